Background: an optimization exercise with open tools, aiming at small area, a short achievable clock period and few clock cycles per item. Do not read the settings as production practice.
RTL that was checked went through simulation tests only; none was proved equivalent to the original.
Runs are listed by start time; runs that overlapped did not see each other's results, and the first one shown may already differ from the original design.
Not every run is shown, and edits may drop behaviour that the tests do not exercise.
For runs 2 to 7, 12, 18 to 21, 23, 31 to 33, 35, 41 and 42, only the layout was checked, not whether the RTL still works.

--- flow/config.mk ---
export PLATFORM = sky130hd
export DESIGN_NAME = pe_requant
export DESIGN_NICKNAME = pe_requant
export VERILOG_FILES = /design/flow/design.v
export SDC_FILE = /design/flow/constraint.sdc
export NUM_CORES = 4
export LEC_CHECK = 0
export CAP_MARGIN = 20
export CORE_MARGIN = 2
export CORE_UTILIZATION = 40
export SLEW_MARGIN = 20
--- flow/constraint.sdc ---
create_clock -name core_clock -period 9.0 [get_ports {clk}]
set_input_delay 1.8000 -clock core_clock [delete_from_list [all_inputs] [get_ports {clk}]]
set_output_delay 1.8000 -clock core_clock [all_outputs]
set_load 0.01 [all_outputs]
--- flow/design.v ---
module pe_requant #(
    parameter int ACC_W  = 32,
    parameter int MULT_W = 16,
    parameter int CNT_W  = 16
) (
    input  logic              clk,
    input  logic              rst_n,
    input  logic              in_valid,
    output logic              in_ready,
    input  logic [ACC_W-1:0]  in_acc,
    input  logic [ACC_W-1:0]  in_bias,
    input  logic              in_last,
    output logic              out_valid,
    input  logic              out_ready,
    output logic [7:0]        out_data,
    output logic              out_last,
    input  logic              cfg_we,
    input  logic [MULT_W-1:0] cfg_mult,
    input  logic [4:0]        cfg_shift,
    input  logic [7:0]        cfg_zp,
    output logic              busy,
    output logic [CNT_W-1:0]  out_count
);
    localparam int SUM_W  = ACC_W + 1;             
    localparam int PROD_W = SUM_W + MULT_W + 1;    
    localparam int RND_W  = PROD_W + 2;            
    logic [MULT_W-1:0] cfg_mult_q;
    logic [4:0]        cfg_shift_q;
    logic [7:0]        cfg_zp_q;
    logic                     s1_vld, s2_vld, s3_vld;
    logic                     s1_last, s2_last, s3_last;
    logic signed [SUM_W-1:0]  s1_sum;
    logic signed [PROD_W-1:0] s2_prod;
    logic [7:0]               s3_dat;
    logic adv1, adv2, adv3;
    logic in_fire, out_fire, cfg_apply;
    logic signed [SUM_W-1:0]  sum_nxt;
    logic signed [PROD_W-1:0] prod_nxt;
    logic signed [RND_W-1:0]  p_ext, rnd_bias, rounded, v;
    logic [7:0]               sat_nxt;
    assign adv3      = !s3_vld || out_ready;
    assign adv2      = !s2_vld || adv3;
    assign adv1      = !s1_vld || adv2;
    assign in_ready  = adv1;
    assign in_fire   = in_valid && in_ready;
    assign out_fire  = s3_vld && out_ready;
    assign busy      = s1_vld || s2_vld || s3_vld || in_fire;
    assign cfg_apply = cfg_we && !busy;
    assign out_valid = s3_vld;
    assign out_data  = s3_dat;
    assign out_last  = s3_last;
    always_comb begin
        sum_nxt  = $signed({in_acc[ACC_W-1], in_acc}) + $signed({in_bias[ACC_W-1], in_bias});
        prod_nxt = $signed({{(PROD_W-SUM_W){s1_sum[SUM_W-1]}}, s1_sum})
                 * $signed({{(PROD_W-MULT_W){1'b0}}, cfg_mult_q});
    end
    always_comb begin
        p_ext    = {{(RND_W-PROD_W){s2_prod[PROD_W-1]}}, s2_prod};
        rnd_bias = (RND_W'(1) << cfg_shift_q) >>> 1;
        rounded  = (p_ext + rnd_bias) >>> cfg_shift_q;
        v        = rounded + $signed({{(RND_W-8){1'b0}}, cfg_zp_q});
        sat_nxt  = v[7:0];
        if (v[RND_W-1]) begin
            sat_nxt = 8'd0;
        end else if (|v[RND_W-2:8]) begin
            sat_nxt = 8'd255;
        end
    end
    always_ff @(posedge clk or negedge rst_n) begin
        if (!rst_n) begin
            cfg_mult_q  <= MULT_W'(1);
            cfg_shift_q <= 5'd0;
            cfg_zp_q    <= 8'd0;
        end else if (cfg_apply) begin
            cfg_mult_q  <= cfg_mult;
            cfg_shift_q <= cfg_shift;
            cfg_zp_q    <= cfg_zp;
        end
    end
    always_ff @(posedge clk or negedge rst_n) begin
        if (!rst_n) begin
            s1_vld  <= 1'b0;
            s1_last <= 1'b0;
            s1_sum  <= '0;
        end else if (adv1) begin
            s1_vld <= in_valid;
            if (in_valid) begin
                s1_sum  <= sum_nxt;
                s1_last <= in_last;
            end
        end
    end
    always_ff @(posedge clk or negedge rst_n) begin
        if (!rst_n) begin
            s2_vld  <= 1'b0;
            s2_last <= 1'b0;
            s2_prod <= '0;
        end else if (adv2) begin
            s2_vld <= s1_vld;
            if (s1_vld) begin
                s2_prod <= prod_nxt;
                s2_last <= s1_last;
            end
        end
    end
    always_ff @(posedge clk or negedge rst_n) begin
        if (!rst_n) begin
            s3_vld  <= 1'b0;
            s3_last <= 1'b0;
            s3_dat  <= 8'd0;
        end else if (adv3) begin
            s3_vld <= s2_vld;
            if (s2_vld) begin
                s3_dat  <= sat_nxt;
                s3_last <= s2_last;
            end
        end
    end
    always_ff @(posedge clk or negedge rst_n) begin
        if (!rst_n) begin
            out_count <= '0;
        end else if (cfg_apply) begin
            out_count <= '0;
        end else if (out_fire) begin
            out_count <= out_count + CNT_W'(1);
        end
    end
endmodule
--- flow/run.sh ---
#!/bin/bash
# synth_recipe.tcl (not shown) runs the flow's synth.tcl, then flattens the netlist and writes it again
# the make line also repeats each setting of config.mk as NAME=value (left out here)
make -C /OpenROAD-flow-scripts/flow DESIGN_CONFIG=/design/flow/config.mk WORK_HOME=/design/flow/orfs CLKGATE_MAP_FILE= SYNTH_SCRIPT=/design/flow/synth_recipe.tcl finish
==> results of run 1 <==
==> worst register-to-register path: cells and delay by family (launching register included) <==
family	cells	cell delay [ns]
flops	1	0.69
fa+ha+maj	7	3.36
buf+inv	6	0.68
simple gates	3	0.40
xor+xnor	1	0.18
compound gates	13	2.99
==> cell usage after synthesis, types with 22 or more instances <==
master,instances,area [sq um]
nand4_1,47,294
nor2_1,220,826
a31oi_1,32,200
nand3_1,76,380
nand2_1,614,2300
o31ai_1,26,195
a21o_1,60,450
inv_1,592,2220
o211ai_1,32,240
clkbuf_1,174,653
and2_1,235,1470
dfrtp_1,141,3530
and3_1,38,238
o21ai_0,184,921
a21oi_1,172,861
nor3_1,50,250
buf_2,28,140
nand2b_1,38,238
fa_1,506,10100
mux2_2,54,608
mux2i_1,38,380
nor4_1,22,138
xnor2_1,68,596
ha_1,191,2390
a211oi_1,32,240
o21a_1,31,233
xor2_1,60,526
==> what timing repair did <==
action                                  CTS  global route
pin swaps                                 0             2
setup buffers                             0             3
endpoints found under the setup margin    2             8
resized for setup                         1             9
cloned                                    0             1
hold endpoints to repair                  0             0
==> cells by family (layout without fill, tap and decap cells) <==
group,after synthesis,count (layout),share of synthesized area (%)
xor+xnor,128,128,3.27
simple gates,1444,1445,20.3
flops,142,142,10.4
compound gates,833,833,16.7
mux,107,107,3.84
buf+inv,812,896,9.02
fa+ha+maj,697,697,36.5
==> how the worst max path moves through the flow <==
stage / startpoint / endpoint / slack, ns / depth (start not counted)
after floorplan: cfg_shift_q[2] / s3_dat[0] / 0.89 / 35
after global placement: cfg_shift_q[0] / s3_dat[1] / 0.22 / 34
after detailed placement: cfg_shift_q[2] / s3_dat[4] / 0.07 / 34
after CTS: cfg_shift_q[2] / s3_dat[1] / 0.23 / 34
after global routing: cfg_mult_q[2] / s2_prod[48] / 0.02 / 30
final: cfg_mult_q[2] / s2_prod[48] / 0.55 / 30
==> sequential cells by signal, summed over array words and instances, names as in the netlist <==
signal       flops
cfg_shift_q      5
cfg_zp_q         8
out_count       16
s1_last          1
s2_vld           1
s2_prod         50
s1_sum          33
s3_dat           8
s3_last          1
s2_last          1
cfg_mult_q      16
s3_vld           1
s1_vld           1
==> through the flow <==
step                util, %  setup slack, ns
global route           44.5           0.0210
CTS                    44.4            0.232
floorplan                 -            0.894
detailed placement     43.7           0.0686
finish                 44.5            0.548
global placement       43.7            0.220
==> routing by layer <==
metal	part of all wire [%]	routed length, um	track usage [%]
met4	3.1	3480	8.35
met3	6.2	6890	3.51
met1	46	50500	35.5
met2	45	49600	40.0
met5	0	0	0
==> cells in the final DEF, fill, tap and decap left out, types with 38 or more instances in the layout <==
cell	instances
nor3_1	49
fa_1	506
mux2_2	54
nor2_1	220
buf_4	143
ha_1	191
xor2_1	59
a21oi_1	172
inv_1	590
and3_1	38
clkdlybuf4s50_1	125
o21ai_0	184
dfrtp_1	139
nand4_1	48
a21o_1	60
and2_1	234
mux2i_1	38
nand2_1	610
xnor2_1	68
nand3_1	76
nand2b_1	38
==> area by class of cell <==
class	count	area, sq um	share of cell area [%]
inverters	594	2230	5.89
flip-flops and latches	142	3560	9.40
clock buffers	19	443	1.17
well taps	1144	1430	3.78
clock inverters	13	133	0.350
multi-input cells	3210	27700	73.2
repair buffers	270	2360	6.23
==> metrics.md, run 1 <==
| Metric | Value |
|---|---|
| Mapped Cells | `4163` |
| Post-Layout Inst Area | `0.0378 sq mm` |
| Hpwl dp | `88.6 mm` |
| Fin Setup TNS | `0 ns` |
| Number of vias per cell | `5.66` |
| Area of the die | `0.0880 sq mm` |
| Vias in the first global route | `30.9k` |
| Fraction of layout cells with a size suffix above 1 | `7.65%` |
| Post-route ant nets | `0` |
| CTS tree | `built` |
| Post-CTS Hold Buffers | `0` |
| Final hold slack | `0.500 ns` |
| Number of port buffers | `126` |
| Final setup fails | `0` |
| Largest net degree at the start of global routing | `97` |
| Library cells used by synthesis | `99` |
| DRC violation total after the first TritonRoute iteration | `2547` |
| DIE WIDTH | `297 um` |
| Critical path's top delay family | `adder cells` |
| Clk buf depth | `2` |
| Gr ovfl total | `0` |
| Setup Skew | `0.0225 ns` |
| H-tree depth | `4` |
| Site Rows | `107` |
| FF-to-FF Start | `cfg_mult_q[2]` |
| Nets | `5031` |
| Slowest Stage Delay on Critical Path | `0.69 ns` |
| Final Hold Fails | `0` |
| Max Freq | `118 MHz` |
| Worst-skew pair later-pin latency | `0.51 ns` |
| Routability cong. | `0.986` |
| End of the worst register-to-register path | `s2_prod[48]` |
| I/O pin count | `127` |
| Most frequent cell on the critical path | `fa_1` |
| CP startpoint kind | `register` |
| Period utilization | `93.9%` |
| Hold path cells | `2` |
| Worst-path clk slew | `0.07 ns` |
| Post-synth EDFFs | `0` |
| WL/cell | `20.5 um` |
| RSZ-0062 raised after global routing | `no` |
| Non-Filler Instances | `5392` |
| GRT Overall Usage | `25.2%` |
| CP max FO | `21` |
| Hold Path Class | `register to register` |
| Async SR Flop Fraction | `100%` |
| CP Buf/Inv Count | `6` |
| Initial antenna violation count | `1` |
| Setup Crit Path Kind | `register to register` |
| Clock root cell | `clkbuf_16` |
| Primary FF master, synth | `dfrtp_1` |
| Register bit total from synthesis | `142` |
| Placement Cell Area | `0.0372 sq mm` |
| Post-synthesis cell area | `0.0343 sq mm` |
| Crit end category | `register` |
| Area growth syn-to-layout | `10.4%` |
| Die height | `297 um` |
| R2R cell count | `30` |
| Worst EP arrival | `8.80 ns` |
| Initial Util | `40.3%` |
| Detailed Routing Iterations Pass 1 | `6` |
| Placed Cells | `5356` |
| Ant diodes | `0` |
| Hold Crit Endpoint | `s2_prod[14]` |
| Critical Path RT | `9.34 ns` |
| Fin. max-slew vios | `0` |
| Cts bufs inserted | `17` |
| Max-cap violations | `0` |
| First-pass GRT wire length | `177 mm` |
| DRT Wirelength | `111 mm` |
| HP Start | `s2_prod[14]` |
| Via count | `30.5k` |
| Slowest-stage cell, CP | `dfrtp_1` |
| # fillers | `8627` |
| Residual DRC | `0` |
| Slew margin rel. | `34.2%` |
| Register area share after synthesis | `10.4%` |
| Pin slew with the least headroom to its limit | `0.979 ns` |
| Flop-to-flop setup slack | `0.55 ns` |
| Run status | `finished clean` |
| Synthesized area per cell | `8.23 sq um` |
| Min Clock Period, post-route | `8.45 ns` |
| Sink Count | `142` |
| Ys Warns | `1` |
| Total core area | `0.0850 sq mm` |
| Syn_nets | `4959` |
Testbench counts, summed over its fixed seeds: cycles 11,204, items 10,948.
Power of run 1 is not shown: default switching activity piles up to over one toggle a cycle in this logic, so the estimate is an artifact.
==> run 2: changes to the inputs <==
==> flow/design.v (replaced) <==
module pe_requant #(
    parameter int ACC_W  = 32,
    parameter int MULT_W = 16,
    parameter int CNT_W  = 16
) (
    input  logic              clk,
    input  logic              rst_n,
    input  logic              in_valid,
    output logic              in_ready,
    input  logic [ACC_W-1:0]  in_acc,
    input  logic [ACC_W-1:0]  in_bias,
    input  logic              in_last,
    output logic              out_valid,
    input  logic              out_ready,
    output logic [7:0]        out_data,
    output logic              out_last,
    input  logic              cfg_we,
    input  logic [MULT_W-1:0] cfg_mult,
    input  logic [4:0]        cfg_shift,
    input  logic [7:0]        cfg_zp,
    output logic              busy,
    output logic [CNT_W-1:0]  out_count
);
    localparam int SUM_W = ACC_W + 1;    
    localparam int W     = 50;           
    localparam int NDIG  = 9;            
    logic [NDIG-1:0] bone;
    logic [NDIG-2:0] btwo, bneg;
    logic [4:0]      cfg_shift_q;
    logic [7:0]      cfg_zp_q;
    logic        s1_vld, s2_vld;
    logic        s1_last, s2_last;
    logic [2:0]  fq_vld;                  
    logic [8:0]  fq_dat [3];              
    logic        room_q;                  
    logic        any_q;                   
    logic        in_fire, pop, cfg_apply;
    assign in_ready  = room_q || out_ready;
    assign in_fire   = in_valid && in_ready;
    assign busy      = any_q || in_valid;
    assign cfg_apply = cfg_we && !busy;
    assign out_valid = fq_vld[0];
    assign out_data  = fq_dat[0][7:0];
    assign out_last  = fq_dat[0][8];
    assign pop       = fq_vld[0] && out_ready;
    logic [SUM_W-1:0] s1_sum;
    always_ff @(posedge clk) begin
        s1_sum  <= {in_acc[ACC_W-1], in_acc} + {in_bias[ACC_W-1], in_bias};
        s1_last <= in_last;
    end
    logic [SUM_W:0] pp0, pp1, pp2, pp3, pp4, pp5, pp6, pp7, pp8;
    logic [SUM_W+1:0] se;
    assign se = {s1_sum[SUM_W-1], s1_sum, 1'b0};
    function automatic [SUM_W:0] brow(input [SUM_W+1:0] s, input one, input two, input ng);
        brow = (({(SUM_W+1){one}} & s[SUM_W+1:1]) | ({(SUM_W+1){two}} & s[SUM_W:0]))
             ^ {(SUM_W+1){ng}};
    endfunction
    assign pp0 = brow(se, bone[0], btwo[0], bneg[0]);
    assign pp1 = brow(se, bone[1], btwo[1], bneg[1]);
    assign pp2 = brow(se, bone[2], btwo[2], bneg[2]);
    assign pp3 = brow(se, bone[3], btwo[3], bneg[3]);
    assign pp4 = brow(se, bone[4], btwo[4], bneg[4]);
    assign pp5 = brow(se, bone[5], btwo[5], bneg[5]);
    assign pp6 = brow(se, bone[6], btwo[6], bneg[6]);
    assign pp7 = brow(se, bone[7], btwo[7], bneg[7]);
    assign pp8 = brow(se, bone[8], 1'b0, 1'b0);
    logic [39:0] bsh;
    logic [39:0] adda;
    assign bsh  = 40'({cfg_zp_q, 1'b1}) << cfg_shift_q;
    assign adda = {1'b0, bsh[39:1]} + 40'h5600000000;
    logic t0, t1, t2, t3, t4, t5, t6, t7, t8, t9, t10, t11, t12, t13, t14, t15, t16, t17, t18, t19, t20, t21, t22, t23, t24, t25, t26, t27, t28, t29, t30, t31, t32, t33, t34, t35, t36, t37, t38, t39, t40, t41, t42, t43, t44, t45, t46, t47, t48, t49, t50, t51, t52, t53, t54, t55, t56, t57, t58, t59, t60, t61, t62, t63, t64, t65, t66, t67, t68, t69, t70, t71, t72, t73, t74, t75, t76, t77, t78, t79, t80, t81, t82, t83, t84, t85, t86, t87, t88, t89, t90, t91, t92, t93, t94, t95, t96, t97, t98, t99, t100, t101, t102, t103, t104, t105, t106, t107, t108, t109, t110, t111, t112, t113, t114, t115, t116, t117, t118, t119, t120, t121, t122, t123, t124, t125, t126, t127, t128, t129, t130, t131, t132, t133, t134, t135, t136, t137, t138, t139, t140, t141, t142, t143, t144, t145, t146, t147, t148, t149, t150, t151, t152, t153, t154, t155, t156, t157, t158, t159, t160, t161, t162, t163, t164, t165, t166, t167, t168, t169, t170, t171, t172, t173, t174, t175, t176, t177, t178, t179, t180, t181, t182, t183, t184, t185, t186, t187, t188, t189, t190, t191, t192, t193, t194, t195, t196, t197, t198, t199, t200, t201, t202, t203, t204, t205, t206, t207, t208, t209, t210, t211, t212, t213, t214, t215, t216, t217, t218, t219, t220, t221, t222, t223, t224, t225, t226, t227, t228, t229, t230, t231, t232, t233, t234, t235, t236, t237, t238, t239, t240, t241, t242, t243, t244, t245, t246, t247, t248, t249, t250, t251, t252, t253, t254, t255, t256, t257, t258, t259, t260, t261, t262, t263, t264, t265, t266, t267, t268, t269, t270, t271, t272, t273, t274, t275, t276, t277, t278, t279, t280, t281, t282, t283, t284, t285, t286, t287, t288, t289, t290, t291, t292, t293, t294, t295, t296, t297, t298, t299, t300, t301, t302, t303, t304, t305, t306, t307, t308, t309, t310, t311, t312, t313, t314, t315, t316, t317, t318, t319, t320, t321, t322, t323, t324, t325, t326, t327, t328, t329, t330, t331, t332, t333, t334, t335, t336, t337, t338, t339, t340, t341, t342, t343, t344, t345, t346, t347, t348, t349, t350, t351, t352, t353, t354, t355, t356, t357, t358, t359, t360, t361, t362, t363, t364, t365, t366, t367, t368, t369, t370, t371, t372, t373, t374, t375, t376, t377, t378, t379, t380, t381, t382, t383, t384, t385, t386, t387, t388, t389, t390, t391, t392, t393, t394, t395, t396, t397, t398, t399, t400, t401, t402, t403, t404, t405, t406, t407, t408, t409, t410, t411, t412, t413, t414, t415, t416, t417, t418, t419, t420, t421, t422, t423, t424, t425, t426, t427, t428, t429, t430, t431, t432, t433, t434, t435, t436, t437, t438, t439, t440, t441, t442, t443, t444, t445, t446, t447, t448, t449, t450, t451, t452, t453, t454, t455, t456, t457, t458, t459, t460, t461, t462, t463, t464, t465, t466, t467, t468, t469, t470, t471, t472, t473, t474, t475, t476, t477, t478, t479, t480, t481, t482, t483, t484, t485, t486, t487, t488, t489, t490, t491, t492, t493, t494, t495, t496, t497, t498, t499, t500, t501, t502, t503, t504, t505, t506, t507, t508, t509, t510, t511, t512, t513, t514, t515, t516, t517, t518, t519, t520, t521, t522, t523, t524, t525, t526, t527, t528, t529, t530, t531, t532, t533, t534, t535, t536, t537, t538, t539, t540, t541, t542, t543, t544, t545, t546, t547, t548, t549, t550, t551, t552, t553, t554, t555, t556, t557, t558, t559, t560, t561, t562, t563, t564, t565, t566, t567, t568, t569, t570, t571, t572, t573, t574, t575, t576, t577;
    assign t0 = pp0[10] ^ pp1[8];
    assign t1 = pp0[10] & pp1[8];
    assign t2 = pp0[11] ^ pp1[9];
    assign t3 = pp0[11] & pp1[9];
    assign t4 = pp0[12] ^ pp1[10] ^ pp2[8];
    assign t5 = (pp0[12] & pp1[10]) | (pp0[12] & pp2[8]) | (pp1[10] & pp2[8]);
    assign t6 = pp3[6] ^ pp4[4];
    assign t7 = pp3[6] & pp4[4];
    assign t8 = pp0[13] ^ pp1[11] ^ pp2[9];
    assign t9 = (pp0[13] & pp1[11]) | (pp0[13] & pp2[9]) | (pp1[11] & pp2[9]);
    assign t10 = pp3[7] ^ pp4[5];
    assign t11 = pp3[7] & pp4[5];
    assign t12 = pp0[14] ^ pp1[12] ^ pp2[10];
    assign t13 = (pp0[14] & pp1[12]) | (pp0[14] & pp2[10]) | (pp1[12] & pp2[10]);
    assign t14 = pp3[8] ^ pp4[6] ^ pp5[4];
    assign t15 = (pp3[8] & pp4[6]) | (pp3[8] & pp5[4]) | (pp4[6] & pp5[4]);
    assign t16 = pp6[2] ^ pp7[0];
    assign t17 = pp6[2] & pp7[0];
    assign t18 = pp0[15] ^ pp1[13] ^ pp2[11];
    assign t19 = (pp0[15] & pp1[13]) | (pp0[15] & pp2[11]) | (pp1[13] & pp2[11]);
    assign t20 = pp3[9] ^ pp4[7] ^ pp5[5];
    assign t21 = (pp3[9] & pp4[7]) | (pp3[9] & pp5[5]) | (pp4[7] & pp5[5]);
    assign t22 = pp6[3] ^ pp7[1];
    assign t23 = pp6[3] & pp7[1];
    assign t24 = pp0[16] ^ pp1[14] ^ pp2[12];
    assign t25 = (pp0[16] & pp1[14]) | (pp0[16] & pp2[12]) | (pp1[14] & pp2[12]);
    assign t26 = pp3[10] ^ pp4[8] ^ pp5[6];
    assign t27 = (pp3[10] & pp4[8]) | (pp3[10] & pp5[6]) | (pp4[8] & pp5[6]);
    assign t28 = pp6[4] ^ pp7[2] ^ pp8[0];
    assign t29 = (pp6[4] & pp7[2]) | (pp6[4] & pp8[0]) | (pp7[2] & pp8[0]);
    assign t30 = pp0[17] ^ pp1[15] ^ pp2[13];
    assign t31 = (pp0[17] & pp1[15]) | (pp0[17] & pp2[13]) | (pp1[15] & pp2[13]);
    assign t32 = pp3[11] ^ pp4[9] ^ pp5[7];
    assign t33 = (pp3[11] & pp4[9]) | (pp3[11] & pp5[7]) | (pp4[9] & pp5[7]);
    assign t34 = pp6[5] ^ pp7[3] ^ pp8[1];
    assign t35 = (pp6[5] & pp7[3]) | (pp6[5] & pp8[1]) | (pp7[3] & pp8[1]);
    assign t36 = pp0[18] ^ pp1[16] ^ pp2[14];
    assign t37 = (pp0[18] & pp1[16]) | (pp0[18] & pp2[14]) | (pp1[16] & pp2[14]);
    assign t38 = pp3[12] ^ pp4[10] ^ pp5[8];
    assign t39 = (pp3[12] & pp4[10]) | (pp3[12] & pp5[8]) | (pp4[10] & pp5[8]);
    assign t40 = pp6[6] ^ pp7[4] ^ pp8[2];
    assign t41 = (pp6[6] & pp7[4]) | (pp6[6] & pp8[2]) | (pp7[4] & pp8[2]);
    assign t42 = pp0[19] ^ pp1[17] ^ pp2[15];
    assign t43 = (pp0[19] & pp1[17]) | (pp0[19] & pp2[15]) | (pp1[17] & pp2[15]);
    assign t44 = pp3[13] ^ pp4[11] ^ pp5[9];
    assign t45 = (pp3[13] & pp4[11]) | (pp3[13] & pp5[9]) | (pp4[11] & pp5[9]);
    assign t46 = pp6[7] ^ pp7[5] ^ pp8[3];
    assign t47 = (pp6[7] & pp7[5]) | (pp6[7] & pp8[3]) | (pp7[5] & pp8[3]);
    assign t48 = pp0[20] ^ pp1[18] ^ pp2[16];
    assign t49 = (pp0[20] & pp1[18]) | (pp0[20] & pp2[16]) | (pp1[18] & pp2[16]);
    assign t50 = pp3[14] ^ pp4[12] ^ pp5[10];
    assign t51 = (pp3[14] & pp4[12]) | (pp3[14] & pp5[10]) | (pp4[12] & pp5[10]);
    assign t52 = pp6[8] ^ pp7[6] ^ pp8[4];
    assign t53 = (pp6[8] & pp7[6]) | (pp6[8] & pp8[4]) | (pp7[6] & pp8[4]);
    assign t54 = pp0[21] ^ pp1[19] ^ pp2[17];
    assign t55 = (pp0[21] & pp1[19]) | (pp0[21] & pp2[17]) | (pp1[19] & pp2[17]);
    assign t56 = pp3[15] ^ pp4[13] ^ pp5[11];
    assign t57 = (pp3[15] & pp4[13]) | (pp3[15] & pp5[11]) | (pp4[13] & pp5[11]);
    assign t58 = pp6[9] ^ pp7[7] ^ pp8[5];
    assign t59 = (pp6[9] & pp7[7]) | (pp6[9] & pp8[5]) | (pp7[7] & pp8[5]);
    assign t60 = pp0[22] ^ pp1[20] ^ pp2[18];
    assign t61 = (pp0[22] & pp1[20]) | (pp0[22] & pp2[18]) | (pp1[20] & pp2[18]);
    assign t62 = pp3[16] ^ pp4[14] ^ pp5[12];
    assign t63 = (pp3[16] & pp4[14]) | (pp3[16] & pp5[12]) | (pp4[14] & pp5[12]);
    assign t64 = pp6[10] ^ pp7[8] ^ pp8[6];
    assign t65 = (pp6[10] & pp7[8]) | (pp6[10] & pp8[6]) | (pp7[8] & pp8[6]);
    assign t66 = pp0[23] ^ pp1[21] ^ pp2[19];
    assign t67 = (pp0[23] & pp1[21]) | (pp0[23] & pp2[19]) | (pp1[21] & pp2[19]);
    assign t68 = pp3[17] ^ pp4[15] ^ pp5[13];
    assign t69 = (pp3[17] & pp4[15]) | (pp3[17] & pp5[13]) | (pp4[15] & pp5[13]);
    assign t70 = pp6[11] ^ pp7[9] ^ pp8[7];
    assign t71 = (pp6[11] & pp7[9]) | (pp6[11] & pp8[7]) | (pp7[9] & pp8[7]);
    assign t72 = pp0[24] ^ pp1[22] ^ pp2[20];
    assign t73 = (pp0[24] & pp1[22]) | (pp0[24] & pp2[20]) | (pp1[22] & pp2[20]);
    assign t74 = pp3[18] ^ pp4[16] ^ pp5[14];
    assign t75 = (pp3[18] & pp4[16]) | (pp3[18] & pp5[14]) | (pp4[16] & pp5[14]);
    assign t76 = pp6[12] ^ pp7[10] ^ pp8[8];
    assign t77 = (pp6[12] & pp7[10]) | (pp6[12] & pp8[8]) | (pp7[10] & pp8[8]);
    assign t78 = pp0[25] ^ pp1[23] ^ pp2[21];
    assign t79 = (pp0[25] & pp1[23]) | (pp0[25] & pp2[21]) | (pp1[23] & pp2[21]);
    assign t80 = pp3[19] ^ pp4[17] ^ pp5[15];
    assign t81 = (pp3[19] & pp4[17]) | (pp3[19] & pp5[15]) | (pp4[17] & pp5[15]);
    assign t82 = pp6[13] ^ pp7[11] ^ pp8[9];
    assign t83 = (pp6[13] & pp7[11]) | (pp6[13] & pp8[9]) | (pp7[11] & pp8[9]);
    assign t84 = pp0[26] ^ pp1[24] ^ pp2[22];
    assign t85 = (pp0[26] & pp1[24]) | (pp0[26] & pp2[22]) | (pp1[24] & pp2[22]);
    assign t86 = pp3[20] ^ pp4[18] ^ pp5[16];
    assign t87 = (pp3[20] & pp4[18]) | (pp3[20] & pp5[16]) | (pp4[18] & pp5[16]);
    assign t88 = pp6[14] ^ pp7[12] ^ pp8[10];
    assign t89 = (pp6[14] & pp7[12]) | (pp6[14] & pp8[10]) | (pp7[12] & pp8[10]);
    assign t90 = pp0[27] ^ pp1[25] ^ pp2[23];
    assign t91 = (pp0[27] & pp1[25]) | (pp0[27] & pp2[23]) | (pp1[25] & pp2[23]);
    assign t92 = pp3[21] ^ pp4[19] ^ pp5[17];
    assign t93 = (pp3[21] & pp4[19]) | (pp3[21] & pp5[17]) | (pp4[19] & pp5[17]);
    assign t94 = pp6[15] ^ pp7[13] ^ pp8[11];
    assign t95 = (pp6[15] & pp7[13]) | (pp6[15] & pp8[11]) | (pp7[13] & pp8[11]);
    assign t96 = pp0[28] ^ pp1[26] ^ pp2[24];
    assign t97 = (pp0[28] & pp1[26]) | (pp0[28] & pp2[24]) | (pp1[26] & pp2[24]);
    assign t98 = pp3[22] ^ pp4[20] ^ pp5[18];
    assign t99 = (pp3[22] & pp4[20]) | (pp3[22] & pp5[18]) | (pp4[20] & pp5[18]);
    assign t100 = pp6[16] ^ pp7[14] ^ pp8[12];
    assign t101 = (pp6[16] & pp7[14]) | (pp6[16] & pp8[12]) | (pp7[14] & pp8[12]);
    assign t102 = pp0[29] ^ pp1[27] ^ pp2[25];
    assign t103 = (pp0[29] & pp1[27]) | (pp0[29] & pp2[25]) | (pp1[27] & pp2[25]);
    assign t104 = pp3[23] ^ pp4[21] ^ pp5[19];
    assign t105 = (pp3[23] & pp4[21]) | (pp3[23] & pp5[19]) | (pp4[21] & pp5[19]);
    assign t106 = pp6[17] ^ pp7[15] ^ pp8[13];
    assign t107 = (pp6[17] & pp7[15]) | (pp6[17] & pp8[13]) | (pp7[15] & pp8[13]);
    assign t108 = pp0[30] ^ pp1[28] ^ pp2[26];
    assign t109 = (pp0[30] & pp1[28]) | (pp0[30] & pp2[26]) | (pp1[28] & pp2[26]);
    assign t110 = pp3[24] ^ pp4[22] ^ pp5[20];
    assign t111 = (pp3[24] & pp4[22]) | (pp3[24] & pp5[20]) | (pp4[22] & pp5[20]);
    assign t112 = pp6[18] ^ pp7[16] ^ pp8[14];
    assign t113 = (pp6[18] & pp7[16]) | (pp6[18] & pp8[14]) | (pp7[16] & pp8[14]);
    assign t114 = pp0[31] ^ pp1[29] ^ pp2[27];
    assign t115 = (pp0[31] & pp1[29]) | (pp0[31] & pp2[27]) | (pp1[29] & pp2[27]);
    assign t116 = pp3[25] ^ pp4[23] ^ pp5[21];
    assign t117 = (pp3[25] & pp4[23]) | (pp3[25] & pp5[21]) | (pp4[23] & pp5[21]);
    assign t118 = pp6[19] ^ pp7[17] ^ pp8[15];
    assign t119 = (pp6[19] & pp7[17]) | (pp6[19] & pp8[15]) | (pp7[17] & pp8[15]);
    assign t120 = pp0[32] ^ pp1[30] ^ pp2[28];
    assign t121 = (pp0[32] & pp1[30]) | (pp0[32] & pp2[28]) | (pp1[30] & pp2[28]);
    assign t122 = pp3[26] ^ pp4[24] ^ pp5[22];
    assign t123 = (pp3[26] & pp4[24]) | (pp3[26] & pp5[22]) | (pp4[24] & pp5[22]);
    assign t124 = pp6[20] ^ pp7[18] ^ pp8[16];
    assign t125 = (pp6[20] & pp7[18]) | (pp6[20] & pp8[16]) | (pp7[18] & pp8[16]);
    assign t126 = ~pp0[33] ^ pp1[31] ^ pp2[29];
    assign t127 = (~pp0[33] & pp1[31]) | (~pp0[33] & pp2[29]) | (pp1[31] & pp2[29]);
    assign t128 = pp3[27] ^ pp4[25] ^ pp5[23];
    assign t129 = (pp3[27] & pp4[25]) | (pp3[27] & pp5[23]) | (pp4[25] & pp5[23]);
    assign t130 = pp6[21] ^ pp7[19] ^ pp8[17];
    assign t131 = (pp6[21] & pp7[19]) | (pp6[21] & pp8[17]) | (pp7[19] & pp8[17]);
    assign t132 = pp1[32] ^ pp2[30] ^ pp3[28];
    assign t133 = (pp1[32] & pp2[30]) | (pp1[32] & pp3[28]) | (pp2[30] & pp3[28]);
    assign t134 = pp4[26] ^ pp5[24] ^ pp6[22];
    assign t135 = (pp4[26] & pp5[24]) | (pp4[26] & pp6[22]) | (pp5[24] & pp6[22]);
    assign t136 = pp7[20] ^ pp8[18];
    assign t137 = pp7[20] & pp8[18];
    assign t138 = ~pp1[33] ^ pp2[31] ^ pp3[29];
    assign t139 = (~pp1[33] & pp2[31]) | (~pp1[33] & pp3[29]) | (pp2[31] & pp3[29]);
    assign t140 = pp4[27] ^ pp5[25] ^ pp6[23];
    assign t141 = (pp4[27] & pp5[25]) | (pp4[27] & pp6[23]) | (pp5[25] & pp6[23]);
    assign t142 = pp7[21] ^ pp8[19];
    assign t143 = pp7[21] & pp8[19];
    assign t144 = pp2[32] ^ pp3[30] ^ pp4[28];
    assign t145 = (pp2[32] & pp3[30]) | (pp2[32] & pp4[28]) | (pp3[30] & pp4[28]);
    assign t146 = pp5[26] ^ pp6[24] ^ pp7[22];
    assign t147 = (pp5[26] & pp6[24]) | (pp5[26] & pp7[22]) | (pp6[24] & pp7[22]);
    assign t148 = ~pp2[33] ^ pp3[31] ^ pp4[29];
    assign t149 = (~pp2[33] & pp3[31]) | (~pp2[33] & pp4[29]) | (pp3[31] & pp4[29]);
    assign t150 = pp5[27] ^ pp6[25];
    assign t151 = pp5[27] & pp6[25];
    assign t152 = pp3[32] ^ pp4[30] ^ pp5[28];
    assign t153 = (pp3[32] & pp4[30]) | (pp3[32] & pp5[28]) | (pp4[30] & pp5[28]);
    assign t154 = ~pp3[33] ^ pp4[31];
    assign t155 = ~pp3[33] & pp4[31];
    assign t156 = pp4[32] ^ pp5[30];
    assign t157 = pp4[32] & pp5[30];
    assign t158 = pp0[6] ^ pp1[4];
    assign t159 = pp0[6] & pp1[4];
    assign t160 = pp0[7] ^ pp1[5];
    assign t161 = pp0[7] & pp1[5];
    assign t162 = pp0[8] ^ pp1[6] ^ pp2[4];
    assign t163 = (pp0[8] & pp1[6]) | (pp0[8] & pp2[4]) | (pp1[6] & pp2[4]);
    assign t164 = pp3[2] ^ pp4[0];
    assign t165 = pp3[2] & pp4[0];
    assign t166 = pp0[9] ^ pp1[7] ^ pp2[5];
    assign t167 = (pp0[9] & pp1[7]) | (pp0[9] & pp2[5]) | (pp1[7] & pp2[5]);
    assign t168 = pp3[3] ^ pp4[1];
    assign t169 = pp3[3] & pp4[1];
    assign t170 = t0 ^ pp2[6] ^ pp3[4];
    assign t171 = (t0 & pp2[6]) | (t0 & pp3[4]) | (pp2[6] & pp3[4]);
    assign t172 = pp4[2] ^ pp5[0] ^ bneg[5];
    assign t173 = (pp4[2] & pp5[0]) | (pp4[2] & bneg[5]) | (pp5[0] & bneg[5]);
    assign t174 = t2 ^ pp2[7] ^ pp3[5];
    assign t175 = (t2 & pp2[7]) | (t2 & pp3[5]) | (pp2[7] & pp3[5]);
    assign t176 = pp4[3] ^ pp5[1] ^ t1;
    assign t177 = (pp4[3] & pp5[1]) | (pp4[3] & t1) | (pp5[1] & t1);
    assign t178 = t4 ^ t6 ^ pp5[2];
    assign t179 = (t4 & t6) | (t4 & pp5[2]) | (t6 & pp5[2]);
    assign t180 = pp6[0] ^ bneg[6] ^ t3;
    assign t181 = (pp6[0] & bneg[6]) | (pp6[0] & t3) | (bneg[6] & t3);
    assign t182 = t8 ^ t10 ^ pp5[3];
    assign t183 = (t8 & t10) | (t8 & pp5[3]) | (t10 & pp5[3]);
    assign t184 = pp6[1] ^ t5 ^ t7;
    assign t185 = (pp6[1] & t5) | (pp6[1] & t7) | (t5 & t7);
    assign t186 = t12 ^ t14 ^ t16;
    assign t187 = (t12 & t14) | (t12 & t16) | (t14 & t16);
    assign t188 = bneg[7] ^ t9 ^ t11;
    assign t189 = (bneg[7] & t9) | (bneg[7] & t11) | (t9 & t11);
    assign t190 = t18 ^ t20 ^ t22;
    assign t191 = (t18 & t20) | (t18 & t22) | (t20 & t22);
    assign t192 = t13 ^ t15 ^ t17;
    assign t193 = (t13 & t15) | (t13 & t17) | (t15 & t17);
    assign t194 = t24 ^ t26 ^ t28;
    assign t195 = (t24 & t26) | (t24 & t28) | (t26 & t28);
    assign t196 = t19 ^ t21 ^ t23;
    assign t197 = (t19 & t21) | (t19 & t23) | (t21 & t23);
    assign t198 = t30 ^ t32 ^ t34;
    assign t199 = (t30 & t32) | (t30 & t34) | (t32 & t34);
    assign t200 = t25 ^ t27 ^ t29;
    assign t201 = (t25 & t27) | (t25 & t29) | (t27 & t29);
    assign t202 = t36 ^ t38 ^ t40;
    assign t203 = (t36 & t38) | (t36 & t40) | (t38 & t40);
    assign t204 = t31 ^ t33 ^ t35;
    assign t205 = (t31 & t33) | (t31 & t35) | (t33 & t35);
    assign t206 = t42 ^ t44 ^ t46;
    assign t207 = (t42 & t44) | (t42 & t46) | (t44 & t46);
    assign t208 = t37 ^ t39 ^ t41;
    assign t209 = (t37 & t39) | (t37 & t41) | (t39 & t41);
    assign t210 = t48 ^ t50 ^ t52;
    assign t211 = (t48 & t50) | (t48 & t52) | (t50 & t52);
    assign t212 = t43 ^ t45 ^ t47;
    assign t213 = (t43 & t45) | (t43 & t47) | (t45 & t47);
    assign t214 = t54 ^ t56 ^ t58;
    assign t215 = (t54 & t56) | (t54 & t58) | (t56 & t58);
    assign t216 = t49 ^ t51 ^ t53;
    assign t217 = (t49 & t51) | (t49 & t53) | (t51 & t53);
    assign t218 = t60 ^ t62 ^ t64;
    assign t219 = (t60 & t62) | (t60 & t64) | (t62 & t64);
    assign t220 = t55 ^ t57 ^ t59;
    assign t221 = (t55 & t57) | (t55 & t59) | (t57 & t59);
    assign t222 = t66 ^ t68 ^ t70;
    assign t223 = (t66 & t68) | (t66 & t70) | (t68 & t70);
    assign t224 = t61 ^ t63 ^ t65;
    assign t225 = (t61 & t63) | (t61 & t65) | (t63 & t65);
    assign t226 = t72 ^ t74 ^ t76;
    assign t227 = (t72 & t74) | (t72 & t76) | (t74 & t76);
    assign t228 = t67 ^ t69 ^ t71;
    assign t229 = (t67 & t69) | (t67 & t71) | (t69 & t71);
    assign t230 = t78 ^ t80 ^ t82;
    assign t231 = (t78 & t80) | (t78 & t82) | (t80 & t82);
    assign t232 = t73 ^ t75 ^ t77;
    assign t233 = (t73 & t75) | (t73 & t77) | (t75 & t77);
    assign t234 = t84 ^ t86 ^ t88;
    assign t235 = (t84 & t86) | (t84 & t88) | (t86 & t88);
    assign t236 = t79 ^ t81 ^ t83;
    assign t237 = (t79 & t81) | (t79 & t83) | (t81 & t83);
    assign t238 = t90 ^ t92 ^ t94;
    assign t239 = (t90 & t92) | (t90 & t94) | (t92 & t94);
    assign t240 = t85 ^ t87 ^ t89;
    assign t241 = (t85 & t87) | (t85 & t89) | (t87 & t89);
    assign t242 = t96 ^ t98 ^ t100;
    assign t243 = (t96 & t98) | (t96 & t100) | (t98 & t100);
    assign t244 = t91 ^ t93 ^ t95;
    assign t245 = (t91 & t93) | (t91 & t95) | (t93 & t95);
    assign t246 = t102 ^ t104 ^ t106;
    assign t247 = (t102 & t104) | (t102 & t106) | (t104 & t106);
    assign t248 = t97 ^ t99 ^ t101;
    assign t249 = (t97 & t99) | (t97 & t101) | (t99 & t101);
    assign t250 = t108 ^ t110 ^ t112;
    assign t251 = (t108 & t110) | (t108 & t112) | (t110 & t112);
    assign t252 = t103 ^ t105 ^ t107;
    assign t253 = (t103 & t105) | (t103 & t107) | (t105 & t107);
    assign t254 = t114 ^ t116 ^ t118;
    assign t255 = (t114 & t116) | (t114 & t118) | (t116 & t118);
    assign t256 = t109 ^ t111 ^ t113;
    assign t257 = (t109 & t111) | (t109 & t113) | (t111 & t113);
    assign t258 = t120 ^ t122 ^ t124;
    assign t259 = (t120 & t122) | (t120 & t124) | (t122 & t124);
    assign t260 = t115 ^ t117 ^ t119;
    assign t261 = (t115 & t117) | (t115 & t119) | (t117 & t119);
    assign t262 = t126 ^ t128 ^ t130;
    assign t263 = (t126 & t128) | (t126 & t130) | (t128 & t130);
    assign t264 = t121 ^ t123 ^ t125;
    assign t265 = (t121 & t123) | (t121 & t125) | (t123 & t125);
    assign t266 = t132 ^ t134 ^ t136;
    assign t267 = (t132 & t134) | (t132 & t136) | (t134 & t136);
    assign t268 = t127 ^ t129 ^ t131;
    assign t269 = (t127 & t129) | (t127 & t131) | (t129 & t131);
    assign t270 = t138 ^ t140 ^ t142;
    assign t271 = (t138 & t140) | (t138 & t142) | (t140 & t142);
    assign t272 = t133 ^ t135 ^ t137;
    assign t273 = (t133 & t135) | (t133 & t137) | (t135 & t137);
    assign t274 = t144 ^ t146 ^ pp8[20];
    assign t275 = (t144 & t146) | (t144 & pp8[20]) | (t146 & pp8[20]);
    assign t276 = t139 ^ t141 ^ t143;
    assign t277 = (t139 & t141) | (t139 & t143) | (t141 & t143);
    assign t278 = t148 ^ t150 ^ pp7[23];
    assign t279 = (t148 & t150) | (t148 & pp7[23]) | (t150 & pp7[23]);
    assign t280 = pp8[21] ^ t145 ^ t147;
    assign t281 = (pp8[21] & t145) | (pp8[21] & t147) | (t145 & t147);
    assign t282 = t152 ^ pp6[26] ^ pp7[24];
    assign t283 = (t152 & pp6[26]) | (t152 & pp7[24]) | (pp6[26] & pp7[24]);
    assign t284 = pp8[22] ^ t149 ^ t151;
    assign t285 = (pp8[22] & t149) | (pp8[22] & t151) | (t149 & t151);
    assign t286 = t154 ^ pp5[29] ^ pp6[27];
    assign t287 = (t154 & pp5[29]) | (t154 & pp6[27]) | (pp5[29] & pp6[27]);
    assign t288 = pp7[25] ^ pp8[23] ^ t153;
    assign t289 = (pp7[25] & pp8[23]) | (pp7[25] & t153) | (pp8[23] & t153);
    assign t290 = t156 ^ pp6[28] ^ pp7[26];
    assign t291 = (t156 & pp6[28]) | (t156 & pp7[26]) | (pp6[28] & pp7[26]);
    assign t292 = pp8[24] ^ 1'b1 ^ t155;
    assign t293 = (pp8[24] & 1'b1) | (pp8[24] & t155) | (1'b1 & t155);
    assign t294 = ~pp4[33] ^ pp5[31] ^ pp6[29];
    assign t295 = (~pp4[33] & pp5[31]) | (~pp4[33] & pp6[29]) | (pp5[31] & pp6[29]);
    assign t296 = pp7[27] ^ pp8[25] ^ t157;
    assign t297 = (pp7[27] & pp8[25]) | (pp7[27] & t157) | (pp8[25] & t157);
    assign t298 = pp5[32] ^ pp6[30] ^ pp7[28];
    assign t299 = (pp5[32] & pp6[30]) | (pp5[32] & pp7[28]) | (pp6[30] & pp7[28]);
    assign t300 = pp8[26] ^ 1'b1;
    assign t301 = pp8[26] & 1'b1;
    assign t302 = ~pp5[33] ^ pp6[31] ^ pp7[29];
    assign t303 = (~pp5[33] & pp6[31]) | (~pp5[33] & pp7[29]) | (pp6[31] & pp7[29]);
    assign t304 = pp6[32] ^ pp7[30];
    assign t305 = pp6[32] & pp7[30];
    assign t306 = pp0[4] ^ pp1[2];
    assign t307 = pp0[4] & pp1[2];
    assign t308 = pp0[5] ^ pp1[3];
    assign t309 = pp0[5] & pp1[3];
    assign t310 = t158 ^ pp2[2] ^ pp3[0];
    assign t311 = (t158 & pp2[2]) | (t158 & pp3[0]) | (pp2[2] & pp3[0]);
    assign t312 = t160 ^ pp2[3] ^ pp3[1];
    assign t313 = (t160 & pp2[3]) | (t160 & pp3[1]) | (pp2[3] & pp3[1]);
    assign t314 = t162 ^ t164 ^ bneg[4];
    assign t315 = (t162 & t164) | (t162 & bneg[4]) | (t164 & bneg[4]);
    assign t316 = t166 ^ t168 ^ t163;
    assign t317 = (t166 & t168) | (t166 & t163) | (t168 & t163);
    assign t318 = t170 ^ t172 ^ t167;
    assign t319 = (t170 & t172) | (t170 & t167) | (t172 & t167);
    assign t320 = t174 ^ t176 ^ t171;
    assign t321 = (t174 & t176) | (t174 & t171) | (t176 & t171);
    assign t322 = t178 ^ t180 ^ t175;
    assign t323 = (t178 & t180) | (t178 & t175) | (t180 & t175);
    assign t324 = t182 ^ t184 ^ t179;
    assign t325 = (t182 & t184) | (t182 & t179) | (t184 & t179);
    assign t326 = t186 ^ t188 ^ t183;
    assign t327 = (t186 & t188) | (t186 & t183) | (t188 & t183);
    assign t328 = t190 ^ t192 ^ t187;
    assign t329 = (t190 & t192) | (t190 & t187) | (t192 & t187);
    assign t330 = t194 ^ t196 ^ t191;
    assign t331 = (t194 & t196) | (t194 & t191) | (t196 & t191);
    assign t332 = t198 ^ t200 ^ t195;
    assign t333 = (t198 & t200) | (t198 & t195) | (t200 & t195);
    assign t334 = t202 ^ t204 ^ t199;
    assign t335 = (t202 & t204) | (t202 & t199) | (t204 & t199);
    assign t336 = t206 ^ t208 ^ t203;
    assign t337 = (t206 & t208) | (t206 & t203) | (t208 & t203);
    assign t338 = t210 ^ t212 ^ t207;
    assign t339 = (t210 & t212) | (t210 & t207) | (t212 & t207);
    assign t340 = t214 ^ t216 ^ t211;
    assign t341 = (t214 & t216) | (t214 & t211) | (t216 & t211);
    assign t342 = t218 ^ t220 ^ t215;
    assign t343 = (t218 & t220) | (t218 & t215) | (t220 & t215);
    assign t344 = t222 ^ t224 ^ t219;
    assign t345 = (t222 & t224) | (t222 & t219) | (t224 & t219);
    assign t346 = t226 ^ t228 ^ t223;
    assign t347 = (t226 & t228) | (t226 & t223) | (t228 & t223);
    assign t348 = t230 ^ t232 ^ t227;
    assign t349 = (t230 & t232) | (t230 & t227) | (t232 & t227);
    assign t350 = t234 ^ t236 ^ t231;
    assign t351 = (t234 & t236) | (t234 & t231) | (t236 & t231);
    assign t352 = t238 ^ t240 ^ t235;
    assign t353 = (t238 & t240) | (t238 & t235) | (t240 & t235);
    assign t354 = t242 ^ t244 ^ t239;
    assign t355 = (t242 & t244) | (t242 & t239) | (t244 & t239);
    assign t356 = t246 ^ t248 ^ t243;
    assign t357 = (t246 & t248) | (t246 & t243) | (t248 & t243);
    assign t358 = t250 ^ t252 ^ t247;
    assign t359 = (t250 & t252) | (t250 & t247) | (t252 & t247);
    assign t360 = t254 ^ t256 ^ t251;
    assign t361 = (t254 & t256) | (t254 & t251) | (t256 & t251);
    assign t362 = t258 ^ t260 ^ t255;
    assign t363 = (t258 & t260) | (t258 & t255) | (t260 & t255);
    assign t364 = t262 ^ t264 ^ t259;
    assign t365 = (t262 & t264) | (t262 & t259) | (t264 & t259);
    assign t366 = t266 ^ t268 ^ t263;
    assign t367 = (t266 & t268) | (t266 & t263) | (t268 & t263);
    assign t368 = t270 ^ t272 ^ t267;
    assign t369 = (t270 & t272) | (t270 & t267) | (t272 & t267);
    assign t370 = t274 ^ t276 ^ t271;
    assign t371 = (t274 & t276) | (t274 & t271) | (t276 & t271);
    assign t372 = t278 ^ t280 ^ t275;
    assign t373 = (t278 & t280) | (t278 & t275) | (t280 & t275);
    assign t374 = t282 ^ t284 ^ t279;
    assign t375 = (t282 & t284) | (t282 & t279) | (t284 & t279);
    assign t376 = t286 ^ t288 ^ t283;
    assign t377 = (t286 & t288) | (t286 & t283) | (t288 & t283);
    assign t378 = t290 ^ t292;
    assign t379 = t290 & t292;
    assign t380 = t294 ^ t296;
    assign t381 = t294 & t296;
    assign t382 = t298 ^ t300;
    assign t383 = t298 & t300;
    assign t384 = t302 ^ pp8[27];
    assign t385 = t302 & pp8[27];
    assign t386 = t304 ^ pp8[28];
    assign t387 = t304 & pp8[28];
    assign t388 = ~pp6[33] ^ pp7[31];
    assign t389 = ~pp6[33] & pp7[31];
    assign t390 = pp0[2] ^ pp1[0];
    assign t391 = pp0[2] & pp1[0];
    assign t392 = pp0[3] ^ pp1[1];
    assign t393 = pp0[3] & pp1[1];
    assign t394 = t306 ^ pp2[0] ^ bneg[2];
    assign t395 = (t306 & pp2[0]) | (t306 & bneg[2]) | (pp2[0] & bneg[2]);
    assign t396 = t308 ^ pp2[1] ^ adda[5];
    assign t397 = (t308 & pp2[1]) | (t308 & adda[5]) | (pp2[1] & adda[5]);
    assign t398 = t310 ^ bneg[3] ^ adda[6];
    assign t399 = (t310 & bneg[3]) | (t310 & adda[6]) | (bneg[3] & adda[6]);
    assign t400 = t312 ^ t159 ^ adda[7];
    assign t401 = (t312 & t159) | (t312 & adda[7]) | (t159 & adda[7]);
    assign t402 = t314 ^ t161 ^ adda[8];
    assign t403 = (t314 & t161) | (t314 & adda[8]) | (t161 & adda[8]);
    assign t404 = t316 ^ t165 ^ adda[9];
    assign t405 = (t316 & t165) | (t316 & adda[9]) | (t165 & adda[9]);
    assign t406 = t318 ^ t169 ^ adda[10];
    assign t407 = (t318 & t169) | (t318 & adda[10]) | (t169 & adda[10]);
    assign t408 = t320 ^ t173 ^ adda[11];
    assign t409 = (t320 & t173) | (t320 & adda[11]) | (t173 & adda[11]);
    assign t410 = t322 ^ t177 ^ adda[12];
    assign t411 = (t322 & t177) | (t322 & adda[12]) | (t177 & adda[12]);
    assign t412 = t324 ^ t181 ^ adda[13];
    assign t413 = (t324 & t181) | (t324 & adda[13]) | (t181 & adda[13]);
    assign t414 = t326 ^ t185 ^ adda[14];
    assign t415 = (t326 & t185) | (t326 & adda[14]) | (t185 & adda[14]);
    assign t416 = t328 ^ t189 ^ adda[15];
    assign t417 = (t328 & t189) | (t328 & adda[15]) | (t189 & adda[15]);
    assign t418 = t330 ^ t193 ^ adda[16];
    assign t419 = (t330 & t193) | (t330 & adda[16]) | (t193 & adda[16]);
    assign t420 = t332 ^ t197 ^ adda[17];
    assign t421 = (t332 & t197) | (t332 & adda[17]) | (t197 & adda[17]);
    assign t422 = t334 ^ t201 ^ adda[18];
    assign t423 = (t334 & t201) | (t334 & adda[18]) | (t201 & adda[18]);
    assign t424 = t336 ^ t205 ^ adda[19];
    assign t425 = (t336 & t205) | (t336 & adda[19]) | (t205 & adda[19]);
    assign t426 = t338 ^ t209 ^ adda[20];
    assign t427 = (t338 & t209) | (t338 & adda[20]) | (t209 & adda[20]);
    assign t428 = t340 ^ t213 ^ adda[21];
    assign t429 = (t340 & t213) | (t340 & adda[21]) | (t213 & adda[21]);
    assign t430 = t342 ^ t217 ^ adda[22];
    assign t431 = (t342 & t217) | (t342 & adda[22]) | (t217 & adda[22]);
    assign t432 = t344 ^ t221 ^ adda[23];
    assign t433 = (t344 & t221) | (t344 & adda[23]) | (t221 & adda[23]);
    assign t434 = t346 ^ t225 ^ adda[24];
    assign t435 = (t346 & t225) | (t346 & adda[24]) | (t225 & adda[24]);
    assign t436 = t348 ^ t229 ^ adda[25];
    assign t437 = (t348 & t229) | (t348 & adda[25]) | (t229 & adda[25]);
    assign t438 = t350 ^ t233 ^ adda[26];
    assign t439 = (t350 & t233) | (t350 & adda[26]) | (t233 & adda[26]);
    assign t440 = t352 ^ t237 ^ adda[27];
    assign t441 = (t352 & t237) | (t352 & adda[27]) | (t237 & adda[27]);
    assign t442 = t354 ^ t241 ^ adda[28];
    assign t443 = (t354 & t241) | (t354 & adda[28]) | (t241 & adda[28]);
    assign t444 = t356 ^ t245 ^ adda[29];
    assign t445 = (t356 & t245) | (t356 & adda[29]) | (t245 & adda[29]);
    assign t446 = t358 ^ t249 ^ adda[30];
    assign t447 = (t358 & t249) | (t358 & adda[30]) | (t249 & adda[30]);
    assign t448 = t360 ^ t253 ^ adda[31];
    assign t449 = (t360 & t253) | (t360 & adda[31]) | (t253 & adda[31]);
    assign t450 = t362 ^ t257 ^ adda[32];
    assign t451 = (t362 & t257) | (t362 & adda[32]) | (t257 & adda[32]);
    assign t452 = t364 ^ t261 ^ adda[33];
    assign t453 = (t364 & t261) | (t364 & adda[33]) | (t261 & adda[33]);
    assign t454 = t366 ^ t265 ^ adda[34];
    assign t455 = (t366 & t265) | (t366 & adda[34]) | (t265 & adda[34]);
    assign t456 = t368 ^ t269 ^ adda[35];
    assign t457 = (t368 & t269) | (t368 & adda[35]) | (t269 & adda[35]);
    assign t458 = t370 ^ t273 ^ adda[36];
    assign t459 = (t370 & t273) | (t370 & adda[36]) | (t273 & adda[36]);
    assign t460 = t372 ^ t277 ^ adda[37];
    assign t461 = (t372 & t277) | (t372 & adda[37]) | (t277 & adda[37]);
    assign t462 = t374 ^ t281 ^ adda[38];
    assign t463 = (t374 & t281) | (t374 & adda[38]) | (t281 & adda[38]);
    assign t464 = t376 ^ t285 ^ adda[39];
    assign t465 = (t376 & t285) | (t376 & adda[39]) | (t285 & adda[39]);
    assign t466 = t378 ^ t287 ^ t289;
    assign t467 = (t378 & t287) | (t378 & t289) | (t287 & t289);
    assign t468 = t380 ^ t291 ^ t293;
    assign t469 = (t380 & t291) | (t380 & t293) | (t291 & t293);
    assign t470 = t382 ^ t295 ^ t297;
    assign t471 = (t382 & t295) | (t382 & t297) | (t295 & t297);
    assign t472 = t384 ^ t299 ^ t301;
    assign t473 = (t384 & t299) | (t384 & t301) | (t299 & t301);
    assign t474 = t386 ^ 1'b1 ^ t303;
    assign t475 = (t386 & 1'b1) | (t386 & t303) | (1'b1 & t303);
    assign t476 = t388 ^ pp8[29] ^ t305;
    assign t477 = (t388 & pp8[29]) | (t388 & t305) | (pp8[29] & t305);
    assign t478 = pp7[32] ^ pp8[30] ^ 1'b1;
    assign t479 = (pp7[32] & pp8[30]) | (pp7[32] & 1'b1) | (pp8[30] & 1'b1);
    assign t480 = pp0[0] ^ bneg[0];
    assign t481 = pp0[0] & bneg[0];
    assign t482 = pp0[1] ^ adda[1];
    assign t483 = pp0[1] & adda[1];
    assign t484 = t390 ^ bneg[1] ^ adda[2];
    assign t485 = (t390 & bneg[1]) | (t390 & adda[2]) | (bneg[1] & adda[2]);
    assign t486 = t392 ^ adda[3] ^ t391;
    assign t487 = (t392 & adda[3]) | (t392 & t391) | (adda[3] & t391);
    assign t488 = t394 ^ adda[4] ^ t393;
    assign t489 = (t394 & adda[4]) | (t394 & t393) | (adda[4] & t393);
    assign t490 = t396 ^ t307 ^ t395;
    assign t491 = (t396 & t307) | (t396 & t395) | (t307 & t395);
    assign t492 = t398 ^ t309 ^ t397;
    assign t493 = (t398 & t309) | (t398 & t397) | (t309 & t397);
    assign t494 = t400 ^ t311 ^ t399;
    assign t495 = (t400 & t311) | (t400 & t399) | (t311 & t399);
    assign t496 = t402 ^ t313 ^ t401;
    assign t497 = (t402 & t313) | (t402 & t401) | (t313 & t401);
    assign t498 = t404 ^ t315 ^ t403;
    assign t499 = (t404 & t315) | (t404 & t403) | (t315 & t403);
    assign t500 = t406 ^ t317 ^ t405;
    assign t501 = (t406 & t317) | (t406 & t405) | (t317 & t405);
    assign t502 = t408 ^ t319 ^ t407;
    assign t503 = (t408 & t319) | (t408 & t407) | (t319 & t407);
    assign t504 = t410 ^ t321 ^ t409;
    assign t505 = (t410 & t321) | (t410 & t409) | (t321 & t409);
    assign t506 = t412 ^ t323 ^ t411;
    assign t507 = (t412 & t323) | (t412 & t411) | (t323 & t411);
    assign t508 = t414 ^ t325 ^ t413;
    assign t509 = (t414 & t325) | (t414 & t413) | (t325 & t413);
    assign t510 = t416 ^ t327 ^ t415;
    assign t511 = (t416 & t327) | (t416 & t415) | (t327 & t415);
    assign t512 = t418 ^ t329 ^ t417;
    assign t513 = (t418 & t329) | (t418 & t417) | (t329 & t417);
    assign t514 = t420 ^ t331 ^ t419;
    assign t515 = (t420 & t331) | (t420 & t419) | (t331 & t419);
    assign t516 = t422 ^ t333 ^ t421;
    assign t517 = (t422 & t333) | (t422 & t421) | (t333 & t421);
    assign t518 = t424 ^ t335 ^ t423;
    assign t519 = (t424 & t335) | (t424 & t423) | (t335 & t423);
    assign t520 = t426 ^ t337 ^ t425;
    assign t521 = (t426 & t337) | (t426 & t425) | (t337 & t425);
    assign t522 = t428 ^ t339 ^ t427;
    assign t523 = (t428 & t339) | (t428 & t427) | (t339 & t427);
    assign t524 = t430 ^ t341 ^ t429;
    assign t525 = (t430 & t341) | (t430 & t429) | (t341 & t429);
    assign t526 = t432 ^ t343 ^ t431;
    assign t527 = (t432 & t343) | (t432 & t431) | (t343 & t431);
    assign t528 = t434 ^ t345 ^ t433;
    assign t529 = (t434 & t345) | (t434 & t433) | (t345 & t433);
    assign t530 = t436 ^ t347 ^ t435;
    assign t531 = (t436 & t347) | (t436 & t435) | (t347 & t435);
    assign t532 = t438 ^ t349 ^ t437;
    assign t533 = (t438 & t349) | (t438 & t437) | (t349 & t437);
    assign t534 = t440 ^ t351 ^ t439;
    assign t535 = (t440 & t351) | (t440 & t439) | (t351 & t439);
    assign t536 = t442 ^ t353 ^ t441;
    assign t537 = (t442 & t353) | (t442 & t441) | (t353 & t441);
    assign t538 = t444 ^ t355 ^ t443;
    assign t539 = (t444 & t355) | (t444 & t443) | (t355 & t443);
    assign t540 = t446 ^ t357 ^ t445;
    assign t541 = (t446 & t357) | (t446 & t445) | (t357 & t445);
    assign t542 = t448 ^ t359 ^ t447;
    assign t543 = (t448 & t359) | (t448 & t447) | (t359 & t447);
    assign t544 = t450 ^ t361 ^ t449;
    assign t545 = (t450 & t361) | (t450 & t449) | (t361 & t449);
    assign t546 = t452 ^ t363 ^ t451;
    assign t547 = (t452 & t363) | (t452 & t451) | (t363 & t451);
    assign t548 = t454 ^ t365 ^ t453;
    assign t549 = (t454 & t365) | (t454 & t453) | (t365 & t453);
    assign t550 = t456 ^ t367 ^ t455;
    assign t551 = (t456 & t367) | (t456 & t455) | (t367 & t455);
    assign t552 = t458 ^ t369 ^ t457;
    assign t553 = (t458 & t369) | (t458 & t457) | (t369 & t457);
    assign t554 = t460 ^ t371 ^ t459;
    assign t555 = (t460 & t371) | (t460 & t459) | (t371 & t459);
    assign t556 = t462 ^ t373 ^ t461;
    assign t557 = (t462 & t373) | (t462 & t461) | (t373 & t461);
    assign t558 = t464 ^ t375 ^ t463;
    assign t559 = (t464 & t375) | (t464 & t463) | (t375 & t463);
    assign t560 = t466 ^ t377 ^ t465;
    assign t561 = (t466 & t377) | (t466 & t465) | (t377 & t465);
    assign t562 = t468 ^ t379 ^ t467;
    assign t563 = (t468 & t379) | (t468 & t467) | (t379 & t467);
    assign t564 = t470 ^ t381 ^ t469;
    assign t565 = (t470 & t381) | (t470 & t469) | (t381 & t469);
    assign t566 = t472 ^ t383 ^ t471;
    assign t567 = (t472 & t383) | (t472 & t471) | (t383 & t471);
    assign t568 = t474 ^ t385 ^ t473;
    assign t569 = (t474 & t385) | (t474 & t473) | (t385 & t473);
    assign t570 = t476 ^ t387 ^ t475;
    assign t571 = (t476 & t387) | (t476 & t475) | (t387 & t475);
    assign t572 = t478 ^ t389 ^ t477;
    assign t573 = (t478 & t389) | (t478 & t477) | (t389 & t477);
    assign t574 = ~pp7[33] ^ pp8[31] ^ t479;
    assign t575 = (~pp7[33] & pp8[31]) | (~pp7[33] & t479) | (pp8[31] & t479);
    assign t576 = pp8[32] ^ 1'b1;
    assign t577 = pp8[32] & 1'b1;
    logic [W-1:0] cs_x, cs_y;
    assign cs_x = {~pp8[33], t576, t574, t572, t570, t568, t566, t564, t562, t560, t558, t556, t554, t552, t550, t548, t546, t544, t542, t540, t538, t536, t534, t532, t530, t528, t526, t524, t522, t520, t518, t516, t514, t512, t510, t508, t506, t504, t502, t500, t498, t496, t494, t492, t490, t488, t486, t484, t482, t480};
    assign cs_y = {t577, t575, t573, t571, t569, t567, t565, t563, t561, t559, t557, t555, t553, t551, t549, t547, t545, t543, t541, t539, t537, t535, t533, t531, t529, t527, t525, t523, t521, t519, t517, t515, t513, t511, t509, t507, t505, t503, t501, t499, t497, t495, t493, t491, t489, t487, t485, t483, t481, adda[0]};
    logic [W-1:0] s2_x, s2_y;
    always_ff @(posedge clk) begin
        s2_x    <= cs_x;
        s2_y    <= cs_y;
        s2_last <= s1_last;
    end
    logic [W-1:0] p;
    logic [40:0]  hmask;
    logic [7:0]   win, res;
    logic         hi;
    always_comb begin
        p     = s2_x + s2_y;
        win   = 8'(p[38:0] >> cfg_shift_q);
        hmask = {41{1'b1}} << cfg_shift_q;
        hi    = |(p[48:8] & hmask);
        if (p[W-1])  res = 8'd0;
        else if (hi) res = 8'd255;
        else         res = win;
    end
    logic [2:0] vld_sh;
    logic [8:0] dat_sh [3];
    logic [8:0] res_w;
    assign res_w = {s2_last, res};
    always_comb begin
        if (pop) begin
            vld_sh    = {1'b0, fq_vld[2:1]};
            dat_sh[0] = fq_dat[1];
            dat_sh[1] = fq_dat[2];
            dat_sh[2] = fq_dat[2];
        end else begin
            vld_sh    = fq_vld;
            dat_sh[0] = fq_dat[0];
            dat_sh[1] = fq_dat[1];
            dat_sh[2] = fq_dat[2];
        end
    end
    always_ff @(posedge clk) begin
        for (int k = 0; k < 3; k++) begin
            if (s2_vld && !vld_sh[k] && (k == 0 || vld_sh[k-1])) fq_dat[k] <= res_w;
            else                                                  fq_dat[k] <= dat_sh[k];
        end
    end
    logic [2:0] vld_nxt;
    logic       v1_nxt, v2_nxt;
    always_comb begin
        vld_nxt = s2_vld ? {vld_sh[1:0], 1'b1} : vld_sh;
        v1_nxt  = in_fire;
        v2_nxt  = s1_vld;
    end
    always_ff @(posedge clk or negedge rst_n) begin
        if (!rst_n) begin
            s1_vld <= 1'b0;
            s2_vld <= 1'b0;
            fq_vld <= 3'b000;
            room_q <= 1'b1;
            any_q  <= 1'b0;
        end else begin
            s1_vld <= v1_nxt;
            s2_vld <= v2_nxt;
            fq_vld <= vld_nxt;
            room_q <= (32'(vld_nxt[0]) + 32'(vld_nxt[1]) + 32'(vld_nxt[2]) + 32'(v1_nxt) + 32'(v2_nxt)) < 3;
            any_q  <= vld_nxt[0] || v1_nxt || v2_nxt;
        end
    end
    logic [17:0] mx;
    logic [NDIG-1:0] bone_n;
    logic [NDIG-2:0] btwo_n, bneg_n;
    assign mx = {2'b00, cfg_mult};
    always_comb begin
        for (int j = 0; j < NDIG; j++) begin
            logic m2, m1, m0;
            m2 = mx[2*j+1];
            m1 = mx[2*j];
            m0 = (j == 0) ? 1'b0 : mx[2*j-1];
            bone_n[j] = m1 ^ m0;
            if (j < NDIG - 1) begin
                btwo_n[j] = (m2 & ~m1 & ~m0) | (~m2 & m1 & m0);
                bneg_n[j] = m2 & ~(m1 & m0);
            end
        end
    end
    always_ff @(posedge clk or negedge rst_n) begin
        if (!rst_n) begin
            bone        <= NDIG'(1);         
            btwo        <= '0;
            bneg        <= '0;
            cfg_shift_q <= 5'd0;
            cfg_zp_q    <= 8'd0;
        end else if (cfg_apply) begin
            bone        <= bone_n;
            btwo        <= btwo_n;
            bneg        <= bneg_n;
            cfg_shift_q <= cfg_shift;
            cfg_zp_q    <= cfg_zp;
        end
    end
    always_ff @(posedge clk or negedge rst_n) begin
        if (!rst_n) begin
            out_count <= '0;
        end else if (cfg_apply) begin
            out_count <= '0;
        end else if (pop) begin
            out_count <= out_count + CNT_W'(1);
        end
    end
endmodule
==> run 2 against run 1 <==
Synthesized cell count fell by 28%. Sequential share of layout area increased by 8.1 points. First-iteration DRC count is 4.3% lower. Die area down 23%. Setup slack better by 3.5 ns. Critical endpoint is now s1_sum[31]. Global-route usage shrank 0.35 points. Design area decreased by 24%. Core utilization decreased by 0.10 points. Largest cell class unchanged. Register-to-register slack better by 3.6 ns. Final cell count is 29% lower. Clock skew is 0.010 ns higher. Critical path type is now primary input to register.
==> metrics.md, run 2 <==
| Metric | Value |
|---|---|
| Cts bufs inserted | `26` |
| Area growth syn-to-layout | `9.56%` |
| Max FFs per register | `50` |
| Fin Setup TNS | `0 ns` |
| Fraction of layout cells with a size suffix above 1 | `6.04%` |
| Area leader, netlist | `fa_1` |
| Initial antenna violation count | `0` |
| Primary FF master, synth | `dfxtp_1` |
| Clock root cell | `clkbuf_16` |
| GRT Overall Usage | `24.9%` |
| Commonest non-fill, non-tap cell in the layout | `inv_1` |
| Syn_nets | `3470` |
| Hpwl dp | `62.2 mm` |
| Area of the die | `0.0676 sq mm` |
| Detailed Routing Iterations Pass 1 | `9` |
| Via count | `22.3k` |
| Hold Crit Endpoint | `s2_last` |
| Number of vias per cell | `5.87` |
| Hold Path Class | `register to register` |
| Yosys top cell area share | `19.6%` |
| Ys Warns | `4` |
| # fillers | `6308` |
| H-tree depth | `1` |
| Worst-skew pair later-pin latency | `0.58 ns` |
| Clk buf depth | `3` |
| Largest family of logic cells by synthesized area | `adder cells` |
| Post-route ant nets | `0` |
| First-pass GRT wire length | `133 mm` |
| Post-synthesis cell area | `0.0262 sq mm` |
| Post-synth EDFFs | `27` |
| Number of port buffers | `126` |
| Hold path cells | `0` |
| CP Buf/Inv Count | `1` |
| WL/cell | `22.2 um` |
| Post-CTS setup buffers | `0` |
| Largest regs | `s2_y x50, s2_x x49, s1_sum x33` |
| CP startpoint kind | `primary input` |
| End of the worst register-to-register path | `fq_dat[1][4]` |
| I/O pin count | `127` |
| Async SR Flop Fraction | `27.5%` |
| Crit end category | `register` |
| Final setup fails | `0` |
| Critical Path RT | `9.43 ns` |
| Top cells by area, synth | `fa_1 (20%), dfxtp_1 (10%), xnor2_1 (7.7%)` |
| Mapped Cells | `2992` |
| Setup Crit Path Kind | `primary input to register` |
| DRC violation total after the first TritonRoute iteration | `2437` |
| Resized cells post-CTS | `0` |
| Adder-Cell Fraction of Synth Area | `25.4%` |
| Simple-gate share of the synthesized area | `12.6%` |
| Worst EP arrival | `5.43 ns` |
| Post-synthesis compound-gate area fraction | `20.3%` |
| Register area share after synthesis | `19.1%` |
| Nets | `3408` |
| Routability cong. | `0.934` |
| Min Clock Period, post-route | `5.00 ns` |
| Initial Util | `40.5%` |
| Ranking of synthesized cells by instance count | `inv_1 (294), a22oi_1 (257), fa_1 (257), nand2_1 (253), xnor2_1 (230)` |
| Gr ovfl total | `0` |
| Setup Skew | `0.0326 ns` |
| Die height | `260 um` |
| Largest net degree at the start of global routing | `68` |
| Site Rows | `93` |
| Top-count cell post-synth | `inv_1` |
| R2R cell count | `13` |
| Worst-path clk slew | `0.06 ns` |
| Slowest-stage cell, CP | `a31oi_1` |
| Max Freq | `200 MHz` |
| Library cells used by synthesis | `100` |
| Xor/xnor share of the synthesized area | `11.5%` |
| Post-CTS Hold Buffers | `0` |
| Sink Count | `222` |
| Max-cap violations | `0` |
| Flop-to-flop setup slack | `4.13 ns` |
| CP max FO | `5` |
| Pin slew with the least headroom to its limit | `1.04 ns` |
| Total core area | `0.0647 sq mm` |
| FF-to-FF Start | `s2_x[3]` |
| Period utilization | `55.5%` |
| Register bit total from synthesis | `222` |
| HP Start | `s1_last` |
| Commonest cells after routing, fill and taps aside | `inv_1 (294), a22oi_1 (257), fa_1 (257)` |
| Run status | `finished clean` |
| Critical path's top delay family | `compound AO/OA/AOI/OAI gates` |
| Synthesized area per cell | `8.77 sq um` |
| Mux contribution to synthesized area | `3.08%` |
| Vias in the first global route | `22.8k` |
| CP Cell Sequence | `clkdlybuf4s50_1, ha_1, a21o_1, a21oi_1, o21bai_1, a21oi_1, nor3_1, o21ai_0, o21ai_0, a31oi_1, o311ai_0, o31a_1, mux2i_1, nand2_1` |
| RSZ-0062 raised after global routing | `no` |
| Slowest Stage Delay on Critical Path | `0.48 ns` |
| Slew margin rel. | `30.1%` |
| DIE WIDTH | `260 um` |
| Fin. max-slew vios | `0` |
| Residual DRC | `0` |
| Biggest register | `s2_y` |
| Final Hold Fails | `0` |
| CTS tree | `built` |
| DRT Wirelength | `84.6 mm` |
==> run 2: cell count changes after synthesis, sizes merged, moves of 70 or more <==
cell   before  now
xnor2      68  230
inv       594  296
o21ai     198  113
dfrtp     141   59
dfxtp       0  134
a22oi      15  257
nand2     614  253
fa        506  257
nor2      222  152
and2      236   40
==> run 2: final cells by class <==
cell class              instances  area (sq um)  share of cell area (%)
inverters                     298          1120                    3.89
diodes                          1          2.50                 0.00871
well taps                     855          1070                    3.72
flip-flops and latches        222          5030                    17.5
clock buffers                  31           691                    2.40
clock inverters                15           176                   0.614
repair buffers                162          1530                    5.31
multi-input cells            2220         19100                    66.5
==> run 2: logic make-up after synthesis <==
logic type	after synthesis
AND/OR/NAND/NOR	680
XOR/XNOR	344
AO/OA/AOI/OAI	754
multiplexers	63
buffers and inverters	550
adder cells (fa/ha/maj)	379
flip-flops	222
==> run 2: worst max path at each step <==
stage / start / slack (ns) / depth (start not counted) / to
finish: in_acc[1] / 4.00 / 14 / s1_sum[31]
global route: in_acc[1] / 3.84 / 14 / s1_sum[31]
CTS: in_acc[1] / 4.01 / 14 / s1_sum[31]
detailed placement: in_acc[1] / 3.45 / 14 / s1_sum[31]
global placement: in_acc[1] / 3.48 / 14 / s1_sum[31]
floorplan: in_acc[1] / 4.60 / 13 / s1_sum[31]
==> run 2: metrics by stage <==
stage	hold slack, ns	util (%)	setup slack, ns	area, sq um	std cells
floorplan	0.310	-	4.60	26200	2992
global placement	0.320	43.1	3.48	27900	3757
detailed placement	0.314	43.1	3.45	27900	3757
CTS	0.329	44.4	4.01	28700	3803
global route	0.339	44.4	3.84	28700	3803
finish	0.327	44.4	4.00	28700	3804
==> run 2: worst register-to-register path: cells and delay by family (launching register included) <==
kind            cells  cell delay [ns]
compound gates      8             2.80
simple gates        3             0.78
fa+ha+maj           1             0.37
xor+xnor            1             0.34
flops               1             0.31
==> run 2: metal layers <==
layer	global-route usage, %	up-vias	routed length [um]
li1	-	10148	-
met1	33.6	10779	35600
met2	40.5	1186	38900
met3	3.56	213	6990
met4	9.13	0	3100
met5	0	-	0
Power of run 2 is left out for the same reason.
==> run 3: changes to the inputs <==
--- a/flow/config.mk
+++ b/flow/config.mk
@@ -6,6 +6,8 @@
 export NUM_CORES = 4
 export LEC_CHECK = 0
+export ABC_CLOCK_PERIOD_IN_PS = 4400
 export CAP_MARGIN = 20
 export CORE_MARGIN = 2
-export CORE_UTILIZATION = 40
+export CORE_UTILIZATION = 55
+export SETUP_SLACK_MARGIN = 4.6
 export SLEW_MARGIN = 20
==> run 3 against run 2 <==
Die area down 27%. Critical path depth is the same. Flip-flop and latch count unchanged. Design area increased by 2.1%. Clock skew shrank 0.013 ns. Critical path type is now register to register. Global-route usage increased by 8.9 points. Final cell count shrank 5.6%. Via count rose by 2.0%. Hold slack better by 0.026 ns.
==> metrics.md, run 3 <==
| Metric | Value |
|---|---|
| Simple-gate share of the synthesized area | `12.6%` |
| Library cells used by synthesis | `100` |
| Final setup fails | `0` |
| I/O pin count | `127` |
| Max-cap violations | `0` |
| Total core area | `0.0474 sq mm` |
| Area growth syn-to-layout | `11.8%` |
| Uppermost layer routed | `met5` |
| Routability cong. | `0.985` |
| Final critical-path setup slack | `4.63 ns` |
| Number of port buffers | `126` |
| Post-synth EDFFs | `27` |
| Mux contribution to synthesized area | `3.08%` |
| Primary FF master, synth | `dfxtp_1` |
| Commonest non-fill, non-tap cell in the layout | `inv_1` |
| Ranking of synthesized cells by instance count | `inv_1 (294), a22oi_1 (257), fa_1 (257), nand2_1 (253), xnor2_1 (230)` |
| First-pass GRT wire length | `132 mm` |
| Ys Warns | `4` |
| M1 wire length | `35.2 mm` |
| Die height | `222 um` |
| Placed Cells | `3514` |
| Async SR Flop Fraction | `27.5%` |
| CP max FO | `7` |
| GRT Overall Usage | `33.8%` |
| Post-synthesis compound-gate area fraction | `20.3%` |
| Number of vias per cell | `6.34` |
| Xor/xnor share of the synthesized area | `11.5%` |
| CTS tree | `built` |
| Largest family of logic cells by synthesized area | `adder cells` |
| Via count | `22.8k` |
| Detailed Routing Iterations Pass 1 | `7` |
| RSZ-0062 raised after global routing | `yes` |
| Crit end category | `register` |
| Gr ovfl total | `0` |
| Worst EP arrival | `4.75 ns` |
| Fraction of layout cells with a size suffix above 1 | `9.95%` |
| Fin Setup TNS | `0 ns` |
| DRC violation total after the first TritonRoute iteration | `2458` |
| Register area share after synthesis | `19.1%` |
| Run status | `finished clean` |
| Pin slew with the least headroom to its limit | `1.01 ns` |
| Worst-path clk slew | `0.06 ns` |
| Initial Util | `55.3%` |
| Min Clock Period, post-route | `4.37 ns` |
| Adder-Cell Fraction of Synth Area | `25.4%` |
| Post-CTS Hold Buffers | `0` |
| Clock root cell | `clkbuf_16` |
| DIE WIDTH | `222 um` |
| Fin. max-slew vios | `0` |
| Routed wl met2 | `39.2 mm` |
| Mapped Cells | `2992` |
| WL/cell | `23.7 um` |
| Largest net degree at the start of global routing | `68` |
| H-tree depth | `1` |
| Critical Path RT | `9.38 ns` |
| Non-Filler Instances | `3591` |
| Max FFs per register | `50` |
| CP startpoint kind | `register` |
| Max Freq | `229 MHz` |
| Sink Count | `222` |
| Period utilization | `48.6%` |
| Post-route ant nets | `0` |
| Commonest cells after routing, fill and taps aside | `inv_1 (294), a22oi_1 (257), fa_1 (255)` |
| Worst-skew pair later-pin latency | `0.57 ns` |
| Pre-CTS WS | `3.56 ns` |
| Biggest register | `s2_y` |
| Clk buf depth | `3` |
| Top cells by area, synth | `fa_1 (20%), dfxtp_1 (10%), xnor2_1 (7.7%)` |
| Hpwl dp | `60.5 mm` |
| Final Hold Fails | `0` |
| Register bit total from synthesis | `222` |
| Initial antenna violation count | `1` |
| Synthesized area per cell | `8.77 sq um` |
| Setup Crit Path Kind | `register to register` |
| Cts bufs inserted | `26` |
| Ant diodes | `0` |
| Top-count cell post-synth | `inv_1` |
| Met3 WL | `7.64 mm` |
| Syn_nets | `3470` |
| Slew margin rel. | `32.2%` |
| Setup Skew | `0.0192 ns` |
| Yosys top cell area share | `19.6%` |
| Site Rows | `80` |
| Vias in the first global route | `23.3k` |
| Area of the die | `0.0494 sq mm` |
| Hold Path Class | `register to register` |
| Largest regs | `s2_y x50, s2_x x49, s1_sum x33` |
| Post-synthesis cell area | `0.0262 sq mm` |
| Residual DRC | `0` |
| Area leader, netlist | `fa_1` |
| Nets | `3434` |
| Fin util | `61.8%` |
| DRT Wirelength | `85.1 mm` |
[run 3: what timing repair did]
item,CTS,global route
endpoints found under the setup margin,87,58
cloned,0,0
gates resized for setup,63,104
setup buffers,9,20
pin swaps,19,40
[run 3: critical path: stages (launching register included)]
cell	delay, ns
dfxtp_1	0.32
ha_2	0.21
fa_2	0.23
a211oi_1	0.08
or3_4	0.42
a211o_4	0.37
a21oi_4	0.30
o41a_1	0.18
o311ai_0	0.32
and3_1	0.33
or4_1	0.56
a2bb2oi_1	0.30
a211oi_2	0.12
buf_4	0.21
o31ai_1	0.23
[run 3: per-stage QoR]
step	instance area (sq um)	hold slack, ns
after floorplan	26200	0.310
after global placement	27500	0.312
after detailed placement	27500	0.344
after CTS	28700	0.356
after global routing	29300	0.353
final	29300	0.353
[run 3: area by class of cell]
cell class                 instances  area [sq um]
multi-input combinational       2220         19800
fill                            4141         18100
timing repair buffer             188          1760
clock buffer                      37           712
clock inverter                    11           138
tap                              615           769
sequential                       222          5050
inverter                         298          1120
[run 3: cells by family after synthesis]
| family | after synthesis |
|---|---|
| adder cells (fa/ha/maj) | 379 |
| multiplexers | 63 |
| AND/OR/NAND/NOR | 680 |
| buffers and inverters | 550 |
| AO/OA/AOI/OAI | 754 |
| flip-flops | 222 |
| XOR/XNOR | 344 |
[run 3: worst paths after layout]
path	slack, ns	depth (start not counted)	from	end
max	4.63	14	s2_x[0]	fq_dat[0][6]
min	0.35	0	s1_last	s2_last
max reg2reg	4.63	14	s2_x[0]	fq_dat[0][6]
min reg2reg	0.35	0	s1_last	s2_last
max in group asynchronous	6.94	2	rst_n	cfg_shift_q[3]
min in group asynchronous	1.41	2	rst_n	out_count[7]
[run 3: per-layer routing]
layer  track usage [%]  up-vias
met5             0.293        -
met4              12.8        2
met3              6.23      228
met2              54.5     1275
met1              45.3    11069
li1                  -    10209
Power of run 3 is left out for the same reason.
==> run 4: changes to the inputs <==
--- a/flow/config.mk
+++ b/flow/config.mk
@@ -6,8 +6,8 @@
 export NUM_CORES = 4
 export LEC_CHECK = 0
-export ABC_CLOCK_PERIOD_IN_PS = 4400
+export ABC_CLOCK_PERIOD_IN_PS = 4000
 export CAP_MARGIN = 20
 export CORE_MARGIN = 2
 export CORE_UTILIZATION = 55
-export SETUP_SLACK_MARGIN = 4.6
+export SETUP_SLACK_MARGIN = 5.0
 export SLEW_MARGIN = 20
==> run 4 against run 3 <==
Still clean on timing, DRC and antenna. Critical path depth increased by 2. Maximum frequency is 1.7% higher. Clock skew is 0.0020 ns lower. Setup slack improved by 0.074 ns. Via count grew 2.0%. Hold slack lost 0.024 ns. Core utilization is 2.7 points higher. Design area increased by 4.3%. Register-to-register slack gained 0.07 ns. Critical path type unchanged. Largest cell class unchanged.
==> metrics.md, run 4 <==
| Metric | Value |
|---|---|
| Slowest Stage Delay on Critical Path | `0.40 ns` |
| Post-Layout Inst Area | `0.0306 sq mm` |
| Library cells used by synthesis | `100` |
| Area leader, netlist | `fa_1` |
| Total core area | `0.0474 sq mm` |
| Top cells by area, synth | `fa_1 (20%), dfxtp_1 (10%), xnor2_1 (7.7%)` |
| CP Cell Sequence | `ha_4, fa_2, a21o_1, a221o_1, a31oi_4, buf_6, a21o_1, buf_6, a21o_4, xnor2_4, nor4_4, nand4b_1, a221oi_2, nand4_4, o31a_1, mux2_2` |
| Die height | `222 um` |
| # fillers | `3965` |
| DRT Wirelength | `88.4 mm` |
| Clock root cell | `clkbuf_16` |
| GRT Overall Usage | `34.4%` |
| H-tree depth | `1` |
| Final Hold Fails | `0` |
| Area of the die | `0.0494 sq mm` |
| Final setup fails | `0` |
| Hold Path Class | `register to register` |
| Commonest non-fill, non-tap cell in the layout | `inv_1` |
| Worst-skew pair later-pin latency | `0.56 ns` |
| Non-Filler Instances | `3651` |
| Fraction of layout cells with a size suffix above 1 | `15.1%` |
| Period utilization | `47.8%` |
| CP startpoint kind | `register` |
| Fin. max-slew vios | `0` |
| Vias in the first global route | `23.0k` |
| CP max FO | `8` |
| Critical path's top delay family | `compound AO/OA/AOI/OAI gates` |
| Setup Skew | `0.0172 ns` |
| Site Rows | `80` |
| Placement Cell Area | `0.0276 sq mm` |
| Min Clock Period, post-route | `4.30 ns` |
| Largest regs | `s2_y x50, s2_x x49, s1_sum x33` |
| Post-CTS Hold Buffers | `0` |
| Clk buf depth | `3` |
| WL/cell | `24.2 um` |
| Cts bufs inserted | `25` |
| DRC violation total after the first TritonRoute iteration | `2453` |
| Setup Crit Path Kind | `register to register` |
| Initial antenna violation count | `0` |
| Ant diodes | `0` |
| Area growth syn-to-layout | `16.7%` |
| Biggest register | `s2_y` |
| Largest net degree at the start of global routing | `62` |
| Critical Path RT | `9.31 ns` |
| Sink Count | `222` |
| Slew margin rel. | `38.7%` |
| Commonest cells after routing, fill and taps aside | `inv_1 (293), nand2_1 (250), fa_1 (250)` |
| Post-route ant nets | `0` |
| Register area share after synthesis | `19.1%` |
| I/O pin count | `127` |
| Max-cap violations | `0` |
| R2R cell count | `16` |
| Gr ovfl total | `0` |
| Yosys top cell area share | `19.6%` |
| Fin Setup TNS | `0 ns` |
| Hold path cells | `0` |
| Max Freq | `233 MHz` |
| Initial Util | `55.3%` |
| Run status | `finished clean` |
| Placed Cells | `3513` |
| Crit end category | `register` |
| Worst path depth | `16` |
| Mapped Cells | `2992` |
| Pin slew with the least headroom to its limit | `0.917 ns` |
| RSZ-0062 raised after global routing | `yes` |
| Slowest-stage cell, CP | `a221oi_2` |
| Detailed Routing Iterations Pass 1 | `6` |
| Post-synthesis cell area | `0.0262 sq mm` |
| Synthesized area per cell | `8.77 sq um` |
| Max FFs per register | `50` |
| Nets | `3495` |
| Primary FF master, synth | `dfxtp_1` |
| Ys Warns | `4` |
| Number of port buffers | `126` |
| Via count | `23.3k` |
| Async SR Flop Fraction | `27.5%` |
| Hpwl dp | `61.5 mm` |
| Register bit total from synthesis | `222` |
| Top-count cell post-synth | `inv_1` |
| First-pass GRT wire length | `133 mm` |
| CTS tree | `built` |
| Residual DRC | `0` |
| CP Buf/Inv Count | `2` |
| Worst EP arrival | `4.61 ns` |
| Post-synth EDFFs | `27` |
| DIE WIDTH | `222 um` |
| Number of vias per cell | `6.37` |
| Ranking of synthesized cells by instance count | `inv_1 (294), a22oi_1 (257), fa_1 (257), nand2_1 (253), xnor2_1 (230)` |
| Routability cong. | `0.957` |
| Worst-path clk slew | `0.06 ns` |
| Syn_nets | `3470` |
run 4: cell type report:
| cell class | count | area (sq um) | share of cell area (%) |
|---|---|---|---|
| multi-input combinational | 2220 | 20100 | 65.6 |
| sequential | 222 | 5110 | 16.7 |
| timing repair buffer | 250 | 2660 | 8.69 |
| inverter | 298 | 1120 | 3.67 |
| tap | 615 | 769 | 2.51 |
| clock buffer | 32 | 746 | 2.44 |
| clock inverter | 14 | 120 | 0.392 |
run 4: final timing paths:
kind / slack, ns / startpoint / end
min reg2reg: 0.33 / s1_last / s2_last
min in group asynchronous: 1.41 / rst_n / out_count[10]
min: 0.33 / s1_last / s2_last
max in group asynchronous: 6.93 / rst_n / cfg_shift_q[2]
max reg2reg: 4.70 / s2_y[0] / fq_dat[0][2]
max: 4.70 / s2_y[0] / fq_dat[0][2]
run 4: kinds of logic after synthesis:
group / after synthesis / share of synthesized area [%]
compound gates: 754 / 20.3
mux: 63 / 3.08
fa+ha+maj: 379 / 25.4
xor+xnor: 344 / 11.5
simple gates: 680 / 12.6
flops: 222 / 19.1
buf+inv: 550 / 8.01
run 4: routing by layer:
metal | GRT usage [%] | part of all wire, %
met1 | 44.3 | 39
met2 | 56.4 | 46
met3 | 6.92 | 9.6
met4 | 14.9 | 5.5
met5 | 0 | 0
run 4: metrics by stage:
stage / setup WS, ns / hold slack, ns / util, %
2_1_floorplan: 4.95 / 0.310 / -
3_3_place_gp: 4.10 / 0.312 / 58.1
3_5_place_dp: 4.08 / 0.318 / 58.1
4_1_cts: 4.72 / 0.332 / 61.8
5_1_grt: 4.54 / 0.344 / 64.5
6_report: 4.70 / 0.330 / 64.5
run 4: repair_timing:
item                       4_1_cts  5_1_grt
gates resized for setup        171      173
setup buffers                   33       55
setup endpoints to repair       98       79
pin swaps                       52      111
gates cloned                     0        4
Power of run 4 is left out for the same reason.
==> run 5: changes to the inputs <==
--- a/flow/config.mk
+++ b/flow/config.mk
@@ -6,8 +6,8 @@
 export NUM_CORES = 4
 export LEC_CHECK = 0
-export ABC_CLOCK_PERIOD_IN_PS = 4000
+export ABC_CLOCK_PERIOD_IN_PS = 4400
 export CAP_MARGIN = 20
 export CORE_MARGIN = 2
-export CORE_UTILIZATION = 55
+export CORE_UTILIZATION = 65
 export SETUP_SLACK_MARGIN = 5.0
 export SLEW_MARGIN = 20
==> run 5 against run 4 <==
Still clean. Area after synthesis unchanged. Setup slack worse by 0.073 ns. Via count up 3.1%. Maximum frequency down 1.7%. Sequential share of layout area up 0.20 points.
==> metrics.md, run 5 <==
| Metric | Value |
|---|---|
| Post-CTS Hold Buffers | `0` |
| Post-Layout Inst Area | `0.0301 sq mm` |
| FF-to-FF Start | `s2_x[1]` |
| Primary FF master, synth | `dfxtp_1` |
| HP Start | `s1_last` |
| Critical path origin | `s2_x[1]` |
| Vias in the first global route | `23.9k` |
| Largest net degree at the start of global routing | `62` |
| Initial Util | `65.9%` |
| Area leader, netlist | `fa_1` |
| Register bit total from synthesis | `222` |
| DIE WIDTH | `205 um` |
| Worst-skew pair later-pin latency | `0.57 ns` |
| Syn_nets | `3470` |
| Post-route ant nets | `0` |
| Commonest cells after routing, fill and taps aside | `inv_1 (290), nand2_1 (250), fa_1 (248)` |
| Period utilization | `48.6%` |
| Biggest register | `s2_y` |
| Site Rows | `73` |
| First-pass GRT wire length | `130 mm` |
| Final setup fails | `0` |
| Via count | `24.0k` |
| DRC violation total after the first TritonRoute iteration | `3250` |
| Sink Count | `222` |
| Commonest non-fill, non-tap cell in the layout | `inv_1` |
| Residual DRC | `0` |
| Detailed Routing Iterations Pass 1 | `9` |
| Largest regs | `s2_y x50, s2_x x49, s1_sum x33` |
| Die height | `205 um` |
| Area growth syn-to-layout | `14.9%` |
| Worst EP arrival | `4.69 ns` |
| Initial antenna violation count | `0` |
| Fin. max-slew vios | `0` |
| Max Freq | `229 MHz` |
| Uppermost layer routed | `met4` |
| CP startpoint kind | `register` |
| CTS tree | `built` |
| Run status | `finished clean` |
| Met3 WL | `10.3 mm` |
| WL/cell | `24.3 um` |
| Slew margin rel. | `40.2%` |
| Crit end category | `register` |
| Total core area | `0.0398 sq mm` |
| Register area share after synthesis | `19.1%` |
| Mapped Cells | `2992` |
| Pin slew with the least headroom to its limit | `0.894 ns` |
| Async SR Flop Fraction | `27.5%` |
| Clk buf depth | `3` |
| Ys Warns | `4` |
| Hpwl dp | `58.9 mm` |
| Synthesized area per cell | `8.77 sq um` |
| Library cells used by synthesis | `100` |
| Critical Path RT | `9.31 ns` |
| Routed wl met2 | `38.9 mm` |
| Area of the die | `0.0420 sq mm` |
| Clock root cell | `clkbuf_16` |
| Setup Skew | `0.0241 ns` |
| Fin Setup TNS | `0 ns` |
| Post-synth EDFFs | `27` |
| Post-synthesis cell area | `0.0262 sq mm` |
| DRT Wirelength | `86.2 mm` |
| Max FFs per register | `50` |
| Top cells by area, synth | `fa_1 (20%), dfxtp_1 (10%), xnor2_1 (7.7%)` |
| Ant diodes | `0` |
| CP max FO | `8` |
| Yosys top cell area share | `19.6%` |
| RSZ-0062 raised after global routing | `yes` |
| I/O pin count | `127` |
| Min Clock Period, post-route | `4.37 ns` |
| Number of port buffers | `126` |
| Placement Cell Area | `0.0275 sq mm` |
| Fraction of layout cells with a size suffix above 1 | `13.6%` |
| Final Hold Fails | `0` |
| Top-count cell post-synth | `inv_1` |
| Routability cong. | `1.01` |
| Gr ovfl total | `0` |
| Hold Path Class | `register to register` |
| Number of vias per cell | `6.76` |
| Ranking of synthesized cells by instance count | `inv_1 (294), a22oi_1 (257), fa_1 (257), nand2_1 (253), xnor2_1 (230)` |
| M1 wire length | `31.7 mm` |
| # fillers | `2727` |
| Cts bufs inserted | `25` |
| Nets | `3478` |
| Setup Crit Path Kind | `register to register` |
| Max-cap violations | `0` |
| Worst-path clk slew | `0.06 ns` |
| H-tree depth | `1` |
| GRT Overall Usage | `39.5%` |
run 5: final timing paths:
check	slack, ns	depth (start not counted)	to
setup / recovery	4.63	14	fq_dat[0][2]
hold / removal	0.35	0	s2_last
setup reg to reg	4.63	14	fq_dat[0][2]
hold reg to reg	0.35	0	s2_last
max in group asynchronous	6.94	2	cfg_shift_q[3]
min in group asynchronous	1.41	2	out_count[4]
run 5: area by class of cell:
class                   count  area, sq um  area share, %
multi-input cells        2220        19900           66.2
flip-flops and latches    222         5090           16.9
repair buffers            233         2470           8.20
inverters                 298         1120           3.73
clock buffers              31          668           2.22
well taps                 525          657           2.18
clock inverters            15          178          0.590
run 5: worst max-delay path, stage by stage, from the launching register on:
cell and delay, ns:
dfxtp_1 0.34, ha_1 0.33, a211oi_2 0.29, o211ai_1 0.19, a21oi_2 0.28, buf_4 0.18
xor2_2 0.26, o22ai_1 0.12, nand4b_1 0.24, a2111oi_4 0.41, nand4b_1 0.17, a221oi_2 0.38
nand4_4 0.26, o31a_1 0.38, mux2_4 0.28
run 5: cell families after synthesis:
| kind of cell | count (synthesis) | synth area share [%] |
|---|---|---|
| AOI/OAI and AO/OA | 754 | 20.3 |
| adders and majority gates | 379 | 25.4 |
| DFF | 222 | 19.1 |
| buffers and inverters | 550 | 8.01 |
| xor gates and xnor gates | 344 | 11.5 |
| muxes | 63 | 3.08 |
| and+or+nand+nor | 680 | 12.6 |
run 5: stage by stage:
stage	setup WS [ns]	util (%)	hold WS, ns	cells
2_1_floorplan	4.95	-	0.310	2992
3_3_place_gp	4.11	69.0	0.310	3425
3_5_place_dp	4.08	69.0	0.343	3425
4_1_cts	4.79	73.4	0.355	3507
5_1_grt	4.57	75.6	0.361	3544
6_report	4.63	75.6	0.348	3544
run 5: repair_timing:
| action | 4_1_cts | 5_1_grt |
|---|---|---|
| endpoints found under the setup margin | 95 | 85 |
| cloned | 0 | 4 |
| setup buffers | 36 | 33 |
| pin swaps | 57 | 106 |
| gates resized for setup | 174 | 154 |
run 5: metal layers:
layer | track usage, % | up-vias
li1 | - | 10308
met4 | 19.4 | 0
met1 | 50.1 | 11468
met3 | 9.23 | 452
met5 | 0 | -
met2 | 63.6 | 1747
Power of run 5 is left out for the same reason.
==> run 6: changes to the inputs <==
--- a/flow/design.v
+++ b/flow/design.v
@@ -31,6 +31,4 @@
     logic        s1_vld, s2_vld;
     logic        s1_last, s2_last;
-    logic [2:0]  fq_vld;                  
-    logic [8:0]  fq_dat [3];              
     logic        room_q;                  
     logic        any_q;                   
@@ -40,8 +38,4 @@
     assign busy      = any_q || in_valid;
     assign cfg_apply = cfg_we && !busy;
-    assign out_valid = fq_vld[0];
-    assign out_data  = fq_dat[0][7:0];
-    assign out_last  = fq_dat[0][8];
-    assign pop       = fq_vld[0] && out_ready;
     logic [SUM_W-1:0] s1_sum;
     always_ff @(posedge clk) begin
@@ -648,13 +642,106 @@
     assign t576 = pp8[32] ^ 1'b1;
     assign t577 = pp8[32] & 1'b1;
-    logic [W-1:0] cs_x, cs_y;
-    assign cs_x = {~pp8[33], t576, t574, t572, t570, t568, t566, t564, t562, t560, t558, t556, t554, t552, t550, t548, t546, t544, t542, t540, t538, t536, t534, t532, t530, t528, t526, t524, t522, t520, t518, t516, t514, t512, t510, t508, t506, t504, t502, t500, t498, t496, t494, t492, t490, t488, t486, t484, t482, t480};
-    assign cs_y = {t577, t575, t573, t571, t569, t567, t565, t563, t561, t559, t557, t555, t553, t551, t549, t547, t545, t543, t541, t539, t537, t535, t533, t531, t529, t527, t525, t523, t521, t519, t517, t515, t513, t511, t509, t507, t505, t503, t501, t499, t497, t495, t493, t491, t489, t487, t485, t483, t481, adda[0]};
     logic [W-1:0] s2_x, s2_y;
-    always_ff @(posedge clk) begin
-        s2_x    <= cs_x;
-        s2_y    <= cs_y;
-        s2_last <= s1_last;
-    end
+    always_ff @(posedge clk) s2_x[0] <= t480;
+    always_ff @(posedge clk) s2_x[1] <= t482;
+    always_ff @(posedge clk) s2_x[2] <= t484;
+    always_ff @(posedge clk) s2_x[3] <= t486;
+    always_ff @(posedge clk) s2_x[4] <= t488;
+    always_ff @(posedge clk) s2_x[5] <= t490;
+    always_ff @(posedge clk) s2_x[6] <= t492;
+    always_ff @(posedge clk) s2_x[7] <= t494;
+    always_ff @(posedge clk) s2_x[8] <= t496;
+    always_ff @(posedge clk) s2_x[9] <= t498;
+    always_ff @(posedge clk) s2_x[10] <= t500;
+    always_ff @(posedge clk) s2_x[11] <= t502;
+    always_ff @(posedge clk) s2_x[12] <= t504;
+    always_ff @(posedge clk) s2_x[13] <= t506;
+    always_ff @(posedge clk) s2_x[14] <= t508;
+    always_ff @(posedge clk) s2_x[15] <= t510;
+    always_ff @(posedge clk) s2_x[16] <= t512;
+    always_ff @(posedge clk) s2_x[17] <= t514;
+    always_ff @(posedge clk) s2_x[18] <= t516;
+    always_ff @(posedge clk) s2_x[19] <= t518;
+    always_ff @(posedge clk) s2_x[20] <= t520;
+    always_ff @(posedge clk) s2_x[21] <= t522;
+    always_ff @(posedge clk) s2_x[22] <= t524;
+    always_ff @(posedge clk) s2_x[23] <= t526;
+    always_ff @(posedge clk) s2_x[24] <= t528;
+    always_ff @(posedge clk) s2_x[25] <= t530;
+    always_ff @(posedge clk) s2_x[26] <= t532;
+    always_ff @(posedge clk) s2_x[27] <= t534;
+    always_ff @(posedge clk) s2_x[28] <= t536;
+    always_ff @(posedge clk) s2_x[29] <= t538;
+    always_ff @(posedge clk) s2_x[30] <= t540;
+    always_ff @(posedge clk) s2_x[31] <= t542;
+    always_ff @(posedge clk) s2_x[32] <= t544;
+    always_ff @(posedge clk) s2_x[33] <= t546;
+    always_ff @(posedge clk) s2_x[34] <= t548;
+    always_ff @(posedge clk) s2_x[35] <= t550;
+    always_ff @(posedge clk) s2_x[36] <= t552;
+    always_ff @(posedge clk) s2_x[37] <= t554;
+    always_ff @(posedge clk) s2_x[38] <= t556;
+    always_ff @(posedge clk) s2_x[39] <= t558;
+    always_ff @(posedge clk) s2_x[40] <= t560;
+    always_ff @(posedge clk) s2_x[41] <= t562;
+    always_ff @(posedge clk) s2_x[42] <= t564;
+    always_ff @(posedge clk) s2_x[43] <= t566;
+    always_ff @(posedge clk) s2_x[44] <= t568;
+    always_ff @(posedge clk) s2_x[45] <= t570;
+    always_ff @(posedge clk) s2_x[46] <= t572;
+    always_ff @(posedge clk) s2_x[47] <= t574;
+    always_ff @(posedge clk) s2_x[48] <= t576;
+    always_ff @(posedge clk) s2_x[49] <= ~pp8[33];
+    always_ff @(posedge clk) s2_y[0] <= adda[0];
+    always_ff @(posedge clk) s2_y[1] <= t481;
+    always_ff @(posedge clk) s2_y[2] <= t483;
+    always_ff @(posedge clk) s2_y[3] <= t485;
+    always_ff @(posedge clk) s2_y[4] <= t487;
+    always_ff @(posedge clk) s2_y[5] <= t489;
+    always_ff @(posedge clk) s2_y[6] <= t491;
+    always_ff @(posedge clk) s2_y[7] <= t493;
+    always_ff @(posedge clk) s2_y[8] <= t495;
+    always_ff @(posedge clk) s2_y[9] <= t497;
+    always_ff @(posedge clk) s2_y[10] <= t499;
+    always_ff @(posedge clk) s2_y[11] <= t501;
+    always_ff @(posedge clk) s2_y[12] <= t503;
+    always_ff @(posedge clk) s2_y[13] <= t505;
+    always_ff @(posedge clk) s2_y[14] <= t507;
+    always_ff @(posedge clk) s2_y[15] <= t509;
+    always_ff @(posedge clk) s2_y[16] <= t511;
+    always_ff @(posedge clk) s2_y[17] <= t513;
+    always_ff @(posedge clk) s2_y[18] <= t515;
+    always_ff @(posedge clk) s2_y[19] <= t517;
+    always_ff @(posedge clk) s2_y[20] <= t519;
+    always_ff @(posedge clk) s2_y[21] <= t521;
+    always_ff @(posedge clk) s2_y[22] <= t523;
+    always_ff @(posedge clk) s2_y[23] <= t525;
+    always_ff @(posedge clk) s2_y[24] <= t527;
+    always_ff @(posedge clk) s2_y[25] <= t529;
+    always_ff @(posedge clk) s2_y[26] <= t531;
+    always_ff @(posedge clk) s2_y[27] <= t533;
+    always_ff @(posedge clk) s2_y[28] <= t535;
+    always_ff @(posedge clk) s2_y[29] <= t537;
+    always_ff @(posedge clk) s2_y[30] <= t539;
+    always_ff @(posedge clk) s2_y[31] <= t541;
+    always_ff @(posedge clk) s2_y[32] <= t543;
+    always_ff @(posedge clk) s2_y[33] <= t545;
+    always_ff @(posedge clk) s2_y[34] <= t547;
+    always_ff @(posedge clk) s2_y[35] <= t549;
+    always_ff @(posedge clk) s2_y[36] <= t551;
+    always_ff @(posedge clk) s2_y[37] <= t553;
+    always_ff @(posedge clk) s2_y[38] <= t555;
+    always_ff @(posedge clk) s2_y[39] <= t557;
+    always_ff @(posedge clk) s2_y[40] <= t559;
+    always_ff @(posedge clk) s2_y[41] <= t561;
+    always_ff @(posedge clk) s2_y[42] <= t563;
+    always_ff @(posedge clk) s2_y[43] <= t565;
+    always_ff @(posedge clk) s2_y[44] <= t567;
+    always_ff @(posedge clk) s2_y[45] <= t569;
+    always_ff @(posedge clk) s2_y[46] <= t571;
+    always_ff @(posedge clk) s2_y[47] <= t573;
+    always_ff @(posedge clk) s2_y[48] <= t575;
+    always_ff @(posedge clk) s2_y[49] <= t577;
+    always_ff @(posedge clk) s2_last <= s1_last;
     logic [W-1:0] p;
     logic [40:0]  hmask;
@@ -670,39 +757,39 @@
         else         res = win;
     end
-    logic [2:0] vld_sh;
-    logic [8:0] dat_sh [3];
-    logic [8:0] res_w;
-    assign res_w = {s2_last, res};
+    logic       r3_vld;
+    logic [8:0] r3_dat;
+    logic [2:0] h_vld;
+    logic [8:0] h_dat [3];
+    always_ff @(posedge clk) r3_dat <= {s2_last, res};
+    assign out_valid = h_vld[0] || r3_vld;
+    assign out_data  = h_vld[0] ? h_dat[0][7:0] : r3_dat[7:0];
+    assign out_last  = h_vld[0] ? h_dat[0][8]   : r3_dat[8];
+    assign pop       = out_valid && out_ready;
+    logic [2:0] nh_vld;
+    logic       v1_nxt, v2_nxt;
     always_comb begin
-        if (pop) begin
-            vld_sh    = {1'b0, fq_vld[2:1]};
-            dat_sh[0] = fq_dat[1];
-            dat_sh[1] = fq_dat[2];
-            dat_sh[2] = fq_dat[2];
-        end else begin
-            vld_sh    = fq_vld;
-            dat_sh[0] = fq_dat[0];
-            dat_sh[1] = fq_dat[1];
-            dat_sh[2] = fq_dat[2];
-        end
+        logic [2:0] cnt;
+        cnt = 3'(h_vld[0]) + 3'(h_vld[1]) + 3'(h_vld[2]) + 3'(r3_vld) - 3'(pop);
+        nh_vld = {cnt > 3'd2, cnt > 3'd1, cnt > 3'd0};
+        v1_nxt = in_fire;
+        v2_nxt = s1_vld;
     end
     always_ff @(posedge clk) begin
         for (int k = 0; k < 3; k++) begin
-            if (s2_vld && !vld_sh[k] && (k == 0 || vld_sh[k-1])) fq_dat[k] <= res_w;
-            else                                                  fq_dat[k] <= dat_sh[k];
+            if (pop) begin
+                if (k < 2 && h_vld[k+1]) h_dat[k] <= h_dat[k+1];
+                else                     h_dat[k] <= r3_dat;
+            end else begin
+                if (h_vld[k])            h_dat[k] <= h_dat[k];
+                else                     h_dat[k] <= r3_dat;
+            end
         end
     end
-    logic [2:0] vld_nxt;
-    logic       v1_nxt, v2_nxt;
-    always_comb begin
-        vld_nxt = s2_vld ? {vld_sh[1:0], 1'b1} : vld_sh;
-        v1_nxt  = in_fire;
-        v2_nxt  = s1_vld;
-    end
     always_ff @(posedge clk or negedge rst_n) begin
         if (!rst_n) begin
             s1_vld <= 1'b0;
             s2_vld <= 1'b0;
-            fq_vld <= 3'b000;
+            r3_vld <= 1'b0;
+            h_vld  <= 3'b000;
             room_q <= 1'b1;
             any_q  <= 1'b0;
@@ -710,7 +797,9 @@
             s1_vld <= v1_nxt;
             s2_vld <= v2_nxt;
-            fq_vld <= vld_nxt;
-            room_q <= (32'(vld_nxt[0]) + 32'(vld_nxt[1]) + 32'(vld_nxt[2]) + 32'(v1_nxt) + 32'(v2_nxt)) < 3;
-            any_q  <= vld_nxt[0] || v1_nxt || v2_nxt;
+            r3_vld <= s2_vld;
+            h_vld  <= nh_vld;
+            room_q <= (32'(nh_vld[0]) + 32'(nh_vld[1]) + 32'(nh_vld[2]) + 32'(s2_vld)
+                       + 32'(v1_nxt) + 32'(v2_nxt)) < 3;
+            any_q  <= nh_vld[0] || s2_vld || v1_nxt || v2_nxt;
         end
     end
--- a/flow/config.mk
+++ b/flow/config.mk
@@ -9,5 +9,5 @@
 export CAP_MARGIN = 20
 export CORE_MARGIN = 2
-export CORE_UTILIZATION = 65
+export CORE_UTILIZATION = 55
 export SETUP_SLACK_MARGIN = 5.0
 export SLEW_MARGIN = 20
==> run 6 against run 5 <==
Still clean. Non-clock buffer count down 6. Die area up 18%. Final cell count up 1.6%. Critical path depth up 5.
==> metrics.md, run 6 <==
| Metric | Value |
|---|---|
| Run status | `finished clean` |
| Nets | `3456` |
| Slew margin rel. | `35.1%` |
| Yosys top cell area share | `19.9%` |
| Detailed Routing Iterations Pass 1 | `6` |
| Total core area | `0.0468 sq mm` |
| DRC violation total after the first TritonRoute iteration | `2281` |
| GRT Overall Usage | `33.1%` |
| RSZ-0062 raised after global routing | `yes` |
| Largest net degree at the start of global routing | `69` |
| Commonest cells after routing, fill and taps aside | `inv_1 (282), a22oi_1 (258), fa_1 (255)` |
| Gr ovfl total | `0` |
| Register area share after synthesis | `19.3%` |
| Sink Count | `232` |
| Area growth syn-to-layout | `15.9%` |
| Mux contribution to synthesized area | `4.38%` |
| Ys Warns | `3` |
| Post-synthesis cell area | `0.0262 sq mm` |
| Xor/xnor share of the synthesized area | `11.6%` |
| Simple-gate share of the synthesized area | `11.8%` |
| Min Clock Period, post-route | `5.03 ns` |
| Ant diodes | `0` |
| Largest family of logic cells by synthesized area | `adder cells` |
| Fin util | `64.9%` |
| Top cells by area, synth | `fa_1 (20%), dfxtp_1 (12%), xnor2_1 (7.5%)` |
| First-pass GRT wire length | `129 mm` |
| Biggest register | `s2_y` |
| Commonest non-fill, non-tap cell in the layout | `inv_1` |
| Cts bufs inserted | `28` |
| Synthesized area per cell | `8.86 sq um` |
| CP max FO | `8` |
| Die height | `222 um` |
| Mapped Cells | `2954` |
| Primary FF master, synth | `dfxtp_1` |
| WL/cell | `23.2 um` |
| Final Hold Fails | `0` |
| Post-synth EDFFs | `9` |
| DRT Wirelength | `83.4 mm` |
| Library cells used by synthesis | `95` |
| Fin Setup TNS | `0 ns` |
| Fraction of layout cells with a size suffix above 1 | `14.9%` |
| Ranking of synthesized cells by instance count | `inv_1 (287), a22oi_1 (261), fa_1 (260), xnor2_1 (225), nand2_1 (222)` |
| Post-synthesis compound-gate area fraction | `19.3%` |
| CP Buf/Inv Count | `7` |
| CP Cell Sequence | `buf_8, nand2_8, inv_8, ha_4, fa_1, inv_1, ha_2, fa_2, xor2_1, or2_4, fa_1, inv_1, fa_1, inv_1, ha_1, inv_1, fa_1, inv_1, a21boi_2` |
| Fin. max-slew vios | `0` |
| Initial antenna violation count | `0` |
| Clk buf depth | `3` |
| Max FFs per register | `50` |
| CTS tree | `built` |
| Max Freq | `199 MHz` |
| Clock root cell | `clkbuf_16` |
| Critical path's top delay family | `adder cells` |
| Final setup fails | `0` |
| Initial Util | `56.0%` |
| Register bit total from synthesis | `232` |
| Hpwl dp | `59.3 mm` |
| Via count | `22.5k` |
| Pin slew with the least headroom to its limit | `0.960 ns` |
| Most frequent cell on the critical path | `inv_1` |
| Syn_nets | `3438` |
| Post-route ant nets | `0` |
| Period utilization | `55.8%` |
| Worst-skew pair later-pin latency | `0.60 ns` |
| Critical Path RT | `9.54 ns` |
| Site Rows | `79` |
| Crit end category | `register` |
| Area of the die | `0.0493 sq mm` |
| Routability cong. | `0.956` |
| Slowest Stage Delay on Critical Path | `0.54 ns` |
| Async SR Flop Fraction | `26.7%` |
| Area leader, netlist | `fa_1` |
| # fillers | `3983` |
| DIE WIDTH | `222 um` |
| CP startpoint kind | `primary input` |
| Setup Crit Path Kind | `primary input to register` |
| Top-count cell post-synth | `inv_1` |
| Max-cap violations | `0` |
| Final critical-path setup slack | `3.97 ns` |
| Multi-input logic area | `0.0200 sq mm` |
| Number of port buffers | `126` |
| I/O pin count | `127` |
| Number of vias per cell | `6.26` |
| Residual DRC | `0` |
| Worst EP arrival | `5.57 ns` |
| FF+latch area | `0.00513 sq mm` |
| Worst-path clk slew | `0.06 ns` |
| Slowest-stage cell, CP | `fa_1` |
| Adder-Cell Fraction of Synth Area | `25.9%` |
| Pre-CTS WS | `2.78 ns` |
| Vias in the first global route | `23.0k` |
| Largest regs | `s2_y x50, s2_x x49, s1_sum x33` |
| Hold Path Class | `register to register` |
| Setup Skew | `0.0260 ns` |
| H-tree depth | `1` |
[run 6: cell count changes in the layout (fill, tap and decap cells not counted), sizes merged, moves of 9 or more]
cell    previous run  this run
nand3             59        31
a211oi            34        23
mux2i             29        38
mux2              22        40
nand2            253       223
o21ai            113        91
a21oi            114       128
edfxtp            27         9
nor3              23        34
dfxtp            134       161
[run 6: worst paths after layout]
path	slack [ns]	cells after the start	startpoint	end
min	0.33	0	s2_last	r3_dat[8]
max reg2reg	4.32	19	h_vld[0]	room_q
max in group asynchronous	6.88	2	rst_n	bneg[0]
max	3.97	19	out_ready	room_q
min reg2reg	0.33	0	s2_last	r3_dat[8]
min in group asynchronous	1.06	1	rst_n	any_q
[run 6: cell type report]
type                       instances  share of cell area, %
multi-input combinational       2189                   66.0
inverter                         292                   3.66
clock buffer                      33                   2.44
sequential                       232                   16.9
timing repair buffer             227                   7.73
timing repair inverter             2                 0.0330
clock inverter                    19                  0.710
tap                              607                   2.50
[run 6: stage by stage]
step                      std cells  hold slack (ns)  cell area [sq um]
final                          3601            0.330              30300
after global routing           3601            0.336              30300
after CTS                      3556            0.330              29300
after detailed placement       3482            0.314              27700
after global placement         3482            0.310              27700
after floorplan                2954            0.310              26300
[run 6: cell families (layout without fill, tap and decap cells)]
kind of cell	after synthesis	count (layout)
buf+inv	533	573
fa+ha+maj	385	385
compound gates	725	725
flops	232	232
mux	92	92
xor+xnor	346	346
simple gates	641	641
[run 6: timing repair]
action	CTS	global route
hold buffers	0	0
setup endpoints to repair	86	68
gates resized for setup	174	162
setup buffers	20	45
gates cloned	2	0
pin swaps	33	81
[run 6: layer usage]
layer  up-vias  routed length, um  share of wire [%]  global-route usage (%)
met3       227               7770                9.3                    6.85
met1     10958              35000                 42                    45.0
met4         0               3480                4.2                    12.9
li1      10159                  -                  -                       -
met2      1196              37200                 45                    52.1
met5         -                  0                  0                       0
Power of run 6 is left out for the same reason.
==> run 7: changes to the inputs <==
==> flow/flow/run.sh (new file) <==
#!/bin/bash
# Standard layout, with plain buffers (not delay buffers) on the ports.
export BUFFER_PORTS_ARGS="-buffer_cell sky130_fd_sc_hd__buf_1"
bash standard.sh > standard.log 2>&1
==> flow/standard.sh (new file) <==
#!/bin/bash
# synth_recipe.tcl (not shown) runs the flow's synth.tcl, then flattens the netlist and writes it again
# the make line also repeats each setting of config.mk as NAME=value (left out here)
make -C /OpenROAD-flow-scripts/flow DESIGN_CONFIG=/design/flow/config.mk WORK_HOME=/design/flow/orfs CLKGATE_MAP_FILE= SYNTH_SCRIPT=/design/flow/synth_recipe.tcl "${@:-finish}"
removed: flow/run.sh
==> run 7 against run 6 <==
Still clean on timing, DRC and antenna. Final cell count is 0.69% lower. Wire length is 2.1% higher. Flip-flop and latch count stayed put. Maximum frequency is 0.20% lower. Non-clock buffer count is 19 lower. Via count is 0.57% higher. Global-route usage is 0.39 points higher. Count of clock-buffer cells in the layout is 1 lower. Area after synthesis stayed put. Critical endpoint unchanged. Largest cell class unchanged.
==> metrics.md, run 7 <==
| Metric | Value |
|---|---|
| Slowest-stage cell, CP | `fa_1` |
| Largest regs | `s2_y x50, s2_x x49, s1_sum x33` |
| Slowest Stage Delay on Critical Path | `0.53 ns` |
| Max-cap violations | `0` |
| Initial Util | `56.0%` |
| Critical path's top delay family | `adder cells` |
| Fin. max-slew vios | `0` |
| Pin slew with the least headroom to its limit | `1.02 ns` |
| Number of vias per cell | `6.34` |
| Top cells by area, synth | `fa_1 (20%), dfxtp_1 (12%), xnor2_1 (7.5%)` |
| Yosys top cell area share | `19.9%` |
| Clk buf depth | `3` |
| Routed wl met2 | `38.6 mm` |
| CP Buf/Inv Count | `7` |
| Worst-path clk slew | `0.07 ns` |
| Fraction of layout cells with a size suffix above 1 | `14.0%` |
| Final Hold Fails | `0` |
| Post-synthesis cell area | `0.0262 sq mm` |
| CP startpoint kind | `primary input` |
| Most frequent cell on the critical path | `inv_1` |
| Non-Filler Instances | `3576` |
| Met3 WL | `7.35 mm` |
| Fin util | `62.7%` |
| Critical Path RT | `9.52 ns` |
| Detailed Routing Iterations Pass 1 | `6` |
| Setup Skew | `0.0243 ns` |
| Total core area | `0.0468 sq mm` |
| DIE WIDTH | `222 um` |
| Gr ovfl total | `0` |
| RSZ-0062 raised after global routing | `yes` |
| Register area share after synthesis | `19.3%` |
| M1 wire length | `35.9 mm` |
| Area leader, netlist | `fa_1` |
| Syn_nets | `3438` |
| Clock root cell | `clkbuf_16` |
| CTS tree | `built` |
| Area of the die | `0.0493 sq mm` |
| Sink Count | `232` |
| Ys Warns | `3` |
| Worst-skew pair later-pin latency | `0.59 ns` |
| Routability cong. | `0.965` |
| Primary FF master, synth | `dfxtp_1` |
| Post-CTS Hold Buffers | `0` |
| Commonest non-fill, non-tap cell in the layout | `inv_1` |
| Nets | `3435` |
| Placed Cells | `3483` |
| Synthesized area per cell | `8.86 sq um` |
| DRT Wirelength | `85.1 mm` |
| Critical path origin | `out_ready` |
| Max FFs per register | `50` |
| I/O pin count | `127` |
| Final setup fails | `0` |
| Cts bufs inserted | `26` |
| CP max FO | `8` |
| Area growth syn-to-layout | `12.0%` |
| FF-to-FF Start | `h_vld[0]` |
| Commonest cells after routing, fill and taps aside | `inv_1 (282), a22oi_1 (250), fa_1 (245)` |
| Hold Path Class | `register to register` |
| Post-route ant nets | `0` |
| Setup Crit Path Kind | `primary input to register` |
| Min Clock Period, post-route | `5.04 ns` |
| Residual DRC | `0` |
| Worst EP arrival | `5.55 ns` |
| Register bit total from synthesis | `232` |
| H-tree depth | `1` |
| Ranking of synthesized cells by instance count | `inv_1 (287), a22oi_1 (261), fa_1 (260), xnor2_1 (225), nand2_1 (222)` |
| Uppermost layer routed | `met4` |
| First-pass GRT wire length | `130 mm` |
| Crit end category | `register` |
| Initial antenna violation count | `0` |
| Top-count cell post-synth | `inv_1` |
| Mapped Cells | `2954` |
| Via count | `22.7k` |
| DRC violation total after the first TritonRoute iteration | `2627` |
| Slew margin rel. | `31.4%` |
| Max Freq | `199 MHz` |
| Period utilization | `56.0%` |
| Hpwl dp | `60.3 mm` |
| Post-synth EDFFs | `9` |
| Site Rows | `79` |
| Run status | `finished clean` |
| WL/cell | `23.8 um` |
| Die height | `222 um` |
| Async SR Flop Fraction | `26.7%` |
| Largest net degree at the start of global routing | `69` |
| Ant diodes | `0` |
| HP Start | `s1_last` |
| Vias in the first global route | `22.7k` |
| CP Cell Sequence | `buf_8, nand2_8, inv_8, ha_4, fa_1, inv_1, ha_2, fa_2, xor2_1, or2_4, fa_1, inv_1, fa_1, inv_1, ha_1, inv_1, fa_1, inv_1, a21boi_1` |
| GRT Overall Usage | `33.5%` |
| Fin Setup TNS | `0 ns` |
| Biggest register | `s2_y` |
| Number of port buffers | `126` |
| Library cells used by synthesis | `95` |
-- run 7: final cells by class --
| type | instances | area, sq um |
|---|---|---|
| tap | 607 | 759 |
| clock buffer | 32 | 693 |
| timing repair buffer | 208 | 1530 |
| timing repair inverter | 2 | 10.0 |
| sequential | 232 | 5130 |
| multi-input combinational | 2189 | 19900 |
| inverter | 292 | 1110 |
| clock inverter | 14 | 180 |
| fill | 4093 | 17400 |
-- run 7: through the flow --
step,hold slack [ns],cell area (sq um),setup slack [ns]
2_1_floorplan,0.310,26300,3.60
3_3_place_gp,0.310,26900,3.21
3_5_place_dp,0.318,26900,3.17
4_1_cts,0.333,28400,3.99
5_1_grt,0.344,29300,3.82
6_report,0.337,29300,3.96
-- run 7: kinds of logic after synthesis --
kind of cell	synth area share [%]
AO/OA/AOI/OAI	19.3
AND/OR/NAND/NOR	11.8
buffers and inverters	7.72
adder cells (fa/ha/maj)	25.9
XOR/XNOR	11.6
flip-flops	19.3
multiplexers	4.38
-- run 7: worst paths after layout --
path                                       end  slack, ns  cells past startpoint
worst max-delay path                    room_q       3.96                     19
worst min-delay path                   s2_last       0.34                      0
worst max register to register          room_q       4.21                     19
worst min register to register         s2_last       0.34                      0
max in group asynchronous              bneg[2]       6.81                      2
min in group asynchronous       cfg_shift_q[4]       1.13                      1
-- run 7: routing by layer --
layer	global-route usage, %	vias to the layer above
li1	-	10121
met1	45.9	11211
met2	53.4	1139
met3	5.43	198
met4	12.9	0
met5	0	-
-- run 7: timing repair --
action	CTS	global route
cloned	2	5
setup buffers	18	22
endpoints found under the setup margin	70	69
hold endpoints to repair	0	0
gates resized for setup	125	156
pin swaps	12	84
Power of run 7 is left out for the same reason.
==> run 8: changes to the inputs <==
--- a/flow/design.v
+++ b/flow/design.v
@@ -745,21 +745,29 @@
     always_ff @(posedge clk) s2_last <= s1_last;
     logic [W-1:0] p;
-    logic [40:0]  hmask;
-    logic [7:0]   win, res;
-    logic         hi;
+    logic [30:0]  hmask;
+    logic [7:0]   win;
+    logic         neg, hi_fix, hi_var;
     always_comb begin
-        p     = s2_x + s2_y;
-        win   = 8'(p[38:0] >> cfg_shift_q);
-        hmask = {41{1'b1}} << cfg_shift_q;
-        hi    = |(p[48:8] & hmask);
-        if (p[W-1])  res = 8'd0;
-        else if (hi) res = 8'd255;
-        else         res = win;
-    end
-    logic       r3_vld;
-    logic [8:0] r3_dat;
-    logic [2:0] h_vld;
-    logic [8:0] h_dat [3];
-    always_ff @(posedge clk) r3_dat <= {s2_last, res};
+        p      = s2_x + s2_y;
+        win    = 8'(p[38:0] >> cfg_shift_q);
+        hmask  = {31{1'b1}} << cfg_shift_q;       
+        neg    = p[W-1];
+        hi_fix = |p[48:39];                       
+        hi_var = |(p[38:8] & hmask);
+    end
+    logic        r3_vld;
+    logic        r3_last, r3_neg, r3_hfix, r3_hvar;
+    logic [7:0]  r3_win;
+    logic [8:0]  r3_dat;
+    logic [2:0]  h_vld;
+    logic [8:0]  h_dat [3];
+    always_ff @(posedge clk) begin
+        r3_last <= s2_last;
+        r3_neg  <= neg;
+        r3_hfix <= hi_fix;
+        r3_hvar <= hi_var;
+        r3_win  <= win;
+    end
+    assign r3_dat = {r3_last, {8{!r3_neg}} & ({8{r3_hfix | r3_hvar}} | r3_win)};
     assign out_valid = h_vld[0] || r3_vld;
     assign out_data  = h_vld[0] ? h_dat[0][7:0] : r3_dat[7:0];
@@ -769,10 +777,21 @@
     logic       v1_nxt, v2_nxt;
     always_comb begin
-        logic [2:0] cnt;
-        cnt = 3'(h_vld[0]) + 3'(h_vld[1]) + 3'(h_vld[2]) + 3'(r3_vld) - 3'(pop);
-        nh_vld = {cnt > 3'd2, cnt > 3'd1, cnt > 3'd0};
+        if (r3_vld && !pop)      nh_vld = {h_vld[1:0], 1'b1};
+        else if (!r3_vld && pop) nh_vld = {1'b0, h_vld[2:1]};
+        else                     nh_vld = h_vld;
         v1_nxt = in_fire;
         v2_nxt = s1_vld;
     end
+    logic [2:0] fl_q, fl_nxt;
+    logic       fl_inc, fl_dec;
+    assign fl_inc = in_fire && !pop;
+    assign fl_dec = pop && !in_fire;
+    always_comb begin
+        if (fl_inc)      fl_nxt = {fl_q[1:0], 1'b1};
+        else if (fl_dec) fl_nxt = {1'b0, fl_q[2:1]};
+        else             fl_nxt = fl_q;
+    end
+    assign room_q = !fl_q[2];
+    assign any_q  = fl_q[0];
     always_ff @(posedge clk) begin
         for (int k = 0; k < 3; k++) begin
@@ -792,6 +811,5 @@
             r3_vld <= 1'b0;
             h_vld  <= 3'b000;
-            room_q <= 1'b1;
-            any_q  <= 1'b0;
+            fl_q   <= 3'b000;
         end else begin
             s1_vld <= v1_nxt;
@@ -799,7 +817,5 @@
             r3_vld <= s2_vld;
             h_vld  <= nh_vld;
-            room_q <= (32'(nh_vld[0]) + 32'(nh_vld[1]) + 32'(nh_vld[2]) + 32'(s2_vld)
-                       + 32'(v1_nxt) + 32'(v2_nxt)) < 3;
-            any_q  <= nh_vld[0] || s2_vld || v1_nxt || v2_nxt;
+            fl_q   <= fl_nxt;
         end
     end
==> flow/run.sh (new file) <==
#!/bin/bash
# synth_recipe.tcl (not shown) runs the flow's synth.tcl, then flattens the netlist and writes it again
# the make line also repeats each setting of config.mk as NAME=value (left out here)
make -C /OpenROAD-flow-scripts/flow DESIGN_CONFIG=/design/flow/config.mk WORK_HOME=/design/flow/orfs CLKGATE_MAP_FILE= SYNTH_SCRIPT=/design/flow/synth_recipe.tcl finish
removed: flow/flow/run.sh
removed: flow/standard.sh
==> run 8 against run 7 <==
Still clean. Final cell count increased by 2.0%. Area after synthesis is 0.41% higher. Critical endpoint is now in_ready. Global-route usage up 0.74 points. Hold slack lost 0.0038 ns. Critical path depth is 16 lower. Register-to-register slack better by 0.81 ns. Largest cell class unchanged.
==> metrics.md, run 8 <==
| Metric | Value |
|---|---|
| Run status | `finished clean` |
| Fraction of layout cells with a size suffix above 1 | `12.0%` |
| Cts bufs inserted | `29` |
| GRT Overall Usage | `34.3%` |
| Hold path cells | `0` |
| Critical Path RT | `7.20 ns` |
| Initial Util | `55.4%` |
| Ant diodes | `0` |
| DRC violation total after the first TritonRoute iteration | `2450` |
| Area leader, netlist | `fa_1` |
| Detailed Routing Iterations Pass 1 | `8` |
| Register bit total from synthesis | `236` |
| First-pass GRT wire length | `132 mm` |
| Slowest-stage cell, CP | `nand2b_4` |
| Sink Count | `236` |
| Via count | `23.0k` |
| Total core area | `0.0474 sq mm` |
| Min Clock Period, post-route | `3.99 ns` |
| HP Start | `s2_last` |
| FF-to-FF Start | `bone[6]` |
| Flop-to-flop setup slack | `5.02 ns` |
| Crit end category | `output pin` |
| Number of port buffers | `126` |
| CP max FO | `4` |
| Final critical-path setup slack | `5.01 ns` |
| Slew margin rel. | `30.2%` |
| R2R cell count | `13` |
| WL/cell | `24.1 um` |
| Final setup fails | `0` |
| Largest net degree at the start of global routing | `69` |
| Syn_nets | `3488` |
| RSZ-0062 raised after global routing | `yes` |
| Register area share after synthesis | `19.5%` |
| Fin. max-slew vios | `0` |
| Placed Cells | `3534` |
| Ys Warns | `3` |
| Post-synth EDFFs | `9` |
| Worst-path clk slew | `0.07 ns` |
| Final Hold Fails | `0` |
| Largest regs | `s2_y x50, s2_x x49, s1_sum x33` |
| Pin slew with the least headroom to its limit | `1.04 ns` |
| Setup Crit Path Kind | `primary input to output pin` |
| Mapped Cells | `3011` |
| DRT Wirelength | `88.1 mm` |
| Vias in the first global route | `22.7k` |
| Post-synthesis cell area | `0.0263 sq mm` |
| Library cells used by synthesis | `110` |
| Post-CTS Hold Buffers | `0` |
| GR Util met2 | `54.6%` |
| Max Freq | `251 MHz` |
| CTS tree | `built` |
| Pre-CTS WS | `4.19 ns` |
| Primary FF master, synth | `dfxtp_1` |
| Slowest Stage Delay on Critical Path | `0.14 ns` |
| Async SR Flop Fraction | `26.7%` |
| Commonest non-fill, non-tap cell in the layout | `inv_1` |
| I/O pin count | `127` |
| M1 GR Usage | `45.5%` |
| DIE WIDTH | `223 um` |
| Hold Crit Endpoint | `r3_last` |
| Clk buf depth | `3` |
| Max-cap violations | `0` |
| Fin Setup TNS | `0 ns` |
| CP Cell Sequence | `buf_2, nand2b_4, buf_6` |
| Fin util | `63.2%` |
| Commonest cells after routing, fill and taps aside | `inv_1 (318), nand2_1 (266), fa_1 (251)` |
| Worst-skew pair later-pin latency | `0.58 ns` |
| Biggest register | `s2_y` |
| Max FFs per register | `50` |
| H-tree depth | `1` |
| GR peak layer | `met2` |
| Area growth syn-to-layout | `14.2%` |
| CP startpoint kind | `primary input` |
| Setup Skew | `0.0284 ns` |
| Initial antenna violation count | `1` |
| Top-count cell post-synth | `inv_1` |
| Hpwl dp | `61.9 mm` |
| End of the worst register-to-register path | `s2_x[37]` |
| Ranking of synthesized cells by instance count | `inv_1 (322), nand2_1 (266), a22oi_1 (260), fa_1 (255), xnor2_1 (207)` |
| Routability cong. | `0.922` |
| Met3 Use GR | `6.45%` |
| Post-route ant nets | `0` |
| Nets | `3488` |
| Hold Path Class | `register to register` |
| Area of the die | `0.0495 sq mm` |
| Residual DRC | `0` |
| Synthesized area per cell | `8.72 sq um` |
| Worst EP arrival | `2.19 ns` |
| Die height | `223 um` |
| Clock root cell | `clkbuf_16` |
| Top cells by area, synth | `fa_1 (19%), dfxtp_1 (12%), a22oi_1 (7.4%)` |
| Non-Filler Instances | `3649` |
| Gr ovfl total | `0` |
| Yosys top cell area share | `19.4%` |
| Number of vias per cell | `6.31` |
| Period utilization | `44.3%` |
| Site Rows | `80` |
run 8: repair_timing:
| item | 4_1_cts | 5_1_grt |
|---|---|---|
| pin swaps | 15 | 82 |
| gates resized for setup | 106 | 132 |
| setup buffers | 17 | 41 |
| cloned | 1 | 2 |
| setup endpoints to repair | 73 | 83 |
run 8: worst max-delay path, delay by kind of cell:
| kind | cells | cell delay (ns) |
|---|---|---|
| buffers and inverters | 2 | 0.25 |
| and+or+nand+nor | 1 | 0.14 |
run 8: worst max-delay path by stage:
stage / start / end / slack, ns
6_report: out_ready / in_ready / 5.01
5_1_grt: bone[6] / s2_x[37] / 4.91
4_1_cts: out_ready / in_ready / 4.91
3_5_place_dp: out_ready / in_ready / 4.19
3_3_place_gp: out_ready / in_ready / 4.22
2_1_floorplan: in_acc[2] / s1_sum[24] / 4.98
run 8: cell families after synthesis:
group,count (synthesis),synth area share [%]
DFF,236,19.5
xor gates and xnor gates,341,11.4
buffers and inverters,570,8.59
adders and majority gates,379,25.3
AOI/OAI and AO/OA,762,20.1
muxes,52,2.82
and+or+nand+nor,671,12.2
run 8: cell type report:
| class | instances | area (sq um) |
|---|---|---|
| Multi-Input combinational cell | 2205 | 19500 |
| Sequential cell | 236 | 5230 |
| Tap cell | 615 | 769 |
| Clock buffer | 37 | 806 |
| Clock inverter | 17 | 143 |
| Fill cell | 4059 | 17500 |
| Inverter | 325 | 1230 |
| Timing Repair Buffer | 214 | 2360 |
run 8: layer usage:
metal / up-vias / wire length [um] / part of all wire, %
li1: 10279 / - / -
met1: 11199 / 35400 / 40
met2: 1263 / 39800 / 45
met3: 282 / 8270 / 9.4
met4: 2 / 4660 / 5.3
met5: - / 13 / 0.015
run 8: per-stage QoR:
step	hold slack, ns	instance area (sq um)
after global routing	0.337	30000
final	0.333	30000
after global placement	0.312	27500
after CTS	0.332	29000
after detailed placement	0.316	27500
after floorplan	0.310	26300
Testbench counts for the RTL of run 8, summed over its fixed seeds: cycles 11,204, items 10,948.
Power of run 8 is left out for the same reason.
==> run 9: changes to the inputs <==
==> flow/flow/run.sh (new file) <==
#!/bin/bash
# Standard layout, with plain buffers (not delay buffers) on the ports.
export BUFFER_PORTS_ARGS="-buffer_cell sky130_fd_sc_hd__buf_1"
bash standard.sh > standard.log 2>&1
==> flow/standard.sh (new file) <==
#!/bin/bash
# synth_recipe.tcl (not shown) runs the flow's synth.tcl, then flattens the netlist and writes it again
# the make line also repeats each setting of config.mk as NAME=value (left out here)
make -C /OpenROAD-flow-scripts/flow DESIGN_CONFIG=/design/flow/config.mk WORK_HOME=/design/flow/orfs CLKGATE_MAP_FILE= SYNTH_SCRIPT=/design/flow/synth_recipe.tcl "${@:-finish}"
--- a/flow/config.mk
+++ b/flow/config.mk
@@ -10,4 +10,6 @@
 export CORE_MARGIN = 2
 export CORE_UTILIZATION = 55
+export CTS_BUF_LIST = sky130_fd_sc_hd__clkbuf_4 sky130_fd_sc_hd__clkbuf_8
+export CTS_CLUSTER_SIZE = 30
 export SETUP_SLACK_MARGIN = 5.0
 export SLEW_MARGIN = 20
removed: flow/run.sh
==> run 9 against run 8 <==
Setup slack worse by 0.011 ns. Global-route usage up 0.58 points. Synthesized cell count unchanged. Area after synthesis unchanged. Clock skew up 0.020 ns. Maximum frequency down 0.26%. Sequential share of layout area up 0.78 points. Count of clock-buffer cells in the layout up 25. First-iteration DRC count up 3.5%.
==> metrics.md, run 9 <==
| Metric | Value |
|---|---|
| Worst-path clk slew | `0.06 ns` |
| Most frequent cell on the critical path | `o211ai_1` |
| Crit end category | `register` |
| Initial antenna violation count | `2` |
| CTS tree | `built` |
| Number of port buffers | `126` |
| Fin. max-slew vios | `0` |
| Final Hold Fails | `0` |
| Post-route ant nets | `0` |
| Primary FF master, synth | `dfxtp_1` |
| Setup Skew | `0.0480 ns` |
| Max FFs per register | `50` |
| First-pass GRT wire length | `133 mm` |
| Fraction of layout cells with a size suffix above 1 | `11.1%` |
| Max Freq | `250 MHz` |
| Largest net degree at the start of global routing | `68` |
| Slew margin rel. | `32.0%` |
| Detailed Routing Iterations Pass 1 | `6` |
| WL/cell | `24.1 um` |
| Pre-CTS WS | `4.33 ns` |
| Library cells used by synthesis | `110` |
| Routability cong. | `0.946` |
| CP Buf/Inv Count | `0` |
| H-tree depth | `2` |
| Biggest register | `s2_y` |
| Hpwl dp | `63.5 mm` |
| Register area share after synthesis | `19.5%` |
| Number of vias per cell | `6.31` |
| Commonest non-fill, non-tap cell in the layout | `inv_1` |
| Yosys top cell area share | `19.4%` |
| Gr ovfl total | `0` |
| Total core area | `0.0474 sq mm` |
| Synthesized area per cell | `8.72 sq um` |
| Area leader, netlist | `fa_1` |
| DIE WIDTH | `223 um` |
| Die height | `223 um` |
| CP max FO | `8` |
| Top-count cell post-synth | `inv_1` |
| Register bit total from synthesis | `236` |
| Async SR Flop Fraction | `26.7%` |
| Period utilization | `44.4%` |
| Commonest cells after routing, fill and taps aside | `inv_1 (319), nand2_1 (266), fa_1 (253)` |
| I/O pin count | `127` |
| Critical path's top delay family | `compound AO/OA/AOI/OAI gates` |
| Clock root cell | `clkbuf_8` |
| Slowest Stage Delay on Critical Path | `0.65 ns` |
| Syn_nets | `3488` |
| Slowest-stage cell, CP | `nor4_4` |
| Post-synth EDFFs | `9` |
| GRT Overall Usage | `34.9%` |
| Vias in the first global route | `23.0k` |
| Setup Crit Path Kind | `register to register` |
| Cts bufs inserted | `44` |
| Area growth syn-to-layout | `9.63%` |
| Pin slew with the least headroom to its limit | `1.02 ns` |
| Nets | `3483` |
| Worst-skew pair later-pin latency | `0.63 ns` |
| Post-CTS Hold Buffers | `0` |
| Area of the die | `0.0495 sq mm` |
| Mapped Cells | `3011` |
| Run status | `finished clean` |
| Final critical-path setup slack | `5.00 ns` |
| Final setup fails | `0` |
| Sink Count | `236` |
| DRT Wirelength | `88.0 mm` |
| Worst EP arrival | `4.48 ns` |
| CP startpoint kind | `register` |
| Min Clock Period, post-route | `4.00 ns` |
| Clk buf depth | `3` |
| Top cells by area, synth | `fa_1 (19%), dfxtp_1 (12%), a22oi_1 (7.4%)` |
| Final hold slack | `0.329 ns` |
| Largest regs | `s2_y x50, s2_x x49, s1_sum x33` |
| Post-synthesis cell area | `0.0263 sq mm` |
| Hold Path Class | `register to register` |
| RSZ-0062 raised after global routing | `yes` |
| Ys Warns | `3` |
| Max-cap violations | `0` |
| Site Rows | `80` |
| DRC violation total after the first TritonRoute iteration | `2536` |
| Residual DRC | `0` |
| Ranking of synthesized cells by instance count | `inv_1 (322), nand2_1 (266), a22oi_1 (260), fa_1 (255), xnor2_1 (207)` |
| Initial Util | `55.4%` |
| Via count | `23.1k` |
| CP Cell Sequence | `ha_1, a21oi_1, o21ai_1, a211oi_2, nor4_4, o211ai_1, nand4b_1, nand2_1, a2111oi_1, a31o_2, o211ai_1` |
| Fin Setup TNS | `0 ns` |
| Critical Path RT | `9.48 ns` |
-- run 9: stage by stage --
| stage | cells | instance area [sq um] | utilization, % |
|---|---|---|---|
| 2_1_floorplan | 3011 | 26300 | - |
| 3_3_place_gp | 3535 | 26700 | 56.4 |
| 3_5_place_dp | 3535 | 26700 | 56.4 |
| 4_1_cts | 3638 | 28200 | 59.4 |
| 5_1_grt | 3658 | 28800 | 60.7 |
| 6_report | 3658 | 28800 | 60.7 |
-- run 9: cell families after synthesis --
| family | after synthesis | share of synthesized area (%) |
|---|---|---|
| flip-flops | 236 | 19.5 |
| multiplexers | 52 | 2.82 |
| adder cells (fa/ha/maj) | 379 | 25.3 |
| XOR/XNOR | 341 | 11.4 |
| AND/OR/NAND/NOR | 671 | 12.2 |
| AO/OA/AOI/OAI | 762 | 20.1 |
| buffers and inverters | 570 | 8.59 |
-- run 9: final timing paths --
path | start | to | slack, ns | depth (start not counted)
worst max register to register | s2_x[17] | r3_hvar | 5.00 | 11
worst max-delay path | s2_x[17] | r3_hvar | 5.00 | 11
worst min register to register | s1_last | s2_last | 0.33 | 0
max in group asynchronous | rst_n | bneg[6] | 6.88 | 2
min in group asynchronous | rst_n | cfg_shift_q[0] | 1.37 | 2
worst min-delay path | s1_last | s2_last | 0.33 | 0
-- run 9: timing repair --
item | 4_1_cts | 5_1_grt
gates cloned | 0 | 3
setup buffers | 22 | 15
gates resized for setup | 71 | 107
pin swaps | 0 | 41
setup endpoints to repair | 59 | 63
-- run 9: metal layers --
layer | vias up | GRT usage, % | wire, um
met5 | - | 0 | 0
met2 | 1221 | 56.3 | 40700
met1 | 11267 | 44.8 | 35200
met3 | 304 | 7.51 | 7620
li1 | 10276 | - | -
met4 | 0 | 16.2 | 4500
-- run 9: final cells by class --
class	instances	area (sq um)
Antenna cell	2	5.00
Timing Repair Buffer	194	1340
Clock buffer	62	785
Clock inverter	19	219
Inverter	325	1230
Tap cell	615	769
Multi-Input combinational cell	2205	19200
Sequential cell	236	5250
Fill cell	4177	18600
Power of run 9 is left out for the same reason.
--- run 10: outline of the changes from run 9 ---
flow/design.v: 863 -> 1262 lines; modules unchanged: 0
  pe_requant: edited, 863 -> 1243 lines, not shown
  pe_requant_fa: new, 10 lines
  pe_requant_ha: new, 9 lines
==> module pe_requant_fa as of run 10 <==
module pe_requant_fa (
    input  logic a,
    input  logic b,
    input  logic c,
    output logic s,
    output logic co
);
    assign s  = a ^ b ^ c;
    assign co = (a & b) | (a & c) | (b & c);
endmodule
==> module pe_requant_ha as of run 10 <==
module pe_requant_ha (
    input  logic a,
    input  logic b,
    output logic s,
    output logic co
);
    assign s  = a ^ b;
    assign co = a & b;
endmodule
--- a/flow/config.mk
+++ b/flow/config.mk
@@ -14,2 +14,4 @@
 export SETUP_SLACK_MARGIN = 5.0
 export SLEW_MARGIN = 20
+export SYNTH_HIERARCHICAL = 1
+export SYNTH_MINIMUM_KEEP_SIZE = 0
==> run 10 against run 9 <==
Still clean on timing, DRC and antenna. Area after synthesis decreased by 13%. Setup slack improved by 0.0099 ns. Maximum frequency increased by 0.25%. Sequential share of layout area increased by 2.4 points. Die area decreased by 12%. Count of clock-buffer cells in the layout increased by 10. Global-route usage decreased by 3.2 points. Critical endpoint is now in_ready.
==> metrics.md, run 10 <==
| Metric | Value |
|---|---|
| Crit end category | `output pin` |
| Hold Crit Endpoint | `r3_last` |
| Hpwl dp | `47.6 mm` |
| Area growth syn-to-layout | `10.5%` |
| Run status | `finished clean` |
| Largest regs | `s2_y x50, s2_x x49, s1_sum x33` |
| Fraction of layout cells with a size suffix above 1 | `10.9%` |
| Critical Path RT | `7.20 ns` |
| Pin slew with the least headroom to its limit | `1.00 ns` |
| Ranking of synthesized cells by instance count | `xnor2_1 (299), fa_1 (267), a22oi_1 (257), nand2_1 (210), clkbuf_1 (199)` |
| Fin. max-slew vios | `0` |
| Met3 Use GR | `6.32%` |
| Slowest-stage cell, CP | `nand2b_4` |
| DRT Wirelength | `72.2 mm` |
| Vias in the first global route | `18.9k` |
| RSZ-0062 raised after global routing | `yes` |
| Library cells used by synthesis | `81` |
| Area leader, netlist | `fa_1` |
| Residual DRC | `0` |
| Die height | `208 um` |
| Critical path origin | `out_ready` |
| Async SR Flop Fraction | `26.7%` |
| Clock root cell | `clkbuf_8` |
| CP startpoint kind | `primary input` |
| GRT Overall Usage | `31.6%` |
| Biggest register | `s2_y` |
| Worst-path clk slew | `0.06 ns` |
| M1 GR Usage | `42.6%` |
| Hold path cells | `0` |
| Synthesized area per cell | `9.57 sq um` |
| Slew margin rel. | `33.2%` |
| Register area share after synthesis | `22.3%` |
| Post-route ant nets | `0` |
| H-tree depth | `2` |
| Site Rows | `74` |
| Ys Warns | `9` |
| Worst EP arrival | `2.19 ns` |
| CP Cell Sequence | `buf_4, nand2b_4, buf_6` |
| WL/cell | `24.2 um` |
| GR peak layer | `met2` |
| Post-synth EDFFs | `9` |
| R2R cell count | `8` |
| Worst-skew pair later-pin latency | `0.63 ns` |
| Detailed Routing Iterations Pass 1 | `6` |
| Routability cong. | `0.947` |
| Max Freq | `251 MHz` |
| Largest net degree at the start of global routing | `64` |
| Via count | `19.1k` |
| Initial Util | `56.0%` |
| Gr ovfl total | `0` |
| Clk buf depth | `3` |
| Slowest Stage Delay on Critical Path | `0.14 ns` |
| Initial antenna violation count | `0` |
| Yosys top cell area share | `23.3%` |
| Period utilization | `44.3%` |
| HP Start | `s2_last` |
| Primary FF master, synth | `dfxtp_1` |
| Flop-to-flop setup slack | `5.06 ns` |
| Total core area | `0.0410 sq mm` |
| GR Util met2 | `50.2%` |
| Top-count cell post-synth | `xnor2_1` |
| Max FFs per register | `50` |
| Hold Path Class | `register to register` |
| Final setup fails | `0` |
| Cts bufs inserted | `46` |
| End of the worst register-to-register path | `s2_x[12]` |
| Top cells by area, synth | `fa_1 (23%), dfxtp_1 (14%), xnor2_1 (11%)` |
| Number of vias per cell | `6.41` |
| Fin Setup TNS | `0 ns` |
| First-pass GRT wire length | `108 mm` |
| Setup Crit Path Kind | `primary input to output pin` |
| Commonest non-fill, non-tap cell in the layout | `xnor2_1` |
| Post-synthesis cell area | `0.0230 sq mm` |
| CP max FO | `4` |
| Commonest cells after routing, fill and taps aside | `xnor2_1 (297), fa_1 (264), a22oi_1 (257)` |
| Area of the die | `0.0434 sq mm` |
| Mapped Cells | `2400` |
| Min Clock Period, post-route | `3.99 ns` |
| FF-to-FF Start | `bone[0]` |
| Sink Count | `236` |
| CTS tree | `built` |
| Number of port buffers | `126` |
| I/O pin count | `127` |
| DRC violation total after the first TritonRoute iteration | `1923` |
| Max-cap violations | `0` |
| Setup Skew | `0.0321 ns` |
| Final Hold Fails | `0` |
| Register bit total from synthesis | `236` |
| Syn_nets | `2887` |
| Nets | `2898` |
| DIE WIDTH | `208 um` |
==> run 10: cell types whose count changed in the layout (fill, tap and decap cells not counted), moves of 15 or more <==
cell	before	now
a22oi_2	22	0
xnor2_1	206	297
inv_1	319	52
a22oi_1	238	257
nand2_1	266	210
nand3_1	40	25
nor3_1	46	21
xor2_1	129	31
o21ai_0	119	97
==> run 10: worst max-delay path by stage <==
stage,endpoint,slack [ns]
CTS,s2_x[39],4.96
global placement,s2_x[39],4.39
floorplan,s1_sum[32],4.77
global route,r3_hvar,4.95
finish,in_ready,5.01
detailed placement,s2_x[39],4.19
==> run 10: final cells by class <==
type / instances / area [sq um]
Antenna cell: 1 / 2.50
Clock buffer: 72 / 903
Clock inverter: 13 / 151
Fill cell: 3544 / 15600
Inverter: 55 / 214
Multi-Input combinational cell: 1889 / 17000
Sequential cell: 236 / 5230
Tap cell: 532 / 666
Timing Repair Buffer: 183 / 1210
==> run 10: modules after synthesis (local to each module, per instance) <==
module | flip-flops and latches | cell area, sq um | copies in the design | cells inside
pe_requant | 236 | 17500 | 1 | 2116
pe_requant_fa | 0 | 20.0 | 256 | 1
pe_requant_ha | 0 | 12.5 | 28 | 1
==> run 10: timing repair <==
| item | CTS | global route |
|---|---|---|
| hold endpoints to repair | 0 | 0 |
| gates resized for setup | 46 | 60 |
| pin swaps | 5 | 23 |
| endpoints found under the setup margin | 76 | 72 |
| hold buffers | 0 | 0 |
| setup buffers | 7 | 30 |
==> run 10: routing by layer <==
| metal | up-vias | part of all wire [%] |
|---|---|---|
| met4 | 0 | 3.8 |
| met2 | 1058 | 46 |
| met3 | 235 | 10 |
| met1 | 9454 | 40 |
| met5 | - | 0 |
| li1 | 8357 | - |
==> run 10: cells by family (layout without fill, tap and decap cells) <==
group / after synthesis / after routing / synth area share, %
AOI/OAI and AO/OA: 628 / 628 / 18.9
DFF: 236 / 236 / 22.3
other: 0 / 1 / 0
and+or+nand+nor: 511 / 511 / 10.1
xor gates and xnor gates: 334 / 334 / 12.8
adders and majority gates: 388 / 388 / 29.9
muxes: 28 / 28 / 1.48
buffers and inverters: 275 / 323 / 4.53
==> run 10: critical path: cells and delay by family <==
kind          cells  cell delay (ns)
buf+inv           2             0.25
simple gates      1             0.14
==> run 10: through the flow <==
stage	setup WS, ns	util (%)	hold WS (ns)	instances	area [sq um]
CTS	4.96	60.3	0.329	2950	24700
global placement	4.39	57.2	0.313	2858	23500
global route	4.95	61.9	0.351	2980	25400
detailed placement	4.19	57.2	0.317	2858	23500
finish	5.01	61.9	0.327	2981	25400
floorplan	4.77	-	0.310	2400	23000
Testbench counts for the RTL of run 10, summed over its fixed seeds: cycles 11,204, items 10,948.
Power of run 10 is left out for the same reason.
==> run 11: changes to the inputs <==
==> flow/flow/run.sh (replaced) <==
#!/bin/bash
# Standard layout, with plain buffers (not delay buffers) on the ports and a
# clock tree without dummy loads.
export BUFFER_PORTS_ARGS="-buffer_cell sky130_fd_sc_hd__buf_1"
export CTS_ARGS="-sink_clustering_enable -repair_clock_nets -dont_use_dummy_load -sink_clustering_size 20 -sink_clustering_max_diameter 100 -buf_list {sky130_fd_sc_hd__clkbuf_8 sky130_fd_sc_hd__clkbuf_16}"
bash standard.sh > standard.log 2>&1
==> run 11 against run 10 <==
Via count down 1.2%. Core utilization fell by 1.1 points. Synthesized cell count unchanged. Hold slack improved by 0.011 ns. Final cell count down 2.1%. Area after synthesis unchanged. Global-route usage fell by 0.23 points. Die area unchanged. Maximum frequency about the same. Sequential share of layout area grew 0.39 points. Setup slack gained 0.00058 ns. Critical path type unchanged.
==> metrics.md, run 11 <==
| Metric | Value |
|---|---|
| Run status | `finished clean` |
| Syn_nets | `2887` |
| Site Rows | `74` |
| Worst EP arrival | `2.19 ns` |
| Slowest Stage Delay on Critical Path | `0.14 ns` |
| Critical Path End | `in_ready` |
| Hpwl dp | `47.6 mm` |
| Via count | `18.9k` |
| Biggest register | `s2_y` |
| Period utilization | `44.3%` |
| DRC violation total after the first TritonRoute iteration | `2116` |
| Critical Path RT | `7.20 ns` |
| Top-count cell post-synth | `xnor2_1` |
| Sink Count | `236` |
| Setup Crit Path Kind | `primary input to output pin` |
| Post-synth EDFFs | `9` |
| Top cells by area, synth | `fa_1 (23%), dfxtp_1 (14%), xnor2_1 (11%)` |
| RSZ-0062 raised after global routing | `yes` |
| Clk buf depth | `3` |
| Mapped Cells | `2400` |
| Detailed Routing Iterations Pass 1 | `6` |
| End of the worst register-to-register path | `s2_x[14]` |
| Non-Filler Instances | `2917` |
| Total core area | `0.0410 sq mm` |
| Hold Path Class | `register to register` |
| Pre-CTS WS | `4.19 ns` |
| Max FFs per register | `50` |
| Area leader, netlist | `fa_1` |
| Fin. max-slew vios | `0` |
| Gr ovfl total | `0` |
| Fin util | `60.8%` |
| Hold path cells | `0` |
| Fraction of layout cells with a size suffix above 1 | `9.06%` |
| Number of vias per cell | `6.47` |
| Pin slew with the least headroom to its limit | `1.03 ns` |
| Final Hold Fails | `0` |
| Ys Warns | `9` |
| Min Clock Period, post-route | `3.99 ns` |
| GRT Overall Usage | `31.4%` |
| Library cells used by synthesis | `81` |
| Primary FF master, synth | `dfxtp_1` |
| Yosys top cell area share | `23.3%` |
| Post-route ant nets | `0` |
| DIE WIDTH | `208 um` |
| Clock root cell | `clkbuf_16` |
| Largest regs | `s2_y x50, s2_x x49, s1_sum x33` |
| Register bit total from synthesis | `236` |
| Flop-to-flop setup slack | `5.04 ns` |
| R2R cell count | `8` |
| Commonest cells after routing, fill and taps aside | `xnor2_1 (297), fa_1 (263), a22oi_1 (257)` |
| Setup Skew | `0.0422 ns` |
| Number of port buffers | `126` |
| Ranking of synthesized cells by instance count | `xnor2_1 (299), fa_1 (267), a22oi_1 (257), nand2_1 (210), clkbuf_1 (199)` |
| Register area share after synthesis | `22.3%` |
| Initial Util | `56.0%` |
| H-tree depth | `1` |
| Fin Setup TNS | `0 ns` |
| Cts bufs inserted | `17` |
| FF-to-FF Start | `bone[0]` |
| Final critical-path setup slack | `5.01 ns` |
| Commonest non-fill, non-tap cell in the layout | `xnor2_1` |
| Placed Cells | `2858` |
| CP startpoint kind | `primary input` |
| Slew margin rel. | `31.7%` |
| Nets | `2873` |
| Routability cong. | `0.947` |
| DRT Wirelength | `72.1 mm` |
| I/O pin count | `127` |
| Area of the die | `0.0434 sq mm` |
| Slowest-stage cell, CP | `nand2b_4` |
| CP Cell Sequence | `buf_4, nand2b_4, buf_6` |
| Post-synthesis cell area | `0.0230 sq mm` |
| Worst-skew pair later-pin latency | `0.53 ns` |
| Critical path origin | `out_ready` |
| First-pass GRT wire length | `107 mm` |
| Vias in the first global route | `18.6k` |
| Async SR Flop Fraction | `26.7%` |
| Final setup fails | `0` |
| Max Freq | `251 MHz` |
| Worst-path clk slew | `0.08 ns` |
| WL/cell | `24.7 um` |
| Synthesized area per cell | `9.57 sq um` |
| CTS tree | `built` |
| Area growth syn-to-layout | `8.52%` |
| Initial antenna violation count | `0` |
| CP max FO | `4` |
| Max-cap violations | `0` |
| Die height | `208 um` |
| Crit end category | `output pin` |
| Post-CTS Hold Buffers | `0` |
| Residual DRC | `0` |
| Largest net degree at the start of global routing | `64` |
run 11: cell types whose count changed in the layout (fill, tap and decap cells not counted), sizes merged:
| cell | delta |
|---|---|
| inv | -2 |
| buf | +1 |
| bufinv | -2 |
| clkbuf | -52 |
| clkinv | -6 |
| clkinvlp | -3 |
run 11: cell families after synthesis:
kind of cell               count (synthesis)  share of synthesized area [%]
AOI/OAI and AO/OA                        628                           18.9
buffers and inverters                    275                           4.53
muxes                                     28                           1.48
and+or+nand+nor                          511                           10.1
DFF                                      236                           22.3
xor gates and xnor gates                 334                           12.8
adders and majority gates                388                           29.9
run 11: through the flow:
stage	area (sq um)	hold slack (ns)
final	24900	0.338
after global routing	24900	0.362
after detailed placement	23500	0.317
after floorplan	23000	0.310
after global placement	23500	0.313
after CTS	24100	0.336
run 11: Yosys stat by module, one instance, submodules excluded:
module         times used  area (sq um)
pe_requant              1         17500
pe_requant_ha          28          12.5
pe_requant_fa         256          20.0
run 11: final cells by class:
| class | count | area, sq um |
|---|---|---|
| clock buffers | 17 | 425 |
| fillers | 3582 | 16100 |
| well taps | 532 | 666 |
| flip-flops and latches | 236 | 5230 |
| multi-input cells | 1889 | 17100 |
| inverters | 55 | 214 |
| diodes | 1 | 2.50 |
| repair buffers | 187 | 1310 |
run 11: how the worst min path moves through the flow:
stage | startpoint | to
5_1_grt | s1_last | s2_last
4_1_cts | s1_last | s2_last
6_report | s1_last | s2_last
3_3_place_gp | s1_last | s2_last
3_5_place_dp | s1_last | s2_last
2_1_floorplan | s2_last | r3_last
run 11: critical path, delay by kind of cell:
family	cells	cell delay, ns
simple gates	1	0.14
buf+inv	2	0.25
run 11: timing repair:
action	CTS	global route
pin swaps	10	45
endpoints found under the setup margin	78	70
setup buffers	9	32
gates resized for setup	49	76
hold endpoints to repair	0	0
gates cloned	0	0
run 11: per-layer routing:
metal,wire (um),global-route usage (%),up-vias
li1,-,-,8274
met1,29900,42.9,9351
met2,33000,50.5,1065
met3,6700,5.78,192
met4,2520,10.3,0
met5,0,0,-
Power of run 11 is left out for the same reason.
--- run 12: outline of the changes from run 11 ---
flow/design.v: 1262 -> 1213 lines; modules unchanged: 2
  pe_requant: edited, 1243 -> 1194 lines, shown in part
==> module pe_requant as of run 12, first 41 of 1194 lines <==
module pe_requant #(
    parameter int ACC_W  = 32,
    parameter int MULT_W = 16,
    parameter int CNT_W  = 16
) (
    input  logic              clk,
    input  logic              rst_n,
    input  logic              in_valid,
    output logic              in_ready,
    input  logic [ACC_W-1:0]  in_acc,
    input  logic [ACC_W-1:0]  in_bias,
    input  logic              in_last,
    output logic              out_valid,
    input  logic              out_ready,
    output logic [7:0]        out_data,
    output logic              out_last,
    input  logic              cfg_we,
    input  logic [MULT_W-1:0] cfg_mult,
    input  logic [4:0]        cfg_shift,
    input  logic [7:0]        cfg_zp,
    output logic              busy,
    output logic [CNT_W-1:0]  out_count
);
    localparam int SUM_W = ACC_W + 1;    
    localparam int W     = 49;           
    localparam int NDIG  = 9;            
    localparam int NH    = 4;            
    logic [NDIG-1:0] bone;
    logic [NDIG-2:0] btwo, bneg;
    logic [4:0]      cfg_shift_q;
    logic [7:0]      cfg_zp_q;
    logic        s1_vld, s2_vld, r3_vld;
    logic        s1_last, s2_last;
    logic        room_q;                  
    logic        any_q;                   
    logic        in_fire, pop, cfg_apply;
    assign in_ready  = room_q || out_ready;
    assign in_fire   = in_valid && in_ready;
    assign busy      = any_q || in_valid;
    assign cfg_apply = cfg_we && !busy;
    logic [SUM_W-1:0] s1_sum;
==> flow/flow/run.sh (replaced) <==
#!/bin/bash
# Standard layout, with plain buffers (not delay buffers) on the ports and a
# clock tree without dummy loads.
export BUFFER_PORTS_ARGS="-buffer_cell sky130_fd_sc_hd__buf_1"
export CTS_ARGS="-sink_clustering_enable -repair_clock_nets -dont_use_dummy_load -sink_clustering_size 30 -buf_list {sky130_fd_sc_hd__clkbuf_4 sky130_fd_sc_hd__clkbuf_8}"
bash standard.sh > standard.log 2>&1
==> run 12 against run 11 <==
Synthesized cell count decreased by 1.1%. Die area decreased by 0.25%. Count of clock-buffer cells in the layout increased by 29. Global-route usage increased by 0.18 points. Core utilization decreased by 0.59 points. Setup slack got worse by 0.068 ns. Clock skew increased by 0.032 ns. Maximum frequency decreased by 1.7%. Largest cell class unchanged. Highest routed layer unchanged.
==> metrics.md, run 12 <==
| Metric | Value |
|---|---|
| Area growth syn-to-layout | `7.51%` |
| Detailed Routing Iterations Pass 1 | `8` |
| Max FFs per register | `49` |
| Final Hold Fails | `0` |
| Site Rows | `74` |
| Mapped Cells | `2374` |
| Initial Util | `56.0%` |
| DIE WIDTH | `208 um` |
| GRT Overall Usage | `31.6%` |
| Min Clock Period, post-route | `4.05 ns` |
| Library cells used by synthesis | `86` |
| Hpwl dp | `45.8 mm` |
| Top-count cell post-synth | `xnor2_1` |
| Initial antenna violation count | `2` |
| Cts bufs inserted | `46` |
| Worst EP arrival | `4.56 ns` |
| Register area share after synthesis | `23.4%` |
| Slowest-stage cell, CP | `or3_4` |
| RSZ-0062 raised after global routing | `yes` |
| Area leader, netlist | `fa_1` |
| Area of the die | `0.0433 sq mm` |
| First-pass GRT wire length | `108 mm` |
| Post-synth EDFFs | `9` |
| Ys Warns | `10` |
| Largest regs | `s2_x x49, s2_y x48, h_dat x36` |
| Period utilization | `45.1%` |
| Slowest Stage Delay on Critical Path | `0.45 ns` |
| Die height | `208 um` |
| Most frequent cell on the critical path | `nand4_1` |
| Top cells by area, synth | `fa_1 (20%), dfxtp_1 (15%), xnor2_1 (12%)` |
| Max Freq | `247 MHz` |
| CTS tree | `built` |
| Post-CTS Hold Buffers | `0` |
| Ranking of synthesized cells by instance count | `xnor2_1 (307), a22oi_1 (258), fa_1 (232), clkbuf_1 (182), nand2_1 (181)` |
| CP startpoint kind | `register` |
| Max-cap violations | `0` |
| Number of port buffers | `126` |
| Synthesized area per cell | `9.65 sq um` |
| CP max FO | `5` |
| Ant diodes | `0` |
| I/O pin count | `127` |
| FF+latch area | `0.00539 sq mm` |
| Pin slew with the least headroom to its limit | `1.05 ns` |
| Critical Path RT | `9.50 ns` |
| # fillers | `3630` |
| Vias in the first global route | `19.0k` |
| Multi-input logic area | `0.0168 sq mm` |
| Slew margin rel. | `30.1%` |
| Setup Skew | `0.0743 ns` |
| Biggest register | `s2_x` |
| Run status | `finished clean` |
| Hold Path Class | `register to register` |
| Clock root cell | `clkbuf_8` |
| Commonest cells after routing, fill and taps aside | `xnor2_1 (305), a22oi_1 (258), fa_1 (230)` |
| Post-route ant nets | `0` |
| Fin Setup TNS | `0 ns` |
| Async SR Flop Fraction | `26.3%` |
| Worst-path clk slew | `0.05 ns` |
| Fraction of layout cells with a size suffix above 1 | `9.67%` |
| Primary FF master, synth | `dfxtp_1` |
| Nets | `2830` |
| Sink Count | `247` |
| Commonest non-fill, non-tap cell in the layout | `xnor2_1` |
| Yosys top cell area share | `20.3%` |
| Final setup fails | `0` |
| R2R cell count | `18` |
| Residual DRC | `0` |
| Total core area | `0.0409 sq mm` |
| Largest net degree at the start of global routing | `61` |
| Fin. max-slew vios | `0` |
| CP Cell Sequence | `ha_4, nand4_1, or3_4, a21boi_4, o21ai_2, nand2_2, inv_2, fa_2, xor2_4, a21oi_2, o22ai_1, o21ai_1, a221o_1, a211oi_2, nand4_1, a2111oi_2, o2111ai_1, o41a_1` |
| H-tree depth | `2` |
| Crit end category | `register` |
| Gr ovfl total | `0` |
| Setup Crit Path Kind | `register to register` |
| Post-synthesis cell area | `0.0229 sq mm` |
| Clk buf depth | `3` |
| Syn_nets | `2823` |
| DRT Wirelength | `68.9 mm` |
| WL/cell | `23.7 um` |
| Register bit total from synthesis | `247` |
| Worst-skew pair later-pin latency | `0.62 ns` |
| DRC violation total after the first TritonRoute iteration | `1748` |
| Routability cong. | `0.925` |
| Number of vias per cell | `6.38` |
| Via count | `18.6k` |
| Hold path cells | `0` |
-- run 12: cell types whose count changed after synthesis, sizes merged, moves of 8 or more --
cell,change
nor2,-20
mux4,+10
clkbuf,-17
a21oi,-16
nand2,-28
fa,-35
inv,+24
xnor2,+8
dfxtp,+9
nand4,+8
mux2,+15
o22ai,+12
-- run 12: path summary, 6_finish.rpt --
path	startpoint	endpoint	slack, ns
worst max-delay path	s2_x[7]	r3_ovar	4.95
min in group asynchronous	rst_n	cfg_shift_q[3]	0.99
worst min-delay path	s1_last	s2_last	0.33
worst min register to register	s1_last	s2_last	0.33
max in group asynchronous	rst_n	bneg[7]	6.78
worst max register to register	s2_x[7]	r3_ovar	4.95
-- run 12: per-stage QoR --
step           instances  area, sq um  hold WS (ns)  setup WS [ns]  util, %
2_1_floorplan       2374        22900         0.310           4.76        -
4_1_cts             2895        24300         0.332           4.92     59.4
3_5_place_dp        2844        23500         0.314           4.25     57.4
6_report            2911        24600         0.333           4.95     60.2
3_3_place_gp        2844        23500         0.321           4.33     57.4
5_1_grt             2911        24600         0.351           4.76     60.2
-- run 12: worst max-delay path: cells and delay by family (launching register included) --
family,cells,cell delay [ns]
simple gates,4,0.84
compound gates,10,1.79
xor+xnor,1,0.26
flops,1,0.33
buf+inv,1,0.05
fa+ha+maj,2,0.67
-- run 12: final cells by class --
| class | instances | area share [%] |
|---|---|---|
| inverters | 79 | 1.20 |
| well taps | 532 | 2.70 |
| multi-input cells | 1838 | 68.3 |
| flip-flops and latches | 247 | 21.9 |
| repair buffers | 169 | 3.31 |
| clock buffers | 46 | 2.57 |
-- run 12: logic make-up (layout without fill, tap and decap cells) --
group	Yosys count	count (layout)	synth area share (%)
AO/OA/AOI/OAI	613	613	18.7
buffers and inverters	289	294	4.76
flip-flops	247	247	23.4
XOR/XNOR	348	348	13.3
multiplexers	56	56	3.34
adder cells (fa/ha/maj)	350	350	26.7
AND/OR/NAND/NOR	471	471	9.76
-- run 12: per-module statistics from Yosys, one instance, submodules excluded --
| module | copies in the design | cells |
|---|---|---|
| pe_requant_ha | 18 | 1 |
| pe_requant | 1 | 2136 |
| pe_requant_fa | 220 | 1 |
-- run 12: repair_timing --
item,CTS,global route
setup endpoints to repair,13,18
pin swaps,9,28
setup buffers,5,16
resized for setup,32,38
-- run 12: layer usage --
metal | up-vias | track usage [%] | wire length (um)
li1 | 8280 | - | -
met1 | 9145 | 42.9 | 28600
met2 | 1004 | 49.8 | 31400
met3 | 146 | 7.31 | 6940
met4 | 0 | 10.7 | 1890
met5 | - | 0 | 0
Power of run 12 is left out for the same reason.
==> run 13: changes to the inputs <==
==> flow/design.v: back to that of run 10 <==
==> run 13 against run 12 <==
Critical path depth down 15. Hold slack got worse by 0.014 ns. Area after synthesis grew 0.26%. Still clean on timing, DRC and antenna.
==> metrics.md, run 13 <==
| Metric | Value |
|---|---|
| Worst-skew pair later-pin latency | `0.63 ns` |
| Commonest non-fill, non-tap cell in the layout | `xnor2_1` |
| Post-CTS Hold Buffers | `0` |
| Commonest cells after routing, fill and taps aside | `xnor2_1 (297), fa_1 (262), a22oi_1 (257)` |
| Biggest register | `s2_y` |
| # fillers | `3594` |
| Setup Skew | `0.0692 ns` |
| Residual DRC | `0` |
| Gr ovfl total | `0` |
| Detailed Routing Iterations Pass 1 | `7` |
| Die height | `208 um` |
| Number of port buffers | `126` |
| Critical path origin | `out_ready` |
| Max-cap violations | `0` |
| Syn_nets | `2887` |
| CP max FO | `4` |
| Via count | `18.9k` |
| Area growth syn-to-layout | `8.58%` |
| Cts bufs inserted | `46` |
| Crit end category | `output pin` |
| H-tree depth | `2` |
| Post-route ant nets | `0` |
| Fin Setup TNS | `0 ns` |
| Sink Count | `236` |
| RSZ-0062 raised after global routing | `yes` |
| Setup Crit Path Kind | `primary input to output pin` |
| HP Start | `s2_last` |
| Clk buf depth | `3` |
| Largest regs | `s2_y x50, s2_x x49, s1_sum x33` |
| Initial Util | `56.0%` |
| Async SR Flop Fraction | `26.7%` |
| Worst EP arrival | `2.19 ns` |
| Register bit total from synthesis | `236` |
| Area of the die | `0.0434 sq mm` |
| Post-synthesis cell area | `0.0230 sq mm` |
| DRC violation total after the first TritonRoute iteration | `1871` |
| Hpwl dp | `47.6 mm` |
| Mapped Cells | `2400` |
| Critical Path RT | `7.20 ns` |
| Fraction of layout cells with a size suffix above 1 | `9.40%` |
| I/O pin count | `127` |
| Nets | `2894` |
| Synthesized area per cell | `9.57 sq um` |
| Pin slew with the least headroom to its limit | `1.02 ns` |
| Run status | `finished clean` |
| Library cells used by synthesis | `81` |
| Fin. max-slew vios | `0` |
| DIE WIDTH | `208 um` |
| Post-synth EDFFs | `9` |
| CTS tree | `built` |
| Vias in the first global route | `18.8k` |
| Final Hold Fails | `0` |
| Top cells by area, synth | `fa_1 (23%), dfxtp_1 (14%), xnor2_1 (11%)` |
| Min Clock Period, post-route | `3.99 ns` |
| DRT Wirelength | `71.5 mm` |
| Register area share after synthesis | `22.3%` |
| Slew margin rel. | `32.2%` |
| Number of vias per cell | `6.43` |
| Final setup fails | `0` |
| Top-count cell post-synth | `xnor2_1` |
| WL/cell | `24.3 um` |
| CP startpoint kind | `primary input` |
| Clock root cell | `clkbuf_8` |
| GRT Overall Usage | `31.8%` |
| Ys Warns | `9` |
| Period utilization | `44.3%` |
| Routability cong. | `0.947` |
| Area leader, netlist | `fa_1` |
| Max Freq | `251 MHz` |
| Primary FF master, synth | `dfxtp_1` |
| FF-to-FF Start | `bone[0]` |
| Worst-path clk slew | `0.06 ns` |
| Hold Path Class | `register to register` |
| Ranking of synthesized cells by instance count | `xnor2_1 (299), fa_1 (267), a22oi_1 (257), nand2_1 (210), clkbuf_1 (199)` |
| Largest net degree at the start of global routing | `64` |
| Initial antenna violation count | `0` |
| Total core area | `0.0410 sq mm` |
| Max FFs per register | `50` |
| First-pass GRT wire length | `108 mm` |
| Site Rows | `74` |
| Yosys top cell area share | `23.3%` |
-- run 13: layout make-up --
cell class              count  area, sq um  area share, %
clock buffers              46          633           2.54
diodes                      1         2.50         0.0100
repair buffers            179         1170           4.68
multi-input cells        1889        17000           68.3
flip-flops and latches    236         5230           21.0
inverters                  55          211          0.848
well taps                 532          666           2.67
-- run 13: through the flow --
step	instance area (sq um)	util [%]	setup slack, ns	hold slack (ns)	instances
after global routing	24900	60.8	4.93	0.346	2937
final	24900	60.8	5.01	0.319	2938
after CTS	24300	59.4	5.00	0.325	2912
after detailed placement	23500	57.2	4.19	0.317	2858
after global placement	23500	57.2	4.39	0.313	2858
after floorplan	23000	-	4.77	0.310	2400
-- run 13: path summary, 6_finish.rpt --
path,to,slack (ns),depth (start not counted)
setup reg to reg,s2_x[12],5.07,8
setup / recovery,in_ready,5.01,3
hold / removal,r3_last,0.32,0
hold reg to reg,r3_last,0.32,0
max in group asynchronous,btwo[3],6.96,2
min in group asynchronous,fl_q[1],1.36,2
-- run 13: layer usage --
layer,up-vias,part of all wire [%],routed length [um],global-route usage (%)
li1,8310,-,-,-
met1,9334,41,29600,42.6
met2,1042,46,32900,50.7
met3,204,9.4,6700,6.78
met4,0,3.3,2330,12.2
met5,-,0,0,0
-- run 13: cells by family after synthesis --
| family | share of synthesized area [%] |
|---|---|
| AOI/OAI and AO/OA | 18.9 |
| and+or+nand+nor | 10.1 |
| adders and majority gates | 29.9 |
| xor gates and xnor gates | 12.8 |
| buffers and inverters | 4.53 |
| DFF | 22.3 |
| muxes | 1.48 |
-- run 13: per-module statistics from Yosys, one instance, submodules excluded --
module         cells  flip-flops and latches  cell area (sq um)  copies in the design
pe_requant_ha      1                       0               12.5                    28
pe_requant_fa      1                       0               20.0                   256
pe_requant      2116                     236              17500                     1
-- run 13: worst max-delay path: stages --
cell and delay, ns:
buf_4 0.13, nand2b_4 0.14, buf_6 0.12
-- run 13: repair_timing --
item | in CTS | in global routing
pin swaps | 5 | 32
endpoints found under the hold margin | 0 | 0
gates resized for setup | 51 | 61
setup buffers | 8 | 25
endpoints found under the setup margin | 77 | 65
Testbench counts for the RTL of run 13, summed over its fixed seeds: cycles 11,204, items 10,948.
Power of run 13 is left out for the same reason.
==> run 14: changes to the inputs <==
--- a/flow/config.mk
+++ b/flow/config.mk
@@ -6,4 +6,5 @@
 export NUM_CORES = 4
 export LEC_CHECK = 0
+export ABC_AREA = 1
 export ABC_CLOCK_PERIOD_IN_PS = 4400
 export CAP_MARGIN = 20
==> run 14 against run 13 <==
Still clean on timing, DRC and antenna. Critical path depth up 1. Final cell count is 14% higher. Global-route usage grew 1.9 points. Hold slack gained 0.011 ns. Count of clock-buffer cells in the layout fell by 1. Clock skew fell by 0.0065 ns. Register-to-register slack worse by 0.02 ns. Largest cell class unchanged.
==> metrics.md, run 14 <==
| Metric | Value |
|---|---|
| Mux contribution to synthesized area | `0.0874%` |
| Final setup fails | `0` |
| Number of port buffers | `126` |
| Register area share after synthesis | `22.4%` |
| DRT Wirelength | `73.8 mm` |
| Detailed Routing Iterations Pass 1 | `6` |
| Adder-Cell Fraction of Synth Area | `29.9%` |
| Largest family of logic cells by synthesized area | `adder cells` |
| Max FFs per register | `50` |
| Xor/xnor share of the synthesized area | `12.0%` |
| Post-synth EDFFs | `9` |
| Ys Warns | `9` |
| Hpwl dp | `52.0 mm` |
| Largest regs | `s2_y x50, s2_x x49, s1_sum x33` |
| Fin Setup TNS | `0 ns` |
| Commonest non-fill, non-tap cell in the layout | `nand2_1` |
| Max-cap violations | `0` |
| Fin. max-slew vios | `0` |
| First-pass GRT wire length | `113 mm` |
| Clk buf depth | `3` |
| Post-route ant nets | `0` |
| Total core area | `0.0410 sq mm` |
| CP max FO | `3` |
| Primary FF master, synth | `dfxtp_1` |
| Top-count cell post-synth | `nand2_1` |
| Worst EP arrival | `2.17 ns` |
| Worst-path clk slew | `0.05 ns` |
| Gr ovfl total | `0` |
| Multi-input logic area | `0.0163 sq mm` |
| Setup Crit Path Kind | `primary input to output pin` |
| Routability cong. | `0.934` |
| Register bit total from synthesis | `236` |
| Area leader, netlist | `fa_1` |
| Clock root cell | `clkbuf_8` |
| Syn_nets | `3169` |
| Commonest cells after routing, fill and taps aside | `nand2_1 (466), xor2_1 (289), fa_1 (267)` |
| Final Hold Fails | `0` |
| Vias in the first global route | `19.9k` |
| CTS tree | `built` |
| Cts bufs inserted | `45` |
| Post-synthesis cell area | `0.0229 sq mm` |
| Residual DRC | `0` |
| Pin slew with the least headroom to its limit | `1.02 ns` |
| Slew margin rel. | `32.1%` |
| RSZ-0062 raised after global routing | `yes` |
| Fraction of layout cells with a size suffix above 1 | `10.4%` |
| Area of the die | `0.0433 sq mm` |
| Post-CTS Hold Buffers | `0` |
| Max Freq | `252 MHz` |
| DRC violation total after the first TritonRoute iteration | `1966` |
| Simple-gate share of the synthesized area | `14.1%` |
| I/O pin count | `127` |
| Setup Skew | `0.0627 ns` |
| Biggest register | `s2_y` |
| Hold Path Class | `register to register` |
| Critical Path RT | `7.20 ns` |
| Worst-skew pair later-pin latency | `0.61 ns` |
| Via count | `20.1k` |
| Nets | `3303` |
| FF+latch area | `0.00515 sq mm` |
| # fillers | `3550` |
| Min Clock Period, post-route | `3.97 ns` |
| WL/cell | `22.0 um` |
| Ranking of synthesized cells by instance count | `nand2_1 (466), xor2_1 (290), o22ai_1 (274), fa_1 (267), inv_1 (249)` |
| Library cells used by synthesis | `53` |
| Number of vias per cell | `6.02` |
| Run status | `finished clean` |
| Synthesized area per cell | `8.54 sq um` |
| CP startpoint kind | `primary input` |
| Largest net degree at the start of global routing | `64` |
| Period utilization | `44.1%` |
| Initial Util | `55.9%` |
| Initial antenna violation count | `3` |
| Top cells by area, synth | `fa_1 (23%), dfxtp_1 (14%), xor2_1 (11%)` |
| Site Rows | `74` |
| DIE WIDTH | `208 um` |
| Die height | `208 um` |
| Area growth syn-to-layout | `12.1%` |
| Post-synthesis compound-gate area fraction | `14.5%` |
| Async SR Flop Fraction | `26.7%` |
| H-tree depth | `2` |
| Mapped Cells | `2682` |
| Sink Count | `236` |
| Crit end category | `output pin` |
| GRT Overall Usage | `33.7%` |
| Yosys top cell area share | `23.3%` |
-- run 14: cell types whose count changed in the layout (fill, tap and decap cells not counted), sizes merged, moves of 164 or more --
cell	before	now
a22oi	257	5
inv	53	217
nand2	210	484
o22ai	12	274
xnor2	299	25
xor2	35	290
-- run 14: through the flow --
step | util, % | setup slack (ns) | hold WS (ns) | cells | instance area [sq um]
2_1_floorplan | - | 5.06 | 0.310 | 2682 | 22900
3_3_place_gp | 57.7 | 4.72 | 0.311 | 3210 | 23700
3_5_place_dp | 57.7 | 4.71 | 0.316 | 3210 | 23700
4_1_cts | 61.1 | 4.99 | 0.333 | 3308 | 25000
5_1_grt | 62.6 | 4.96 | 0.347 | 3346 | 25700
6_report | 62.6 | 5.03 | 0.329 | 3348 | 25700
-- run 14: timing repair --
action	in CTS	in global routing
pin swaps	4	42
gates resized for setup	43	76
cloned	0	2
setup buffers	53	36
endpoints found under the setup margin	57	56
-- run 14: Yosys stat by module (local to each module, per instance) --
module	times used	cells inside	flops+latches	cell area [sq um]
pe_requant	1	2398	236	17400
pe_requant_fa	256	1	0	20.0
pe_requant_ha	28	1	0	12.5
-- run 14: final timing paths --
kind                           start       end  slack, ns  cells after the start
max                        out_ready  in_ready       5.03                      4
min                          s1_last   s2_last       0.33                      0
max reg2reg                s1_sum[0]  s2_x[10]       5.05                      6
min reg2reg                  s1_last   s2_last       0.33                      0
max in group asynchronous      rst_n   bneg[0]       6.91                      2
min in group asynchronous      rst_n  h_vld[2]       1.37                      2
-- run 14: area by class of cell --
type / instances / area share, %
Antenna cell: 2 / 0.0195
Sequential cell: 236 / 20.1
Clock buffer: 45 / 2.41
Timing Repair inverter: 2 / 0.0487
Multi-Input combinational cell: 2028 / 63.4
Inverter: 256 / 4.30
Timing Repair Buffer: 247 / 7.15
Tap cell: 532 / 2.59
-- run 14: metal layers --
layer / vias up / part of all wire, % / GRT usage [%]
met4: 2 / 5.3 / 17.1
li1: 9136 / - / -
met1: 9576 / 40 / 43.3
met5: - / 0.018 / 0
met3: 286 / 11 / 9.45
met2: 1145 / 44 / 52.4
-- run 14: worst max-delay path: stages --
cell     delay [ns]
buf_1          0.09
inv_1          0.10
nand2_1        0.05
buf_2          0.13
-- run 14: cell families after synthesis --
group           count (synthesis)
compound gates                562
xor+xnor                      315
fa+ha+maj                     388
buf+inv                       418
flops                         236
mux                             2
simple gates                  761
Power of run 14 is left out for the same reason.
==> run 15: changes to the inputs <==
--- a/flow/config.mk
+++ b/flow/config.mk
@@ -6,9 +6,8 @@
 export NUM_CORES = 4
 export LEC_CHECK = 0
-export ABC_AREA = 1
 export ABC_CLOCK_PERIOD_IN_PS = 4400
 export CAP_MARGIN = 20
 export CORE_MARGIN = 2
-export CORE_UTILIZATION = 55
+export CORE_UTILIZATION = 62
 export CTS_BUF_LIST = sky130_fd_sc_hd__clkbuf_4 sky130_fd_sc_hd__clkbuf_8
 export CTS_CLUSTER_SIZE = 30
==> run 15 against run 14 <==
Setup slack lost 0.014 ns. Count of clock-buffer cells in the layout down 2. First-iteration DRC count rose by 5.1%. Critical path depth fell by 1. Sequential share of layout area increased by 0.83 points. Non-clock buffer count shrank 49. Via count is 4.2% lower. Area after synthesis rose by 0.20%. Die area fell by 11%.
==> metrics.md, run 15 <==
| Metric | Value |
|---|---|
| FF+latch area | `0.00523 sq mm` |
| Final Hold Fails | `0` |
| Via count | `19.3k` |
| CP startpoint kind | `primary input` |
| CP max FO | `4` |
| GRT Overall Usage | `35.8%` |
| Worst-path clk slew | `0.06 ns` |
| Register bit total from synthesis | `236` |
| Nets | `2910` |
| Commonest non-fill, non-tap cell in the layout | `xnor2_1` |
| Min Clock Period, post-route | `3.98 ns` |
| Post-synth EDFFs | `9` |
| Slew margin rel. | `34.6%` |
| DRC violation total after the first TritonRoute iteration | `2066` |
| Worst-skew pair later-pin latency | `0.60 ns` |
| Vias in the first global route | `19.0k` |
| Primary FF master, synth | `dfxtp_1` |
| DIE WIDTH | `196 um` |
| # fillers | `2888` |
| Ranking of synthesized cells by instance count | `xnor2_1 (299), fa_1 (267), a22oi_1 (257), nand2_1 (210), clkbuf_1 (199)` |
| Hpwl dp | `46.6 mm` |
| Mapped Cells | `2400` |
| Fin Setup TNS | `0 ns` |
| Placement Cell Area | `0.0234 sq mm` |
| Area of the die | `0.0386 sq mm` |
| Clk buf depth | `3` |
| Setup Crit Path Kind | `primary input to output pin` |
| Initial Util | `62.9%` |
| Fin util | `68.5%` |
| Number of vias per cell | `6.68` |
| Ys Warns | `9` |
| RSZ-0062 raised after global routing | `yes` |
| Area growth syn-to-layout | `9.01%` |
| Multi-input logic area | `0.0170 sq mm` |
| Fin. max-slew vios | `0` |
| Setup Skew | `0.0699 ns` |
| Top-count cell post-synth | `xnor2_1` |
| Synthesized area per cell | `9.57 sq um` |
| Max-cap violations | `0` |
| Residual DRC | `0` |
| Hold Path Class | `register to register` |
| CTS tree | `built` |
| Top cells by area, synth | `fa_1 (23%), dfxtp_1 (14%), xnor2_1 (11%)` |
| DRT Wirelength | `71.9 mm` |
| Largest regs | `s2_y x50, s2_x x49, s1_sum x33` |
| Yosys top cell area share | `23.3%` |
| Fraction of layout cells with a size suffix above 1 | `10.5%` |
| Routability cong. | `0.962` |
| Commonest cells after routing, fill and taps aside | `xnor2_1 (299), a22oi_1 (257), fa_1 (254)` |
| Ant diodes | `0` |
| Total core area | `0.0365 sq mm` |
| Syn_nets | `2887` |
| Clock root cell | `clkbuf_8` |
| Library cells used by synthesis | `81` |
| First-pass GRT wire length | `107 mm` |
| Die height | `196 um` |
| Initial antenna violation count | `0` |
| Detailed Routing Iterations Pass 1 | `7` |
| Run status | `finished clean` |
| H-tree depth | `2` |
| Site Rows | `70` |
| Sink Count | `236` |
| Post-synthesis cell area | `0.0230 sq mm` |
| Async SR Flop Fraction | `26.7%` |
| Worst EP arrival | `2.18 ns` |
| WL/cell | `24.9 um` |
| Pin slew with the least headroom to its limit | `0.981 ns` |
| Number of port buffers | `126` |
| Biggest register | `s2_y` |
| Crit end category | `output pin` |
| Cts bufs inserted | `43` |
| Largest net degree at the start of global routing | `64` |
| Max FFs per register | `50` |
| Max Freq | `251 MHz` |
| Post-route ant nets | `0` |
| Area leader, netlist | `fa_1` |
| Period utilization | `44.3%` |
| Final setup fails | `0` |
| Register area share after synthesis | `22.3%` |
| I/O pin count | `127` |
| Post-Layout Inst Area | `0.0250 sq mm` |
| Critical Path RT | `7.20 ns` |
| Gr ovfl total | `0` |
run 15: worst paths after layout:
check                      startpoint  endpoint  depth (start not counted)  slack, ns
max                         out_ready  in_ready                          3       5.02
max reg2reg                   bone[0]  s2_x[11]                          9       5.02
min reg2reg                   s1_last   s2_last                          0       0.34
min in group asynchronous       rst_n   btwo[7]                          2       1.38
min                           s1_last   s2_last                          0       0.34
max in group asynchronous       rst_n   btwo[0]                          2       6.98
run 15: per-module statistics from Yosys (local to each module, per instance):
| module | flops+latches | cells | times used | cell area (sq um) |
|---|---|---|---|---|
| pe_requant_ha | 0 | 1 | 28 | 12.5 |
| pe_requant_fa | 0 | 1 | 256 | 20.0 |
| pe_requant | 236 | 2116 | 1 | 17500 |
run 15: logic make-up after synthesis:
logic type,share of synthesized area (%)
AND/OR/NAND/NOR,10.1
AO/OA/AOI/OAI,18.9
flip-flops,22.3
multiplexers,1.48
buffers and inverters,4.53
adder cells (fa/ha/maj),29.9
XOR/XNOR,12.8
run 15: metal layers:
metal  part of all wire [%]  track usage (%)
met2                     45             56.1
met3                     11             7.65
met4                    4.4             14.2
met5                      0                0
met1                     39             49.0
run 15: area by class of cell:
class | instances | area share [%]
inverters | 55 | 0.845
flip-flops and latches | 236 | 20.9
clock buffers | 43 | 2.36
multi-input cells | 1889 | 68.0
well taps | 468 | 2.34
repair buffers | 198 | 5.54
run 15: through the flow:
| stage | hold WS (ns) | worst slack [ns] | std cells |
|---|---|---|---|
| 3_3_place_gp | 0.314 | 4.32 | 2795 |
| 3_5_place_dp | 0.328 | 4.26 | 2795 |
| 4_1_cts | 0.333 | 5.00 | 2853 |
| 5_1_grt | 0.354 | 4.94 | 2889 |
| 2_1_floorplan | 0.310 | 4.77 | 2400 |
| 6_report | 0.343 | 5.02 | 2889 |
run 15: worst max-delay path, cell delays in order:
cell and delay, ns:
buf_4 0.13, nand2b_4 0.14, buf_6 0.12
run 15: what timing repair did:
action,in CTS,in global routing
setup buffers,15,35
gates resized for setup,43,82
pin swaps,6,113
hold buffers,0,0
endpoints found under the setup margin,76,69
gates cloned,0,1
Power of run 15 is left out for the same reason.
==> run 16: changes to the inputs <==
--- a/flow/config.mk
+++ b/flow/config.mk
@@ -9,8 +9,8 @@
 export CAP_MARGIN = 20
 export CORE_MARGIN = 2
-export CORE_UTILIZATION = 62
+export CORE_UTILIZATION = 55
 export CTS_BUF_LIST = sky130_fd_sc_hd__clkbuf_4 sky130_fd_sc_hd__clkbuf_8
 export CTS_CLUSTER_SIZE = 30
-export SETUP_SLACK_MARGIN = 5.0
+export SETUP_SLACK_MARGIN = 4.8
 export SLEW_MARGIN = 20
 export SYNTH_HIERARCHICAL = 1
==> run 16 against run 15 <==
Wire length fell by 3.6%. First-iteration DRC count fell by 12%. Global-route usage fell by 4.3 points. Still clean on timing, DRC and antenna.
==> metrics.md, run 16 <==
| Metric | Value |
|---|---|
| Run status | `finished clean` |
| Sink Count | `236` |
| Hpwl dp | `47.6 mm` |
| Post-synthesis cell area | `0.0230 sq mm` |
| Register area share after synthesis | `22.3%` |
| Register bit total from synthesis | `236` |
| Area leader, netlist | `fa_1` |
| Post-route ant nets | `0` |
| Clk buf depth | `3` |
| Ranking of synthesized cells by instance count | `xnor2_1 (299), fa_1 (267), a22oi_1 (257), nand2_1 (210), clkbuf_1 (199)` |
| Yosys top cell area share | `23.3%` |
| Number of vias per cell | `6.37` |
| DRT Wirelength | `69.4 mm` |
| Number of port buffers | `126` |
| Library cells used by synthesis | `81` |
| Initial antenna violation count | `3` |
| Worst-skew pair later-pin latency | `0.63 ns` |
| Top-count cell post-synth | `xnor2_1` |
| Multi-input logic area | `0.0169 sq mm` |
| Syn_nets | `2887` |
| GRT Overall Usage | `31.5%` |
| Commonest cells after routing, fill and taps aside | `xnor2_1 (299), fa_1 (264), a22oi_1 (257)` |
| FF+latch area | `0.00520 sq mm` |
| Area of the die | `0.0434 sq mm` |
| Final Hold Fails | `0` |
| # fillers | `3712` |
| Gr ovfl total | `0` |
| Initial Util | `56.0%` |
| Fin Setup TNS | `0 ns` |
| Mapped Cells | `2400` |
| Largest regs | `s2_y x50, s2_x x49, s1_sum x33` |
| Min Clock Period, post-route | `4.15 ns` |
| Primary FF master, synth | `dfxtp_1` |
| Site Rows | `74` |
| First-pass GRT wire length | `107 mm` |
| Setup Skew | `0.0762 ns` |
| Setup Crit Path Kind | `register to register` |
| CP startpoint kind | `register` |
| Synthesized area per cell | `9.57 sq um` |
| Slew margin rel. | `33.5%` |
| Worst EP arrival | `4.60 ns` |
| Total core area | `0.0410 sq mm` |
| H-tree depth | `2` |
| Clock root cell | `clkbuf_8` |
| Max FFs per register | `50` |
| Residual DRC | `0` |
| Die height | `208 um` |
| Area growth syn-to-layout | `6.19%` |
| Top cells by area, synth | `fa_1 (23%), dfxtp_1 (14%), xnor2_1 (11%)` |
| Largest net degree at the start of global routing | `64` |
| CTS tree | `built` |
| Commonest non-fill, non-tap cell in the layout | `xnor2_1` |
| Flop-to-flop setup slack | `4.85 ns` |
| Routability cong. | `0.942` |
| Final setup fails | `0` |
| RSZ-0062 raised after global routing | `yes` |
| Worst-path clk slew | `0.05 ns` |
| Max Freq | `241 MHz` |
| Period utilization | `46.1%` |
| Nets | `2874` |
| DIE WIDTH | `208 um` |
| Final critical-path setup slack | `4.85 ns` |
| Cts bufs inserted | `45` |
| Fin. max-slew vios | `0` |
| Pre-CTS WS | `4.19 ns` |
| Vias in the first global route | `18.8k` |
| Fraction of layout cells with a size suffix above 1 | `6.62%` |
| Max-cap violations | `0` |
| WL/cell | `23.8 um` |
| CP max FO | `17` |
| Pin slew with the least headroom to its limit | `0.997 ns` |
| Post-synth EDFFs | `9` |
| Ys Warns | `9` |
| Detailed Routing Iterations Pass 1 | `6` |
| DRC violation total after the first TritonRoute iteration | `1826` |
| Biggest register | `s2_y` |
| Crit end category | `register` |
| Hold Path Class | `register to register` |
| Critical Path RT | `9.46 ns` |
| I/O pin count | `127` |
| Async SR Flop Fraction | `26.7%` |
| Via count | `18.6k` |
[run 16: changes by cell type in the layout (fill, tap and decap cells not counted), moves of 7 or more]
cell,delta
dfxtp_2,-26
fa_1,+10
dfxtp_1,+26
buf_6,-12
buf_4,-7
fa_2,-10
buf_12,-16
[run 16: per-stage QoR]
stage | hold WS, ns | area, sq um | instances | util, %
6_report | 0.321 | 24400 | 2920 | 59.4
5_1_grt | 0.329 | 24400 | 2920 | 59.4
4_1_cts | 0.323 | 24100 | 2904 | 58.8
3_5_place_dp | 0.312 | 23500 | 2857 | 57.2
3_3_place_gp | 0.312 | 23500 | 2857 | 57.2
2_1_floorplan | 0.310 | 23000 | 2400 | -
[run 16: repair_timing]
item | CTS | global route
gates resized for setup | 11 | 29
hold buffers | 0 | 0
setup buffers | 2 | 13
pin swaps | 2 | 9
endpoints found under the setup margin | 62 | 52
[run 16: routing by layer]
layer | GRT usage (%) | routed length [um] | vias to the layer above
li1 | - | - | 8264
met1 | 42.6 | 28900 | 9187
met2 | 49.5 | 31900 | 983
met3 | 6.88 | 6400 | 165
met4 | 12.4 | 2140 | 0
met5 | 0 | 0 | -
[run 16: final timing paths]
check | from | to | cells past startpoint
min reg2reg | s1_last | s2_last | 0
min | s1_last | s2_last | 0
min in group asynchronous | rst_n | bone[2] | 2
max reg2reg | s1_sum[22] | s2_x[32] | 7
max in group asynchronous | rst_n | btwo[5] | 2
max | s1_sum[22] | s2_x[32] | 7
[run 16: logic make-up after synthesis]
| logic type | count (synthesis) | synth area share, % |
|---|---|---|
| and+or+nand+nor | 511 | 10.1 |
| DFF | 236 | 22.3 |
| buffers and inverters | 275 | 4.53 |
| muxes | 28 | 1.48 |
| AOI/OAI and AO/OA | 628 | 18.9 |
| adders and majority gates | 388 | 29.9 |
| xor gates and xnor gates | 334 | 12.8 |
[run 16: critical path, cell delays in order (launching register included)]
cell and delay (ns):
dfxtp_1 0.92, a22oi_1 0.25, xnor2_1 0.28, fa_1 0.49, fa_1 0.51, fa_1 0.57, fa_1 0.53, fa_1 0.47
[run 16: per-module statistics from Yosys, one instance, submodules excluded]
module         cells  flops+latches  times used  cell area [sq um]
pe_requant_fa      1              0         256               20.0
pe_requant      2116            236           1              17500
pe_requant_ha      1              0          28               12.5
[run 16: cell type report]
type | instances | share of cell area, %
Multi-Input combinational cell | 1889 | 69.3
Sequential cell | 236 | 21.3
Timing Repair Buffer | 160 | 3.21
Tap cell | 532 | 2.73
Clock buffer | 45 | 2.54
Inverter | 55 | 0.877
Antenna cell | 3 | 0.0308
Power of run 16 is left out for the same reason.
==> run 17: changes to the inputs <==
--- a/flow/config.mk
+++ b/flow/config.mk
@@ -9,8 +9,8 @@
 export CAP_MARGIN = 20
 export CORE_MARGIN = 2
-export CORE_UTILIZATION = 55
+export CORE_UTILIZATION = 48
 export CTS_BUF_LIST = sky130_fd_sc_hd__clkbuf_4 sky130_fd_sc_hd__clkbuf_8
 export CTS_CLUSTER_SIZE = 30
-export SETUP_SLACK_MARGIN = 4.8
+export SETUP_SLACK_MARGIN = 5.0
 export SLEW_MARGIN = 20
 export SYNTH_HIERARCHICAL = 1
==> run 17 against run 16 <==
Still clean. Non-clock buffer count up 43. Sequential share of layout area fell by 0.67 points. Count of clock-buffer cells in the layout rose by 1. Setup slack better by 0.16 ns. Design area up 3.9%. Highest routed layer unchanged.
==> metrics.md, run 17 <==
| Metric | Value |
|---|---|
| Final setup fails | `0` |
| Worst path depth | `3` |
| DRC violation total after the first TritonRoute iteration | `1929` |
| Number of port buffers | `126` |
| Top-count cell post-synth | `xnor2_1` |
| Area leader, netlist | `fa_1` |
| Largest net degree at the start of global routing | `64` |
| CP startpoint kind | `primary input` |
| Uppermost layer routed | `met4` |
| Routed wl met2 | `34.7 mm` |
| Via count | `19.1k` |
| Final Hold Fails | `0` |
| Fin. max-slew vios | `0` |
| Area growth syn-to-layout | `10.3%` |
| Worst-path clk slew | `0.06 ns` |
| Slowest-stage cell, CP | `nand2b_4` |
| H-tree depth | `2` |
| Biggest register | `s2_y` |
| GRT Overall Usage | `28.8%` |
| Post-route ant nets | `0` |
| Routability cong. | `0.892` |
| Worst EP arrival | `2.18 ns` |
| Hold Path Class | `register to register` |
| Vias in the first global route | `19.0k` |
| Max-cap violations | `0` |
| Setup Skew | `0.120 ns` |
| Detailed Routing Iterations Pass 1 | `7` |
| Slowest Stage Delay on Critical Path | `0.14 ns` |
| Post-synthesis cell area | `0.0230 sq mm` |
| Mapped Cells | `2400` |
| CP Cell Sequence | `buf_2, nand2b_4, buf_6` |
| Post-CTS Hold Buffers | `0` |
| Sink Count | `236` |
| Placement Cell Area | `0.0236 sq mm` |
| Period utilization | `44.3%` |
| Fin Setup TNS | `0 ns` |
| Initial antenna violation count | `1` |
| Run status | `finished clean` |
| Max Freq | `251 MHz` |
| Fin util | `53.4%` |
| Crit end category | `output pin` |
| RSZ-0062 raised after global routing | `yes` |
| Ys Warns | `9` |
| Final hold slack | `0.288 ns` |
| Yosys top cell area share | `23.3%` |
| Commonest cells after routing, fill and taps aside | `xnor2_1 (298), fa_1 (261), a22oi_1 (255)` |
| Worst-skew pair later-pin latency | `0.63 ns` |
| I/O pin count | `127` |
| Post-synth EDFFs | `9` |
| Max FFs per register | `50` |
| Gr ovfl total | `0` |
| Largest regs | `s2_y x50, s2_x x49, s1_sum x33` |
| First-pass GRT wire length | `111 mm` |
| CTS tree | `built` |
| Top cells by area, synth | `fa_1 (23%), dfxtp_1 (14%), xnor2_1 (11%)` |
| Library cells used by synthesis | `81` |
| Cts bufs inserted | `46` |
| DRT Wirelength | `74.5 mm` |
| Register area share after synthesis | `22.3%` |
| Site Rows | `80` |
| DIE WIDTH | `223 um` |
| Setup Crit Path Kind | `primary input to output pin` |
| FF-to-FF Start | `bone[0]` |
| Primary FF master, synth | `dfxtp_1` |
| Critical Path End | `in_ready` |
| R2R cell count | `9` |
| Nets | `2918` |
| Min Clock Period, post-route | `3.98 ns` |
| Ranking of synthesized cells by instance count | `xnor2_1 (299), fa_1 (267), a22oi_1 (257), nand2_1 (210), clkbuf_1 (199)` |
| Critical path origin | `out_ready` |
| Residual DRC | `0` |
| Async SR Flop Fraction | `26.7%` |
| HP Start | `s2_last` |
| Die height | `223 um` |
| Register bit total from synthesis | `236` |
| Clock root cell | `clkbuf_8` |
| M1 wire length | `30.4 mm` |
| Area of the die | `0.0496 sq mm` |
| Number of vias per cell | `6.28` |
| Critical Path RT | `7.20 ns` |
| Hpwl dp | `47.6 mm` |
| End of the worst register-to-register path | `s2_x[29]` |
| Clk buf depth | `3` |
| Syn_nets | `2887` |
| Met3 WL | `6.19 mm` |
| Flop-to-flop setup slack | `5.02 ns` |
| Critical path's top delay family | `buffers and inverters` |
| Slew margin rel. | `31.2%` |
| CP Buf/Inv Count | `2` |
| Total core area | `0.0474 sq mm` |
| Post-Layout Inst Area | `0.0253 sq mm` |
| Initial Util | `48.4%` |
| Commonest non-fill, non-tap cell in the layout | `xnor2_1` |
| WL/cell | `24.5 um` |
| Synthesized area per cell | `9.57 sq um` |
| CP max FO | `4` |
| Pin slew with the least headroom to its limit | `1.03 ns` |
| Fraction of layout cells with a size suffix above 1 | `10.6%` |
## run 17: cell counts after synthesis
Identical to the previous run, type by type.
## run 17: kinds of logic (layout without fill, tap and decap cells)
family                     count (synthesis)  count (layout)  synth area share [%]
and+or+nand+nor                          511             511                  10.1
AOI/OAI and AO/OA                        628             628                  18.9
other                                      0               1                     0
adders and majority gates                388             388                  29.9
DFF                                      236             236                  22.3
xor gates and xnor gates                 334             334                  12.8
muxes                                     28              28                  1.48
buffers and inverters                    275             304                  4.53
## run 17: cell type report
type,instances,area (sq um)
multi-input cells,1889,17000
well taps,615,769
repair buffers,203,1470
fillers,4301,22100
inverters,55,211
diodes,1,2.50
flip-flops and latches,236,5230
clock buffers,46,633
## run 17: metrics by stage
stage,cells,setup slack (ns)
3_3_place_gp,2944,4.33
2_1_floorplan,2400,4.77
6_report,3045,5.02
4_1_cts,3006,4.97
3_5_place_dp,2944,4.12
5_1_grt,3045,4.92
## run 17: metal layers
layer / global-route usage (%) / up-vias
met5: 0 / -
met4: 12.0 / 0
met3: 5.71 / 247
met2: 46.6 / 1006
met1: 37.9 / 9513
li1: - / 8360
## run 17: modules after synthesis (local to each module, per instance)
module         cells inside  flip-flops and latches  area, sq um
pe_requant_ha             1                       0         12.5
pe_requant             2116                     236        17500
pe_requant_fa             1                       0         20.0
## run 17: how the worst min path moves through the flow
stage              end  slack [ns]  depth (start not counted)
2_1_floorplan  r3_last        0.31                          0
3_3_place_gp   s2_last        0.31                          0
3_5_place_dp   r3_last        0.32                          0
4_1_cts        r3_last        0.28                          0
5_1_grt        r3_last        0.29                          0
6_report       r3_last        0.29                          0
## run 17: what timing repair did
item / CTS / global route
setup endpoints to repair: 76 / 65
gates cloned: 0 / 2
hold endpoints to repair: 0 / 0
setup buffers: 16 / 36
gates resized for setup: 58 / 60
pin swaps: 4 / 60
## run 17: worst register-to-register path: stages, from the launching register on
cell and delay (ns):
dfstp_2 0.61, buf_12 0.13, clkbuf_16 0.17, a22oi_1 0.12
xnor2_1 0.18, fa_1 0.59, fa_1 0.45, fa_1 0.52
fa_1 0.52, fa_1 0.49
Power of run 17 is left out for the same reason.
==> run 18: changes to the inputs <==
--- a/flow/design.v
+++ b/flow/design.v
@@ -717,5 +717,5 @@
     logic [10:0]  w4;
     logic [8:0]   w2;
-    logic         neg, hi_fix, hi_var;
+    logic         neg, hi_fix, hi_vlo, hi_vhi;
     logic [W-1:0] a3_a, a3_b, a3_s;
     assign a3_a = s2_x;
@@ -1134,8 +1134,9 @@
         neg    = p[W-1];
         hi_fix = |p[48:39];                       
-        hi_var = |(p[38:8] & hmask);
+        hi_vlo = |(p[23:8] & hmask[15:0]);
+        hi_vhi = |(p[38:24] & hmask[30:16]);
     end
     logic        r3_vld;
-    logic        r3_last, r3_neg, r3_hfix, r3_hvar;
+    logic        r3_last, r3_neg, r3_hfix, r3_hvlo, r3_hvhi;
     logic [7:0]  r3_win;
     logic [8:0]  r3_dat;
@@ -1146,8 +1147,9 @@
         r3_neg  <= neg;
         r3_hfix <= hi_fix;
-        r3_hvar <= hi_var;
+        r3_hvlo <= hi_vlo;
+        r3_hvhi <= hi_vhi;
         r3_win  <= win;
     end
-    assign r3_dat = {r3_last, {8{!r3_neg}} & ({8{r3_hfix | r3_hvar}} | r3_win)};
+    assign r3_dat = {r3_last, {8{!r3_neg}} & ({8{r3_hfix | r3_hvlo | r3_hvhi}} | r3_win)};
     assign out_valid = h_vld[0] || r3_vld;
     assign out_data  = h_vld[0] ? h_dat[0][7:0] : r3_dat[7:0];
--- a/flow/config.mk
+++ b/flow/config.mk
@@ -9,5 +9,5 @@
 export CAP_MARGIN = 20
 export CORE_MARGIN = 2
-export CORE_UTILIZATION = 48
+export CORE_UTILIZATION = 55
 export CTS_BUF_LIST = sky130_fd_sc_hd__clkbuf_4 sky130_fd_sc_hd__clkbuf_8
 export CTS_CLUSTER_SIZE = 30
==> run 18 against run 17 <==
Die area fell by 11%. Count of clock-buffer cells in the layout fell by 3. Critical path depth did not move. Via count rose by 1.2%. Flip-flop and latch count rose by 1. Setup slack improved by 0.0035 ns. Clock skew fell by 0.055 ns. Sequential share of layout area rose by 0.17 points. Design area fell by 0.72%. Hold slack improved by 0.037 ns. Highest routed layer is now met5.
==> metrics.md, run 18 <==
| Metric | Value |
|---|---|
| Area of the die | `0.0441 sq mm` |
| Post-route ant nets | `0` |
| Largest regs | `s2_y x50, s2_x x49, s1_sum x33` |
| Fraction of layout cells with a size suffix above 1 | `8.40%` |
| Hold path cells | `0` |
| DRT Wirelength | `73.7 mm` |
| Site Rows | `75` |
| Primary FF master, synth | `dfxtp_1` |
| Slowest-stage cell, CP | `nand2b_4` |
| Clock root cell | `clkbuf_8` |
| Top cells by area, synth | `fa_1 (23%), dfxtp_1 (14%), xnor2_1 (11%)` |
| Top-count cell post-synth | `xnor2_1` |
| Hold Crit Endpoint | `r3_last` |
| Cts bufs inserted | `43` |
| Biggest register | `s2_y` |
| Post-Layout Inst Area | `0.0251 sq mm` |
| Pin slew with the least headroom to its limit | `1.01 ns` |
| Flop-to-flop setup slack | `5.06 ns` |
| Residual DRC | `0` |
| CP Buf/Inv Count | `2` |
| Met3 Use GR | `6.50%` |
| Run status | `finished clean` |
| Max FFs per register | `50` |
| DIE WIDTH | `210 um` |
| Worst-skew pair later-pin latency | `0.61 ns` |
| End of the worst register-to-register path | `s2_x[12]` |
| Critical Path RT | `7.20 ns` |
| Largest net degree at the start of global routing | `64` |
| Synthesized area per cell | `9.47 sq um` |
| Die height | `210 um` |
| Sink Count | `237` |
| RSZ-0062 raised after global routing | `yes` |
| Min Clock Period, post-route | `3.98 ns` |
| Mapped Cells | `2465` |
| H-tree depth | `2` |
| Ranking of synthesized cells by instance count | `xnor2_1 (290), fa_1 (267), a22oi_1 (258), nand2_1 (224), clkbuf_1 (197)` |
| GRT Overall Usage | `32.5%` |
| First-pass GRT wire length | `111 mm` |
| Number of vias per cell | `6.44` |
| Detailed Routing Iterations Pass 1 | `6` |
| HP Start | `s2_last` |
| Placement Cell Area | `0.0238 sq mm` |
| Vias in the first global route | `19.4k` |
| DRC violation total after the first TritonRoute iteration | `2275` |
| R2R cell count | `8` |
| Gr ovfl total | `0` |
| Final hold slack | `0.325 ns` |
| Initial antenna violation count | `2` |
| Yosys top cell area share | `22.9%` |
| Nets | `2954` |
| Critical path's top delay family | `buffers and inverters` |
| GR peak layer | `met2` |
| Worst-path clk slew | `0.05 ns` |
| # fillers | `3662` |
| M1 GR Usage | `43.9%` |
| FF-to-FF Start | `bone[0]` |
| Area growth syn-to-layout | `7.68%` |
| Initial Util | `55.7%` |
| Hpwl dp | `49.0 mm` |
| Max-cap violations | `0` |
| I/O pin count | `127` |
| Area leader, netlist | `fa_1` |
| Commonest non-fill, non-tap cell in the layout | `xnor2_1` |
| WL/cell | `24.5 um` |
| Library cells used by synthesis | `84` |
| Ys Warns | `9` |
| Period utilization | `44.2%` |
| Fin. max-slew vios | `0` |
| Register area share after synthesis | `22.1%` |
| Slew margin rel. | `32.8%` |
| Setup Crit Path Kind | `primary input to output pin` |
| Slowest Stage Delay on Critical Path | `0.14 ns` |
| CP startpoint kind | `primary input` |
| Max Freq | `251 MHz` |
| Register bit total from synthesis | `237` |
| GR Util met2 | `52.4%` |
| Clk buf depth | `3` |
| Total core area | `0.0419 sq mm` |
| Syn_nets | `2952` |
| Post-synthesis cell area | `0.0234 sq mm` |
| Async SR Flop Fraction | `26.6%` |
| Post-synth EDFFs | `9` |
| Final Hold Fails | `0` |
| Setup Skew | `0.0645 ns` |
| CP max FO | `4` |
| CP Cell Sequence | `clkbuf_2, nand2b_4, buf_2` |
| Crit end category | `output pin` |
| CTS tree | `built` |
| Via count | `19.4k` |
| Routability cong. | `0.957` |
| Number of port buffers | `126` |
| Commonest cells after routing, fill and taps aside | `xnor2_1 (290), fa_1 (264), a22oi_1 (258)` |
| Worst EP arrival | `2.18 ns` |
| Fin Setup TNS | `0 ns` |
| Final setup fails | `0` |
| Hold Path Class | `register to register` |
run 18: Yosys stat by module (local to each module, per instance):
module         area, sq um  copies in the design  flip-flops and latches  cells
pe_requant           17900                     1                     237   2181
pe_requant_fa         20.0                   256                       0      1
pe_requant_ha         12.5                    28                       0      1
run 18: worst reg2reg max path, cell delays in order (launching register included):
cell	delay (ns)
dfstp_4	0.73
buf_12	0.16
a22oi_1	0.09
xnor2_1	0.18
fa_1	0.57
fa_1	0.54
fa_1	0.52
fa_1	0.51
fa_1	0.47
run 18: what timing repair did:
item,CTS,global route
cloned,1,1
hold endpoints to repair,0,0
hold buffers,0,0
setup endpoints to repair,71,83
pin swaps,1,21
setup buffers,5,24
gates resized for setup,43,50
run 18: kinds of logic (layout without fill, tap and decap cells):
| group | Yosys count | after routing | synth area share, % |
|---|---|---|---|
| compound gates | 640 | 640 | 18.8 |
| xor+xnor | 330 | 330 | 12.4 |
| buf+inv | 272 | 272 | 4.50 |
| other cells | 0 | 1 | 0 |
| mux | 25 | 25 | 1.42 |
| fa+ha+maj | 388 | 388 | 29.4 |
| simple gates | 573 | 573 | 11.5 |
| flops | 237 | 237 | 22.1 |
run 18: stage by stage:
step	util (%)	setup WS (ns)	std cells
2_1_floorplan	-	5.03	2465
3_3_place_gp	56.8	4.59	2930
3_5_place_dp	56.8	4.56	2930
4_1_cts	58.7	4.98	2979
5_1_grt	59.9	4.93	3005
6_report	59.9	5.02	3005
run 18: final cells by class:
class	instances	area, sq um	share of cell area (%)
Antenna cell	1	2.50	0.00995
Inverter	48	188	0.746
Clock buffer	43	592	2.35
Timing Repair Buffer	180	1180	4.68
Tap cell	539	674	2.68
Timing Repair inverter	1	5.00	0.0199
Multi-Input combinational cell	1956	17300	68.7
Sequential cell	237	5240	20.8
run 18: layer usage:
metal	wire length [um]	part of all wire, %
met3	6930	9.4
met2	33700	46
met1	30200	41
met4	2820	3.8
met5	10	0.014
run 18: worst max-delay path by stage:
| stage | startpoint | to | slack (ns) | cells after the start |
|---|---|---|---|---|
| 3_5_place_dp | in_acc[0] | s1_sum[26] | 4.56 | 14 |
| 5_1_grt | r3_hvlo | out_data[7] | 4.93 | 4 |
| 3_3_place_gp | in_acc[0] | s1_sum[32] | 4.59 | 14 |
| 6_report | out_ready | in_ready | 5.02 | 3 |
| 2_1_floorplan | in_acc[0] | s1_sum[16] | 5.03 | 12 |
| 4_1_cts | cfg_shift_q[4] | s2_x[39] | 4.98 | 10 |
Power of run 18 is left out for the same reason.
## Run 19: large edit since run 18, in outline
flow/design.v: 1264 -> 908 lines; modules unchanged: 2
  pe_requant: edited, 1245 -> 889 lines, shown in part
==> module pe_requant as of run 19, first 49 of 889 lines <==
module pe_requant #(
    parameter int ACC_W  = 32,
    parameter int MULT_W = 16,
    parameter int CNT_W  = 16
) (
    input  logic              clk,
    input  logic              rst_n,
    input  logic              in_valid,
    output logic              in_ready,
    input  logic [ACC_W-1:0]  in_acc,
    input  logic [ACC_W-1:0]  in_bias,
    input  logic              in_last,
    output logic              out_valid,
    input  logic              out_ready,
    output logic [7:0]        out_data,
    output logic              out_last,
    input  logic              cfg_we,
    input  logic [MULT_W-1:0] cfg_mult,
    input  logic [4:0]        cfg_shift,
    input  logic [7:0]        cfg_zp,
    output logic              busy,
    output logic [CNT_W-1:0]  out_count
);
    localparam int SUM_W = ACC_W + 1;    
    localparam int W     = 49;           
    localparam int NDIG  = 9;            
    localparam int NH    = 4;            
    logic [NDIG-1:0] bone;
    logic [NDIG-2:0] btwo, bneg;
    logic [4:0]      cfg_shift_q;
    logic [7:0]      cfg_zp_q;
    logic        s1_vld, s2_vld, r3_vld;
    logic        s1_last, s2_last;
    logic        room_q;                  
    logic        any_q;                   
    logic        in_fire, pop, cfg_apply;
    assign in_ready  = room_q || out_ready;
    assign in_fire   = in_valid && in_ready;
    assign busy      = any_q || in_valid;
    assign cfg_apply = cfg_we && !busy;
    logic [SUM_W-1:0] s1_sum;
    logic [SUM_W-1:0] a1_a, a1_b, a1_s;
    assign a1_a = {in_acc[ACC_W-1], in_acc};
    assign a1_b = {in_bias[ACC_W-1], in_bias};
    logic [32:0] a1_g0, a1_p0;
    assign a1_g0 = a1_a & a1_b;
    assign a1_p0 = a1_a ^ a1_b;
    logic a1_G0, a1_P0;
    assign a1_G0 = a1_g0[1] | (a1_p0[1] & a1_g0[0]);
==> run 19 against run 18 <==
Still clean on timing, DRC and antenna. Maximum frequency is 2.9% lower. Area after synthesis shrank 1.9%. Final cell count unchanged. Wire length fell by 4.0%. Hold slack better by 0.0058 ns. First-iteration DRC count shrank 15%. Critical path depth increased by 9. Design area about the same. Count of clock-buffer cells in the layout fell by 2. Non-clock buffer count up 15. Highest routed layer unchanged.
==> metrics.md, run 19 <==
| Metric | Value |
|---|---|
| Most frequent cell on the critical path | `fa_1` |
| Post-synthesis cell area | `0.0229 sq mm` |
| CTS tree | `built` |
| Worst EP arrival | `4.62 ns` |
| Die height | `208 um` |
| Slew margin rel. | `41.5%` |
| Async SR Flop Fraction | `30.2%` |
| Vias in the first global route | `19.0k` |
| Post-route ant nets | `0` |
| Max Freq | `244 MHz` |
| Final Hold Fails | `0` |
| Post-Layout Inst Area | `0.0252 sq mm` |
| Flop-to-flop setup slack | `4.90 ns` |
| Critical Path RT | `9.52 ns` |
| Sink Count | `215` |
| Largest regs | `s2_bs x49, h_dat x36, s1_sum x33` |
| Largest net degree at the start of global routing | `49` |
| Nets | `2939` |
| Setup Crit Path Kind | `register to register` |
| Register area share after synthesis | `20.6%` |
| Slowest Stage Delay on Critical Path | `0.66 ns` |
| Area growth syn-to-layout | `9.80%` |
| Total core area | `0.0410 sq mm` |
| Syn_nets | `2919` |
| Site Rows | `74` |
| H-tree depth | `2` |
| Number of port buffers | `126` |
| Mapped Cells | `2453` |
| DRT Wirelength | `70.8 mm` |
| Slowest-stage cell, CP | `dfstp_4` |
| Post-CTS Hold Buffers | `0` |
| Via count | `19.1k` |
| CP max FO | `4` |
| Hpwl dp | `46.6 mm` |
| Initial Util | `55.9%` |
| Clock root cell | `clkbuf_8` |
| Worst-path clk slew | `0.06 ns` |
| Hold Crit Endpoint | `s2_last` |
| Critical path's top delay family | `adder cells` |
| RSZ-0062 raised after global routing | `yes` |
| Detailed Routing Iterations Pass 1 | `6` |
| Placement Cell Area | `0.0235 sq mm` |
| Pre-CTS WS | `4.34 ns` |
| Clk buf depth | `3` |
| Area of the die | `0.0433 sq mm` |
| Register bit total from synthesis | `215` |
| Crit end category | `register` |
| Fin Setup TNS | `0 ns` |
| Number of vias per cell | `6.35` |
| Cts bufs inserted | `41` |
| Routability cong. | `0.936` |
| Gr ovfl total | `0` |
| CP startpoint kind | `register` |
| Yosys top cell area share | `20.8%` |
| Residual DRC | `0` |
| Top cells by area, synth | `fa_1 (21%), xnor2_1 (12%), dfxtp_1 (12%)` |
| CP Buf/Inv Count | `2` |
| Pin slew with the least headroom to its limit | `0.878 ns` |
| WL/cell | `23.5 um` |
| Initial antenna violation count | `3` |
| Max-cap violations | `0` |
| Ys Warns | `9` |
| R2R cell count | `12` |
| # fillers | `3537` |
| Fin. max-slew vios | `0` |
| Final critical-path setup slack | `4.90 ns` |
| Ranking of synthesized cells by instance count | `xnor2_1 (325), a22oi_1 (264), fa_1 (238), clkbuf_1 (195), nand2_1 (195)` |
| I/O pin count | `127` |
| Min Clock Period, post-route | `4.10 ns` |
| Area leader, netlist | `fa_1` |
| Post-synth EDFFs | `9` |
| Commonest non-fill, non-tap cell in the layout | `xnor2_1` |
| Biggest register | `s2_bs` |
| First-pass GRT wire length | `108 mm` |
| Worst-skew pair later-pin latency | `0.61 ns` |
| Setup Skew | `0.0685 ns` |
| DIE WIDTH | `208 um` |
| Fraction of layout cells with a size suffix above 1 | `11.8%` |
| Top-count cell post-synth | `xnor2_1` |
| Period utilization | `45.6%` |
| Library cells used by synthesis | `91` |
| FF-to-FF Start | `bone[0]` |
| DRC violation total after the first TritonRoute iteration | `1923` |
| HP Start | `s1_last` |
| Final setup fails | `0` |
| Primary FF master, synth | `dfxtp_1` |
| Run status | `finished clean` |
| Synthesized area per cell | `9.34 sq um` |
| Commonest cells after routing, fill and taps aside | `xnor2_1 (322), a22oi_1 (249), fa_1 (201)` |
| GRT Overall Usage | `31.9%` |
| Hold Path Class | `register to register` |
| End of the worst register-to-register path | `s2_bs[23]` |
| CP Cell Sequence | `buf_6, clkbuf_16, a22oi_1, xnor2_1, fa_1, fa_1, fa_1, fa_1, ha_1, a21o_1, a21oi_1, xnor2_1` |
| Max FFs per register | `49` |
| Hold path cells | `0` |
## run 19: final cells by class
type                       count  area [sq um]  area share, %
multi-input combinational   1913         17400           69.1
timing repair buffer         195          1310           5.20
clock buffer                  41           564           2.24
inverter                     107           402           1.60
tap                          532           666           2.65
sequential                   215          4820           19.2
antenna                        2          5.00         0.0199
## run 19: kinds of logic (layout without fill, tap and decap cells)
family                     after synthesis  after routing  synth area share (%)
and+or+nand+nor                        528            528                  11.1
DFF                                    215            215                  20.6
xor gates and xnor gates               366            366                  14.0
buffers and inverters                  325            343                  5.41
muxes                                   32             32                  1.67
AOI/OAI and AO/OA                      616            616                  19.2
adders and majority gates              371            371                  28.0
other                                    0              2                     0
## run 19: worst max-delay path by stage
stage	start	to	slack [ns]	cells past startpoint
2_1_floorplan	in_acc[0]	s1_sum[32]	4.92	11
3_3_place_gp	in_acc[0]	s1_sum[32]	4.38	12
3_5_place_dp	in_acc[0]	s1_sum[32]	4.34	12
4_1_cts	bone[0]	s2_co[3]	4.93	13
5_1_grt	bone[6]	s2_co[7]	4.81	13
6_report	bone[0]	s2_bs[23]	4.90	12
## run 19: stage by stage
step	utilization, %	hold slack (ns)	std cells
global route	61.3	0.344	3004
global placement	57.3	0.320	2924
floorplan	-	0.310	2453
CTS	59.9	0.337	2984
finish	61.3	0.331	3005
detailed placement	57.3	0.318	2924
## run 19: layer usage
layer / GRT usage (%) / wire length, um
met1: 43.6 / 29800
met2: 50.7 / 31800
met3: 5.66 / 6430
met4: 12.2 / 2680
met5: 0 / 13
## run 19: what timing repair did
action,CTS,global route
pin swaps,57,94
setup buffers,19,17
endpoints found under the setup margin,46,42
gates resized for setup,100,109
cloned,0,2
## run 19: modules after synthesis (local to each module, per instance)
module,cells inside,flops+latches,cell area [sq um]
pe_requant_ha,1,0,12.5
pe_requant_fa,1,0,20.0
pe_requant,2215,215,18300
Power of run 19 is left out for the same reason.
==> run 20: changes to the inputs <==
--- a/flow/design.v
+++ b/flow/design.v
@@ -25,5 +25,5 @@
     localparam int W     = 49;           
     localparam int NDIG  = 9;            
-    localparam int NH    = 4;            
+    localparam int NH    = 3;            
     logic [NDIG-1:0] bone;
     logic [NDIG-2:0] btwo, bneg;
@@ -623,13 +623,5 @@
     end
     always_ff @(posedge clk) s2_last <= s1_last;
-    logic [W-1:0] p;                      
-    logic [30:0]  hmask;
-    logic [9:0]   win;                    
-    logic [24:0]  w16;
-    logic [16:0]  w8;
-    logic [12:0]  w4;
-    logic [10:0]  w2;
-    logic [40:0]  q;
-    logic         sgn, z_fix, o_fix, z_vlo, o_vlo, z_vhi, o_vhi;
+    logic [W-1:0] p;
     logic [11:0] ao;              
     assign ao[0] = &s2_bs[3:0];
@@ -756,4 +748,14 @@
     assign p[47] = s2_bs[47] ^ (bcin[11] & (&s2_bs[46:44]));
     assign p[48] = s2_bs[48] ^ bcin[12];
+    logic [30:0]  hmask;
+    logic [9:0]   win;                    
+    logic [24:0]  w16;
+    logic [16:0]  w8;
+    logic [12:0]  w4;
+    logic [10:0]  w2;
+    logic [40:0]  q;
+    logic         sgn, inrange;
+    logic signed [9:0] v;
+    logic [7:0]   res;
     always_comb begin
         q      = {p[39:0], 1'b0};         
@@ -765,43 +767,21 @@
         hmask  = {31{1'b1}} << cfg_shift_q;       
         sgn    = p[W-1];
-        z_fix  = ~|p[48:39];
-        o_fix  = &p[48:39];
-        z_vlo  = ~|(p[23:8] & hmask[15:0]);
-        o_vlo  = &(p[23:8] | ~hmask[15:0]);
-        z_vhi  = ~|(p[38:24] & hmask[30:16]);
-        o_vhi  = &(p[38:24] | ~hmask[30:16]);
-    end
-    logic       r3_last, r3_sgn, r3_zfix, r3_ofix, r3_zvlo, r3_ovlo, r3_zvhi, r3_ovhi;
-    logic [9:0] r3_win;
-    always_ff @(posedge clk) begin
-        r3_last <= s2_last;
-        r3_sgn  <= sgn;
-        r3_zfix <= z_fix;
-        r3_ofix <= o_fix;
-        r3_zvlo <= z_vlo;
-        r3_ovlo <= o_vlo;
-        r3_zvhi <= z_vhi;
-        r3_ovhi <= o_vhi;
-        r3_win  <= win;
-    end
-    logic signed [9:0] v;
-    logic [7:0]        res;
-    logic [8:0]        r3_dat;            
-    always_comb begin
-        v = $signed({r3_win[9], r3_win[9:1]}) + $signed({9'd0, r3_win[0]})
-          + $signed({2'b00, cfg_zp_q});
-        if (!((r3_zfix && r3_zvlo && r3_zvhi) || (r3_ofix && r3_ovlo && r3_ovhi)))
-                                res = r3_sgn ? 8'd0 : 8'd255;
-        else if (v[9])          res = 8'd0;
-        else if (v[8])          res = 8'd255;
-        else                    res = v[7:0];
+        inrange = ((~|p[48:39]) && (~|(p[38:8] & hmask)))
+               || ((&p[48:39]) && (&(p[38:8] | ~hmask)));
+        v      = $signed({win[9], win[9:1]}) + $signed({9'd0, win[0]})
+               + $signed({2'b00, cfg_zp_q});
+        if (!inrange)  res = sgn ? 8'd0 : 8'd255;
+        else if (v[9]) res = 8'd0;
+        else if (v[8]) res = 8'd255;
+        else           res = v[7:0];
     end
-    assign r3_dat = {r3_last, res};
+    logic [8:0]    r3_dat;                
     logic [NH-1:0] h_vld, nh_vld;
     logic [8:0]    h_dat [NH];
-    assign out_valid = h_vld[0];
-    assign out_data  = h_dat[0][7:0];
-    assign out_last  = h_dat[0][8];
-    assign pop       = h_vld[0] && out_ready;
+    always_ff @(posedge clk) r3_dat <= {s2_last, res};
+    assign out_valid = h_vld[0] || r3_vld;
+    assign out_data  = h_vld[0] ? h_dat[0][7:0] : r3_dat[7:0];
+    assign out_last  = h_vld[0] ? h_dat[0][8]   : r3_dat[8];
+    assign pop       = out_valid && out_ready;
     always_comb begin
         if (r3_vld && !pop)      nh_vld = {h_vld[NH-2:0], 1'b1};
@@ -820,14 +800,14 @@
         end
     end
-    logic [NH-1:0] fl_q, fl_nxt;
-    logic          fl_inc, fl_dec;
+    logic [2:0] fl_q, fl_nxt;
+    logic       fl_inc, fl_dec;
     assign fl_inc = in_fire && !pop;
     assign fl_dec = pop && !in_fire;
     always_comb begin
-        if (fl_inc)      fl_nxt = {fl_q[NH-2:0], 1'b1};
-        else if (fl_dec) fl_nxt = {1'b0, fl_q[NH-1:1]};
+        if (fl_inc)      fl_nxt = {fl_q[1:0], 1'b1};
+        else if (fl_dec) fl_nxt = {1'b0, fl_q[2:1]};
         else             fl_nxt = fl_q;
     end
-    assign room_q = !fl_q[NH-1];
+    assign room_q = !fl_q[2];
     assign any_q  = fl_q[0];
     always_ff @(posedge clk or negedge rst_n) begin
==> run 20 against run 19 <==
Setup slack lost 0.95 ns. Core utilization increased by 4.9 points. Register-to-register slack got worse by 0.95 ns. Global-route usage up 4.7 points. Critical path type unchanged.
==> metrics.md, run 20 <==
| Metric | Value |
|---|---|
| Slowest Stage Delay on Critical Path | `0.41 ns` |
| Residual DRC | `0` |
| CP max FO | `8` |
| Async SR Flop Fraction | `32.3%` |
| Final setup fails | `0` |
| Sink Count | `195` |
| Top-count cell post-synth | `xnor2_1` |
| Routability cong. | `0.957` |
| Gr ovfl total | `0` |
| Area leader, netlist | `fa_1` |
| Number of port buffers | `126` |
| CTS tree | `built` |
| Worst-skew pair later-pin latency | `0.54 ns` |
| Via count | `18.8k` |
| Clock root cell | `clkbuf_8` |
| Top cells by area, synth | `fa_1 (22%), xnor2_1 (13%), dfxtp_1 (11%)` |
| Largest regs | `s2_bs x49, s1_sum x33, h_dat x27` |
| Ys Warns | `9` |
| Clk buf depth | `2` |
| Area of the die | `0.0412 sq mm` |
| Max FFs per register | `49` |
| Post-synth EDFFs | `9` |
| Final Hold Fails | `0` |
| FF-to-FF Start | `s2_bs[20]` |
| First-pass GRT wire length | `113 mm` |
| Cts bufs inserted | `17` |
| Period utilization | `56.1%` |
| Nets | `2879` |
| Primary FF master, synth | `dfxtp_1` |
| Initial antenna violation count | `0` |
| Min Clock Period, post-route | `5.05 ns` |
| Hpwl dp | `42.5 mm` |
| Hold Path Class | `register to register` |
| HP Start | `s1_last` |
| Worst EP arrival | `5.47 ns` |
| Total core area | `0.0389 sq mm` |
| Setup Skew | `0.0388 ns` |
| Vias in the first global route | `19.3k` |
| # fillers | `3174` |
| Post-synthesis cell area | `0.0218 sq mm` |
| Syn_nets | `2772` |
| CP startpoint kind | `register` |
| Register bit total from synthesis | `195` |
| Post-CTS Hold Buffers | `0` |
| Setup Crit Path Kind | `register to register` |
| H-tree depth | `4` |
| Run status | `finished clean` |
| Detailed Routing Iterations Pass 1 | `8` |
| Mapped Cells | `2306` |
| Max Freq | `198 MHz` |
| Post-route ant nets | `0` |
| Yosys top cell area share | `21.9%` |
| Critical Path RT | `9.42 ns` |
| Pin slew with the least headroom to its limit | `1.03 ns` |
| Commonest cells after routing, fill and taps aside | `xnor2_1 (295), a22oi_1 (212), nand2_1 (192)` |
| Area growth syn-to-layout | `18.3%` |
| Initial Util | `56.0%` |
| Largest net degree at the start of global routing | `64` |
| Ant diodes | `0` |
| WL/cell | `25.6 um` |
| GRT Overall Usage | `36.7%` |
| DIE WIDTH | `203 um` |
| Fin. max-slew vios | `0` |
| Worst-path clk slew | `0.11 ns` |
| Synthesized area per cell | `9.45 sq um` |
| Register area share after synthesis | `19.8%` |
| Commonest non-fill, non-tap cell in the layout | `xnor2_1` |
| Slew margin rel. | `31.4%` |
| Library cells used by synthesis | `79` |
| DRT Wirelength | `75.0 mm` |
| Critical path origin | `s2_bs[20]` |
| RSZ-0062 raised after global routing | `yes` |
| Ranking of synthesized cells by instance count | `xnor2_1 (322), a22oi_1 (261), fa_1 (238), nand2_1 (194), clkbuf_1 (167)` |
| Slowest-stage cell, CP | `fa_2` |
| DRC violation total after the first TritonRoute iteration | `2105` |
| Site Rows | `72` |
| Number of vias per cell | `6.43` |
| Fin Setup TNS | `0 ns` |
| Die height | `203 um` |
| I/O pin count | `127` |
| Fraction of layout cells with a size suffix above 1 | `22.9%` |
| Biggest register | `s2_bs` |
| Max-cap violations | `0` |
| Crit end category | `register` |
| Flop-to-flop setup slack | `3.95 ns` |
run 20: changes by cell type after synthesis, sizes merged, moves of 10 or more:
cell    delta
nand3     -10
o22ai     +13
o221ai    -16
buf       +16
mux2      +18
o21ai     -24
nand2b    -13
a21oi     -16
clkbuf    -29
inv       -14
dfxtp     -18
run 20: kinds of logic after synthesis:
kind of cell             synth area share (%)
multiplexers                             3.18
XOR/XNOR                                 14.7
buffers and inverters                    5.21
flip-flops                               19.8
AO/OA/AOI/OAI                            17.2
adder cells (fa/ha/maj)                  29.3
AND/OR/NAND/NOR                          10.5
run 20: critical path: cells and delay by family, from the launching register on:
family	cells	cell delay, ns
flops	1	0.37
fa+ha+maj	3	0.97
xor+xnor	1	0.23
simple gates	12	1.47
mux	1	0.11
compound gates	11	1.79
run 20: metrics by stage:
stage	instance area (sq um)	utilization (%)	setup WS, ns	hold WS [ns]	instances
global placement	22400	57.6	3.65	0.311	2761
global route	25800	66.3	3.69	0.350	2929
floorplan	22000	-	4.22	0.310	2306
finish	25800	66.3	3.95	0.339	2929
detailed placement	22400	57.6	3.47	0.312	2761
CTS	25100	64.5	3.92	0.340	2906
run 20: cell type report:
cell class	count	area [sq um]	share of cell area [%]
Inverter	93	349	1.35
Tap cell	518	648	2.51
Clock buffer	17	234	0.907
Multi-Input combinational cell	1814	17500	68.0
Sequential cell	195	4450	17.3
Timing Repair Buffer	292	2570	9.97
run 20: modules after synthesis, one instance, submodules excluded:
module | cells inside | area (sq um) | flops+latches | times used
pe_requant | 2068 | 17200 | 195 | 1
pe_requant_ha | 1 | 12.5 | 0 | 18
pe_requant_fa | 1 | 20.0 | 0 | 220
run 20: path summary, 6_finish.rpt:
check                            endpoint  depth (start not counted)
min                               s2_last                          0
max                             r3_dat[4]                         28
max reg2reg                     r3_dat[4]                         28
max in group asynchronous         bone[2]                          2
min in group asynchronous  cfg_shift_q[3]                          2
min reg2reg                       s2_last                          0
run 20: repair_timing:
action | CTS | global route
pin swaps | 211 | 133
resized for setup | 244 | 119
endpoints found under the setup margin | 57 | 56
gates cloned | 3 | 0
setup buffers | 125 | 23
run 20: metal layers:
layer / track usage [%] / up-vias / share of wire (%)
li1: - / 8141 / -
met1: 45.9 / 9184 / 38
met2: 56.8 / 1229 / 44
met3: 11.2 / 293 / 11
met4: 19.8 / 0 / 6.0
met5: 0 / - / 0
Power of run 20 is left out for the same reason.
--- run 21: outline of the changes from run 20 ---
flow/design.v: 888 -> 1217 lines; modules unchanged: 2
  pe_requant: edited, 869 -> 1198 lines, shown in part
==> module pe_requant, changes in run 21, first 34 of 824 lines <==
@@ -25,7 +25,8 @@
     localparam int W     = 49;           
     localparam int NDIG  = 9;            
-    localparam int NH    = 3;            
-    logic [NDIG-1:0] bone;
-    logic [NDIG-2:0] btwo, bneg;
+    localparam int NH    = 4;            
+    logic [MULT_W-1:0] cfg_mult_q;
+    logic [NDIG-1:0] bone;                
+    logic [NDIG-2:0] btwo, bneg;          
     logic [4:0]      cfg_shift_q;
     logic [7:0]      cfg_zp_q;
@@ -563,189 +564,105 @@
     assign t488 = ~pp8[32];
     assign t489 = pp8[32];
-    logic [W-1:0]     s2_bs;              
-    logic [12-1:0] s2_co;              
-    logic [W-1:0] cs_x, cs_y, bs_d;
-    logic [11:0] co_d;
-    assign cs_x = {t488, t486, t484, t482, t480, t478, t476, t474, t472, t470, t468, t466, t464, t462, t460, t458, t456, t454, t452, t450, t448, t446, t444, t442, t440, t438, t436, t434, t432, t430, t428, t426, t424, t422, t420, t418, t416, t414, t412, t410, t408, t406, t404, t402, t400, t398, t396, pp0[1], pp0[0]};
-    assign cs_y = {t487, t485, t483, t481, t479, t477, t475, t473, t471, t469, t467, t465, t463, t461, t459, t457, t455, t453, t451, t449, t447, t445, t443, t441, t439, t437, t435, t433, t431, t429, t427, t425, t423, t421, t419, t417, t415, t413, t411, t409, t407, t405, t403, t401, t399, t397, bneg[1], 1'b0, bneg[0]};
-    logic [4:0] blk0;
-    assign blk0 = {1'b0, cs_x[3:0]} + {1'b0, cs_y[3:0]};
-    assign bs_d[3:0] = blk0[3:0];
-    assign co_d[0] = blk0[4];
-    logic [4:0] blk1;
-    assign blk1 = {1'b0, cs_x[7:4]} + {1'b0, cs_y[7:4]};
-    assign bs_d[7:4] = blk1[3:0];
-    assign co_d[1] = blk1[4];
-    logic [4:0] blk2;
-    assign blk2 = {1'b0, cs_x[11:8]} + {1'b0, cs_y[11:8]};
-    assign bs_d[11:8] = blk2[3:0];
-    assign co_d[2] = blk2[4];
-    logic [4:0] blk3;
==> run 21 against run 20 <==
Area after synthesis is 6.6% higher. Sequential share of layout area grew 3.5 points. Global-route usage shrank 3.3 points. Maximum frequency rose by 25%. Flip-flop and latch count rose by 47. Setup slack gained 1.0 ns. Final cell count grew 0.41%. Via count rose by 2.1%. Core utilization shrank 6.1 points. Register-to-register slack better by 1.1 ns. Clock skew is 0.059 ns higher. Still clean. Critical endpoint is now busy. Critical path depth fell by 25.
==> metrics.md, run 21 <==
| Metric | Value |
|---|---|
| Run status | `finished clean` |
| Residual DRC | `0` |
| Initial antenna violation count | `0` |
| Slowest Stage Delay on Critical Path | `0.23 ns` |
| Yosys top cell area share | `20.0%` |
| Vias in the first global route | `19.1k` |
| Clock root cell | `clkbuf_8` |
| FF-to-FF Start | `s2_y[18]` |
| Sink Count | `242` |
| Period utilization | `44.8%` |
| # fillers | `3707` |
| Die height | `210 um` |
| Clk buf depth | `3` |
| Register area share after synthesis | `22.5%` |
| Top cells by area, synth | `fa_1 (20%), dfxtp_1 (15%), xnor2_1 (10%)` |
| Number of vias per cell | `6.54` |
| Biggest register | `s2_x` |
| Critical Path RT | `7.20 ns` |
| Hold Path Class | `register to register` |
| RSZ-0062 raised after global routing | `yes` |
| Fin. max-slew vios | `0` |
| Slowest-stage cell, CP | `or2_4` |
| Pin slew with the least headroom to its limit | `1.08 ns` |
| Fraction of layout cells with a size suffix above 1 | `9.99%` |
| GRT Overall Usage | `33.4%` |
| End of the worst register-to-register path | `r3_win[7]` |
| First-pass GRT wire length | `112 mm` |
| Register bit total from synthesis | `242` |
| Crit end category | `output pin` |
| Critical path origin | `in_valid` |
| Area leader, netlist | `fa_1` |
| Critical Path End | `busy` |
| I/O pin count | `127` |
| Ant diodes | `0` |
| Gr ovfl total | `0` |
| Number of port buffers | `126` |
| Slew margin rel. | `27.8%` |
| R2R cell count | `11` |
| Fin util | `60.1%` |
| CTS tree | `built` |
| Post-synth EDFFs | `9` |
| Final Hold Fails | `0` |
| Hpwl dp | `48.8 mm` |
| WL/cell | `25.2 um` |
| Detailed Routing Iterations Pass 1 | `6` |
| Primary FF master, synth | `dfxtp_1` |
| Top-count cell post-synth | `xnor2_1` |
| CP startpoint kind | `primary input` |
| Syn_nets | `2833` |
| Commonest cells after routing, fill and taps aside | `xnor2_1 (274), fa_1 (231), a22oi_1 (229)` |
| Via count | `19.2k` |
| Min Clock Period, post-route | `4.03 ns` |
| Commonest non-fill, non-tap cell in the layout | `xnor2_1` |
| Async SR Flop Fraction | `23.1%` |
| Total core area | `0.0419 sq mm` |
| Ys Warns | `10` |
| Routability cong. | `0.910` |
| DRC violation total after the first TritonRoute iteration | `1926` |
| Worst EP arrival | `2.23 ns` |
| Largest regs | `s2_x x49, s2_y x48, h_dat x36` |
| Setup Crit Path Kind | `primary input to output pin` |
| Nets | `2853` |
| Synthesized area per cell | `9.75 sq um` |
| DRT Wirelength | `74.1 mm` |
| Cts bufs inserted | `45` |
| Area of the die | `0.0439 sq mm` |
| Setup Skew | `0.0982 ns` |
| CP max FO | `2` |
| Final setup fails | `0` |
| CP Cell Sequence | `buf_1, or2_4, buf_6` |
| H-tree depth | `2` |
| Site Rows | `75` |
| Worst-skew pair later-pin latency | `0.64 ns` |
| Initial Util | `55.5%` |
| Flop-to-flop setup slack | `5.05 ns` |
| Max-cap violations | `0` |
| Post-route ant nets | `0` |
| Mapped Cells | `2384` |
| Worst-path clk slew | `0.06 ns` |
| Max Freq | `248 MHz` |
| DIE WIDTH | `210 um` |
| Max FFs per register | `49` |
| Library cells used by synthesis | `108` |
| Largest net degree at the start of global routing | `59` |
| Ranking of synthesized cells by instance count | `xnor2_1 (274), fa_1 (232), a22oi_1 (230), dfxtp_1 (177), clkbuf_1 (157)` |
| Post-synthesis cell area | `0.0232 sq mm` |
| Fin Setup TNS | `0 ns` |
| Area growth syn-to-layout | `8.35%` |
==> run 21: how the worst min path moves through the flow <==
stage                     endpoint  slack, ns     from  depth (start not counted)
after floorplan            r3_last       0.31  s2_last                          0
after global placement     r3_last       0.31  s2_last                          0
after detailed placement   s2_last       0.32  s1_last                          0
after CTS                  s2_last       0.33  s1_last                          0
after global routing       s2_last       0.34  s1_last                          0
final                      s2_last       0.33  s1_last                          0
==> run 21: per-layer routing <==
layer  wire (um)  track usage [%]  vias up  share of wire [%]
li1            -                -     8523                  -
met1       30400             43.8     9481                 41
met2       33900             53.7     1011                 46
met3        6540             7.29      219                8.8
met4        3230             13.8        0                4.4
met5           0                0        -                  0
==> run 21: logic make-up (layout without fill, tap and decap cells) <==
group / after synthesis / after routing / synth area share, %
flip-flops: 242 / 242 / 22.5
AO/OA/AOI/OAI: 667 / 671 / 20.8
XOR/XNOR: 310 / 310 / 11.7
multiplexers: 95 / 95 / 4.50
adder cells (fa/ha/maj): 351 / 351 / 26.4
AND/OR/NAND/NOR: 432 / 433 / 9.08
buffers and inverters: 287 / 300 / 5.08
==> run 21: per-stage QoR <==
stage               instance area, sq um  hold WS, ns  instances  setup WS, ns
CTS                                24900        0.332       2936          4.97
detailed placement                 23700        0.317       2862          4.32
finish                             25200        0.329       2941          4.97
global placement                   23700        0.310       2862          4.39
global route                       25200        0.343       2941          4.95
floorplan                          23200        0.310       2384          4.98
==> run 21: final cells by class <==
type	count	area, sq um	share of cell area (%)
timing repair buffer	170	1030	4.08
multi-input combinational	1860	17200	68.3
timing repair inverter	3	26.3	0.104
sequential	242	5230	20.8
inverter	82	405	1.61
clock buffer	45	619	2.46
tap	539	674	2.68
==> run 21: timing repair <==
action	CTS	global route
setup buffers	22	4
hold buffers	0	0
cloned	7	1
hold endpoints to repair	0	0
pin swaps	11	6
setup endpoints to repair	79	60
resized for setup	45	49
==> run 21: per-module statistics from Yosys (local to each module, per instance) <==
| module | cell area, sq um | flops+latches |
|---|---|---|
| pe_requant | 18600 | 242 |
| pe_requant_fa | 20.0 | 0 |
| pe_requant_ha | 12.5 | 0 |
==> run 21: worst max-delay path: cells and delay by family <==
family | cells | cell delay, ns
and+or+nand+nor | 1 | 0.23
buffers and inverters | 2 | 0.20
Power of run 21 is left out for the same reason.
==> run 22: changes to the inputs <==
--- a/flow/design.v
+++ b/flow/design.v
@@ -26,7 +26,6 @@
     localparam int NDIG  = 9;            
     localparam int NH    = 4;            
-    logic [MULT_W-1:0] cfg_mult_q;
-    logic [NDIG-1:0] bone;                
-    logic [NDIG-2:0] btwo, bneg;          
+    logic [NDIG-1:0] bone;
+    logic [NDIG-2:0] btwo, bneg;
     logic [4:0]      cfg_shift_q;
     logic [7:0]      cfg_zp_q;
@@ -1162,5 +1161,7 @@
     end
     logic [17:0] mx;
-    assign mx = {2'b00, cfg_mult_q};
+    logic [NDIG-1:0] bone_n;
+    logic [NDIG-2:0] btwo_n, bneg_n;
+    assign mx = {2'b00, cfg_mult};
     always_comb begin
         for (int j = 0; j < NDIG; j++) begin
@@ -1169,8 +1170,8 @@
             m1 = mx[2*j];
             m0 = (j == 0) ? 1'b0 : mx[2*j-1];
-            bone[j] = m1 ^ m0;
+            bone_n[j] = m1 ^ m0;
             if (j < NDIG - 1) begin
-                btwo[j] = (m2 & ~m1 & ~m0) | (~m2 & m1 & m0);
-                bneg[j] = m2 & ~(m1 & m0);
+                btwo_n[j] = (m2 & ~m1 & ~m0) | (~m2 & m1 & m0);
+                bneg_n[j] = m2 & ~(m1 & m0);
             end
         end
@@ -1178,9 +1179,13 @@
     always_ff @(posedge clk or negedge rst_n) begin
         if (!rst_n) begin
-            cfg_mult_q  <= MULT_W'(1);
+            bone        <= NDIG'(1);         
+            btwo        <= '0;
+            bneg        <= '0;
             cfg_shift_q <= 5'd0;
             cfg_zp_q    <= 8'd0;
         end else if (cfg_apply) begin
-            cfg_mult_q  <= cfg_mult;
+            bone        <= bone_n;
+            btwo        <= btwo_n;
+            bneg        <= bneg_n;
             cfg_shift_q <= cfg_shift;
             cfg_zp_q    <= cfg_zp;
==> run 22 against run 21 <==
Non-clock buffer count fell by 20. Critical path type unchanged. Via count is 1.8% lower. Register-to-register slack better by 0.10 ns. Final cell count increased by 0.24%. Clock skew fell by 0.032 ns. Hold slack worse by 0.0049 ns. Still clean on timing, DRC and antenna. Synthesized cell count increased by 1.8%. Highest routed layer unchanged. Area after synthesis down 0.77%.
==> metrics.md, run 22 <==
| Metric | Value |
|---|---|
| Max Freq | `251 MHz` |
| DRT Wirelength | `68.0 mm` |
| WL/cell | `23.1 um` |
| Area of the die | `0.0436 sq mm` |
| Fraction of layout cells with a size suffix above 1 | `6.85%` |
| Site Rows | `75` |
| Final setup fails | `0` |
| Hold Path Class | `register to register` |
| Initial Util | `55.3%` |
| Fin util | `58.5%` |
| Period utilization | `44.3%` |
| Commonest cells after routing, fill and taps aside | `xnor2_1 (300), a22oi_1 (260), fa_1 (231)` |
| Final Hold Fails | `0` |
| Hpwl dp | `45.2 mm` |
| Top cells by area, synth | `fa_1 (20%), dfxtp_1 (15%), xnor2_1 (11%)` |
| Worst EP arrival | `2.18 ns` |
| Area leader, netlist | `fa_1` |
| Placement Cell Area | `0.0236 sq mm` |
| Commonest non-fill, non-tap cell in the layout | `xnor2_1` |
| Nets | `2859` |
| DIE WIDTH | `209 um` |
| Post-Layout Inst Area | `0.0244 sq mm` |
| Register bit total from synthesis | `251` |
| DRC violation total after the first TritonRoute iteration | `1654` |
| Clock root cell | `clkbuf_8` |
| CP Cell Sequence | `buf_1, nand2b_1, clkbuf_2` |
| Fin Setup TNS | `0 ns` |
| Largest net degree at the start of global routing | `66` |
| GRT Overall Usage | `31.5%` |
| Max-cap violations | `0` |
| Ys Warns | `10` |
| Pin slew with the least headroom to its limit | `1.04 ns` |
| Worst-path clk slew | `0.05 ns` |
| Setup Skew | `0.0658 ns` |
| Number of vias per cell | `6.41` |
| Ranking of synthesized cells by instance count | `xnor2_1 (302), a22oi_1 (260), fa_1 (232), clkbuf_1 (187), nand2_1 (180)` |
| Sink Count | `251` |
| Mapped Cells | `2428` |
| Residual DRC | `0` |
| Cts bufs inserted | `47` |
| Initial antenna violation count | `0` |
| Die height | `209 um` |
| CP startpoint kind | `primary input` |
| Worst-skew pair later-pin latency | `0.62 ns` |
| Final hold slack | `0.324 ns` |
| CTS tree | `built` |
| Register area share after synthesis | `23.6%` |
| Setup Crit Path Kind | `primary input to output pin` |
| Slowest Stage Delay on Critical Path | `0.16 ns` |
| Yosys top cell area share | `20.1%` |
| Number of port buffers | `126` |
| Largest regs | `s2_x x49, s2_y x48, h_dat x36` |
| Crit end category | `output pin` |
| R2R cell count | `6` |
| Vias in the first global route | `19.6k` |
| Fin. max-slew vios | `0` |
| Run status | `finished clean` |
| Biggest register | `s2_x` |
| Detailed Routing Iterations Pass 1 | `6` |
| H-tree depth | `2` |
| Total core area | `0.0417 sq mm` |
| Critical Path RT | `7.20 ns` |
| Library cells used by synthesis | `94` |
| Slowest-stage cell, CP | `nand2b_1` |
| Clk buf depth | `3` |
| Syn_nets | `2877` |
| I/O pin count | `127` |
| Slew margin rel. | `30.4%` |
| Critical path's top delay family | `buffers and inverters` |
| Top-count cell post-synth | `xnor2_1` |
| Area growth syn-to-layout | `5.69%` |
| First-pass GRT wire length | `108 mm` |
| Via count | `18.9k` |
| RSZ-0062 raised after global routing | `yes` |
| Routability cong. | `0.924` |
| Async SR Flop Fraction | `25.9%` |
| Max FFs per register | `49` |
| Min Clock Period, post-route | `3.98 ns` |
| Hold path cells | `0` |
| Post-synth EDFFs | `9` |
| Gr ovfl total | `0` |
| Synthesized area per cell | `9.50 sq um` |
| Primary FF master, synth | `dfxtp_1` |
| CP Buf/Inv Count | `2` |
| Worst path depth | `3` |
| CP max FO | `3` |
| Post-synthesis cell area | `0.0231 sq mm` |
| # fillers | `3743` |
| Post-route ant nets | `0` |
run 22: cell types whose count changed after synthesis, sizes merged, moves of 28 or more:
cell   previous run  this run
a22oi           230       261
mux2i            55        16
xnor2           274       302
mux2             36         6
nand2           109       180
a22o             32         3
run 22: through the flow:
stage / std cells / setup slack (ns)
floorplan: 2428 / 5.02
global placement: 2895 / 4.54
detailed placement: 2895 / 4.44
CTS: 2942 / 4.96
global route: 2947 / 4.96
finish: 2948 / 5.02
run 22: Yosys stat by module (local to each module, per instance):
module | cells | cell area, sq um
pe_requant | 2190 | 18400
pe_requant_fa | 1 | 20.0
pe_requant_ha | 1 | 12.5
run 22: per-layer routing:
layer | vias to the layer above | part of all wire, % | track usage (%)
li1 | 8447 | - | -
met1 | 9355 | 41 | 41.5
met2 | 922 | 46 | 50.9
met3 | 159 | 9.4 | 8.18
met4 | 0 | 2.7 | 9.93
met5 | - | 0 | 0
run 22: final timing paths:
| kind | from | end | slack [ns] |
|---|---|---|---|
| min | s2_last | r3_last | 0.32 |
| max | out_ready | in_ready | 5.02 |
| max reg2reg | bone[5] | s2_x[28] | 5.15 |
| max in group asynchronous | rst_n | bone[3] | 6.92 |
| min in group asynchronous | rst_n | out_count[6] | 1.35 |
| min reg2reg | s2_last | r3_last | 0.32 |
run 22: cell type report:
type / instances / area, sq um / area share, %
clock buffer: 47 / 647 / 2.65
antenna: 1 / 2.50 / 0.0103
tap: 539 / 674 / 2.77
inverter: 72 / 270 / 1.11
timing repair buffer: 150 / 656 / 2.69
multi-input combinational: 1888 / 16600 / 68.3
sequential: 251 / 5480 / 22.5
run 22: kinds of logic (layout without fill, tap and decap cells):
| group | after synthesis | in the layout | share of synthesized area [%] |
|---|---|---|---|
| flip-flops | 251 | 251 | 23.6 |
| adder cells (fa/ha/maj) | 350 | 350 | 26.5 |
| other | 0 | 1 | 0 |
| multiplexers | 26 | 26 | 1.38 |
| AND/OR/NAND/NOR | 501 | 501 | 10.3 |
| XOR/XNOR | 340 | 340 | 12.9 |
| AO/OA/AOI/OAI | 671 | 671 | 20.5 |
| buffers and inverters | 289 | 269 | 4.73 |
run 22: timing repair:
| item | 4_1_cts | 5_1_grt |
|---|---|---|
| gates resized for setup | 3 | 26 |
| setup buffers | 0 | 5 |
| hold buffers | 0 | 0 |
| hold endpoints to repair | 0 | 0 |
| setup endpoints to repair | 7 | 23 |
| pin swaps | 0 | 10 |
Testbench counts for the RTL of run 22, summed over its fixed seeds: cycles 11,268, items 10,948.
Power of run 22 is left out for the same reason.
==> run 23: changes to the inputs <==
--- a/flow/design.v
+++ b/flow/design.v
@@ -25,5 +25,5 @@
     localparam int W     = 49;           
     localparam int NDIG  = 9;            
-    localparam int NH    = 4;            
+    localparam int NH    = 3;            
     logic [NDIG-1:0] bone;
     logic [NDIG-2:0] btwo, bneg;
@@ -1114,8 +1114,8 @@
     logic [NH-1:0] h_vld, nh_vld;
     logic [8:0]    h_dat [NH];
-    assign out_valid = h_vld[0];
-    assign out_data  = h_dat[0][7:0];
-    assign out_last  = h_dat[0][8];
-    assign pop       = h_vld[0] && out_ready;
+    assign out_valid = h_vld[0] || r3_vld;
+    assign out_data  = h_vld[0] ? h_dat[0][7:0] : r3_dat[7:0];
+    assign out_last  = h_vld[0] ? h_dat[0][8]   : r3_dat[8];
+    assign pop       = out_valid && out_ready;
     always_comb begin
         if (r3_vld && !pop)      nh_vld = {h_vld[NH-2:0], 1'b1};
==> run 23 against run 22 <==
First-iteration DRC count grew 0.91%. Die area shrank 1.6%. Sequential share of layout area shrank 1.1 points. Highest routed layer is now met5. Design area grew 0.44%. Wire length grew 0.53%. Synthesized cell count shrank 2.1%. Clock skew shrank 0.0077 ns. Final cell count shrank 0.54%. Hold slack gained 0.0034 ns. Area after synthesis shrank 1.6%.
==> metrics.md, run 23 <==
| Metric | Value |
|---|---|
| Crit end category | `output pin` |
| Critical path origin | `cfg_zp_q[0]` |
| First-pass GRT wire length | `105 mm` |
| Slowest-stage cell, CP | `dfrtp_1` |
| Post-synth EDFFs | `9` |
| Detailed Routing Iterations Pass 1 | `6` |
| Biggest register | `s2_x` |
| Gr ovfl total | `0` |
| RSZ-0062 raised after global routing | `yes` |
| Setup Crit Path Kind | `register to output pin` |
| Final Hold Fails | `0` |
| FF-to-FF Start | `s2_x[4]` |
| Max Freq | `192 MHz` |
| WL/cell | `23.3 um` |
| Critical Path RT | `7.20 ns` |
| Vias in the first global route | `19.2k` |
| Setup Skew | `0.0581 ns` |
| DRT Wirelength | `68.3 mm` |
| Register area share after synthesis | `23.0%` |
| Period utilization | `58.0%` |
| Residual DRC | `0` |
| Commonest cells after routing, fill and taps aside | `xnor2_1 (300), a22oi_1 (260), fa_1 (230)` |
| I/O pin count | `127` |
| Area leader, netlist | `fa_1` |
| Async SR Flop Fraction | `26.3%` |
| # fillers | `3612` |
| Die height | `207 um` |
| HP Start | `s1_last` |
| Fin Setup TNS | `0 ns` |
| Primary FF master, synth | `dfxtp_1` |
| Number of vias per cell | `6.40` |
| Post-Layout Inst Area | `0.0245 sq mm` |
| Largest regs | `s2_x x49, s2_y x48, s1_sum x33` |
| Initial antenna violation count | `3` |
| Area of the die | `0.0429 sq mm` |
| CP max FO | `8` |
| Library cells used by synthesis | `92` |
| Hpwl dp | `45.1 mm` |
| GR peak layer | `met2` |
| Worst-skew pair later-pin latency | `0.62 ns` |
| Via count | `18.8k` |
| CP startpoint kind | `register` |
| Slowest Stage Delay on Critical Path | `0.37 ns` |
| Commonest non-fill, non-tap cell in the layout | `xnor2_1` |
| Placement Cell Area | `0.0233 sq mm` |
| Syn_nets | `2827` |
| Critical path's top delay family | `compound AO/OA/AOI/OAI gates` |
| Final setup fails | `0` |
| Ranking of synthesized cells by instance count | `xnor2_1 (305), a22oi_1 (260), fa_1 (232), clkbuf_1 (193), nand2_1 (177)` |
| Max FFs per register | `49` |
| Largest net degree at the start of global routing | `64` |
| Register bit total from synthesis | `240` |
| Worst-path clk slew | `0.05 ns` |
| Fin. max-slew vios | `0` |
| Clock root cell | `clkbuf_8` |
| GRT Overall Usage | `31.1%` |
| CP Buf/Inv Count | `3` |
| Post-CTS Hold Buffers | `0` |
| Total core area | `0.0407 sq mm` |
| Max-cap violations | `0` |
| Area growth syn-to-layout | `7.93%` |
| Ys Warns | `10` |
| Initial Util | `55.7%` |
| Min Clock Period, post-route | `5.22 ns` |
| Site Rows | `74` |
| Hold Path Class | `register to register` |
| Fraction of layout cells with a size suffix above 1 | `10.3%` |
| Pin slew with the least headroom to its limit | `1.01 ns` |
| DIE WIDTH | `207 um` |
| Worst EP arrival | `3.42 ns` |
| DRC violation total after the first TritonRoute iteration | `1669` |
| Number of port buffers | `126` |
| Yosys top cell area share | `20.5%` |
| Slew margin rel. | `32.4%` |
| Nets | `2850` |
| Met3 Use GR | `7.91%` |
| Cts bufs inserted | `43` |
| Post-route ant nets | `0` |
| Synthesized area per cell | `9.54 sq um` |
| CTS tree | `built` |
| Top-count cell post-synth | `xnor2_1` |
| Top cells by area, synth | `fa_1 (20%), dfxtp_1 (15%), xnor2_1 (12%)` |
| CP Cell Sequence | `inv_2, fa_2, inv_2, fa_2, a21o_1, a21oi_2, o21ai_2, a21oi_2, o21ai_2, a21oi_4, xnor2_4, o21ba_4, o21ai_4, mux2_4, buf_6` |
| Routability cong. | `0.963` |
| Post-synthesis cell area | `0.0227 sq mm` |
| Run status | `finished clean` |
| GR Util met2 | `49.3%` |
| M1 GR Usage | `40.8%` |
| Mapped Cells | `2378` |
| Sink Count | `240` |
| H-tree depth | `2` |
| Clk buf depth | `3` |
[run 23: cell count changes in the layout (fill, tap and decap cells not counted), sizes merged, moves of 13 or more]
| cell | change |
|---|---|
| mux2 | +22 |
| buf | +35 |
| nor2 | -15 |
| a21oi | -14 |
| o221ai | -13 |
| nand3 | +19 |
[run 23: through the flow]
step                      setup slack [ns]  utilization (%)  std cells  hold WS (ns)
after detailed placement              4.30             57.1       2847         0.316
after global placement                4.35             57.1       2847         0.310
after global routing                  3.62             60.1       2931         0.339
final                                 3.78             60.1       2932         0.328
after CTS                             3.78             59.2       2908         0.328
after floorplan                       4.69                -       2378         0.310
[run 23: cell families (layout without fill, tap and decap cells)]
logic type,after synthesis,in the layout,share of synthesized area (%)
buf+inv,288,308,4.83
flops,240,240,23.0
compound gates,613,614,18.9
simple gates,491,491,10.2
xor+xnor,336,336,13.0
mux,60,60,3.08
other cells,0,1,0
fa+ha+maj,350,350,27.0
[run 23: repair_timing]
action / 4_1_cts / 5_1_grt
setup endpoints to repair: 18 / 32
endpoints found under the hold margin: 0 / 0
pin swaps: 15 / 20
cloned: 0 / 1
resized for setup: 24 / 49
setup buffers: 18 / 22
[run 23: area by class of cell]
type / count / area [sq um] / share of cell area (%)
repair buffers: 187 / 981 / 4.01
flip-flops and latches: 240 / 5240 / 21.4
inverters: 78 / 293 / 1.20
multi-input cells: 1851 / 16700 / 68.2
clock buffers: 43 / 592 / 2.42
well taps: 532 / 666 / 2.72
diodes: 1 / 2.50 / 0.0102
[run 23: final timing paths]
path / end / depth (start not counted) / slack, ns
worst max-delay path: out_data[7] / 15 / 3.78
worst max register to register: r3_win[9] / 13 / 5.12
min in group asynchronous: out_count[15] / 2 / 1.35
worst min register to register: s2_last / 0 / 0.33
worst min-delay path: s2_last / 0 / 0.33
max in group asynchronous: bone[1] / 2 / 6.98
[run 23: routing by layer]
| layer | routed length [um] | vias up | part of all wire (%) |
|---|---|---|---|
| li1 | - | 8305 | - |
| met1 | 28100 | 9216 | 41 |
| met2 | 31200 | 1060 | 46 |
| met3 | 6730 | 190 | 9.8 |
| met4 | 2380 | 2 | 3.5 |
| met5 | 12 | - | 0.018 |
[run 23: Yosys stat by module (local to each module, per instance)]
| module | copies in the design | area [sq um] | cells inside | flops+latches |
|---|---|---|---|---|
| pe_requant | 1 | 18000 | 2140 | 240 |
| pe_requant_ha | 18 | 12.5 | 1 | 0 |
| pe_requant_fa | 220 | 20.0 | 1 | 0 |
[run 23: worst register-to-register path: cells and delay by family (launching register included)]
kind,cells,cell delay (ns)
flip-flops,1,0.33
AO/OA/AOI/OAI,7,1.88
multiplexers,1,0.49
buffers and inverters,1,0.15
adder cells (fa/ha/maj),1,0.30
AND/OR/NAND/NOR,3,0.60
Power of run 23 is left out for the same reason.
==> run 24: changes to the inputs <==
--- a/flow/design.v
+++ b/flow/design.v
@@ -25,5 +25,5 @@
     localparam int W     = 49;           
     localparam int NDIG  = 9;            
-    localparam int NH    = 3;            
+    localparam int NH    = 4;            
     logic [NDIG-1:0] bone;
     logic [NDIG-2:0] btwo, bneg;
@@ -1114,8 +1114,8 @@
     logic [NH-1:0] h_vld, nh_vld;
     logic [8:0]    h_dat [NH];
-    assign out_valid = h_vld[0] || r3_vld;
-    assign out_data  = h_vld[0] ? h_dat[0][7:0] : r3_dat[7:0];
-    assign out_last  = h_vld[0] ? h_dat[0][8]   : r3_dat[8];
-    assign pop       = out_valid && out_ready;
+    assign out_valid = h_vld[0];
+    assign out_data  = h_dat[0][7:0];
+    assign out_last  = h_dat[0][8];
+    assign pop       = h_vld[0] && out_ready;
     always_comb begin
         if (r3_vld && !pop)      nh_vld = {h_vld[NH-2:0], 1'b1};
==> flow/flow/run.sh (replaced) <==
#!/bin/bash
# Standard layout, with plain buffers (not delay buffers) on the ports and a
# clock tree without dummy loads.
export BUFFER_PORTS_ARGS="-buffer_cell sky130_fd_sc_hd__buf_1"
export CTS_ARGS="-sink_clustering_enable -repair_clock_nets -dont_use_dummy_load -sink_clustering_size 20 -sink_clustering_max_diameter 80 -buf_list {sky130_fd_sc_hd__clkbuf_8}"
bash standard.sh > standard.log 2>&1
==> run 24 against run 23 <==
Critical path depth is 12 lower. Via count is 0.17% lower. Count of clock-buffer cells in the layout is 21 lower. Critical endpoint is now in_ready. Design area is 1.6% lower. Setup slack better by 1.2 ns. Critical path type is now primary input to output pin. Wire length is 1.4% lower. Still clean. Die area is 1.6% higher.
==> metrics.md, run 24 <==
| Metric | Value |
|---|---|
| Post-synthesis cell area | `0.0231 sq mm` |
| DIE WIDTH | `209 um` |
| H-tree depth | `1` |
| Post-CTS Hold Buffers | `0` |
| Primary FF master, synth | `dfxtp_1` |
| Detailed Routing Iterations Pass 1 | `6` |
| Area growth syn-to-layout | `4.43%` |
| Commonest non-fill, non-tap cell in the layout | `xnor2_1` |
| Register area share after synthesis | `23.6%` |
| Sink Count | `251` |
| Fin. max-slew vios | `0` |
| Site Rows | `75` |
| Ys Warns | `10` |
| Final Hold Fails | `0` |
| Slew margin rel. | `30.7%` |
| DRT Wirelength | `67.4 mm` |
| Cts bufs inserted | `22` |
| Mapped Cells | `2428` |
| Largest regs | `s2_x x49, s2_y x48, h_dat x36` |
| Period utilization | `44.3%` |
| Clock root cell | `clkbuf_8` |
| Critical Path RT | `7.20 ns` |
| CTS tree | `built` |
| CP Cell Sequence | `buf_1, nand2b_1, clkbuf_2` |
| Setup Skew | `0.0901 ns` |
| Clk buf depth | `3` |
| Biggest register | `s2_x` |
| Crit end category | `output pin` |
| Number of vias per cell | `6.41` |
| Vias in the first global route | `19.4k` |
| Final setup fails | `0` |
| Max FFs per register | `49` |
| Top-count cell post-synth | `xnor2_1` |
| Area leader, netlist | `fa_1` |
| GRT Overall Usage | `31.0%` |
| Pin slew with the least headroom to its limit | `1.04 ns` |
| Total core area | `0.0417 sq mm` |
| Hold Path Class | `register to register` |
| Slowest Stage Delay on Critical Path | `0.16 ns` |
| Fin Setup TNS | `0 ns` |
| Post-route ant nets | `0` |
| Area of the die | `0.0436 sq mm` |
| Residual DRC | `0` |
| CP max FO | `3` |
| I/O pin count | `127` |
| Commonest cells after routing, fill and taps aside | `xnor2_1 (300), a22oi_1 (260), fa_1 (231)` |
| Syn_nets | `2877` |
| Yosys top cell area share | `20.1%` |
| Run status | `finished clean` |
| RSZ-0062 raised after global routing | `no` |
| Ranking of synthesized cells by instance count | `xnor2_1 (302), a22oi_1 (260), fa_1 (232), clkbuf_1 (187), nand2_1 (180)` |
| WL/cell | `23.0 um` |
| Synthesized area per cell | `9.50 sq um` |
| Largest net degree at the start of global routing | `66` |
| Via count | `18.7k` |
| Top cells by area, synth | `fa_1 (20%), dfxtp_1 (15%), xnor2_1 (11%)` |
| Initial antenna violation count | `0` |
| Gr ovfl total | `0` |
| Min Clock Period, post-route | `3.98 ns` |
| Worst EP arrival | `2.18 ns` |
| Slowest-stage cell, CP | `nand2b_1` |
| Setup Crit Path Kind | `primary input to output pin` |
| Async SR Flop Fraction | `25.9%` |
| Fraction of layout cells with a size suffix above 1 | `6.25%` |
| Library cells used by synthesis | `94` |
| DRC violation total after the first TritonRoute iteration | `1646` |
| Number of port buffers | `126` |
| First-pass GRT wire length | `107 mm` |
| Register bit total from synthesis | `251` |
| Max Freq | `251 MHz` |
| Post-synth EDFFs | `9` |
| Nets | `2836` |
| Worst-skew pair later-pin latency | `0.62 ns` |
| Die height | `209 um` |
| Routability cong. | `0.924` |
| Hpwl dp | `45.2 mm` |
| Worst-path clk slew | `0.12 ns` |
| CP startpoint kind | `primary input` |
| Max-cap violations | `0` |
| Initial Util | `55.3%` |
==> run 24: cell count changes after synthesis, sizes merged, moves of 8 or more <==
cell,delta
buf,+13
a21oi,+14
xor2,+8
mux2,-22
dfxtp,+9
nor2,+15
mux2i,-11
a221oi,+8
nand3,-19
o221ai,+13
==> run 24: repair_timing <==
| action | CTS | global route |
|---|---|---|
| setup buffers | 0 | 7 |
| setup endpoints to repair | 7 | 26 |
| resized for setup | 6 | 31 |
| pin swaps | 1 | 13 |
==> run 24: stage by stage <==
step / area (sq um) / hold WS [ns] / cells / setup WS [ns] / utilization (%)
detailed placement: 23600 / 0.312 / 2895 / 4.44 / 56.5
floorplan: 23100 / 0.310 / 2428 / 5.02 / -
finish: 24100 / 0.340 / 2925 / 5.02 / 57.8
CTS: 23900 / 0.341 / 2917 / 5.00 / 57.3
global placement: 23600 / 0.310 / 2895 / 4.54 / 56.5
global route: 24100 / 0.357 / 2924 / 4.98 / 57.8
==> run 24: routing by layer <==
| layer | part of all wire, % | vias up | global-route usage [%] | wire, um |
|---|---|---|---|---|
| met2 | 47 | 908 | 50.7 | 31400 |
| met1 | 42 | 9285 | 41.7 | 28400 |
| li1 | - | 8412 | - | - |
| met4 | 2.6 | 0 | 9.56 | 1760 |
| met5 | 0 | - | 0 | 0 |
| met3 | 8.7 | 136 | 6.40 | 5860 |
==> run 24: worst paths after layout <==
path                            from            to  slack, ns  cells past startpoint
min reg2reg                  s2_last       r3_last       0.34                      0
max                        out_ready      in_ready       5.02                      3
max in group asynchronous      rst_n       bone[6]       6.99                      2
max reg2reg                  bone[3]      s2_x[28]       5.11                      6
min                          s2_last       r3_last       0.34                      0
min in group asynchronous      rst_n  out_count[2]       1.37                      2
==> run 24: logic make-up (layout without fill, tap and decap cells) <==
group / Yosys count / after routing / synth area share [%]
AND/OR/NAND/NOR: 501 / 501 / 10.3
buffers and inverters: 289 / 246 / 4.73
AO/OA/AOI/OAI: 671 / 671 / 20.5
adder cells (fa/ha/maj): 350 / 350 / 26.5
XOR/XNOR: 340 / 340 / 12.9
multiplexers: 26 / 26 / 1.38
other: 0 / 1 / 0
flip-flops: 251 / 251 / 23.6
==> run 24: per-module statistics from Yosys, one instance, submodules excluded <==
module / flops+latches / area (sq um) / cells / times used
pe_requant: 251 / 18400 / 2190 / 1
pe_requant_fa: 0 / 20.0 / 1 / 220
pe_requant_ha: 0 / 12.5 / 1 / 18
==> run 24: cell type report <==
| cell class | count | area, sq um |
|---|---|---|
| fillers | 3753 | 17600 |
| multi-input cells | 1888 | 16700 |
| flip-flops and latches | 251 | 5470 |
| well taps | 539 | 674 |
| repair buffers | 152 | 671 |
| clock buffers | 22 | 303 |
| inverters | 72 | 270 |
| diodes | 1 | 2.50 |
==> run 24: critical path, delay by kind of cell <==
kind | cells | cell delay [ns]
simple gates | 1 | 0.16
buf+inv | 2 | 0.22
Testbench counts for the RTL of run 24, summed over its fixed seeds: cycles 11,268, items 10,948.
Power of run 24 is left out for the same reason.
==> run 25: changes to the inputs <==
==> flow/flow/run.sh (replaced) <==
#!/bin/bash
# Standard layout, with plain buffers (not delay buffers) on the ports and a
# clock tree without dummy loads.
export BUFFER_PORTS_ARGS="-buffer_cell sky130_fd_sc_hd__buf_1"
export CTS_ARGS="-sink_clustering_enable -repair_clock_nets -dont_use_dummy_load -sink_clustering_size 30 -buf_list {sky130_fd_sc_hd__clkbuf_4 sky130_fd_sc_hd__clkbuf_8}"
bash standard.sh > standard.log 2>&1
--- a/flow/config.mk
+++ b/flow/config.mk
@@ -6,5 +6,5 @@
 export NUM_CORES = 4
 export LEC_CHECK = 0
-export ABC_CLOCK_PERIOD_IN_PS = 4400
+export ABC_CLOCK_PERIOD_IN_PS = 5200
 export CAP_MARGIN = 20
 export CORE_MARGIN = 2
==> run 25 against run 24 <==
Final cell count is 0.79% higher. Global-route usage is 0.44 points higher. Via count is 0.76% higher. Register-to-register slack better by 0.04 ns. Hold slack worse by 0.016 ns. Clock skew is 0.024 ns lower. Critical endpoint unchanged.
==> metrics.md, run 25 <==
| Metric | Value |
|---|---|
| Synthesized area per cell | `9.50 sq um` |
| CP max FO | `3` |
| Fin util | `58.5%` |
| GRT Overall Usage | `31.5%` |
| Largest net degree at the start of global routing | `66` |
| Worst-skew pair later-pin latency | `0.62 ns` |
| Nets | `2859` |
| Die height | `209 um` |
| DIE WIDTH | `209 um` |
| Residual DRC | `0` |
| Pin slew with the least headroom to its limit | `1.04 ns` |
| Slowest-stage cell, CP | `nand2b_1` |
| Routability cong. | `0.924` |
| Clock root cell | `clkbuf_8` |
| Detailed Routing Iterations Pass 1 | `6` |
| Critical path's top delay family | `buffers and inverters` |
| Critical Path RT | `7.20 ns` |
| Cts bufs inserted | `47` |
| Slowest Stage Delay on Critical Path | `0.16 ns` |
| DRC violation total after the first TritonRoute iteration | `1654` |
| Area leader, netlist | `fa_1` |
| Ranking of synthesized cells by instance count | `xnor2_1 (302), a22oi_1 (260), fa_1 (232), clkbuf_1 (187), nand2_1 (180)` |
| Post-synth EDFFs | `9` |
| Hpwl dp | `45.2 mm` |
| Final hold slack | `0.324 ns` |
| CTS tree | `built` |
| # fillers | `3743` |
| Setup Crit Path Kind | `primary input to output pin` |
| Run status | `finished clean` |
| Primary FF master, synth | `dfxtp_1` |
| Initial Util | `55.3%` |
| FF-to-FF Start | `bone[5]` |
| Top cells by area, synth | `fa_1 (20%), dfxtp_1 (15%), xnor2_1 (11%)` |
| Syn_nets | `2877` |
| CP startpoint kind | `primary input` |
| Sink Count | `251` |
| Ys Warns | `10` |
| Fin Setup TNS | `0 ns` |
| Non-Filler Instances | `2948` |
| Max-cap violations | `0` |
| Top-count cell post-synth | `xnor2_1` |
| Fraction of layout cells with a size suffix above 1 | `6.85%` |
| Total core area | `0.0417 sq mm` |
| Worst-path clk slew | `0.05 ns` |
| Clk buf depth | `3` |
| Max Freq | `251 MHz` |
| Post-route ant nets | `0` |
| Vias in the first global route | `19.6k` |
| Via count | `18.9k` |
| First-pass GRT wire length | `108 mm` |
| Commonest non-fill, non-tap cell in the layout | `xnor2_1` |
| Yosys top cell area share | `20.1%` |
| CP Cell Sequence | `buf_1, nand2b_1, clkbuf_2` |
| Commonest cells after routing, fill and taps aside | `xnor2_1 (300), a22oi_1 (260), fa_1 (231)` |
| Critical path origin | `out_ready` |
| HP Start | `s2_last` |
| Multi-input logic area | `0.0166 sq mm` |
| Mapped Cells | `2428` |
| H-tree depth | `2` |
| RSZ-0062 raised after global routing | `yes` |
| Gr ovfl total | `0` |
| DRT Wirelength | `68.0 mm` |
| Async SR Flop Fraction | `25.9%` |
| I/O pin count | `127` |
| Register area share after synthesis | `23.6%` |
| Area of the die | `0.0436 sq mm` |
| FF+latch area | `0.00548 sq mm` |
| Period utilization | `44.3%` |
| Min Clock Period, post-route | `3.98 ns` |
| Number of port buffers | `126` |
| Hold Path Class | `register to register` |
| Library cells used by synthesis | `94` |
| Final Hold Fails | `0` |
| Setup Skew | `0.0658 ns` |
| Slew margin rel. | `30.4%` |
| Number of vias per cell | `6.41` |
| Worst EP arrival | `2.18 ns` |
| CP Buf/Inv Count | `2` |
| Max FFs per register | `49` |
| Largest regs | `s2_x x49, s2_y x48, h_dat x36` |
| Biggest register | `s2_x` |
| Fin. max-slew vios | `0` |
| Site Rows | `75` |
| Placed Cells | `2895` |
| Final setup fails | `0` |
| Post-synthesis cell area | `0.0231 sq mm` |
| Area growth syn-to-layout | `5.69%` |
| Register bit total from synthesis | `251` |
| WL/cell | `23.1 um` |
| Initial antenna violation count | `0` |
| Crit end category | `output pin` |
## run 25: cell counts after synthesis
Identical to the previous run, type by type.
## run 25: layout make-up
type / count / share of cell area (%)
sequential: 251 / 22.5
multi-input combinational: 1888 / 68.3
inverter: 72 / 1.11
timing repair buffer: 150 / 2.69
antenna: 1 / 0.0103
tap: 539 / 2.77
clock buffer: 47 / 2.65
## run 25: Yosys stat by module, one instance, submodules excluded
| module | flops+latches | cell area [sq um] |
|---|---|---|
| pe_requant_fa | 0 | 20.0 |
| pe_requant_ha | 0 | 12.5 |
| pe_requant | 251 | 18400 |
## run 25: through the flow
step           instance area [sq um]  setup WS (ns)
6_report                       24400           5.02
5_1_grt                        24400           4.96
4_1_cts                        24200           4.96
3_5_place_dp                   23600           4.44
3_3_place_gp                   23600           4.54
2_1_floorplan                  23100           5.02
## run 25: per-layer routing
layer  part of all wire [%]  global-route usage, %  vias to the layer above
li1                       -                      -                     8447
met5                      0                      0                        -
met1                     41                   41.5                     9355
met3                    9.4                   8.18                      159
met4                    2.7                   9.93                        0
met2                     46                   50.9                      922
## run 25: worst paths after layout
path,end,slack (ns),cells after the start
min reg2reg,r3_last,0.32,0
min in group asynchronous,out_count[6],1.35,2
max,in_ready,5.02,3
max in group asynchronous,bone[3],6.92,2
min,r3_last,0.32,0
max reg2reg,s2_x[28],5.15,6
## run 25: logic make-up (layout without fill, tap and decap cells)
kind of cell / Yosys count / count (layout) / synth area share [%]
flops: 251 / 251 / 23.6
compound gates: 671 / 671 / 20.5
simple gates: 501 / 501 / 10.3
fa+ha+maj: 350 / 350 / 26.5
mux: 26 / 26 / 1.38
buf+inv: 289 / 269 / 4.73
xor+xnor: 340 / 340 / 12.9
other cells: 0 / 1 / 0
## run 25: repair_timing
action / CTS / global route
pin swaps: 0 / 10
endpoints found under the hold margin: 0 / 0
resized for setup: 3 / 26
endpoints found under the setup margin: 7 / 23
setup buffers: 0 / 5
hold buffers: 0 / 0
Power of run 25 is left out for the same reason.
==> run 26: changes to the inputs <==
==> flow/flow/run.sh (replaced) <==
#!/bin/bash
# Standard layout, with plain buffers (not delay buffers) on the ports and a
# clock tree without dummy loads.
export BUFFER_PORTS_ARGS="-buffer_cell sky130_fd_sc_hd__buf_1"
export CTS_ARGS="-sink_clustering_enable -repair_clock_nets -dont_use_dummy_load -sink_clustering_size 24 -sink_clustering_max_diameter 90 -buf_list {sky130_fd_sc_hd__clkbuf_8 sky130_fd_sc_hd__clkbuf_16}"
bash standard.sh > standard.log 2>&1
--- a/flow/config.mk
+++ b/flow/config.mk
@@ -6,5 +6,5 @@
 export NUM_CORES = 4
 export LEC_CHECK = 0
-export ABC_CLOCK_PERIOD_IN_PS = 5200
+export ABC_CLOCK_PERIOD_IN_PS = 4400
 export CAP_MARGIN = 20
 export CORE_MARGIN = 2
==> run 26 against run 25 <==
Hold slack better by 0.0098 ns. Setup slack better by 0.00089 ns. Area after synthesis unchanged. Largest cell class unchanged.
==> metrics.md, run 26 <==
| Metric | Value |
|---|---|
| GR peak layer | `met2` |
| Hpwl dp | `45.2 mm` |
| Fin Setup TNS | `0 ns` |
| Mapped Cells | `2428` |
| Critical Path End | `in_ready` |
| Max-cap violations | `0` |
| Primary FF master, synth | `dfxtp_1` |
| Xor/xnor share of the synthesized area | `12.9%` |
| Adder-Cell Fraction of Synth Area | `26.5%` |
| Synthesized area per cell | `9.50 sq um` |
| Die height | `209 um` |
| Worst-path clk slew | `0.09 ns` |
| FF-to-FF Start | `bone[5]` |
| Post-synth EDFFs | `9` |
| R2R cell count | `6` |
| Final setup fails | `0` |
| Post-synthesis compound-gate area fraction | `20.5%` |
| H-tree depth | `1` |
| Clk buf depth | `3` |
| Area of the die | `0.0436 sq mm` |
| Area leader, netlist | `fa_1` |
| Commonest non-fill, non-tap cell in the layout | `xnor2_1` |
| Syn_nets | `2877` |
| First-pass GRT wire length | `107 mm` |
| Hold Path Class | `register to register` |
| Initial antenna violation count | `0` |
| Area growth syn-to-layout | `4.91%` |
| CP startpoint kind | `primary input` |
| Flop-to-flop setup slack | `5.09 ns` |
| Period utilization | `44.3%` |
| Number of vias per cell | `6.41` |
| Critical Path RT | `7.20 ns` |
| CP max FO | `3` |
| Max FFs per register | `49` |
| Worst-skew pair later-pin latency | `0.54 ns` |
| Met3 Use GR | `6.85%` |
| Simple-gate share of the synthesized area | `10.3%` |
| Crit end category | `output pin` |
| End of the worst register-to-register path | `s2_x[28]` |
| Gr ovfl total | `0` |
| DRT Wirelength | `67.4 mm` |
| Clock root cell | `clkbuf_16` |
| Register bit total from synthesis | `251` |
| Nets | `2831` |
| Routability cong. | `0.924` |
| Number of port buffers | `126` |
| Critical path origin | `out_ready` |
| Site Rows | `75` |
| CTS tree | `built` |
| GRT Overall Usage | `31.0%` |
| I/O pin count | `127` |
| Sink Count | `251` |
| Total core area | `0.0417 sq mm` |
| Ranking of synthesized cells by instance count | `xnor2_1 (302), a22oi_1 (260), fa_1 (232), clkbuf_1 (187), nand2_1 (180)` |
| Via count | `18.7k` |
| Vias in the first global route | `19.4k` |
| Run status | `finished clean` |
| Post-synthesis cell area | `0.0231 sq mm` |
| Final Hold Fails | `0` |
| Library cells used by synthesis | `94` |
| Mux contribution to synthesized area | `1.38%` |
| Post-CTS Hold Buffers | `0` |
| Max Freq | `251 MHz` |
| Biggest register | `s2_x` |
| DRC violation total after the first TritonRoute iteration | `1650` |
| Residual DRC | `0` |
| WL/cell | `23.1 um` |
| Top cells by area, synth | `fa_1 (20%), dfxtp_1 (15%), xnor2_1 (11%)` |
| Largest net degree at the start of global routing | `66` |
| Setup Crit Path Kind | `primary input to output pin` |
| M1 GR Usage | `41.4%` |
| Cts bufs inserted | `18` |
| Largest regs | `s2_x x49, s2_y x48, h_dat x36` |
| Worst EP arrival | `2.18 ns` |
| Fin. max-slew vios | `0` |
| Detailed Routing Iterations Pass 1 | `6` |
| Min Clock Period, post-route | `3.98 ns` |
| GR Util met2 | `50.8%` |
| Commonest cells after routing, fill and taps aside | `xnor2_1 (300), a22oi_1 (260), fa_1 (231)` |
| Slew margin rel. | `29.9%` |
| Hold path cells | `0` |
| Async SR Flop Fraction | `25.9%` |
| Post-route ant nets | `0` |
| Register area share after synthesis | `23.6%` |
| Top-count cell post-synth | `xnor2_1` |
| Ys Warns | `10` |
| Fraction of layout cells with a size suffix above 1 | `5.88%` |
| Initial Util | `55.3%` |
| Pin slew with the least headroom to its limit | `1.05 ns` |
| Largest family of logic cells by synthesized area | `adder cells` |
| DIE WIDTH | `209 um` |
| HP Start | `s2_last` |
| RSZ-0062 raised after global routing | `yes` |
| Setup Skew | `0.0695 ns` |
| Yosys top cell area share | `20.1%` |
-- run 26: cell counts after synthesis --
Identical to the previous run, type by type.
-- run 26: worst max-delay path: stages --
cell,delay (ns)
buf_1,0.09
nand2b_1,0.16
clkbuf_2,0.13
-- run 26: what timing repair did --
item | 4_1_cts | 5_1_grt
endpoints found under the setup margin | 8 | 25
gates resized for setup | 4 | 27
setup buffers | 0 | 6
pin swaps | 0 | 12
-- run 26: final cells by class --
type                            count  area, sq um
Clock buffer                       18          450
Fill cell                        3735        17500
Sequential cell                   251         5470
Multi-Input combinational cell   1888        16700
Antenna cell                        1         2.50
Timing Repair Buffer              151          663
Inverter                           72          270
Tap cell                          539          674
-- run 26: worst min path at each step --
stage / to
final: r3_last
after global routing: r3_last
after CTS: r3_last
after detailed placement: r3_last
after global placement: r3_last
after floorplan: r3_last
-- run 26: stage by stage --
step / util, % / worst slack (ns) / instance area [sq um] / std cells / hold WS [ns]
floorplan: - / 5.02 / 23100 / 2428 / 0.310
global placement: 56.5 / 4.54 / 23600 / 2895 / 0.310
detailed placement: 56.5 / 4.44 / 23600 / 2895 / 0.312
CTS: 57.6 / 4.96 / 24000 / 2913 / 0.335
global route: 58.0 / 4.96 / 24200 / 2919 / 0.354
finish: 58.1 / 5.02 / 24200 / 2920 / 0.334
-- run 26: per-module statistics from Yosys (local to each module, per instance) --
module / cell area [sq um] / cells inside / times used / flip-flops and latches
pe_requant: 18400 / 2190 / 1 / 251
pe_requant_ha: 12.5 / 1 / 18 / 0
pe_requant_fa: 20.0 / 1 / 220 / 0
-- run 26: logic make-up (layout without fill, tap and decap cells) --
kind of cell	after synthesis	count (layout)
DFF	251	251
adders and majority gates	350	350
xor gates and xnor gates	340	340
muxes	26	26
other	0	1
buffers and inverters	289	241
AOI/OAI and AO/OA	671	671
and+or+nand+nor	501	501
-- run 26: routing by layer --
metal  wire length [um]  share of wire, %
met5                  0                 0
met4               1720               2.6
met3               5870               8.7
met2              31500                47
met1              28300                42
Power of run 26 is left out for the same reason.
==> run 27: changes to the inputs <==
==> flow/flow/run.sh (replaced) <==
#!/bin/bash
# Standard layout, with plain buffers (not delay buffers) on the ports and a
# clock tree without dummy loads.
export BUFFER_PORTS_ARGS="-buffer_cell sky130_fd_sc_hd__buf_1"
export CTS_ARGS="-sink_clustering_enable -repair_clock_nets -dont_use_dummy_load -sink_clustering_size 20 -sink_clustering_max_diameter 80 -buf_list {sky130_fd_sc_hd__clkbuf_8 sky130_fd_sc_hd__clkbuf_16}"
bash standard.sh > standard.log 2>&1
==> run 27 against run 26 <==
Clock skew down 0.0016 ns. Non-clock buffer count down 1. Final cell count up 0.14%. Critical path depth unchanged. Synthesized cell count unchanged. Setup slack worse by 0.0013 ns. Count of clock-buffer cells in the layout up 4. Wire length down 0.18%. Maximum frequency about the same.
==> metrics.md, run 27 <==
| Metric | Value |
|---|---|
| Run status | `finished clean` |
| FF+latch area | `0.00547 sq mm` |
| Nets | `2834` |
| Pin slew with the least headroom to its limit | `1.05 ns` |
| End of the worst register-to-register path | `s2_x[28]` |
| WL/cell | `23.0 um` |
| Critical path origin | `out_ready` |
| Site Rows | `75` |
| Gr ovfl total | `0` |
| Vias in the first global route | `19.4k` |
| Top cells by area, synth | `fa_1 (20%), dfxtp_1 (15%), xnor2_1 (11%)` |
| Post-CTS Hold Buffers | `0` |
| Area leader, netlist | `fa_1` |
| Hpwl dp | `45.2 mm` |
| Max FFs per register | `49` |
| Largest regs | `s2_x x49, s2_y x48, h_dat x36` |
| Final Hold Fails | `0` |
| Ys Warns | `10` |
| # fillers | `3729` |
| CP startpoint kind | `primary input` |
| DRC violation total after the first TritonRoute iteration | `1699` |
| Final setup fails | `0` |
| Max-cap violations | `0` |
| Number of vias per cell | `6.41` |
| HP Start | `s2_last` |
| Worst-path clk slew | `0.08 ns` |
| Routability cong. | `0.924` |
| Final hold slack | `0.332 ns` |
| Slew margin rel. | `30.2%` |
| Fin Setup TNS | `0 ns` |
| Clock root cell | `clkbuf_16` |
| Top-count cell post-synth | `xnor2_1` |
| Post-synthesis cell area | `0.0231 sq mm` |
| Mapped Cells | `2428` |
| DIE WIDTH | `209 um` |
| Async SR Flop Fraction | `25.9%` |
| Critical Path End | `in_ready` |
| Cts bufs inserted | `22` |
| Library cells used by synthesis | `94` |
| Crit end category | `output pin` |
| Total core area | `0.0417 sq mm` |
| Register bit total from synthesis | `251` |
| Detailed Routing Iterations Pass 1 | `5` |
| GRT Overall Usage | `31.0%` |
| CTS tree | `built` |
| Worst EP arrival | `2.18 ns` |
| CP max FO | `3` |
| Post-route ant nets | `0` |
| First-pass GRT wire length | `107 mm` |
| Area of the die | `0.0436 sq mm` |
| Die height | `209 um` |
| Commonest non-fill, non-tap cell in the layout | `xnor2_1` |
| Biggest register | `s2_x` |
| Synthesized area per cell | `9.50 sq um` |
| DRT Wirelength | `67.3 mm` |
| H-tree depth | `1` |
| Syn_nets | `2877` |
| Via count | `18.7k` |
| Hold path cells | `0` |
| R2R cell count | `6` |
| Largest net degree at the start of global routing | `66` |
| FF-to-FF Start | `bone[3]` |
| Worst-skew pair later-pin latency | `0.55 ns` |
| Post-synth EDFFs | `9` |
| Multi-input logic area | `0.0167 sq mm` |
| Initial antenna violation count | `1` |
| I/O pin count | `127` |
| Period utilization | `44.3%` |
| Flop-to-flop setup slack | `5.08 ns` |
| Critical Path RT | `7.20 ns` |
| Area growth syn-to-layout | `5.37%` |
| Register area share after synthesis | `23.6%` |
| Number of port buffers | `126` |
| Residual DRC | `0` |
| Max Freq | `251 MHz` |
| Primary FF master, synth | `dfxtp_1` |
| Sink Count | `251` |
| RSZ-0062 raised after global routing | `yes` |
| Min Clock Period, post-route | `3.98 ns` |
| Initial Util | `55.3%` |
| Commonest cells after routing, fill and taps aside | `xnor2_1 (300), a22oi_1 (260), fa_1 (231)` |
| Setup Crit Path Kind | `primary input to output pin` |
| Fraction of layout cells with a size suffix above 1 | `6.04%` |
| Hold Path Class | `register to register` |
| Yosys top cell area share | `20.1%` |
| Fin. max-slew vios | `0` |
| Fin util | `58.3%` |
| Ranking of synthesized cells by instance count | `xnor2_1 (302), a22oi_1 (260), fa_1 (232), clkbuf_1 (187), nand2_1 (180)` |
| Setup Skew | `0.0678 ns` |
| Clk buf depth | `3` |
==> run 27: changes by cell type in the layout (fill, tap and decap cells not counted) <==
cell / before / now
mux2i_2: 0 / 1
a211oi_2: 4 / 3
diode_2: 1 / 2
buf_4: 25 / 24
mux2i_1: 16 / 15
a211oi_4: 0 / 1
clkbuf_16: 18 / 22
==> run 27: timing repair <==
action | in CTS | in global routing
setup buffers | 0 | 5
resized for setup | 7 | 26
endpoints found under the setup margin | 8 | 23
pin swaps | 1 | 10
==> run 27: how the worst min path moves through the flow <==
| stage | end | slack [ns] |
|---|---|---|
| after global routing | r3_last | 0.35 |
| after global placement | r3_last | 0.31 |
| after detailed placement | r3_last | 0.31 |
| after floorplan | r3_last | 0.31 |
| final | r3_last | 0.33 |
| after CTS | r3_last | 0.33 |
==> run 27: worst max-delay path: stages <==
cell and delay, ns:
buf_1 0.09, nand2b_1 0.16, clkbuf_2 0.13
==> run 27: Yosys stat by module (local to each module, per instance) <==
| module | cells | flip-flops and latches | cell area, sq um |
|---|---|---|---|
| pe_requant | 2190 | 251 | 18400 |
| pe_requant_fa | 1 | 0 | 20.0 |
| pe_requant_ha | 1 | 0 | 12.5 |
==> run 27: kinds of logic (layout without fill, tap and decap cells) <==
family	count (synthesis)	count (layout)	share of synthesized area, %
XOR/XNOR	340	340	12.9
flip-flops	251	251	23.6
AND/OR/NAND/NOR	501	501	10.3
multiplexers	26	26	1.38
AO/OA/AOI/OAI	671	671	20.5
buffers and inverters	289	244	4.73
adder cells (fa/ha/maj)	350	350	26.5
other	0	2	0
==> run 27: layout make-up <==
| class | instances | area share [%] |
|---|---|---|
| antenna | 2 | 0.0206 |
| clock buffer | 22 | 2.27 |
| inverter | 72 | 1.11 |
| multi-input combinational | 1888 | 68.6 |
| sequential | 251 | 22.5 |
| tap | 539 | 2.78 |
| timing repair buffer | 150 | 2.70 |
==> run 27: routing by layer <==
layer	up-vias	global-route usage [%]	share of wire [%]
met5	-	0	0
met4	0	9.41	2.6
met1	9285	41.5	42
li1	8414	-	-
met3	134	6.79	9.0
met2	898	50.7	47
==> run 27: metrics by stage <==
stage	instance area (sq um)	std cells	setup slack [ns]
6_report	24300	2924	5.02
5_1_grt	24300	2922	4.93
3_5_place_dp	23600	2895	4.44
2_1_floorplan	23100	2428	5.02
4_1_cts	24100	2917	5.00
3_3_place_gp	23600	2895	4.54
Power of run 27 is left out for the same reason.
==> run 28: changes to the inputs <==
==> flow/flow/run.sh (replaced) <==
#!/bin/bash
# Standard layout, with plain buffers (not delay buffers) on the ports and a
# clock tree without dummy loads.
export BUFFER_PORTS_ARGS="-buffer_cell sky130_fd_sc_hd__buf_1"
export CTS_ARGS="-sink_clustering_enable -repair_clock_nets -dont_use_dummy_load -sink_clustering_size 16 -sink_clustering_max_diameter 70 -buf_list {sky130_fd_sc_hd__clkbuf_8}"
bash standard.sh > standard.log 2>&1
==> run 28 against run 27 <==
Area after synthesis stayed put. Count of clock-buffer cells in the layout grew 2. First-iteration DRC count shrank 1.4%. Critical endpoint unchanged.
==> metrics.md, run 28 <==
| Metric | Value |
|---|---|
| Placement Cell Area | `0.0236 sq mm` |
| Die height | `209 um` |
| Setup Crit Path Kind | `primary input to output pin` |
| Mapped Cells | `2428` |
| Area growth syn-to-layout | `4.43%` |
| Fin util | `57.8%` |
| Worst-skew pair later-pin latency | `0.62 ns` |
| Commonest cells after routing, fill and taps aside | `xnor2_1 (300), a22oi_1 (260), fa_1 (231)` |
| Critical path's top delay family | `buffers and inverters` |
| Register area share after synthesis | `23.6%` |
| Synthesized area per cell | `9.50 sq um` |
| Yosys top cell area share | `20.1%` |
| Post-synth EDFFs | `9` |
| Via count | `18.7k` |
| Slew margin rel. | `30.6%` |
| CP Buf/Inv Count | `2` |
| Fin Setup TNS | `0 ns` |
| DIE WIDTH | `209 um` |
| Max FFs per register | `49` |
| Setup Skew | `0.0789 ns` |
| DRT Wirelength | `67.5 mm` |
| Residual DRC | `0` |
| First-pass GRT wire length | `108 mm` |
| Largest net degree at the start of global routing | `66` |
| Critical Path RT | `7.20 ns` |
| Register bit total from synthesis | `251` |
| Crit end category | `output pin` |
| Number of vias per cell | `6.39` |
| FF+latch area | `0.00547 sq mm` |
| Detailed Routing Iterations Pass 1 | `5` |
| Max Freq | `250 MHz` |
| Ys Warns | `10` |
| Top-count cell post-synth | `xnor2_1` |
| Fin. max-slew vios | `0` |
| Period utilization | `44.4%` |
| Gr ovfl total | `0` |
| GRT Overall Usage | `31.1%` |
| Sink Count | `251` |
| Largest regs | `s2_x x49, s2_y x48, h_dat x36` |
| Final Hold Fails | `0` |
| Total core area | `0.0417 sq mm` |
| Pin slew with the least headroom to its limit | `1.04 ns` |
| Cts bufs inserted | `24` |
| Final critical-path setup slack | `5.01 ns` |
| Nets | `2838` |
| Number of port buffers | `126` |
| Vias in the first global route | `19.4k` |
| Initial Util | `55.3%` |
| Worst EP arrival | `2.19 ns` |
| Commonest non-fill, non-tap cell in the layout | `xnor2_1` |
| DRC violation total after the first TritonRoute iteration | `1676` |
| Worst-path clk slew | `0.10 ns` |
| Max-cap violations | `0` |
| Clock root cell | `clkbuf_8` |
| Syn_nets | `2877` |
| Hold Path Class | `register to register` |
| Clk buf depth | `3` |
| Area leader, netlist | `fa_1` |
| CP startpoint kind | `primary input` |
| CTS tree | `built` |
| Biggest register | `s2_x` |
| H-tree depth | `1` |
| WL/cell | `23.1 um` |
| Post-route ant nets | `0` |
| Slowest-stage cell, CP | `nand2b_1` |
| CP Cell Sequence | `buf_1, nand2b_1, clkbuf_2` |
| Post-Layout Inst Area | `0.0241 sq mm` |
| Ranking of synthesized cells by instance count | `xnor2_1 (302), a22oi_1 (260), fa_1 (232), clkbuf_1 (187), nand2_1 (180)` |
| Final setup fails | `0` |
| Slowest Stage Delay on Critical Path | `0.14 ns` |
| Multi-input logic area | `0.0167 sq mm` |
| Run status | `finished clean` |
| # fillers | `3761` |
| Post-synthesis cell area | `0.0231 sq mm` |
| Initial antenna violation count | `1` |
| Site Rows | `75` |
| CP max FO | `3` |
| Fraction of layout cells with a size suffix above 1 | `6.16%` |
| Top cells by area, synth | `fa_1 (20%), dfxtp_1 (15%), xnor2_1 (11%)` |
| Pre-CTS WS | `4.44 ns` |
| Async SR Flop Fraction | `25.9%` |
| Hpwl dp | `45.2 mm` |
| Library cells used by synthesis | `94` |
| Routability cong. | `0.924` |
| Primary FF master, synth | `dfxtp_1` |
| Area of the die | `0.0436 sq mm` |
| I/O pin count | `127` |
| Min Clock Period, post-route | `3.99 ns` |
| RSZ-0062 raised after global routing | `yes` |
run 28: cell counts after synthesis:
Identical to the previous run, type by type.
run 28: modules after synthesis, one instance, submodules excluded:
module | area (sq um) | flip-flops and latches | cells inside | times used
pe_requant | 18400 | 251 | 2190 | 1
pe_requant_fa | 20.0 | 0 | 1 | 220
pe_requant_ha | 12.5 | 0 | 1 | 18
run 28: routing by layer:
layer  track usage (%)  share of wire, %
met4              9.56               2.8
met5                 0             0.019
met3              7.06               8.8
met2              50.8                46
met1              41.3                42
run 28: path summary, 6_finish.rpt:
check                           from           end  slack (ns)  depth (start not counted)
max                        out_ready      in_ready        5.01                          3
max reg2reg                  bone[2]      s2_x[28]        5.10                          6
min                          s2_last       r3_last        0.34                          0
min in group asynchronous      rst_n  out_count[6]        1.35                          2
max in group asynchronous      rst_n       bneg[1]        6.92                          2
min reg2reg                  s2_last       r3_last        0.34                          0
run 28: metrics by stage:
stage,instances,hold WS [ns]
floorplan,2428,0.310
global placement,2895,0.310
detailed placement,2895,0.312
CTS,2919,0.337
global route,2926,0.356
finish,2927,0.337
run 28: cell type report:
| cell class | count | area share [%] |
|---|---|---|
| sequential | 251 | 22.7 |
| timing repair buffer | 152 | 2.79 |
| tap | 539 | 2.80 |
| multi-input combinational | 1888 | 69.2 |
| antenna | 1 | 0.0104 |
| clock buffer | 24 | 1.37 |
| inverter | 72 | 1.12 |
run 28: timing repair:
action                                 4_1_cts  5_1_grt
setup endpoints to repair                    8       25
setup buffers                                0        7
pin swaps                                    0       12
endpoints found under the hold margin        0        0
hold buffers                                 0        0
gates resized for setup                      5       26
run 28: worst reg2reg max path, stage by stage, from the launching register on:
cell,delay [ns]
dfrtp_2,1.04
a22oi_1,0.27
xnor2_1,0.27
fa_1,0.48
fa_1,0.55
fa_1,0.53
fa_1,0.64
run 28: logic make-up after synthesis:
group | synth area share (%)
adder cells (fa/ha/maj) | 26.5
multiplexers | 1.38
XOR/XNOR | 12.9
buffers and inverters | 4.73
AO/OA/AOI/OAI | 20.5
AND/OR/NAND/NOR | 10.3
flip-flops | 23.6
Power of run 28 is left out for the same reason.
==> run 29: changes to the inputs <==
==> flow/flow/run.sh (replaced) <==
#!/bin/bash
# Standard layout, with plain buffers (not delay buffers) on the ports, a clock
# tree without dummy loads, and timing repair aimed at a larger setup margin.
export BUFFER_PORTS_ARGS="-buffer_cell sky130_fd_sc_hd__buf_1"
export CTS_ARGS="-sink_clustering_enable -repair_clock_nets -dont_use_dummy_load -sink_clustering_size 24 -sink_clustering_max_diameter 90 -buf_list {sky130_fd_sc_hd__clkbuf_8 sky130_fd_sc_hd__clkbuf_16}"
sed 's/SETUP_SLACK_MARGIN=[0-9.]*/SETUP_SLACK_MARGIN=5.2/' standard.sh > standard_margin.sh
bash standard_margin.sh > standard.log 2>&1
==> run 29 against run 28 <==
Largest cell class unchanged. Die area is the same. Final cell count grew 0.24%. Design area grew 2.7%. Clock skew grew 0.0046 ns. Hold slack lost 0.0027 ns. Still clean on timing, DRC and antenna. Global-route usage shrank 0.34 points. Critical endpoint unchanged.
==> metrics.md, run 29 <==
| Metric | Value |
|---|---|
| Clock root cell | `clkbuf_16` |
| Worst-path clk slew | `0.10 ns` |
| Area of the die | `0.0436 sq mm` |
| Hold Path Class | `register to register` |
| Register bit total from synthesis | `251` |
| Hold Crit Endpoint | `s2_last` |
| CTS tree | `built` |
| Top-count cell post-synth | `xnor2_1` |
| Nets | `2846` |
| Fraction of layout cells with a size suffix above 1 | `8.52%` |
| M1 wire length | `28.1 mm` |
| CP max FO | `2` |
| Clk buf depth | `3` |
| Post-synthesis cell area | `0.0231 sq mm` |
| Post-synth EDFFs | `9` |
| Vias in the first global route | `19.5k` |
| Total core area | `0.0417 sq mm` |
| Final setup fails | `0` |
| Final Hold Fails | `0` |
| CP startpoint kind | `primary input` |
| Pin slew with the least headroom to its limit | `0.995 ns` |
| Library cells used by synthesis | `94` |
| Commonest cells after routing, fill and taps aside | `xnor2_1 (298), a22oi_1 (260), fa_1 (229)` |
| Syn_nets | `2877` |
| Period utilization | `43.7%` |
| First-pass GRT wire length | `107 mm` |
| WL/cell | `23.0 um` |
| End of the worst register-to-register path | `s2_x[18]` |
| RSZ-0062 raised after global routing | `yes` |
| Number of port buffers | `126` |
| Site Rows | `75` |
| Routed wl met2 | `31.4 mm` |
| Area leader, netlist | `fa_1` |
| Worst-skew pair later-pin latency | `0.55 ns` |
| Setup Crit Path Kind | `primary input to output pin` |
| Largest regs | `s2_x x49, s2_y x48, h_dat x36` |
| Max FFs per register | `49` |
| Ys Warns | `10` |
| Slew margin rel. | `33.7%` |
| Largest net degree at the start of global routing | `66` |
| Routability cong. | `0.929` |
| Top cells by area, synth | `fa_1 (20%), dfxtp_1 (15%), xnor2_1 (11%)` |
| Fin Setup TNS | `0 ns` |
| Biggest register | `s2_x` |
| Post-CTS Hold Buffers | `0` |
| Min Clock Period, post-route | `3.94 ns` |
| GRT Overall Usage | `30.8%` |
| Flop-to-flop setup slack | `5.28 ns` |
| Setup Skew | `0.0835 ns` |
| Primary FF master, synth | `dfxtp_1` |
| Cts bufs inserted | `19` |
| Crit end category | `output pin` |
| R2R cell count | `6` |
| Hpwl dp | `45.2 mm` |
| DIE WIDTH | `209 um` |
| Synthesized area per cell | `9.50 sq um` |
| Yosys top cell area share | `20.1%` |
| Number of vias per cell | `6.40` |
| Uppermost layer routed | `met5` |
| Max-cap violations | `0` |
| Mapped Cells | `2428` |
| DRC violation total after the first TritonRoute iteration | `1598` |
| DRT Wirelength | `67.4 mm` |
| Initial antenna violation count | `2` |
| Ant diodes | `0` |
| HP Start | `s1_last` |
| Via count | `18.8k` |
| I/O pin count | `127` |
| Post-route ant nets | `0` |
| Register area share after synthesis | `23.6%` |
| Fin. max-slew vios | `0` |
| Async SR Flop Fraction | `25.9%` |
| Sink Count | `251` |
| Area growth syn-to-layout | `7.27%` |
| Ranking of synthesized cells by instance count | `xnor2_1 (302), a22oi_1 (260), fa_1 (232), clkbuf_1 (187), nand2_1 (180)` |
| Initial Util | `55.3%` |
| Max Freq | `254 MHz` |
| Hold path cells | `0` |
| Residual DRC | `0` |
| FF-to-FF Start | `btwo[2]` |
| Commonest non-fill, non-tap cell in the layout | `xnor2_1` |
| Gr ovfl total | `0` |
| Detailed Routing Iterations Pass 1 | `6` |
| Die height | `209 um` |
| Run status | `finished clean` |
| Critical Path RT | `7.20 ns` |
| Worst EP arrival | `2.14 ns` |
| H-tree depth | `1` |
| Met3 WL | `6.07 mm` |
[run 29: critical path: stages]
cell and delay [ns]:
buf_6 0.09, nand2b_4 0.13, buf_6 0.12
[run 29: per-stage QoR]
stage	setup WS (ns)	hold slack (ns)	std cells	utilization (%)	area, sq um
4_1_cts	5.06	0.336	2920	58.1	24200
5_1_grt	5.05	0.341	2934	59.4	24700
3_5_place_dp	4.55	0.312	2895	56.6	23600
6_report	5.06	0.335	2934	59.4	24700
2_1_floorplan	5.11	0.310	2428	-	23100
3_3_place_gp	4.63	0.311	2895	56.6	23600
[run 29: metal layers]
layer  global-route usage (%)  up-vias
li1                         -     8431
met1                     41.2     9302
met2                     49.4      903
met3                     6.97      150
met4                     10.4        2
met5                        0        -
[run 29: how the worst max path moves through the flow]
stage | from | endpoint | slack [ns] | cells past startpoint
after detailed placement | in_acc[8] | s1_sum[31] | 4.55 | 12
after floorplan | in_acc[8] | s1_sum[31] | 5.11 | 11
after global routing | in_valid | busy | 5.05 | 4
after CTS | out_ready | in_ready | 5.06 | 3
after global placement | in_acc[8] | s1_sum[31] | 4.63 | 12
final | out_ready | in_ready | 5.06 | 3
[run 29: per-module statistics from Yosys, one instance, submodules excluded]
module / flip-flops and latches / cells inside
pe_requant: 251 / 2190
pe_requant_fa: 0 / 1
pe_requant_ha: 0 / 1
[run 29: area by class of cell]
| cell class | count | area (sq um) |
|---|---|---|
| Clock buffer | 19 | 475 |
| Fill cell | 3714 | 16900 |
| Inverter | 72 | 273 |
| Multi-Input combinational cell | 1888 | 17000 |
| Sequential cell | 251 | 5500 |
| Tap cell | 539 | 674 |
| Timing Repair Buffer | 165 | 807 |
[run 29: cell families (layout without fill, tap and decap cells)]
kind of cell / after synthesis / after routing / synth area share (%)
and+or+nand+nor: 501 / 501 / 10.3
muxes: 26 / 26 / 1.38
AOI/OAI and AO/OA: 671 / 671 / 20.5
adders and majority gates: 350 / 350 / 26.5
buffers and inverters: 289 / 256 / 4.73
DFF: 251 / 251 / 23.6
xor gates and xnor gates: 340 / 340 / 12.9
[run 29: timing repair]
item,in CTS,in global routing
pin swaps,5,36
setup endpoints to repair,53,64
setup buffers,6,14
resized for setup,22,81
hold endpoints to repair,0,0
Power of run 29 is left out for the same reason.
==> run 30: changes to the inputs <==
--- a/flow/design.v
+++ b/flow/design.v
@@ -1112,24 +1112,27 @@
     end
     assign r3_dat = {r3_last, res};
-    logic [NH-1:0] h_vld, nh_vld;
+    logic [NH-1:0] h_vld;                 
     logic [8:0]    h_dat [NH];
-    assign out_valid = h_vld[0];
-    assign out_data  = h_dat[0][7:0];
-    assign out_last  = h_dat[0][8];
-    assign pop       = h_vld[0] && out_ready;
-    always_comb begin
-        if (r3_vld && !pop)      nh_vld = {h_vld[NH-2:0], 1'b1};
-        else if (!r3_vld && pop) nh_vld = {1'b0, h_vld[NH-1:1]};
-        else                     nh_vld = h_vld;
-    end
+    logic [1:0]    h_wp, h_rp;
+    assign out_valid = h_vld[h_rp];
+    assign out_data  = h_dat[h_rp][7:0];
+    assign out_last  = h_dat[h_rp][8];
+    assign pop       = out_valid && out_ready;
     always_ff @(posedge clk) begin
-        for (int k = 0; k < NH; k++) begin
-            if (pop) begin
-                if (k < NH - 1 && h_vld[k+1]) h_dat[k] <= h_dat[k+1];
-                else                          h_dat[k] <= r3_dat;
-            end else begin
-                if (h_vld[k])                 h_dat[k] <= h_dat[k];
-                else                          h_dat[k] <= r3_dat;
+        for (int k = 0; k < NH; k++)
+            if (r3_vld && h_wp == 2'(k)) h_dat[k] <= r3_dat;
+    end
+    always_ff @(posedge clk or negedge rst_n) begin
+        if (!rst_n) begin
+            h_vld <= '0;
+            h_wp  <= 2'd0;
+            h_rp  <= 2'd0;
+        end else begin
+            for (int k = 0; k < NH; k++) begin
+                if (r3_vld && h_wp == 2'(k))   h_vld[k] <= 1'b1;
+                else if (pop && h_rp == 2'(k)) h_vld[k] <= 1'b0;
             end
+            if (r3_vld) h_wp <= h_wp + 2'd1;
+            if (pop)    h_rp <= h_rp + 2'd1;
         end
     end
@@ -1150,5 +1153,4 @@
             s2_vld <= 1'b0;
             r3_vld <= 1'b0;
-            h_vld  <= '0;
             fl_q   <= '0;
         end else begin
@@ -1156,5 +1158,4 @@
             s2_vld <= s1_vld;
             r3_vld <= s2_vld;
-            h_vld  <= nh_vld;
             fl_q   <= fl_nxt;
         end
==> flow/flow/run.sh (replaced) <==
#!/bin/bash
# Standard layout, with plain buffers (not delay buffers) on the ports and a
# clock tree without dummy loads.
export BUFFER_PORTS_ARGS="-buffer_cell sky130_fd_sc_hd__buf_1"
export CTS_ARGS="-sink_clustering_enable -repair_clock_nets -dont_use_dummy_load -sink_clustering_size 16 -sink_clustering_max_diameter 70 -buf_list {sky130_fd_sc_hd__clkbuf_8}"
bash standard.sh > standard.log 2>&1
==> run 30 against run 29 <==
Sequential share of layout area up 2.1 points. Core utilization down 0.56 points. Maximum frequency down 0.89%. Die area down 1.2%. Wire length down 3.9%. Final cell count down 4.5%. Clock skew down 0.023 ns. Still clean on timing, DRC and antenna. Global-route usage down 1.1 points. First-iteration DRC count down 0.50%. Largest cell class unchanged. Flip-flop and latch count up 4. Critical path depth up 1.
==> metrics.md, run 30 <==
| Metric | Value |
|---|---|
| Slowest-stage cell, CP | `buf_2` |
| Routability cong. | `0.884` |
| Ranking of synthesized cells by instance count | `xnor2_1 (309), a22oi_1 (259), fa_1 (232), clkbuf_1 (184), nand2_1 (168)` |
| Multi-input logic area | `0.0161 sq mm` |
| Largest net degree at the start of global routing | `70` |
| Commonest cells after routing, fill and taps aside | `xnor2_1 (308), a22oi_1 (259), fa_1 (229)` |
| Detailed Routing Iterations Pass 1 | `7` |
| Register bit total from synthesis | `255` |
| Setup Crit Path Kind | `primary input to output pin` |
| Yosys top cell area share | `20.4%` |
| Min Clock Period, post-route | `3.97 ns` |
| Commonest non-fill, non-tap cell in the layout | `xnor2_1` |
| Clk buf depth | `3` |
| Register area share after synthesis | `25.5%` |
| Mapped Cells | `2295` |
| Cts bufs inserted | `24` |
| Pin slew with the least headroom to its limit | `1.06 ns` |
| Worst EP arrival | `2.17 ns` |
| FF+latch area | `0.00584 sq mm` |
| Clock root cell | `clkbuf_8` |
| Residual DRC | `0` |
| Initial antenna violation count | `0` |
| WL/cell | `23.1 um` |
| Critical Path RT | `7.20 ns` |
| Top cells by area, synth | `fa_1 (20%), dfxtp_1 (13%), xnor2_1 (12%)` |
| Vias in the first global route | `18.2k` |
| Post-synthesis cell area | `0.0228 sq mm` |
| Crit end category | `output pin` |
| Worst-skew pair later-pin latency | `0.61 ns` |
| Post-CTS Hold Buffers | `0` |
| Fin Setup TNS | `0 ns` |
| DIE WIDTH | `208 um` |
| Period utilization | `44.1%` |
| DRC violation total after the first TritonRoute iteration | `1590` |
| Final setup fails | `0` |
| Post-route ant nets | `0` |
| Async SR Flop Fraction | `27.1%` |
| CTS tree | `built` |
| CP max FO | `3` |
| Ant diodes | `0` |
| Max FFs per register | `49` |
| Site Rows | `74` |
| Library cells used by synthesis | `83` |
| Worst-path clk slew | `0.08 ns` |
| Max Freq | `252 MHz` |
| H-tree depth | `1` |
| Fin. max-slew vios | `0` |
| Biggest register | `s2_x` |
| Final Hold Fails | `0` |
| Hold Path Class | `register to register` |
| Total core area | `0.0408 sq mm` |
| Top-count cell post-synth | `xnor2_1` |
| Run status | `finished clean` |
| Slew margin rel. | `29.4%` |
| CP Cell Sequence | `clkbuf_2, nor2_4, inv_1, buf_2` |
| Area growth syn-to-layout | `5.37%` |
| Synthesized area per cell | `9.93 sq um` |
| Largest regs | `s2_x x49, s2_y x48, h_dat x36` |
| Syn_nets | `2752` |
| Primary FF master, synth | `dfxtp_1` |
| # fillers | `3600` |
| Area leader, netlist | `fa_1` |
| Via count | `17.5k` |
| Fraction of layout cells with a size suffix above 1 | `7.27%` |
| Slowest Stage Delay on Critical Path | `0.13 ns` |
| First-pass GRT wire length | `101 mm` |
| Post-synth EDFFs | `36` |
| Number of vias per cell | `6.25` |
| RSZ-0062 raised after global routing | `yes` |
| Initial Util | `55.8%` |
| Sink Count | `255` |
| CP startpoint kind | `primary input` |
| Max-cap violations | `0` |
| GRT Overall Usage | `29.6%` |
| Setup Skew | `0.0606 ns` |
| Gr ovfl total | `0` |
| Number of port buffers | `126` |
| Ys Warns | `9` |
| I/O pin count | `127` |
| Hpwl dp | `43.0 mm` |
| Nets | `2730` |
| Die height | `208 um` |
| DRT Wirelength | `64.8 mm` |
| Area of the die | `0.0431 sq mm` |
==> run 30: metal layers <==
metal  vias to the layer above  track usage (%)  wire length, um
li1                       7884                -                -
met1                      8657             39.9            27100
met2                       832             48.2            30300
met3                       132             5.72             5470
met4                         0             9.85             1910
met5                         -                0                0
==> run 30: modules after synthesis (local to each module, per instance) <==
module / times used / cells / cell area [sq um]
pe_requant_ha: 18 / 1 / 12.5
pe_requant: 1 / 2057 / 18200
pe_requant_fa: 220 / 1 / 20.0
==> run 30: layout make-up <==
| type | instances | share of cell area, % |
|---|---|---|
| multi-input cells | 1746 | 67.1 |
| clock buffers | 24 | 1.38 |
| flip-flops and latches | 255 | 24.3 |
| inverters | 88 | 1.39 |
| well taps | 532 | 2.77 |
| repair buffers | 158 | 3.01 |
==> run 30: stage by stage <==
| stage | util (%) | cell area (sq um) | std cells | hold WS (ns) | setup slack (ns) |
|---|---|---|---|---|---|
| floorplan | - | 22800 | 2295 | 0.310 | 4.96 |
| global placement | 57.3 | 23400 | 2768 | 0.310 | 4.45 |
| detailed placement | 57.3 | 23400 | 2768 | 0.315 | 4.36 |
| CTS | 58.2 | 23800 | 2792 | 0.336 | 5.00 |
| global route | 58.8 | 24000 | 2803 | 0.349 | 4.96 |
| finish | 58.8 | 24000 | 2803 | 0.333 | 5.03 |
==> run 30: path summary, 6_finish.rpt <==
path | startpoint | end | slack [ns] | cells past startpoint
max | in_valid | busy | 5.03 | 4
min | s2_last | r3_last | 0.33 | 0
max reg2reg | bone[4] | s2_x[32] | 5.12 | 6
min reg2reg | s2_last | r3_last | 0.33 | 0
max in group asynchronous | rst_n | bone[1] | 6.89 | 2
min in group asynchronous | rst_n | cfg_zp_q[0] | 1.40 | 2
==> run 30: what timing repair did <==
action | CTS | global route
pin swaps | 0 | 18
setup buffers | 0 | 11
setup endpoints to repair | 15 | 24
gates resized for setup | 9 | 37
==> run 30: cells by family after synthesis <==
family | share of synthesized area, %
compound gates | 17.7
buf+inv | 4.85
simple gates | 8.58
flops | 25.5
mux | 2.38
xor+xnor | 13.6
fa+ha+maj | 27.4
==> run 30: worst max-delay path, delay by kind of cell <==
kind	cells	cell delay [ns]
AND/OR/NAND/NOR	1	0.09
buffers and inverters	3	0.28
Testbench counts for the RTL of run 30, summed over its fixed seeds: cycles 11,268, items 10,948.
Power of run 30 is left out for the same reason.
==> run 31: changes to the inputs <==
--- a/flow/design.v
+++ b/flow/design.v
@@ -1086,15 +1086,11 @@
         o_vhi  = &(p[38:24] | ~hmask[30:16]);
     end
-    logic       r3_last, r3_sgn, r3_zfix, r3_ofix, r3_zvlo, r3_ovlo, r3_zvhi, r3_ovhi;
+    logic       r3_last, r3_sgn, r3_z, r3_o;
     logic [9:0] r3_win;
     always_ff @(posedge clk) begin
         r3_last <= s2_last;
         r3_sgn  <= sgn;
-        r3_zfix <= z_fix;
-        r3_ofix <= o_fix;
-        r3_zvlo <= z_vlo;
-        r3_ovlo <= o_vlo;
-        r3_zvhi <= z_vhi;
-        r3_ovhi <= o_vhi;
+        r3_z    <= z_fix && z_vlo && z_vhi;
+        r3_o    <= o_fix && o_vlo && o_vhi;
         r3_win  <= win;
     end
@@ -1105,5 +1101,5 @@
         v = $signed({r3_win[9], r3_win[9:1]}) + $signed({9'd0, r3_win[0]})
           + $signed({2'b00, cfg_zp_q});
-        if (!((r3_zfix && r3_zvlo && r3_zvhi) || (r3_ofix && r3_ovlo && r3_ovhi)))
+        if (!(r3_z || r3_o))
                                 res = r3_sgn ? 8'd0 : 8'd255;
         else if (v[9])          res = 8'd0;
==> run 31 against run 30 <==
Register-to-register slack got worse by 0.40 ns. Count of clock-buffer cells in the layout fell by 1. Still clean on timing, DRC and antenna. Core utilization rose by 0.90 points.
==> metrics.md, run 31 <==
| Metric | Value |
|---|---|
| Setup Skew | `0.0977 ns` |
| Flop-to-flop setup slack | `4.72 ns` |
| Post-synth EDFFs | `36` |
| Syn_nets | `2853` |
| Residual DRC | `0` |
| Total core area | `0.0419 sq mm` |
| Area of the die | `0.0441 sq mm` |
| Vias in the first global route | `19.5k` |
| Initial antenna violation count | `2` |
| Synthesized area per cell | `9.75 sq um` |
| Non-Filler Instances | `2930` |
| Fin. max-slew vios | `0` |
| Area growth syn-to-layout | `7.17%` |
| Yosys top cell area share | `19.9%` |
| Clk buf depth | `3` |
| Placed Cells | `2870` |
| Primary FF master, synth | `dfxtp_1` |
| Fraction of layout cells with a size suffix above 1 | `9.05%` |
| Pre-CTS WS | `3.96 ns` |
| RSZ-0062 raised after global routing | `yes` |
| Library cells used by synthesis | `92` |
| Pin slew with the least headroom to its limit | `1.01 ns` |
| Die height | `210 um` |
| DIE WIDTH | `210 um` |
| Period utilization | `47.6%` |
| Fin util | `59.7%` |
| Final critical-path setup slack | `4.72 ns` |
| Async SR Flop Fraction | `27.5%` |
| Max-cap violations | `0` |
| Critical Path RT | `9.51 ns` |
| I/O pin count | `127` |
| Slew margin rel. | `32.8%` |
| CP startpoint kind | `register` |
| Via count | `19.0k` |
| Max Freq | `234 MHz` |
| First-pass GRT wire length | `109 mm` |
| Nets | `2847` |
| Worst-skew pair later-pin latency | `0.62 ns` |
| Clock root cell | `clkbuf_8` |
| DRT Wirelength | `71.1 mm` |
| Mapped Cells | `2396` |
| Final setup fails | `0` |
| CTS tree | `built` |
| Final Hold Fails | `0` |
| Area leader, netlist | `fa_1` |
| WL/cell | `24.3 um` |
| Hpwl dp | `47.9 mm` |
| GRT Overall Usage | `31.8%` |
| Detailed Routing Iterations Pass 1 | `6` |
| Largest regs | `s2_x x49, s2_y x48, h_dat x36` |
| Post-synthesis cell area | `0.0234 sq mm` |
| H-tree depth | `1` |
| Top cells by area, synth | `fa_1 (20%), dfxtp_1 (13%), xnor2_1 (11%)` |
| Biggest register | `s2_x` |
| Ys Warns | `9` |
| Ranking of synthesized cells by instance count | `xnor2_1 (292), a22oi_1 (261), fa_1 (232), clkbuf_1 (186), nand2_1 (177)` |
| Number of port buffers | `126` |
| CP max FO | `4` |
| Gr ovfl total | `0` |
| Post-route ant nets | `0` |
| Hold Path Class | `register to register` |
| Largest net degree at the start of global routing | `70` |
| Min Clock Period, post-route | `4.28 ns` |
| Top-count cell post-synth | `xnor2_1` |
| Initial Util | `55.7%` |
| Setup Crit Path Kind | `register to register` |
| Sink Count | `251` |
| Crit end category | `register` |
| Max FFs per register | `49` |
| Site Rows | `75` |
| Cts bufs inserted | `23` |
| DRC violation total after the first TritonRoute iteration | `1740` |
| Routability cong. | `0.959` |
| # fillers | `3738` |
| Number of vias per cell | `6.49` |
| Run status | `finished clean` |
| Worst-path clk slew | `0.09 ns` |
| Commonest non-fill, non-tap cell in the layout | `xnor2_1` |
| Fin Setup TNS | `0 ns` |
| Register area share after synthesis | `24.5%` |
| Commonest cells after routing, fill and taps aside | `xnor2_1 (290), a22oi_1 (260), fa_1 (231)` |
| Register bit total from synthesis | `251` |
| Worst EP arrival | `4.80 ns` |
run 31: cell types whose count changed in the layout (fill, tap and decap cells not counted), moves of 9 or more:
cell / delta
o21ai_1: +9
nor3_1: +16
ha_1: -15
xnor2_1: -18
o21a_1: +14
or3_1: +9
buf_4: +21
nor2_1: +11
dfxtp_1: -11
ha_4: +13
run 31: cells by family (layout without fill, tap and decap cells):
family | count (synthesis) | count (layout) | synth area share [%]
DFF | 251 | 251 | 24.5
other | 0 | 3 | 0
buffers and inverters | 294 | 286 | 4.77
muxes | 39 | 39 | 1.87
adders and majority gates | 359 | 359 | 26.7
xor gates and xnor gates | 343 | 343 | 12.9
and+or+nand+nor | 497 | 497 | 10.2
AOI/OAI and AO/OA | 613 | 613 | 19.1
run 31: final timing paths:
kind / start / end / cells after the start
min in group asynchronous: rst_n / cfg_zp_q[1] / 2
hold reg to reg: s2_last / r3_last / 0
setup / recovery: s2_x[14] / r3_z / 19
setup reg to reg: s2_x[14] / r3_z / 19
hold / removal: s2_last / r3_last / 0
max in group asynchronous: rst_n / bneg[7] / 2
run 31: area by class of cell:
type                    instances  area, sq um  area share (%)
flip-flops and latches        251         5770            23.0
multi-input cells            1851        17000            68.1
clock buffers                  23          317            1.26
diodes                          3         7.51          0.0300
well taps                     539          674            2.69
inverters                      83          318            1.27
repair buffers                180          908            3.63
run 31: repair_timing:
item                       4_1_cts  5_1_grt
hold buffers                     0        0
setup endpoints to repair       22       28
pin swaps                       21       34
gates resized for setup         38       65
setup buffers                   15       19
run 31: metal layers:
| layer | part of all wire (%) | vias up | routed length [um] | track usage (%) |
|---|---|---|---|---|
| met3 | 10 | 160 | 7130 | 7.70 |
| met5 | 0 | - | 0 | 0 |
| li1 | - | 8354 | - | - |
| met1 | 41 | 9446 | 29000 | 41.7 |
| met2 | 46 | 1046 | 32500 | 51.4 |
| met4 | 3.3 | 0 | 2370 | 11.5 |
run 31: worst max-delay path, stage by stage (launching register included):
cell and delay, ns:
dfxtp_2 0.34, ha_4 0.28, nand4_1 0.20, nor4_4 0.37, o211ai_1 0.18, a21bo_2 0.27
nand2_4 0.09, inv_4 0.04, fa_2 0.36, xor2_2 0.18, o32a_1 0.19, o221ai_2 0.11
nor4_4 0.17, o2111ai_1 0.15, nor4_1 0.25, nand4b_1 0.18, nor3_2 0.14, nand4_1 0.13
a2111oi_2 0.31, and4_1 0.23
run 31: Yosys stat by module, one instance, submodules excluded:
module,cell area (sq um),flip-flops and latches,cells
pe_requant,18700,251,2158
pe_requant_fa,20.0,0,1
pe_requant_ha,12.5,0,1
run 31: per-stage QoR:
stage	hold WS, ns	area, sq um
after floorplan	0.310	23400
after global placement	0.310	23900
after detailed placement	0.313	23900
after CTS	0.337	24600
after global routing	0.345	25000
final	0.334	25000
Power of run 31 is left out for the same reason.
==> run 32: changes to the inputs <==
--- a/flow/design.v
+++ b/flow/design.v
@@ -563,103 +563,103 @@
     assign t488 = ~pp8[32];
     assign t489 = pp8[32];
-    logic [W-1:0] s2_x, s2_y;
-    always_ff @(posedge clk) s2_x[0] <= pp0[0];
-    always_ff @(posedge clk) s2_x[1] <= pp0[1];
-    always_ff @(posedge clk) s2_x[2] <= t396;
-    always_ff @(posedge clk) s2_x[3] <= t398;
-    always_ff @(posedge clk) s2_x[4] <= t400;
-    always_ff @(posedge clk) s2_x[5] <= t402;
-    always_ff @(posedge clk) s2_x[6] <= t404;
-    always_ff @(posedge clk) s2_x[7] <= t406;
-    always_ff @(posedge clk) s2_x[8] <= t408;
-    always_ff @(posedge clk) s2_x[9] <= t410;
-    always_ff @(posedge clk) s2_x[10] <= t412;
-    always_ff @(posedge clk) s2_x[11] <= t414;
-    always_ff @(posedge clk) s2_x[12] <= t416;
-    always_ff @(posedge clk) s2_x[13] <= t418;
-    always_ff @(posedge clk) s2_x[14] <= t420;
-    always_ff @(posedge clk) s2_x[15] <= t422;
-    always_ff @(posedge clk) s2_x[16] <= t424;
-    always_ff @(posedge clk) s2_x[17] <= t426;
-    always_ff @(posedge clk) s2_x[18] <= t428;
-    always_ff @(posedge clk) s2_x[19] <= t430;
-    always_ff @(posedge clk) s2_x[20] <= t432;
-    always_ff @(posedge clk) s2_x[21] <= t434;
-    always_ff @(posedge clk) s2_x[22] <= t436;
-    always_ff @(posedge clk) s2_x[23] <= t438;
-    always_ff @(posedge clk) s2_x[24] <= t440;
-    always_ff @(posedge clk) s2_x[25] <= t442;
-    always_ff @(posedge clk) s2_x[26] <= t444;
-    always_ff @(posedge clk) s2_x[27] <= t446;
-    always_ff @(posedge clk) s2_x[28] <= t448;
-    always_ff @(posedge clk) s2_x[29] <= t450;
-    always_ff @(posedge clk) s2_x[30] <= t452;
-    always_ff @(posedge clk) s2_x[31] <= t454;
-    always_ff @(posedge clk) s2_x[32] <= t456;
-    always_ff @(posedge clk) s2_x[33] <= t458;
-    always_ff @(posedge clk) s2_x[34] <= t460;
-    always_ff @(posedge clk) s2_x[35] <= t462;
-    always_ff @(posedge clk) s2_x[36] <= t464;
-    always_ff @(posedge clk) s2_x[37] <= t466;
-    always_ff @(posedge clk) s2_x[38] <= t468;
-    always_ff @(posedge clk) s2_x[39] <= t470;
-    always_ff @(posedge clk) s2_x[40] <= t472;
-    always_ff @(posedge clk) s2_x[41] <= t474;
-    always_ff @(posedge clk) s2_x[42] <= t476;
-    always_ff @(posedge clk) s2_x[43] <= t478;
-    always_ff @(posedge clk) s2_x[44] <= t480;
-    always_ff @(posedge clk) s2_x[45] <= t482;
-    always_ff @(posedge clk) s2_x[46] <= t484;
-    always_ff @(posedge clk) s2_x[47] <= t486;
-    always_ff @(posedge clk) s2_x[48] <= t488;
-    always_ff @(posedge clk) s2_y[0] <= bneg[0];
-    assign s2_y[1] = 1'b0;
-    always_ff @(posedge clk) s2_y[2] <= bneg[1];
-    always_ff @(posedge clk) s2_y[3] <= t397;
-    always_ff @(posedge clk) s2_y[4] <= t399;
-    always_ff @(posedge clk) s2_y[5] <= t401;
-    always_ff @(posedge clk) s2_y[6] <= t403;
-    always_ff @(posedge clk) s2_y[7] <= t405;
-    always_ff @(posedge clk) s2_y[8] <= t407;
-    always_ff @(posedge clk) s2_y[9] <= t409;
-    always_ff @(posedge clk) s2_y[10] <= t411;
-    always_ff @(posedge clk) s2_y[11] <= t413;
-    always_ff @(posedge clk) s2_y[12] <= t415;
-    always_ff @(posedge clk) s2_y[13] <= t417;
-    always_ff @(posedge clk) s2_y[14] <= t419;
-    always_ff @(posedge clk) s2_y[15] <= t421;
-    always_ff @(posedge clk) s2_y[16] <= t423;
-    always_ff @(posedge clk) s2_y[17] <= t425;
-    always_ff @(posedge clk) s2_y[18] <= t427;
-    always_ff @(posedge clk) s2_y[19] <= t429;
-    always_ff @(posedge clk) s2_y[20] <= t431;
-    always_ff @(posedge clk) s2_y[21] <= t433;
-    always_ff @(posedge clk) s2_y[22] <= t435;
-    always_ff @(posedge clk) s2_y[23] <= t437;
-    always_ff @(posedge clk) s2_y[24] <= t439;
-    always_ff @(posedge clk) s2_y[25] <= t441;
-    always_ff @(posedge clk) s2_y[26] <= t443;
-    always_ff @(posedge clk) s2_y[27] <= t445;
-    always_ff @(posedge clk) s2_y[28] <= t447;
-    always_ff @(posedge clk) s2_y[29] <= t449;
-    always_ff @(posedge clk) s2_y[30] <= t451;
-    always_ff @(posedge clk) s2_y[31] <= t453;
-    always_ff @(posedge clk) s2_y[32] <= t455;
-    always_ff @(posedge clk) s2_y[33] <= t457;
-    always_ff @(posedge clk) s2_y[34] <= t459;
-    always_ff @(posedge clk) s2_y[35] <= t461;
-    always_ff @(posedge clk) s2_y[36] <= t463;
-    always_ff @(posedge clk) s2_y[37] <= t465;
-    always_ff @(posedge clk) s2_y[38] <= t467;
-    always_ff @(posedge clk) s2_y[39] <= t469;
-    always_ff @(posedge clk) s2_y[40] <= t471;
-    always_ff @(posedge clk) s2_y[41] <= t473;
-    always_ff @(posedge clk) s2_y[42] <= t475;
-    always_ff @(posedge clk) s2_y[43] <= t477;
-    always_ff @(posedge clk) s2_y[44] <= t479;
-    always_ff @(posedge clk) s2_y[45] <= t481;
-    always_ff @(posedge clk) s2_y[46] <= t483;
-    always_ff @(posedge clk) s2_y[47] <= t485;
-    always_ff @(posedge clk) s2_y[48] <= t487;
+    logic [W-1:0] a3_p0, a3_g0;
+    always_ff @(posedge clk) a3_p0[0] <= pp0[0] ^ bneg[0];
+    always_ff @(posedge clk) a3_g0[0] <= pp0[0] & bneg[0];
+    always_ff @(posedge clk) a3_p0[1] <= pp0[1];
+    assign a3_g0[1] = 1'b0;
+    always_ff @(posedge clk) a3_p0[2] <= t396 ^ bneg[1];
+    always_ff @(posedge clk) a3_g0[2] <= t396 & bneg[1];
+    always_ff @(posedge clk) a3_p0[3] <= t398 ^ t397;
+    always_ff @(posedge clk) a3_g0[3] <= t398 & t397;
+    always_ff @(posedge clk) a3_p0[4] <= t400 ^ t399;
+    always_ff @(posedge clk) a3_g0[4] <= t400 & t399;
+    always_ff @(posedge clk) a3_p0[5] <= t402 ^ t401;
+    always_ff @(posedge clk) a3_g0[5] <= t402 & t401;
+    always_ff @(posedge clk) a3_p0[6] <= t404 ^ t403;
+    always_ff @(posedge clk) a3_g0[6] <= t404 & t403;
+    always_ff @(posedge clk) a3_p0[7] <= t406 ^ t405;
+    always_ff @(posedge clk) a3_g0[7] <= t406 & t405;
+    always_ff @(posedge clk) a3_p0[8] <= t408 ^ t407;
+    always_ff @(posedge clk) a3_g0[8] <= t408 & t407;
+    always_ff @(posedge clk) a3_p0[9] <= t410 ^ t409;
+    always_ff @(posedge clk) a3_g0[9] <= t410 & t409;
+    always_ff @(posedge clk) a3_p0[10] <= t412 ^ t411;
+    always_ff @(posedge clk) a3_g0[10] <= t412 & t411;
+    always_ff @(posedge clk) a3_p0[11] <= t414 ^ t413;
+    always_ff @(posedge clk) a3_g0[11] <= t414 & t413;
+    always_ff @(posedge clk) a3_p0[12] <= t416 ^ t415;
+    always_ff @(posedge clk) a3_g0[12] <= t416 & t415;
+    always_ff @(posedge clk) a3_p0[13] <= t418 ^ t417;
+    always_ff @(posedge clk) a3_g0[13] <= t418 & t417;
+    always_ff @(posedge clk) a3_p0[14] <= t420 ^ t419;
+    always_ff @(posedge clk) a3_g0[14] <= t420 & t419;
+    always_ff @(posedge clk) a3_p0[15] <= t422 ^ t421;
+    always_ff @(posedge clk) a3_g0[15] <= t422 & t421;
+    always_ff @(posedge clk) a3_p0[16] <= t424 ^ t423;
+    always_ff @(posedge clk) a3_g0[16] <= t424 & t423;
+    always_ff @(posedge clk) a3_p0[17] <= t426 ^ t425;
+    always_ff @(posedge clk) a3_g0[17] <= t426 & t425;
+    always_ff @(posedge clk) a3_p0[18] <= t428 ^ t427;
+    always_ff @(posedge clk) a3_g0[18] <= t428 & t427;
+    always_ff @(posedge clk) a3_p0[19] <= t430 ^ t429;
+    always_ff @(posedge clk) a3_g0[19] <= t430 & t429;
+    always_ff @(posedge clk) a3_p0[20] <= t432 ^ t431;
+    always_ff @(posedge clk) a3_g0[20] <= t432 & t431;
+    always_ff @(posedge clk) a3_p0[21] <= t434 ^ t433;
+    always_ff @(posedge clk) a3_g0[21] <= t434 & t433;
+    always_ff @(posedge clk) a3_p0[22] <= t436 ^ t435;
+    always_ff @(posedge clk) a3_g0[22] <= t436 & t435;
+    always_ff @(posedge clk) a3_p0[23] <= t438 ^ t437;
+    always_ff @(posedge clk) a3_g0[23] <= t438 & t437;
+    always_ff @(posedge clk) a3_p0[24] <= t440 ^ t439;
+    always_ff @(posedge clk) a3_g0[24] <= t440 & t439;
+    always_ff @(posedge clk) a3_p0[25] <= t442 ^ t441;
+    always_ff @(posedge clk) a3_g0[25] <= t442 & t441;
+    always_ff @(posedge clk) a3_p0[26] <= t444 ^ t443;
+    always_ff @(posedge clk) a3_g0[26] <= t444 & t443;
+    always_ff @(posedge clk) a3_p0[27] <= t446 ^ t445;
+    always_ff @(posedge clk) a3_g0[27] <= t446 & t445;
+    always_ff @(posedge clk) a3_p0[28] <= t448 ^ t447;
+    always_ff @(posedge clk) a3_g0[28] <= t448 & t447;
+    always_ff @(posedge clk) a3_p0[29] <= t450 ^ t449;
+    always_ff @(posedge clk) a3_g0[29] <= t450 & t449;
+    always_ff @(posedge clk) a3_p0[30] <= t452 ^ t451;
+    always_ff @(posedge clk) a3_g0[30] <= t452 & t451;
+    always_ff @(posedge clk) a3_p0[31] <= t454 ^ t453;
+    always_ff @(posedge clk) a3_g0[31] <= t454 & t453;
+    always_ff @(posedge clk) a3_p0[32] <= t456 ^ t455;
+    always_ff @(posedge clk) a3_g0[32] <= t456 & t455;
+    always_ff @(posedge clk) a3_p0[33] <= t458 ^ t457;
+    always_ff @(posedge clk) a3_g0[33] <= t458 & t457;
+    always_ff @(posedge clk) a3_p0[34] <= t460 ^ t459;
+    always_ff @(posedge clk) a3_g0[34] <= t460 & t459;
+    always_ff @(posedge clk) a3_p0[35] <= t462 ^ t461;
+    always_ff @(posedge clk) a3_g0[35] <= t462 & t461;
+    always_ff @(posedge clk) a3_p0[36] <= t464 ^ t463;
+    always_ff @(posedge clk) a3_g0[36] <= t464 & t463;
+    always_ff @(posedge clk) a3_p0[37] <= t466 ^ t465;
+    always_ff @(posedge clk) a3_g0[37] <= t466 & t465;
+    always_ff @(posedge clk) a3_p0[38] <= t468 ^ t467;
+    always_ff @(posedge clk) a3_g0[38] <= t468 & t467;
+    always_ff @(posedge clk) a3_p0[39] <= t470 ^ t469;
+    always_ff @(posedge clk) a3_g0[39] <= t470 & t469;
+    always_ff @(posedge clk) a3_p0[40] <= t472 ^ t471;
+    always_ff @(posedge clk) a3_g0[40] <= t472 & t471;
+    always_ff @(posedge clk) a3_p0[41] <= t474 ^ t473;
+    always_ff @(posedge clk) a3_g0[41] <= t474 & t473;
+    always_ff @(posedge clk) a3_p0[42] <= t476 ^ t475;
+    always_ff @(posedge clk) a3_g0[42] <= t476 & t475;
+    always_ff @(posedge clk) a3_p0[43] <= t478 ^ t477;
+    always_ff @(posedge clk) a3_g0[43] <= t478 & t477;
+    always_ff @(posedge clk) a3_p0[44] <= t480 ^ t479;
+    always_ff @(posedge clk) a3_g0[44] <= t480 & t479;
+    always_ff @(posedge clk) a3_p0[45] <= t482 ^ t481;
+    always_ff @(posedge clk) a3_g0[45] <= t482 & t481;
+    always_ff @(posedge clk) a3_p0[46] <= t484 ^ t483;
+    always_ff @(posedge clk) a3_g0[46] <= t484 & t483;
+    always_ff @(posedge clk) a3_p0[47] <= t486 ^ t485;
+    always_ff @(posedge clk) a3_g0[47] <= t486 & t485;
+    always_ff @(posedge clk) a3_p0[48] <= t488 ^ t487;
+    always_ff @(posedge clk) a3_g0[48] <= t488 & t487;
     always_ff @(posedge clk) s2_last <= s1_last;
     logic [W-1:0] p;
@@ -672,10 +672,5 @@
     logic [40:0]  q;
     logic         sgn, z_fix, o_fix, z_vlo, o_vlo, z_vhi, o_vhi;
-    logic [W-1:0] a3_a, a3_b, a3_s;
-    assign a3_a = s2_x;
-    assign a3_b = s2_y;
-    logic [48:0] a3_g0, a3_p0;
-    assign a3_g0 = a3_a & a3_b;
-    assign a3_p0 = a3_a ^ a3_b;
+    logic [W-1:0] a3_s;
     logic a3_G0, a3_P0;
     assign a3_G0 = a3_g0[1] | (a3_p0[1] & a3_g0[0]);
@@ -1086,11 +1081,15 @@
         o_vhi  = &(p[38:24] | ~hmask[30:16]);
     end
-    logic       r3_last, r3_sgn, r3_z, r3_o;
+    logic       r3_last, r3_sgn, r3_zfix, r3_ofix, r3_zvlo, r3_ovlo, r3_zvhi, r3_ovhi;
     logic [9:0] r3_win;
     always_ff @(posedge clk) begin
         r3_last <= s2_last;
         r3_sgn  <= sgn;
-        r3_z    <= z_fix && z_vlo && z_vhi;
-        r3_o    <= o_fix && o_vlo && o_vhi;
+        r3_zfix <= z_fix;
+        r3_ofix <= o_fix;
+        r3_zvlo <= z_vlo;
+        r3_ovlo <= o_vlo;
+        r3_zvhi <= z_vhi;
+        r3_ovhi <= o_vhi;
         r3_win  <= win;
     end
@@ -1101,5 +1100,5 @@
         v = $signed({r3_win[9], r3_win[9:1]}) + $signed({9'd0, r3_win[0]})
           + $signed({2'b00, cfg_zp_q});
-        if (!(r3_z || r3_o))
+        if (!((r3_zfix && r3_zvlo && r3_zvhi) || (r3_ofix && r3_ovlo && r3_ovhi)))
                                 res = r3_sgn ? 8'd0 : 8'd255;
         else if (v[9])          res = 8'd0;
==> run 32 against run 31 <==
Still clean on timing, DRC and antenna. Global-route usage is 1.0 points lower. Die area fell by 2.1%. First-iteration DRC count shrank 8.0%. Synthesized cell count fell by 3.4%. Core utilization fell by 0.76 points. Wire length fell by 6.5%. Final cell count shrank 3.7%. Maximum frequency rose by 6.1%. Hold slack better by 0.0027 ns. Critical path depth decreased by 3. Critical path type is now primary input to register.
==> metrics.md, run 32 <==
| Metric | Value |
|---|---|
| Library cells used by synthesis | `87` |
| Post-Layout Inst Area | `0.0241 sq mm` |
| Period utilization | `44.8%` |
| Area growth syn-to-layout | `5.44%` |
| Largest regs | `a3_p0 x49, a3_g0 x47, h_dat x36` |
| Slew margin rel. | `33.1%` |
| Post-synthesis cell area | `0.0229 sq mm` |
| DRC violation total after the first TritonRoute iteration | `1601` |
| Area of the die | `0.0432 sq mm` |
| Site Rows | `74` |
| Top-count cell post-synth | `xnor2_1` |
| Nets | `2748` |
| Ys Warns | `9` |
| I/O pin count | `127` |
| Slowest-stage cell, CP | `fa_2` |
| Largest net degree at the start of global routing | `70` |
| Mapped Cells | `2314` |
| Number of vias per cell | `6.40` |
| Worst-skew pair later-pin latency | `0.62 ns` |
| Mux contribution to synthesized area | `2.22%` |
| Clk buf depth | `3` |
| Commonest cells after routing, fill and taps aside | `xnor2_1 (303), a22oi_1 (259), fa_1 (226)` |
| Synthesized area per cell | `9.88 sq um` |
| Slowest Stage Delay on Critical Path | `0.33 ns` |
| Final setup fails | `0` |
| Register bit total from synthesis | `254` |
| CP max FO | `3` |
| H-tree depth | `1` |
| Post-route ant nets | `0` |
| Final Hold Fails | `0` |
| Hpwl dp | `44.5 mm` |
| FF+latch area | `0.00587 sq mm` |
| CTS tree | `built` |
| Register area share after synthesis | `25.3%` |
| Ant diodes | `0` |
| Multi-input logic area | `0.0162 sq mm` |
| Post-synthesis compound-gate area fraction | `18.4%` |
| Ranking of synthesized cells by instance count | `xnor2_1 (304), a22oi_1 (260), fa_1 (227), clkbuf_1 (185), nand2_1 (174)` |
| RSZ-0062 raised after global routing | `yes` |
| Cts bufs inserted | `23` |
| CP startpoint kind | `primary input` |
| Max FFs per register | `49` |
| Max Freq | `248 MHz` |
| Syn_nets | `2771` |
| Worst EP arrival | `4.52 ns` |
| Worst-path clk slew | `0.11 ns` |
| Fin Setup TNS | `0 ns` |
| Post-synth EDFFs | `36` |
| Fin. max-slew vios | `0` |
| Critical path's top delay family | `compound AO/OA/AOI/OAI gates` |
| GRT Overall Usage | `30.7%` |
| Setup Crit Path Kind | `primary input to register` |
| Simple-gate share of the synthesized area | `8.98%` |
| Largest family of logic cells by synthesized area | `adder cells` |
| Min Clock Period, post-route | `4.03 ns` |
| WL/cell | `23.6 um` |
| Commonest non-fill, non-tap cell in the layout | `xnor2_1` |
| Initial Util | `55.9%` |
| Fin util | `58.9%` |
| First-pass GRT wire length | `106 mm` |
| Run status | `finished clean` |
| Max-cap violations | `0` |
| Residual DRC | `0` |
| DRT Wirelength | `66.4 mm` |
| CP Cell Sequence | `buf_1, ha_4, inv_2, fa_2, nor2b_1, o21a_1, o21ai_2, a32oi_2, a31o_2, nand4_1, buf_6, a21o_1, a211o_1, a31oi_4, nor3_1, mux2_2` |
| Area leader, netlist | `fa_1` |
| DIE WIDTH | `208 um` |
| Vias in the first global route | `18.9k` |
| Initial antenna violation count | `0` |
| Sink Count | `254` |
| Die height | `208 um` |
| Crit end category | `register` |
| Setup Skew | `0.0975 ns` |
| Pin slew with the least headroom to its limit | `1.00 ns` |
| Hold Path Class | `register to register` |
| Final hold slack | `0.336 ns` |
| Gr ovfl total | `0` |
| Biggest register | `a3_p0` |
| Clock root cell | `clkbuf_8` |
| Fraction of layout cells with a size suffix above 1 | `7.25%` |
| Adder-Cell Fraction of Synth Area | `27.1%` |
| Detailed Routing Iterations Pass 1 | `6` |
| Yosys top cell area share | `19.9%` |
| Critical Path RT | `9.49 ns` |
| Number of port buffers | `126` |
| Xor/xnor share of the synthesized area | `13.4%` |
| Total core area | `0.0409 sq mm` |
| Top cells by area, synth | `fa_1 (20%), dfxtp_1 (13%), xnor2_1 (12%)` |
| # fillers | `3590` |
| Post-CTS Hold Buffers | `0` |
| CP Buf/Inv Count | `3` |
| Async SR Flop Fraction | `27.2%` |
| Placement Cell Area | `0.0234 sq mm` |
| Primary FF master, synth | `dfxtp_1` |
| Via count | `18.1k` |
| Routability cong. | `0.943` |
## run 32: cell types whose count changed after synthesis, moves of 7 or more
| cell | delta |
|---|---|
| nand3_1 | -7 |
| nand2b_1 | -8 |
| o21a_1 | -10 |
| inv_1 | -17 |
| xnor2_1 | +12 |
| o21ai_1 | -9 |
## run 32: area by class of cell
class	instances	area share (%)
Multi-Input combinational cell	1783	67.3
Timing Repair Buffer	161	3.23
Sequential cell	254	24.3
Clock buffer	23	1.31
Inverter	68	1.07
Tap cell	532	2.76
## run 32: logic make-up after synthesis
| group | after synthesis |
|---|---|
| simple gates | 444 |
| flops | 254 |
| compound gates | 589 |
| xor+xnor | 350 |
| mux | 41 |
| buf+inv | 277 |
| fa+ha+maj | 359 |
## run 32: modules after synthesis, one instance, submodules excluded
| module | flops+latches | cells | area, sq um | times used |
|---|---|---|---|---|
| pe_requant_fa | 0 | 1 | 20.0 | 220 |
| pe_requant | 254 | 2076 | 18200 | 1 |
| pe_requant_ha | 0 | 1 | 12.5 | 18 |
## run 32: metal layers
| layer | wire, um | vias to the layer above | track usage (%) |
|---|---|---|---|
| met5 | 0 | - | 0 |
| met2 | 30300 | 929 | 49.1 |
| met4 | 1870 | 0 | 9.49 |
| met3 | 6220 | 137 | 6.57 |
| met1 | 28000 | 8957 | 42.1 |
| li1 | - | 8038 | - |
## run 32: path summary, 6_finish.rpt
kind / endpoint / cells past startpoint / slack [ns] / startpoint
worst max-delay path: s1_sum[32] / 16 / 4.97 / in_bias[0]
worst min-delay path: r3_last / 0 / 0.34 / s2_last
worst max register to register: a3_p0[17] / 7 / 5.06 / s1_sum[7]
worst min register to register: r3_last / 0 / 0.34 / s2_last
max in group asynchronous: btwo[5] / 2 / 6.86 / rst_n
min in group asynchronous: cfg_shift_q[1] / 2 / 1.37 / rst_n
## run 32: repair_timing
action	CTS	global route
setup endpoints to repair	71	60
setup buffers	5	11
pin swaps	4	8
cloned	0	0
resized for setup	24	47
## run 32: stage by stage
| step | setup WS, ns | std cells |
|---|---|---|
| floorplan | 4.78 | 2314 |
| global placement | 4.11 | 2782 |
| detailed placement | 4.06 | 2782 |
| CTS | 4.97 | 2810 |
| global route | 4.85 | 2821 |
| finish | 4.97 | 2821 |
Power of run 32 is left out for the same reason.
==> run 33: too many edits to list; what changed since run 32 <==
flow/design.v: 1218 -> 1131 lines; modules unchanged: 2
  pe_requant: edited, 1199 -> 1112 lines, shown in part
==> module pe_requant as of run 33, first 49 of 1112 lines <==
module pe_requant #(
    parameter int ACC_W  = 32,
    parameter int MULT_W = 16,
    parameter int CNT_W  = 16
) (
    input  logic              clk,
    input  logic              rst_n,
    input  logic              in_valid,
    output logic              in_ready,
    input  logic [ACC_W-1:0]  in_acc,
    input  logic [ACC_W-1:0]  in_bias,
    input  logic              in_last,
    output logic              out_valid,
    input  logic              out_ready,
    output logic [7:0]        out_data,
    output logic              out_last,
    input  logic              cfg_we,
    input  logic [MULT_W-1:0] cfg_mult,
    input  logic [4:0]        cfg_shift,
    input  logic [7:0]        cfg_zp,
    output logic              busy,
    output logic [CNT_W-1:0]  out_count
);
    localparam int SUM_W = ACC_W + 1;    
    localparam int W     = 42;           
    localparam int NDIG  = 9;            
    localparam int NH    = 4;            
    logic [NDIG-1:0] bone;
    logic [NDIG-2:0] btwo, bneg;
    logic [4:0]      cfg_shift_q;
    logic [7:0]      cfg_zp_q;
    logic [6:0]      cfg_big_q;           
    logic        s1_vld, s2_vld, r3_vld;
    logic        s1_last, s2_last;
    logic        room_q;                  
    logic        any_q;                   
    logic        in_fire, pop, cfg_apply;
    assign in_ready  = room_q || out_ready;
    assign in_fire   = in_valid && in_ready;
    assign busy      = any_q || in_valid;
    assign cfg_apply = cfg_we && !busy;
    logic [SUM_W-1:0] s1_sum;
    logic [SUM_W-1:0] a1_a, a1_b, a1_s;
    assign a1_a = {in_acc[ACC_W-1], in_acc};
    assign a1_b = {in_bias[ACC_W-1], in_bias};
    logic [32:0] a1_g0, a1_p0;
    assign a1_g0 = a1_a & a1_b;
    assign a1_p0 = a1_a ^ a1_b;
    logic a1_G0, a1_P0;
==> run 33 against run 32 <==
Count of clock-buffer cells in the layout increased by 1. Synthesized cell count decreased by 3.0%. Clock skew decreased by 0.036 ns. Critical endpoint is now busy. Flip-flop and latch count decreased by 3. Non-clock buffer count decreased by 2. Setup slack improved by 0.065 ns. Critical path depth decreased by 12. Die area decreased by 3.1%. Critical path type is now primary input to output pin. Area after synthesis decreased by 3.2%. Final cell count decreased by 2.4%. Maximum frequency increased by 1.6%. Wire length decreased by 5.0%.
==> metrics.md, run 33 <==
| Metric | Value |
|---|---|
| Total core area | `0.0397 sq mm` |
| Post-synth EDFFs | `36` |
| CP max FO | `3` |
| Post-synthesis compound-gate area fraction | `18.2%` |
| Sink Count | `251` |
| Number of port buffers | `126` |
| Final setup fails | `0` |
| Syn_nets | `2683` |
| Yosys top cell area share | `20.1%` |
| Vias in the first global route | `17.7k` |
| I/O pin count | `127` |
| Register area share after synthesis | `26.0%` |
| FF+latch area | `0.00579 sq mm` |
| Routability cong. | `0.926` |
| Clock root cell | `clkbuf_8` |
| Ys Warns | `9` |
| Library cells used by synthesis | `77` |
| Multi-input logic area | `0.0155 sq mm` |
| Via count | `17.4k` |
| Fin. max-slew vios | `0` |
| Max-cap violations | `0` |
| # fillers | `3506` |
| Area leader, netlist | `fa_1` |
| Number of vias per cell | `6.31` |
| WL/cell | `22.9 um` |
| Commonest non-fill, non-tap cell in the layout | `xnor2_1` |
| Max FFs per register | `42` |
| Setup Skew | `0.0616 ns` |
| Biggest register | `s2_x` |
| Simple-gate share of the synthesized area | `8.59%` |
| Detailed Routing Iterations Pass 1 | `7` |
| Crit end category | `output pin` |
| Clk buf depth | `3` |
| Residual DRC | `0` |
| DIE WIDTH | `205 um` |
| Pin slew with the least headroom to its limit | `1.15 ns` |
| Setup Crit Path Kind | `primary input to output pin` |
| Period utilization | `44.1%` |
| Slew margin rel. | `23.6%` |
| Hpwl dp | `41.9 mm` |
| Site Rows | `73` |
| CP startpoint kind | `primary input` |
| First-pass GRT wire length | `99.0 mm` |
| Gr ovfl total | `0` |
| Die height | `205 um` |
| Post-CTS Hold Buffers | `0` |
| Top-count cell post-synth | `xnor2_1` |
| Top cells by area, synth | `fa_1 (20%), dfxtp_1 (13%), xnor2_1 (12%)` |
| Async SR Flop Fraction | `29.9%` |
| Xor/xnor share of the synthesized area | `13.6%` |
| Critical Path RT | `7.20 ns` |
| Run status | `finished clean` |
| Area growth syn-to-layout | `5.44%` |
| Worst EP arrival | `2.17 ns` |
| Worst-path clk slew | `0.09 ns` |
| CTS tree | `built` |
| DRC violation total after the first TritonRoute iteration | `1678` |
| Largest regs | `s2_x x42, s2_y x41, h_dat x36` |
| RSZ-0062 raised after global routing | `yes` |
| Fraction of layout cells with a size suffix above 1 | `6.37%` |
| Ranking of synthesized cells by instance count | `xnor2_1 (301), a22oi_1 (255), fa_1 (222), clkbuf_1 (169), nand2_1 (157)` |
| Cts bufs inserted | `24` |
| Worst-skew pair later-pin latency | `0.59 ns` |
| Synthesized area per cell | `9.87 sq um` |
| Min Clock Period, post-route | `3.97 ns` |
| Primary FF master, synth | `dfxtp_1` |
| Hold Path Class | `register to register` |
| Largest family of logic cells by synthesized area | `adder cells` |
| Initial antenna violation count | `1` |
| Mux contribution to synthesized area | `2.00%` |
| Nets | `2669` |
| Max Freq | `252 MHz` |
| Area of the die | `0.0419 sq mm` |
| H-tree depth | `1` |
| Post-synthesis cell area | `0.0221 sq mm` |
| Final Hold Fails | `0` |
| Initial Util | `55.7%` |
| Largest net degree at the start of global routing | `76` |
| GRT Overall Usage | `30.2%` |
| Post-route ant nets | `0` |
| Mapped Cells | `2244` |
| Fin Setup TNS | `0 ns` |
| Register bit total from synthesis | `251` |
| Commonest cells after routing, fill and taps aside | `xnor2_1 (300), a22oi_1 (255), fa_1 (220)` |
| Adder-Cell Fraction of Synth Area | `26.7%` |
| DRT Wirelength | `63.1 mm` |
run 33: metal layers:
metal  GRT usage (%)  share of wire [%]  up-vias
li1                -                  -     7754
met1            41.7                 42     8559
met2            47.4                 45      904
met3            6.27                9.5      153
met4            10.1                3.0        0
met5               0                  0        -
run 33: timing repair:
item | 4_1_cts | 5_1_grt
pin swaps | 1 | 13
setup endpoints to repair | 16 | 42
resized for setup | 10 | 42
setup buffers | 0 | 10
run 33: metrics by stage:
| step | cell area (sq um) | util, % | std cells | hold slack [ns] | worst slack, ns |
|---|---|---|---|---|---|
| after global routing | 23300 | 58.8 | 2753 | 0.341 | 4.88 |
| after detailed placement | 22700 | 57.2 | 2719 | 0.312 | 4.35 |
| after global placement | 22700 | 57.2 | 2719 | 0.311 | 4.42 |
| after CTS | 23100 | 58.1 | 2743 | 0.336 | 4.99 |
| final | 23400 | 58.8 | 2754 | 0.335 | 5.03 |
| after floorplan | 22200 | - | 2244 | 0.310 | 4.91 |
run 33: worst max-delay path, cell delays in order:
cell and delay (ns):
buf_1 0.09, nor2_2 0.11, inv_1 0.05, buf_1 0.12
run 33: layout make-up:
cell class,count,share of cell area [%]
clock buffer,24,1.41
tap,525,2.81
timing repair buffer,159,3.17
multi-input combinational,1711,66.5
inverter,83,1.35
antenna,1,0.0107
sequential,251,24.8
run 33: cell families after synthesis:
kind of cell | count (synthesis)
compound gates | 579
simple gates | 409
xor+xnor | 345
fa+ha+maj | 340
buf+inv | 282
flops | 251
mux | 38
run 33: final timing paths:
check                      depth (start not counted)  slack, ns        end     start
hold / removal                                     0       0.34    r3_last   s2_last
max in group asynchronous                          2       7.09    bneg[4]     rst_n
setup / recovery                                   4       5.03       busy  in_valid
min in group asynchronous                          2       1.34    h_rp[0]     rst_n
hold reg to reg                                    0       0.34    r3_last   s2_last
setup reg to reg                                  13       5.11  r3_win[4]   s2_x[5]
run 33: modules after synthesis, one instance, submodules excluded:
module	cell area, sq um	flip-flops and latches
pe_requant	17700	251
pe_requant_ha	12.5	0
pe_requant_fa	20.0	0
Power of run 33 is left out for the same reason.
--- run 34: outline of the changes from run 33 ---
flow/design.v: 1131 -> 1116 lines; modules unchanged: 2
  pe_requant: edited, 1112 -> 1097 lines, shown in part
==> module pe_requant as of run 34, first 49 of 1097 lines <==
module pe_requant #(
    parameter int ACC_W  = 32,
    parameter int MULT_W = 16,
    parameter int CNT_W  = 16
) (
    input  logic              clk,
    input  logic              rst_n,
    input  logic              in_valid,
    output logic              in_ready,
    input  logic [ACC_W-1:0]  in_acc,
    input  logic [ACC_W-1:0]  in_bias,
    input  logic              in_last,
    output logic              out_valid,
    input  logic              out_ready,
    output logic [7:0]        out_data,
    output logic              out_last,
    input  logic              cfg_we,
    input  logic [MULT_W-1:0] cfg_mult,
    input  logic [4:0]        cfg_shift,
    input  logic [7:0]        cfg_zp,
    output logic              busy,
    output logic [CNT_W-1:0]  out_count
);
    localparam int SUM_W = ACC_W + 1;    
    localparam int W     = 41;           
    localparam int NDIG  = 9;            
    localparam int NH    = 4;            
    logic [NDIG-1:0] bone;
    logic [NDIG-2:0] btwo, bneg;
    logic [4:0]      cfg_shift_q;
    logic [7:0]      cfg_zp_q;
    logic [7:0]      cfg_big_q;           
    logic        s1_vld, s2_vld, r3_vld;
    logic        s1_last, s2_last;
    logic        room_q;                  
    logic        any_q;                   
    logic        in_fire, pop, cfg_apply;
    assign in_ready  = room_q || out_ready;
    assign in_fire   = in_valid && in_ready;
    assign busy      = any_q || in_valid;
    assign cfg_apply = cfg_we && !busy;
    logic [SUM_W-1:0] s1_sum;
    logic [SUM_W-1:0] a1_a, a1_b, a1_s;
    assign a1_a = {in_acc[ACC_W-1], in_acc};
    assign a1_b = {in_bias[ACC_W-1], in_bias};
    logic [32:0] a1_g0, a1_p0;
    assign a1_g0 = a1_a & a1_b;
    assign a1_p0 = a1_a ^ a1_b;
    logic a1_G0, a1_P0;
==> run 34 against run 33 <==
Count of clock-buffer cells in the layout unchanged. Critical endpoint is now in_ready. Synthesized cell count down 0.13%. Design area shrank 0.22%. First-iteration DRC count increased by 5.0%. Area after synthesis rose by 0.11%. Maximum frequency is essentially flat. Core utilization fell by 0.13 points. Still clean on timing, DRC and antenna. Clock skew barely moved. Non-clock buffer count decreased by 7.
==> metrics.md, run 34 <==
| Metric | Value |
|---|---|
| Routability cong. | `0.908` |
| Uppermost layer routed | `met4` |
| Vias in the first global route | `17.9k` |
| Top-count cell post-synth | `xnor2_1` |
| Largest net degree at the start of global routing | `65` |
| Met3 WL | `5.77 mm` |
| HP Start | `s2_big` |
| Ranking of synthesized cells by instance count | `xnor2_1 (289), a22oi_1 (251), fa_1 (217), clkbuf_1 (163), nand2_1 (160)` |
| Hold Path Class | `register to register` |
| Cts bufs inserted | `24` |
| Initial antenna violation count | `0` |
| Hpwl dp | `42.0 mm` |
| Initial Util | `55.8%` |
| Post-route ant nets | `0` |
| Fin util | `58.6%` |
| Pin slew with the least headroom to its limit | `1.22 ns` |
| Simple-gate share of the synthesized area | `8.95%` |
| Syn_nets | `2673` |
| Final setup fails | `0` |
| Yosys top cell area share | `19.6%` |
| FF-to-FF Start | `btwo[7]` |
| Period utilization | `44.1%` |
| Post-synthesis compound-gate area fraction | `18.2%` |
| H-tree depth | `1` |
| Residual DRC | `0` |
| # fillers | `3501` |
| First-pass GRT wire length | `98.6 mm` |
| Slew margin rel. | `18.7%` |
| Number of port buffers | `126` |
| Worst-path clk slew | `0.10 ns` |
| Ant diodes | `0` |
| Non-Filler Instances | `2741` |
| Register area share after synthesis | `25.9%` |
| Worst-skew pair later-pin latency | `0.60 ns` |
| M1 wire length | `26.6 mm` |
| CP startpoint kind | `primary input` |
| Async SR Flop Fraction | `30.4%` |
| Primary FF master, synth | `dfxtp_1` |
| Max-cap violations | `0` |
| Via count | `17.4k` |
| Register bit total from synthesis | `250` |
| Xor/xnor share of the synthesized area | `13.2%` |
| DIE WIDTH | `205 um` |
| CTS tree | `built` |
| Ys Warns | `9` |
| Detailed Routing Iterations Pass 1 | `7` |
| Post-synthesis cell area | `0.0222 sq mm` |
| Site Rows | `73` |
| DRC violation total after the first TritonRoute iteration | `1762` |
| Run status | `finished clean` |
| Total core area | `0.0397 sq mm` |
| Critical path origin | `out_ready` |
| Commonest cells after routing, fill and taps aside | `xnor2_1 (288), a22oi_1 (251), fa_1 (216)` |
| Min Clock Period, post-route | `3.97 ns` |
| Largest regs | `s2_x x41, s2_y x40, h_dat x36` |
| Placed Cells | `2711` |
| Adder-Cell Fraction of Synth Area | `26.3%` |
| Post-CTS Hold Buffers | `0` |
| Number of vias per cell | `6.34` |
| Commonest non-fill, non-tap cell in the layout | `xnor2_1` |
| Setup Skew | `0.0615 ns` |
| GRT Overall Usage | `30.1%` |
| Area leader, netlist | `fa_1` |
| Mux contribution to synthesized area | `2.59%` |
| Clock root cell | `clkbuf_8` |
| RSZ-0062 raised after global routing | `no` |
| Fraction of layout cells with a size suffix above 1 | `6.18%` |
| Max FFs per register | `41` |
| DRT Wirelength | `62.7 mm` |
| Area of the die | `0.0419 sq mm` |
| Biggest register | `s2_x` |
| Gr ovfl total | `0` |
| Top cells by area, synth | `fa_1 (20%), dfxtp_1 (12%), xnor2_1 (11%)` |
| Library cells used by synthesis | `83` |
| Sink Count | `250` |
| Worst EP arrival | `2.17 ns` |
| Setup Crit Path Kind | `primary input to output pin` |
| Critical Path RT | `7.20 ns` |
| Post-synth EDFFs | `36` |
| Largest family of logic cells by synthesized area | `adder cells` |
| Fin. max-slew vios | `0` |
| Routed wl met2 | `28.4 mm` |
| Crit end category | `output pin` |
| Fin Setup TNS | `0 ns` |
| Mapped Cells | `2241` |
| I/O pin count | `127` |
| Die height | `205 um` |
| Final Hold Fails | `0` |
| WL/cell | `22.9 um` |
| Synthesized area per cell | `9.89 sq um` |
| Area growth syn-to-layout | `5.10%` |
| Nets | `2650` |
| Clk buf depth | `3` |
| Max Freq | `252 MHz` |
| CP max FO | `2` |
[run 34: cell count changes after synthesis, sizes merged, moves of 9 or more]
| cell | previous run | this run |
|---|---|---|
| nor3 | 22 | 33 |
| nor2 | 97 | 85 |
| a21oi | 87 | 78 |
| nand4 | 4 | 16 |
| xnor2 | 301 | 289 |
| a21o | 16 | 33 |
[run 34: cell type report]
| class | instances | area, sq um | area share (%) |
|---|---|---|---|
| clock buffer | 24 | 330 | 1.42 |
| inverter | 82 | 312 | 1.34 |
| multi-input combinational | 1708 | 15500 | 66.7 |
| sequential | 250 | 5770 | 24.8 |
| tap | 525 | 657 | 2.82 |
| timing repair buffer | 152 | 692 | 2.97 |
[run 34: modules after synthesis (local to each module, per instance)]
module         flops+latches  cells inside  times used  area, sq um
pe_requant               250          2019           1        17800
pe_requant_ha              0             1          16         12.5
pe_requant_fa              0             1         206         20.0
[run 34: cells by family after synthesis]
logic type | after synthesis
compound gates | 571
simple gates | 420
xor+xnor | 333
buf+inv | 283
fa+ha+maj | 337
flops | 250
mux | 47
[run 34: worst max-delay path, stage by stage]
cell and delay, ns:
clkbuf_2 0.10, nand2b_4 0.14, buf_2 0.13
[run 34: layer usage]
metal  vias up  track usage (%)
met1      8607             41.8
met5         -                0
met4         0             9.94
met3       151             6.08
li1       7741                -
met2       884             47.0
[run 34: per-stage QoR]
stage               hold slack (ns)  area, sq um  setup slack (ns)
global route                  0.343        23300              4.98
CTS                           0.341        23100              5.00
detailed placement            0.316        22700              4.36
floorplan                     0.310        22200              4.83
global placement              0.312        22700              4.38
finish                        0.337        23300              5.03
[run 34: final timing paths]
check | endpoint | slack (ns) | depth (start not counted)
setup / recovery | in_ready | 5.03 | 3
hold reg to reg | r3_big | 0.34 | 0
hold / removal | r3_big | 0.34 | 0
min in group asynchronous | cfg_zp_q[0] | 1.06 | 1
max in group asynchronous | bone[4] | 6.76 | 2
setup reg to reg | s2_x[28] | 5.12 | 6
[run 34: timing repair]
action | in CTS | in global routing
hold endpoints to repair | 0 | 0
resized for setup | 6 | 31
pin swaps | 0 | 15
setup buffers | 0 | 6
endpoints found under the setup margin | 12 | 55
Testbench counts for the RTL of run 34, summed over its fixed seeds: cycles 11,268, items 10,948.
Power of run 34 is left out for the same reason.
==> run 35: changes to the inputs <==
--- a/flow/design.v
+++ b/flow/design.v
@@ -25,5 +25,5 @@
     localparam int W     = 41;           
     localparam int NDIG  = 9;            
-    localparam int NH    = 4;            
+    localparam int NH    = 3;            
     logic [NDIG-1:0] bone;
     logic [NDIG-2:0] btwo, bneg;
@@ -550,87 +550,87 @@
         s2_bsgn <= s1_sum[32];
     end
-    logic [W-1:0] s2_x, s2_y;
-    always_ff @(posedge clk) s2_x[0] <= pp0[0];
-    always_ff @(posedge clk) s2_x[1] <= pp0[1];
-    always_ff @(posedge clk) s2_x[2] <= t372;
-    always_ff @(posedge clk) s2_x[3] <= t374;
-    always_ff @(posedge clk) s2_x[4] <= t376;
-    always_ff @(posedge clk) s2_x[5] <= t378;
-    always_ff @(posedge clk) s2_x[6] <= t380;
-    always_ff @(posedge clk) s2_x[7] <= t382;
-    always_ff @(posedge clk) s2_x[8] <= t384;
-    always_ff @(posedge clk) s2_x[9] <= t386;
-    always_ff @(posedge clk) s2_x[10] <= t388;
-    always_ff @(posedge clk) s2_x[11] <= t390;
-    always_ff @(posedge clk) s2_x[12] <= t392;
-    always_ff @(posedge clk) s2_x[13] <= t394;
-    always_ff @(posedge clk) s2_x[14] <= t396;
-    always_ff @(posedge clk) s2_x[15] <= t398;
-    always_ff @(posedge clk) s2_x[16] <= t400;
-    always_ff @(posedge clk) s2_x[17] <= t402;
-    always_ff @(posedge clk) s2_x[18] <= t404;
-    always_ff @(posedge clk) s2_x[19] <= t406;
-    always_ff @(posedge clk) s2_x[20] <= t408;
-    always_ff @(posedge clk) s2_x[21] <= t410;
-    always_ff @(posedge clk) s2_x[22] <= t412;
-    always_ff @(posedge clk) s2_x[23] <= t414;
-    always_ff @(posedge clk) s2_x[24] <= t416;
-    always_ff @(posedge clk) s2_x[25] <= t418;
-    always_ff @(posedge clk) s2_x[26] <= t420;
-    always_ff @(posedge clk) s2_x[27] <= t422;
-    always_ff @(posedge clk) s2_x[28] <= t424;
-    always_ff @(posedge clk) s2_x[29] <= t426;
-    always_ff @(posedge clk) s2_x[30] <= t428;
-    always_ff @(posedge clk) s2_x[31] <= t430;
-    always_ff @(posedge clk) s2_x[32] <= t432;
-    always_ff @(posedge clk) s2_x[33] <= t434;
-    always_ff @(posedge clk) s2_x[34] <= t436;
-    always_ff @(posedge clk) s2_x[35] <= t438;
-    always_ff @(posedge clk) s2_x[36] <= t440;
-    always_ff @(posedge clk) s2_x[37] <= t442;
-    always_ff @(posedge clk) s2_x[38] <= t444;
-    always_ff @(posedge clk) s2_x[39] <= t446;
-    always_ff @(posedge clk) s2_x[40] <= t448;
-    always_ff @(posedge clk) s2_y[0] <= bneg[0];
-    assign s2_y[1] = 1'b0;
-    always_ff @(posedge clk) s2_y[2] <= bneg[1];
-    always_ff @(posedge clk) s2_y[3] <= t373;
-    always_ff @(posedge clk) s2_y[4] <= t375;
-    always_ff @(posedge clk) s2_y[5] <= t377;
-    always_ff @(posedge clk) s2_y[6] <= t379;
-    always_ff @(posedge clk) s2_y[7] <= t381;
-    always_ff @(posedge clk) s2_y[8] <= t383;
-    always_ff @(posedge clk) s2_y[9] <= t385;
-    always_ff @(posedge clk) s2_y[10] <= t387;
-    always_ff @(posedge clk) s2_y[11] <= t389;
-    always_ff @(posedge clk) s2_y[12] <= t391;
-    always_ff @(posedge clk) s2_y[13] <= t393;
-    always_ff @(posedge clk) s2_y[14] <= t395;
-    always_ff @(posedge clk) s2_y[15] <= t397;
-    always_ff @(posedge clk) s2_y[16] <= t399;
-    always_ff @(posedge clk) s2_y[17] <= t401;
-    always_ff @(posedge clk) s2_y[18] <= t403;
-    always_ff @(posedge clk) s2_y[19] <= t405;
-    always_ff @(posedge clk) s2_y[20] <= t407;
-    always_ff @(posedge clk) s2_y[21] <= t409;
-    always_ff @(posedge clk) s2_y[22] <= t411;
-    always_ff @(posedge clk) s2_y[23] <= t413;
-    always_ff @(posedge clk) s2_y[24] <= t415;
-    always_ff @(posedge clk) s2_y[25] <= t417;
-    always_ff @(posedge clk) s2_y[26] <= t419;
-    always_ff @(posedge clk) s2_y[27] <= t421;
-    always_ff @(posedge clk) s2_y[28] <= t423;
-    always_ff @(posedge clk) s2_y[29] <= t425;
-    always_ff @(posedge clk) s2_y[30] <= t427;
-    always_ff @(posedge clk) s2_y[31] <= t429;
-    always_ff @(posedge clk) s2_y[32] <= t431;
-    always_ff @(posedge clk) s2_y[33] <= t433;
-    always_ff @(posedge clk) s2_y[34] <= t435;
-    always_ff @(posedge clk) s2_y[35] <= t437;
-    always_ff @(posedge clk) s2_y[36] <= t439;
-    always_ff @(posedge clk) s2_y[37] <= t441;
-    always_ff @(posedge clk) s2_y[38] <= t443;
-    always_ff @(posedge clk) s2_y[39] <= t445;
-    always_ff @(posedge clk) s2_y[40] <= t447;
+    logic [W-1:0] a3_p0, a3_g0;
+    always_ff @(posedge clk) a3_p0[0] <= pp0[0] ^ bneg[0];
+    always_ff @(posedge clk) a3_g0[0] <= pp0[0] & bneg[0];
+    always_ff @(posedge clk) a3_p0[1] <= pp0[1];
+    assign a3_g0[1] = 1'b0;
+    always_ff @(posedge clk) a3_p0[2] <= t372 ^ bneg[1];
+    always_ff @(posedge clk) a3_g0[2] <= t372 & bneg[1];
+    always_ff @(posedge clk) a3_p0[3] <= t374 ^ t373;
+    always_ff @(posedge clk) a3_g0[3] <= t374 & t373;
+    always_ff @(posedge clk) a3_p0[4] <= t376 ^ t375;
+    always_ff @(posedge clk) a3_g0[4] <= t376 & t375;
+    always_ff @(posedge clk) a3_p0[5] <= t378 ^ t377;
+    always_ff @(posedge clk) a3_g0[5] <= t378 & t377;
+    always_ff @(posedge clk) a3_p0[6] <= t380 ^ t379;
+    always_ff @(posedge clk) a3_g0[6] <= t380 & t379;
+    always_ff @(posedge clk) a3_p0[7] <= t382 ^ t381;
+    always_ff @(posedge clk) a3_g0[7] <= t382 & t381;
+    always_ff @(posedge clk) a3_p0[8] <= t384 ^ t383;
+    always_ff @(posedge clk) a3_g0[8] <= t384 & t383;
+    always_ff @(posedge clk) a3_p0[9] <= t386 ^ t385;
+    always_ff @(posedge clk) a3_g0[9] <= t386 & t385;
+    always_ff @(posedge clk) a3_p0[10] <= t388 ^ t387;
+    always_ff @(posedge clk) a3_g0[10] <= t388 & t387;
+    always_ff @(posedge clk) a3_p0[11] <= t390 ^ t389;
+    always_ff @(posedge clk) a3_g0[11] <= t390 & t389;
+    always_ff @(posedge clk) a3_p0[12] <= t392 ^ t391;
+    always_ff @(posedge clk) a3_g0[12] <= t392 & t391;
+    always_ff @(posedge clk) a3_p0[13] <= t394 ^ t393;
+    always_ff @(posedge clk) a3_g0[13] <= t394 & t393;
+    always_ff @(posedge clk) a3_p0[14] <= t396 ^ t395;
+    always_ff @(posedge clk) a3_g0[14] <= t396 & t395;
+    always_ff @(posedge clk) a3_p0[15] <= t398 ^ t397;
+    always_ff @(posedge clk) a3_g0[15] <= t398 & t397;
+    always_ff @(posedge clk) a3_p0[16] <= t400 ^ t399;
+    always_ff @(posedge clk) a3_g0[16] <= t400 & t399;
+    always_ff @(posedge clk) a3_p0[17] <= t402 ^ t401;
+    always_ff @(posedge clk) a3_g0[17] <= t402 & t401;
+    always_ff @(posedge clk) a3_p0[18] <= t404 ^ t403;
+    always_ff @(posedge clk) a3_g0[18] <= t404 & t403;
+    always_ff @(posedge clk) a3_p0[19] <= t406 ^ t405;
+    always_ff @(posedge clk) a3_g0[19] <= t406 & t405;
+    always_ff @(posedge clk) a3_p0[20] <= t408 ^ t407;
+    always_ff @(posedge clk) a3_g0[20] <= t408 & t407;
+    always_ff @(posedge clk) a3_p0[21] <= t410 ^ t409;
+    always_ff @(posedge clk) a3_g0[21] <= t410 & t409;
+    always_ff @(posedge clk) a3_p0[22] <= t412 ^ t411;
+    always_ff @(posedge clk) a3_g0[22] <= t412 & t411;
+    always_ff @(posedge clk) a3_p0[23] <= t414 ^ t413;
+    always_ff @(posedge clk) a3_g0[23] <= t414 & t413;
+    always_ff @(posedge clk) a3_p0[24] <= t416 ^ t415;
+    always_ff @(posedge clk) a3_g0[24] <= t416 & t415;
+    always_ff @(posedge clk) a3_p0[25] <= t418 ^ t417;
+    always_ff @(posedge clk) a3_g0[25] <= t418 & t417;
+    always_ff @(posedge clk) a3_p0[26] <= t420 ^ t419;
+    always_ff @(posedge clk) a3_g0[26] <= t420 & t419;
+    always_ff @(posedge clk) a3_p0[27] <= t422 ^ t421;
+    always_ff @(posedge clk) a3_g0[27] <= t422 & t421;
+    always_ff @(posedge clk) a3_p0[28] <= t424 ^ t423;
+    always_ff @(posedge clk) a3_g0[28] <= t424 & t423;
+    always_ff @(posedge clk) a3_p0[29] <= t426 ^ t425;
+    always_ff @(posedge clk) a3_g0[29] <= t426 & t425;
+    always_ff @(posedge clk) a3_p0[30] <= t428 ^ t427;
+    always_ff @(posedge clk) a3_g0[30] <= t428 & t427;
+    always_ff @(posedge clk) a3_p0[31] <= t430 ^ t429;
+    always_ff @(posedge clk) a3_g0[31] <= t430 & t429;
+    always_ff @(posedge clk) a3_p0[32] <= t432 ^ t431;
+    always_ff @(posedge clk) a3_g0[32] <= t432 & t431;
+    always_ff @(posedge clk) a3_p0[33] <= t434 ^ t433;
+    always_ff @(posedge clk) a3_g0[33] <= t434 & t433;
+    always_ff @(posedge clk) a3_p0[34] <= t436 ^ t435;
+    always_ff @(posedge clk) a3_g0[34] <= t436 & t435;
+    always_ff @(posedge clk) a3_p0[35] <= t438 ^ t437;
+    always_ff @(posedge clk) a3_g0[35] <= t438 & t437;
+    always_ff @(posedge clk) a3_p0[36] <= t440 ^ t439;
+    always_ff @(posedge clk) a3_g0[36] <= t440 & t439;
+    always_ff @(posedge clk) a3_p0[37] <= t442 ^ t441;
+    always_ff @(posedge clk) a3_g0[37] <= t442 & t441;
+    always_ff @(posedge clk) a3_p0[38] <= t444 ^ t443;
+    always_ff @(posedge clk) a3_g0[38] <= t444 & t443;
+    always_ff @(posedge clk) a3_p0[39] <= t446 ^ t445;
+    always_ff @(posedge clk) a3_g0[39] <= t446 & t445;
+    always_ff @(posedge clk) a3_p0[40] <= t448 ^ t447;
+    always_ff @(posedge clk) a3_g0[40] <= t448 & t447;
     always_ff @(posedge clk) s2_last <= s1_last;
     logic [W-1:0] p;
@@ -643,10 +643,5 @@
     logic [40:0]  q;
     logic         sgn, z_fix, o_fix, z_vlo, o_vlo, z_vhi, o_vhi;
-    logic [W-1:0] a3_a, a3_b, a3_s;
-    assign a3_a = s2_x;
-    assign a3_b = s2_y;
-    logic [40:0] a3_g0, a3_p0;
-    assign a3_g0 = a3_a & a3_b;
-    assign a3_p0 = a3_a ^ a3_b;
+    logic [W-1:0] a3_s;
     logic a3_G0, a3_P0;
     assign a3_G0 = a3_g0[1] | (a3_p0[1] & a3_g0[0]);
@@ -973,44 +968,31 @@
         o_vhi  = &(p[38:24] | ~hmask[30:16]);
     end
-    logic       r3_last, r3_sgn, r3_zfix, r3_ofix, r3_zvlo, r3_ovlo, r3_zvhi, r3_ovhi;
-    logic       r3_big, r3_bsgn;
-    logic [9:0] r3_win;
-    always_ff @(posedge clk) begin
-        r3_last <= s2_last;
-        r3_big  <= s2_big;
-        r3_bsgn <= s2_bsgn;
-        r3_sgn  <= sgn;
-        r3_zfix <= z_fix;
-        r3_ofix <= o_fix;
-        r3_zvlo <= z_vlo;
-        r3_ovlo <= o_vlo;
-        r3_zvhi <= z_vhi;
-        r3_ovhi <= o_vhi;
-        r3_win  <= win;
-    end
     logic signed [9:0] v;
     logic [7:0]        res;
     logic [8:0]        r3_dat;            
     always_comb begin
-        v = $signed({r3_win[9], r3_win[9:1]}) + $signed({9'd0, r3_win[0]})
+        v = $signed({win[9], win[9:1]}) + $signed({9'd0, win[0]})
           + $signed({2'b00, cfg_zp_q});
-        if (r3_big)             res = r3_bsgn ? 8'd0 : 8'd255;
-        else if (!((r3_zfix && r3_zvlo && r3_zvhi) || (r3_ofix && r3_ovlo && r3_ovhi)))
-                                res = r3_sgn ? 8'd0 : 8'd255;
+        if (s2_big)             res = s2_bsgn ? 8'd0 : 8'd255;
+        else if (!((z_fix && z_vlo && z_vhi) || (o_fix && o_vlo && o_vhi)))
+                                res = sgn ? 8'd0 : 8'd255;
         else if (v[9])          res = 8'd0;
         else if (v[8])          res = 8'd255;
         else                    res = v[7:0];
     end
-    assign r3_dat = {r3_last, res};
+    always_ff @(posedge clk) r3_dat <= {s2_last, res};
     logic [NH-1:0] h_vld;                 
     logic [8:0]    h_dat [NH];
     logic [1:0]    h_wp, h_rp;
-    assign out_valid = h_vld[h_rp];
-    assign out_data  = h_dat[h_rp][7:0];
-    assign out_last  = h_dat[h_rp][8];
+    logic          h_any, h_push;
+    assign h_any     = |h_vld;
+    assign out_valid = h_any || r3_vld;
+    assign out_data  = h_any ? h_dat[h_rp][7:0] : r3_dat[7:0];
+    assign out_last  = h_any ? h_dat[h_rp][8]   : r3_dat[8];
     assign pop       = out_valid && out_ready;
+    assign h_push    = r3_vld && (h_any || !out_ready);
     always_ff @(posedge clk) begin
         for (int k = 0; k < NH; k++)
-            if (r3_vld && h_wp == 2'(k)) h_dat[k] <= r3_dat;
+            if (h_push && h_wp == 2'(k)) h_dat[k] <= r3_dat;
     end
     always_ff @(posedge clk or negedge rst_n) begin
@@ -1021,9 +1003,9 @@
         end else begin
             for (int k = 0; k < NH; k++) begin
-                if (r3_vld && h_wp == 2'(k))   h_vld[k] <= 1'b1;
-                else if (pop && h_rp == 2'(k)) h_vld[k] <= 1'b0;
+                if (h_push && h_wp == 2'(k))           h_vld[k] <= 1'b1;
+                else if (pop && h_any && h_rp == 2'(k)) h_vld[k] <= 1'b0;
             end
-            if (r3_vld) h_wp <= h_wp + 2'd1;
-            if (pop)    h_rp <= h_rp + 2'd1;
+            if (h_push)         h_wp <= (h_wp == 2'(NH - 1)) ? 2'd0 : h_wp + 2'd1;
+            if (pop && h_any)   h_rp <= (h_rp == 2'(NH - 1)) ? 2'd0 : h_rp + 2'd1;
         end
     end
==> run 35 against run 34 <==
First-iteration DRC count rose by 4.4%. Highest routed layer is now met5. Die area barely moved. Via count rose by 7.2%. Flip-flop and latch count fell by 23. Final cell count rose by 4.9%. Area after synthesis barely moved. Hold slack improved by 0.0012 ns. Non-clock buffer count rose by 74. Core utilization rose by 2.6 points. Synthesized cell count rose by 3.1%. Maximum frequency fell by 29%. Still clean on timing, DRC and antenna.
==> metrics.md, run 35 <==
| Metric | Value |
|---|---|
| Area growth syn-to-layout | `9.60%` |
| Run status | `finished clean` |
| Number of port buffers | `126` |
| Register bit total from synthesis | `227` |
| Min Clock Period, post-route | `5.56 ns` |
| Final setup fails | `0` |
| FF-to-FF Start | `a3_p0[11]` |
| Clk buf depth | `3` |
| Register area share after synthesis | `23.4%` |
| Async SR Flop Fraction | `32.6%` |
| Yosys top cell area share | `19.2%` |
| DRT Wirelength | `68.8 mm` |
| Pin slew with the least headroom to its limit | `1.13 ns` |
| Die height | `205 um` |
| Ys Warns | `9` |
| Max Freq | `180 MHz` |
| Post-synthesis cell area | `0.0222 sq mm` |
| Worst-path clk slew | `0.10 ns` |
| Total core area | `0.0397 sq mm` |
| Top cells by area, synth | `fa_1 (19%), xnor2_1 (11%), dfxtp_1 (11%)` |
| Crit end category | `register` |
| Gr ovfl total | `0` |
| Worst EP arrival | `6.03 ns` |
| Ranking of synthesized cells by instance count | `xnor2_1 (290), a22oi_1 (267), fa_1 (213), nand2_1 (175), clkbuf_1 (166)` |
| CP Buf/Inv Count | `1` |
| Post-synth EDFFs | `27` |
| Cts bufs inserted | `21` |
| DRC violation total after the first TritonRoute iteration | `1840` |
| First-pass GRT wire length | `106 mm` |
| GRT Overall Usage | `32.6%` |
| Site Rows | `73` |
| Critical path's top delay family | `compound AO/OA/AOI/OAI gates` |
| Initial Util | `55.8%` |
| Primary FF master, synth | `dfxtp_1` |
| Syn_nets | `2739` |
| Setup Crit Path Kind | `register to register` |
| Area of the die | `0.0420 sq mm` |
| Detailed Routing Iterations Pass 1 | `6` |
| Number of vias per cell | `6.48` |
| Setup Skew | `0.0634 ns` |
| Initial antenna violation count | `4` |
| Via count | `18.6k` |
| Post-route ant nets | `0` |
| Library cells used by synthesis | `95` |
| Nets | `2780` |
| Flop-to-flop setup slack | `3.44 ns` |
| CTS tree | `built` |
| Synthesized area per cell | `9.60 sq um` |
| Sink Count | `227` |
| Hpwl dp | `46.5 mm` |
| WL/cell | `23.9 um` |
| Slowest-stage cell, CP | `mux4_2` |
| Max FFs per register | `41` |
| Fin Setup TNS | `0 ns` |
| Fraction of layout cells with a size suffix above 1 | `13.2%` |
| Top-count cell post-synth | `xnor2_1` |
| Residual DRC | `0` |
| Hold Path Class | `register to register` |
| Fin. max-slew vios | `0` |
| Final Hold Fails | `0` |
| Vias in the first global route | `18.6k` |
| Period utilization | `61.8%` |
| Worst-skew pair later-pin latency | `0.61 ns` |
| Clock root cell | `clkbuf_8` |
| Ant diodes | `0` |
| Commonest cells after routing, fill and taps aside | `xnor2_1 (287), a22oi_1 (267), fa_1 (210)` |
| Critical Path RT | `9.47 ns` |
| I/O pin count | `127` |
| Slowest Stage Delay on Critical Path | `0.49 ns` |
| CP startpoint kind | `register` |
| Biggest register | `a3_p0` |
| Max-cap violations | `0` |
| Mapped Cells | `2311` |
| CP max FO | `8` |
| H-tree depth | `1` |
| Area leader, netlist | `fa_1` |
| Commonest non-fill, non-tap cell in the layout | `xnor2_1` |
| # fillers | `3381` |
| Routability cong. | `0.994` |
| Critical path origin | `a3_p0[11]` |
| Largest regs | `a3_p0 x41, a3_g0 x39, s1_sum x33` |
| HP Start | `s2_last` |
| CP Cell Sequence | `and2_4, a221o_1, a22oi_2, a21oi_4, o31ai_4, xnor2_4, mux4_2, mux2_4, mux2i_4, mux2i_2, fa_2, fa_2, a21o_1, a21oi_2, nor2b_1, o21a_1, o21ai_2, nand2b_1, a21o_1, o221a_4, a2111oi_4, buf_4, a22oi_1` |
| RSZ-0062 raised after global routing | `yes` |
| DIE WIDTH | `205 um` |
| Slew margin rel. | `24.6%` |
| Largest net degree at the start of global routing | `75` |
| Post-CTS Hold Buffers | `0` |
## run 35: changes by cell type after synthesis, sizes merged, moves of 8 or more
cell    delta
edfxtp     -9
mux2i      -8
a21oi     -17
nand3     +13
xor2      -11
inv       -22
nor2      +28
dfxtp     -12
a222oi     -9
nand2     +15
a22oi     +16
## run 35: routing by layer
metal	part of all wire [%]	vias up	GRT usage (%)
li1	-	8253	-
met1	42	9189	45.2
met2	45	1014	51.1
met3	8.9	180	5.92
met4	3.8	2	11.9
met5	0.017	-	0
## run 35: final cells by class
| type | count | area (sq um) | area share (%) |
|---|---|---|---|
| Inverter | 59 | 221 | 0.911 |
| Multi-Input combinational cell | 1817 | 16600 | 68.1 |
| Timing Repair Buffer | 226 | 1330 | 5.46 |
| Tap cell | 525 | 657 | 2.70 |
| Clock buffer | 21 | 289 | 1.19 |
| Sequential cell | 227 | 5270 | 21.7 |
## run 35: worst register-to-register path, delay by kind of cell (launching register included)
| kind | cells | cell delay [ns] |
|---|---|---|
| compound gates | 12 | 2.56 |
| xor+xnor | 1 | 0.14 |
| fa+ha+maj | 2 | 0.80 |
| buf+inv | 1 | 0.20 |
| flops | 1 | 0.38 |
| mux | 4 | 1.07 |
| simple gates | 3 | 0.28 |
## run 35: logic make-up (layout without fill, tap and decap cells)
| kind of cell | count (synthesis) | count (layout) | share of synthesized area, % |
|---|---|---|---|
| compound gates | 602 | 603 | 19.5 |
| simple gates | 516 | 517 | 11.3 |
| fa+ha+maj | 329 | 329 | 25.8 |
| xor+xnor | 323 | 323 | 12.8 |
| buf+inv | 269 | 306 | 4.66 |
| flops | 227 | 227 | 23.4 |
| mux | 45 | 45 | 2.72 |
## run 35: path summary, 6_finish.rpt
path	cells past startpoint	endpoint
max reg2reg	23	r3_dat[1]
min in group asynchronous	2	h_vld[0]
max in group asynchronous	3	bneg[5]
min reg2reg	0	r3_dat[8]
min	0	r3_dat[8]
max	23	r3_dat[1]
## run 35: what timing repair did
item | CTS | global route
hold endpoints to repair | 0 | 0
cloned | 1 | 1
endpoints found under the setup margin | 71 | 52
pin swaps | 35 | 30
resized for setup | 86 | 67
setup buffers | 49 | 21
## run 35: Yosys stat by module (local to each module, per instance)
module         copies in the design  cell area (sq um)  flops+latches  cells inside
pe_requant_ha                    16               12.5              0             1
pe_requant_fa                   206               20.0              0             1
pe_requant                        1              17900            227          2089
## run 35: through the flow
stage / cells / setup WS, ns / util [%] / hold slack, ns / area, sq um
final: 2875 / 3.44 / 61.2 / 0.338 / 24300
after global routing: 2875 / 3.13 / 61.2 / 0.348 / 24300
after detailed placement: 2781 / 2.77 / 57.7 / 0.318 / 22900
after global placement: 2781 / 2.87 / 57.7 / 0.312 / 22900
after CTS: 2852 / 3.50 / 60.2 / 0.344 / 23900
after floorplan: 2311 / 3.70 / - / 0.310 / 22400
Power of run 35 is left out for the same reason.
==> run 36: changes to the inputs <==
==> flow/design.v: back to that of run 34 <==
--- a/flow/config.mk
+++ b/flow/config.mk
@@ -12,4 +12,5 @@
 export CTS_BUF_LIST = sky130_fd_sc_hd__clkbuf_4 sky130_fd_sc_hd__clkbuf_8
 export CTS_CLUSTER_SIZE = 30
+export GPL_ROUTABILITY_DRIVEN = 0
 export SETUP_SLACK_MARGIN = 5.0
 export SLEW_MARGIN = 20
==> run 36 against run 35 <==
Synthesized cell count down 3.0%. Maximum frequency increased by 39%. First-iteration DRC count is 10% lower. Flip-flop and latch count is 23 higher. Hold slack lost 0.0039 ns. Wire length decreased by 10%. Setup slack improved by 1.6 ns. Critical endpoint is now in_ready. Largest cell class unchanged.
==> metrics.md, run 36 <==
| Metric | Value |
|---|---|
| Period utilization | `44.4%` |
| Final Hold Fails | `0` |
| Initial antenna violation count | `0` |
| Post-route ant nets | `0` |
| Area of the die | `0.0419 sq mm` |
| Post-Layout Inst Area | `0.0233 sq mm` |
| CP max FO | `2` |
| Die height | `205 um` |
| Top-count cell post-synth | `xnor2_1` |
| Max FFs per register | `41` |
| Fraction of layout cells with a size suffix above 1 | `6.36%` |
| GRT Overall Usage | `29.6%` |
| Hpwl dp | `41.1 mm` |
| Via count | `17.3k` |
| DIE WIDTH | `205 um` |
| Gr ovfl total | `0` |
| Cts bufs inserted | `25` |
| I/O pin count | `127` |
| Number of port buffers | `126` |
| Ant diodes | `0` |
| Final hold slack | `0.334 ns` |
| Min Clock Period, post-route | `3.99 ns` |
| CP Buf/Inv Count | `2` |
| CTS tree | `built` |
| Adder-Cell Fraction of Synth Area | `26.3%` |
| Final setup fails | `0` |
| Pin slew with the least headroom to its limit | `1.04 ns` |
| Final critical-path setup slack | `5.01 ns` |
| Max Freq | `250 MHz` |
| DRC violation total after the first TritonRoute iteration | `1650` |
| Xor/xnor share of the synthesized area | `13.2%` |
| Ranking of synthesized cells by instance count | `xnor2_1 (289), a22oi_1 (251), fa_1 (217), clkbuf_1 (163), nand2_1 (160)` |
| Total core area | `0.0397 sq mm` |
| # fillers | `3548` |
| Setup Crit Path Kind | `primary input to output pin` |
| Top cells by area, synth | `fa_1 (20%), dfxtp_1 (12%), xnor2_1 (11%)` |
| Register area share after synthesis | `25.9%` |
| Slowest-stage cell, CP | `nand2b_4` |
| Slew margin rel. | `31.0%` |
| Post-CTS Hold Buffers | `0` |
| CP startpoint kind | `primary input` |
| Primary FF master, synth | `dfxtp_1` |
| Worst-skew pair later-pin latency | `0.60 ns` |
| Area leader, netlist | `fa_1` |
| Area growth syn-to-layout | `4.99%` |
| Post-synthesis cell area | `0.0222 sq mm` |
| Post-synth EDFFs | `36` |
| RSZ-0062 raised after global routing | `yes` |
| Largest regs | `s2_x x41, s2_y x40, h_dat x36` |
| Clock root cell | `clkbuf_8` |
| Fin Setup TNS | `0 ns` |
| Slowest Stage Delay on Critical Path | `0.15 ns` |
| Run status | `finished clean` |
| Fin. max-slew vios | `0` |
| Register bit total from synthesis | `250` |
| Initial Util | `55.8%` |
| Post-synthesis compound-gate area fraction | `18.2%` |
| Max-cap violations | `0` |
| H-tree depth | `1` |
| Synthesized area per cell | `9.89 sq um` |
| Largest net degree at the start of global routing | `67` |
| Mapped Cells | `2241` |
| Mux contribution to synthesized area | `2.59%` |
| DRT Wirelength | `61.8 mm` |
| Biggest register | `s2_x` |
| Critical Path RT | `7.20 ns` |
| Number of vias per cell | `6.31` |
| Syn_nets | `2673` |
| Library cells used by synthesis | `83` |
| Worst-path clk slew | `0.08 ns` |
| Worst EP arrival | `2.19 ns` |
| Crit end category | `output pin` |
| Vias in the first global route | `17.9k` |
| Detailed Routing Iterations Pass 1 | `6` |
| Flop-to-flop setup slack | `5.14 ns` |
| CP Cell Sequence | `clkbuf_2, nand2b_4, buf_2` |
| Yosys top cell area share | `19.6%` |
| Critical path's top delay family | `buffers and inverters` |
| Async SR Flop Fraction | `30.4%` |
| Commonest non-fill, non-tap cell in the layout | `xnor2_1` |
| Simple-gate share of the synthesized area | `8.95%` |
| Setup Skew | `0.0773 ns` |
| Site Rows | `73` |
| Nets | `2650` |
| First-pass GRT wire length | `97.1 mm` |
| Placement Cell Area | `0.0227 sq mm` |
| WL/cell | `22.5 um` |
| Commonest cells after routing, fill and taps aside | `xnor2_1 (287), a22oi_1 (251), fa_1 (216)` |
| Sink Count | `250` |
| Clk buf depth | `3` |
| Pre-CTS WS | `4.38 ns` |
| Residual DRC | `0` |
| Largest family of logic cells by synthesized area | `adder cells` |
| Hold Path Class | `register to register` |
| Ys Warns | `9` |
==> run 36: changes by cell type after synthesis, moves of 7 or more <==
| cell | change |
|---|---|
| dfxtp_1 | +12 |
| and3_1 | -7 |
| xor2_1 | +11 |
| nand2_1 | -15 |
| mux2i_1 | +8 |
| a21oi_1 | +13 |
| edfxtp_1 | +9 |
| inv_1 | +22 |
| nor2_1 | -26 |
| a22oi_1 | -16 |
| a222oi_1 | +9 |
| nand3_1 | -13 |
==> run 36: worst paths after layout <==
| check | start | to | cells past startpoint |
|---|---|---|---|
| max in group asynchronous | rst_n | bone[7] | 2 |
| min | s2_last | r3_last | 0 |
| max reg2reg | s2_x[0] | r3_win[3] | 12 |
| max | out_ready | in_ready | 3 |
| min in group asynchronous | rst_n | cfg_zp_q[1] | 1 |
| min reg2reg | s2_last | r3_last | 0 |
==> run 36: cell type report <==
class                           instances  area, sq um  share of cell area [%]
Timing Repair Buffer                  151          687                    2.95
Clock buffer                           25          344                    1.48
Sequential cell                       250         5780                    24.8
Multi-Input combinational cell       1708        15500                    66.6
Inverter                               82          312                    1.34
Tap cell                              525          657                    2.82
==> run 36: per-module statistics from Yosys, one instance, submodules excluded <==
| module | flip-flops and latches | cells |
|---|---|---|
| pe_requant | 250 | 2019 |
| pe_requant_fa | 0 | 1 |
| pe_requant_ha | 0 | 1 |
==> run 36: cells by family (layout without fill, tap and decap cells) <==
| family | after synthesis | in the layout |
|---|---|---|
| muxes | 47 | 47 |
| and+or+nand+nor | 420 | 420 |
| adders and majority gates | 337 | 337 |
| xor gates and xnor gates | 333 | 333 |
| buffers and inverters | 283 | 258 |
| DFF | 250 | 250 |
| AOI/OAI and AO/OA | 571 | 571 |
==> run 36: per-stage QoR <==
stage,instances,utilization [%]
floorplan,2241,-
global route,2741,58.6
finish,2741,58.6
CTS,2734,58.1
detailed placement,2709,57.2
global placement,2709,57.2
==> run 36: metal layers <==
metal  up-vias  GRT usage [%]  wire length [um]
li1       7742              -                 -
met1      8553           40.3             26400
met2       859           47.1             28400
met3       135           6.44              5410
met4         0           9.37              1620
met5         -              0                 0
==> run 36: timing repair <==
item / in CTS / in global routing
pin swaps: 0 / 13
endpoints found under the setup margin: 12 / 32
setup buffers: 0 / 6
resized for setup: 6 / 28
Testbench counts for the RTL of run 36, summed over its fixed seeds: cycles 11,268, items 10,948.
Power of run 36 is left out for the same reason.
==> run 37: changes to the inputs <==
--- a/flow/config.mk
+++ b/flow/config.mk
@@ -12,5 +12,5 @@
 export CTS_BUF_LIST = sky130_fd_sc_hd__clkbuf_4 sky130_fd_sc_hd__clkbuf_8
 export CTS_CLUSTER_SIZE = 30
-export GPL_ROUTABILITY_DRIVEN = 0
+export GPL_TIMING_DRIVEN = 0
 export SETUP_SLACK_MARGIN = 5.0
 export SLEW_MARGIN = 20
==> run 37 against run 36 <==
Clock skew shrank 0.0025 ns. Setup slack gained 0.012 ns. First-iteration DRC count grew 6.6%. Core utilization grew 1.8 points. Still clean.
==> metrics.md, run 37 <==
| Metric | Value |
|---|---|
| HP Start | `s2_bsgn` |
| Primary FF master, synth | `dfxtp_1` |
| Number of port buffers | `126` |
| Clock root cell | `clkbuf_8` |
| Total core area | `0.0397 sq mm` |
| Mapped Cells | `2241` |
| CP Buf/Inv Count | `0` |
| Setup Crit Path Kind | `register to register` |
| Number of vias per cell | `6.20` |
| Final setup fails | `0` |
| Biggest register | `s2_x` |
| Hold Path Class | `register to register` |
| Crit end category | `register` |
| Run status | `finished clean` |
| Area leader, netlist | `fa_1` |
| I/O pin count | `127` |
| Post-CTS Hold Buffers | `0` |
| Initial antenna violation count | `6` |
| Commonest non-fill, non-tap cell in the layout | `xnor2_1` |
| DIE WIDTH | `205 um` |
| Critical path's top delay family | `multiplexers` |
| CTS tree | `built` |
| FF+latch area | `0.00575 sq mm` |
| DRT Wirelength | `69.6 mm` |
| R2R cell count | `12` |
| Fin Setup TNS | `0 ns` |
| Max Freq | `251 MHz` |
| Synthesized area per cell | `9.89 sq um` |
| FF-to-FF Start | `s2_y[0]` |
| Setup Skew | `0.0748 ns` |
| Async SR Flop Fraction | `30.4%` |
| Hold Crit Endpoint | `r3_bsgn` |
| Initial Util | `55.8%` |
| Residual DRC | `0` |
| CP Cell Sequence | `ha_1, ha_1, a211oi_2, nor3_2, o21ai_4, a21oi_2, or3_1, a21oi_1, xnor2_1, mux4_2, mux2_2, mux4_2` |
| Area growth syn-to-layout | `8.15%` |
| Post-synthesis cell area | `0.0222 sq mm` |
| Register area share after synthesis | `25.9%` |
| Library cells used by synthesis | `83` |
| Min Clock Period, post-route | `3.98 ns` |
| Post-Layout Inst Area | `0.0240 sq mm` |
| Worst-path clk slew | `0.11 ns` |
| Commonest cells after routing, fill and taps aside | `xnor2_1 (287), a22oi_1 (251), fa_1 (216)` |
| Via count | `18.1k` |
| Hpwl dp | `54.5 mm` |
| Cts bufs inserted | `22` |
| Max-cap violations | `0` |
| Slew margin rel. | `45.2%` |
| H-tree depth | `1` |
| Period utilization | `44.2%` |
| Slowest Stage Delay on Critical Path | `0.59 ns` |
| Register bit total from synthesis | `250` |
| Routability cong. | `1.01` |
| CP startpoint kind | `register` |
| Syn_nets | `2673` |
| # fillers | `3485` |
| Die height | `205 um` |
| Multi-input logic area | `0.0155 sq mm` |
| Max FFs per register | `41` |
| Fin. max-slew vios | `0` |
| Pre-CTS WS | `4.35 ns` |
| Nets | `2832` |
| Site Rows | `73` |
| Gr ovfl total | `0` |
| Placement Cell Area | `0.0234 sq mm` |
| Post-route ant nets | `0` |
| Top-count cell post-synth | `xnor2_1` |
| Worst EP arrival | `4.45 ns` |
| Vias in the first global route | `18.3k` |
| WL/cell | `23.8 um` |
| Ranking of synthesized cells by instance count | `xnor2_1 (289), a22oi_1 (251), fa_1 (217), clkbuf_1 (163), nand2_1 (160)` |
| Post-synth EDFFs | `36` |
| Area of the die | `0.0419 sq mm` |
| Worst-skew pair later-pin latency | `0.60 ns` |
| DRC violation total after the first TritonRoute iteration | `1759` |
| Critical Path RT | `9.47 ns` |
| Yosys top cell area share | `19.6%` |
| Ys Warns | `9` |
| Pin slew with the least headroom to its limit | `0.817 ns` |
| Largest net degree at the start of global routing | `30` |
| GRT Overall Usage | `33.5%` |
| End of the worst register-to-register path | `r3_win[3]` |
| CP max FO | `7` |
| Clk buf depth | `3` |
| Slowest-stage cell, CP | `mux4_2` |
| Largest regs | `s2_x x41, s2_y x40, h_dat x36` |
| Final Hold Fails | `0` |
| First-pass GRT wire length | `107 mm` |
| Final critical-path setup slack | `5.02 ns` |
| Fraction of layout cells with a size suffix above 1 | `7.84%` |
| RSZ-0062 raised after global routing | `yes` |
| Top cells by area, synth | `fa_1 (20%), dfxtp_1 (12%), xnor2_1 (11%)` |
| Flop-to-flop setup slack | `5.02 ns` |
| Sink Count | `250` |
| Hold path cells | `0` |
| Detailed Routing Iterations Pass 1 | `7` |
-- run 37: cell counts after synthesis --
Identical to the previous run, type by type.
-- run 37: area by class of cell --
cell class / instances / share of cell area (%)
multi-input combinational: 1708 / 64.6
tap: 525 / 2.74
sequential: 250 / 24.0
clock buffer: 22 / 1.26
timing repair buffer: 135 / 2.37
antenna: 1 / 0.0104
inverter: 82 / 1.28
buffer: 201 / 3.77
-- run 37: per-stage QoR --
step	utilization [%]	instances	hold slack [ns]
6_report	60.4	2924	0.335
5_1_grt	60.4	2924	0.346
4_1_cts	59.9	2918	0.337
3_5_place_dp	58.9	2895	0.313
3_3_place_gp	58.7	2892	0.313
2_1_floorplan	-	2241	0.310
-- run 37: modules after synthesis (local to each module, per instance) --
module	flip-flops and latches	copies in the design	cells inside
pe_requant	250	1	2019
pe_requant_fa	0	206	1
pe_requant_ha	0	16	1
-- run 37: worst max path at each step --
| stage | start | to | slack (ns) | cells past startpoint |
|---|---|---|---|---|
| 6_report | s2_y[0] | r3_win[3] | 5.02 | 12 |
| 5_1_grt | s2_y[0] | r3_ovlo | 4.93 | 14 |
| 4_1_cts | in_acc[0] | s1_sum[31] | 5.00 | 15 |
| 3_5_place_dp | in_acc[0] | s1_sum[32] | 4.35 | 15 |
| 3_3_place_gp | rst_n | out_count[11] | 3.03 | 1 |
| 2_1_floorplan | in_acc[0] | s1_sum[31] | 4.83 | 14 |
-- run 37: per-layer routing --
metal / track usage (%) / vias up / routed length, um
li1: - / 8115 / -
met5: 0 / - / 11
met3: 7.13 / 195 / 6330
met4: 15.4 / 2 / 3540
met2: 53.1 / 893 / 31500
met1: 44.0 / 8918 / 28200
-- run 37: timing repair --
item                                    4_1_cts  5_1_grt
endpoints found under the setup margin       78       77
pin swaps                                     6       16
setup buffers                                 1        5
gates resized for setup                      48      125
-- run 37: worst reg2reg max path: cells and delay by family (launching register included) --
family | cells | cell delay, ns
compound gates | 4 | 0.89
xor+xnor | 1 | 0.21
fa+ha+maj | 2 | 0.47
flops | 1 | 0.33
mux | 3 | 1.41
simple gates | 2 | 0.55
-- run 37: kinds of logic (layout without fill, tap and decap cells) --
family,Yosys count,in the layout,share of synthesized area [%]
flops,250,250,25.9
simple gates,420,420,8.95
compound gates,571,571,18.2
fa+ha+maj,337,337,26.3
buf+inv,283,440,4.88
xor+xnor,333,333,13.2
other cells,0,1,0
mux,47,47,2.59
Power of run 37 is left out for the same reason.
==> run 38: changes to the inputs <==
--- a/flow/design.v
+++ b/flow/design.v
@@ -636,9 +636,9 @@
     logic [W-1:0] p;
     logic [30:0]  hmask;
-    logic [9:0]   win;                    
-    logic [24:0]  w16;
-    logic [16:0]  w8;
-    logic [12:0]  w4;
-    logic [10:0]  w2;
+    logic [8:0]   win;                    
+    logic [23:0]  w16;
+    logic [15:0]  w8;
+    logic [11:0]  w4;
+    logic [9:0]   w2;
     logic [40:0]  q;
     logic         sgn, z_fix, o_fix, z_vlo, o_vlo, z_vhi, o_vhi;
@@ -959,9 +959,9 @@
         p      = a3_s;
         q      = {p[39:0], 1'b0};         
-        w16    = cfg_shift_q[4] ? q[40:16]  : q[24:0];
-        w8     = cfg_shift_q[3] ? w16[24:8] : w16[16:0];
-        w4     = cfg_shift_q[2] ? w8[16:4]  : w8[12:0];
-        w2     = cfg_shift_q[1] ? w4[12:2]  : w4[10:0];
-        win    = cfg_shift_q[0] ? w2[10:1]  : w2[9:0];
+        w16    = cfg_shift_q[4] ? q[39:16]  : q[23:0];
+        w8     = cfg_shift_q[3] ? w16[23:8] : w16[15:0];
+        w4     = cfg_shift_q[2] ? w8[15:4]  : w8[11:0];
+        w2     = cfg_shift_q[1] ? w4[11:2]  : w4[9:0];
+        win    = cfg_shift_q[0] ? w2[9:1]   : w2[8:0];
         hmask  = {31{1'b1}} << cfg_shift_q;       
         sgn    = p[W-1];
@@ -974,11 +974,10 @@
     end
     logic       r3_last, r3_sgn, r3_zfix, r3_ofix, r3_zvlo, r3_ovlo, r3_zvhi, r3_ovhi;
-    logic       r3_big, r3_bsgn;
-    logic [9:0] r3_win;
+    logic       r3_big;
+    logic [8:0] r3_win;
     always_ff @(posedge clk) begin
         r3_last <= s2_last;
         r3_big  <= s2_big;
-        r3_bsgn <= s2_bsgn;
-        r3_sgn  <= sgn;
+        r3_sgn  <= s2_big ? s2_bsgn : sgn;    
         r3_zfix <= z_fix;
         r3_ofix <= o_fix;
@@ -993,8 +992,7 @@
     logic [8:0]        r3_dat;            
     always_comb begin
-        v = $signed({r3_win[9], r3_win[9:1]}) + $signed({9'd0, r3_win[0]})
+        v = $signed({{2{r3_sgn}}, r3_win[8:1]}) + $signed({9'd0, r3_win[0]})
           + $signed({2'b00, cfg_zp_q});
-        if (r3_big)             res = r3_bsgn ? 8'd0 : 8'd255;
-        else if (!((r3_zfix && r3_zvlo && r3_zvhi) || (r3_ofix && r3_ovlo && r3_ovhi)))
+        if (r3_big || !((r3_zfix && r3_zvlo && r3_zvhi) || (r3_ofix && r3_ovlo && r3_ovhi)))
                                 res = r3_sgn ? 8'd0 : 8'd255;
         else if (v[9])          res = 8'd0;
--- a/flow/config.mk
+++ b/flow/config.mk
@@ -12,5 +12,4 @@
 export CTS_BUF_LIST = sky130_fd_sc_hd__clkbuf_4 sky130_fd_sc_hd__clkbuf_8
 export CTS_CLUSTER_SIZE = 30
-export GPL_TIMING_DRIVEN = 0
 export SETUP_SLACK_MARGIN = 5.0
 export SLEW_MARGIN = 20
==> run 38 against run 37 <==
Wire length fell by 9.5%. Area after synthesis fell by 0.69%. Register-to-register slack improved by 0.06 ns. Final cell count fell by 6.3%.
==> metrics.md, run 38 <==
| Metric | Value |
|---|---|
| Run status | `finished clean` |
| Area leader, netlist | `fa_1` |
| Die height | `204 um` |
| H-tree depth | `1` |
| CP Cell Sequence | `buf_1, nand2b_1, clkbuf_2` |
| Slew margin rel. | `28.4%` |
| Post-CTS Hold Buffers | `0` |
| Async SR Flop Fraction | `30.6%` |
| Commonest cells after routing, fill and taps aside | `xnor2_1 (290), a22oi_1 (249), fa_1 (216)` |
| Slowest-stage cell, CP | `nand2b_1` |
| Max Freq | `253 MHz` |
| Worst EP arrival | `2.15 ns` |
| Setup Skew | `0.0996 ns` |
| DRC violation total after the first TritonRoute iteration | `1441` |
| Final setup fails | `0` |
| Site Rows | `73` |
| Synthesized area per cell | `9.89 sq um` |
| Library cells used by synthesis | `94` |
| Max FFs per register | `41` |
| Fraction of layout cells with a size suffix above 1 | `5.97%` |
| Mapped Cells | `2226` |
| Critical Path RT | `7.20 ns` |
| Xor/xnor share of the synthesized area | `12.9%` |
| Number of vias per cell | `6.31` |
| Area of the die | `0.0416 sq mm` |
| Gr ovfl total | `0` |
| Total core area | `0.0396 sq mm` |
| Commonest non-fill, non-tap cell in the layout | `xnor2_1` |
| Worst-skew pair later-pin latency | `0.62 ns` |
| Clk buf depth | `3` |
| Fin Setup TNS | `0 ns` |
| Cts bufs inserted | `25` |
| CP max FO | `2` |
| Ys Warns | `9` |
| Post-synthesis cell area | `0.0220 sq mm` |
| Biggest register | `s2_x` |
| DIE WIDTH | `204 um` |
| Period utilization | `43.9%` |
| Max-cap violations | `0` |
| Largest regs | `s2_x x41, s2_y x40, h_dat x36` |
| Detailed Routing Iterations Pass 1 | `6` |
| I/O pin count | `127` |
| Primary FF master, synth | `dfxtp_1` |
| Min Clock Period, post-route | `3.95 ns` |
| Hpwl dp | `41.9 mm` |
| Largest family of logic cells by synthesized area | `adder cells` |
| Residual DRC | `0` |
| Sink Count | `248` |
| Simple-gate share of the synthesized area | `9.79%` |
| First-pass GRT wire length | `97.6 mm` |
| Register area share after synthesis | `25.9%` |
| DRT Wirelength | `63.0 mm` |
| Worst-path clk slew | `0.10 ns` |
| Post-synth EDFFs | `36` |
| Nets | `2647` |
| Yosys top cell area share | `19.8%` |
| RSZ-0062 raised after global routing | `yes` |
| Vias in the first global route | `17.4k` |
| Clock root cell | `clkbuf_8` |
| Final Hold Fails | `0` |
| Setup Crit Path Kind | `primary input to output pin` |
| WL/cell | `23.0 um` |
| Area growth syn-to-layout | `5.29%` |
| Initial antenna violation count | `4` |
| Syn_nets | `2659` |
| Top cells by area, synth | `fa_1 (20%), dfxtp_1 (12%), xnor2_1 (12%)` |
| Initial Util | `55.5%` |
| Top-count cell post-synth | `xnor2_1` |
| Routability cong. | `0.915` |
| Crit end category | `output pin` |
| Register bit total from synthesis | `248` |
| Largest net degree at the start of global routing | `77` |
| Post-route ant nets | `0` |
| Number of port buffers | `126` |
| Post-synthesis compound-gate area fraction | `18.3%` |
| Fin. max-slew vios | `0` |
| CP startpoint kind | `primary input` |
| Mux contribution to synthesized area | `1.96%` |
| Pin slew with the least headroom to its limit | `1.07 ns` |
| GRT Overall Usage | `30.1%` |
| Hold Path Class | `register to register` |
| Via count | `17.3k` |
| Adder-Cell Fraction of Synth Area | `26.5%` |
| CTS tree | `built` |
| Slowest Stage Delay on Critical Path | `0.15 ns` |
| Ranking of synthesized cells by instance count | `xnor2_1 (291), a22oi_1 (249), fa_1 (218), nand2_1 (174), clkbuf_1 (173)` |
## run 38: cell types whose count changed after synthesis, sizes merged, moves of 7 or more
| cell | delta |
|---|---|
| xor2 | -10 |
| nand2 | +14 |
| nor2 | +22 |
| a221oi | +7 |
| buf | -19 |
| clkbuf | +10 |
| nor3 | -15 |
| mux2i | -12 |
| a21oi | -11 |
| nand4 | -8 |
| a21o | -15 |
## run 38: cells by family after synthesis
| family | after synthesis |
|---|---|
| AOI/OAI and AO/OA | 558 |
| and+or+nand+nor | 458 |
| adders and majority gates | 335 |
| xor gates and xnor gates | 325 |
| buffers and inverters | 270 |
| DFF | 248 |
| muxes | 32 |
## run 38: critical path: cells and delay by family
| kind | cells | cell delay [ns] |
|---|---|---|
| simple gates | 1 | 0.15 |
| buf+inv | 2 | 0.21 |
## run 38: final timing paths
path                       startpoint     endpoint  slack, ns  cells past startpoint
min reg2reg                   s2_last      r3_last       0.34                      0
max reg2reg                  s2_x[11]    r3_win[2]       5.08                     13
max                         out_ready     in_ready       5.05                      3
min in group asynchronous       rst_n  cfg_zp_q[1]       1.32                      2
max in group asynchronous       rst_n      btwo[7]       7.09                      2
min                           s2_last      r3_last       0.34                      0
## run 38: what timing repair did
| action | CTS | global route |
|---|---|---|
| setup buffers | 1 | 5 |
| gates resized for setup | 5 | 28 |
| pin swaps | 0 | 9 |
| setup endpoints to repair | 21 | 42 |
## run 38: per-layer routing
layer | vias up | global-route usage, % | share of wire, %
li1 | 7731 | - | -
met1 | 8478 | 41.9 | 42
met2 | 928 | 46.6 | 45
met3 | 136 | 6.41 | 10
met4 | 2 | 10.2 | 2.7
met5 | - | 0 | 0.019
## run 38: per-module statistics from Yosys (local to each module, per instance)
module         cells inside  times used  flip-flops and latches  cell area [sq um]
pe_requant             2004           1                     248              17700
pe_requant_fa             1         206                       0               20.0
pe_requant_ha             1          16                       0               12.5
## run 38: final cells by class
type / count / area [sq um]
timing repair buffer: 153 / 684
fill: 3535 / 16500
antenna: 2 / 5.00
inverter: 78 / 293
multi-input combinational: 1708 / 15500
clock buffer: 25 / 344
sequential: 248 / 5730
tap: 525 / 657
## run 38: through the flow
stage                     setup slack [ns]  std cells  utilization [%]  area, sq um  hold slack (ns)
after floorplan                       4.73       2226                -        22000            0.310
after global placement                4.32       2706             57.1        22600            0.310
after detailed placement              4.29       2706             57.1        22600            0.324
after CTS                             4.92       2732             58.0        23000            0.347
after global routing                  5.00       2737             58.5        23200            0.352
final                                 5.05       2739             58.5        23200            0.344
Testbench counts for the RTL of run 38, summed over its fixed seeds: cycles 11,268, items 10,948.
Power of run 38 is left out for the same reason.
==> run 39: changes to the inputs <==
--- a/flow/config.mk
+++ b/flow/config.mk
@@ -9,5 +9,5 @@
 export CAP_MARGIN = 20
 export CORE_MARGIN = 2
-export CORE_UTILIZATION = 55
+export CORE_UTILIZATION = 58
 export CTS_BUF_LIST = sky130_fd_sc_hd__clkbuf_4 sky130_fd_sc_hd__clkbuf_8
 export CTS_CLUSTER_SIZE = 30
==> run 39 against run 38 <==
Clock skew shrank 0.018 ns. Count of clock-buffer cells in the layout is the same. Wire length shrank 1.3%. Sequential share of layout area shrank 0.13 points. Final cell count shrank 0.29%. Design area grew 0.45%. First-iteration DRC count grew 19%. Global-route usage grew 1.5 points. Highest routed layer is now met4.
==> metrics.md, run 39 <==
| Metric | Value |
|---|---|
| Total core area | `0.0375 sq mm` |
| Hold Crit Endpoint | `s2_last` |
| Top-count cell post-synth | `xnor2_1` |
| Yosys top cell area share | `19.8%` |
| CP max FO | `3` |
| Initial antenna violation count | `2` |
| Commonest cells after routing, fill and taps aside | `xnor2_1 (290), a22oi_1 (248), fa_1 (216)` |
| Crit end category | `register` |
| Worst-path clk slew | `0.10 ns` |
| Site Rows | `71` |
| Slew margin rel. | `25.1%` |
| Area growth syn-to-layout | `5.76%` |
| Pin slew with the least headroom to its limit | `1.12 ns` |
| Routability cong. | `0.908` |
| Placement Cell Area | `0.0226 sq mm` |
| Nets | `2654` |
| Critical Path RT | `9.49 ns` |
| Pre-CTS WS | `4.28 ns` |
| Area of the die | `0.0395 sq mm` |
| Max FFs per register | `41` |
| Mapped Cells | `2226` |
| Period utilization | `44.6%` |
| Hold Path Class | `register to register` |
| Max Freq | `249 MHz` |
| Die height | `199 um` |
| Clk buf depth | `3` |
| Setup Crit Path Kind | `register to register` |
| Final hold slack | `0.281 ns` |
| First-pass GRT wire length | `96.7 mm` |
| Commonest non-fill, non-tap cell in the layout | `xnor2_1` |
| Top cells by area, synth | `fa_1 (20%), dfxtp_1 (12%), xnor2_1 (12%)` |
| Final Hold Fails | `0` |
| HP Start | `s1_last` |
| Sink Count | `248` |
| Async SR Flop Fraction | `30.6%` |
| H-tree depth | `1` |
| DIE WIDTH | `199 um` |
| I/O pin count | `127` |
| Flop-to-flop setup slack | `4.99 ns` |
| Worst EP arrival | `4.50 ns` |
| WL/cell | `22.8 um` |
| End of the worst register-to-register path | `r3_win[2]` |
| Post-Layout Inst Area | `0.0233 sq mm` |
| Primary FF master, synth | `dfxtp_1` |
| Fin Setup TNS | `0 ns` |
| Synthesized area per cell | `9.89 sq um` |
| CTS tree | `built` |
| Largest net degree at the start of global routing | `77` |
| Setup Skew | `0.0821 ns` |
| Clock root cell | `clkbuf_8` |
| Final critical-path setup slack | `4.99 ns` |
| Ys Warns | `9` |
| Max-cap violations | `0` |
| Gr ovfl total | `0` |
| Hold path cells | `0` |
| DRT Wirelength | `62.2 mm` |
| Register bit total from synthesis | `248` |
| Number of vias per cell | `6.36` |
| Detailed Routing Iterations Pass 1 | `6` |
| Run status | `finished clean` |
| Library cells used by synthesis | `94` |
| Hpwl dp | `41.2 mm` |
| Vias in the first global route | `17.4k` |
| Post-route ant nets | `0` |
| Cts bufs inserted | `25` |
| Worst-skew pair later-pin latency | `0.61 ns` |
| Largest regs | `s2_x x41, s2_y x40, h_dat x36` |
| Syn_nets | `2659` |
| Via count | `17.4k` |
| RSZ-0062 raised after global routing | `yes` |
| Area leader, netlist | `fa_1` |
| Number of port buffers | `126` |
| Final setup fails | `0` |
| Register area share after synthesis | `25.9%` |
| CP startpoint kind | `register` |
| R2R cell count | `13` |
| DRC violation total after the first TritonRoute iteration | `1711` |
| Min Clock Period, post-route | `4.01 ns` |
| Post-synth EDFFs | `36` |
| Biggest register | `s2_x` |
| Fin. max-slew vios | `0` |
| FF-to-FF Start | `s2_y[9]` |
| Fraction of layout cells with a size suffix above 1 | `6.49%` |
| Initial Util | `58.7%` |
| Residual DRC | `0` |
| GRT Overall Usage | `31.5%` |
| Post-synthesis cell area | `0.0220 sq mm` |
| Ranking of synthesized cells by instance count | `xnor2_1 (291), a22oi_1 (249), fa_1 (218), nand2_1 (174), clkbuf_1 (173)` |
-- run 39: how the worst max path moves through the flow --
stage	start	end
CTS	s2_x[9]	r3_win[2]
global route	s2_y[9]	r3_win[2]
finish	s2_y[9]	r3_win[2]
global placement	in_acc[0]	s1_sum[31]
floorplan	in_acc[0]	s1_sum[31]
detailed placement	in_acc[0]	s1_sum[31]
-- run 39: kinds of logic (layout without fill, tap and decap cells) --
kind of cell | after synthesis | count (layout) | share of synthesized area [%]
buffers and inverters | 270 | 263 | 4.60
XOR/XNOR | 325 | 325 | 12.9
flip-flops | 248 | 248 | 25.9
adder cells (fa/ha/maj) | 335 | 335 | 26.5
AO/OA/AOI/OAI | 558 | 558 | 18.3
other | 0 | 1 | 0
AND/OR/NAND/NOR | 458 | 458 | 9.79
multiplexers | 32 | 32 | 1.96
-- run 39: layout make-up --
| type | count | area, sq um |
|---|---|---|
| multi-input cells | 1708 | 15500 |
| diodes | 1 | 2.50 |
| fillers | 3239 | 14200 |
| well taps | 511 | 639 |
| flip-flops and latches | 248 | 5730 |
| clock buffers | 25 | 344 |
| repair buffers | 160 | 742 |
| inverters | 78 | 293 |
-- run 39: critical path, stage by stage (launching register included) --
cell      delay [ns]
dfxtp_2         0.35
ha_4            0.23
a21o_1          0.20
a221o_1         0.38
a31oi_4         0.24
o21bai_4        0.11
a311oi_2        0.33
nor2b_1         0.09
nor2_2          0.14
fa_2            0.50
mux4_2          0.52
mux4_2          0.50
or2_0           0.21
o31ai_1         0.07
-- run 39: routing by layer --
metal | track usage (%) | vias to the layer above | wire length (um)
li1 | - | 7753 | -
met1 | 43.7 | 8553 | 26300
met2 | 49.8 | 911 | 28200
met3 | 6.29 | 142 | 5810
met4 | 10.1 | 0 | 1840
met5 | 0.383 | - | 0
-- run 39: Yosys stat by module, one instance, submodules excluded --
module / area [sq um] / flops+latches
pe_requant: 17700 / 248
pe_requant_ha: 12.5 / 0
pe_requant_fa: 20.0 / 0
-- run 39: repair_timing --
action,CTS,global route
resized for setup,8,34
setup endpoints to repair,25,33
setup buffers,3,10
pin swaps,3,15
hold buffers,0,0
cloned,0,0
-- run 39: metrics by stage --
step           std cells  util (%)
3_5_place_dp        2692      60.3
5_1_grt             2730      62.1
6_report            2731      62.1
4_1_cts             2720      61.4
2_1_floorplan       2226         -
3_3_place_gp        2692      60.3
Power of run 39 is left out for the same reason.
==> run 40: changes to the inputs <==
==> flow/flow/run.sh (replaced) <==
#!/bin/bash
# Standard layout, with plain buffers (not delay buffers) on the ports and a
# clock tree without dummy loads.
export BUFFER_PORTS_ARGS="-buffer_cell sky130_fd_sc_hd__buf_1"
export CTS_ARGS="-sink_clustering_enable -repair_clock_nets -dont_use_dummy_load -sink_clustering_size 24 -sink_clustering_max_diameter 90 -buf_list {sky130_fd_sc_hd__clkbuf_8 sky130_fd_sc_hd__clkbuf_16}"
bash standard.sh > standard.log 2>&1
--- a/flow/config.mk
+++ b/flow/config.mk
@@ -9,5 +9,5 @@
 export CAP_MARGIN = 20
 export CORE_MARGIN = 2
-export CORE_UTILIZATION = 58
+export CORE_UTILIZATION = 55
 export CTS_BUF_LIST = sky130_fd_sc_hd__clkbuf_4 sky130_fd_sc_hd__clkbuf_8
 export CTS_CLUSTER_SIZE = 30
==> run 40 against run 39 <==
Still clean on timing, DRC and antenna. Count of clock-buffer cells in the layout fell by 7. Register-to-register slack improved by 0.09 ns. Core utilization decreased by 3.3 points. Sequential share of layout area hardly changed. Global-route usage shrank 1.5 points. Clock skew decreased by 0.0067 ns. Critical path type is now primary input to register. Highest routed layer unchanged.
==> metrics.md, run 40 <==
| Metric | Value |
|---|---|
| Run status | `finished clean` |
| CP max FO | `5` |
| WL/cell | `23.1 um` |
| Site Rows | `73` |
| DRT Wirelength | `63.2 mm` |
| Fin. max-slew vios | `0` |
| Flop-to-flop setup slack | `5.08 ns` |
| Slowest Stage Delay on Critical Path | `0.41 ns` |
| Hold Path Class | `register to register` |
| Initial Util | `55.5%` |
| Fraction of layout cells with a size suffix above 1 | `6.01%` |
| Top cells by area, synth | `fa_1 (20%), dfxtp_1 (12%), xnor2_1 (12%)` |
| Number of port buffers | `126` |
| Largest net degree at the start of global routing | `77` |
| Library cells used by synthesis | `94` |
| Post-route ant nets | `0` |
| DIE WIDTH | `204 um` |
| Top-count cell post-synth | `xnor2_1` |
| Sink Count | `248` |
| Primary FF master, synth | `dfxtp_1` |
| Critical path's top delay family | `compound AO/OA/AOI/OAI gates` |
| Async SR Flop Fraction | `30.6%` |
| Mapped Cells | `2226` |
| Max-cap violations | `0` |
| Syn_nets | `2659` |
| Critical path origin | `in_acc[0]` |
| Placed Cells | `2706` |
| Crit end category | `register` |
| Clk buf depth | `3` |
| First-pass GRT wire length | `97.5 mm` |
| Setup Crit Path Kind | `primary input to register` |
| CP Cell Sequence | `buf_1, ha_4, inv_2, fa_2, nor2b_1, o31a_1, o22ai_2, o21a_2, nor3_1, a211o_1, o41a_1, a311o_1, a31oi_1, xnor2_1` |
| RSZ-0062 raised after global routing | `yes` |
| Non-Filler Instances | `2739` |
| Register area share after synthesis | `25.9%` |
| Area leader, netlist | `fa_1` |
| Total core area | `0.0396 sq mm` |
| Clock root cell | `clkbuf_16` |
| Nets | `2648` |
| Post-CTS Hold Buffers | `0` |
| Residual DRC | `0` |
| Pin slew with the least headroom to its limit | `1.06 ns` |
| CP Buf/Inv Count | `2` |
| Slew margin rel. | `29.4%` |
| Post-synthesis cell area | `0.0220 sq mm` |
| Cts bufs inserted | `18` |
| Setup Skew | `0.0754 ns` |
| I/O pin count | `127` |
| Initial antenna violation count | `3` |
| Largest regs | `s2_x x41, s2_y x40, h_dat x36` |
| HP Start | `s2_last` |
| Area of the die | `0.0416 sq mm` |
| Worst EP arrival | `4.43 ns` |
| Max Freq | `252 MHz` |
| Hpwl dp | `41.9 mm` |
| Ys Warns | `9` |
| # fillers | `3512` |
| CTS tree | `built` |
| Synthesized area per cell | `9.89 sq um` |
| Via count | `17.2k` |
| FF-to-FF Start | `s2_x[11]` |
| Vias in the first global route | `17.3k` |
| Die height | `204 um` |
| Post-synth EDFFs | `36` |
| Commonest cells after routing, fill and taps aside | `xnor2_1 (290), a22oi_1 (249), fa_1 (217)` |
| Detailed Routing Iterations Pass 1 | `6` |
| Commonest non-fill, non-tap cell in the layout | `xnor2_1` |
| Routability cong. | `0.915` |
| Yosys top cell area share | `19.8%` |
| Min Clock Period, post-route | `3.96 ns` |
| Worst-skew pair later-pin latency | `0.54 ns` |
| Area growth syn-to-layout | `5.91%` |
| Period utilization | `44.0%` |
| Fin Setup TNS | `0 ns` |
| Ranking of synthesized cells by instance count | `xnor2_1 (291), a22oi_1 (249), fa_1 (218), nand2_1 (174), clkbuf_1 (173)` |
| Number of vias per cell | `6.29` |
| Worst-path clk slew | `0.10 ns` |
| DRC violation total after the first TritonRoute iteration | `1613` |
| Biggest register | `s2_x` |
| Slowest-stage cell, CP | `o41a_1` |
| Gr ovfl total | `0` |
| FF+latch area | `0.00573 sq mm` |
| Multi-input logic area | `0.0154 sq mm` |
| Critical Path RT | `9.47 ns` |
| Final Hold Fails | `0` |
| H-tree depth | `1` |
| Max FFs per register | `41` |
| GRT Overall Usage | `30.1%` |
| CP startpoint kind | `primary input` |
| Register bit total from synthesis | `248` |
| Final setup fails | `0` |
[run 40: changes by cell type in the layout (fill, tap and decap cells not counted), sizes merged]
cell	change
clkbuf	-6
[run 40: cell type report]
type / instances / share of cell area, %
Clock buffer: 18 / 1.93
Timing Repair Buffer: 161 / 3.19
Inverter: 78 / 1.26
Tap cell: 525 / 2.82
Antenna cell: 1 / 0.0107
Sequential cell: 248 / 24.6
Multi-Input combinational cell: 1708 / 66.2
[run 40: Yosys stat by module (local to each module, per instance)]
module | cells inside | cell area (sq um) | flops+latches
pe_requant_fa | 1 | 20.0 | 0
pe_requant | 2004 | 17700 | 248
pe_requant_ha | 1 | 12.5 | 0
[run 40: metrics by stage]
step / area [sq um] / utilization (%) / setup WS, ns / hold slack, ns
after CTS: 23100 / 58.3 / 4.92 / 0.345
after detailed placement: 22600 / 57.1 / 4.29 / 0.324
after global placement: 22600 / 57.1 / 4.32 / 0.310
final: 23300 / 58.8 / 5.04 / 0.341
after floorplan: 22000 / - / 4.73 / 0.310
after global routing: 23300 / 58.8 / 4.87 / 0.351
[run 40: kinds of logic (layout without fill, tap and decap cells)]
kind of cell               count (synthesis)  after routing  synth area share, %
muxes                                     32             32                 1.96
adders and majority gates                335            335                 26.5
buffers and inverters                    270            257                 4.60
DFF                                      248            248                 25.9
AOI/OAI and AO/OA                        558            558                 18.3
and+or+nand+nor                          458            458                 9.79
other                                      0              1                    0
xor gates and xnor gates                 325            325                 12.9
[run 40: metal layers]
| layer | GRT usage, % | vias up | wire (um) |
|---|---|---|---|
| li1 | - | 7734 | - |
| met1 | 42.1 | 8491 | 26800 |
| met2 | 46.4 | 862 | 28300 |
| met3 | 6.25 | 145 | 6150 |
| met4 | 10.7 | 0 | 1950 |
| met5 | 0 | - | 0 |
[run 40: what timing repair did]
action	4_1_cts	5_1_grt
endpoints found under the setup margin	21	50
setup buffers	4	10
gates resized for setup	5	21
pin swaps	3	9
[run 40: path summary, 6_finish.rpt]
check	to	depth (start not counted)
worst max-delay path	s1_sum[31]	14
worst min-delay path	r3_last	0
worst max register to register	r3_win[2]	13
worst min register to register	r3_last	0
max in group asynchronous	bone[2]	2
min in group asynchronous	cfg_zp_q[1]	2
Power of run 40 is left out for the same reason.
==> run 41: changes to the inputs <==
--- a/flow/design.v
+++ b/flow/design.v
@@ -26,6 +26,7 @@
     localparam int NDIG  = 9;            
     localparam int NH    = 4;            
-    logic [NDIG-1:0] bone;
-    logic [NDIG-2:0] btwo, bneg;
+    logic [MULT_W-1:0] cfg_mult_q;
+    logic [NDIG-1:0] bone;                
+    logic [NDIG-2:0] btwo, bneg;          
     logic [4:0]      cfg_shift_q;
     logic [7:0]      cfg_zp_q;
@@ -1051,7 +1052,5 @@
     end
     logic [17:0] mx;
-    logic [NDIG-1:0] bone_n;
-    logic [NDIG-2:0] btwo_n, bneg_n;
-    assign mx = {2'b00, cfg_mult};
+    assign mx = {2'b00, cfg_mult_q};
     always_comb begin
         for (int j = 0; j < NDIG; j++) begin
@@ -1060,8 +1059,8 @@
             m1 = mx[2*j];
             m0 = (j == 0) ? 1'b0 : mx[2*j-1];
-            bone_n[j] = m1 ^ m0;
+            bone[j] = m1 ^ m0;
             if (j < NDIG - 1) begin
-                btwo_n[j] = (m2 & ~m1 & ~m0) | (~m2 & m1 & m0);
-                bneg_n[j] = m2 & ~(m1 & m0);
+                btwo[j] = (m2 & ~m1 & ~m0) | (~m2 & m1 & m0);
+                bneg[j] = m2 & ~(m1 & m0);
             end
         end
@@ -1069,14 +1068,10 @@
     always_ff @(posedge clk or negedge rst_n) begin
         if (!rst_n) begin
-            bone        <= NDIG'(1);         
-            btwo        <= '0;
-            bneg        <= '0;
+            cfg_mult_q  <= MULT_W'(1);
             cfg_shift_q <= 5'd0;
             cfg_zp_q    <= 8'd0;
             cfg_big_q   <= 8'd0;
         end else if (cfg_apply) begin
-            bone        <= bone_n;
-            btwo        <= btwo_n;
-            bneg        <= bneg_n;
+            cfg_mult_q  <= cfg_mult;
             cfg_shift_q <= cfg_shift;
             cfg_zp_q    <= cfg_zp;
==> flow/flow/run.sh (replaced) <==
#!/bin/bash
# Standard layout, with plain buffers (not delay buffers) on the ports and a
# clock tree without dummy loads.
export BUFFER_PORTS_ARGS="-buffer_cell sky130_fd_sc_hd__buf_1"
export CTS_ARGS="-sink_clustering_enable -repair_clock_nets -dont_use_dummy_load -sink_clustering_size 16 -sink_clustering_max_diameter 70 -buf_list {sky130_fd_sc_hd__clkbuf_8}"
bash standard.sh > standard.log 2>&1
==> run 41 against run 40 <==
Sequential share of layout area shrank 1.2 points. Wire length is 3.3% higher. Synthesized cell count fell by 3.7%. Still clean on timing, DRC and antenna. Clock skew up 0.018 ns. Design area increased by 0.68%. Critical path depth shrank 11.
==> metrics.md, run 41 <==
| Metric | Value |
|---|---|
| Run status | `finished clean` |
| Hold Crit Endpoint | `r3_last` |
| Max FFs per register | `41` |
| Number of vias per cell | `6.42` |
| Hold path cells | `0` |
| Pre-CTS WS | `4.39 ns` |
| Worst EP arrival | `2.24 ns` |
| Routability cong. | `0.919` |
| Pin slew with the least headroom to its limit | `1.00 ns` |
| Min Clock Period, post-route | `4.04 ns` |
| Final setup fails | `0` |
| H-tree depth | `1` |
| DIE WIDTH | `203 um` |
| Fin util | `60.5%` |
| Library cells used by synthesis | `97` |
| RSZ-0062 raised after global routing | `yes` |
| WL/cell | `24.3 um` |
| Worst-path clk slew | `0.10 ns` |
| Placement Cell Area | `0.0224 sq mm` |
| Area leader, netlist | `fa_1` |
| Largest regs | `s2_x x41, s2_y x40, h_dat x36` |
| Ranking of synthesized cells by instance count | `xnor2_1 (251), a22oi_1 (218), fa_1 (218), clkbuf_1 (146), dfxtp_1 (136)` |
| Mapped Cells | `2143` |
| Post-synthesis cell area | `0.0217 sq mm` |
| Via count | `17.3k` |
| Biggest register | `s2_x` |
| Syn_nets | `2573` |
| Crit end category | `output pin` |
| HP Start | `s2_last` |
| Top cells by area, synth | `fa_1 (20%), dfxtp_1 (13%), xnor2_1 (10%)` |
| Detailed Routing Iterations Pass 1 | `5` |
| Post-route ant nets | `0` |
| Top-count cell post-synth | `xnor2_1` |
| Post-Layout Inst Area | `0.0235 sq mm` |
| Setup Crit Path Kind | `primary input to output pin` |
| Vias in the first global route | `17.5k` |
| Ys Warns | `9` |
| GRT Overall Usage | `31.7%` |
| Fin. max-slew vios | `0` |
| Total core area | `0.0388 sq mm` |
| R2R cell count | `8` |
| Fraction of layout cells with a size suffix above 1 | `8.99%` |
| Flop-to-flop setup slack | `5.12 ns` |
| Fin Setup TNS | `0 ns` |
| Worst-skew pair later-pin latency | `0.63 ns` |
| Hpwl dp | `43.8 mm` |
| Synthesized area per cell | `10.1 sq um` |
| CP startpoint kind | `primary input` |
| Critical Path RT | `7.20 ns` |
| # fillers | `3266` |
| Hold Path Class | `register to register` |
| Clk buf depth | `3` |
| Sink Count | `239` |
| First-pass GRT wire length | `101 mm` |
| Final Hold Fails | `0` |
| Gr ovfl total | `0` |
| Setup Skew | `0.0930 ns` |
| Max Freq | `248 MHz` |
| Initial antenna violation count | `0` |
| Async SR Flop Fraction | `28.0%` |
| Yosys top cell area share | `20.1%` |
| Nets | `2600` |
| FF-to-FF Start | `cfg_mult_q[0]` |
| Residual DRC | `0` |
| Initial Util | `56.0%` |
| Register area share after synthesis | `25.2%` |
| Ant diodes | `0` |
| Commonest cells after routing, fill and taps aside | `xnor2_1 (249), a22oi_1 (218), fa_1 (218)` |
| End of the worst register-to-register path | `s2_x[18]` |
| Primary FF master, synth | `dfxtp_1` |
| Area growth syn-to-layout | `8.04%` |
| Commonest non-fill, non-tap cell in the layout | `xnor2_1` |
| Slew margin rel. | `33.0%` |
| Period utilization | `44.9%` |
| DRT Wirelength | `65.3 mm` |
| Die height | `203 um` |
| Largest net degree at the start of global routing | `68` |
| CP max FO | `2` |
| I/O pin count | `127` |
| Clock root cell | `clkbuf_8` |
| Number of port buffers | `126` |
| Register bit total from synthesis | `239` |
| DRC violation total after the first TritonRoute iteration | `1692` |
| Area of the die | `0.0411 sq mm` |
| CTS tree | `built` |
| Cts bufs inserted | `24` |
| Max-cap violations | `0` |
| Post-synth EDFFs | `36` |
| Site Rows | `72` |
| Final critical-path setup slack | `4.96 ns` |
## run 41: worst max-delay path, cell delays in order
cell and delay, ns:
buf_6 0.09, or2_4 0.23, buf_6 0.12
## run 41: routing by layer
layer  wire, um  vias up  GRT usage [%]
met1      27200     8600           43.4
li1           -     7638              -
met4       2200        0           11.4
met3       6180      127           6.79
met5          0        -              0
met2      29600      886           49.8
## run 41: cells by family (layout without fill, tap and decap cells)
kind of cell	after synthesis	count (layout)	share of synthesized area (%)
AND/OR/NAND/NOR	347	348	7.62
buffers and inverters	255	276	4.46
flip-flops	239	239	25.2
adder cells (fa/ha/maj)	332	332	26.6
XOR/XNOR	289	289	11.7
multiplexers	87	87	4.34
AO/OA/AOI/OAI	594	597	20.0
## run 41: timing repair
item | CTS | global route
resized for setup | 45 | 43
hold buffers | 0 | 0
cloned | 5 | 1
endpoints found under the setup margin | 78 | 61
hold endpoints to repair | 0 | 0
setup buffers | 22 | 8
pin swaps | 9 | 6
## run 41: final cells by class
cell class / count / area, sq um / share of cell area, %
Timing Repair inverter: 2 / 17.5 / 0.0746
Sequential cell: 239 / 5490 / 23.4
Clock buffer: 24 / 330 / 1.41
Multi-Input combinational cell: 1653 / 15600 / 66.4
Timing Repair Buffer: 173 / 1040 / 4.44
Inverter: 77 / 362 / 1.54
Tap cell: 518 / 648 / 2.76
## run 41: per-stage QoR
step | instances | hold slack (ns)
floorplan | 2143 | 0.310
detailed placement | 2626 | 0.323
global placement | 2625 | 0.312
finish | 2686 | 0.335
CTS | 2677 | 0.337
global route | 2686 | 0.351
## run 41: how the worst max path moves through the flow
stage | startpoint | end | cells past startpoint
after CTS | in_valid | busy | 3
final | in_valid | busy | 3
after detailed placement | cfg_mult_q[1] | s2_x[35] | 9
after global routing | in_valid | busy | 3
after global placement | cfg_mult_q[1] | s2_x[35] | 9
after floorplan | in_acc[0] | s1_sum[31] | 13
## run 41: per-module statistics from Yosys, one instance, submodules excluded
module / cell area (sq um) / flops+latches
pe_requant_fa: 20.0 / 0
pe_requant: 17400 / 239
pe_requant_ha: 12.5 / 0
Power of run 41 is left out for the same reason.
==> run 42: changes to the inputs <==
--- a/flow/design.v
+++ b/flow/design.v
@@ -32,4 +32,5 @@
     logic [7:0]      cfg_zp_q;
     logic [7:0]      cfg_big_q;           
+    always_comb for (int k = 0; k < 8; k++) cfg_big_q[k] = |(cfg_mult_q >> (15 - k));
     logic        s1_vld, s2_vld, r3_vld;
     logic        s1_last, s2_last;
@@ -1071,10 +1072,8 @@
             cfg_shift_q <= 5'd0;
             cfg_zp_q    <= 8'd0;
-            cfg_big_q   <= 8'd0;
         end else if (cfg_apply) begin
             cfg_mult_q  <= cfg_mult;
             cfg_shift_q <= cfg_shift;
             cfg_zp_q    <= cfg_zp;
-            for (int k = 0; k < 8; k++) cfg_big_q[k] <= |(cfg_mult >> (15 - k));
         end
     end
==> run 42 against run 41 <==
Still clean. First-iteration DRC count grew 3.1%. Synthesized cell count up 5.0%. Count of clock-buffer cells in the layout stayed put.
==> metrics.md, run 42 <==
| Metric | Value |
|---|---|
| Run status | `finished clean` |
| Top cells by area, synth | `fa_1 (20%), dfxtp_1 (12%), xnor2_1 (9.9%)` |
| Register bit total from synthesis | `232` |
| Hold Crit Endpoint | `r3_last` |
| Commonest cells after routing, fill and taps aside | `xnor2_1 (248), a22oi_1 (214), fa_1 (214)` |
| Primary FF master, synth | `dfxtp_1` |
| Biggest register | `s2_x` |
| Setup Crit Path Kind | `primary input to output pin` |
| Mapped Cells | `2250` |
| Largest net degree at the start of global routing | `61` |
| Yosys top cell area share | `19.7%` |
| Post-CTS Hold Buffers | `0` |
| Ant diodes | `0` |
| Worst-skew pair later-pin latency | `0.61 ns` |
| Fin Setup TNS | `0 ns` |
| Residual DRC | `0` |
| Register area share after synthesis | `24.0%` |
| GRT Overall Usage | `33.1%` |
| Flop-to-flop setup slack | `5.04 ns` |
| Cts bufs inserted | `24` |
| Routability cong. | `0.938` |
| Gr ovfl total | `0` |
| CTS tree | `built` |
| Synthesized area per cell | `9.82 sq um` |
| Hold path cells | `0` |
| Commonest non-fill, non-tap cell in the layout | `xnor2_1` |
| I/O pin count | `127` |
| Number of port buffers | `126` |
| Period utilization | `45.0%` |
| Sink Count | `232` |
| Initial Util | `55.6%` |
| Max FFs per register | `41` |
| Critical Path RT | `7.20 ns` |
| Post-synthesis cell area | `0.0221 sq mm` |
| H-tree depth | `1` |
| Nets | `2708` |
| Fin. max-slew vios | `0` |
| Site Rows | `73` |
| Async SR Flop Fraction | `25.9%` |
| Pin slew with the least headroom to its limit | `1.03 ns` |
| Slew margin rel. | `31.0%` |
| Min Clock Period, post-route | `4.05 ns` |
| DIE WIDTH | `204 um` |
| Worst-path clk slew | `0.09 ns` |
| Crit end category | `output pin` |
| R2R cell count | `15` |
| Hpwl dp | `46.0 mm` |
| End of the worst register-to-register path | `r3_win[4]` |
| HP Start | `s2_last` |
| DRT Wirelength | `69.5 mm` |
| First-pass GRT wire length | `106 mm` |
| WL/cell | `24.8 um` |
| Syn_nets | `2683` |
| Total core area | `0.0397 sq mm` |
| Fraction of layout cells with a size suffix above 1 | `9.19%` |
| Vias in the first global route | `18.0k` |
| Via count | `18.1k` |
| Final Hold Fails | `0` |
| Clk buf depth | `3` |
| RSZ-0062 raised after global routing | `yes` |
| Detailed Routing Iterations Pass 1 | `8` |
| Setup Skew | `0.0470 ns` |
| CP startpoint kind | `primary input` |
| Number of vias per cell | `6.48` |
| Post-synth EDFFs | `36` |
| Max Freq | `247 MHz` |
| Area growth syn-to-layout | `8.63%` |
| Final setup fails | `0` |
| Library cells used by synthesis | `90` |
| Area leader, netlist | `fa_1` |
| Worst EP arrival | `2.25 ns` |
| FF-to-FF Start | `s2_x[5]` |
| DRC violation total after the first TritonRoute iteration | `1745` |
| Clock root cell | `clkbuf_8` |
| Post-route ant nets | `0` |
| Max-cap violations | `0` |
| Ys Warns | `9` |
| Die height | `204 um` |
| Hold Path Class | `register to register` |
| Largest regs | `s2_x x41, s2_y x40, h_dat x36` |
| CP max FO | `2` |
| Initial antenna violation count | `0` |
| Area of the die | `0.0418 sq mm` |
| Top-count cell post-synth | `xnor2_1` |
| Ranking of synthesized cells by instance count | `xnor2_1 (250), fa_1 (218), a22oi_1 (214), clkbuf_1 (152), dfxtp_1 (136)` |
run 42: cell types whose count changed after synthesis, sizes merged, moves of 9 or more:
cell | before | now
a21oi | 64 | 74
inv | 75 | 87
nand2 | 106 | 120
nand3 | 15 | 26
nand4 | 8 | 17
nor3 | 18 | 31
o21ai | 103 | 89
run 42: logic make-up after synthesis:
family	synth area share, %
buffers and inverters	4.80
AND/OR/NAND/NOR	9.72
adder cells (fa/ha/maj)	26.3
flip-flops	24.0
multiplexers	4.23
AO/OA/AOI/OAI	19.7
XOR/XNOR	11.2
run 42: metrics by stage:
step | util, % | cell area [sq um] | std cells | hold WS (ns) | setup WS [ns]
global placement | 57.3 | 22800 | 2731 | 0.310 | 4.35
global route | 60.4 | 24000 | 2798 | 0.338 | 4.93
detailed placement | 57.3 | 22800 | 2731 | 0.312 | 4.30
floorplan | - | 22100 | 2250 | 0.310 | 4.92
CTS | 59.7 | 23700 | 2786 | 0.335 | 4.98
finish | 60.4 | 24000 | 2798 | 0.334 | 4.95
run 42: critical path, stage by stage:
cell	delay, ns
buf_1	0.09
or2_4	0.24
buf_6	0.12
run 42: area by class of cell:
cell class	instances	area, sq um
multi-input cells	1745	16200
fillers	3444	15700
flip-flops and latches	232	5320
repair buffers	182	1120
well taps	525	657
inverters	89	400
clock buffers	24	330
repair inverters	1	8.76
run 42: routing by layer:
| metal | track usage, % | vias to the layer above | wire (um) | part of all wire [%] |
|---|---|---|---|---|
| met5 | 0 | - | 40 | 0.058 |
| met4 | 13.6 | 2 | 3020 | 4.4 |
| met3 | 7.13 | 180 | 6380 | 9.2 |
| met2 | 51.2 | 958 | 31100 | 45 |
| met1 | 45.1 | 8926 | 28900 | 42 |
| li1 | - | 8052 | - | - |
run 42: repair_timing:
item                                    4_1_cts  5_1_grt
setup buffers                                25       10
gates cloned                                  6        2
endpoints found under the setup margin       86       73
gates resized for setup                      55       37
pin swaps                                    14        5
run 42: modules after synthesis, one instance, submodules excluded:
module,flip-flops and latches,cells inside,times used
pe_requant,232,2028,1
pe_requant_fa,0,1,206
pe_requant_ha,0,1,16
run 42: how the worst max path moves through the flow:
| stage | startpoint | to |
|---|---|---|
| 3_3_place_gp | cfg_mult_q[0] | s2_x[35] |
| 2_1_floorplan | in_acc[0] | s1_sum[16] |
| 5_1_grt | s2_x[5] | r3_win[4] |
| 4_1_cts | in_valid | busy |
| 3_5_place_dp | cfg_mult_q[0] | s2_x[35] |
| 6_report | in_valid | busy |
Power of run 42 is left out for the same reason.

-- static timing again, ports no longer ideal --
The results above use ideal ports. As a check the final layouts listed here were re-extracted and re-timed, cells and wires unchanged.
Step 1: set_driving_cell puts a clkbuf_16 on clk and a buf_2 on each other input, an assumption about the parent block.
Step 2 moves the port delays by t, midway between the first and last clock arrival at a register: inputs arrive t later, outputs are due t later. That takes back most of the time a late clock gives input paths.
Slacks: no drivers / after step 1 / after step 2; pairs: no drivers / after step 1.
| run | t (ns) | slack for setup (ns) | latest minus earliest clock arrival (ns) |
|---|---|---|---|
| run 1 | 0.573 | 0.548 / 0.548 / 0.548 | 0.023 / 0.022 |
| run 2 | 0.625 | 4.001 / 4.036 / 3.411 | 0.032 / 0.032 |
| run 3 | 0.621 | 4.625 / 4.625 / 4.078 | 0.023 / 0.022 |
| run 4 | 0.615 | 4.699 / 4.699 / 4.472 | 0.020 / 0.021 |
| run 5 | 0.618 | 4.626 / 4.626 / 4.527 | 0.024 / 0.024 |
| run 6 | 0.651 | 3.974 / 3.993 / 3.342 | 0.026 / 0.026 |
| run 7 | 0.641 | 3.964 / 3.982 / 3.341 | 0.025 / 0.025 |
| run 8 | 0.627 | 5.013 / 4.993 / 4.533 | 0.029 / 0.028 |
| run 9 | 0.666 | 5.002 / 4.990 / 4.441 | 0.049 / 0.049 |
| run 10 | 0.680 | 5.012 / 4.982 / 4.497 | 0.042 / 0.043 |
| run 11 | 0.570 | 5.013 / 4.986 / 4.469 | 0.051 / 0.051 |
| run 12 | 0.640 | 4.945 / 4.945 / 4.479 | 0.080 / 0.080 |
| run 13 | 0.658 | 5.012 / 4.986 / 4.453 | 0.077 / 0.078 |
| run 14 | 0.641 | 5.029 / 5.009 / 4.753 | 0.063 / 0.063 |
| run 15 | 0.622 | 5.015 / 4.987 / 4.491 | 0.084 / 0.084 |
| run 16 | 0.645 | 4.854 / 4.854 / 4.362 | 0.079 / 0.079 |
| run 17 | 0.628 | 5.017 / 4.996 / 4.426 | 0.120 / 0.120 |
| run 18 | 0.629 | 5.020 / 4.999 / 4.648 | 0.064 / 0.065 |
| run 19 | 0.629 | 4.900 / 4.900 / 4.451 | 0.069 / 0.069 |
| run 20 | 0.572 | 3.950 / 3.950 / 3.950 | 0.047 / 0.046 |
| run 21 | 0.643 | 4.969 / 4.947 / 4.573 | 0.098 / 0.099 |
| run 22 | 0.641 | 5.016 / 4.996 / 4.567 | 0.072 / 0.072 |
| run 23 | 0.647 | 3.783 / 3.729 / 4.377 | 0.063 / 0.063 |
| run 24 | 0.631 | 5.015 / 4.996 / 4.590 | 0.096 / 0.097 |
| run 25 | 0.641 | 5.016 / 4.996 / 4.567 | 0.072 / 0.072 |
| run 26 | 0.562 | 5.017 / 4.997 / 4.650 | 0.070 / 0.069 |
| run 27 | 0.578 | 5.015 / 4.996 / 4.602 | 0.074 / 0.074 |
| run 28 | 0.639 | 5.006 / 4.984 / 4.592 | 0.083 / 0.083 |
| run 29 | 0.566 | 5.063 / 5.029 / 4.689 | 0.084 / 0.083 |
| run 30 | 0.629 | 5.028 / 5.002 / 4.592 | 0.064 / 0.065 |
| run 31 | 0.627 | 4.719 / 4.719 / 4.514 | 0.098 / 0.098 |
| run 32 | 0.624 | 4.965 / 4.996 / 4.372 | 0.100 / 0.100 |
| run 33 | 0.615 | 5.030 / 5.004 / 4.617 | 0.061 / 0.061 |
| run 34 | 0.626 | 5.028 / 5.007 / 4.521 | 0.075 / 0.076 |
| run 35 | 0.634 | 3.440 / 3.440 / 3.440 | 0.064 / 0.064 |
| run 36 | 0.619 | 5.006 / 4.982 / 4.537 | 0.077 / 0.077 |
| run 37 | 0.621 | 5.018 / 5.018 / 4.533 | 0.075 / 0.075 |
| run 38 | 0.621 | 5.045 / 5.022 / 4.523 | 0.101 / 0.101 |
| run 39 | 0.625 | 4.990 / 4.990 / 4.515 | 0.082 / 0.083 |
| run 40 | 0.559 | 5.039 / 5.014 / 4.515 | 0.075 / 0.075 |
| run 41 | 0.641 | 4.960 / 4.926 / 4.570 | 0.095 / 0.095 |
| run 42 | 0.644 | 4.953 / 4.926 / 4.585 | 0.047 / 0.048 |
After both steps every run listed still meets setup and hold. For run 6, which loses most, drivers alone change the setup slack by +0.019 ns; drivers and shift together by -0.632 ns.
